From an optimization exercise on the open Yosys and OpenROAD flow, aimed at small area, a short achievable clock period and few clock cycles per item; shortcuts taken in it are not production practice.
Only simulation tests tie the RTL to the original design; equivalence was not proved.
Runs are listed by start time; runs that overlapped did not see each other's results, and the first one shown may already differ from the original design.
Some runs may be left out. An edit can pass the tests and still lose a function that they never use.

**flow/run.sh**
```bash
#!/bin/bash
# synth_recipe.tcl (not shown) runs the flow's synth.tcl, then flattens the netlist and writes it again
# the make line also repeats each setting of config.mk as NAME=value (left out here)
make -C /OpenROAD-flow-scripts/flow DESIGN_CONFIG=/design/flow/config.mk WORK_HOME=/design/flow/orfs CLKGATE_MAP_FILE= SYNTH_SCRIPT=/design/flow/synth_recipe.tcl finish
```
**flow/config.mk**
```make
export PLATFORM = sky130hd
export DESIGN_NAME = wtm32
export DESIGN_NICKNAME = wtm32
export VERILOG_FILES = /design/flow/design.v
export SDC_FILE = /design/flow/constraint.sdc
export NUM_CORES = 4
export LEC_CHECK = 0
export CAP_MARGIN = 20
export CORE_MARGIN = 2
export CORE_UTILIZATION = 40
export SLEW_MARGIN = 20
```
**flow/constraint.sdc**
```tcl
create_clock -name core_clock -period 8.0 [get_ports {clk}]
set_input_delay 1.6000 -clock core_clock [delete_from_list [all_inputs] [get_ports {clk}]]
set_output_delay 1.6000 -clock core_clock [all_outputs]
set_load 0.01 [all_outputs]
```
**flow/design.v**
```verilog
`timescale 1ns/10ps
`default_nettype none
module wtm32 (
  input  wire logic        clk,
  input  wire logic        arst_n,
  input  wire logic        in_valid,
  input  wire logic [31:0] in_a,
  input  wire logic [31:0] in_b,
  output logic             in_ready,
  output logic             out_valid,
  output logic [63:0]      out_product,
  input  wire logic        credit_ret
);
  logic [2:0] credits;
  logic       accept;
  logic       v1, v2;
  assign in_ready = (credits != 3'd0);
  assign accept   = in_valid & in_ready;
  always_ff @(posedge clk or negedge arst_n) begin
    if (!arst_n) begin
      credits   <= 3'd4;
      v1        <= 1'b0;
      v2        <= 1'b0;
      out_valid <= 1'b0;
    end else begin
      case ({accept, credit_ret})
        2'b10:   credits <= credits - 3'd1;
        2'b01:   credits <= credits + 3'd1;
        default: credits <= credits;
      endcase
      v1        <= accept;
      v2        <= v1;
      out_valid <= v2;
    end
  end
  logic [31:0] a_q, b_q;
  logic [240:0] cs_q;
  logic [240:0] cs_d;
  logic [63:0] row_x, row_y;
  logic p1;
  logic p2;
  logic s3;
  logic c4;
  logic p5;
  logic p6;
  logic p7;
  logic s8;
  logic c9;
  logic p10;
  logic p11;
  logic s12;
  logic c13;
  logic p14;
  logic p15;
  logic p16;
  logic s17;
  logic c18;
  logic p19;
  logic p20;
  logic p21;
  logic s22;
  logic c23;
  logic p24;
  logic p25;
  logic s26;
  logic c27;
  logic p28;
  logic p29;
  logic p30;
  logic s31;
  logic c32;
  logic p33;
  logic p34;
  logic p35;
  logic s36;
  logic c37;
  logic p38;
  logic p39;
  logic p40;
  logic s41;
  logic c42;
  logic p43;
  logic p44;
  logic s45;
  logic c46;
  logic p47;
  logic p48;
  logic p49;
  logic s50;
  logic c51;
  logic p52;
  logic p53;
  logic p54;
  logic s55;
  logic c56;
  logic p57;
  logic p58;
  logic p59;
  logic s60;
  logic c61;
  logic p62;
  logic p63;
  logic s64;
  logic c65;
  logic p66;
  logic p67;
  logic p68;
  logic s69;
  logic c70;
  logic p71;
  logic p72;
  logic p73;
  logic s74;
  logic c75;
  logic p76;
  logic p77;
  logic p78;
  logic s79;
  logic c80;
  logic p81;
  logic p82;
  logic p83;
  logic s84;
  logic c85;
  logic p86;
  logic p87;
  logic p88;
  logic s89;
  logic c90;
  logic p91;
  logic p92;
  logic p93;
  logic s94;
  logic c95;
  logic p96;
  logic p97;
  logic s98;
  logic c99;
  logic p100;
  logic p101;
  logic p102;
  logic s103;
  logic c104;
  logic p105;
  logic p106;
  logic s107;
  logic c108;
  logic p109;
  logic p110;
  logic p111;
  logic s112;
  logic c113;
  logic p114;
  logic p115;
  logic p116;
  logic s117;
  logic c118;
  logic p119;
  logic p120;
  logic s121;
  logic c122;
  logic p123;
  logic p124;
  logic p125;
  logic s126;
  logic c127;
  logic p128;
  logic p129;
  logic p130;
  logic s131;
  logic c132;
  logic p133;
  logic p134;
  logic p135;
  logic s136;
  logic c137;
  logic p138;
  logic p139;
  logic s140;
  logic c141;
  logic p142;
  logic p143;
  logic p144;
  logic s145;
  logic c146;
  logic p147;
  logic p148;
  logic p149;
  logic s150;
  logic c151;
  logic p152;
  logic p153;
  logic p154;
  logic s155;
  logic c156;
  logic p157;
  logic p158;
  logic p159;
  logic s160;
  logic c161;
  logic p162;
  logic p163;
  logic s164;
  logic c165;
  logic p166;
  logic p167;
  logic p168;
  logic s169;
  logic c170;
  logic p171;
  logic p172;
  logic p173;
  logic s174;
  logic c175;
  logic p176;
  logic p177;
  logic p178;
  logic s179;
  logic c180;
  logic p181;
  logic p182;
  logic p183;
  logic s184;
  logic c185;
  logic p186;
  logic p187;
  logic p188;
  logic s189;
  logic c190;
  logic p191;
  logic p192;
  logic s193;
  logic c194;
  logic p195;
  logic p196;
  logic p197;
  logic s198;
  logic c199;
  logic p200;
  logic p201;
  logic p202;
  logic s203;
  logic c204;
  logic p205;
  logic p206;
  logic p207;
  logic s208;
  logic c209;
  logic p210;
  logic p211;
  logic p212;
  logic s213;
  logic c214;
  logic p215;
  logic p216;
  logic p217;
  logic s218;
  logic c219;
  logic p220;
  logic p221;
  logic p222;
  logic s223;
  logic c224;
  logic p225;
  logic p226;
  logic s227;
  logic c228;
  logic p229;
  logic p230;
  logic p231;
  logic s232;
  logic c233;
  logic p234;
  logic p235;
  logic p236;
  logic s237;
  logic c238;
  logic p239;
  logic p240;
  logic p241;
  logic s242;
  logic c243;
  logic p244;
  logic p245;
  logic p246;
  logic s247;
  logic c248;
  logic p249;
  logic p250;
  logic p251;
  logic s252;
  logic c253;
  logic p254;
  logic p255;
  logic p256;
  logic s257;
  logic c258;
  logic p259;
  logic p260;
  logic p261;
  logic s262;
  logic c263;
  logic p264;
  logic p265;
  logic s266;
  logic c267;
  logic p268;
  logic p269;
  logic p270;
  logic s271;
  logic c272;
  logic p273;
  logic p274;
  logic p275;
  logic s276;
  logic c277;
  logic p278;
  logic p279;
  logic p280;
  logic s281;
  logic c282;
  logic p283;
  logic p284;
  logic p285;
  logic s286;
  logic c287;
  logic p288;
  logic p289;
  logic p290;
  logic s291;
  logic c292;
  logic p293;
  logic p294;
  logic p295;
  logic s296;
  logic c297;
  logic p298;
  logic p299;
  logic p300;
  logic s301;
  logic c302;
  logic p303;
  logic p304;
  logic p305;
  logic s306;
  logic c307;
  logic p308;
  logic p309;
  logic s310;
  logic c311;
  logic p312;
  logic p313;
  logic s314;
  logic c315;
  logic p316;
  logic p317;
  logic p318;
  logic s319;
  logic c320;
  logic p321;
  logic p322;
  logic p323;
  logic s324;
  logic c325;
  logic p326;
  logic p327;
  logic p328;
  logic s329;
  logic c330;
  logic p331;
  logic p332;
  logic p333;
  logic s334;
  logic c335;
  logic p336;
  logic p337;
  logic p338;
  logic s339;
  logic c340;
  logic p341;
  logic p342;
  logic p343;
  logic s344;
  logic c345;
  logic p346;
  logic p347;
  logic p348;
  logic s349;
  logic c350;
  logic p351;
  logic p352;
  logic p353;
  logic s354;
  logic c355;
  logic s356;
  logic c357;
  logic p358;
  logic p359;
  logic p360;
  logic s361;
  logic c362;
  logic p363;
  logic p364;
  logic p365;
  logic s366;
  logic c367;
  logic p368;
  logic p369;
  logic p370;
  logic s371;
  logic c372;
  logic p373;
  logic p374;
  logic p375;
  logic s376;
  logic c377;
  logic p378;
  logic p379;
  logic p380;
  logic s381;
  logic c382;
  logic p383;
  logic p384;
  logic p385;
  logic s386;
  logic c387;
  logic p388;
  logic p389;
  logic p390;
  logic s391;
  logic c392;
  logic p393;
  logic p394;
  logic p395;
  logic s396;
  logic c397;
  logic s398;
  logic c399;
  logic p400;
  logic s401;
  logic c402;
  logic p403;
  logic p404;
  logic p405;
  logic s406;
  logic c407;
  logic p408;
  logic p409;
  logic p410;
  logic s411;
  logic c412;
  logic p413;
  logic p414;
  logic p415;
  logic s416;
  logic c417;
  logic p418;
  logic p419;
  logic p420;
  logic s421;
  logic c422;
  logic p423;
  logic p424;
  logic p425;
  logic s426;
  logic c427;
  logic p428;
  logic p429;
  logic p430;
  logic s431;
  logic c432;
  logic p433;
  logic p434;
  logic p435;
  logic s436;
  logic c437;
  logic s438;
  logic c439;
  logic s440;
  logic c441;
  logic p442;
  logic p443;
  logic s444;
  logic c445;
  logic p446;
  logic p447;
  logic p448;
  logic s449;
  logic c450;
  logic p451;
  logic p452;
  logic p453;
  logic s454;
  logic c455;
  logic p456;
  logic p457;
  logic p458;
  logic s459;
  logic c460;
  logic p461;
  logic p462;
  logic p463;
  logic s464;
  logic c465;
  logic p466;
  logic p467;
  logic p468;
  logic s469;
  logic c470;
  logic p471;
  logic p472;
  logic p473;
  logic s474;
  logic c475;
  logic s476;
  logic c477;
  logic s478;
  logic c479;
  logic p480;
  logic s481;
  logic c482;
  logic p483;
  logic p484;
  logic p485;
  logic s486;
  logic c487;
  logic p488;
  logic p489;
  logic p490;
  logic s491;
  logic c492;
  logic p493;
  logic p494;
  logic p495;
  logic s496;
  logic c497;
  logic p498;
  logic p499;
  logic p500;
  logic s501;
  logic c502;
  logic p503;
  logic p504;
  logic p505;
  logic s506;
  logic c507;
  logic p508;
  logic p509;
  logic p510;
  logic s511;
  logic c512;
  logic s513;
  logic c514;
  logic s515;
  logic c516;
  logic p517;
  logic p518;
  logic s519;
  logic c520;
  logic p521;
  logic p522;
  logic p523;
  logic s524;
  logic c525;
  logic p526;
  logic p527;
  logic p528;
  logic s529;
  logic c530;
  logic p531;
  logic p532;
  logic p533;
  logic s534;
  logic c535;
  logic p536;
  logic p537;
  logic p538;
  logic s539;
  logic c540;
  logic p541;
  logic p542;
  logic p543;
  logic s544;
  logic c545;
  logic p546;
  logic p547;
  logic p548;
  logic s549;
  logic c550;
  logic s551;
  logic c552;
  logic p553;
  logic s554;
  logic c555;
  logic p556;
  logic p557;
  logic p558;
  logic s559;
  logic c560;
  logic p561;
  logic p562;
  logic p563;
  logic s564;
  logic c565;
  logic p566;
  logic p567;
  logic p568;
  logic s569;
  logic c570;
  logic p571;
  logic p572;
  logic p573;
  logic s574;
  logic c575;
  logic p576;
  logic p577;
  logic p578;
  logic s579;
  logic c580;
  logic p581;
  logic p582;
  logic p583;
  logic s584;
  logic c585;
  logic p586;
  logic p587;
  logic p588;
  logic s589;
  logic c590;
  logic s591;
  logic c592;
  logic p593;
  logic p594;
  logic p595;
  logic s596;
  logic c597;
  logic p598;
  logic p599;
  logic p600;
  logic s601;
  logic c602;
  logic p603;
  logic p604;
  logic p605;
  logic s606;
  logic c607;
  logic p608;
  logic p609;
  logic p610;
  logic s611;
  logic c612;
  logic p613;
  logic p614;
  logic p615;
  logic s616;
  logic c617;
  logic p618;
  logic p619;
  logic p620;
  logic s621;
  logic c622;
  logic p623;
  logic p624;
  logic p625;
  logic s626;
  logic c627;
  logic p628;
  logic p629;
  logic p630;
  logic s631;
  logic c632;
  logic p633;
  logic p634;
  logic s635;
  logic c636;
  logic p637;
  logic p638;
  logic p639;
  logic s640;
  logic c641;
  logic p642;
  logic p643;
  logic p644;
  logic s645;
  logic c646;
  logic p647;
  logic p648;
  logic p649;
  logic s650;
  logic c651;
  logic p652;
  logic p653;
  logic p654;
  logic s655;
  logic c656;
  logic p657;
  logic p658;
  logic p659;
  logic s660;
  logic c661;
  logic p662;
  logic p663;
  logic p664;
  logic s665;
  logic c666;
  logic p667;
  logic p668;
  logic p669;
  logic s670;
  logic c671;
  logic p672;
  logic p673;
  logic p674;
  logic s675;
  logic c676;
  logic p677;
  logic p678;
  logic p679;
  logic s680;
  logic c681;
  logic p682;
  logic p683;
  logic p684;
  logic s685;
  logic c686;
  logic p687;
  logic p688;
  logic p689;
  logic s690;
  logic c691;
  logic p692;
  logic p693;
  logic p694;
  logic s695;
  logic c696;
  logic p697;
  logic p698;
  logic p699;
  logic s700;
  logic c701;
  logic p702;
  logic p703;
  logic p704;
  logic s705;
  logic c706;
  logic p707;
  logic p708;
  logic p709;
  logic s710;
  logic c711;
  logic p712;
  logic p713;
  logic p714;
  logic s715;
  logic c716;
  logic p717;
  logic p718;
  logic p719;
  logic s720;
  logic c721;
  logic p722;
  logic p723;
  logic p724;
  logic s725;
  logic c726;
  logic p727;
  logic p728;
  logic p729;
  logic s730;
  logic c731;
  logic p732;
  logic p733;
  logic p734;
  logic s735;
  logic c736;
  logic p737;
  logic p738;
  logic p739;
  logic s740;
  logic c741;
  logic p742;
  logic p743;
  logic p744;
  logic s745;
  logic c746;
  logic p747;
  logic p748;
  logic p749;
  logic s750;
  logic c751;
  logic p752;
  logic p753;
  logic p754;
  logic s755;
  logic c756;
  logic p757;
  logic p758;
  logic p759;
  logic s760;
  logic c761;
  logic p762;
  logic p763;
  logic p764;
  logic s765;
  logic c766;
  logic p767;
  logic p768;
  logic p769;
  logic s770;
  logic c771;
  logic p772;
  logic p773;
  logic p774;
  logic s775;
  logic c776;
  logic p777;
  logic p778;
  logic p779;
  logic s780;
  logic c781;
  logic p782;
  logic p783;
  logic p784;
  logic s785;
  logic c786;
  logic p787;
  logic p788;
  logic p789;
  logic s790;
  logic c791;
  logic p792;
  logic p793;
  logic p794;
  logic s795;
  logic c796;
  logic p797;
  logic p798;
  logic p799;
  logic s800;
  logic c801;
  logic p802;
  logic p803;
  logic p804;
  logic s805;
  logic c806;
  logic p807;
  logic p808;
  logic p809;
  logic s810;
  logic c811;
  logic p812;
  logic p813;
  logic p814;
  logic s815;
  logic c816;
  logic p817;
  logic p818;
  logic p819;
  logic s820;
  logic c821;
  logic p822;
  logic p823;
  logic p824;
  logic s825;
  logic c826;
  logic p827;
  logic p828;
  logic p829;
  logic s830;
  logic c831;
  logic p832;
  logic p833;
  logic p834;
  logic s835;
  logic c836;
  logic p837;
  logic p838;
  logic p839;
  logic s840;
  logic c841;
  logic p842;
  logic p843;
  logic p844;
  logic s845;
  logic c846;
  logic p847;
  logic p848;
  logic p849;
  logic s850;
  logic c851;
  logic p852;
  logic p853;
  logic p854;
  logic s855;
  logic c856;
  logic p857;
  logic p858;
  logic s859;
  logic c860;
  logic p861;
  logic p862;
  logic p863;
  logic s864;
  logic c865;
  logic p866;
  logic p867;
  logic s868;
  logic c869;
  logic p870;
  logic p871;
  logic p872;
  logic s873;
  logic c874;
  logic p875;
  logic p876;
  logic p877;
  logic s878;
  logic c879;
  logic p880;
  logic p881;
  logic s882;
  logic c883;
  logic p884;
  logic p885;
  logic p886;
  logic s887;
  logic c888;
  logic p889;
  logic p890;
  logic p891;
  logic s892;
  logic c893;
  logic p894;
  logic p895;
  logic p896;
  logic s897;
  logic c898;
  logic p899;
  logic p900;
  logic s901;
  logic c902;
  logic p903;
  logic p904;
  logic p905;
  logic s906;
  logic c907;
  logic p908;
  logic p909;
  logic p910;
  logic s911;
  logic c912;
  logic p913;
  logic p914;
  logic p915;
  logic s916;
  logic c917;
  logic p918;
  logic p919;
  logic p920;
  logic s921;
  logic c922;
  logic p923;
  logic p924;
  logic s925;
  logic c926;
  logic p927;
  logic p928;
  logic p929;
  logic s930;
  logic c931;
  logic p932;
  logic p933;
  logic p934;
  logic s935;
  logic c936;
  logic p937;
  logic p938;
  logic p939;
  logic s940;
  logic c941;
  logic p942;
  logic p943;
  logic p944;
  logic s945;
  logic c946;
  logic p947;
  logic p948;
  logic p949;
  logic s950;
  logic c951;
  logic p952;
  logic p953;
  logic s954;
  logic c955;
  logic p956;
  logic p957;
  logic s958;
  logic c959;
  logic p960;
  logic p961;
  logic p962;
  logic s963;
  logic c964;
  logic p965;
  logic p966;
  logic p967;
  logic s968;
  logic c969;
  logic p970;
  logic p971;
  logic p972;
  logic s973;
  logic c974;
  logic p975;
  logic p976;
  logic p977;
  logic s978;
  logic c979;
  logic p980;
  logic p981;
  logic p982;
  logic s983;
  logic c984;
  logic s985;
  logic c986;
  logic p987;
  logic p988;
  logic p989;
  logic s990;
  logic c991;
  logic p992;
  logic p993;
  logic p994;
  logic s995;
  logic c996;
  logic p997;
  logic p998;
  logic p999;
  logic s1000;
  logic c1001;
  logic p1002;
  logic p1003;
  logic p1004;
  logic s1005;
  logic c1006;
  logic p1007;
  logic p1008;
  logic p1009;
  logic s1010;
  logic c1011;
  logic s1012;
  logic c1013;
  logic p1014;
  logic s1015;
  logic c1016;
  logic p1017;
  logic p1018;
  logic p1019;
  logic s1020;
  logic c1021;
  logic p1022;
  logic p1023;
  logic p1024;
  logic s1025;
  logic c1026;
  logic p1027;
  logic p1028;
  logic p1029;
  logic s1030;
  logic c1031;
  logic p1032;
  logic p1033;
  logic p1034;
  logic s1035;
  logic c1036;
  logic s1037;
  logic c1038;
  logic s1039;
  logic c1040;
  logic p1041;
  logic p1042;
  logic s1043;
  logic c1044;
  logic p1045;
  logic p1046;
  logic p1047;
  logic s1048;
  logic c1049;
  logic p1050;
  logic p1051;
  logic p1052;
  logic s1053;
  logic c1054;
  logic p1055;
  logic p1056;
  logic p1057;
  logic s1058;
  logic c1059;
  logic s1060;
  logic c1061;
  logic s1062;
  logic c1063;
  logic s1064;
  logic c1065;
  logic p1066;
  logic p1067;
  logic p1068;
  logic s1069;
  logic c1070;
  logic p1071;
  logic p1072;
  logic p1073;
  logic s1074;
  logic c1075;
  logic p1076;
  logic p1077;
  logic p1078;
  logic s1079;
  logic c1080;
  logic s1081;
  logic c1082;
  logic s1083;
  logic c1084;
  logic s1085;
  logic c1086;
  logic p1087;
  logic s1088;
  logic c1089;
  logic p1090;
  logic p1091;
  logic p1092;
  logic s1093;
  logic c1094;
  logic p1095;
  logic p1096;
  logic p1097;
  logic s1098;
  logic c1099;
  logic s1100;
  logic c1101;
  logic s1102;
  logic c1103;
  logic s1104;
  logic c1105;
  logic s1106;
  logic c1107;
  logic p1108;
  logic p1109;
  logic s1110;
  logic c1111;
  logic p1112;
  logic p1113;
  logic p1114;
  logic s1115;
  logic c1116;
  logic s1117;
  logic c1118;
  logic s1119;
  logic c1120;
  logic s1121;
  logic c1122;
  logic s1123;
  logic c1124;
  logic s1125;
  logic c1126;
  logic p1127;
  logic p1128;
  logic p1129;
  logic s1130;
  logic c1131;
  logic s1132;
  logic c1133;
  logic s1134;
  logic c1135;
  logic s1136;
  logic c1137;
  logic s1138;
  logic c1139;
  logic s1140;
  logic c1141;
  logic p1142;
  logic s1143;
  logic c1144;
  logic s1145;
  logic c1146;
  logic s1147;
  logic c1148;
  logic s1149;
  logic c1150;
  logic s1151;
  logic c1152;
  logic s1153;
  logic c1154;
  logic s1155;
  logic c1156;
  logic s1157;
  logic c1158;
  logic s1159;
  logic c1160;
  logic s1161;
  logic c1162;
  logic s1163;
  logic c1164;
  logic s1165;
  logic c1166;
  logic s1167;
  logic c1168;
  logic s1169;
  logic c1170;
  logic s1171;
  logic c1172;
  logic s1173;
  logic c1174;
  logic s1175;
  logic c1176;
  logic s1177;
  logic c1178;
  logic s1179;
  logic c1180;
  logic s1181;
  logic c1182;
  logic s1183;
  logic c1184;
  logic s1185;
  logic c1186;
  logic s1187;
  logic c1188;
  logic s1189;
  logic c1190;
  logic s1191;
  logic c1192;
  logic s1193;
  logic c1194;
  logic s1195;
  logic c1196;
  logic s1197;
  logic c1198;
  logic s1199;
  logic c1200;
  logic s1201;
  logic c1202;
  logic s1203;
  logic c1204;
  logic s1205;
  logic c1206;
  logic s1207;
  logic c1208;
  logic s1209;
  logic c1210;
  logic s1211;
  logic c1212;
  logic s1213;
  logic c1214;
  logic s1215;
  logic c1216;
  logic s1217;
  logic c1218;
  logic s1219;
  logic c1220;
  logic s1221;
  logic c1222;
  logic s1223;
  logic c1224;
  logic s1225;
  logic c1226;
  logic s1227;
  logic c1228;
  logic s1229;
  logic c1230;
  logic s1231;
  logic c1232;
  logic s1233;
  logic c1234;
  logic s1235;
  logic c1236;
  logic s1237;
  logic c1238;
  logic s1239;
  logic c1240;
  logic s1241;
  logic c1242;
  logic s1243;
  logic c1244;
  logic s1245;
  logic c1246;
  logic s1247;
  logic c1248;
  logic s1249;
  logic c1250;
  logic s1251;
  logic c1252;
  logic s1253;
  logic c1254;
  logic s1255;
  logic c1256;
  logic s1257;
  logic c1258;
  logic s1259;
  logic c1260;
  logic s1261;
  logic c1262;
  logic p1263;
  logic s1264;
  logic c1265;
  logic s1266;
  logic c1267;
  logic s1268;
  logic c1269;
  logic s1270;
  logic c1271;
  logic s1272;
  logic c1273;
  logic s1274;
  logic c1275;
  logic p1276;
  logic p1277;
  logic p1278;
  logic s1279;
  logic c1280;
  logic s1281;
  logic c1282;
  logic s1283;
  logic c1284;
  logic s1285;
  logic c1286;
  logic s1287;
  logic c1288;
  logic p1289;
  logic p1290;
  logic s1291;
  logic c1292;
  logic p1293;
  logic p1294;
  logic p1295;
  logic s1296;
  logic c1297;
  logic s1298;
  logic c1299;
  logic s1300;
  logic c1301;
  logic s1302;
  logic c1303;
  logic p1304;
  logic s1305;
  logic c1306;
  logic p1307;
  logic p1308;
  logic p1309;
  logic s1310;
  logic c1311;
  logic p1312;
  logic p1313;
  logic p1314;
  logic s1315;
  logic c1316;
  logic s1317;
  logic c1318;
  logic s1319;
  logic c1320;
  logic s1321;
  logic c1322;
  logic p1323;
  logic p1324;
  logic p1325;
  logic s1326;
  logic c1327;
  logic p1328;
  logic p1329;
  logic p1330;
  logic s1331;
  logic c1332;
  logic p1333;
  logic p1334;
  logic p1335;
  logic s1336;
  logic c1337;
  logic s1338;
  logic c1339;
  logic s1340;
  logic c1341;
  logic p1342;
  logic p1343;
  logic s1344;
  logic c1345;
  logic p1346;
  logic p1347;
  logic p1348;
  logic s1349;
  logic c1350;
  logic p1351;
  logic p1352;
  logic p1353;
  logic s1354;
  logic c1355;
  logic p1356;
  logic p1357;
  logic p1358;
  logic s1359;
  logic c1360;
  logic s1361;
  logic c1362;
  logic p1363;
  logic s1364;
  logic c1365;
  logic p1366;
  logic p1367;
  logic p1368;
  logic s1369;
  logic c1370;
  logic p1371;
  logic p1372;
  logic p1373;
  logic s1374;
  logic c1375;
  logic p1376;
  logic p1377;
  logic p1378;
  logic s1379;
  logic c1380;
  logic p1381;
  logic p1382;
  logic p1383;
  logic s1384;
  logic c1385;
  logic s1386;
  logic c1387;
  logic p1388;
  logic p1389;
  logic p1390;
  logic s1391;
  logic c1392;
  logic p1393;
  logic p1394;
  logic p1395;
  logic s1396;
  logic c1397;
  logic p1398;
  logic p1399;
  logic p1400;
  logic s1401;
  logic c1402;
  logic p1403;
  logic p1404;
  logic p1405;
  logic s1406;
  logic c1407;
  logic p1408;
  logic p1409;
  logic p1410;
  logic s1411;
  logic c1412;
  logic p1413;
  logic p1414;
  logic s1415;
  logic c1416;
  logic p1417;
  logic p1418;
  logic p1419;
  logic s1420;
  logic c1421;
  logic p1422;
  logic p1423;
  logic p1424;
  logic s1425;
  logic c1426;
  logic p1427;
  logic p1428;
  logic p1429;
  logic s1430;
  logic c1431;
  logic p1432;
  logic p1433;
  logic p1434;
  logic s1435;
  logic c1436;
  logic p1437;
  logic p1438;
  logic p1439;
  logic s1440;
  logic c1441;
  logic p1442;
  logic p1443;
  logic p1444;
  logic s1445;
  logic c1446;
  logic p1447;
  logic p1448;
  logic p1449;
  logic s1450;
  logic c1451;
  logic p1452;
  logic p1453;
  logic p1454;
  logic s1455;
  logic c1456;
  logic p1457;
  logic p1458;
  logic p1459;
  logic s1460;
  logic c1461;
  logic p1462;
  logic p1463;
  logic p1464;
  logic s1465;
  logic c1466;
  logic p1467;
  logic p1468;
  logic p1469;
  logic s1470;
  logic c1471;
  logic p1472;
  logic p1473;
  logic p1474;
  logic s1475;
  logic c1476;
  logic p1477;
  logic p1478;
  logic p1479;
  logic s1480;
  logic c1481;
  logic p1482;
  logic p1483;
  logic p1484;
  logic s1485;
  logic c1486;
  logic p1487;
  logic p1488;
  logic p1489;
  logic s1490;
  logic c1491;
  logic p1492;
  logic p1493;
  logic p1494;
  logic s1495;
  logic c1496;
  logic p1497;
  logic p1498;
  logic p1499;
  logic s1500;
  logic c1501;
  logic p1502;
  logic p1503;
  logic p1504;
  logic s1505;
  logic c1506;
  logic p1507;
  logic p1508;
  logic p1509;
  logic s1510;
  logic c1511;
  logic p1512;
  logic p1513;
  logic p1514;
  logic s1515;
  logic c1516;
  logic p1517;
  logic p1518;
  logic s1519;
  logic c1520;
  logic p1521;
  logic p1522;
  logic p1523;
  logic s1524;
  logic c1525;
  logic p1526;
  logic p1527;
  logic s1528;
  logic c1529;
  logic p1530;
  logic p1531;
  logic p1532;
  logic s1533;
  logic c1534;
  logic p1535;
  logic p1536;
  logic p1537;
  logic s1538;
  logic c1539;
  logic p1540;
  logic p1541;
  logic s1542;
  logic c1543;
  logic p1544;
  logic p1545;
  logic p1546;
  logic s1547;
  logic c1548;
  logic p1549;
  logic p1550;
  logic p1551;
  logic s1552;
  logic c1553;
  logic p1554;
  logic p1555;
  logic p1556;
  logic s1557;
  logic c1558;
  logic p1559;
  logic p1560;
  logic s1561;
  logic c1562;
  logic p1563;
  logic p1564;
  logic s1565;
  logic c1566;
  logic p1567;
  logic p1568;
  logic p1569;
  logic s1570;
  logic c1571;
  logic p1572;
  logic p1573;
  logic p1574;
  logic s1575;
  logic c1576;
  logic p1577;
  logic p1578;
  logic p1579;
  logic s1580;
  logic c1581;
  logic s1582;
  logic c1583;
  logic p1584;
  logic p1585;
  logic p1586;
  logic s1587;
  logic c1588;
  logic p1589;
  logic p1590;
  logic p1591;
  logic s1592;
  logic c1593;
  logic p1594;
  logic p1595;
  logic p1596;
  logic s1597;
  logic c1598;
  logic s1599;
  logic c1600;
  logic p1601;
  logic s1602;
  logic c1603;
  logic p1604;
  logic p1605;
  logic p1606;
  logic s1607;
  logic c1608;
  logic p1609;
  logic p1610;
  logic p1611;
  logic s1612;
  logic c1613;
  logic s1614;
  logic c1615;
  logic s1616;
  logic c1617;
  logic p1618;
  logic p1619;
  logic s1620;
  logic c1621;
  logic p1622;
  logic p1623;
  logic p1624;
  logic s1625;
  logic c1626;
  logic s1627;
  logic c1628;
  logic s1629;
  logic c1630;
  logic s1631;
  logic c1632;
  logic p1633;
  logic p1634;
  logic p1635;
  logic s1636;
  logic c1637;
  logic s1638;
  logic c1639;
  logic s1640;
  logic c1641;
  logic s1642;
  logic c1643;
  logic p1644;
  logic s1645;
  logic c1646;
  logic s1647;
  logic c1648;
  logic s1649;
  logic c1650;
  logic s1651;
  logic c1652;
  logic s1653;
  logic c1654;
  logic s1655;
  logic c1656;
  logic s1657;
  logic c1658;
  logic s1659;
  logic c1660;
  logic s1661;
  logic c1662;
  logic s1663;
  logic c1664;
  logic s1665;
  logic c1666;
  logic s1667;
  logic c1668;
  logic s1669;
  logic c1670;
  logic s1671;
  logic c1672;
  logic s1673;
  logic c1674;
  logic s1675;
  logic c1676;
  logic s1677;
  logic c1678;
  logic s1679;
  logic c1680;
  logic s1681;
  logic c1682;
  logic s1683;
  logic c1684;
  logic s1685;
  logic c1686;
  logic s1687;
  logic c1688;
  logic s1689;
  logic c1690;
  logic s1691;
  logic c1692;
  logic s1693;
  logic c1694;
  logic s1695;
  logic c1696;
  logic s1697;
  logic c1698;
  logic s1699;
  logic c1700;
  logic s1701;
  logic c1702;
  logic s1703;
  logic c1704;
  logic s1705;
  logic c1706;
  logic s1707;
  logic c1708;
  logic s1709;
  logic c1710;
  logic s1711;
  logic c1712;
  logic s1713;
  logic c1714;
  logic s1715;
  logic c1716;
  logic s1717;
  logic c1718;
  logic s1719;
  logic c1720;
  logic s1721;
  logic c1722;
  logic s1723;
  logic c1724;
  logic s1725;
  logic c1726;
  logic s1727;
  logic c1728;
  logic s1729;
  logic c1730;
  logic s1731;
  logic c1732;
  logic s1733;
  logic c1734;
  logic s1735;
  logic c1736;
  logic s1737;
  logic c1738;
  logic s1739;
  logic c1740;
  logic s1741;
  logic c1742;
  logic s1743;
  logic c1744;
  logic s1745;
  logic c1746;
  logic s1747;
  logic c1748;
  logic s1749;
  logic c1750;
  logic s1751;
  logic c1752;
  logic s1753;
  logic c1754;
  logic s1755;
  logic c1756;
  logic s1757;
  logic c1758;
  logic s1759;
  logic c1760;
  logic s1761;
  logic c1762;
  logic s1763;
  logic c1764;
  logic s1765;
  logic c1766;
  logic s1767;
  logic c1768;
  logic s1769;
  logic c1770;
  logic s1771;
  logic c1772;
  logic s1773;
  logic c1774;
  logic s1775;
  logic c1776;
  logic s1777;
  logic c1778;
  logic s1779;
  logic c1780;
  logic s1781;
  logic c1782;
  logic s1783;
  logic c1784;
  logic s1785;
  logic c1786;
  logic s1787;
  logic c1788;
  logic s1789;
  logic c1790;
  logic s1791;
  logic c1792;
  logic s1793;
  logic c1794;
  logic s1795;
  logic c1796;
  logic s1797;
  logic c1798;
  logic s1799;
  logic c1800;
  logic s1801;
  logic c1802;
  logic s1803;
  logic c1804;
  logic s1805;
  logic c1806;
  logic s1807;
  logic c1808;
  logic s1809;
  logic c1810;
  logic s1811;
  logic c1812;
  logic s1813;
  logic c1814;
  logic s1815;
  logic c1816;
  logic s1817;
  logic c1818;
  logic s1819;
  logic c1820;
  logic s1821;
  logic c1822;
  logic s1823;
  logic c1824;
  logic s1825;
  logic c1826;
  logic s1827;
  logic c1828;
  logic s1829;
  logic c1830;
  logic s1831;
  logic c1832;
  logic s1833;
  logic c1834;
  logic s1835;
  logic c1836;
  logic s1837;
  logic c1838;
  logic s1839;
  logic c1840;
  logic s1841;
  logic c1842;
  logic s1843;
  logic c1844;
  logic s1845;
  logic c1846;
  logic s1847;
  logic c1848;
  logic s1849;
  logic c1850;
  logic s1851;
  logic c1852;
  logic s1853;
  logic c1854;
  logic s1855;
  logic c1856;
  logic s1857;
  logic c1858;
  logic s1859;
  logic c1860;
  logic s1861;
  logic c1862;
  logic s1863;
  logic c1864;
  logic s1865;
  logic c1866;
  logic s1867;
  logic c1868;
  logic p1869;
  logic s1870;
  logic c1871;
  logic s1872;
  logic c1873;
  logic s1874;
  logic c1875;
  logic s1876;
  logic c1877;
  logic p1878;
  logic p1879;
  logic p1880;
  logic s1881;
  logic c1882;
  logic s1883;
  logic c1884;
  logic s1885;
  logic c1886;
  logic p1887;
  logic p1888;
  logic s1889;
  logic c1890;
  logic p1891;
  logic p1892;
  logic p1893;
  logic s1894;
  logic c1895;
  logic s1896;
  logic c1897;
  logic p1898;
  logic s1899;
  logic c1900;
  logic p1901;
  logic p1902;
  logic p1903;
  logic s1904;
  logic c1905;
  logic p1906;
  logic p1907;
  logic p1908;
  logic s1909;
  logic c1910;
  logic s1911;
  logic c1912;
  logic p1913;
  logic p1914;
  logic p1915;
  logic s1916;
  logic c1917;
  logic p1918;
  logic p1919;
  logic p1920;
  logic s1921;
  logic c1922;
  logic p1923;
  logic p1924;
  logic p1925;
  logic s1926;
  logic c1927;
  logic p1928;
  logic p1929;
  logic s1930;
  logic c1931;
  logic p1932;
  logic p1933;
  logic p1934;
  logic s1935;
  logic c1936;
  logic p1937;
  logic p1938;
  logic p1939;
  logic s1940;
  logic c1941;
  logic p1942;
  logic p1943;
  logic p1944;
  logic s1945;
  logic c1946;
  logic p1947;
  logic p1948;
  logic p1949;
  logic s1950;
  logic c1951;
  logic p1952;
  logic p1953;
  logic p1954;
  logic s1955;
  logic c1956;
  logic p1957;
  logic p1958;
  logic p1959;
  logic s1960;
  logic c1961;
  logic p1962;
  logic p1963;
  logic p1964;
  logic s1965;
  logic c1966;
  logic p1967;
  logic p1968;
  logic p1969;
  logic s1970;
  logic c1971;
  logic p1972;
  logic p1973;
  logic p1974;
  logic s1975;
  logic c1976;
  logic p1977;
  logic p1978;
  logic s1979;
  logic c1980;
  logic p1981;
  logic p1982;
  logic p1983;
  logic s1984;
  logic c1985;
  logic p1986;
  logic p1987;
  logic s1988;
  logic c1989;
  logic p1990;
  logic p1991;
  logic p1992;
  logic s1993;
  logic c1994;
  logic p1995;
  logic p1996;
  logic p1997;
  logic s1998;
  logic c1999;
  logic p2000;
  logic p2001;
  logic s2002;
  logic c2003;
  logic p2004;
  logic p2005;
  logic s2006;
  logic c2007;
  logic p2008;
  logic p2009;
  logic p2010;
  logic s2011;
  logic c2012;
  logic p2013;
  logic p2014;
  logic p2015;
  logic s2016;
  logic c2017;
  logic s2018;
  logic c2019;
  logic p2020;
  logic p2021;
  logic p2022;
  logic s2023;
  logic c2024;
  logic p2025;
  logic p2026;
  logic p2027;
  logic s2028;
  logic c2029;
  logic s2030;
  logic c2031;
  logic p2032;
  logic s2033;
  logic c2034;
  logic p2035;
  logic p2036;
  logic p2037;
  logic s2038;
  logic c2039;
  logic s2040;
  logic c2041;
  logic s2042;
  logic c2043;
  logic p2044;
  logic p2045;
  logic s2046;
  logic c2047;
  logic s2048;
  logic c2049;
  logic s2050;
  logic c2051;
  logic p2052;
  logic s2053;
  logic c2054;
  logic s2055;
  logic c2056;
  logic s2057;
  logic c2058;
  logic p2059;
  logic s2060;
  logic c2061;
  logic s2062;
  logic c2063;
  logic s2064;
  logic c2065;
  logic p2066;
  logic s2067;
  logic c2068;
  logic s2069;
  logic c2070;
  logic s2071;
  logic c2072;
  logic p2073;
  logic s2074;
  logic c2075;
  logic s2076;
  logic c2077;
  logic s2078;
  logic c2079;
  logic p2080;
  logic s2081;
  logic c2082;
  logic s2083;
  logic c2084;
  logic s2085;
  logic c2086;
  logic p2087;
  logic s2088;
  logic c2089;
  logic s2090;
  logic c2091;
  logic s2092;
  logic c2093;
  logic p2094;
  logic s2095;
  logic c2096;
  logic s2097;
  logic c2098;
  logic s2099;
  logic c2100;
  logic p2101;
  logic s2102;
  logic c2103;
  logic s2104;
  logic c2105;
  logic s2106;
  logic c2107;
  logic p2108;
  logic s2109;
  logic c2110;
  logic s2111;
  logic c2112;
  logic s2113;
  logic c2114;
  logic p2115;
  logic s2116;
  logic c2117;
  logic s2118;
  logic c2119;
  logic s2120;
  logic c2121;
  logic p2122;
  logic s2123;
  logic c2124;
  logic s2125;
  logic c2126;
  logic s2127;
  logic c2128;
  logic p2129;
  logic s2130;
  logic c2131;
  logic s2132;
  logic c2133;
  logic s2134;
  logic c2135;
  logic p2136;
  logic s2137;
  logic c2138;
  logic s2139;
  logic c2140;
  logic s2141;
  logic c2142;
  logic p2143;
  logic s2144;
  logic c2145;
  logic s2146;
  logic c2147;
  logic s2148;
  logic c2149;
  logic p2150;
  logic s2151;
  logic c2152;
  logic s2153;
  logic c2154;
  logic s2155;
  logic c2156;
  logic p2157;
  logic s2158;
  logic c2159;
  logic s2160;
  logic c2161;
  logic s2162;
  logic c2163;
  logic p2164;
  logic s2165;
  logic c2166;
  logic s2167;
  logic c2168;
  logic s2169;
  logic c2170;
  logic p2171;
  logic s2172;
  logic c2173;
  logic s2174;
  logic c2175;
  logic s2176;
  logic c2177;
  logic p2178;
  logic s2179;
  logic c2180;
  logic s2181;
  logic c2182;
  logic s2183;
  logic c2184;
  logic p2185;
  logic s2186;
  logic c2187;
  logic s2188;
  logic c2189;
  logic s2190;
  logic c2191;
  logic p2192;
  logic s2193;
  logic c2194;
  logic s2195;
  logic c2196;
  logic s2197;
  logic c2198;
  logic p2199;
  logic s2200;
  logic c2201;
  logic s2202;
  logic c2203;
  logic s2204;
  logic c2205;
  logic p2206;
  logic s2207;
  logic c2208;
  logic s2209;
  logic c2210;
  logic s2211;
  logic c2212;
  logic p2213;
  logic s2214;
  logic c2215;
  logic s2216;
  logic c2217;
  logic s2218;
  logic c2219;
  logic p2220;
  logic s2221;
  logic c2222;
  logic s2223;
  logic c2224;
  logic s2225;
  logic c2226;
  logic p2227;
  logic s2228;
  logic c2229;
  logic s2230;
  logic c2231;
  logic s2232;
  logic c2233;
  logic p2234;
  logic s2235;
  logic c2236;
  logic s2237;
  logic c2238;
  logic s2239;
  logic c2240;
  logic p2241;
  logic s2242;
  logic c2243;
  logic s2244;
  logic c2245;
  logic s2246;
  logic c2247;
  logic p2248;
  logic s2249;
  logic c2250;
  logic s2251;
  logic c2252;
  logic s2253;
  logic c2254;
  logic p2255;
  logic s2256;
  logic c2257;
  logic s2258;
  logic c2259;
  logic s2260;
  logic c2261;
  logic p2262;
  logic s2263;
  logic c2264;
  logic s2265;
  logic c2266;
  logic s2267;
  logic c2268;
  logic p2269;
  logic s2270;
  logic c2271;
  logic s2272;
  logic c2273;
  logic s2274;
  logic c2275;
  logic p2276;
  logic s2277;
  logic c2278;
  logic s2279;
  logic c2280;
  logic s2281;
  logic c2282;
  logic p2283;
  logic s2284;
  logic c2285;
  logic s2286;
  logic c2287;
  logic s2288;
  logic c2289;
  logic p2290;
  logic s2291;
  logic c2292;
  logic s2293;
  logic c2294;
  logic s2295;
  logic c2296;
  logic p2297;
  logic s2298;
  logic c2299;
  logic s2300;
  logic c2301;
  logic s2302;
  logic c2303;
  logic p2304;
  logic s2305;
  logic c2306;
  logic s2307;
  logic c2308;
  logic s2309;
  logic c2310;
  logic p2311;
  logic s2312;
  logic c2313;
  logic s2314;
  logic c2315;
  logic s2316;
  logic c2317;
  logic p2318;
  logic s2319;
  logic c2320;
  logic s2321;
  logic c2322;
  logic s2323;
  logic c2324;
  logic p2325;
  logic p2326;
  logic s2327;
  logic c2328;
  logic s2329;
  logic c2330;
  logic p2331;
  logic s2332;
  logic c2333;
  logic p2334;
  logic p2335;
  logic p2336;
  logic s2337;
  logic c2338;
  logic s2339;
  logic c2340;
  logic p2341;
  logic p2342;
  logic p2343;
  logic s2344;
  logic c2345;
  logic p2346;
  logic p2347;
  logic p2348;
  logic s2349;
  logic c2350;
  logic p2351;
  logic p2352;
  logic s2353;
  logic c2354;
  logic p2355;
  logic p2356;
  logic p2357;
  logic s2358;
  logic c2359;
  logic p2360;
  logic p2361;
  logic p2362;
  logic s2363;
  logic c2364;
  logic p2365;
  logic p2366;
  logic p2367;
  logic s2368;
  logic c2369;
  logic p2370;
  logic p2371;
  logic p2372;
  logic s2373;
  logic c2374;
  logic p2375;
  logic p2376;
  logic p2377;
  logic s2378;
  logic c2379;
  logic p2380;
  logic p2381;
  logic s2382;
  logic c2383;
  logic p2384;
  logic p2385;
  logic p2386;
  logic s2387;
  logic c2388;
  logic p2389;
  logic p2390;
  logic s2391;
  logic c2392;
  logic p2393;
  logic p2394;
  logic s2395;
  logic c2396;
  logic p2397;
  logic p2398;
  logic p2399;
  logic s2400;
  logic c2401;
  logic s2402;
  logic c2403;
  logic p2404;
  logic p2405;
  logic p2406;
  logic s2407;
  logic c2408;
  logic s2409;
  logic c2410;
  logic p2411;
  logic s2412;
  logic c2413;
  logic s2414;
  logic c2415;
  logic s2416;
  logic c2417;
  logic s2418;
  logic c2419;
  logic s2420;
  logic c2421;
  logic s2422;
  logic c2423;
  logic s2424;
  logic c2425;
  logic s2426;
  logic c2427;
  logic s2428;
  logic c2429;
  logic s2430;
  logic c2431;
  logic s2432;
  logic c2433;
  logic s2434;
  logic c2435;
  logic s2436;
  logic c2437;
  logic s2438;
  logic c2439;
  logic s2440;
  logic c2441;
  logic s2442;
  logic c2443;
  logic s2444;
  logic c2445;
  logic s2446;
  logic c2447;
  logic s2448;
  logic c2449;
  logic s2450;
  logic c2451;
  logic s2452;
  logic c2453;
  logic s2454;
  logic c2455;
  logic s2456;
  logic c2457;
  logic s2458;
  logic c2459;
  logic s2460;
  logic c2461;
  logic s2462;
  logic c2463;
  logic s2464;
  logic c2465;
  logic s2466;
  logic c2467;
  logic s2468;
  logic c2469;
  logic s2470;
  logic c2471;
  logic s2472;
  logic c2473;
  logic s2474;
  logic c2475;
  logic s2476;
  logic c2477;
  logic s2478;
  logic c2479;
  logic s2480;
  logic c2481;
  logic s2482;
  logic c2483;
  logic s2484;
  logic c2485;
  logic s2486;
  logic c2487;
  logic s2488;
  logic c2489;
  logic s2490;
  logic c2491;
  logic s2492;
  logic c2493;
  logic s2494;
  logic c2495;
  logic s2496;
  logic c2497;
  logic s2498;
  logic c2499;
  logic s2500;
  logic c2501;
  logic s2502;
  logic c2503;
  logic s2504;
  logic c2505;
  logic s2506;
  logic c2507;
  logic s2508;
  logic c2509;
  logic s2510;
  logic c2511;
  logic s2512;
  logic c2513;
  logic s2514;
  logic c2515;
  logic s2516;
  logic c2517;
  logic s2518;
  logic c2519;
  logic s2520;
  logic c2521;
  logic s2522;
  logic c2523;
  logic s2524;
  logic c2525;
  logic s2526;
  logic c2527;
  logic s2528;
  logic c2529;
  logic s2530;
  logic c2531;
  logic s2532;
  logic c2533;
  logic s2534;
  logic c2535;
  logic s2536;
  logic c2537;
  logic s2538;
  logic c2539;
  logic s2540;
  logic c2541;
  logic s2542;
  logic c2543;
  logic s2544;
  logic c2545;
  logic s2546;
  logic c2547;
  logic s2548;
  logic c2549;
  logic s2550;
  logic c2551;
  logic s2552;
  logic c2553;
  logic s2554;
  logic c2555;
  logic s2556;
  logic c2557;
  logic s2558;
  logic c2559;
  logic s2560;
  logic c2561;
  logic s2562;
  logic c2563;
  logic s2564;
  logic c2565;
  logic s2566;
  logic c2567;
  logic s2568;
  logic c2569;
  logic s2570;
  logic c2571;
  logic s2572;
  logic c2573;
  logic s2574;
  logic c2575;
  logic s2576;
  logic c2577;
  logic s2578;
  logic c2579;
  logic s2580;
  logic c2581;
  logic s2582;
  logic c2583;
  logic s2584;
  logic c2585;
  logic s2586;
  logic c2587;
  logic s2588;
  logic c2589;
  logic s2590;
  logic c2591;
  logic s2592;
  logic c2593;
  logic s2594;
  logic c2595;
  logic s2596;
  logic c2597;
  logic s2598;
  logic c2599;
  logic s2600;
  logic c2601;
  logic s2602;
  logic c2603;
  logic p2604;
  logic s2605;
  logic c2606;
  logic s2607;
  logic c2608;
  logic p2609;
  logic p2610;
  logic p2611;
  logic s2612;
  logic c2613;
  logic p2614;
  logic p2615;
  logic s2616;
  logic c2617;
  logic p2618;
  logic p2619;
  logic p2620;
  logic s2621;
  logic c2622;
  logic p2623;
  logic p2624;
  logic p2625;
  logic s2626;
  logic c2627;
  logic p2628;
  logic p2629;
  logic p2630;
  logic p2631;
  logic p2632;
  logic p2633;
  logic p2634;
  logic p2635;
  logic p2636;
  logic p2637;
  logic p2638;
  logic p2639;
  logic p2640;
  logic p2641;
  logic p2642;
  logic p2643;
  logic p2644;
  logic p2645;
  logic p2646;
  logic p2647;
  logic p2648;
  logic s2649;
  logic c2650;
  logic s2651;
  logic c2652;
  logic s2653;
  logic c2654;
  logic s2655;
  logic c2656;
  logic s2657;
  logic c2658;
  logic s2659;
  logic c2660;
  logic s2661;
  logic c2662;
  logic s2663;
  logic c2664;
  logic s2665;
  logic c2666;
  logic s2667;
  logic c2668;
  logic s2669;
  logic c2670;
  logic s2671;
  logic c2672;
  logic s2673;
  logic c2674;
  logic s2675;
  logic c2676;
  logic s2677;
  logic c2678;
  logic s2679;
  logic c2680;
  logic s2681;
  logic c2682;
  logic s2683;
  logic c2684;
  logic s2685;
  logic c2686;
  logic s2687;
  logic c2688;
  logic s2689;
  logic c2690;
  logic s2691;
  logic c2692;
  logic s2693;
  logic c2694;
  logic s2695;
  logic c2696;
  logic s2697;
  logic c2698;
  logic s2699;
  logic c2700;
  logic s2701;
  logic c2702;
  logic s2703;
  logic c2704;
  logic s2705;
  logic c2706;
  logic s2707;
  logic c2708;
  logic s2709;
  logic c2710;
  logic s2711;
  logic c2712;
  logic s2713;
  logic c2714;
  logic s2715;
  logic c2716;
  logic s2717;
  logic c2718;
  logic s2719;
  logic c2720;
  logic s2721;
  logic c2722;
  logic s2723;
  logic c2724;
  logic s2725;
  logic c2726;
  logic s2727;
  logic c2728;
  logic s2729;
  logic c2730;
  logic s2731;
  logic c2732;
  logic s2733;
  logic c2734;
  logic s2735;
  logic c2736;
  logic s2737;
  logic c2738;
  logic s2739;
  logic c2740;
  logic s2741;
  logic c2742;
  logic s2743;
  logic c2744;
  logic s2745;
  logic c2746;
  logic s2747;
  logic c2748;
  logic s2749;
  logic c2750;
  logic s2751;
  logic c2752;
  logic s2753;
  logic c2754;
  logic s2755;
  logic c2756;
  logic s2757;
  logic c2758;
  logic s2759;
  logic c2760;
  logic s2761;
  logic c2762;
  logic s2763;
  logic c2764;
  logic s2765;
  logic c2766;
  logic s2767;
  logic c2768;
  logic s2769;
  logic c2770;
  logic s2771;
  logic c2772;
  logic s2773;
  logic c2774;
  logic s2775;
  logic c2776;
  logic s2777;
  logic c2778;
  logic s2779;
  logic c2780;
  logic s2781;
  logic c2782;
  logic s2783;
  logic c2784;
  logic s2785;
  logic c2786;
  logic s2787;
  logic c2788;
  logic s2789;
  logic c2790;
  logic s2791;
  logic c2792;
  logic s2793;
  logic c2794;
  logic s2795;
  logic c2796;
  logic s2797;
  logic c2798;
  logic s2799;
  logic c2800;
  logic s2801;
  logic c2802;
  logic s2803;
  logic c2804;
  logic s2805;
  logic c2806;
  logic s2807;
  logic c2808;
  logic s2809;
  logic c2810;
  logic s2811;
  logic c2812;
  logic s2813;
  logic c2814;
  logic s2815;
  logic c2816;
  logic s2817;
  logic c2818;
  logic s2819;
  logic c2820;
  logic s2821;
  logic c2822;
  logic s2823;
  logic c2824;
  logic s2825;
  logic c2826;
  logic s2827;
  logic c2828;
  logic s2829;
  logic c2830;
  logic s2831;
  logic c2832;
  logic s2833;
  logic c2834;
  logic s2835;
  logic c2836;
  logic s2837;
  logic c2838;
  logic s2839;
  logic c2840;
  logic s2841;
  logic c2842;
  logic s2843;
  logic c2844;
  logic s2845;
  logic c2846;
  logic s2847;
  logic c2848;
  logic s2849;
  logic c2850;
  logic s2851;
  logic c2852;
  logic s2853;
  logic c2854;
  logic s2855;
  logic c2856;
  logic s2857;
  logic c2858;
  logic s2859;
  logic c2860;
  logic s2861;
  logic c2862;
  logic s2863;
  logic c2864;
  logic s2865;
  logic c2866;
  logic s2867;
  logic c2868;
  logic s2869;
  logic c2870;
  logic s2871;
  logic c2872;
  logic s2873;
  logic c2874;
  logic s2875;
  logic c2876;
  logic s2877;
  logic c2878;
  logic s2879;
  logic c2880;
  logic s2881;
  logic c2882;
  logic s2883;
  logic c2884;
  assign p1 = (a_q[0] & b_q[28]);
  assign p2 = (a_q[1] & b_q[27]);
  assign s3 = p1 ^ p2;
  assign c4 = p1 & p2;
  assign p5 = (a_q[0] & b_q[29]);
  assign p6 = (a_q[1] & b_q[28]);
  assign p7 = (a_q[2] & b_q[27]);
  assign s8 = p5 ^ p6 ^ p7;
  assign c9 = (p5 & p6) | (p5 & p7) | (p6 & p7);
  assign p10 = (a_q[3] & b_q[26]);
  assign p11 = (a_q[4] & b_q[25]);
  assign s12 = p10 ^ p11;
  assign c13 = p10 & p11;
  assign p14 = (a_q[0] & b_q[30]);
  assign p15 = (a_q[1] & b_q[29]);
  assign p16 = (a_q[2] & b_q[28]);
  assign s17 = p14 ^ p15 ^ p16;
  assign c18 = (p14 & p15) | (p14 & p16) | (p15 & p16);
  assign p19 = (a_q[3] & b_q[27]);
  assign p20 = (a_q[4] & b_q[26]);
  assign p21 = (a_q[5] & b_q[25]);
  assign s22 = p19 ^ p20 ^ p21;
  assign c23 = (p19 & p20) | (p19 & p21) | (p20 & p21);
  assign p24 = (a_q[6] & b_q[24]);
  assign p25 = (a_q[7] & b_q[23]);
  assign s26 = p24 ^ p25;
  assign c27 = p24 & p25;
  assign p28 = (a_q[0] & b_q[31]);
  assign p29 = (a_q[1] & b_q[30]);
  assign p30 = (a_q[2] & b_q[29]);
  assign s31 = p28 ^ p29 ^ p30;
  assign c32 = (p28 & p29) | (p28 & p30) | (p29 & p30);
  assign p33 = (a_q[3] & b_q[28]);
  assign p34 = (a_q[4] & b_q[27]);
  assign p35 = (a_q[5] & b_q[26]);
  assign s36 = p33 ^ p34 ^ p35;
  assign c37 = (p33 & p34) | (p33 & p35) | (p34 & p35);
  assign p38 = (a_q[6] & b_q[25]);
  assign p39 = (a_q[7] & b_q[24]);
  assign p40 = (a_q[8] & b_q[23]);
  assign s41 = p38 ^ p39 ^ p40;
  assign c42 = (p38 & p39) | (p38 & p40) | (p39 & p40);
  assign p43 = (a_q[9] & b_q[22]);
  assign p44 = (a_q[10] & b_q[21]);
  assign s45 = p43 ^ p44;
  assign c46 = p43 & p44;
  assign p47 = (a_q[1] & b_q[31]);
  assign p48 = (a_q[2] & b_q[30]);
  assign p49 = (a_q[3] & b_q[29]);
  assign s50 = p47 ^ p48 ^ p49;
  assign c51 = (p47 & p48) | (p47 & p49) | (p48 & p49);
  assign p52 = (a_q[4] & b_q[28]);
  assign p53 = (a_q[5] & b_q[27]);
  assign p54 = (a_q[6] & b_q[26]);
  assign s55 = p52 ^ p53 ^ p54;
  assign c56 = (p52 & p53) | (p52 & p54) | (p53 & p54);
  assign p57 = (a_q[7] & b_q[25]);
  assign p58 = (a_q[8] & b_q[24]);
  assign p59 = (a_q[9] & b_q[23]);
  assign s60 = p57 ^ p58 ^ p59;
  assign c61 = (p57 & p58) | (p57 & p59) | (p58 & p59);
  assign p62 = (a_q[10] & b_q[22]);
  assign p63 = (a_q[11] & b_q[21]);
  assign s64 = p62 ^ p63;
  assign c65 = p62 & p63;
  assign p66 = (a_q[2] & b_q[31]);
  assign p67 = (a_q[3] & b_q[30]);
  assign p68 = (a_q[4] & b_q[29]);
  assign s69 = p66 ^ p67 ^ p68;
  assign c70 = (p66 & p67) | (p66 & p68) | (p67 & p68);
  assign p71 = (a_q[5] & b_q[28]);
  assign p72 = (a_q[6] & b_q[27]);
  assign p73 = (a_q[7] & b_q[26]);
  assign s74 = p71 ^ p72 ^ p73;
  assign c75 = (p71 & p72) | (p71 & p73) | (p72 & p73);
  assign p76 = (a_q[8] & b_q[25]);
  assign p77 = (a_q[9] & b_q[24]);
  assign p78 = (a_q[10] & b_q[23]);
  assign s79 = p76 ^ p77 ^ p78;
  assign c80 = (p76 & p77) | (p76 & p78) | (p77 & p78);
  assign p81 = (a_q[3] & b_q[31]);
  assign p82 = (a_q[4] & b_q[30]);
  assign p83 = (a_q[5] & b_q[29]);
  assign s84 = p81 ^ p82 ^ p83;
  assign c85 = (p81 & p82) | (p81 & p83) | (p82 & p83);
  assign p86 = (a_q[6] & b_q[28]);
  assign p87 = (a_q[7] & b_q[27]);
  assign p88 = (a_q[8] & b_q[26]);
  assign s89 = p86 ^ p87 ^ p88;
  assign c90 = (p86 & p87) | (p86 & p88) | (p87 & p88);
  assign p91 = (a_q[4] & b_q[31]);
  assign p92 = (a_q[5] & b_q[30]);
  assign p93 = (a_q[6] & b_q[29]);
  assign s94 = p91 ^ p92 ^ p93;
  assign c95 = (p91 & p92) | (p91 & p93) | (p92 & p93);
  assign p96 = (a_q[0] & b_q[19]);
  assign p97 = (a_q[1] & b_q[18]);
  assign s98 = p96 ^ p97;
  assign c99 = p96 & p97;
  assign p100 = (a_q[0] & b_q[20]);
  assign p101 = (a_q[1] & b_q[19]);
  assign p102 = (a_q[2] & b_q[18]);
  assign s103 = p100 ^ p101 ^ p102;
  assign c104 = (p100 & p101) | (p100 & p102) | (p101 & p102);
  assign p105 = (a_q[3] & b_q[17]);
  assign p106 = (a_q[4] & b_q[16]);
  assign s107 = p105 ^ p106;
  assign c108 = p105 & p106;
  assign p109 = (a_q[0] & b_q[21]);
  assign p110 = (a_q[1] & b_q[20]);
  assign p111 = (a_q[2] & b_q[19]);
  assign s112 = p109 ^ p110 ^ p111;
  assign c113 = (p109 & p110) | (p109 & p111) | (p110 & p111);
  assign p114 = (a_q[3] & b_q[18]);
  assign p115 = (a_q[4] & b_q[17]);
  assign p116 = (a_q[5] & b_q[16]);
  assign s117 = p114 ^ p115 ^ p116;
  assign c118 = (p114 & p115) | (p114 & p116) | (p115 & p116);
  assign p119 = (a_q[6] & b_q[15]);
  assign p120 = (a_q[7] & b_q[14]);
  assign s121 = p119 ^ p120;
  assign c122 = p119 & p120;
  assign p123 = (a_q[0] & b_q[22]);
  assign p124 = (a_q[1] & b_q[21]);
  assign p125 = (a_q[2] & b_q[20]);
  assign s126 = p123 ^ p124 ^ p125;
  assign c127 = (p123 & p124) | (p123 & p125) | (p124 & p125);
  assign p128 = (a_q[3] & b_q[19]);
  assign p129 = (a_q[4] & b_q[18]);
  assign p130 = (a_q[5] & b_q[17]);
  assign s131 = p128 ^ p129 ^ p130;
  assign c132 = (p128 & p129) | (p128 & p130) | (p129 & p130);
  assign p133 = (a_q[6] & b_q[16]);
  assign p134 = (a_q[7] & b_q[15]);
  assign p135 = (a_q[8] & b_q[14]);
  assign s136 = p133 ^ p134 ^ p135;
  assign c137 = (p133 & p134) | (p133 & p135) | (p134 & p135);
  assign p138 = (a_q[9] & b_q[13]);
  assign p139 = (a_q[10] & b_q[12]);
  assign s140 = p138 ^ p139;
  assign c141 = p138 & p139;
  assign p142 = (a_q[0] & b_q[23]);
  assign p143 = (a_q[1] & b_q[22]);
  assign p144 = (a_q[2] & b_q[21]);
  assign s145 = p142 ^ p143 ^ p144;
  assign c146 = (p142 & p143) | (p142 & p144) | (p143 & p144);
  assign p147 = (a_q[3] & b_q[20]);
  assign p148 = (a_q[4] & b_q[19]);
  assign p149 = (a_q[5] & b_q[18]);
  assign s150 = p147 ^ p148 ^ p149;
  assign c151 = (p147 & p148) | (p147 & p149) | (p148 & p149);
  assign p152 = (a_q[6] & b_q[17]);
  assign p153 = (a_q[7] & b_q[16]);
  assign p154 = (a_q[8] & b_q[15]);
  assign s155 = p152 ^ p153 ^ p154;
  assign c156 = (p152 & p153) | (p152 & p154) | (p153 & p154);
  assign p157 = (a_q[9] & b_q[14]);
  assign p158 = (a_q[10] & b_q[13]);
  assign p159 = (a_q[11] & b_q[12]);
  assign s160 = p157 ^ p158 ^ p159;
  assign c161 = (p157 & p158) | (p157 & p159) | (p158 & p159);
  assign p162 = (a_q[12] & b_q[11]);
  assign p163 = (a_q[13] & b_q[10]);
  assign s164 = p162 ^ p163;
  assign c165 = p162 & p163;
  assign p166 = (a_q[0] & b_q[24]);
  assign p167 = (a_q[1] & b_q[23]);
  assign p168 = (a_q[2] & b_q[22]);
  assign s169 = p166 ^ p167 ^ p168;
  assign c170 = (p166 & p167) | (p166 & p168) | (p167 & p168);
  assign p171 = (a_q[3] & b_q[21]);
  assign p172 = (a_q[4] & b_q[20]);
  assign p173 = (a_q[5] & b_q[19]);
  assign s174 = p171 ^ p172 ^ p173;
  assign c175 = (p171 & p172) | (p171 & p173) | (p172 & p173);
  assign p176 = (a_q[6] & b_q[18]);
  assign p177 = (a_q[7] & b_q[17]);
  assign p178 = (a_q[8] & b_q[16]);
  assign s179 = p176 ^ p177 ^ p178;
  assign c180 = (p176 & p177) | (p176 & p178) | (p177 & p178);
  assign p181 = (a_q[9] & b_q[15]);
  assign p182 = (a_q[10] & b_q[14]);
  assign p183 = (a_q[11] & b_q[13]);
  assign s184 = p181 ^ p182 ^ p183;
  assign c185 = (p181 & p182) | (p181 & p183) | (p182 & p183);
  assign p186 = (a_q[12] & b_q[12]);
  assign p187 = (a_q[13] & b_q[11]);
  assign p188 = (a_q[14] & b_q[10]);
  assign s189 = p186 ^ p187 ^ p188;
  assign c190 = (p186 & p187) | (p186 & p188) | (p187 & p188);
  assign p191 = (a_q[15] & b_q[9]);
  assign p192 = (a_q[16] & b_q[8]);
  assign s193 = p191 ^ p192;
  assign c194 = p191 & p192;
  assign p195 = (a_q[0] & b_q[25]);
  assign p196 = (a_q[1] & b_q[24]);
  assign p197 = (a_q[2] & b_q[23]);
  assign s198 = p195 ^ p196 ^ p197;
  assign c199 = (p195 & p196) | (p195 & p197) | (p196 & p197);
  assign p200 = (a_q[3] & b_q[22]);
  assign p201 = (a_q[4] & b_q[21]);
  assign p202 = (a_q[5] & b_q[20]);
  assign s203 = p200 ^ p201 ^ p202;
  assign c204 = (p200 & p201) | (p200 & p202) | (p201 & p202);
  assign p205 = (a_q[6] & b_q[19]);
  assign p206 = (a_q[7] & b_q[18]);
  assign p207 = (a_q[8] & b_q[17]);
  assign s208 = p205 ^ p206 ^ p207;
  assign c209 = (p205 & p206) | (p205 & p207) | (p206 & p207);
  assign p210 = (a_q[9] & b_q[16]);
  assign p211 = (a_q[10] & b_q[15]);
  assign p212 = (a_q[11] & b_q[14]);
  assign s213 = p210 ^ p211 ^ p212;
  assign c214 = (p210 & p211) | (p210 & p212) | (p211 & p212);
  assign p215 = (a_q[12] & b_q[13]);
  assign p216 = (a_q[13] & b_q[12]);
  assign p217 = (a_q[14] & b_q[11]);
  assign s218 = p215 ^ p216 ^ p217;
  assign c219 = (p215 & p216) | (p215 & p217) | (p216 & p217);
  assign p220 = (a_q[15] & b_q[10]);
  assign p221 = (a_q[16] & b_q[9]);
  assign p222 = (a_q[17] & b_q[8]);
  assign s223 = p220 ^ p221 ^ p222;
  assign c224 = (p220 & p221) | (p220 & p222) | (p221 & p222);
  assign p225 = (a_q[18] & b_q[7]);
  assign p226 = (a_q[19] & b_q[6]);
  assign s227 = p225 ^ p226;
  assign c228 = p225 & p226;
  assign p229 = (a_q[0] & b_q[26]);
  assign p230 = (a_q[1] & b_q[25]);
  assign p231 = (a_q[2] & b_q[24]);
  assign s232 = p229 ^ p230 ^ p231;
  assign c233 = (p229 & p230) | (p229 & p231) | (p230 & p231);
  assign p234 = (a_q[3] & b_q[23]);
  assign p235 = (a_q[4] & b_q[22]);
  assign p236 = (a_q[5] & b_q[21]);
  assign s237 = p234 ^ p235 ^ p236;
  assign c238 = (p234 & p235) | (p234 & p236) | (p235 & p236);
  assign p239 = (a_q[6] & b_q[20]);
  assign p240 = (a_q[7] & b_q[19]);
  assign p241 = (a_q[8] & b_q[18]);
  assign s242 = p239 ^ p240 ^ p241;
  assign c243 = (p239 & p240) | (p239 & p241) | (p240 & p241);
  assign p244 = (a_q[9] & b_q[17]);
  assign p245 = (a_q[10] & b_q[16]);
  assign p246 = (a_q[11] & b_q[15]);
  assign s247 = p244 ^ p245 ^ p246;
  assign c248 = (p244 & p245) | (p244 & p246) | (p245 & p246);
  assign p249 = (a_q[12] & b_q[14]);
  assign p250 = (a_q[13] & b_q[13]);
  assign p251 = (a_q[14] & b_q[12]);
  assign s252 = p249 ^ p250 ^ p251;
  assign c253 = (p249 & p250) | (p249 & p251) | (p250 & p251);
  assign p254 = (a_q[15] & b_q[11]);
  assign p255 = (a_q[16] & b_q[10]);
  assign p256 = (a_q[17] & b_q[9]);
  assign s257 = p254 ^ p255 ^ p256;
  assign c258 = (p254 & p255) | (p254 & p256) | (p255 & p256);
  assign p259 = (a_q[18] & b_q[8]);
  assign p260 = (a_q[19] & b_q[7]);
  assign p261 = (a_q[20] & b_q[6]);
  assign s262 = p259 ^ p260 ^ p261;
  assign c263 = (p259 & p260) | (p259 & p261) | (p260 & p261);
  assign p264 = (a_q[21] & b_q[5]);
  assign p265 = (a_q[22] & b_q[4]);
  assign s266 = p264 ^ p265;
  assign c267 = p264 & p265;
  assign p268 = (a_q[0] & b_q[27]);
  assign p269 = (a_q[1] & b_q[26]);
  assign p270 = (a_q[2] & b_q[25]);
  assign s271 = p268 ^ p269 ^ p270;
  assign c272 = (p268 & p269) | (p268 & p270) | (p269 & p270);
  assign p273 = (a_q[3] & b_q[24]);
  assign p274 = (a_q[4] & b_q[23]);
  assign p275 = (a_q[5] & b_q[22]);
  assign s276 = p273 ^ p274 ^ p275;
  assign c277 = (p273 & p274) | (p273 & p275) | (p274 & p275);
  assign p278 = (a_q[6] & b_q[21]);
  assign p279 = (a_q[7] & b_q[20]);
  assign p280 = (a_q[8] & b_q[19]);
  assign s281 = p278 ^ p279 ^ p280;
  assign c282 = (p278 & p279) | (p278 & p280) | (p279 & p280);
  assign p283 = (a_q[9] & b_q[18]);
  assign p284 = (a_q[10] & b_q[17]);
  assign p285 = (a_q[11] & b_q[16]);
  assign s286 = p283 ^ p284 ^ p285;
  assign c287 = (p283 & p284) | (p283 & p285) | (p284 & p285);
  assign p288 = (a_q[12] & b_q[15]);
  assign p289 = (a_q[13] & b_q[14]);
  assign p290 = (a_q[14] & b_q[13]);
  assign s291 = p288 ^ p289 ^ p290;
  assign c292 = (p288 & p289) | (p288 & p290) | (p289 & p290);
  assign p293 = (a_q[15] & b_q[12]);
  assign p294 = (a_q[16] & b_q[11]);
  assign p295 = (a_q[17] & b_q[10]);
  assign s296 = p293 ^ p294 ^ p295;
  assign c297 = (p293 & p294) | (p293 & p295) | (p294 & p295);
  assign p298 = (a_q[18] & b_q[9]);
  assign p299 = (a_q[19] & b_q[8]);
  assign p300 = (a_q[20] & b_q[7]);
  assign s301 = p298 ^ p299 ^ p300;
  assign c302 = (p298 & p299) | (p298 & p300) | (p299 & p300);
  assign p303 = (a_q[21] & b_q[6]);
  assign p304 = (a_q[22] & b_q[5]);
  assign p305 = (a_q[23] & b_q[4]);
  assign s306 = p303 ^ p304 ^ p305;
  assign c307 = (p303 & p304) | (p303 & p305) | (p304 & p305);
  assign p308 = (a_q[24] & b_q[3]);
  assign p309 = (a_q[25] & b_q[2]);
  assign s310 = p308 ^ p309;
  assign c311 = p308 & p309;
  assign p312 = (a_q[2] & b_q[26]);
  assign p313 = (a_q[3] & b_q[25]);
  assign s314 = s3 ^ p312 ^ p313;
  assign c315 = (s3 & p312) | (s3 & p313) | (p312 & p313);
  assign p316 = (a_q[4] & b_q[24]);
  assign p317 = (a_q[5] & b_q[23]);
  assign p318 = (a_q[6] & b_q[22]);
  assign s319 = p316 ^ p317 ^ p318;
  assign c320 = (p316 & p317) | (p316 & p318) | (p317 & p318);
  assign p321 = (a_q[7] & b_q[21]);
  assign p322 = (a_q[8] & b_q[20]);
  assign p323 = (a_q[9] & b_q[19]);
  assign s324 = p321 ^ p322 ^ p323;
  assign c325 = (p321 & p322) | (p321 & p323) | (p322 & p323);
  assign p326 = (a_q[10] & b_q[18]);
  assign p327 = (a_q[11] & b_q[17]);
  assign p328 = (a_q[12] & b_q[16]);
  assign s329 = p326 ^ p327 ^ p328;
  assign c330 = (p326 & p327) | (p326 & p328) | (p327 & p328);
  assign p331 = (a_q[13] & b_q[15]);
  assign p332 = (a_q[14] & b_q[14]);
  assign p333 = (a_q[15] & b_q[13]);
  assign s334 = p331 ^ p332 ^ p333;
  assign c335 = (p331 & p332) | (p331 & p333) | (p332 & p333);
  assign p336 = (a_q[16] & b_q[12]);
  assign p337 = (a_q[17] & b_q[11]);
  assign p338 = (a_q[18] & b_q[10]);
  assign s339 = p336 ^ p337 ^ p338;
  assign c340 = (p336 & p337) | (p336 & p338) | (p337 & p338);
  assign p341 = (a_q[19] & b_q[9]);
  assign p342 = (a_q[20] & b_q[8]);
  assign p343 = (a_q[21] & b_q[7]);
  assign s344 = p341 ^ p342 ^ p343;
  assign c345 = (p341 & p342) | (p341 & p343) | (p342 & p343);
  assign p346 = (a_q[22] & b_q[6]);
  assign p347 = (a_q[23] & b_q[5]);
  assign p348 = (a_q[24] & b_q[4]);
  assign s349 = p346 ^ p347 ^ p348;
  assign c350 = (p346 & p347) | (p346 & p348) | (p347 & p348);
  assign p351 = (a_q[25] & b_q[3]);
  assign p352 = (a_q[26] & b_q[2]);
  assign p353 = (a_q[27] & b_q[1]);
  assign s354 = p351 ^ p352 ^ p353;
  assign c355 = (p351 & p352) | (p351 & p353) | (p352 & p353);
  assign s356 = c4 ^ s8 ^ s12;
  assign c357 = (c4 & s8) | (c4 & s12) | (s8 & s12);
  assign p358 = (a_q[5] & b_q[24]);
  assign p359 = (a_q[6] & b_q[23]);
  assign p360 = (a_q[7] & b_q[22]);
  assign s361 = p358 ^ p359 ^ p360;
  assign c362 = (p358 & p359) | (p358 & p360) | (p359 & p360);
  assign p363 = (a_q[8] & b_q[21]);
  assign p364 = (a_q[9] & b_q[20]);
  assign p365 = (a_q[10] & b_q[19]);
  assign s366 = p363 ^ p364 ^ p365;
  assign c367 = (p363 & p364) | (p363 & p365) | (p364 & p365);
  assign p368 = (a_q[11] & b_q[18]);
  assign p369 = (a_q[12] & b_q[17]);
  assign p370 = (a_q[13] & b_q[16]);
  assign s371 = p368 ^ p369 ^ p370;
  assign c372 = (p368 & p369) | (p368 & p370) | (p369 & p370);
  assign p373 = (a_q[14] & b_q[15]);
  assign p374 = (a_q[15] & b_q[14]);
  assign p375 = (a_q[16] & b_q[13]);
  assign s376 = p373 ^ p374 ^ p375;
  assign c377 = (p373 & p374) | (p373 & p375) | (p374 & p375);
  assign p378 = (a_q[17] & b_q[12]);
  assign p379 = (a_q[18] & b_q[11]);
  assign p380 = (a_q[19] & b_q[10]);
  assign s381 = p378 ^ p379 ^ p380;
  assign c382 = (p378 & p379) | (p378 & p380) | (p379 & p380);
  assign p383 = (a_q[20] & b_q[9]);
  assign p384 = (a_q[21] & b_q[8]);
  assign p385 = (a_q[22] & b_q[7]);
  assign s386 = p383 ^ p384 ^ p385;
  assign c387 = (p383 & p384) | (p383 & p385) | (p384 & p385);
  assign p388 = (a_q[23] & b_q[6]);
  assign p389 = (a_q[24] & b_q[5]);
  assign p390 = (a_q[25] & b_q[4]);
  assign s391 = p388 ^ p389 ^ p390;
  assign c392 = (p388 & p389) | (p388 & p390) | (p389 & p390);
  assign p393 = (a_q[26] & b_q[3]);
  assign p394 = (a_q[27] & b_q[2]);
  assign p395 = (a_q[28] & b_q[1]);
  assign s396 = p393 ^ p394 ^ p395;
  assign c397 = (p393 & p394) | (p393 & p395) | (p394 & p395);
  assign s398 = c9 ^ c13 ^ s17;
  assign c399 = (c9 & c13) | (c9 & s17) | (c13 & s17);
  assign p400 = (a_q[8] & b_q[22]);
  assign s401 = s22 ^ s26 ^ p400;
  assign c402 = (s22 & s26) | (s22 & p400) | (s26 & p400);
  assign p403 = (a_q[9] & b_q[21]);
  assign p404 = (a_q[10] & b_q[20]);
  assign p405 = (a_q[11] & b_q[19]);
  assign s406 = p403 ^ p404 ^ p405;
  assign c407 = (p403 & p404) | (p403 & p405) | (p404 & p405);
  assign p408 = (a_q[12] & b_q[18]);
  assign p409 = (a_q[13] & b_q[17]);
  assign p410 = (a_q[14] & b_q[16]);
  assign s411 = p408 ^ p409 ^ p410;
  assign c412 = (p408 & p409) | (p408 & p410) | (p409 & p410);
  assign p413 = (a_q[15] & b_q[15]);
  assign p414 = (a_q[16] & b_q[14]);
  assign p415 = (a_q[17] & b_q[13]);
  assign s416 = p413 ^ p414 ^ p415;
  assign c417 = (p413 & p414) | (p413 & p415) | (p414 & p415);
  assign p418 = (a_q[18] & b_q[12]);
  assign p419 = (a_q[19] & b_q[11]);
  assign p420 = (a_q[20] & b_q[10]);
  assign s421 = p418 ^ p419 ^ p420;
  assign c422 = (p418 & p419) | (p418 & p420) | (p419 & p420);
  assign p423 = (a_q[21] & b_q[9]);
  assign p424 = (a_q[22] & b_q[8]);
  assign p425 = (a_q[23] & b_q[7]);
  assign s426 = p423 ^ p424 ^ p425;
  assign c427 = (p423 & p424) | (p423 & p425) | (p424 & p425);
  assign p428 = (a_q[24] & b_q[6]);
  assign p429 = (a_q[25] & b_q[5]);
  assign p430 = (a_q[26] & b_q[4]);
  assign s431 = p428 ^ p429 ^ p430;
  assign c432 = (p428 & p429) | (p428 & p430) | (p429 & p430);
  assign p433 = (a_q[27] & b_q[3]);
  assign p434 = (a_q[28] & b_q[2]);
  assign p435 = (a_q[29] & b_q[1]);
  assign s436 = p433 ^ p434 ^ p435;
  assign c437 = (p433 & p434) | (p433 & p435) | (p434 & p435);
  assign s438 = c18 ^ c23 ^ c27;
  assign c439 = (c18 & c23) | (c18 & c27) | (c23 & c27);
  assign s440 = s31 ^ s36 ^ s41;
  assign c441 = (s31 & s36) | (s31 & s41) | (s36 & s41);
  assign p442 = (a_q[11] & b_q[20]);
  assign p443 = (a_q[12] & b_q[19]);
  assign s444 = s45 ^ p442 ^ p443;
  assign c445 = (s45 & p442) | (s45 & p443) | (p442 & p443);
  assign p446 = (a_q[13] & b_q[18]);
  assign p447 = (a_q[14] & b_q[17]);
  assign p448 = (a_q[15] & b_q[16]);
  assign s449 = p446 ^ p447 ^ p448;
  assign c450 = (p446 & p447) | (p446 & p448) | (p447 & p448);
  assign p451 = (a_q[16] & b_q[15]);
  assign p452 = (a_q[17] & b_q[14]);
  assign p453 = (a_q[18] & b_q[13]);
  assign s454 = p451 ^ p452 ^ p453;
  assign c455 = (p451 & p452) | (p451 & p453) | (p452 & p453);
  assign p456 = (a_q[19] & b_q[12]);
  assign p457 = (a_q[20] & b_q[11]);
  assign p458 = (a_q[21] & b_q[10]);
  assign s459 = p456 ^ p457 ^ p458;
  assign c460 = (p456 & p457) | (p456 & p458) | (p457 & p458);
  assign p461 = (a_q[22] & b_q[9]);
  assign p462 = (a_q[23] & b_q[8]);
  assign p463 = (a_q[24] & b_q[7]);
  assign s464 = p461 ^ p462 ^ p463;
  assign c465 = (p461 & p462) | (p461 & p463) | (p462 & p463);
  assign p466 = (a_q[25] & b_q[6]);
  assign p467 = (a_q[26] & b_q[5]);
  assign p468 = (a_q[27] & b_q[4]);
  assign s469 = p466 ^ p467 ^ p468;
  assign c470 = (p466 & p467) | (p466 & p468) | (p467 & p468);
  assign p471 = (a_q[28] & b_q[3]);
  assign p472 = (a_q[29] & b_q[2]);
  assign p473 = (a_q[30] & b_q[1]);
  assign s474 = p471 ^ p472 ^ p473;
  assign c475 = (p471 & p472) | (p471 & p473) | (p472 & p473);
  assign s476 = c32 ^ c37 ^ c42;
  assign c477 = (c32 & c37) | (c32 & c42) | (c37 & c42);
  assign s478 = c46 ^ s50 ^ s55;
  assign c479 = (c46 & s50) | (c46 & s55) | (s50 & s55);
  assign p480 = (a_q[12] & b_q[20]);
  assign s481 = s60 ^ s64 ^ p480;
  assign c482 = (s60 & s64) | (s60 & p480) | (s64 & p480);
  assign p483 = (a_q[13] & b_q[19]);
  assign p484 = (a_q[14] & b_q[18]);
  assign p485 = (a_q[15] & b_q[17]);
  assign s486 = p483 ^ p484 ^ p485;
  assign c487 = (p483 & p484) | (p483 & p485) | (p484 & p485);
  assign p488 = (a_q[16] & b_q[16]);
  assign p489 = (a_q[17] & b_q[15]);
  assign p490 = (a_q[18] & b_q[14]);
  assign s491 = p488 ^ p489 ^ p490;
  assign c492 = (p488 & p489) | (p488 & p490) | (p489 & p490);
  assign p493 = (a_q[19] & b_q[13]);
  assign p494 = (a_q[20] & b_q[12]);
  assign p495 = (a_q[21] & b_q[11]);
  assign s496 = p493 ^ p494 ^ p495;
  assign c497 = (p493 & p494) | (p493 & p495) | (p494 & p495);
  assign p498 = (a_q[22] & b_q[10]);
  assign p499 = (a_q[23] & b_q[9]);
  assign p500 = (a_q[24] & b_q[8]);
  assign s501 = p498 ^ p499 ^ p500;
  assign c502 = (p498 & p499) | (p498 & p500) | (p499 & p500);
  assign p503 = (a_q[25] & b_q[7]);
  assign p504 = (a_q[26] & b_q[6]);
  assign p505 = (a_q[27] & b_q[5]);
  assign s506 = p503 ^ p504 ^ p505;
  assign c507 = (p503 & p504) | (p503 & p505) | (p504 & p505);
  assign p508 = (a_q[28] & b_q[4]);
  assign p509 = (a_q[29] & b_q[3]);
  assign p510 = (a_q[30] & b_q[2]);
  assign s511 = p508 ^ p509 ^ p510;
  assign c512 = (p508 & p509) | (p508 & p510) | (p509 & p510);
  assign s513 = c51 ^ c56 ^ c61;
  assign c514 = (c51 & c56) | (c51 & c61) | (c56 & c61);
  assign s515 = c65 ^ s69 ^ s74;
  assign c516 = (c65 & s69) | (c65 & s74) | (s69 & s74);
  assign p517 = (a_q[11] & b_q[22]);
  assign p518 = (a_q[12] & b_q[21]);
  assign s519 = s79 ^ p517 ^ p518;
  assign c520 = (s79 & p517) | (s79 & p518) | (p517 & p518);
  assign p521 = (a_q[13] & b_q[20]);
  assign p522 = (a_q[14] & b_q[19]);
  assign p523 = (a_q[15] & b_q[18]);
  assign s524 = p521 ^ p522 ^ p523;
  assign c525 = (p521 & p522) | (p521 & p523) | (p522 & p523);
  assign p526 = (a_q[16] & b_q[17]);
  assign p527 = (a_q[17] & b_q[16]);
  assign p528 = (a_q[18] & b_q[15]);
  assign s529 = p526 ^ p527 ^ p528;
  assign c530 = (p526 & p527) | (p526 & p528) | (p527 & p528);
  assign p531 = (a_q[19] & b_q[14]);
  assign p532 = (a_q[20] & b_q[13]);
  assign p533 = (a_q[21] & b_q[12]);
  assign s534 = p531 ^ p532 ^ p533;
  assign c535 = (p531 & p532) | (p531 & p533) | (p532 & p533);
  assign p536 = (a_q[22] & b_q[11]);
  assign p537 = (a_q[23] & b_q[10]);
  assign p538 = (a_q[24] & b_q[9]);
  assign s539 = p536 ^ p537 ^ p538;
  assign c540 = (p536 & p537) | (p536 & p538) | (p537 & p538);
  assign p541 = (a_q[25] & b_q[8]);
  assign p542 = (a_q[26] & b_q[7]);
  assign p543 = (a_q[27] & b_q[6]);
  assign s544 = p541 ^ p542 ^ p543;
  assign c545 = (p541 & p542) | (p541 & p543) | (p542 & p543);
  assign p546 = (a_q[28] & b_q[5]);
  assign p547 = (a_q[29] & b_q[4]);
  assign p548 = (a_q[30] & b_q[3]);
  assign s549 = p546 ^ p547 ^ p548;
  assign c550 = (p546 & p547) | (p546 & p548) | (p547 & p548);
  assign s551 = c70 ^ c75 ^ c80;
  assign c552 = (c70 & c75) | (c70 & c80) | (c75 & c80);
  assign p553 = (a_q[9] & b_q[25]);
  assign s554 = s84 ^ s89 ^ p553;
  assign c555 = (s84 & s89) | (s84 & p553) | (s89 & p553);
  assign p556 = (a_q[10] & b_q[24]);
  assign p557 = (a_q[11] & b_q[23]);
  assign p558 = (a_q[12] & b_q[22]);
  assign s559 = p556 ^ p557 ^ p558;
  assign c560 = (p556 & p557) | (p556 & p558) | (p557 & p558);
  assign p561 = (a_q[13] & b_q[21]);
  assign p562 = (a_q[14] & b_q[20]);
  assign p563 = (a_q[15] & b_q[19]);
  assign s564 = p561 ^ p562 ^ p563;
  assign c565 = (p561 & p562) | (p561 & p563) | (p562 & p563);
  assign p566 = (a_q[16] & b_q[18]);
  assign p567 = (a_q[17] & b_q[17]);
  assign p568 = (a_q[18] & b_q[16]);
  assign s569 = p566 ^ p567 ^ p568;
  assign c570 = (p566 & p567) | (p566 & p568) | (p567 & p568);
  assign p571 = (a_q[19] & b_q[15]);
  assign p572 = (a_q[20] & b_q[14]);
  assign p573 = (a_q[21] & b_q[13]);
  assign s574 = p571 ^ p572 ^ p573;
  assign c575 = (p571 & p572) | (p571 & p573) | (p572 & p573);
  assign p576 = (a_q[22] & b_q[12]);
  assign p577 = (a_q[23] & b_q[11]);
  assign p578 = (a_q[24] & b_q[10]);
  assign s579 = p576 ^ p577 ^ p578;
  assign c580 = (p576 & p577) | (p576 & p578) | (p577 & p578);
  assign p581 = (a_q[25] & b_q[9]);
  assign p582 = (a_q[26] & b_q[8]);
  assign p583 = (a_q[27] & b_q[7]);
  assign s584 = p581 ^ p582 ^ p583;
  assign c585 = (p581 & p582) | (p581 & p583) | (p582 & p583);
  assign p586 = (a_q[28] & b_q[6]);
  assign p587 = (a_q[29] & b_q[5]);
  assign p588 = (a_q[30] & b_q[4]);
  assign s589 = p586 ^ p587 ^ p588;
  assign c590 = (p586 & p587) | (p586 & p588) | (p587 & p588);
  assign s591 = c85 ^ c90 ^ s94;
  assign c592 = (c85 & c90) | (c85 & s94) | (c90 & s94);
  assign p593 = (a_q[7] & b_q[28]);
  assign p594 = (a_q[8] & b_q[27]);
  assign p595 = (a_q[9] & b_q[26]);
  assign s596 = p593 ^ p594 ^ p595;
  assign c597 = (p593 & p594) | (p593 & p595) | (p594 & p595);
  assign p598 = (a_q[10] & b_q[25]);
  assign p599 = (a_q[11] & b_q[24]);
  assign p600 = (a_q[12] & b_q[23]);
  assign s601 = p598 ^ p599 ^ p600;
  assign c602 = (p598 & p599) | (p598 & p600) | (p599 & p600);
  assign p603 = (a_q[13] & b_q[22]);
  assign p604 = (a_q[14] & b_q[21]);
  assign p605 = (a_q[15] & b_q[20]);
  assign s606 = p603 ^ p604 ^ p605;
  assign c607 = (p603 & p604) | (p603 & p605) | (p604 & p605);
  assign p608 = (a_q[16] & b_q[19]);
  assign p609 = (a_q[17] & b_q[18]);
  assign p610 = (a_q[18] & b_q[17]);
  assign s611 = p608 ^ p609 ^ p610;
  assign c612 = (p608 & p609) | (p608 & p610) | (p609 & p610);
  assign p613 = (a_q[19] & b_q[16]);
  assign p614 = (a_q[20] & b_q[15]);
  assign p615 = (a_q[21] & b_q[14]);
  assign s616 = p613 ^ p614 ^ p615;
  assign c617 = (p613 & p614) | (p613 & p615) | (p614 & p615);
  assign p618 = (a_q[22] & b_q[13]);
  assign p619 = (a_q[23] & b_q[12]);
  assign p620 = (a_q[24] & b_q[11]);
  assign s621 = p618 ^ p619 ^ p620;
  assign c622 = (p618 & p619) | (p618 & p620) | (p619 & p620);
  assign p623 = (a_q[25] & b_q[10]);
  assign p624 = (a_q[26] & b_q[9]);
  assign p625 = (a_q[27] & b_q[8]);
  assign s626 = p623 ^ p624 ^ p625;
  assign c627 = (p623 & p624) | (p623 & p625) | (p624 & p625);
  assign p628 = (a_q[28] & b_q[7]);
  assign p629 = (a_q[29] & b_q[6]);
  assign p630 = (a_q[30] & b_q[5]);
  assign s631 = p628 ^ p629 ^ p630;
  assign c632 = (p628 & p629) | (p628 & p630) | (p629 & p630);
  assign p633 = (a_q[5] & b_q[31]);
  assign p634 = (a_q[6] & b_q[30]);
  assign s635 = c95 ^ p633 ^ p634;
  assign c636 = (c95 & p633) | (c95 & p634) | (p633 & p634);
  assign p637 = (a_q[7] & b_q[29]);
  assign p638 = (a_q[8] & b_q[28]);
  assign p639 = (a_q[9] & b_q[27]);
  assign s640 = p637 ^ p638 ^ p639;
  assign c641 = (p637 & p638) | (p637 & p639) | (p638 & p639);
  assign p642 = (a_q[10] & b_q[26]);
  assign p643 = (a_q[11] & b_q[25]);
  assign p644 = (a_q[12] & b_q[24]);
  assign s645 = p642 ^ p643 ^ p644;
  assign c646 = (p642 & p643) | (p642 & p644) | (p643 & p644);
  assign p647 = (a_q[13] & b_q[23]);
  assign p648 = (a_q[14] & b_q[22]);
  assign p649 = (a_q[15] & b_q[21]);
  assign s650 = p647 ^ p648 ^ p649;
  assign c651 = (p647 & p648) | (p647 & p649) | (p648 & p649);
  assign p652 = (a_q[16] & b_q[20]);
  assign p653 = (a_q[17] & b_q[19]);
  assign p654 = (a_q[18] & b_q[18]);
  assign s655 = p652 ^ p653 ^ p654;
  assign c656 = (p652 & p653) | (p652 & p654) | (p653 & p654);
  assign p657 = (a_q[19] & b_q[17]);
  assign p658 = (a_q[20] & b_q[16]);
  assign p659 = (a_q[21] & b_q[15]);
  assign s660 = p657 ^ p658 ^ p659;
  assign c661 = (p657 & p658) | (p657 & p659) | (p658 & p659);
  assign p662 = (a_q[22] & b_q[14]);
  assign p663 = (a_q[23] & b_q[13]);
  assign p664 = (a_q[24] & b_q[12]);
  assign s665 = p662 ^ p663 ^ p664;
  assign c666 = (p662 & p663) | (p662 & p664) | (p663 & p664);
  assign p667 = (a_q[25] & b_q[11]);
  assign p668 = (a_q[26] & b_q[10]);
  assign p669 = (a_q[27] & b_q[9]);
  assign s670 = p667 ^ p668 ^ p669;
  assign c671 = (p667 & p668) | (p667 & p669) | (p668 & p669);
  assign p672 = (a_q[28] & b_q[8]);
  assign p673 = (a_q[29] & b_q[7]);
  assign p674 = (a_q[30] & b_q[6]);
  assign s675 = p672 ^ p673 ^ p674;
  assign c676 = (p672 & p673) | (p672 & p674) | (p673 & p674);
  assign p677 = (a_q[6] & b_q[31]);
  assign p678 = (a_q[7] & b_q[30]);
  assign p679 = (a_q[8] & b_q[29]);
  assign s680 = p677 ^ p678 ^ p679;
  assign c681 = (p677 & p678) | (p677 & p679) | (p678 & p679);
  assign p682 = (a_q[9] & b_q[28]);
  assign p683 = (a_q[10] & b_q[27]);
  assign p684 = (a_q[11] & b_q[26]);
  assign s685 = p682 ^ p683 ^ p684;
  assign c686 = (p682 & p683) | (p682 & p684) | (p683 & p684);
  assign p687 = (a_q[12] & b_q[25]);
  assign p688 = (a_q[13] & b_q[24]);
  assign p689 = (a_q[14] & b_q[23]);
  assign s690 = p687 ^ p688 ^ p689;
  assign c691 = (p687 & p688) | (p687 & p689) | (p688 & p689);
  assign p692 = (a_q[15] & b_q[22]);
  assign p693 = (a_q[16] & b_q[21]);
  assign p694 = (a_q[17] & b_q[20]);
  assign s695 = p692 ^ p693 ^ p694;
  assign c696 = (p692 & p693) | (p692 & p694) | (p693 & p694);
  assign p697 = (a_q[18] & b_q[19]);
  assign p698 = (a_q[19] & b_q[18]);
  assign p699 = (a_q[20] & b_q[17]);
  assign s700 = p697 ^ p698 ^ p699;
  assign c701 = (p697 & p698) | (p697 & p699) | (p698 & p699);
  assign p702 = (a_q[21] & b_q[16]);
  assign p703 = (a_q[22] & b_q[15]);
  assign p704 = (a_q[23] & b_q[14]);
  assign s705 = p702 ^ p703 ^ p704;
  assign c706 = (p702 & p703) | (p702 & p704) | (p703 & p704);
  assign p707 = (a_q[24] & b_q[13]);
  assign p708 = (a_q[25] & b_q[12]);
  assign p709 = (a_q[26] & b_q[11]);
  assign s710 = p707 ^ p708 ^ p709;
  assign c711 = (p707 & p708) | (p707 & p709) | (p708 & p709);
  assign p712 = (a_q[27] & b_q[10]);
  assign p713 = (a_q[28] & b_q[9]);
  assign p714 = (a_q[29] & b_q[8]);
  assign s715 = p712 ^ p713 ^ p714;
  assign c716 = (p712 & p713) | (p712 & p714) | (p713 & p714);
  assign p717 = (a_q[7] & b_q[31]);
  assign p718 = (a_q[8] & b_q[30]);
  assign p719 = (a_q[9] & b_q[29]);
  assign s720 = p717 ^ p718 ^ p719;
  assign c721 = (p717 & p718) | (p717 & p719) | (p718 & p719);
  assign p722 = (a_q[10] & b_q[28]);
  assign p723 = (a_q[11] & b_q[27]);
  assign p724 = (a_q[12] & b_q[26]);
  assign s725 = p722 ^ p723 ^ p724;
  assign c726 = (p722 & p723) | (p722 & p724) | (p723 & p724);
  assign p727 = (a_q[13] & b_q[25]);
  assign p728 = (a_q[14] & b_q[24]);
  assign p729 = (a_q[15] & b_q[23]);
  assign s730 = p727 ^ p728 ^ p729;
  assign c731 = (p727 & p728) | (p727 & p729) | (p728 & p729);
  assign p732 = (a_q[16] & b_q[22]);
  assign p733 = (a_q[17] & b_q[21]);
  assign p734 = (a_q[18] & b_q[20]);
  assign s735 = p732 ^ p733 ^ p734;
  assign c736 = (p732 & p733) | (p732 & p734) | (p733 & p734);
  assign p737 = (a_q[19] & b_q[19]);
  assign p738 = (a_q[20] & b_q[18]);
  assign p739 = (a_q[21] & b_q[17]);
  assign s740 = p737 ^ p738 ^ p739;
  assign c741 = (p737 & p738) | (p737 & p739) | (p738 & p739);
  assign p742 = (a_q[22] & b_q[16]);
  assign p743 = (a_q[23] & b_q[15]);
  assign p744 = (a_q[24] & b_q[14]);
  assign s745 = p742 ^ p743 ^ p744;
  assign c746 = (p742 & p743) | (p742 & p744) | (p743 & p744);
  assign p747 = (a_q[25] & b_q[13]);
  assign p748 = (a_q[26] & b_q[12]);
  assign p749 = (a_q[27] & b_q[11]);
  assign s750 = p747 ^ p748 ^ p749;
  assign c751 = (p747 & p748) | (p747 & p749) | (p748 & p749);
  assign p752 = (a_q[8] & b_q[31]);
  assign p753 = (a_q[9] & b_q[30]);
  assign p754 = (a_q[10] & b_q[29]);
  assign s755 = p752 ^ p753 ^ p754;
  assign c756 = (p752 & p753) | (p752 & p754) | (p753 & p754);
  assign p757 = (a_q[11] & b_q[28]);
  assign p758 = (a_q[12] & b_q[27]);
  assign p759 = (a_q[13] & b_q[26]);
  assign s760 = p757 ^ p758 ^ p759;
  assign c761 = (p757 & p758) | (p757 & p759) | (p758 & p759);
  assign p762 = (a_q[14] & b_q[25]);
  assign p763 = (a_q[15] & b_q[24]);
  assign p764 = (a_q[16] & b_q[23]);
  assign s765 = p762 ^ p763 ^ p764;
  assign c766 = (p762 & p763) | (p762 & p764) | (p763 & p764);
  assign p767 = (a_q[17] & b_q[22]);
  assign p768 = (a_q[18] & b_q[21]);
  assign p769 = (a_q[19] & b_q[20]);
  assign s770 = p767 ^ p768 ^ p769;
  assign c771 = (p767 & p768) | (p767 & p769) | (p768 & p769);
  assign p772 = (a_q[20] & b_q[19]);
  assign p773 = (a_q[21] & b_q[18]);
  assign p774 = (a_q[22] & b_q[17]);
  assign s775 = p772 ^ p773 ^ p774;
  assign c776 = (p772 & p773) | (p772 & p774) | (p773 & p774);
  assign p777 = (a_q[23] & b_q[16]);
  assign p778 = (a_q[24] & b_q[15]);
  assign p779 = (a_q[25] & b_q[14]);
  assign s780 = p777 ^ p778 ^ p779;
  assign c781 = (p777 & p778) | (p777 & p779) | (p778 & p779);
  assign p782 = (a_q[9] & b_q[31]);
  assign p783 = (a_q[10] & b_q[30]);
  assign p784 = (a_q[11] & b_q[29]);
  assign s785 = p782 ^ p783 ^ p784;
  assign c786 = (p782 & p783) | (p782 & p784) | (p783 & p784);
  assign p787 = (a_q[12] & b_q[28]);
  assign p788 = (a_q[13] & b_q[27]);
  assign p789 = (a_q[14] & b_q[26]);
  assign s790 = p787 ^ p788 ^ p789;
  assign c791 = (p787 & p788) | (p787 & p789) | (p788 & p789);
  assign p792 = (a_q[15] & b_q[25]);
  assign p793 = (a_q[16] & b_q[24]);
  assign p794 = (a_q[17] & b_q[23]);
  assign s795 = p792 ^ p793 ^ p794;
  assign c796 = (p792 & p793) | (p792 & p794) | (p793 & p794);
  assign p797 = (a_q[18] & b_q[22]);
  assign p798 = (a_q[19] & b_q[21]);
  assign p799 = (a_q[20] & b_q[20]);
  assign s800 = p797 ^ p798 ^ p799;
  assign c801 = (p797 & p798) | (p797 & p799) | (p798 & p799);
  assign p802 = (a_q[21] & b_q[19]);
  assign p803 = (a_q[22] & b_q[18]);
  assign p804 = (a_q[23] & b_q[17]);
  assign s805 = p802 ^ p803 ^ p804;
  assign c806 = (p802 & p803) | (p802 & p804) | (p803 & p804);
  assign p807 = (a_q[10] & b_q[31]);
  assign p808 = (a_q[11] & b_q[30]);
  assign p809 = (a_q[12] & b_q[29]);
  assign s810 = p807 ^ p808 ^ p809;
  assign c811 = (p807 & p808) | (p807 & p809) | (p808 & p809);
  assign p812 = (a_q[13] & b_q[28]);
  assign p813 = (a_q[14] & b_q[27]);
  assign p814 = (a_q[15] & b_q[26]);
  assign s815 = p812 ^ p813 ^ p814;
  assign c816 = (p812 & p813) | (p812 & p814) | (p813 & p814);
  assign p817 = (a_q[16] & b_q[25]);
  assign p818 = (a_q[17] & b_q[24]);
  assign p819 = (a_q[18] & b_q[23]);
  assign s820 = p817 ^ p818 ^ p819;
  assign c821 = (p817 & p818) | (p817 & p819) | (p818 & p819);
  assign p822 = (a_q[19] & b_q[22]);
  assign p823 = (a_q[20] & b_q[21]);
  assign p824 = (a_q[21] & b_q[20]);
  assign s825 = p822 ^ p823 ^ p824;
  assign c826 = (p822 & p823) | (p822 & p824) | (p823 & p824);
  assign p827 = (a_q[11] & b_q[31]);
  assign p828 = (a_q[12] & b_q[30]);
  assign p829 = (a_q[13] & b_q[29]);
  assign s830 = p827 ^ p828 ^ p829;
  assign c831 = (p827 & p828) | (p827 & p829) | (p828 & p829);
  assign p832 = (a_q[14] & b_q[28]);
  assign p833 = (a_q[15] & b_q[27]);
  assign p834 = (a_q[16] & b_q[26]);
  assign s835 = p832 ^ p833 ^ p834;
  assign c836 = (p832 & p833) | (p832 & p834) | (p833 & p834);
  assign p837 = (a_q[17] & b_q[25]);
  assign p838 = (a_q[18] & b_q[24]);
  assign p839 = (a_q[19] & b_q[23]);
  assign s840 = p837 ^ p838 ^ p839;
  assign c841 = (p837 & p838) | (p837 & p839) | (p838 & p839);
  assign p842 = (a_q[12] & b_q[31]);
  assign p843 = (a_q[13] & b_q[30]);
  assign p844 = (a_q[14] & b_q[29]);
  assign s845 = p842 ^ p843 ^ p844;
  assign c846 = (p842 & p843) | (p842 & p844) | (p843 & p844);
  assign p847 = (a_q[15] & b_q[28]);
  assign p848 = (a_q[16] & b_q[27]);
  assign p849 = (a_q[17] & b_q[26]);
  assign s850 = p847 ^ p848 ^ p849;
  assign c851 = (p847 & p848) | (p847 & p849) | (p848 & p849);
  assign p852 = (a_q[13] & b_q[31]);
  assign p853 = (a_q[14] & b_q[30]);
  assign p854 = (a_q[15] & b_q[29]);
  assign s855 = p852 ^ p853 ^ p854;
  assign c856 = (p852 & p853) | (p852 & p854) | (p853 & p854);
  assign p857 = (a_q[0] & b_q[13]);
  assign p858 = (a_q[1] & b_q[12]);
  assign s859 = p857 ^ p858;
  assign c860 = p857 & p858;
  assign p861 = (a_q[0] & b_q[14]);
  assign p862 = (a_q[1] & b_q[13]);
  assign p863 = (a_q[2] & b_q[12]);
  assign s864 = p861 ^ p862 ^ p863;
  assign c865 = (p861 & p862) | (p861 & p863) | (p862 & p863);
  assign p866 = (a_q[3] & b_q[11]);
  assign p867 = (a_q[4] & b_q[10]);
  assign s868 = p866 ^ p867;
  assign c869 = p866 & p867;
  assign p870 = (a_q[0] & b_q[15]);
  assign p871 = (a_q[1] & b_q[14]);
  assign p872 = (a_q[2] & b_q[13]);
  assign s873 = p870 ^ p871 ^ p872;
  assign c874 = (p870 & p871) | (p870 & p872) | (p871 & p872);
  assign p875 = (a_q[3] & b_q[12]);
  assign p876 = (a_q[4] & b_q[11]);
  assign p877 = (a_q[5] & b_q[10]);
  assign s878 = p875 ^ p876 ^ p877;
  assign c879 = (p875 & p876) | (p875 & p877) | (p876 & p877);
  assign p880 = (a_q[6] & b_q[9]);
  assign p881 = (a_q[7] & b_q[8]);
  assign s882 = p880 ^ p881;
  assign c883 = p880 & p881;
  assign p884 = (a_q[0] & b_q[16]);
  assign p885 = (a_q[1] & b_q[15]);
  assign p886 = (a_q[2] & b_q[14]);
  assign s887 = p884 ^ p885 ^ p886;
  assign c888 = (p884 & p885) | (p884 & p886) | (p885 & p886);
  assign p889 = (a_q[3] & b_q[13]);
  assign p890 = (a_q[4] & b_q[12]);
  assign p891 = (a_q[5] & b_q[11]);
  assign s892 = p889 ^ p890 ^ p891;
  assign c893 = (p889 & p890) | (p889 & p891) | (p890 & p891);
  assign p894 = (a_q[6] & b_q[10]);
  assign p895 = (a_q[7] & b_q[9]);
  assign p896 = (a_q[8] & b_q[8]);
  assign s897 = p894 ^ p895 ^ p896;
  assign c898 = (p894 & p895) | (p894 & p896) | (p895 & p896);
  assign p899 = (a_q[9] & b_q[7]);
  assign p900 = (a_q[10] & b_q[6]);
  assign s901 = p899 ^ p900;
  assign c902 = p899 & p900;
  assign p903 = (a_q[0] & b_q[17]);
  assign p904 = (a_q[1] & b_q[16]);
  assign p905 = (a_q[2] & b_q[15]);
  assign s906 = p903 ^ p904 ^ p905;
  assign c907 = (p903 & p904) | (p903 & p905) | (p904 & p905);
  assign p908 = (a_q[3] & b_q[14]);
  assign p909 = (a_q[4] & b_q[13]);
  assign p910 = (a_q[5] & b_q[12]);
  assign s911 = p908 ^ p909 ^ p910;
  assign c912 = (p908 & p909) | (p908 & p910) | (p909 & p910);
  assign p913 = (a_q[6] & b_q[11]);
  assign p914 = (a_q[7] & b_q[10]);
  assign p915 = (a_q[8] & b_q[9]);
  assign s916 = p913 ^ p914 ^ p915;
  assign c917 = (p913 & p914) | (p913 & p915) | (p914 & p915);
  assign p918 = (a_q[9] & b_q[8]);
  assign p919 = (a_q[10] & b_q[7]);
  assign p920 = (a_q[11] & b_q[6]);
  assign s921 = p918 ^ p919 ^ p920;
  assign c922 = (p918 & p919) | (p918 & p920) | (p919 & p920);
  assign p923 = (a_q[12] & b_q[5]);
  assign p924 = (a_q[13] & b_q[4]);
  assign s925 = p923 ^ p924;
  assign c926 = p923 & p924;
  assign p927 = (a_q[0] & b_q[18]);
  assign p928 = (a_q[1] & b_q[17]);
  assign p929 = (a_q[2] & b_q[16]);
  assign s930 = p927 ^ p928 ^ p929;
  assign c931 = (p927 & p928) | (p927 & p929) | (p928 & p929);
  assign p932 = (a_q[3] & b_q[15]);
  assign p933 = (a_q[4] & b_q[14]);
  assign p934 = (a_q[5] & b_q[13]);
  assign s935 = p932 ^ p933 ^ p934;
  assign c936 = (p932 & p933) | (p932 & p934) | (p933 & p934);
  assign p937 = (a_q[6] & b_q[12]);
  assign p938 = (a_q[7] & b_q[11]);
  assign p939 = (a_q[8] & b_q[10]);
  assign s940 = p937 ^ p938 ^ p939;
  assign c941 = (p937 & p938) | (p937 & p939) | (p938 & p939);
  assign p942 = (a_q[9] & b_q[9]);
  assign p943 = (a_q[10] & b_q[8]);
  assign p944 = (a_q[11] & b_q[7]);
  assign s945 = p942 ^ p943 ^ p944;
  assign c946 = (p942 & p943) | (p942 & p944) | (p943 & p944);
  assign p947 = (a_q[12] & b_q[6]);
  assign p948 = (a_q[13] & b_q[5]);
  assign p949 = (a_q[14] & b_q[4]);
  assign s950 = p947 ^ p948 ^ p949;
  assign c951 = (p947 & p948) | (p947 & p949) | (p948 & p949);
  assign p952 = (a_q[15] & b_q[3]);
  assign p953 = (a_q[16] & b_q[2]);
  assign s954 = p952 ^ p953;
  assign c955 = p952 & p953;
  assign p956 = (a_q[2] & b_q[17]);
  assign p957 = (a_q[3] & b_q[16]);
  assign s958 = s98 ^ p956 ^ p957;
  assign c959 = (s98 & p956) | (s98 & p957) | (p956 & p957);
  assign p960 = (a_q[4] & b_q[15]);
  assign p961 = (a_q[5] & b_q[14]);
  assign p962 = (a_q[6] & b_q[13]);
  assign s963 = p960 ^ p961 ^ p962;
  assign c964 = (p960 & p961) | (p960 & p962) | (p961 & p962);
  assign p965 = (a_q[7] & b_q[12]);
  assign p966 = (a_q[8] & b_q[11]);
  assign p967 = (a_q[9] & b_q[10]);
  assign s968 = p965 ^ p966 ^ p967;
  assign c969 = (p965 & p966) | (p965 & p967) | (p966 & p967);
  assign p970 = (a_q[10] & b_q[9]);
  assign p971 = (a_q[11] & b_q[8]);
  assign p972 = (a_q[12] & b_q[7]);
  assign s973 = p970 ^ p971 ^ p972;
  assign c974 = (p970 & p971) | (p970 & p972) | (p971 & p972);
  assign p975 = (a_q[13] & b_q[6]);
  assign p976 = (a_q[14] & b_q[5]);
  assign p977 = (a_q[15] & b_q[4]);
  assign s978 = p975 ^ p976 ^ p977;
  assign c979 = (p975 & p976) | (p975 & p977) | (p976 & p977);
  assign p980 = (a_q[16] & b_q[3]);
  assign p981 = (a_q[17] & b_q[2]);
  assign p982 = (a_q[18] & b_q[1]);
  assign s983 = p980 ^ p981 ^ p982;
  assign c984 = (p980 & p981) | (p980 & p982) | (p981 & p982);
  assign s985 = c99 ^ s103 ^ s107;
  assign c986 = (c99 & s103) | (c99 & s107) | (s103 & s107);
  assign p987 = (a_q[5] & b_q[15]);
  assign p988 = (a_q[6] & b_q[14]);
  assign p989 = (a_q[7] & b_q[13]);
  assign s990 = p987 ^ p988 ^ p989;
  assign c991 = (p987 & p988) | (p987 & p989) | (p988 & p989);
  assign p992 = (a_q[8] & b_q[12]);
  assign p993 = (a_q[9] & b_q[11]);
  assign p994 = (a_q[10] & b_q[10]);
  assign s995 = p992 ^ p993 ^ p994;
  assign c996 = (p992 & p993) | (p992 & p994) | (p993 & p994);
  assign p997 = (a_q[11] & b_q[9]);
  assign p998 = (a_q[12] & b_q[8]);
  assign p999 = (a_q[13] & b_q[7]);
  assign s1000 = p997 ^ p998 ^ p999;
  assign c1001 = (p997 & p998) | (p997 & p999) | (p998 & p999);
  assign p1002 = (a_q[14] & b_q[6]);
  assign p1003 = (a_q[15] & b_q[5]);
  assign p1004 = (a_q[16] & b_q[4]);
  assign s1005 = p1002 ^ p1003 ^ p1004;
  assign c1006 = (p1002 & p1003) | (p1002 & p1004) | (p1003 & p1004);
  assign p1007 = (a_q[17] & b_q[3]);
  assign p1008 = (a_q[18] & b_q[2]);
  assign p1009 = (a_q[19] & b_q[1]);
  assign s1010 = p1007 ^ p1008 ^ p1009;
  assign c1011 = (p1007 & p1008) | (p1007 & p1009) | (p1008 & p1009);
  assign s1012 = c104 ^ c108 ^ s112;
  assign c1013 = (c104 & c108) | (c104 & s112) | (c108 & s112);
  assign p1014 = (a_q[8] & b_q[13]);
  assign s1015 = s117 ^ s121 ^ p1014;
  assign c1016 = (s117 & s121) | (s117 & p1014) | (s121 & p1014);
  assign p1017 = (a_q[9] & b_q[12]);
  assign p1018 = (a_q[10] & b_q[11]);
  assign p1019 = (a_q[11] & b_q[10]);
  assign s1020 = p1017 ^ p1018 ^ p1019;
  assign c1021 = (p1017 & p1018) | (p1017 & p1019) | (p1018 & p1019);
  assign p1022 = (a_q[12] & b_q[9]);
  assign p1023 = (a_q[13] & b_q[8]);
  assign p1024 = (a_q[14] & b_q[7]);
  assign s1025 = p1022 ^ p1023 ^ p1024;
  assign c1026 = (p1022 & p1023) | (p1022 & p1024) | (p1023 & p1024);
  assign p1027 = (a_q[15] & b_q[6]);
  assign p1028 = (a_q[16] & b_q[5]);
  assign p1029 = (a_q[17] & b_q[4]);
  assign s1030 = p1027 ^ p1028 ^ p1029;
  assign c1031 = (p1027 & p1028) | (p1027 & p1029) | (p1028 & p1029);
  assign p1032 = (a_q[18] & b_q[3]);
  assign p1033 = (a_q[19] & b_q[2]);
  assign p1034 = (a_q[20] & b_q[1]);
  assign s1035 = p1032 ^ p1033 ^ p1034;
  assign c1036 = (p1032 & p1033) | (p1032 & p1034) | (p1033 & p1034);
  assign s1037 = c113 ^ c118 ^ c122;
  assign c1038 = (c113 & c118) | (c113 & c122) | (c118 & c122);
  assign s1039 = s126 ^ s131 ^ s136;
  assign c1040 = (s126 & s131) | (s126 & s136) | (s131 & s136);
  assign p1041 = (a_q[11] & b_q[11]);
  assign p1042 = (a_q[12] & b_q[10]);
  assign s1043 = s140 ^ p1041 ^ p1042;
  assign c1044 = (s140 & p1041) | (s140 & p1042) | (p1041 & p1042);
  assign p1045 = (a_q[13] & b_q[9]);
  assign p1046 = (a_q[14] & b_q[8]);
  assign p1047 = (a_q[15] & b_q[7]);
  assign s1048 = p1045 ^ p1046 ^ p1047;
  assign c1049 = (p1045 & p1046) | (p1045 & p1047) | (p1046 & p1047);
  assign p1050 = (a_q[16] & b_q[6]);
  assign p1051 = (a_q[17] & b_q[5]);
  assign p1052 = (a_q[18] & b_q[4]);
  assign s1053 = p1050 ^ p1051 ^ p1052;
  assign c1054 = (p1050 & p1051) | (p1050 & p1052) | (p1051 & p1052);
  assign p1055 = (a_q[19] & b_q[3]);
  assign p1056 = (a_q[20] & b_q[2]);
  assign p1057 = (a_q[21] & b_q[1]);
  assign s1058 = p1055 ^ p1056 ^ p1057;
  assign c1059 = (p1055 & p1056) | (p1055 & p1057) | (p1056 & p1057);
  assign s1060 = c127 ^ c132 ^ c137;
  assign c1061 = (c127 & c132) | (c127 & c137) | (c132 & c137);
  assign s1062 = c141 ^ s145 ^ s150;
  assign c1063 = (c141 & s145) | (c141 & s150) | (s145 & s150);
  assign s1064 = s155 ^ s160 ^ s164;
  assign c1065 = (s155 & s160) | (s155 & s164) | (s160 & s164);
  assign p1066 = (a_q[14] & b_q[9]);
  assign p1067 = (a_q[15] & b_q[8]);
  assign p1068 = (a_q[16] & b_q[7]);
  assign s1069 = p1066 ^ p1067 ^ p1068;
  assign c1070 = (p1066 & p1067) | (p1066 & p1068) | (p1067 & p1068);
  assign p1071 = (a_q[17] & b_q[6]);
  assign p1072 = (a_q[18] & b_q[5]);
  assign p1073 = (a_q[19] & b_q[4]);
  assign s1074 = p1071 ^ p1072 ^ p1073;
  assign c1075 = (p1071 & p1072) | (p1071 & p1073) | (p1072 & p1073);
  assign p1076 = (a_q[20] & b_q[3]);
  assign p1077 = (a_q[21] & b_q[2]);
  assign p1078 = (a_q[22] & b_q[1]);
  assign s1079 = p1076 ^ p1077 ^ p1078;
  assign c1080 = (p1076 & p1077) | (p1076 & p1078) | (p1077 & p1078);
  assign s1081 = c146 ^ c151 ^ c156;
  assign c1082 = (c146 & c151) | (c146 & c156) | (c151 & c156);
  assign s1083 = c161 ^ c165 ^ s169;
  assign c1084 = (c161 & c165) | (c161 & s169) | (c165 & s169);
  assign s1085 = s174 ^ s179 ^ s184;
  assign c1086 = (s174 & s179) | (s174 & s184) | (s179 & s184);
  assign p1087 = (a_q[17] & b_q[7]);
  assign s1088 = s189 ^ s193 ^ p1087;
  assign c1089 = (s189 & s193) | (s189 & p1087) | (s193 & p1087);
  assign p1090 = (a_q[18] & b_q[6]);
  assign p1091 = (a_q[19] & b_q[5]);
  assign p1092 = (a_q[20] & b_q[4]);
  assign s1093 = p1090 ^ p1091 ^ p1092;
  assign c1094 = (p1090 & p1091) | (p1090 & p1092) | (p1091 & p1092);
  assign p1095 = (a_q[21] & b_q[3]);
  assign p1096 = (a_q[22] & b_q[2]);
  assign p1097 = (a_q[23] & b_q[1]);
  assign s1098 = p1095 ^ p1096 ^ p1097;
  assign c1099 = (p1095 & p1096) | (p1095 & p1097) | (p1096 & p1097);
  assign s1100 = c170 ^ c175 ^ c180;
  assign c1101 = (c170 & c175) | (c170 & c180) | (c175 & c180);
  assign s1102 = c185 ^ c190 ^ c194;
  assign c1103 = (c185 & c190) | (c185 & c194) | (c190 & c194);
  assign s1104 = s198 ^ s203 ^ s208;
  assign c1105 = (s198 & s203) | (s198 & s208) | (s203 & s208);
  assign s1106 = s213 ^ s218 ^ s223;
  assign c1107 = (s213 & s218) | (s213 & s223) | (s218 & s223);
  assign p1108 = (a_q[20] & b_q[5]);
  assign p1109 = (a_q[21] & b_q[4]);
  assign s1110 = s227 ^ p1108 ^ p1109;
  assign c1111 = (s227 & p1108) | (s227 & p1109) | (p1108 & p1109);
  assign p1112 = (a_q[22] & b_q[3]);
  assign p1113 = (a_q[23] & b_q[2]);
  assign p1114 = (a_q[24] & b_q[1]);
  assign s1115 = p1112 ^ p1113 ^ p1114;
  assign c1116 = (p1112 & p1113) | (p1112 & p1114) | (p1113 & p1114);
  assign s1117 = c199 ^ c204 ^ c209;
  assign c1118 = (c199 & c204) | (c199 & c209) | (c204 & c209);
  assign s1119 = c214 ^ c219 ^ c224;
  assign c1120 = (c214 & c219) | (c214 & c224) | (c219 & c224);
  assign s1121 = c228 ^ s232 ^ s237;
  assign c1122 = (c228 & s232) | (c228 & s237) | (s232 & s237);
  assign s1123 = s242 ^ s247 ^ s252;
  assign c1124 = (s242 & s247) | (s242 & s252) | (s247 & s252);
  assign s1125 = s257 ^ s262 ^ s266;
  assign c1126 = (s257 & s262) | (s257 & s266) | (s262 & s266);
  assign p1127 = (a_q[23] & b_q[3]);
  assign p1128 = (a_q[24] & b_q[2]);
  assign p1129 = (a_q[25] & b_q[1]);
  assign s1130 = p1127 ^ p1128 ^ p1129;
  assign c1131 = (p1127 & p1128) | (p1127 & p1129) | (p1128 & p1129);
  assign s1132 = c233 ^ c238 ^ c243;
  assign c1133 = (c233 & c238) | (c233 & c243) | (c238 & c243);
  assign s1134 = c248 ^ c253 ^ c258;
  assign c1135 = (c248 & c253) | (c248 & c258) | (c253 & c258);
  assign s1136 = c263 ^ c267 ^ s271;
  assign c1137 = (c263 & c267) | (c263 & s271) | (c267 & s271);
  assign s1138 = s276 ^ s281 ^ s286;
  assign c1139 = (s276 & s281) | (s276 & s286) | (s281 & s286);
  assign s1140 = s291 ^ s296 ^ s301;
  assign c1141 = (s291 & s296) | (s291 & s301) | (s296 & s301);
  assign p1142 = (a_q[26] & b_q[1]);
  assign s1143 = s306 ^ s310 ^ p1142;
  assign c1144 = (s306 & s310) | (s306 & p1142) | (s310 & p1142);
  assign s1145 = c272 ^ c277 ^ c282;
  assign c1146 = (c272 & c277) | (c272 & c282) | (c277 & c282);
  assign s1147 = c287 ^ c292 ^ c297;
  assign c1148 = (c287 & c292) | (c287 & c297) | (c292 & c297);
  assign s1149 = c302 ^ c307 ^ c311;
  assign c1150 = (c302 & c307) | (c302 & c311) | (c307 & c311);
  assign s1151 = s314 ^ s319 ^ s324;
  assign c1152 = (s314 & s319) | (s314 & s324) | (s319 & s324);
  assign s1153 = s329 ^ s334 ^ s339;
  assign c1154 = (s329 & s334) | (s329 & s339) | (s334 & s339);
  assign s1155 = s344 ^ s349 ^ s354;
  assign c1156 = (s344 & s349) | (s344 & s354) | (s349 & s354);
  assign s1157 = c315 ^ c320 ^ c325;
  assign c1158 = (c315 & c320) | (c315 & c325) | (c320 & c325);
  assign s1159 = c330 ^ c335 ^ c340;
  assign c1160 = (c330 & c335) | (c330 & c340) | (c335 & c340);
  assign s1161 = c345 ^ c350 ^ c355;
  assign c1162 = (c345 & c350) | (c345 & c355) | (c350 & c355);
  assign s1163 = s356 ^ s361 ^ s366;
  assign c1164 = (s356 & s361) | (s356 & s366) | (s361 & s366);
  assign s1165 = s371 ^ s376 ^ s381;
  assign c1166 = (s371 & s376) | (s371 & s381) | (s376 & s381);
  assign s1167 = s386 ^ s391 ^ s396;
  assign c1168 = (s386 & s391) | (s386 & s396) | (s391 & s396);
  assign s1169 = c357 ^ c362 ^ c367;
  assign c1170 = (c357 & c362) | (c357 & c367) | (c362 & c367);
  assign s1171 = c372 ^ c377 ^ c382;
  assign c1172 = (c372 & c377) | (c372 & c382) | (c377 & c382);
  assign s1173 = c387 ^ c392 ^ c397;
  assign c1174 = (c387 & c392) | (c387 & c397) | (c392 & c397);
  assign s1175 = s398 ^ s401 ^ s406;
  assign c1176 = (s398 & s401) | (s398 & s406) | (s401 & s406);
  assign s1177 = s411 ^ s416 ^ s421;
  assign c1178 = (s411 & s416) | (s411 & s421) | (s416 & s421);
  assign s1179 = s426 ^ s431 ^ s436;
  assign c1180 = (s426 & s431) | (s426 & s436) | (s431 & s436);
  assign s1181 = c399 ^ c402 ^ c407;
  assign c1182 = (c399 & c402) | (c399 & c407) | (c402 & c407);
  assign s1183 = c412 ^ c417 ^ c422;
  assign c1184 = (c412 & c417) | (c412 & c422) | (c417 & c422);
  assign s1185 = c427 ^ c432 ^ c437;
  assign c1186 = (c427 & c432) | (c427 & c437) | (c432 & c437);
  assign s1187 = s438 ^ s440 ^ s444;
  assign c1188 = (s438 & s440) | (s438 & s444) | (s440 & s444);
  assign s1189 = s449 ^ s454 ^ s459;
  assign c1190 = (s449 & s454) | (s449 & s459) | (s454 & s459);
  assign s1191 = s464 ^ s469 ^ s474;
  assign c1192 = (s464 & s469) | (s464 & s474) | (s469 & s474);
  assign s1193 = c439 ^ c441 ^ c445;
  assign c1194 = (c439 & c441) | (c439 & c445) | (c441 & c445);
  assign s1195 = c450 ^ c455 ^ c460;
  assign c1196 = (c450 & c455) | (c450 & c460) | (c455 & c460);
  assign s1197 = c465 ^ c470 ^ c475;
  assign c1198 = (c465 & c470) | (c465 & c475) | (c470 & c475);
  assign s1199 = s476 ^ s478 ^ s481;
  assign c1200 = (s476 & s478) | (s476 & s481) | (s478 & s481);
  assign s1201 = s486 ^ s491 ^ s496;
  assign c1202 = (s486 & s491) | (s486 & s496) | (s491 & s496);
  assign s1203 = s501 ^ s506 ^ s511;
  assign c1204 = (s501 & s506) | (s501 & s511) | (s506 & s511);
  assign s1205 = c477 ^ c479 ^ c482;
  assign c1206 = (c477 & c479) | (c477 & c482) | (c479 & c482);
  assign s1207 = c487 ^ c492 ^ c497;
  assign c1208 = (c487 & c492) | (c487 & c497) | (c492 & c497);
  assign s1209 = c502 ^ c507 ^ c512;
  assign c1210 = (c502 & c507) | (c502 & c512) | (c507 & c512);
  assign s1211 = s513 ^ s515 ^ s519;
  assign c1212 = (s513 & s515) | (s513 & s519) | (s515 & s519);
  assign s1213 = s524 ^ s529 ^ s534;
  assign c1214 = (s524 & s529) | (s524 & s534) | (s529 & s534);
  assign s1215 = s539 ^ s544 ^ s549;
  assign c1216 = (s539 & s544) | (s539 & s549) | (s544 & s549);
  assign s1217 = c514 ^ c516 ^ c520;
  assign c1218 = (c514 & c516) | (c514 & c520) | (c516 & c520);
  assign s1219 = c525 ^ c530 ^ c535;
  assign c1220 = (c525 & c530) | (c525 & c535) | (c530 & c535);
  assign s1221 = c540 ^ c545 ^ c550;
  assign c1222 = (c540 & c545) | (c540 & c550) | (c545 & c550);
  assign s1223 = s551 ^ s554 ^ s559;
  assign c1224 = (s551 & s554) | (s551 & s559) | (s554 & s559);
  assign s1225 = s564 ^ s569 ^ s574;
  assign c1226 = (s564 & s569) | (s564 & s574) | (s569 & s574);
  assign s1227 = s579 ^ s584 ^ s589;
  assign c1228 = (s579 & s584) | (s579 & s589) | (s584 & s589);
  assign s1229 = c552 ^ c555 ^ c560;
  assign c1230 = (c552 & c555) | (c552 & c560) | (c555 & c560);
  assign s1231 = c565 ^ c570 ^ c575;
  assign c1232 = (c565 & c570) | (c565 & c575) | (c570 & c575);
  assign s1233 = c580 ^ c585 ^ c590;
  assign c1234 = (c580 & c585) | (c580 & c590) | (c585 & c590);
  assign s1235 = s591 ^ s596 ^ s601;
  assign c1236 = (s591 & s596) | (s591 & s601) | (s596 & s601);
  assign s1237 = s606 ^ s611 ^ s616;
  assign c1238 = (s606 & s611) | (s606 & s616) | (s611 & s616);
  assign s1239 = s621 ^ s626 ^ s631;
  assign c1240 = (s621 & s626) | (s621 & s631) | (s626 & s631);
  assign s1241 = c592 ^ c597 ^ c602;
  assign c1242 = (c592 & c597) | (c592 & c602) | (c597 & c602);
  assign s1243 = c607 ^ c612 ^ c617;
  assign c1244 = (c607 & c612) | (c607 & c617) | (c612 & c617);
  assign s1245 = c622 ^ c627 ^ c632;
  assign c1246 = (c622 & c627) | (c622 & c632) | (c627 & c632);
  assign s1247 = s635 ^ s640 ^ s645;
  assign c1248 = (s635 & s640) | (s635 & s645) | (s640 & s645);
  assign s1249 = s650 ^ s655 ^ s660;
  assign c1250 = (s650 & s655) | (s650 & s660) | (s655 & s660);
  assign s1251 = s665 ^ s670 ^ s675;
  assign c1252 = (s665 & s670) | (s665 & s675) | (s670 & s675);
  assign s1253 = c636 ^ c641 ^ c646;
  assign c1254 = (c636 & c641) | (c636 & c646) | (c641 & c646);
  assign s1255 = c651 ^ c656 ^ c661;
  assign c1256 = (c651 & c656) | (c651 & c661) | (c656 & c661);
  assign s1257 = c666 ^ c671 ^ c676;
  assign c1258 = (c666 & c671) | (c666 & c676) | (c671 & c676);
  assign s1259 = s680 ^ s685 ^ s690;
  assign c1260 = (s680 & s685) | (s680 & s690) | (s685 & s690);
  assign s1261 = s695 ^ s700 ^ s705;
  assign c1262 = (s695 & s700) | (s695 & s705) | (s700 & s705);
  assign p1263 = (a_q[30] & b_q[7]);
  assign s1264 = s710 ^ s715 ^ p1263;
  assign c1265 = (s710 & s715) | (s710 & p1263) | (s715 & p1263);
  assign s1266 = c681 ^ c686 ^ c691;
  assign c1267 = (c681 & c686) | (c681 & c691) | (c686 & c691);
  assign s1268 = c696 ^ c701 ^ c706;
  assign c1269 = (c696 & c701) | (c696 & c706) | (c701 & c706);
  assign s1270 = c711 ^ c716 ^ s720;
  assign c1271 = (c711 & c716) | (c711 & s720) | (c716 & s720);
  assign s1272 = s725 ^ s730 ^ s735;
  assign c1273 = (s725 & s730) | (s725 & s735) | (s730 & s735);
  assign s1274 = s740 ^ s745 ^ s750;
  assign c1275 = (s740 & s745) | (s740 & s750) | (s745 & s750);
  assign p1276 = (a_q[28] & b_q[10]);
  assign p1277 = (a_q[29] & b_q[9]);
  assign p1278 = (a_q[30] & b_q[8]);
  assign s1279 = p1276 ^ p1277 ^ p1278;
  assign c1280 = (p1276 & p1277) | (p1276 & p1278) | (p1277 & p1278);
  assign s1281 = c721 ^ c726 ^ c731;
  assign c1282 = (c721 & c726) | (c721 & c731) | (c726 & c731);
  assign s1283 = c736 ^ c741 ^ c746;
  assign c1284 = (c736 & c741) | (c736 & c746) | (c741 & c746);
  assign s1285 = c751 ^ s755 ^ s760;
  assign c1286 = (c751 & s755) | (c751 & s760) | (s755 & s760);
  assign s1287 = s765 ^ s770 ^ s775;
  assign c1288 = (s765 & s770) | (s765 & s775) | (s770 & s775);
  assign p1289 = (a_q[26] & b_q[13]);
  assign p1290 = (a_q[27] & b_q[12]);
  assign s1291 = s780 ^ p1289 ^ p1290;
  assign c1292 = (s780 & p1289) | (s780 & p1290) | (p1289 & p1290);
  assign p1293 = (a_q[28] & b_q[11]);
  assign p1294 = (a_q[29] & b_q[10]);
  assign p1295 = (a_q[30] & b_q[9]);
  assign s1296 = p1293 ^ p1294 ^ p1295;
  assign c1297 = (p1293 & p1294) | (p1293 & p1295) | (p1294 & p1295);
  assign s1298 = c756 ^ c761 ^ c766;
  assign c1299 = (c756 & c761) | (c756 & c766) | (c761 & c766);
  assign s1300 = c771 ^ c776 ^ c781;
  assign c1301 = (c771 & c776) | (c771 & c781) | (c776 & c781);
  assign s1302 = s785 ^ s790 ^ s795;
  assign c1303 = (s785 & s790) | (s785 & s795) | (s790 & s795);
  assign p1304 = (a_q[24] & b_q[16]);
  assign s1305 = s800 ^ s805 ^ p1304;
  assign c1306 = (s800 & s805) | (s800 & p1304) | (s805 & p1304);
  assign p1307 = (a_q[25] & b_q[15]);
  assign p1308 = (a_q[26] & b_q[14]);
  assign p1309 = (a_q[27] & b_q[13]);
  assign s1310 = p1307 ^ p1308 ^ p1309;
  assign c1311 = (p1307 & p1308) | (p1307 & p1309) | (p1308 & p1309);
  assign p1312 = (a_q[28] & b_q[12]);
  assign p1313 = (a_q[29] & b_q[11]);
  assign p1314 = (a_q[30] & b_q[10]);
  assign s1315 = p1312 ^ p1313 ^ p1314;
  assign c1316 = (p1312 & p1313) | (p1312 & p1314) | (p1313 & p1314);
  assign s1317 = c786 ^ c791 ^ c796;
  assign c1318 = (c786 & c791) | (c786 & c796) | (c791 & c796);
  assign s1319 = c801 ^ c806 ^ s810;
  assign c1320 = (c801 & c806) | (c801 & s810) | (c806 & s810);
  assign s1321 = s815 ^ s820 ^ s825;
  assign c1322 = (s815 & s820) | (s815 & s825) | (s820 & s825);
  assign p1323 = (a_q[22] & b_q[19]);
  assign p1324 = (a_q[23] & b_q[18]);
  assign p1325 = (a_q[24] & b_q[17]);
  assign s1326 = p1323 ^ p1324 ^ p1325;
  assign c1327 = (p1323 & p1324) | (p1323 & p1325) | (p1324 & p1325);
  assign p1328 = (a_q[25] & b_q[16]);
  assign p1329 = (a_q[26] & b_q[15]);
  assign p1330 = (a_q[27] & b_q[14]);
  assign s1331 = p1328 ^ p1329 ^ p1330;
  assign c1332 = (p1328 & p1329) | (p1328 & p1330) | (p1329 & p1330);
  assign p1333 = (a_q[28] & b_q[13]);
  assign p1334 = (a_q[29] & b_q[12]);
  assign p1335 = (a_q[30] & b_q[11]);
  assign s1336 = p1333 ^ p1334 ^ p1335;
  assign c1337 = (p1333 & p1334) | (p1333 & p1335) | (p1334 & p1335);
  assign s1338 = c811 ^ c816 ^ c821;
  assign c1339 = (c811 & c816) | (c811 & c821) | (c816 & c821);
  assign s1340 = c826 ^ s830 ^ s835;
  assign c1341 = (c826 & s830) | (c826 & s835) | (s830 & s835);
  assign p1342 = (a_q[20] & b_q[22]);
  assign p1343 = (a_q[21] & b_q[21]);
  assign s1344 = s840 ^ p1342 ^ p1343;
  assign c1345 = (s840 & p1342) | (s840 & p1343) | (p1342 & p1343);
  assign p1346 = (a_q[22] & b_q[20]);
  assign p1347 = (a_q[23] & b_q[19]);
  assign p1348 = (a_q[24] & b_q[18]);
  assign s1349 = p1346 ^ p1347 ^ p1348;
  assign c1350 = (p1346 & p1347) | (p1346 & p1348) | (p1347 & p1348);
  assign p1351 = (a_q[25] & b_q[17]);
  assign p1352 = (a_q[26] & b_q[16]);
  assign p1353 = (a_q[27] & b_q[15]);
  assign s1354 = p1351 ^ p1352 ^ p1353;
  assign c1355 = (p1351 & p1352) | (p1351 & p1353) | (p1352 & p1353);
  assign p1356 = (a_q[28] & b_q[14]);
  assign p1357 = (a_q[29] & b_q[13]);
  assign p1358 = (a_q[30] & b_q[12]);
  assign s1359 = p1356 ^ p1357 ^ p1358;
  assign c1360 = (p1356 & p1357) | (p1356 & p1358) | (p1357 & p1358);
  assign s1361 = c831 ^ c836 ^ c841;
  assign c1362 = (c831 & c836) | (c831 & c841) | (c836 & c841);
  assign p1363 = (a_q[18] & b_q[25]);
  assign s1364 = s845 ^ s850 ^ p1363;
  assign c1365 = (s845 & s850) | (s845 & p1363) | (s850 & p1363);
  assign p1366 = (a_q[19] & b_q[24]);
  assign p1367 = (a_q[20] & b_q[23]);
  assign p1368 = (a_q[21] & b_q[22]);
  assign s1369 = p1366 ^ p1367 ^ p1368;
  assign c1370 = (p1366 & p1367) | (p1366 & p1368) | (p1367 & p1368);
  assign p1371 = (a_q[22] & b_q[21]);
  assign p1372 = (a_q[23] & b_q[20]);
  assign p1373 = (a_q[24] & b_q[19]);
  assign s1374 = p1371 ^ p1372 ^ p1373;
  assign c1375 = (p1371 & p1372) | (p1371 & p1373) | (p1372 & p1373);
  assign p1376 = (a_q[25] & b_q[18]);
  assign p1377 = (a_q[26] & b_q[17]);
  assign p1378 = (a_q[27] & b_q[16]);
  assign s1379 = p1376 ^ p1377 ^ p1378;
  assign c1380 = (p1376 & p1377) | (p1376 & p1378) | (p1377 & p1378);
  assign p1381 = (a_q[28] & b_q[15]);
  assign p1382 = (a_q[29] & b_q[14]);
  assign p1383 = (a_q[30] & b_q[13]);
  assign s1384 = p1381 ^ p1382 ^ p1383;
  assign c1385 = (p1381 & p1382) | (p1381 & p1383) | (p1382 & p1383);
  assign s1386 = c846 ^ c851 ^ s855;
  assign c1387 = (c846 & c851) | (c846 & s855) | (c851 & s855);
  assign p1388 = (a_q[16] & b_q[28]);
  assign p1389 = (a_q[17] & b_q[27]);
  assign p1390 = (a_q[18] & b_q[26]);
  assign s1391 = p1388 ^ p1389 ^ p1390;
  assign c1392 = (p1388 & p1389) | (p1388 & p1390) | (p1389 & p1390);
  assign p1393 = (a_q[19] & b_q[25]);
  assign p1394 = (a_q[20] & b_q[24]);
  assign p1395 = (a_q[21] & b_q[23]);
  assign s1396 = p1393 ^ p1394 ^ p1395;
  assign c1397 = (p1393 & p1394) | (p1393 & p1395) | (p1394 & p1395);
  assign p1398 = (a_q[22] & b_q[22]);
  assign p1399 = (a_q[23] & b_q[21]);
  assign p1400 = (a_q[24] & b_q[20]);
  assign s1401 = p1398 ^ p1399 ^ p1400;
  assign c1402 = (p1398 & p1399) | (p1398 & p1400) | (p1399 & p1400);
  assign p1403 = (a_q[25] & b_q[19]);
  assign p1404 = (a_q[26] & b_q[18]);
  assign p1405 = (a_q[27] & b_q[17]);
  assign s1406 = p1403 ^ p1404 ^ p1405;
  assign c1407 = (p1403 & p1404) | (p1403 & p1405) | (p1404 & p1405);
  assign p1408 = (a_q[28] & b_q[16]);
  assign p1409 = (a_q[29] & b_q[15]);
  assign p1410 = (a_q[30] & b_q[14]);
  assign s1411 = p1408 ^ p1409 ^ p1410;
  assign c1412 = (p1408 & p1409) | (p1408 & p1410) | (p1409 & p1410);
  assign p1413 = (a_q[14] & b_q[31]);
  assign p1414 = (a_q[15] & b_q[30]);
  assign s1415 = c856 ^ p1413 ^ p1414;
  assign c1416 = (c856 & p1413) | (c856 & p1414) | (p1413 & p1414);
  assign p1417 = (a_q[16] & b_q[29]);
  assign p1418 = (a_q[17] & b_q[28]);
  assign p1419 = (a_q[18] & b_q[27]);
  assign s1420 = p1417 ^ p1418 ^ p1419;
  assign c1421 = (p1417 & p1418) | (p1417 & p1419) | (p1418 & p1419);
  assign p1422 = (a_q[19] & b_q[26]);
  assign p1423 = (a_q[20] & b_q[25]);
  assign p1424 = (a_q[21] & b_q[24]);
  assign s1425 = p1422 ^ p1423 ^ p1424;
  assign c1426 = (p1422 & p1423) | (p1422 & p1424) | (p1423 & p1424);
  assign p1427 = (a_q[22] & b_q[23]);
  assign p1428 = (a_q[23] & b_q[22]);
  assign p1429 = (a_q[24] & b_q[21]);
  assign s1430 = p1427 ^ p1428 ^ p1429;
  assign c1431 = (p1427 & p1428) | (p1427 & p1429) | (p1428 & p1429);
  assign p1432 = (a_q[25] & b_q[20]);
  assign p1433 = (a_q[26] & b_q[19]);
  assign p1434 = (a_q[27] & b_q[18]);
  assign s1435 = p1432 ^ p1433 ^ p1434;
  assign c1436 = (p1432 & p1433) | (p1432 & p1434) | (p1433 & p1434);
  assign p1437 = (a_q[28] & b_q[17]);
  assign p1438 = (a_q[29] & b_q[16]);
  assign p1439 = (a_q[30] & b_q[15]);
  assign s1440 = p1437 ^ p1438 ^ p1439;
  assign c1441 = (p1437 & p1438) | (p1437 & p1439) | (p1438 & p1439);
  assign p1442 = (a_q[15] & b_q[31]);
  assign p1443 = (a_q[16] & b_q[30]);
  assign p1444 = (a_q[17] & b_q[29]);
  assign s1445 = p1442 ^ p1443 ^ p1444;
  assign c1446 = (p1442 & p1443) | (p1442 & p1444) | (p1443 & p1444);
  assign p1447 = (a_q[18] & b_q[28]);
  assign p1448 = (a_q[19] & b_q[27]);
  assign p1449 = (a_q[20] & b_q[26]);
  assign s1450 = p1447 ^ p1448 ^ p1449;
  assign c1451 = (p1447 & p1448) | (p1447 & p1449) | (p1448 & p1449);
  assign p1452 = (a_q[21] & b_q[25]);
  assign p1453 = (a_q[22] & b_q[24]);
  assign p1454 = (a_q[23] & b_q[23]);
  assign s1455 = p1452 ^ p1453 ^ p1454;
  assign c1456 = (p1452 & p1453) | (p1452 & p1454) | (p1453 & p1454);
  assign p1457 = (a_q[24] & b_q[22]);
  assign p1458 = (a_q[25] & b_q[21]);
  assign p1459 = (a_q[26] & b_q[20]);
  assign s1460 = p1457 ^ p1458 ^ p1459;
  assign c1461 = (p1457 & p1458) | (p1457 & p1459) | (p1458 & p1459);
  assign p1462 = (a_q[27] & b_q[19]);
  assign p1463 = (a_q[28] & b_q[18]);
  assign p1464 = (a_q[29] & b_q[17]);
  assign s1465 = p1462 ^ p1463 ^ p1464;
  assign c1466 = (p1462 & p1463) | (p1462 & p1464) | (p1463 & p1464);
  assign p1467 = (a_q[16] & b_q[31]);
  assign p1468 = (a_q[17] & b_q[30]);
  assign p1469 = (a_q[18] & b_q[29]);
  assign s1470 = p1467 ^ p1468 ^ p1469;
  assign c1471 = (p1467 & p1468) | (p1467 & p1469) | (p1468 & p1469);
  assign p1472 = (a_q[19] & b_q[28]);
  assign p1473 = (a_q[20] & b_q[27]);
  assign p1474 = (a_q[21] & b_q[26]);
  assign s1475 = p1472 ^ p1473 ^ p1474;
  assign c1476 = (p1472 & p1473) | (p1472 & p1474) | (p1473 & p1474);
  assign p1477 = (a_q[22] & b_q[25]);
  assign p1478 = (a_q[23] & b_q[24]);
  assign p1479 = (a_q[24] & b_q[23]);
  assign s1480 = p1477 ^ p1478 ^ p1479;
  assign c1481 = (p1477 & p1478) | (p1477 & p1479) | (p1478 & p1479);
  assign p1482 = (a_q[25] & b_q[22]);
  assign p1483 = (a_q[26] & b_q[21]);
  assign p1484 = (a_q[27] & b_q[20]);
  assign s1485 = p1482 ^ p1483 ^ p1484;
  assign c1486 = (p1482 & p1483) | (p1482 & p1484) | (p1483 & p1484);
  assign p1487 = (a_q[17] & b_q[31]);
  assign p1488 = (a_q[18] & b_q[30]);
  assign p1489 = (a_q[19] & b_q[29]);
  assign s1490 = p1487 ^ p1488 ^ p1489;
  assign c1491 = (p1487 & p1488) | (p1487 & p1489) | (p1488 & p1489);
  assign p1492 = (a_q[20] & b_q[28]);
  assign p1493 = (a_q[21] & b_q[27]);
  assign p1494 = (a_q[22] & b_q[26]);
  assign s1495 = p1492 ^ p1493 ^ p1494;
  assign c1496 = (p1492 & p1493) | (p1492 & p1494) | (p1493 & p1494);
  assign p1497 = (a_q[23] & b_q[25]);
  assign p1498 = (a_q[24] & b_q[24]);
  assign p1499 = (a_q[25] & b_q[23]);
  assign s1500 = p1497 ^ p1498 ^ p1499;
  assign c1501 = (p1497 & p1498) | (p1497 & p1499) | (p1498 & p1499);
  assign p1502 = (a_q[18] & b_q[31]);
  assign p1503 = (a_q[19] & b_q[30]);
  assign p1504 = (a_q[20] & b_q[29]);
  assign s1505 = p1502 ^ p1503 ^ p1504;
  assign c1506 = (p1502 & p1503) | (p1502 & p1504) | (p1503 & p1504);
  assign p1507 = (a_q[21] & b_q[28]);
  assign p1508 = (a_q[22] & b_q[27]);
  assign p1509 = (a_q[23] & b_q[26]);
  assign s1510 = p1507 ^ p1508 ^ p1509;
  assign c1511 = (p1507 & p1508) | (p1507 & p1509) | (p1508 & p1509);
  assign p1512 = (a_q[19] & b_q[31]);
  assign p1513 = (a_q[20] & b_q[30]);
  assign p1514 = (a_q[21] & b_q[29]);
  assign s1515 = p1512 ^ p1513 ^ p1514;
  assign c1516 = (p1512 & p1513) | (p1512 & p1514) | (p1513 & p1514);
  assign p1517 = (a_q[0] & b_q[9]);
  assign p1518 = (a_q[1] & b_q[8]);
  assign s1519 = p1517 ^ p1518;
  assign c1520 = p1517 & p1518;
  assign p1521 = (a_q[0] & b_q[10]);
  assign p1522 = (a_q[1] & b_q[9]);
  assign p1523 = (a_q[2] & b_q[8]);
  assign s1524 = p1521 ^ p1522 ^ p1523;
  assign c1525 = (p1521 & p1522) | (p1521 & p1523) | (p1522 & p1523);
  assign p1526 = (a_q[3] & b_q[7]);
  assign p1527 = (a_q[4] & b_q[6]);
  assign s1528 = p1526 ^ p1527;
  assign c1529 = p1526 & p1527;
  assign p1530 = (a_q[0] & b_q[11]);
  assign p1531 = (a_q[1] & b_q[10]);
  assign p1532 = (a_q[2] & b_q[9]);
  assign s1533 = p1530 ^ p1531 ^ p1532;
  assign c1534 = (p1530 & p1531) | (p1530 & p1532) | (p1531 & p1532);
  assign p1535 = (a_q[3] & b_q[8]);
  assign p1536 = (a_q[4] & b_q[7]);
  assign p1537 = (a_q[5] & b_q[6]);
  assign s1538 = p1535 ^ p1536 ^ p1537;
  assign c1539 = (p1535 & p1536) | (p1535 & p1537) | (p1536 & p1537);
  assign p1540 = (a_q[6] & b_q[5]);
  assign p1541 = (a_q[7] & b_q[4]);
  assign s1542 = p1540 ^ p1541;
  assign c1543 = p1540 & p1541;
  assign p1544 = (a_q[0] & b_q[12]);
  assign p1545 = (a_q[1] & b_q[11]);
  assign p1546 = (a_q[2] & b_q[10]);
  assign s1547 = p1544 ^ p1545 ^ p1546;
  assign c1548 = (p1544 & p1545) | (p1544 & p1546) | (p1545 & p1546);
  assign p1549 = (a_q[3] & b_q[9]);
  assign p1550 = (a_q[4] & b_q[8]);
  assign p1551 = (a_q[5] & b_q[7]);
  assign s1552 = p1549 ^ p1550 ^ p1551;
  assign c1553 = (p1549 & p1550) | (p1549 & p1551) | (p1550 & p1551);
  assign p1554 = (a_q[6] & b_q[6]);
  assign p1555 = (a_q[7] & b_q[5]);
  assign p1556 = (a_q[8] & b_q[4]);
  assign s1557 = p1554 ^ p1555 ^ p1556;
  assign c1558 = (p1554 & p1555) | (p1554 & p1556) | (p1555 & p1556);
  assign p1559 = (a_q[9] & b_q[3]);
  assign p1560 = (a_q[10] & b_q[2]);
  assign s1561 = p1559 ^ p1560;
  assign c1562 = p1559 & p1560;
  assign p1563 = (a_q[2] & b_q[11]);
  assign p1564 = (a_q[3] & b_q[10]);
  assign s1565 = s859 ^ p1563 ^ p1564;
  assign c1566 = (s859 & p1563) | (s859 & p1564) | (p1563 & p1564);
  assign p1567 = (a_q[4] & b_q[9]);
  assign p1568 = (a_q[5] & b_q[8]);
  assign p1569 = (a_q[6] & b_q[7]);
  assign s1570 = p1567 ^ p1568 ^ p1569;
  assign c1571 = (p1567 & p1568) | (p1567 & p1569) | (p1568 & p1569);
  assign p1572 = (a_q[7] & b_q[6]);
  assign p1573 = (a_q[8] & b_q[5]);
  assign p1574 = (a_q[9] & b_q[4]);
  assign s1575 = p1572 ^ p1573 ^ p1574;
  assign c1576 = (p1572 & p1573) | (p1572 & p1574) | (p1573 & p1574);
  assign p1577 = (a_q[10] & b_q[3]);
  assign p1578 = (a_q[11] & b_q[2]);
  assign p1579 = (a_q[12] & b_q[1]);
  assign s1580 = p1577 ^ p1578 ^ p1579;
  assign c1581 = (p1577 & p1578) | (p1577 & p1579) | (p1578 & p1579);
  assign s1582 = c860 ^ s864 ^ s868;
  assign c1583 = (c860 & s864) | (c860 & s868) | (s864 & s868);
  assign p1584 = (a_q[5] & b_q[9]);
  assign p1585 = (a_q[6] & b_q[8]);
  assign p1586 = (a_q[7] & b_q[7]);
  assign s1587 = p1584 ^ p1585 ^ p1586;
  assign c1588 = (p1584 & p1585) | (p1584 & p1586) | (p1585 & p1586);
  assign p1589 = (a_q[8] & b_q[6]);
  assign p1590 = (a_q[9] & b_q[5]);
  assign p1591 = (a_q[10] & b_q[4]);
  assign s1592 = p1589 ^ p1590 ^ p1591;
  assign c1593 = (p1589 & p1590) | (p1589 & p1591) | (p1590 & p1591);
  assign p1594 = (a_q[11] & b_q[3]);
  assign p1595 = (a_q[12] & b_q[2]);
  assign p1596 = (a_q[13] & b_q[1]);
  assign s1597 = p1594 ^ p1595 ^ p1596;
  assign c1598 = (p1594 & p1595) | (p1594 & p1596) | (p1595 & p1596);
  assign s1599 = c865 ^ c869 ^ s873;
  assign c1600 = (c865 & c869) | (c865 & s873) | (c869 & s873);
  assign p1601 = (a_q[8] & b_q[7]);
  assign s1602 = s878 ^ s882 ^ p1601;
  assign c1603 = (s878 & s882) | (s878 & p1601) | (s882 & p1601);
  assign p1604 = (a_q[9] & b_q[6]);
  assign p1605 = (a_q[10] & b_q[5]);
  assign p1606 = (a_q[11] & b_q[4]);
  assign s1607 = p1604 ^ p1605 ^ p1606;
  assign c1608 = (p1604 & p1605) | (p1604 & p1606) | (p1605 & p1606);
  assign p1609 = (a_q[12] & b_q[3]);
  assign p1610 = (a_q[13] & b_q[2]);
  assign p1611 = (a_q[14] & b_q[1]);
  assign s1612 = p1609 ^ p1610 ^ p1611;
  assign c1613 = (p1609 & p1610) | (p1609 & p1611) | (p1610 & p1611);
  assign s1614 = c874 ^ c879 ^ c883;
  assign c1615 = (c874 & c879) | (c874 & c883) | (c879 & c883);
  assign s1616 = s887 ^ s892 ^ s897;
  assign c1617 = (s887 & s892) | (s887 & s897) | (s892 & s897);
  assign p1618 = (a_q[11] & b_q[5]);
  assign p1619 = (a_q[12] & b_q[4]);
  assign s1620 = s901 ^ p1618 ^ p1619;
  assign c1621 = (s901 & p1618) | (s901 & p1619) | (p1618 & p1619);
  assign p1622 = (a_q[13] & b_q[3]);
  assign p1623 = (a_q[14] & b_q[2]);
  assign p1624 = (a_q[15] & b_q[1]);
  assign s1625 = p1622 ^ p1623 ^ p1624;
  assign c1626 = (p1622 & p1623) | (p1622 & p1624) | (p1623 & p1624);
  assign s1627 = c888 ^ c893 ^ c898;
  assign c1628 = (c888 & c893) | (c888 & c898) | (c893 & c898);
  assign s1629 = c902 ^ s906 ^ s911;
  assign c1630 = (c902 & s906) | (c902 & s911) | (s906 & s911);
  assign s1631 = s916 ^ s921 ^ s925;
  assign c1632 = (s916 & s921) | (s916 & s925) | (s921 & s925);
  assign p1633 = (a_q[14] & b_q[3]);
  assign p1634 = (a_q[15] & b_q[2]);
  assign p1635 = (a_q[16] & b_q[1]);
  assign s1636 = p1633 ^ p1634 ^ p1635;
  assign c1637 = (p1633 & p1634) | (p1633 & p1635) | (p1634 & p1635);
  assign s1638 = c907 ^ c912 ^ c917;
  assign c1639 = (c907 & c912) | (c907 & c917) | (c912 & c917);
  assign s1640 = c922 ^ c926 ^ s930;
  assign c1641 = (c922 & c926) | (c922 & s930) | (c926 & s930);
  assign s1642 = s935 ^ s940 ^ s945;
  assign c1643 = (s935 & s940) | (s935 & s945) | (s940 & s945);
  assign p1644 = (a_q[17] & b_q[1]);
  assign s1645 = s950 ^ s954 ^ p1644;
  assign c1646 = (s950 & s954) | (s950 & p1644) | (s954 & p1644);
  assign s1647 = c931 ^ c936 ^ c941;
  assign c1648 = (c931 & c936) | (c931 & c941) | (c936 & c941);
  assign s1649 = c946 ^ c951 ^ c955;
  assign c1650 = (c946 & c951) | (c946 & c955) | (c951 & c955);
  assign s1651 = s958 ^ s963 ^ s968;
  assign c1652 = (s958 & s963) | (s958 & s968) | (s963 & s968);
  assign s1653 = s973 ^ s978 ^ s983;
  assign c1654 = (s973 & s978) | (s973 & s983) | (s978 & s983);
  assign s1655 = c959 ^ c964 ^ c969;
  assign c1656 = (c959 & c964) | (c959 & c969) | (c964 & c969);
  assign s1657 = c974 ^ c979 ^ c984;
  assign c1658 = (c974 & c979) | (c974 & c984) | (c979 & c984);
  assign s1659 = s985 ^ s990 ^ s995;
  assign c1660 = (s985 & s990) | (s985 & s995) | (s990 & s995);
  assign s1661 = s1000 ^ s1005 ^ s1010;
  assign c1662 = (s1000 & s1005) | (s1000 & s1010) | (s1005 & s1010);
  assign s1663 = c986 ^ c991 ^ c996;
  assign c1664 = (c986 & c991) | (c986 & c996) | (c991 & c996);
  assign s1665 = c1001 ^ c1006 ^ c1011;
  assign c1666 = (c1001 & c1006) | (c1001 & c1011) | (c1006 & c1011);
  assign s1667 = s1012 ^ s1015 ^ s1020;
  assign c1668 = (s1012 & s1015) | (s1012 & s1020) | (s1015 & s1020);
  assign s1669 = s1025 ^ s1030 ^ s1035;
  assign c1670 = (s1025 & s1030) | (s1025 & s1035) | (s1030 & s1035);
  assign s1671 = c1013 ^ c1016 ^ c1021;
  assign c1672 = (c1013 & c1016) | (c1013 & c1021) | (c1016 & c1021);
  assign s1673 = c1026 ^ c1031 ^ c1036;
  assign c1674 = (c1026 & c1031) | (c1026 & c1036) | (c1031 & c1036);
  assign s1675 = s1037 ^ s1039 ^ s1043;
  assign c1676 = (s1037 & s1039) | (s1037 & s1043) | (s1039 & s1043);
  assign s1677 = s1048 ^ s1053 ^ s1058;
  assign c1678 = (s1048 & s1053) | (s1048 & s1058) | (s1053 & s1058);
  assign s1679 = c1038 ^ c1040 ^ c1044;
  assign c1680 = (c1038 & c1040) | (c1038 & c1044) | (c1040 & c1044);
  assign s1681 = c1049 ^ c1054 ^ c1059;
  assign c1682 = (c1049 & c1054) | (c1049 & c1059) | (c1054 & c1059);
  assign s1683 = s1060 ^ s1062 ^ s1064;
  assign c1684 = (s1060 & s1062) | (s1060 & s1064) | (s1062 & s1064);
  assign s1685 = s1069 ^ s1074 ^ s1079;
  assign c1686 = (s1069 & s1074) | (s1069 & s1079) | (s1074 & s1079);
  assign s1687 = c1061 ^ c1063 ^ c1065;
  assign c1688 = (c1061 & c1063) | (c1061 & c1065) | (c1063 & c1065);
  assign s1689 = c1070 ^ c1075 ^ c1080;
  assign c1690 = (c1070 & c1075) | (c1070 & c1080) | (c1075 & c1080);
  assign s1691 = s1081 ^ s1083 ^ s1085;
  assign c1692 = (s1081 & s1083) | (s1081 & s1085) | (s1083 & s1085);
  assign s1693 = s1088 ^ s1093 ^ s1098;
  assign c1694 = (s1088 & s1093) | (s1088 & s1098) | (s1093 & s1098);
  assign s1695 = c1082 ^ c1084 ^ c1086;
  assign c1696 = (c1082 & c1084) | (c1082 & c1086) | (c1084 & c1086);
  assign s1697 = c1089 ^ c1094 ^ c1099;
  assign c1698 = (c1089 & c1094) | (c1089 & c1099) | (c1094 & c1099);
  assign s1699 = s1100 ^ s1102 ^ s1104;
  assign c1700 = (s1100 & s1102) | (s1100 & s1104) | (s1102 & s1104);
  assign s1701 = s1106 ^ s1110 ^ s1115;
  assign c1702 = (s1106 & s1110) | (s1106 & s1115) | (s1110 & s1115);
  assign s1703 = c1101 ^ c1103 ^ c1105;
  assign c1704 = (c1101 & c1103) | (c1101 & c1105) | (c1103 & c1105);
  assign s1705 = c1107 ^ c1111 ^ c1116;
  assign c1706 = (c1107 & c1111) | (c1107 & c1116) | (c1111 & c1116);
  assign s1707 = s1117 ^ s1119 ^ s1121;
  assign c1708 = (s1117 & s1119) | (s1117 & s1121) | (s1119 & s1121);
  assign s1709 = s1123 ^ s1125 ^ s1130;
  assign c1710 = (s1123 & s1125) | (s1123 & s1130) | (s1125 & s1130);
  assign s1711 = c1118 ^ c1120 ^ c1122;
  assign c1712 = (c1118 & c1120) | (c1118 & c1122) | (c1120 & c1122);
  assign s1713 = c1124 ^ c1126 ^ c1131;
  assign c1714 = (c1124 & c1126) | (c1124 & c1131) | (c1126 & c1131);
  assign s1715 = s1132 ^ s1134 ^ s1136;
  assign c1716 = (s1132 & s1134) | (s1132 & s1136) | (s1134 & s1136);
  assign s1717 = s1138 ^ s1140 ^ s1143;
  assign c1718 = (s1138 & s1140) | (s1138 & s1143) | (s1140 & s1143);
  assign s1719 = c1133 ^ c1135 ^ c1137;
  assign c1720 = (c1133 & c1135) | (c1133 & c1137) | (c1135 & c1137);
  assign s1721 = c1139 ^ c1141 ^ c1144;
  assign c1722 = (c1139 & c1141) | (c1139 & c1144) | (c1141 & c1144);
  assign s1723 = s1145 ^ s1147 ^ s1149;
  assign c1724 = (s1145 & s1147) | (s1145 & s1149) | (s1147 & s1149);
  assign s1725 = s1151 ^ s1153 ^ s1155;
  assign c1726 = (s1151 & s1153) | (s1151 & s1155) | (s1153 & s1155);
  assign s1727 = c1146 ^ c1148 ^ c1150;
  assign c1728 = (c1146 & c1148) | (c1146 & c1150) | (c1148 & c1150);
  assign s1729 = c1152 ^ c1154 ^ c1156;
  assign c1730 = (c1152 & c1154) | (c1152 & c1156) | (c1154 & c1156);
  assign s1731 = s1157 ^ s1159 ^ s1161;
  assign c1732 = (s1157 & s1159) | (s1157 & s1161) | (s1159 & s1161);
  assign s1733 = s1163 ^ s1165 ^ s1167;
  assign c1734 = (s1163 & s1165) | (s1163 & s1167) | (s1165 & s1167);
  assign s1735 = c1158 ^ c1160 ^ c1162;
  assign c1736 = (c1158 & c1160) | (c1158 & c1162) | (c1160 & c1162);
  assign s1737 = c1164 ^ c1166 ^ c1168;
  assign c1738 = (c1164 & c1166) | (c1164 & c1168) | (c1166 & c1168);
  assign s1739 = s1169 ^ s1171 ^ s1173;
  assign c1740 = (s1169 & s1171) | (s1169 & s1173) | (s1171 & s1173);
  assign s1741 = s1175 ^ s1177 ^ s1179;
  assign c1742 = (s1175 & s1177) | (s1175 & s1179) | (s1177 & s1179);
  assign s1743 = c1170 ^ c1172 ^ c1174;
  assign c1744 = (c1170 & c1172) | (c1170 & c1174) | (c1172 & c1174);
  assign s1745 = c1176 ^ c1178 ^ c1180;
  assign c1746 = (c1176 & c1178) | (c1176 & c1180) | (c1178 & c1180);
  assign s1747 = s1181 ^ s1183 ^ s1185;
  assign c1748 = (s1181 & s1183) | (s1181 & s1185) | (s1183 & s1185);
  assign s1749 = s1187 ^ s1189 ^ s1191;
  assign c1750 = (s1187 & s1189) | (s1187 & s1191) | (s1189 & s1191);
  assign s1751 = c1182 ^ c1184 ^ c1186;
  assign c1752 = (c1182 & c1184) | (c1182 & c1186) | (c1184 & c1186);
  assign s1753 = c1188 ^ c1190 ^ c1192;
  assign c1754 = (c1188 & c1190) | (c1188 & c1192) | (c1190 & c1192);
  assign s1755 = s1193 ^ s1195 ^ s1197;
  assign c1756 = (s1193 & s1195) | (s1193 & s1197) | (s1195 & s1197);
  assign s1757 = s1199 ^ s1201 ^ s1203;
  assign c1758 = (s1199 & s1201) | (s1199 & s1203) | (s1201 & s1203);
  assign s1759 = c1194 ^ c1196 ^ c1198;
  assign c1760 = (c1194 & c1196) | (c1194 & c1198) | (c1196 & c1198);
  assign s1761 = c1200 ^ c1202 ^ c1204;
  assign c1762 = (c1200 & c1202) | (c1200 & c1204) | (c1202 & c1204);
  assign s1763 = s1205 ^ s1207 ^ s1209;
  assign c1764 = (s1205 & s1207) | (s1205 & s1209) | (s1207 & s1209);
  assign s1765 = s1211 ^ s1213 ^ s1215;
  assign c1766 = (s1211 & s1213) | (s1211 & s1215) | (s1213 & s1215);
  assign s1767 = c1206 ^ c1208 ^ c1210;
  assign c1768 = (c1206 & c1208) | (c1206 & c1210) | (c1208 & c1210);
  assign s1769 = c1212 ^ c1214 ^ c1216;
  assign c1770 = (c1212 & c1214) | (c1212 & c1216) | (c1214 & c1216);
  assign s1771 = s1217 ^ s1219 ^ s1221;
  assign c1772 = (s1217 & s1219) | (s1217 & s1221) | (s1219 & s1221);
  assign s1773 = s1223 ^ s1225 ^ s1227;
  assign c1774 = (s1223 & s1225) | (s1223 & s1227) | (s1225 & s1227);
  assign s1775 = c1218 ^ c1220 ^ c1222;
  assign c1776 = (c1218 & c1220) | (c1218 & c1222) | (c1220 & c1222);
  assign s1777 = c1224 ^ c1226 ^ c1228;
  assign c1778 = (c1224 & c1226) | (c1224 & c1228) | (c1226 & c1228);
  assign s1779 = s1229 ^ s1231 ^ s1233;
  assign c1780 = (s1229 & s1231) | (s1229 & s1233) | (s1231 & s1233);
  assign s1781 = s1235 ^ s1237 ^ s1239;
  assign c1782 = (s1235 & s1237) | (s1235 & s1239) | (s1237 & s1239);
  assign s1783 = c1230 ^ c1232 ^ c1234;
  assign c1784 = (c1230 & c1232) | (c1230 & c1234) | (c1232 & c1234);
  assign s1785 = c1236 ^ c1238 ^ c1240;
  assign c1786 = (c1236 & c1238) | (c1236 & c1240) | (c1238 & c1240);
  assign s1787 = s1241 ^ s1243 ^ s1245;
  assign c1788 = (s1241 & s1243) | (s1241 & s1245) | (s1243 & s1245);
  assign s1789 = s1247 ^ s1249 ^ s1251;
  assign c1790 = (s1247 & s1249) | (s1247 & s1251) | (s1249 & s1251);
  assign s1791 = c1242 ^ c1244 ^ c1246;
  assign c1792 = (c1242 & c1244) | (c1242 & c1246) | (c1244 & c1246);
  assign s1793 = c1248 ^ c1250 ^ c1252;
  assign c1794 = (c1248 & c1250) | (c1248 & c1252) | (c1250 & c1252);
  assign s1795 = s1253 ^ s1255 ^ s1257;
  assign c1796 = (s1253 & s1255) | (s1253 & s1257) | (s1255 & s1257);
  assign s1797 = s1259 ^ s1261 ^ s1264;
  assign c1798 = (s1259 & s1261) | (s1259 & s1264) | (s1261 & s1264);
  assign s1799 = c1254 ^ c1256 ^ c1258;
  assign c1800 = (c1254 & c1256) | (c1254 & c1258) | (c1256 & c1258);
  assign s1801 = c1260 ^ c1262 ^ c1265;
  assign c1802 = (c1260 & c1262) | (c1260 & c1265) | (c1262 & c1265);
  assign s1803 = s1266 ^ s1268 ^ s1270;
  assign c1804 = (s1266 & s1268) | (s1266 & s1270) | (s1268 & s1270);
  assign s1805 = s1272 ^ s1274 ^ s1279;
  assign c1806 = (s1272 & s1274) | (s1272 & s1279) | (s1274 & s1279);
  assign s1807 = c1267 ^ c1269 ^ c1271;
  assign c1808 = (c1267 & c1269) | (c1267 & c1271) | (c1269 & c1271);
  assign s1809 = c1273 ^ c1275 ^ c1280;
  assign c1810 = (c1273 & c1275) | (c1273 & c1280) | (c1275 & c1280);
  assign s1811 = s1281 ^ s1283 ^ s1285;
  assign c1812 = (s1281 & s1283) | (s1281 & s1285) | (s1283 & s1285);
  assign s1813 = s1287 ^ s1291 ^ s1296;
  assign c1814 = (s1287 & s1291) | (s1287 & s1296) | (s1291 & s1296);
  assign s1815 = c1282 ^ c1284 ^ c1286;
  assign c1816 = (c1282 & c1284) | (c1282 & c1286) | (c1284 & c1286);
  assign s1817 = c1288 ^ c1292 ^ c1297;
  assign c1818 = (c1288 & c1292) | (c1288 & c1297) | (c1292 & c1297);
  assign s1819 = s1298 ^ s1300 ^ s1302;
  assign c1820 = (s1298 & s1300) | (s1298 & s1302) | (s1300 & s1302);
  assign s1821 = s1305 ^ s1310 ^ s1315;
  assign c1822 = (s1305 & s1310) | (s1305 & s1315) | (s1310 & s1315);
  assign s1823 = c1299 ^ c1301 ^ c1303;
  assign c1824 = (c1299 & c1301) | (c1299 & c1303) | (c1301 & c1303);
  assign s1825 = c1306 ^ c1311 ^ c1316;
  assign c1826 = (c1306 & c1311) | (c1306 & c1316) | (c1311 & c1316);
  assign s1827 = s1317 ^ s1319 ^ s1321;
  assign c1828 = (s1317 & s1319) | (s1317 & s1321) | (s1319 & s1321);
  assign s1829 = s1326 ^ s1331 ^ s1336;
  assign c1830 = (s1326 & s1331) | (s1326 & s1336) | (s1331 & s1336);
  assign s1831 = c1318 ^ c1320 ^ c1322;
  assign c1832 = (c1318 & c1320) | (c1318 & c1322) | (c1320 & c1322);
  assign s1833 = c1327 ^ c1332 ^ c1337;
  assign c1834 = (c1327 & c1332) | (c1327 & c1337) | (c1332 & c1337);
  assign s1835 = s1338 ^ s1340 ^ s1344;
  assign c1836 = (s1338 & s1340) | (s1338 & s1344) | (s1340 & s1344);
  assign s1837 = s1349 ^ s1354 ^ s1359;
  assign c1838 = (s1349 & s1354) | (s1349 & s1359) | (s1354 & s1359);
  assign s1839 = c1339 ^ c1341 ^ c1345;
  assign c1840 = (c1339 & c1341) | (c1339 & c1345) | (c1341 & c1345);
  assign s1841 = c1350 ^ c1355 ^ c1360;
  assign c1842 = (c1350 & c1355) | (c1350 & c1360) | (c1355 & c1360);
  assign s1843 = s1361 ^ s1364 ^ s1369;
  assign c1844 = (s1361 & s1364) | (s1361 & s1369) | (s1364 & s1369);
  assign s1845 = s1374 ^ s1379 ^ s1384;
  assign c1846 = (s1374 & s1379) | (s1374 & s1384) | (s1379 & s1384);
  assign s1847 = c1362 ^ c1365 ^ c1370;
  assign c1848 = (c1362 & c1365) | (c1362 & c1370) | (c1365 & c1370);
  assign s1849 = c1375 ^ c1380 ^ c1385;
  assign c1850 = (c1375 & c1380) | (c1375 & c1385) | (c1380 & c1385);
  assign s1851 = s1386 ^ s1391 ^ s1396;
  assign c1852 = (s1386 & s1391) | (s1386 & s1396) | (s1391 & s1396);
  assign s1853 = s1401 ^ s1406 ^ s1411;
  assign c1854 = (s1401 & s1406) | (s1401 & s1411) | (s1406 & s1411);
  assign s1855 = c1387 ^ c1392 ^ c1397;
  assign c1856 = (c1387 & c1392) | (c1387 & c1397) | (c1392 & c1397);
  assign s1857 = c1402 ^ c1407 ^ c1412;
  assign c1858 = (c1402 & c1407) | (c1402 & c1412) | (c1407 & c1412);
  assign s1859 = s1415 ^ s1420 ^ s1425;
  assign c1860 = (s1415 & s1420) | (s1415 & s1425) | (s1420 & s1425);
  assign s1861 = s1430 ^ s1435 ^ s1440;
  assign c1862 = (s1430 & s1435) | (s1430 & s1440) | (s1435 & s1440);
  assign s1863 = c1416 ^ c1421 ^ c1426;
  assign c1864 = (c1416 & c1421) | (c1416 & c1426) | (c1421 & c1426);
  assign s1865 = c1431 ^ c1436 ^ c1441;
  assign c1866 = (c1431 & c1436) | (c1431 & c1441) | (c1436 & c1441);
  assign s1867 = s1445 ^ s1450 ^ s1455;
  assign c1868 = (s1445 & s1450) | (s1445 & s1455) | (s1450 & s1455);
  assign p1869 = (a_q[30] & b_q[16]);
  assign s1870 = s1460 ^ s1465 ^ p1869;
  assign c1871 = (s1460 & s1465) | (s1460 & p1869) | (s1465 & p1869);
  assign s1872 = c1446 ^ c1451 ^ c1456;
  assign c1873 = (c1446 & c1451) | (c1446 & c1456) | (c1451 & c1456);
  assign s1874 = c1461 ^ c1466 ^ s1470;
  assign c1875 = (c1461 & c1466) | (c1461 & s1470) | (c1466 & s1470);
  assign s1876 = s1475 ^ s1480 ^ s1485;
  assign c1877 = (s1475 & s1480) | (s1475 & s1485) | (s1480 & s1485);
  assign p1878 = (a_q[28] & b_q[19]);
  assign p1879 = (a_q[29] & b_q[18]);
  assign p1880 = (a_q[30] & b_q[17]);
  assign s1881 = p1878 ^ p1879 ^ p1880;
  assign c1882 = (p1878 & p1879) | (p1878 & p1880) | (p1879 & p1880);
  assign s1883 = c1471 ^ c1476 ^ c1481;
  assign c1884 = (c1471 & c1476) | (c1471 & c1481) | (c1476 & c1481);
  assign s1885 = c1486 ^ s1490 ^ s1495;
  assign c1886 = (c1486 & s1490) | (c1486 & s1495) | (s1490 & s1495);
  assign p1887 = (a_q[26] & b_q[22]);
  assign p1888 = (a_q[27] & b_q[21]);
  assign s1889 = s1500 ^ p1887 ^ p1888;
  assign c1890 = (s1500 & p1887) | (s1500 & p1888) | (p1887 & p1888);
  assign p1891 = (a_q[28] & b_q[20]);
  assign p1892 = (a_q[29] & b_q[19]);
  assign p1893 = (a_q[30] & b_q[18]);
  assign s1894 = p1891 ^ p1892 ^ p1893;
  assign c1895 = (p1891 & p1892) | (p1891 & p1893) | (p1892 & p1893);
  assign s1896 = c1491 ^ c1496 ^ c1501;
  assign c1897 = (c1491 & c1496) | (c1491 & c1501) | (c1496 & c1501);
  assign p1898 = (a_q[24] & b_q[25]);
  assign s1899 = s1505 ^ s1510 ^ p1898;
  assign c1900 = (s1505 & s1510) | (s1505 & p1898) | (s1510 & p1898);
  assign p1901 = (a_q[25] & b_q[24]);
  assign p1902 = (a_q[26] & b_q[23]);
  assign p1903 = (a_q[27] & b_q[22]);
  assign s1904 = p1901 ^ p1902 ^ p1903;
  assign c1905 = (p1901 & p1902) | (p1901 & p1903) | (p1902 & p1903);
  assign p1906 = (a_q[28] & b_q[21]);
  assign p1907 = (a_q[29] & b_q[20]);
  assign p1908 = (a_q[30] & b_q[19]);
  assign s1909 = p1906 ^ p1907 ^ p1908;
  assign c1910 = (p1906 & p1907) | (p1906 & p1908) | (p1907 & p1908);
  assign s1911 = c1506 ^ c1511 ^ s1515;
  assign c1912 = (c1506 & c1511) | (c1506 & s1515) | (c1511 & s1515);
  assign p1913 = (a_q[22] & b_q[28]);
  assign p1914 = (a_q[23] & b_q[27]);
  assign p1915 = (a_q[24] & b_q[26]);
  assign s1916 = p1913 ^ p1914 ^ p1915;
  assign c1917 = (p1913 & p1914) | (p1913 & p1915) | (p1914 & p1915);
  assign p1918 = (a_q[25] & b_q[25]);
  assign p1919 = (a_q[26] & b_q[24]);
  assign p1920 = (a_q[27] & b_q[23]);
  assign s1921 = p1918 ^ p1919 ^ p1920;
  assign c1922 = (p1918 & p1919) | (p1918 & p1920) | (p1919 & p1920);
  assign p1923 = (a_q[28] & b_q[22]);
  assign p1924 = (a_q[29] & b_q[21]);
  assign p1925 = (a_q[30] & b_q[20]);
  assign s1926 = p1923 ^ p1924 ^ p1925;
  assign c1927 = (p1923 & p1924) | (p1923 & p1925) | (p1924 & p1925);
  assign p1928 = (a_q[20] & b_q[31]);
  assign p1929 = (a_q[21] & b_q[30]);
  assign s1930 = c1516 ^ p1928 ^ p1929;
  assign c1931 = (c1516 & p1928) | (c1516 & p1929) | (p1928 & p1929);
  assign p1932 = (a_q[22] & b_q[29]);
  assign p1933 = (a_q[23] & b_q[28]);
  assign p1934 = (a_q[24] & b_q[27]);
  assign s1935 = p1932 ^ p1933 ^ p1934;
  assign c1936 = (p1932 & p1933) | (p1932 & p1934) | (p1933 & p1934);
  assign p1937 = (a_q[25] & b_q[26]);
  assign p1938 = (a_q[26] & b_q[25]);
  assign p1939 = (a_q[27] & b_q[24]);
  assign s1940 = p1937 ^ p1938 ^ p1939;
  assign c1941 = (p1937 & p1938) | (p1937 & p1939) | (p1938 & p1939);
  assign p1942 = (a_q[28] & b_q[23]);
  assign p1943 = (a_q[29] & b_q[22]);
  assign p1944 = (a_q[30] & b_q[21]);
  assign s1945 = p1942 ^ p1943 ^ p1944;
  assign c1946 = (p1942 & p1943) | (p1942 & p1944) | (p1943 & p1944);
  assign p1947 = (a_q[21] & b_q[31]);
  assign p1948 = (a_q[22] & b_q[30]);
  assign p1949 = (a_q[23] & b_q[29]);
  assign s1950 = p1947 ^ p1948 ^ p1949;
  assign c1951 = (p1947 & p1948) | (p1947 & p1949) | (p1948 & p1949);
  assign p1952 = (a_q[24] & b_q[28]);
  assign p1953 = (a_q[25] & b_q[27]);
  assign p1954 = (a_q[26] & b_q[26]);
  assign s1955 = p1952 ^ p1953 ^ p1954;
  assign c1956 = (p1952 & p1953) | (p1952 & p1954) | (p1953 & p1954);
  assign p1957 = (a_q[27] & b_q[25]);
  assign p1958 = (a_q[28] & b_q[24]);
  assign p1959 = (a_q[29] & b_q[23]);
  assign s1960 = p1957 ^ p1958 ^ p1959;
  assign c1961 = (p1957 & p1958) | (p1957 & p1959) | (p1958 & p1959);
  assign p1962 = (a_q[22] & b_q[31]);
  assign p1963 = (a_q[23] & b_q[30]);
  assign p1964 = (a_q[24] & b_q[29]);
  assign s1965 = p1962 ^ p1963 ^ p1964;
  assign c1966 = (p1962 & p1963) | (p1962 & p1964) | (p1963 & p1964);
  assign p1967 = (a_q[25] & b_q[28]);
  assign p1968 = (a_q[26] & b_q[27]);
  assign p1969 = (a_q[27] & b_q[26]);
  assign s1970 = p1967 ^ p1968 ^ p1969;
  assign c1971 = (p1967 & p1968) | (p1967 & p1969) | (p1968 & p1969);
  assign p1972 = (a_q[23] & b_q[31]);
  assign p1973 = (a_q[24] & b_q[30]);
  assign p1974 = (a_q[25] & b_q[29]);
  assign s1975 = p1972 ^ p1973 ^ p1974;
  assign c1976 = (p1972 & p1973) | (p1972 & p1974) | (p1973 & p1974);
  assign p1977 = (a_q[0] & b_q[6]);
  assign p1978 = (a_q[1] & b_q[5]);
  assign s1979 = p1977 ^ p1978;
  assign c1980 = p1977 & p1978;
  assign p1981 = (a_q[0] & b_q[7]);
  assign p1982 = (a_q[1] & b_q[6]);
  assign p1983 = (a_q[2] & b_q[5]);
  assign s1984 = p1981 ^ p1982 ^ p1983;
  assign c1985 = (p1981 & p1982) | (p1981 & p1983) | (p1982 & p1983);
  assign p1986 = (a_q[3] & b_q[4]);
  assign p1987 = (a_q[4] & b_q[3]);
  assign s1988 = p1986 ^ p1987;
  assign c1989 = p1986 & p1987;
  assign p1990 = (a_q[0] & b_q[8]);
  assign p1991 = (a_q[1] & b_q[7]);
  assign p1992 = (a_q[2] & b_q[6]);
  assign s1993 = p1990 ^ p1991 ^ p1992;
  assign c1994 = (p1990 & p1991) | (p1990 & p1992) | (p1991 & p1992);
  assign p1995 = (a_q[3] & b_q[5]);
  assign p1996 = (a_q[4] & b_q[4]);
  assign p1997 = (a_q[5] & b_q[3]);
  assign s1998 = p1995 ^ p1996 ^ p1997;
  assign c1999 = (p1995 & p1996) | (p1995 & p1997) | (p1996 & p1997);
  assign p2000 = (a_q[6] & b_q[2]);
  assign p2001 = (a_q[7] & b_q[1]);
  assign s2002 = p2000 ^ p2001;
  assign c2003 = p2000 & p2001;
  assign p2004 = (a_q[2] & b_q[7]);
  assign p2005 = (a_q[3] & b_q[6]);
  assign s2006 = s1519 ^ p2004 ^ p2005;
  assign c2007 = (s1519 & p2004) | (s1519 & p2005) | (p2004 & p2005);
  assign p2008 = (a_q[4] & b_q[5]);
  assign p2009 = (a_q[5] & b_q[4]);
  assign p2010 = (a_q[6] & b_q[3]);
  assign s2011 = p2008 ^ p2009 ^ p2010;
  assign c2012 = (p2008 & p2009) | (p2008 & p2010) | (p2009 & p2010);
  assign p2013 = (a_q[7] & b_q[2]);
  assign p2014 = (a_q[8] & b_q[1]);
  assign p2015 = (a_q[9] & b_q[0]);
  assign s2016 = p2013 ^ p2014 ^ p2015;
  assign c2017 = (p2013 & p2014) | (p2013 & p2015) | (p2014 & p2015);
  assign s2018 = c1520 ^ s1524 ^ s1528;
  assign c2019 = (c1520 & s1524) | (c1520 & s1528) | (s1524 & s1528);
  assign p2020 = (a_q[5] & b_q[5]);
  assign p2021 = (a_q[6] & b_q[4]);
  assign p2022 = (a_q[7] & b_q[3]);
  assign s2023 = p2020 ^ p2021 ^ p2022;
  assign c2024 = (p2020 & p2021) | (p2020 & p2022) | (p2021 & p2022);
  assign p2025 = (a_q[8] & b_q[2]);
  assign p2026 = (a_q[9] & b_q[1]);
  assign p2027 = (a_q[10] & b_q[0]);
  assign s2028 = p2025 ^ p2026 ^ p2027;
  assign c2029 = (p2025 & p2026) | (p2025 & p2027) | (p2026 & p2027);
  assign s2030 = c1525 ^ c1529 ^ s1533;
  assign c2031 = (c1525 & c1529) | (c1525 & s1533) | (c1529 & s1533);
  assign p2032 = (a_q[8] & b_q[3]);
  assign s2033 = s1538 ^ s1542 ^ p2032;
  assign c2034 = (s1538 & s1542) | (s1538 & p2032) | (s1542 & p2032);
  assign p2035 = (a_q[9] & b_q[2]);
  assign p2036 = (a_q[10] & b_q[1]);
  assign p2037 = (a_q[11] & b_q[0]);
  assign s2038 = p2035 ^ p2036 ^ p2037;
  assign c2039 = (p2035 & p2036) | (p2035 & p2037) | (p2036 & p2037);
  assign s2040 = c1534 ^ c1539 ^ c1543;
  assign c2041 = (c1534 & c1539) | (c1534 & c1543) | (c1539 & c1543);
  assign s2042 = s1547 ^ s1552 ^ s1557;
  assign c2043 = (s1547 & s1552) | (s1547 & s1557) | (s1552 & s1557);
  assign p2044 = (a_q[11] & b_q[1]);
  assign p2045 = (a_q[12] & b_q[0]);
  assign s2046 = s1561 ^ p2044 ^ p2045;
  assign c2047 = (s1561 & p2044) | (s1561 & p2045) | (p2044 & p2045);
  assign s2048 = c1548 ^ c1553 ^ c1558;
  assign c2049 = (c1548 & c1553) | (c1548 & c1558) | (c1553 & c1558);
  assign s2050 = c1562 ^ s1565 ^ s1570;
  assign c2051 = (c1562 & s1565) | (c1562 & s1570) | (s1565 & s1570);
  assign p2052 = (a_q[13] & b_q[0]);
  assign s2053 = s1575 ^ s1580 ^ p2052;
  assign c2054 = (s1575 & s1580) | (s1575 & p2052) | (s1580 & p2052);
  assign s2055 = c1566 ^ c1571 ^ c1576;
  assign c2056 = (c1566 & c1571) | (c1566 & c1576) | (c1571 & c1576);
  assign s2057 = c1581 ^ s1582 ^ s1587;
  assign c2058 = (c1581 & s1582) | (c1581 & s1587) | (s1582 & s1587);
  assign p2059 = (a_q[14] & b_q[0]);
  assign s2060 = s1592 ^ s1597 ^ p2059;
  assign c2061 = (s1592 & s1597) | (s1592 & p2059) | (s1597 & p2059);
  assign s2062 = c1583 ^ c1588 ^ c1593;
  assign c2063 = (c1583 & c1588) | (c1583 & c1593) | (c1588 & c1593);
  assign s2064 = c1598 ^ s1599 ^ s1602;
  assign c2065 = (c1598 & s1599) | (c1598 & s1602) | (s1599 & s1602);
  assign p2066 = (a_q[15] & b_q[0]);
  assign s2067 = s1607 ^ s1612 ^ p2066;
  assign c2068 = (s1607 & s1612) | (s1607 & p2066) | (s1612 & p2066);
  assign s2069 = c1600 ^ c1603 ^ c1608;
  assign c2070 = (c1600 & c1603) | (c1600 & c1608) | (c1603 & c1608);
  assign s2071 = c1613 ^ s1614 ^ s1616;
  assign c2072 = (c1613 & s1614) | (c1613 & s1616) | (s1614 & s1616);
  assign p2073 = (a_q[16] & b_q[0]);
  assign s2074 = s1620 ^ s1625 ^ p2073;
  assign c2075 = (s1620 & s1625) | (s1620 & p2073) | (s1625 & p2073);
  assign s2076 = c1615 ^ c1617 ^ c1621;
  assign c2077 = (c1615 & c1617) | (c1615 & c1621) | (c1617 & c1621);
  assign s2078 = c1626 ^ s1627 ^ s1629;
  assign c2079 = (c1626 & s1627) | (c1626 & s1629) | (s1627 & s1629);
  assign p2080 = (a_q[17] & b_q[0]);
  assign s2081 = s1631 ^ s1636 ^ p2080;
  assign c2082 = (s1631 & s1636) | (s1631 & p2080) | (s1636 & p2080);
  assign s2083 = c1628 ^ c1630 ^ c1632;
  assign c2084 = (c1628 & c1630) | (c1628 & c1632) | (c1630 & c1632);
  assign s2085 = c1637 ^ s1638 ^ s1640;
  assign c2086 = (c1637 & s1638) | (c1637 & s1640) | (s1638 & s1640);
  assign p2087 = (a_q[18] & b_q[0]);
  assign s2088 = s1642 ^ s1645 ^ p2087;
  assign c2089 = (s1642 & s1645) | (s1642 & p2087) | (s1645 & p2087);
  assign s2090 = c1639 ^ c1641 ^ c1643;
  assign c2091 = (c1639 & c1641) | (c1639 & c1643) | (c1641 & c1643);
  assign s2092 = c1646 ^ s1647 ^ s1649;
  assign c2093 = (c1646 & s1647) | (c1646 & s1649) | (s1647 & s1649);
  assign p2094 = (a_q[19] & b_q[0]);
  assign s2095 = s1651 ^ s1653 ^ p2094;
  assign c2096 = (s1651 & s1653) | (s1651 & p2094) | (s1653 & p2094);
  assign s2097 = c1648 ^ c1650 ^ c1652;
  assign c2098 = (c1648 & c1650) | (c1648 & c1652) | (c1650 & c1652);
  assign s2099 = c1654 ^ s1655 ^ s1657;
  assign c2100 = (c1654 & s1655) | (c1654 & s1657) | (s1655 & s1657);
  assign p2101 = (a_q[20] & b_q[0]);
  assign s2102 = s1659 ^ s1661 ^ p2101;
  assign c2103 = (s1659 & s1661) | (s1659 & p2101) | (s1661 & p2101);
  assign s2104 = c1656 ^ c1658 ^ c1660;
  assign c2105 = (c1656 & c1658) | (c1656 & c1660) | (c1658 & c1660);
  assign s2106 = c1662 ^ s1663 ^ s1665;
  assign c2107 = (c1662 & s1663) | (c1662 & s1665) | (s1663 & s1665);
  assign p2108 = (a_q[21] & b_q[0]);
  assign s2109 = s1667 ^ s1669 ^ p2108;
  assign c2110 = (s1667 & s1669) | (s1667 & p2108) | (s1669 & p2108);
  assign s2111 = c1664 ^ c1666 ^ c1668;
  assign c2112 = (c1664 & c1666) | (c1664 & c1668) | (c1666 & c1668);
  assign s2113 = c1670 ^ s1671 ^ s1673;
  assign c2114 = (c1670 & s1671) | (c1670 & s1673) | (s1671 & s1673);
  assign p2115 = (a_q[22] & b_q[0]);
  assign s2116 = s1675 ^ s1677 ^ p2115;
  assign c2117 = (s1675 & s1677) | (s1675 & p2115) | (s1677 & p2115);
  assign s2118 = c1672 ^ c1674 ^ c1676;
  assign c2119 = (c1672 & c1674) | (c1672 & c1676) | (c1674 & c1676);
  assign s2120 = c1678 ^ s1679 ^ s1681;
  assign c2121 = (c1678 & s1679) | (c1678 & s1681) | (s1679 & s1681);
  assign p2122 = (a_q[23] & b_q[0]);
  assign s2123 = s1683 ^ s1685 ^ p2122;
  assign c2124 = (s1683 & s1685) | (s1683 & p2122) | (s1685 & p2122);
  assign s2125 = c1680 ^ c1682 ^ c1684;
  assign c2126 = (c1680 & c1682) | (c1680 & c1684) | (c1682 & c1684);
  assign s2127 = c1686 ^ s1687 ^ s1689;
  assign c2128 = (c1686 & s1687) | (c1686 & s1689) | (s1687 & s1689);
  assign p2129 = (a_q[24] & b_q[0]);
  assign s2130 = s1691 ^ s1693 ^ p2129;
  assign c2131 = (s1691 & s1693) | (s1691 & p2129) | (s1693 & p2129);
  assign s2132 = c1688 ^ c1690 ^ c1692;
  assign c2133 = (c1688 & c1690) | (c1688 & c1692) | (c1690 & c1692);
  assign s2134 = c1694 ^ s1695 ^ s1697;
  assign c2135 = (c1694 & s1695) | (c1694 & s1697) | (s1695 & s1697);
  assign p2136 = (a_q[25] & b_q[0]);
  assign s2137 = s1699 ^ s1701 ^ p2136;
  assign c2138 = (s1699 & s1701) | (s1699 & p2136) | (s1701 & p2136);
  assign s2139 = c1696 ^ c1698 ^ c1700;
  assign c2140 = (c1696 & c1698) | (c1696 & c1700) | (c1698 & c1700);
  assign s2141 = c1702 ^ s1703 ^ s1705;
  assign c2142 = (c1702 & s1703) | (c1702 & s1705) | (s1703 & s1705);
  assign p2143 = (a_q[26] & b_q[0]);
  assign s2144 = s1707 ^ s1709 ^ p2143;
  assign c2145 = (s1707 & s1709) | (s1707 & p2143) | (s1709 & p2143);
  assign s2146 = c1704 ^ c1706 ^ c1708;
  assign c2147 = (c1704 & c1706) | (c1704 & c1708) | (c1706 & c1708);
  assign s2148 = c1710 ^ s1711 ^ s1713;
  assign c2149 = (c1710 & s1711) | (c1710 & s1713) | (s1711 & s1713);
  assign p2150 = (a_q[27] & b_q[0]);
  assign s2151 = s1715 ^ s1717 ^ p2150;
  assign c2152 = (s1715 & s1717) | (s1715 & p2150) | (s1717 & p2150);
  assign s2153 = c1712 ^ c1714 ^ c1716;
  assign c2154 = (c1712 & c1714) | (c1712 & c1716) | (c1714 & c1716);
  assign s2155 = c1718 ^ s1719 ^ s1721;
  assign c2156 = (c1718 & s1719) | (c1718 & s1721) | (s1719 & s1721);
  assign p2157 = (a_q[28] & b_q[0]);
  assign s2158 = s1723 ^ s1725 ^ p2157;
  assign c2159 = (s1723 & s1725) | (s1723 & p2157) | (s1725 & p2157);
  assign s2160 = c1720 ^ c1722 ^ c1724;
  assign c2161 = (c1720 & c1722) | (c1720 & c1724) | (c1722 & c1724);
  assign s2162 = c1726 ^ s1727 ^ s1729;
  assign c2163 = (c1726 & s1727) | (c1726 & s1729) | (s1727 & s1729);
  assign p2164 = (a_q[29] & b_q[0]);
  assign s2165 = s1731 ^ s1733 ^ p2164;
  assign c2166 = (s1731 & s1733) | (s1731 & p2164) | (s1733 & p2164);
  assign s2167 = c1728 ^ c1730 ^ c1732;
  assign c2168 = (c1728 & c1730) | (c1728 & c1732) | (c1730 & c1732);
  assign s2169 = c1734 ^ s1735 ^ s1737;
  assign c2170 = (c1734 & s1735) | (c1734 & s1737) | (s1735 & s1737);
  assign p2171 = (a_q[30] & b_q[0]);
  assign s2172 = s1739 ^ s1741 ^ p2171;
  assign c2173 = (s1739 & s1741) | (s1739 & p2171) | (s1741 & p2171);
  assign s2174 = c1736 ^ c1738 ^ c1740;
  assign c2175 = (c1736 & c1738) | (c1736 & c1740) | (c1738 & c1740);
  assign s2176 = c1742 ^ s1743 ^ s1745;
  assign c2177 = (c1742 & s1743) | (c1742 & s1745) | (s1743 & s1745);
  assign p2178 = (a_q[31] & b_q[0]);
  assign s2179 = s1747 ^ s1749 ^ p2178;
  assign c2180 = (s1747 & s1749) | (s1747 & p2178) | (s1749 & p2178);
  assign s2181 = c1744 ^ c1746 ^ c1748;
  assign c2182 = (c1744 & c1746) | (c1744 & c1748) | (c1746 & c1748);
  assign s2183 = c1750 ^ s1751 ^ s1753;
  assign c2184 = (c1750 & s1751) | (c1750 & s1753) | (s1751 & s1753);
  assign p2185 = (a_q[31] & b_q[1]);
  assign s2186 = s1755 ^ s1757 ^ p2185;
  assign c2187 = (s1755 & s1757) | (s1755 & p2185) | (s1757 & p2185);
  assign s2188 = c1752 ^ c1754 ^ c1756;
  assign c2189 = (c1752 & c1754) | (c1752 & c1756) | (c1754 & c1756);
  assign s2190 = c1758 ^ s1759 ^ s1761;
  assign c2191 = (c1758 & s1759) | (c1758 & s1761) | (s1759 & s1761);
  assign p2192 = (a_q[31] & b_q[2]);
  assign s2193 = s1763 ^ s1765 ^ p2192;
  assign c2194 = (s1763 & s1765) | (s1763 & p2192) | (s1765 & p2192);
  assign s2195 = c1760 ^ c1762 ^ c1764;
  assign c2196 = (c1760 & c1762) | (c1760 & c1764) | (c1762 & c1764);
  assign s2197 = c1766 ^ s1767 ^ s1769;
  assign c2198 = (c1766 & s1767) | (c1766 & s1769) | (s1767 & s1769);
  assign p2199 = (a_q[31] & b_q[3]);
  assign s2200 = s1771 ^ s1773 ^ p2199;
  assign c2201 = (s1771 & s1773) | (s1771 & p2199) | (s1773 & p2199);
  assign s2202 = c1768 ^ c1770 ^ c1772;
  assign c2203 = (c1768 & c1770) | (c1768 & c1772) | (c1770 & c1772);
  assign s2204 = c1774 ^ s1775 ^ s1777;
  assign c2205 = (c1774 & s1775) | (c1774 & s1777) | (s1775 & s1777);
  assign p2206 = (a_q[31] & b_q[4]);
  assign s2207 = s1779 ^ s1781 ^ p2206;
  assign c2208 = (s1779 & s1781) | (s1779 & p2206) | (s1781 & p2206);
  assign s2209 = c1776 ^ c1778 ^ c1780;
  assign c2210 = (c1776 & c1778) | (c1776 & c1780) | (c1778 & c1780);
  assign s2211 = c1782 ^ s1783 ^ s1785;
  assign c2212 = (c1782 & s1783) | (c1782 & s1785) | (s1783 & s1785);
  assign p2213 = (a_q[31] & b_q[5]);
  assign s2214 = s1787 ^ s1789 ^ p2213;
  assign c2215 = (s1787 & s1789) | (s1787 & p2213) | (s1789 & p2213);
  assign s2216 = c1784 ^ c1786 ^ c1788;
  assign c2217 = (c1784 & c1786) | (c1784 & c1788) | (c1786 & c1788);
  assign s2218 = c1790 ^ s1791 ^ s1793;
  assign c2219 = (c1790 & s1791) | (c1790 & s1793) | (s1791 & s1793);
  assign p2220 = (a_q[31] & b_q[6]);
  assign s2221 = s1795 ^ s1797 ^ p2220;
  assign c2222 = (s1795 & s1797) | (s1795 & p2220) | (s1797 & p2220);
  assign s2223 = c1792 ^ c1794 ^ c1796;
  assign c2224 = (c1792 & c1794) | (c1792 & c1796) | (c1794 & c1796);
  assign s2225 = c1798 ^ s1799 ^ s1801;
  assign c2226 = (c1798 & s1799) | (c1798 & s1801) | (s1799 & s1801);
  assign p2227 = (a_q[31] & b_q[7]);
  assign s2228 = s1803 ^ s1805 ^ p2227;
  assign c2229 = (s1803 & s1805) | (s1803 & p2227) | (s1805 & p2227);
  assign s2230 = c1800 ^ c1802 ^ c1804;
  assign c2231 = (c1800 & c1802) | (c1800 & c1804) | (c1802 & c1804);
  assign s2232 = c1806 ^ s1807 ^ s1809;
  assign c2233 = (c1806 & s1807) | (c1806 & s1809) | (s1807 & s1809);
  assign p2234 = (a_q[31] & b_q[8]);
  assign s2235 = s1811 ^ s1813 ^ p2234;
  assign c2236 = (s1811 & s1813) | (s1811 & p2234) | (s1813 & p2234);
  assign s2237 = c1808 ^ c1810 ^ c1812;
  assign c2238 = (c1808 & c1810) | (c1808 & c1812) | (c1810 & c1812);
  assign s2239 = c1814 ^ s1815 ^ s1817;
  assign c2240 = (c1814 & s1815) | (c1814 & s1817) | (s1815 & s1817);
  assign p2241 = (a_q[31] & b_q[9]);
  assign s2242 = s1819 ^ s1821 ^ p2241;
  assign c2243 = (s1819 & s1821) | (s1819 & p2241) | (s1821 & p2241);
  assign s2244 = c1816 ^ c1818 ^ c1820;
  assign c2245 = (c1816 & c1818) | (c1816 & c1820) | (c1818 & c1820);
  assign s2246 = c1822 ^ s1823 ^ s1825;
  assign c2247 = (c1822 & s1823) | (c1822 & s1825) | (s1823 & s1825);
  assign p2248 = (a_q[31] & b_q[10]);
  assign s2249 = s1827 ^ s1829 ^ p2248;
  assign c2250 = (s1827 & s1829) | (s1827 & p2248) | (s1829 & p2248);
  assign s2251 = c1824 ^ c1826 ^ c1828;
  assign c2252 = (c1824 & c1826) | (c1824 & c1828) | (c1826 & c1828);
  assign s2253 = c1830 ^ s1831 ^ s1833;
  assign c2254 = (c1830 & s1831) | (c1830 & s1833) | (s1831 & s1833);
  assign p2255 = (a_q[31] & b_q[11]);
  assign s2256 = s1835 ^ s1837 ^ p2255;
  assign c2257 = (s1835 & s1837) | (s1835 & p2255) | (s1837 & p2255);
  assign s2258 = c1832 ^ c1834 ^ c1836;
  assign c2259 = (c1832 & c1834) | (c1832 & c1836) | (c1834 & c1836);
  assign s2260 = c1838 ^ s1839 ^ s1841;
  assign c2261 = (c1838 & s1839) | (c1838 & s1841) | (s1839 & s1841);
  assign p2262 = (a_q[31] & b_q[12]);
  assign s2263 = s1843 ^ s1845 ^ p2262;
  assign c2264 = (s1843 & s1845) | (s1843 & p2262) | (s1845 & p2262);
  assign s2265 = c1840 ^ c1842 ^ c1844;
  assign c2266 = (c1840 & c1842) | (c1840 & c1844) | (c1842 & c1844);
  assign s2267 = c1846 ^ s1847 ^ s1849;
  assign c2268 = (c1846 & s1847) | (c1846 & s1849) | (s1847 & s1849);
  assign p2269 = (a_q[31] & b_q[13]);
  assign s2270 = s1851 ^ s1853 ^ p2269;
  assign c2271 = (s1851 & s1853) | (s1851 & p2269) | (s1853 & p2269);
  assign s2272 = c1848 ^ c1850 ^ c1852;
  assign c2273 = (c1848 & c1850) | (c1848 & c1852) | (c1850 & c1852);
  assign s2274 = c1854 ^ s1855 ^ s1857;
  assign c2275 = (c1854 & s1855) | (c1854 & s1857) | (s1855 & s1857);
  assign p2276 = (a_q[31] & b_q[14]);
  assign s2277 = s1859 ^ s1861 ^ p2276;
  assign c2278 = (s1859 & s1861) | (s1859 & p2276) | (s1861 & p2276);
  assign s2279 = c1856 ^ c1858 ^ c1860;
  assign c2280 = (c1856 & c1858) | (c1856 & c1860) | (c1858 & c1860);
  assign s2281 = c1862 ^ s1863 ^ s1865;
  assign c2282 = (c1862 & s1863) | (c1862 & s1865) | (s1863 & s1865);
  assign p2283 = (a_q[31] & b_q[15]);
  assign s2284 = s1867 ^ s1870 ^ p2283;
  assign c2285 = (s1867 & s1870) | (s1867 & p2283) | (s1870 & p2283);
  assign s2286 = c1864 ^ c1866 ^ c1868;
  assign c2287 = (c1864 & c1866) | (c1864 & c1868) | (c1866 & c1868);
  assign s2288 = c1871 ^ s1872 ^ s1874;
  assign c2289 = (c1871 & s1872) | (c1871 & s1874) | (s1872 & s1874);
  assign p2290 = (a_q[31] & b_q[16]);
  assign s2291 = s1876 ^ s1881 ^ p2290;
  assign c2292 = (s1876 & s1881) | (s1876 & p2290) | (s1881 & p2290);
  assign s2293 = c1873 ^ c1875 ^ c1877;
  assign c2294 = (c1873 & c1875) | (c1873 & c1877) | (c1875 & c1877);
  assign s2295 = c1882 ^ s1883 ^ s1885;
  assign c2296 = (c1882 & s1883) | (c1882 & s1885) | (s1883 & s1885);
  assign p2297 = (a_q[31] & b_q[17]);
  assign s2298 = s1889 ^ s1894 ^ p2297;
  assign c2299 = (s1889 & s1894) | (s1889 & p2297) | (s1894 & p2297);
  assign s2300 = c1884 ^ c1886 ^ c1890;
  assign c2301 = (c1884 & c1886) | (c1884 & c1890) | (c1886 & c1890);
  assign s2302 = c1895 ^ s1896 ^ s1899;
  assign c2303 = (c1895 & s1896) | (c1895 & s1899) | (s1896 & s1899);
  assign p2304 = (a_q[31] & b_q[18]);
  assign s2305 = s1904 ^ s1909 ^ p2304;
  assign c2306 = (s1904 & s1909) | (s1904 & p2304) | (s1909 & p2304);
  assign s2307 = c1897 ^ c1900 ^ c1905;
  assign c2308 = (c1897 & c1900) | (c1897 & c1905) | (c1900 & c1905);
  assign s2309 = c1910 ^ s1911 ^ s1916;
  assign c2310 = (c1910 & s1911) | (c1910 & s1916) | (s1911 & s1916);
  assign p2311 = (a_q[31] & b_q[19]);
  assign s2312 = s1921 ^ s1926 ^ p2311;
  assign c2313 = (s1921 & s1926) | (s1921 & p2311) | (s1926 & p2311);
  assign s2314 = c1912 ^ c1917 ^ c1922;
  assign c2315 = (c1912 & c1917) | (c1912 & c1922) | (c1917 & c1922);
  assign s2316 = c1927 ^ s1930 ^ s1935;
  assign c2317 = (c1927 & s1930) | (c1927 & s1935) | (s1930 & s1935);
  assign p2318 = (a_q[31] & b_q[20]);
  assign s2319 = s1940 ^ s1945 ^ p2318;
  assign c2320 = (s1940 & s1945) | (s1940 & p2318) | (s1945 & p2318);
  assign s2321 = c1931 ^ c1936 ^ c1941;
  assign c2322 = (c1931 & c1936) | (c1931 & c1941) | (c1936 & c1941);
  assign s2323 = c1946 ^ s1950 ^ s1955;
  assign c2324 = (c1946 & s1950) | (c1946 & s1955) | (s1950 & s1955);
  assign p2325 = (a_q[30] & b_q[22]);
  assign p2326 = (a_q[31] & b_q[21]);
  assign s2327 = s1960 ^ p2325 ^ p2326;
  assign c2328 = (s1960 & p2325) | (s1960 & p2326) | (p2325 & p2326);
  assign s2329 = c1951 ^ c1956 ^ c1961;
  assign c2330 = (c1951 & c1956) | (c1951 & c1961) | (c1956 & c1961);
  assign p2331 = (a_q[28] & b_q[25]);
  assign s2332 = s1965 ^ s1970 ^ p2331;
  assign c2333 = (s1965 & s1970) | (s1965 & p2331) | (s1970 & p2331);
  assign p2334 = (a_q[29] & b_q[24]);
  assign p2335 = (a_q[30] & b_q[23]);
  assign p2336 = (a_q[31] & b_q[22]);
  assign s2337 = p2334 ^ p2335 ^ p2336;
  assign c2338 = (p2334 & p2335) | (p2334 & p2336) | (p2335 & p2336);
  assign s2339 = c1966 ^ c1971 ^ s1975;
  assign c2340 = (c1966 & c1971) | (c1966 & s1975) | (c1971 & s1975);
  assign p2341 = (a_q[26] & b_q[28]);
  assign p2342 = (a_q[27] & b_q[27]);
  assign p2343 = (a_q[28] & b_q[26]);
  assign s2344 = p2341 ^ p2342 ^ p2343;
  assign c2345 = (p2341 & p2342) | (p2341 & p2343) | (p2342 & p2343);
  assign p2346 = (a_q[29] & b_q[25]);
  assign p2347 = (a_q[30] & b_q[24]);
  assign p2348 = (a_q[31] & b_q[23]);
  assign s2349 = p2346 ^ p2347 ^ p2348;
  assign c2350 = (p2346 & p2347) | (p2346 & p2348) | (p2347 & p2348);
  assign p2351 = (a_q[24] & b_q[31]);
  assign p2352 = (a_q[25] & b_q[30]);
  assign s2353 = c1976 ^ p2351 ^ p2352;
  assign c2354 = (c1976 & p2351) | (c1976 & p2352) | (p2351 & p2352);
  assign p2355 = (a_q[26] & b_q[29]);
  assign p2356 = (a_q[27] & b_q[28]);
  assign p2357 = (a_q[28] & b_q[27]);
  assign s2358 = p2355 ^ p2356 ^ p2357;
  assign c2359 = (p2355 & p2356) | (p2355 & p2357) | (p2356 & p2357);
  assign p2360 = (a_q[29] & b_q[26]);
  assign p2361 = (a_q[30] & b_q[25]);
  assign p2362 = (a_q[31] & b_q[24]);
  assign s2363 = p2360 ^ p2361 ^ p2362;
  assign c2364 = (p2360 & p2361) | (p2360 & p2362) | (p2361 & p2362);
  assign p2365 = (a_q[25] & b_q[31]);
  assign p2366 = (a_q[26] & b_q[30]);
  assign p2367 = (a_q[27] & b_q[29]);
  assign s2368 = p2365 ^ p2366 ^ p2367;
  assign c2369 = (p2365 & p2366) | (p2365 & p2367) | (p2366 & p2367);
  assign p2370 = (a_q[28] & b_q[28]);
  assign p2371 = (a_q[29] & b_q[27]);
  assign p2372 = (a_q[30] & b_q[26]);
  assign s2373 = p2370 ^ p2371 ^ p2372;
  assign c2374 = (p2370 & p2371) | (p2370 & p2372) | (p2371 & p2372);
  assign p2375 = (a_q[26] & b_q[31]);
  assign p2376 = (a_q[27] & b_q[30]);
  assign p2377 = (a_q[28] & b_q[29]);
  assign s2378 = p2375 ^ p2376 ^ p2377;
  assign c2379 = (p2375 & p2376) | (p2375 & p2377) | (p2376 & p2377);
  assign p2380 = (a_q[0] & b_q[4]);
  assign p2381 = (a_q[1] & b_q[3]);
  assign s2382 = p2380 ^ p2381;
  assign c2383 = p2380 & p2381;
  assign p2384 = (a_q[0] & b_q[5]);
  assign p2385 = (a_q[1] & b_q[4]);
  assign p2386 = (a_q[2] & b_q[3]);
  assign s2387 = p2384 ^ p2385 ^ p2386;
  assign c2388 = (p2384 & p2385) | (p2384 & p2386) | (p2385 & p2386);
  assign p2389 = (a_q[3] & b_q[2]);
  assign p2390 = (a_q[4] & b_q[1]);
  assign s2391 = p2389 ^ p2390;
  assign c2392 = p2389 & p2390;
  assign p2393 = (a_q[2] & b_q[4]);
  assign p2394 = (a_q[3] & b_q[3]);
  assign s2395 = s1979 ^ p2393 ^ p2394;
  assign c2396 = (s1979 & p2393) | (s1979 & p2394) | (p2393 & p2394);
  assign p2397 = (a_q[4] & b_q[2]);
  assign p2398 = (a_q[5] & b_q[1]);
  assign p2399 = (a_q[6] & b_q[0]);
  assign s2400 = p2397 ^ p2398 ^ p2399;
  assign c2401 = (p2397 & p2398) | (p2397 & p2399) | (p2398 & p2399);
  assign s2402 = c1980 ^ s1984 ^ s1988;
  assign c2403 = (c1980 & s1984) | (c1980 & s1988) | (s1984 & s1988);
  assign p2404 = (a_q[5] & b_q[2]);
  assign p2405 = (a_q[6] & b_q[1]);
  assign p2406 = (a_q[7] & b_q[0]);
  assign s2407 = p2404 ^ p2405 ^ p2406;
  assign c2408 = (p2404 & p2405) | (p2404 & p2406) | (p2405 & p2406);
  assign s2409 = c1985 ^ c1989 ^ s1993;
  assign c2410 = (c1985 & c1989) | (c1985 & s1993) | (c1989 & s1993);
  assign p2411 = (a_q[8] & b_q[0]);
  assign s2412 = s1998 ^ s2002 ^ p2411;
  assign c2413 = (s1998 & s2002) | (s1998 & p2411) | (s2002 & p2411);
  assign s2414 = c1994 ^ c1999 ^ c2003;
  assign c2415 = (c1994 & c1999) | (c1994 & c2003) | (c1999 & c2003);
  assign s2416 = s2006 ^ s2011 ^ s2016;
  assign c2417 = (s2006 & s2011) | (s2006 & s2016) | (s2011 & s2016);
  assign s2418 = c2007 ^ c2012 ^ c2017;
  assign c2419 = (c2007 & c2012) | (c2007 & c2017) | (c2012 & c2017);
  assign s2420 = s2018 ^ s2023 ^ s2028;
  assign c2421 = (s2018 & s2023) | (s2018 & s2028) | (s2023 & s2028);
  assign s2422 = c2019 ^ c2024 ^ c2029;
  assign c2423 = (c2019 & c2024) | (c2019 & c2029) | (c2024 & c2029);
  assign s2424 = s2030 ^ s2033 ^ s2038;
  assign c2425 = (s2030 & s2033) | (s2030 & s2038) | (s2033 & s2038);
  assign s2426 = c2031 ^ c2034 ^ c2039;
  assign c2427 = (c2031 & c2034) | (c2031 & c2039) | (c2034 & c2039);
  assign s2428 = s2040 ^ s2042 ^ s2046;
  assign c2429 = (s2040 & s2042) | (s2040 & s2046) | (s2042 & s2046);
  assign s2430 = c2041 ^ c2043 ^ c2047;
  assign c2431 = (c2041 & c2043) | (c2041 & c2047) | (c2043 & c2047);
  assign s2432 = s2048 ^ s2050 ^ s2053;
  assign c2433 = (s2048 & s2050) | (s2048 & s2053) | (s2050 & s2053);
  assign s2434 = c2049 ^ c2051 ^ c2054;
  assign c2435 = (c2049 & c2051) | (c2049 & c2054) | (c2051 & c2054);
  assign s2436 = s2055 ^ s2057 ^ s2060;
  assign c2437 = (s2055 & s2057) | (s2055 & s2060) | (s2057 & s2060);
  assign s2438 = c2056 ^ c2058 ^ c2061;
  assign c2439 = (c2056 & c2058) | (c2056 & c2061) | (c2058 & c2061);
  assign s2440 = s2062 ^ s2064 ^ s2067;
  assign c2441 = (s2062 & s2064) | (s2062 & s2067) | (s2064 & s2067);
  assign s2442 = c2063 ^ c2065 ^ c2068;
  assign c2443 = (c2063 & c2065) | (c2063 & c2068) | (c2065 & c2068);
  assign s2444 = s2069 ^ s2071 ^ s2074;
  assign c2445 = (s2069 & s2071) | (s2069 & s2074) | (s2071 & s2074);
  assign s2446 = c2070 ^ c2072 ^ c2075;
  assign c2447 = (c2070 & c2072) | (c2070 & c2075) | (c2072 & c2075);
  assign s2448 = s2076 ^ s2078 ^ s2081;
  assign c2449 = (s2076 & s2078) | (s2076 & s2081) | (s2078 & s2081);
  assign s2450 = c2077 ^ c2079 ^ c2082;
  assign c2451 = (c2077 & c2079) | (c2077 & c2082) | (c2079 & c2082);
  assign s2452 = s2083 ^ s2085 ^ s2088;
  assign c2453 = (s2083 & s2085) | (s2083 & s2088) | (s2085 & s2088);
  assign s2454 = c2084 ^ c2086 ^ c2089;
  assign c2455 = (c2084 & c2086) | (c2084 & c2089) | (c2086 & c2089);
  assign s2456 = s2090 ^ s2092 ^ s2095;
  assign c2457 = (s2090 & s2092) | (s2090 & s2095) | (s2092 & s2095);
  assign s2458 = c2091 ^ c2093 ^ c2096;
  assign c2459 = (c2091 & c2093) | (c2091 & c2096) | (c2093 & c2096);
  assign s2460 = s2097 ^ s2099 ^ s2102;
  assign c2461 = (s2097 & s2099) | (s2097 & s2102) | (s2099 & s2102);
  assign s2462 = c2098 ^ c2100 ^ c2103;
  assign c2463 = (c2098 & c2100) | (c2098 & c2103) | (c2100 & c2103);
  assign s2464 = s2104 ^ s2106 ^ s2109;
  assign c2465 = (s2104 & s2106) | (s2104 & s2109) | (s2106 & s2109);
  assign s2466 = c2105 ^ c2107 ^ c2110;
  assign c2467 = (c2105 & c2107) | (c2105 & c2110) | (c2107 & c2110);
  assign s2468 = s2111 ^ s2113 ^ s2116;
  assign c2469 = (s2111 & s2113) | (s2111 & s2116) | (s2113 & s2116);
  assign s2470 = c2112 ^ c2114 ^ c2117;
  assign c2471 = (c2112 & c2114) | (c2112 & c2117) | (c2114 & c2117);
  assign s2472 = s2118 ^ s2120 ^ s2123;
  assign c2473 = (s2118 & s2120) | (s2118 & s2123) | (s2120 & s2123);
  assign s2474 = c2119 ^ c2121 ^ c2124;
  assign c2475 = (c2119 & c2121) | (c2119 & c2124) | (c2121 & c2124);
  assign s2476 = s2125 ^ s2127 ^ s2130;
  assign c2477 = (s2125 & s2127) | (s2125 & s2130) | (s2127 & s2130);
  assign s2478 = c2126 ^ c2128 ^ c2131;
  assign c2479 = (c2126 & c2128) | (c2126 & c2131) | (c2128 & c2131);
  assign s2480 = s2132 ^ s2134 ^ s2137;
  assign c2481 = (s2132 & s2134) | (s2132 & s2137) | (s2134 & s2137);
  assign s2482 = c2133 ^ c2135 ^ c2138;
  assign c2483 = (c2133 & c2135) | (c2133 & c2138) | (c2135 & c2138);
  assign s2484 = s2139 ^ s2141 ^ s2144;
  assign c2485 = (s2139 & s2141) | (s2139 & s2144) | (s2141 & s2144);
  assign s2486 = c2140 ^ c2142 ^ c2145;
  assign c2487 = (c2140 & c2142) | (c2140 & c2145) | (c2142 & c2145);
  assign s2488 = s2146 ^ s2148 ^ s2151;
  assign c2489 = (s2146 & s2148) | (s2146 & s2151) | (s2148 & s2151);
  assign s2490 = c2147 ^ c2149 ^ c2152;
  assign c2491 = (c2147 & c2149) | (c2147 & c2152) | (c2149 & c2152);
  assign s2492 = s2153 ^ s2155 ^ s2158;
  assign c2493 = (s2153 & s2155) | (s2153 & s2158) | (s2155 & s2158);
  assign s2494 = c2154 ^ c2156 ^ c2159;
  assign c2495 = (c2154 & c2156) | (c2154 & c2159) | (c2156 & c2159);
  assign s2496 = s2160 ^ s2162 ^ s2165;
  assign c2497 = (s2160 & s2162) | (s2160 & s2165) | (s2162 & s2165);
  assign s2498 = c2161 ^ c2163 ^ c2166;
  assign c2499 = (c2161 & c2163) | (c2161 & c2166) | (c2163 & c2166);
  assign s2500 = s2167 ^ s2169 ^ s2172;
  assign c2501 = (s2167 & s2169) | (s2167 & s2172) | (s2169 & s2172);
  assign s2502 = c2168 ^ c2170 ^ c2173;
  assign c2503 = (c2168 & c2170) | (c2168 & c2173) | (c2170 & c2173);
  assign s2504 = s2174 ^ s2176 ^ s2179;
  assign c2505 = (s2174 & s2176) | (s2174 & s2179) | (s2176 & s2179);
  assign s2506 = c2175 ^ c2177 ^ c2180;
  assign c2507 = (c2175 & c2177) | (c2175 & c2180) | (c2177 & c2180);
  assign s2508 = s2181 ^ s2183 ^ s2186;
  assign c2509 = (s2181 & s2183) | (s2181 & s2186) | (s2183 & s2186);
  assign s2510 = c2182 ^ c2184 ^ c2187;
  assign c2511 = (c2182 & c2184) | (c2182 & c2187) | (c2184 & c2187);
  assign s2512 = s2188 ^ s2190 ^ s2193;
  assign c2513 = (s2188 & s2190) | (s2188 & s2193) | (s2190 & s2193);
  assign s2514 = c2189 ^ c2191 ^ c2194;
  assign c2515 = (c2189 & c2191) | (c2189 & c2194) | (c2191 & c2194);
  assign s2516 = s2195 ^ s2197 ^ s2200;
  assign c2517 = (s2195 & s2197) | (s2195 & s2200) | (s2197 & s2200);
  assign s2518 = c2196 ^ c2198 ^ c2201;
  assign c2519 = (c2196 & c2198) | (c2196 & c2201) | (c2198 & c2201);
  assign s2520 = s2202 ^ s2204 ^ s2207;
  assign c2521 = (s2202 & s2204) | (s2202 & s2207) | (s2204 & s2207);
  assign s2522 = c2203 ^ c2205 ^ c2208;
  assign c2523 = (c2203 & c2205) | (c2203 & c2208) | (c2205 & c2208);
  assign s2524 = s2209 ^ s2211 ^ s2214;
  assign c2525 = (s2209 & s2211) | (s2209 & s2214) | (s2211 & s2214);
  assign s2526 = c2210 ^ c2212 ^ c2215;
  assign c2527 = (c2210 & c2212) | (c2210 & c2215) | (c2212 & c2215);
  assign s2528 = s2216 ^ s2218 ^ s2221;
  assign c2529 = (s2216 & s2218) | (s2216 & s2221) | (s2218 & s2221);
  assign s2530 = c2217 ^ c2219 ^ c2222;
  assign c2531 = (c2217 & c2219) | (c2217 & c2222) | (c2219 & c2222);
  assign s2532 = s2223 ^ s2225 ^ s2228;
  assign c2533 = (s2223 & s2225) | (s2223 & s2228) | (s2225 & s2228);
  assign s2534 = c2224 ^ c2226 ^ c2229;
  assign c2535 = (c2224 & c2226) | (c2224 & c2229) | (c2226 & c2229);
  assign s2536 = s2230 ^ s2232 ^ s2235;
  assign c2537 = (s2230 & s2232) | (s2230 & s2235) | (s2232 & s2235);
  assign s2538 = c2231 ^ c2233 ^ c2236;
  assign c2539 = (c2231 & c2233) | (c2231 & c2236) | (c2233 & c2236);
  assign s2540 = s2237 ^ s2239 ^ s2242;
  assign c2541 = (s2237 & s2239) | (s2237 & s2242) | (s2239 & s2242);
  assign s2542 = c2238 ^ c2240 ^ c2243;
  assign c2543 = (c2238 & c2240) | (c2238 & c2243) | (c2240 & c2243);
  assign s2544 = s2244 ^ s2246 ^ s2249;
  assign c2545 = (s2244 & s2246) | (s2244 & s2249) | (s2246 & s2249);
  assign s2546 = c2245 ^ c2247 ^ c2250;
  assign c2547 = (c2245 & c2247) | (c2245 & c2250) | (c2247 & c2250);
  assign s2548 = s2251 ^ s2253 ^ s2256;
  assign c2549 = (s2251 & s2253) | (s2251 & s2256) | (s2253 & s2256);
  assign s2550 = c2252 ^ c2254 ^ c2257;
  assign c2551 = (c2252 & c2254) | (c2252 & c2257) | (c2254 & c2257);
  assign s2552 = s2258 ^ s2260 ^ s2263;
  assign c2553 = (s2258 & s2260) | (s2258 & s2263) | (s2260 & s2263);
  assign s2554 = c2259 ^ c2261 ^ c2264;
  assign c2555 = (c2259 & c2261) | (c2259 & c2264) | (c2261 & c2264);
  assign s2556 = s2265 ^ s2267 ^ s2270;
  assign c2557 = (s2265 & s2267) | (s2265 & s2270) | (s2267 & s2270);
  assign s2558 = c2266 ^ c2268 ^ c2271;
  assign c2559 = (c2266 & c2268) | (c2266 & c2271) | (c2268 & c2271);
  assign s2560 = s2272 ^ s2274 ^ s2277;
  assign c2561 = (s2272 & s2274) | (s2272 & s2277) | (s2274 & s2277);
  assign s2562 = c2273 ^ c2275 ^ c2278;
  assign c2563 = (c2273 & c2275) | (c2273 & c2278) | (c2275 & c2278);
  assign s2564 = s2279 ^ s2281 ^ s2284;
  assign c2565 = (s2279 & s2281) | (s2279 & s2284) | (s2281 & s2284);
  assign s2566 = c2280 ^ c2282 ^ c2285;
  assign c2567 = (c2280 & c2282) | (c2280 & c2285) | (c2282 & c2285);
  assign s2568 = s2286 ^ s2288 ^ s2291;
  assign c2569 = (s2286 & s2288) | (s2286 & s2291) | (s2288 & s2291);
  assign s2570 = c2287 ^ c2289 ^ c2292;
  assign c2571 = (c2287 & c2289) | (c2287 & c2292) | (c2289 & c2292);
  assign s2572 = s2293 ^ s2295 ^ s2298;
  assign c2573 = (s2293 & s2295) | (s2293 & s2298) | (s2295 & s2298);
  assign s2574 = c2294 ^ c2296 ^ c2299;
  assign c2575 = (c2294 & c2296) | (c2294 & c2299) | (c2296 & c2299);
  assign s2576 = s2300 ^ s2302 ^ s2305;
  assign c2577 = (s2300 & s2302) | (s2300 & s2305) | (s2302 & s2305);
  assign s2578 = c2301 ^ c2303 ^ c2306;
  assign c2579 = (c2301 & c2303) | (c2301 & c2306) | (c2303 & c2306);
  assign s2580 = s2307 ^ s2309 ^ s2312;
  assign c2581 = (s2307 & s2309) | (s2307 & s2312) | (s2309 & s2312);
  assign s2582 = c2308 ^ c2310 ^ c2313;
  assign c2583 = (c2308 & c2310) | (c2308 & c2313) | (c2310 & c2313);
  assign s2584 = s2314 ^ s2316 ^ s2319;
  assign c2585 = (s2314 & s2316) | (s2314 & s2319) | (s2316 & s2319);
  assign s2586 = c2315 ^ c2317 ^ c2320;
  assign c2587 = (c2315 & c2317) | (c2315 & c2320) | (c2317 & c2320);
  assign s2588 = s2321 ^ s2323 ^ s2327;
  assign c2589 = (s2321 & s2323) | (s2321 & s2327) | (s2323 & s2327);
  assign s2590 = c2322 ^ c2324 ^ c2328;
  assign c2591 = (c2322 & c2324) | (c2322 & c2328) | (c2324 & c2328);
  assign s2592 = s2329 ^ s2332 ^ s2337;
  assign c2593 = (s2329 & s2332) | (s2329 & s2337) | (s2332 & s2337);
  assign s2594 = c2330 ^ c2333 ^ c2338;
  assign c2595 = (c2330 & c2333) | (c2330 & c2338) | (c2333 & c2338);
  assign s2596 = s2339 ^ s2344 ^ s2349;
  assign c2597 = (s2339 & s2344) | (s2339 & s2349) | (s2344 & s2349);
  assign s2598 = c2340 ^ c2345 ^ c2350;
  assign c2599 = (c2340 & c2345) | (c2340 & c2350) | (c2345 & c2350);
  assign s2600 = s2353 ^ s2358 ^ s2363;
  assign c2601 = (s2353 & s2358) | (s2353 & s2363) | (s2358 & s2363);
  assign s2602 = c2354 ^ c2359 ^ c2364;
  assign c2603 = (c2354 & c2359) | (c2354 & c2364) | (c2359 & c2364);
  assign p2604 = (a_q[31] & b_q[25]);
  assign s2605 = s2368 ^ s2373 ^ p2604;
  assign c2606 = (s2368 & s2373) | (s2368 & p2604) | (s2373 & p2604);
  assign s2607 = c2369 ^ c2374 ^ s2378;
  assign c2608 = (c2369 & c2374) | (c2369 & s2378) | (c2374 & s2378);
  assign p2609 = (a_q[29] & b_q[28]);
  assign p2610 = (a_q[30] & b_q[27]);
  assign p2611 = (a_q[31] & b_q[26]);
  assign s2612 = p2609 ^ p2610 ^ p2611;
  assign c2613 = (p2609 & p2610) | (p2609 & p2611) | (p2610 & p2611);
  assign p2614 = (a_q[27] & b_q[31]);
  assign p2615 = (a_q[28] & b_q[30]);
  assign s2616 = c2379 ^ p2614 ^ p2615;
  assign c2617 = (c2379 & p2614) | (c2379 & p2615) | (p2614 & p2615);
  assign p2618 = (a_q[29] & b_q[29]);
  assign p2619 = (a_q[30] & b_q[28]);
  assign p2620 = (a_q[31] & b_q[27]);
  assign s2621 = p2618 ^ p2619 ^ p2620;
  assign c2622 = (p2618 & p2619) | (p2618 & p2620) | (p2619 & p2620);
  assign p2623 = (a_q[28] & b_q[31]);
  assign p2624 = (a_q[29] & b_q[30]);
  assign p2625 = (a_q[30] & b_q[29]);
  assign s2626 = p2623 ^ p2624 ^ p2625;
  assign c2627 = (p2623 & p2624) | (p2623 & p2625) | (p2624 & p2625);
  assign p2628 = (a_q[0] & b_q[0]);
  assign p2629 = (a_q[0] & b_q[1]);
  assign p2630 = (a_q[1] & b_q[0]);
  assign p2631 = (a_q[0] & b_q[2]);
  assign p2632 = (a_q[1] & b_q[1]);
  assign p2633 = (a_q[2] & b_q[0]);
  assign p2634 = (a_q[0] & b_q[3]);
  assign p2635 = (a_q[1] & b_q[2]);
  assign p2636 = (a_q[2] & b_q[1]);
  assign p2637 = (a_q[3] & b_q[0]);
  assign p2638 = (a_q[2] & b_q[2]);
  assign p2639 = (a_q[3] & b_q[1]);
  assign p2640 = (a_q[4] & b_q[0]);
  assign p2641 = (a_q[5] & b_q[0]);
  assign p2642 = (a_q[31] & b_q[28]);
  assign p2643 = (a_q[29] & b_q[31]);
  assign p2644 = (a_q[30] & b_q[30]);
  assign p2645 = (a_q[31] & b_q[29]);
  assign p2646 = (a_q[30] & b_q[31]);
  assign p2647 = (a_q[31] & b_q[30]);
  assign p2648 = (a_q[31] & b_q[31]);
  assign s2649 = cs_q[6] ^ cs_q[7];
  assign c2650 = cs_q[6] & cs_q[7];
  assign s2651 = cs_q[10] ^ cs_q[11] ^ cs_q[12];
  assign c2652 = (cs_q[10] & cs_q[11]) | (cs_q[10] & cs_q[12]) | (cs_q[11] & cs_q[12]);
  assign s2653 = cs_q[14] ^ cs_q[15] ^ cs_q[16];
  assign c2654 = (cs_q[14] & cs_q[15]) | (cs_q[14] & cs_q[16]) | (cs_q[15] & cs_q[16]);
  assign s2655 = cs_q[18] ^ cs_q[19] ^ cs_q[20];
  assign c2656 = (cs_q[18] & cs_q[19]) | (cs_q[18] & cs_q[20]) | (cs_q[19] & cs_q[20]);
  assign s2657 = cs_q[22] ^ cs_q[23] ^ cs_q[24];
  assign c2658 = (cs_q[22] & cs_q[23]) | (cs_q[22] & cs_q[24]) | (cs_q[23] & cs_q[24]);
  assign s2659 = cs_q[26] ^ cs_q[27] ^ cs_q[28];
  assign c2660 = (cs_q[26] & cs_q[27]) | (cs_q[26] & cs_q[28]) | (cs_q[27] & cs_q[28]);
  assign s2661 = cs_q[30] ^ cs_q[31] ^ cs_q[32];
  assign c2662 = (cs_q[30] & cs_q[31]) | (cs_q[30] & cs_q[32]) | (cs_q[31] & cs_q[32]);
  assign s2663 = cs_q[34] ^ cs_q[35] ^ cs_q[36];
  assign c2664 = (cs_q[34] & cs_q[35]) | (cs_q[34] & cs_q[36]) | (cs_q[35] & cs_q[36]);
  assign s2665 = cs_q[38] ^ cs_q[39] ^ cs_q[40];
  assign c2666 = (cs_q[38] & cs_q[39]) | (cs_q[38] & cs_q[40]) | (cs_q[39] & cs_q[40]);
  assign s2667 = cs_q[42] ^ cs_q[43] ^ cs_q[44];
  assign c2668 = (cs_q[42] & cs_q[43]) | (cs_q[42] & cs_q[44]) | (cs_q[43] & cs_q[44]);
  assign s2669 = cs_q[46] ^ cs_q[47] ^ cs_q[48];
  assign c2670 = (cs_q[46] & cs_q[47]) | (cs_q[46] & cs_q[48]) | (cs_q[47] & cs_q[48]);
  assign s2671 = cs_q[50] ^ cs_q[51] ^ cs_q[52];
  assign c2672 = (cs_q[50] & cs_q[51]) | (cs_q[50] & cs_q[52]) | (cs_q[51] & cs_q[52]);
  assign s2673 = cs_q[54] ^ cs_q[55] ^ cs_q[56];
  assign c2674 = (cs_q[54] & cs_q[55]) | (cs_q[54] & cs_q[56]) | (cs_q[55] & cs_q[56]);
  assign s2675 = cs_q[58] ^ cs_q[59] ^ cs_q[60];
  assign c2676 = (cs_q[58] & cs_q[59]) | (cs_q[58] & cs_q[60]) | (cs_q[59] & cs_q[60]);
  assign s2677 = cs_q[62] ^ cs_q[63] ^ cs_q[64];
  assign c2678 = (cs_q[62] & cs_q[63]) | (cs_q[62] & cs_q[64]) | (cs_q[63] & cs_q[64]);
  assign s2679 = cs_q[66] ^ cs_q[67] ^ cs_q[68];
  assign c2680 = (cs_q[66] & cs_q[67]) | (cs_q[66] & cs_q[68]) | (cs_q[67] & cs_q[68]);
  assign s2681 = cs_q[70] ^ cs_q[71] ^ cs_q[72];
  assign c2682 = (cs_q[70] & cs_q[71]) | (cs_q[70] & cs_q[72]) | (cs_q[71] & cs_q[72]);
  assign s2683 = cs_q[74] ^ cs_q[75] ^ cs_q[76];
  assign c2684 = (cs_q[74] & cs_q[75]) | (cs_q[74] & cs_q[76]) | (cs_q[75] & cs_q[76]);
  assign s2685 = cs_q[78] ^ cs_q[79] ^ cs_q[80];
  assign c2686 = (cs_q[78] & cs_q[79]) | (cs_q[78] & cs_q[80]) | (cs_q[79] & cs_q[80]);
  assign s2687 = cs_q[82] ^ cs_q[83] ^ cs_q[84];
  assign c2688 = (cs_q[82] & cs_q[83]) | (cs_q[82] & cs_q[84]) | (cs_q[83] & cs_q[84]);
  assign s2689 = cs_q[86] ^ cs_q[87] ^ cs_q[88];
  assign c2690 = (cs_q[86] & cs_q[87]) | (cs_q[86] & cs_q[88]) | (cs_q[87] & cs_q[88]);
  assign s2691 = cs_q[90] ^ cs_q[91] ^ cs_q[92];
  assign c2692 = (cs_q[90] & cs_q[91]) | (cs_q[90] & cs_q[92]) | (cs_q[91] & cs_q[92]);
  assign s2693 = cs_q[94] ^ cs_q[95] ^ cs_q[96];
  assign c2694 = (cs_q[94] & cs_q[95]) | (cs_q[94] & cs_q[96]) | (cs_q[95] & cs_q[96]);
  assign s2695 = cs_q[98] ^ cs_q[99] ^ cs_q[100];
  assign c2696 = (cs_q[98] & cs_q[99]) | (cs_q[98] & cs_q[100]) | (cs_q[99] & cs_q[100]);
  assign s2697 = cs_q[102] ^ cs_q[103] ^ cs_q[104];
  assign c2698 = (cs_q[102] & cs_q[103]) | (cs_q[102] & cs_q[104]) | (cs_q[103] & cs_q[104]);
  assign s2699 = cs_q[106] ^ cs_q[107] ^ cs_q[108];
  assign c2700 = (cs_q[106] & cs_q[107]) | (cs_q[106] & cs_q[108]) | (cs_q[107] & cs_q[108]);
  assign s2701 = cs_q[110] ^ cs_q[111] ^ cs_q[112];
  assign c2702 = (cs_q[110] & cs_q[111]) | (cs_q[110] & cs_q[112]) | (cs_q[111] & cs_q[112]);
  assign s2703 = cs_q[114] ^ cs_q[115] ^ cs_q[116];
  assign c2704 = (cs_q[114] & cs_q[115]) | (cs_q[114] & cs_q[116]) | (cs_q[115] & cs_q[116]);
  assign s2705 = cs_q[118] ^ cs_q[119] ^ cs_q[120];
  assign c2706 = (cs_q[118] & cs_q[119]) | (cs_q[118] & cs_q[120]) | (cs_q[119] & cs_q[120]);
  assign s2707 = cs_q[122] ^ cs_q[123] ^ cs_q[124];
  assign c2708 = (cs_q[122] & cs_q[123]) | (cs_q[122] & cs_q[124]) | (cs_q[123] & cs_q[124]);
  assign s2709 = cs_q[126] ^ cs_q[127] ^ cs_q[128];
  assign c2710 = (cs_q[126] & cs_q[127]) | (cs_q[126] & cs_q[128]) | (cs_q[127] & cs_q[128]);
  assign s2711 = cs_q[130] ^ cs_q[131] ^ cs_q[132];
  assign c2712 = (cs_q[130] & cs_q[131]) | (cs_q[130] & cs_q[132]) | (cs_q[131] & cs_q[132]);
  assign s2713 = cs_q[134] ^ cs_q[135] ^ cs_q[136];
  assign c2714 = (cs_q[134] & cs_q[135]) | (cs_q[134] & cs_q[136]) | (cs_q[135] & cs_q[136]);
  assign s2715 = cs_q[138] ^ cs_q[139] ^ cs_q[140];
  assign c2716 = (cs_q[138] & cs_q[139]) | (cs_q[138] & cs_q[140]) | (cs_q[139] & cs_q[140]);
  assign s2717 = cs_q[142] ^ cs_q[143] ^ cs_q[144];
  assign c2718 = (cs_q[142] & cs_q[143]) | (cs_q[142] & cs_q[144]) | (cs_q[143] & cs_q[144]);
  assign s2719 = cs_q[146] ^ cs_q[147] ^ cs_q[148];
  assign c2720 = (cs_q[146] & cs_q[147]) | (cs_q[146] & cs_q[148]) | (cs_q[147] & cs_q[148]);
  assign s2721 = cs_q[150] ^ cs_q[151] ^ cs_q[152];
  assign c2722 = (cs_q[150] & cs_q[151]) | (cs_q[150] & cs_q[152]) | (cs_q[151] & cs_q[152]);
  assign s2723 = cs_q[154] ^ cs_q[155] ^ cs_q[156];
  assign c2724 = (cs_q[154] & cs_q[155]) | (cs_q[154] & cs_q[156]) | (cs_q[155] & cs_q[156]);
  assign s2725 = cs_q[158] ^ cs_q[159] ^ cs_q[160];
  assign c2726 = (cs_q[158] & cs_q[159]) | (cs_q[158] & cs_q[160]) | (cs_q[159] & cs_q[160]);
  assign s2727 = cs_q[162] ^ cs_q[163] ^ cs_q[164];
  assign c2728 = (cs_q[162] & cs_q[163]) | (cs_q[162] & cs_q[164]) | (cs_q[163] & cs_q[164]);
  assign s2729 = cs_q[166] ^ cs_q[167] ^ cs_q[168];
  assign c2730 = (cs_q[166] & cs_q[167]) | (cs_q[166] & cs_q[168]) | (cs_q[167] & cs_q[168]);
  assign s2731 = cs_q[170] ^ cs_q[171] ^ cs_q[172];
  assign c2732 = (cs_q[170] & cs_q[171]) | (cs_q[170] & cs_q[172]) | (cs_q[171] & cs_q[172]);
  assign s2733 = cs_q[174] ^ cs_q[175] ^ cs_q[176];
  assign c2734 = (cs_q[174] & cs_q[175]) | (cs_q[174] & cs_q[176]) | (cs_q[175] & cs_q[176]);
  assign s2735 = cs_q[178] ^ cs_q[179] ^ cs_q[180];
  assign c2736 = (cs_q[178] & cs_q[179]) | (cs_q[178] & cs_q[180]) | (cs_q[179] & cs_q[180]);
  assign s2737 = cs_q[182] ^ cs_q[183] ^ cs_q[184];
  assign c2738 = (cs_q[182] & cs_q[183]) | (cs_q[182] & cs_q[184]) | (cs_q[183] & cs_q[184]);
  assign s2739 = cs_q[186] ^ cs_q[187] ^ cs_q[188];
  assign c2740 = (cs_q[186] & cs_q[187]) | (cs_q[186] & cs_q[188]) | (cs_q[187] & cs_q[188]);
  assign s2741 = cs_q[190] ^ cs_q[191] ^ cs_q[192];
  assign c2742 = (cs_q[190] & cs_q[191]) | (cs_q[190] & cs_q[192]) | (cs_q[191] & cs_q[192]);
  assign s2743 = cs_q[194] ^ cs_q[195] ^ cs_q[196];
  assign c2744 = (cs_q[194] & cs_q[195]) | (cs_q[194] & cs_q[196]) | (cs_q[195] & cs_q[196]);
  assign s2745 = cs_q[198] ^ cs_q[199] ^ cs_q[200];
  assign c2746 = (cs_q[198] & cs_q[199]) | (cs_q[198] & cs_q[200]) | (cs_q[199] & cs_q[200]);
  assign s2747 = cs_q[202] ^ cs_q[203] ^ cs_q[204];
  assign c2748 = (cs_q[202] & cs_q[203]) | (cs_q[202] & cs_q[204]) | (cs_q[203] & cs_q[204]);
  assign s2749 = cs_q[206] ^ cs_q[207] ^ cs_q[208];
  assign c2750 = (cs_q[206] & cs_q[207]) | (cs_q[206] & cs_q[208]) | (cs_q[207] & cs_q[208]);
  assign s2751 = cs_q[210] ^ cs_q[211] ^ cs_q[212];
  assign c2752 = (cs_q[210] & cs_q[211]) | (cs_q[210] & cs_q[212]) | (cs_q[211] & cs_q[212]);
  assign s2753 = cs_q[214] ^ cs_q[215] ^ cs_q[216];
  assign c2754 = (cs_q[214] & cs_q[215]) | (cs_q[214] & cs_q[216]) | (cs_q[215] & cs_q[216]);
  assign s2755 = cs_q[218] ^ cs_q[219] ^ cs_q[220];
  assign c2756 = (cs_q[218] & cs_q[219]) | (cs_q[218] & cs_q[220]) | (cs_q[219] & cs_q[220]);
  assign s2757 = cs_q[222] ^ cs_q[223] ^ cs_q[224];
  assign c2758 = (cs_q[222] & cs_q[223]) | (cs_q[222] & cs_q[224]) | (cs_q[223] & cs_q[224]);
  assign s2759 = cs_q[226] ^ cs_q[227] ^ cs_q[228];
  assign c2760 = (cs_q[226] & cs_q[227]) | (cs_q[226] & cs_q[228]) | (cs_q[227] & cs_q[228]);
  assign s2761 = cs_q[230] ^ cs_q[231] ^ cs_q[232];
  assign c2762 = (cs_q[230] & cs_q[231]) | (cs_q[230] & cs_q[232]) | (cs_q[231] & cs_q[232]);
  assign s2763 = cs_q[234] ^ cs_q[235] ^ cs_q[236];
  assign c2764 = (cs_q[234] & cs_q[235]) | (cs_q[234] & cs_q[236]) | (cs_q[235] & cs_q[236]);
  assign s2765 = cs_q[3] ^ cs_q[4];
  assign c2766 = cs_q[3] & cs_q[4];
  assign s2767 = s2649 ^ cs_q[8] ^ cs_q[9];
  assign c2768 = (s2649 & cs_q[8]) | (s2649 & cs_q[9]) | (cs_q[8] & cs_q[9]);
  assign s2769 = c2650 ^ s2651 ^ cs_q[13];
  assign c2770 = (c2650 & s2651) | (c2650 & cs_q[13]) | (s2651 & cs_q[13]);
  assign s2771 = c2652 ^ s2653 ^ cs_q[17];
  assign c2772 = (c2652 & s2653) | (c2652 & cs_q[17]) | (s2653 & cs_q[17]);
  assign s2773 = c2654 ^ s2655 ^ cs_q[21];
  assign c2774 = (c2654 & s2655) | (c2654 & cs_q[21]) | (s2655 & cs_q[21]);
  assign s2775 = c2656 ^ s2657 ^ cs_q[25];
  assign c2776 = (c2656 & s2657) | (c2656 & cs_q[25]) | (s2657 & cs_q[25]);
  assign s2777 = c2658 ^ s2659 ^ cs_q[29];
  assign c2778 = (c2658 & s2659) | (c2658 & cs_q[29]) | (s2659 & cs_q[29]);
  assign s2779 = c2660 ^ s2661 ^ cs_q[33];
  assign c2780 = (c2660 & s2661) | (c2660 & cs_q[33]) | (s2661 & cs_q[33]);
  assign s2781 = c2662 ^ s2663 ^ cs_q[37];
  assign c2782 = (c2662 & s2663) | (c2662 & cs_q[37]) | (s2663 & cs_q[37]);
  assign s2783 = c2664 ^ s2665 ^ cs_q[41];
  assign c2784 = (c2664 & s2665) | (c2664 & cs_q[41]) | (s2665 & cs_q[41]);
  assign s2785 = c2666 ^ s2667 ^ cs_q[45];
  assign c2786 = (c2666 & s2667) | (c2666 & cs_q[45]) | (s2667 & cs_q[45]);
  assign s2787 = c2668 ^ s2669 ^ cs_q[49];
  assign c2788 = (c2668 & s2669) | (c2668 & cs_q[49]) | (s2669 & cs_q[49]);
  assign s2789 = c2670 ^ s2671 ^ cs_q[53];
  assign c2790 = (c2670 & s2671) | (c2670 & cs_q[53]) | (s2671 & cs_q[53]);
  assign s2791 = c2672 ^ s2673 ^ cs_q[57];
  assign c2792 = (c2672 & s2673) | (c2672 & cs_q[57]) | (s2673 & cs_q[57]);
  assign s2793 = c2674 ^ s2675 ^ cs_q[61];
  assign c2794 = (c2674 & s2675) | (c2674 & cs_q[61]) | (s2675 & cs_q[61]);
  assign s2795 = c2676 ^ s2677 ^ cs_q[65];
  assign c2796 = (c2676 & s2677) | (c2676 & cs_q[65]) | (s2677 & cs_q[65]);
  assign s2797 = c2678 ^ s2679 ^ cs_q[69];
  assign c2798 = (c2678 & s2679) | (c2678 & cs_q[69]) | (s2679 & cs_q[69]);
  assign s2799 = c2680 ^ s2681 ^ cs_q[73];
  assign c2800 = (c2680 & s2681) | (c2680 & cs_q[73]) | (s2681 & cs_q[73]);
  assign s2801 = c2682 ^ s2683 ^ cs_q[77];
  assign c2802 = (c2682 & s2683) | (c2682 & cs_q[77]) | (s2683 & cs_q[77]);
  assign s2803 = c2684 ^ s2685 ^ cs_q[81];
  assign c2804 = (c2684 & s2685) | (c2684 & cs_q[81]) | (s2685 & cs_q[81]);
  assign s2805 = c2686 ^ s2687 ^ cs_q[85];
  assign c2806 = (c2686 & s2687) | (c2686 & cs_q[85]) | (s2687 & cs_q[85]);
  assign s2807 = c2688 ^ s2689 ^ cs_q[89];
  assign c2808 = (c2688 & s2689) | (c2688 & cs_q[89]) | (s2689 & cs_q[89]);
  assign s2809 = c2690 ^ s2691 ^ cs_q[93];
  assign c2810 = (c2690 & s2691) | (c2690 & cs_q[93]) | (s2691 & cs_q[93]);
  assign s2811 = c2692 ^ s2693 ^ cs_q[97];
  assign c2812 = (c2692 & s2693) | (c2692 & cs_q[97]) | (s2693 & cs_q[97]);
  assign s2813 = c2694 ^ s2695 ^ cs_q[101];
  assign c2814 = (c2694 & s2695) | (c2694 & cs_q[101]) | (s2695 & cs_q[101]);
  assign s2815 = c2696 ^ s2697 ^ cs_q[105];
  assign c2816 = (c2696 & s2697) | (c2696 & cs_q[105]) | (s2697 & cs_q[105]);
  assign s2817 = c2698 ^ s2699 ^ cs_q[109];
  assign c2818 = (c2698 & s2699) | (c2698 & cs_q[109]) | (s2699 & cs_q[109]);
  assign s2819 = c2700 ^ s2701 ^ cs_q[113];
  assign c2820 = (c2700 & s2701) | (c2700 & cs_q[113]) | (s2701 & cs_q[113]);
  assign s2821 = c2702 ^ s2703 ^ cs_q[117];
  assign c2822 = (c2702 & s2703) | (c2702 & cs_q[117]) | (s2703 & cs_q[117]);
  assign s2823 = c2704 ^ s2705 ^ cs_q[121];
  assign c2824 = (c2704 & s2705) | (c2704 & cs_q[121]) | (s2705 & cs_q[121]);
  assign s2825 = c2706 ^ s2707 ^ cs_q[125];
  assign c2826 = (c2706 & s2707) | (c2706 & cs_q[125]) | (s2707 & cs_q[125]);
  assign s2827 = c2708 ^ s2709 ^ cs_q[129];
  assign c2828 = (c2708 & s2709) | (c2708 & cs_q[129]) | (s2709 & cs_q[129]);
  assign s2829 = c2710 ^ s2711 ^ cs_q[133];
  assign c2830 = (c2710 & s2711) | (c2710 & cs_q[133]) | (s2711 & cs_q[133]);
  assign s2831 = c2712 ^ s2713 ^ cs_q[137];
  assign c2832 = (c2712 & s2713) | (c2712 & cs_q[137]) | (s2713 & cs_q[137]);
  assign s2833 = c2714 ^ s2715 ^ cs_q[141];
  assign c2834 = (c2714 & s2715) | (c2714 & cs_q[141]) | (s2715 & cs_q[141]);
  assign s2835 = c2716 ^ s2717 ^ cs_q[145];
  assign c2836 = (c2716 & s2717) | (c2716 & cs_q[145]) | (s2717 & cs_q[145]);
  assign s2837 = c2718 ^ s2719 ^ cs_q[149];
  assign c2838 = (c2718 & s2719) | (c2718 & cs_q[149]) | (s2719 & cs_q[149]);
  assign s2839 = c2720 ^ s2721 ^ cs_q[153];
  assign c2840 = (c2720 & s2721) | (c2720 & cs_q[153]) | (s2721 & cs_q[153]);
  assign s2841 = c2722 ^ s2723 ^ cs_q[157];
  assign c2842 = (c2722 & s2723) | (c2722 & cs_q[157]) | (s2723 & cs_q[157]);
  assign s2843 = c2724 ^ s2725 ^ cs_q[161];
  assign c2844 = (c2724 & s2725) | (c2724 & cs_q[161]) | (s2725 & cs_q[161]);
  assign s2845 = c2726 ^ s2727 ^ cs_q[165];
  assign c2846 = (c2726 & s2727) | (c2726 & cs_q[165]) | (s2727 & cs_q[165]);
  assign s2847 = c2728 ^ s2729 ^ cs_q[169];
  assign c2848 = (c2728 & s2729) | (c2728 & cs_q[169]) | (s2729 & cs_q[169]);
  assign s2849 = c2730 ^ s2731 ^ cs_q[173];
  assign c2850 = (c2730 & s2731) | (c2730 & cs_q[173]) | (s2731 & cs_q[173]);
  assign s2851 = c2732 ^ s2733 ^ cs_q[177];
  assign c2852 = (c2732 & s2733) | (c2732 & cs_q[177]) | (s2733 & cs_q[177]);
  assign s2853 = c2734 ^ s2735 ^ cs_q[181];
  assign c2854 = (c2734 & s2735) | (c2734 & cs_q[181]) | (s2735 & cs_q[181]);
  assign s2855 = c2736 ^ s2737 ^ cs_q[185];
  assign c2856 = (c2736 & s2737) | (c2736 & cs_q[185]) | (s2737 & cs_q[185]);
  assign s2857 = c2738 ^ s2739 ^ cs_q[189];
  assign c2858 = (c2738 & s2739) | (c2738 & cs_q[189]) | (s2739 & cs_q[189]);
  assign s2859 = c2740 ^ s2741 ^ cs_q[193];
  assign c2860 = (c2740 & s2741) | (c2740 & cs_q[193]) | (s2741 & cs_q[193]);
  assign s2861 = c2742 ^ s2743 ^ cs_q[197];
  assign c2862 = (c2742 & s2743) | (c2742 & cs_q[197]) | (s2743 & cs_q[197]);
  assign s2863 = c2744 ^ s2745 ^ cs_q[201];
  assign c2864 = (c2744 & s2745) | (c2744 & cs_q[201]) | (s2745 & cs_q[201]);
  assign s2865 = c2746 ^ s2747 ^ cs_q[205];
  assign c2866 = (c2746 & s2747) | (c2746 & cs_q[205]) | (s2747 & cs_q[205]);
  assign s2867 = c2748 ^ s2749 ^ cs_q[209];
  assign c2868 = (c2748 & s2749) | (c2748 & cs_q[209]) | (s2749 & cs_q[209]);
  assign s2869 = c2750 ^ s2751 ^ cs_q[213];
  assign c2870 = (c2750 & s2751) | (c2750 & cs_q[213]) | (s2751 & cs_q[213]);
  assign s2871 = c2752 ^ s2753 ^ cs_q[217];
  assign c2872 = (c2752 & s2753) | (c2752 & cs_q[217]) | (s2753 & cs_q[217]);
  assign s2873 = c2754 ^ s2755 ^ cs_q[221];
  assign c2874 = (c2754 & s2755) | (c2754 & cs_q[221]) | (s2755 & cs_q[221]);
  assign s2875 = c2756 ^ s2757 ^ cs_q[225];
  assign c2876 = (c2756 & s2757) | (c2756 & cs_q[225]) | (s2757 & cs_q[225]);
  assign s2877 = c2758 ^ s2759 ^ cs_q[229];
  assign c2878 = (c2758 & s2759) | (c2758 & cs_q[229]) | (s2759 & cs_q[229]);
  assign s2879 = c2760 ^ s2761 ^ cs_q[233];
  assign c2880 = (c2760 & s2761) | (c2760 & cs_q[233]) | (s2761 & cs_q[233]);
  assign s2881 = c2762 ^ s2763 ^ cs_q[237];
  assign c2882 = (c2762 & s2763) | (c2762 & cs_q[237]) | (s2763 & cs_q[237]);
  assign s2883 = c2764 ^ cs_q[238] ^ cs_q[239];
  assign c2884 = (c2764 & cs_q[238]) | (c2764 & cs_q[239]) | (cs_q[238] & cs_q[239]);
  assign cs_d[0] = p2628;
  assign cs_d[1] = p2629;
  assign cs_d[2] = p2630;
  assign cs_d[3] = p2631;
  assign cs_d[4] = p2632;
  assign cs_d[5] = p2633;
  assign cs_d[6] = p2634;
  assign cs_d[7] = p2635;
  assign cs_d[8] = p2636;
  assign cs_d[9] = p2637;
  assign cs_d[10] = s2382;
  assign cs_d[11] = p2638;
  assign cs_d[12] = p2639;
  assign cs_d[13] = p2640;
  assign cs_d[14] = c2383;
  assign cs_d[15] = s2387;
  assign cs_d[16] = s2391;
  assign cs_d[17] = p2641;
  assign cs_d[18] = c2388;
  assign cs_d[19] = c2392;
  assign cs_d[20] = s2395;
  assign cs_d[21] = s2400;
  assign cs_d[22] = c2396;
  assign cs_d[23] = c2401;
  assign cs_d[24] = s2402;
  assign cs_d[25] = s2407;
  assign cs_d[26] = c2403;
  assign cs_d[27] = c2408;
  assign cs_d[28] = s2409;
  assign cs_d[29] = s2412;
  assign cs_d[30] = c2410;
  assign cs_d[31] = c2413;
  assign cs_d[32] = s2414;
  assign cs_d[33] = s2416;
  assign cs_d[34] = c2415;
  assign cs_d[35] = c2417;
  assign cs_d[36] = s2418;
  assign cs_d[37] = s2420;
  assign cs_d[38] = c2419;
  assign cs_d[39] = c2421;
  assign cs_d[40] = s2422;
  assign cs_d[41] = s2424;
  assign cs_d[42] = c2423;
  assign cs_d[43] = c2425;
  assign cs_d[44] = s2426;
  assign cs_d[45] = s2428;
  assign cs_d[46] = c2427;
  assign cs_d[47] = c2429;
  assign cs_d[48] = s2430;
  assign cs_d[49] = s2432;
  assign cs_d[50] = c2431;
  assign cs_d[51] = c2433;
  assign cs_d[52] = s2434;
  assign cs_d[53] = s2436;
  assign cs_d[54] = c2435;
  assign cs_d[55] = c2437;
  assign cs_d[56] = s2438;
  assign cs_d[57] = s2440;
  assign cs_d[58] = c2439;
  assign cs_d[59] = c2441;
  assign cs_d[60] = s2442;
  assign cs_d[61] = s2444;
  assign cs_d[62] = c2443;
  assign cs_d[63] = c2445;
  assign cs_d[64] = s2446;
  assign cs_d[65] = s2448;
  assign cs_d[66] = c2447;
  assign cs_d[67] = c2449;
  assign cs_d[68] = s2450;
  assign cs_d[69] = s2452;
  assign cs_d[70] = c2451;
  assign cs_d[71] = c2453;
  assign cs_d[72] = s2454;
  assign cs_d[73] = s2456;
  assign cs_d[74] = c2455;
  assign cs_d[75] = c2457;
  assign cs_d[76] = s2458;
  assign cs_d[77] = s2460;
  assign cs_d[78] = c2459;
  assign cs_d[79] = c2461;
  assign cs_d[80] = s2462;
  assign cs_d[81] = s2464;
  assign cs_d[82] = c2463;
  assign cs_d[83] = c2465;
  assign cs_d[84] = s2466;
  assign cs_d[85] = s2468;
  assign cs_d[86] = c2467;
  assign cs_d[87] = c2469;
  assign cs_d[88] = s2470;
  assign cs_d[89] = s2472;
  assign cs_d[90] = c2471;
  assign cs_d[91] = c2473;
  assign cs_d[92] = s2474;
  assign cs_d[93] = s2476;
  assign cs_d[94] = c2475;
  assign cs_d[95] = c2477;
  assign cs_d[96] = s2478;
  assign cs_d[97] = s2480;
  assign cs_d[98] = c2479;
  assign cs_d[99] = c2481;
  assign cs_d[100] = s2482;
  assign cs_d[101] = s2484;
  assign cs_d[102] = c2483;
  assign cs_d[103] = c2485;
  assign cs_d[104] = s2486;
  assign cs_d[105] = s2488;
  assign cs_d[106] = c2487;
  assign cs_d[107] = c2489;
  assign cs_d[108] = s2490;
  assign cs_d[109] = s2492;
  assign cs_d[110] = c2491;
  assign cs_d[111] = c2493;
  assign cs_d[112] = s2494;
  assign cs_d[113] = s2496;
  assign cs_d[114] = c2495;
  assign cs_d[115] = c2497;
  assign cs_d[116] = s2498;
  assign cs_d[117] = s2500;
  assign cs_d[118] = c2499;
  assign cs_d[119] = c2501;
  assign cs_d[120] = s2502;
  assign cs_d[121] = s2504;
  assign cs_d[122] = c2503;
  assign cs_d[123] = c2505;
  assign cs_d[124] = s2506;
  assign cs_d[125] = s2508;
  assign cs_d[126] = c2507;
  assign cs_d[127] = c2509;
  assign cs_d[128] = s2510;
  assign cs_d[129] = s2512;
  assign cs_d[130] = c2511;
  assign cs_d[131] = c2513;
  assign cs_d[132] = s2514;
  assign cs_d[133] = s2516;
  assign cs_d[134] = c2515;
  assign cs_d[135] = c2517;
  assign cs_d[136] = s2518;
  assign cs_d[137] = s2520;
  assign cs_d[138] = c2519;
  assign cs_d[139] = c2521;
  assign cs_d[140] = s2522;
  assign cs_d[141] = s2524;
  assign cs_d[142] = c2523;
  assign cs_d[143] = c2525;
  assign cs_d[144] = s2526;
  assign cs_d[145] = s2528;
  assign cs_d[146] = c2527;
  assign cs_d[147] = c2529;
  assign cs_d[148] = s2530;
  assign cs_d[149] = s2532;
  assign cs_d[150] = c2531;
  assign cs_d[151] = c2533;
  assign cs_d[152] = s2534;
  assign cs_d[153] = s2536;
  assign cs_d[154] = c2535;
  assign cs_d[155] = c2537;
  assign cs_d[156] = s2538;
  assign cs_d[157] = s2540;
  assign cs_d[158] = c2539;
  assign cs_d[159] = c2541;
  assign cs_d[160] = s2542;
  assign cs_d[161] = s2544;
  assign cs_d[162] = c2543;
  assign cs_d[163] = c2545;
  assign cs_d[164] = s2546;
  assign cs_d[165] = s2548;
  assign cs_d[166] = c2547;
  assign cs_d[167] = c2549;
  assign cs_d[168] = s2550;
  assign cs_d[169] = s2552;
  assign cs_d[170] = c2551;
  assign cs_d[171] = c2553;
  assign cs_d[172] = s2554;
  assign cs_d[173] = s2556;
  assign cs_d[174] = c2555;
  assign cs_d[175] = c2557;
  assign cs_d[176] = s2558;
  assign cs_d[177] = s2560;
  assign cs_d[178] = c2559;
  assign cs_d[179] = c2561;
  assign cs_d[180] = s2562;
  assign cs_d[181] = s2564;
  assign cs_d[182] = c2563;
  assign cs_d[183] = c2565;
  assign cs_d[184] = s2566;
  assign cs_d[185] = s2568;
  assign cs_d[186] = c2567;
  assign cs_d[187] = c2569;
  assign cs_d[188] = s2570;
  assign cs_d[189] = s2572;
  assign cs_d[190] = c2571;
  assign cs_d[191] = c2573;
  assign cs_d[192] = s2574;
  assign cs_d[193] = s2576;
  assign cs_d[194] = c2575;
  assign cs_d[195] = c2577;
  assign cs_d[196] = s2578;
  assign cs_d[197] = s2580;
  assign cs_d[198] = c2579;
  assign cs_d[199] = c2581;
  assign cs_d[200] = s2582;
  assign cs_d[201] = s2584;
  assign cs_d[202] = c2583;
  assign cs_d[203] = c2585;
  assign cs_d[204] = s2586;
  assign cs_d[205] = s2588;
  assign cs_d[206] = c2587;
  assign cs_d[207] = c2589;
  assign cs_d[208] = s2590;
  assign cs_d[209] = s2592;
  assign cs_d[210] = c2591;
  assign cs_d[211] = c2593;
  assign cs_d[212] = s2594;
  assign cs_d[213] = s2596;
  assign cs_d[214] = c2595;
  assign cs_d[215] = c2597;
  assign cs_d[216] = s2598;
  assign cs_d[217] = s2600;
  assign cs_d[218] = c2599;
  assign cs_d[219] = c2601;
  assign cs_d[220] = s2602;
  assign cs_d[221] = s2605;
  assign cs_d[222] = c2603;
  assign cs_d[223] = c2606;
  assign cs_d[224] = s2607;
  assign cs_d[225] = s2612;
  assign cs_d[226] = c2608;
  assign cs_d[227] = c2613;
  assign cs_d[228] = s2616;
  assign cs_d[229] = s2621;
  assign cs_d[230] = c2617;
  assign cs_d[231] = c2622;
  assign cs_d[232] = s2626;
  assign cs_d[233] = p2642;
  assign cs_d[234] = c2627;
  assign cs_d[235] = p2643;
  assign cs_d[236] = p2644;
  assign cs_d[237] = p2645;
  assign cs_d[238] = p2646;
  assign cs_d[239] = p2647;
  assign cs_d[240] = p2648;
  assign row_x = {1'b0, c2884, c2882, c2880, c2878, c2876, c2874, c2872, c2870, c2868, c2866, c2864, c2862, c2860, c2858, c2856, c2854, c2852, c2850, c2848, c2846, c2844, c2842, c2840, c2838, c2836, c2834, c2832, c2830, c2828, c2826, c2824, c2822, c2820, c2818, c2816, c2814, c2812, c2810, c2808, c2806, c2804, c2802, c2800, c2798, c2796, c2794, c2792, c2790, c2788, c2786, c2784, c2782, c2780, c2778, c2776, c2774, c2772, c2770, c2768, c2766, s2765, cs_q[1], cs_q[0]};
  assign row_y = {1'b0, cs_q[240], s2883, s2881, s2879, s2877, s2875, s2873, s2871, s2869, s2867, s2865, s2863, s2861, s2859, s2857, s2855, s2853, s2851, s2849, s2847, s2845, s2843, s2841, s2839, s2837, s2835, s2833, s2831, s2829, s2827, s2825, s2823, s2821, s2819, s2817, s2815, s2813, s2811, s2809, s2807, s2805, s2803, s2801, s2799, s2797, s2795, s2793, s2791, s2789, s2787, s2785, s2783, s2781, s2779, s2777, s2775, s2773, s2771, s2769, s2767, cs_q[5], cs_q[2], 1'b0};
  always_ff @(posedge clk) begin
    a_q <= in_a;
    b_q <= in_b;
    cs_q <= cs_d;
    out_product <= row_x + row_y;
  end
endmodule
`default_nettype wire
```
==> impl_metrics.yaml, run 1 <==
outcome:
  status: "no timing/DRC/antenna violations"
timing:
  setup_violations: 0
  fin_skew_ns: 0.02374
  drv_slew: 0
  hold_viol: 0
  fmax_ghz: 0.2273
  setup_tns_ns: 0
  post-route-min-period_ns: 4.399
  worst_pin_slew_ns: 1.189
  period_share_pct: 54.99
  slew_headroom_pct: 20.72
  rsz0062_at_grt: "false"
critical_path:
  end_kind: "flip-flop"
  path_cells: "nand2_1, fa_1, fa_1, inv_1, fa_1, inv_1, fa_1, fa_1, inv_1, fa_1"
  cp_common_cell: "fa_1"
  crit_path_top_delay_cell: "dfxtp_2"
  rrSetupSlack_ns: 3.60
  reg2reg_depth: 10
  cp_top_family: "adder cells"
  crit_buf_inv: 3
  path_depth: 10
  rr_startpoint: "b_q[28]"
  worst_ep_arrival_time_ns: 4.89
  critPathKind: "flip-flop to flip-flop"
  r2r-end: "cs_q[125]"
  start_kind: "flip-flop"
  worstPathRequired_ns: 8.49
  critPathMaxStageDelay_ns: 0.93
  path_max_fanout: 32
drt:
  wl_per_cell_um: 23.43
  drt_pass1_iterations: 5
  via_per_inst: 5.140
  drc: 0
  drt-total-wl_um: 119900
  drtIter0Drc: 2178
  vias: 26300
  antenna_left: 0
floorplan:
  die_height_um: 314.8
  ios: 134
  start_util_pct: 40.54
  core_area_um2: 95290
  chipWidth_um: 314.8
  dieArea_um2: 99090
  rows: 113
synthesis:
  syn-cell-area_um2: 38630
  synth_nets: 4859
  ys.flop_type: "dfxtp_1"
  netlist_top_cells_area: "fa_1 47%, dfxtp_1 19%, and2_1 10%"
  ys_async_sr_fraction_pct: 1.600
  synth-seq-cells: 375
  ys_seq_area_share_pct: 19.51
  avgSynthCellArea_um2: 10.18
  yosys.cell_types.count: 62
  synth_cells: 3796
  synth_edf_count: 0
  ys_warn_count: 1
  synth_top_area_cell: "fa_1"
  synth_top_area_share_pct: 46.69
clock_tree:
  cts_resized: 0
  clock_path_buffers: 3
  h-tree-depth: 2
  root_buffer: "clkbuf_16"
  clkTransAtPathRegs_ns: 0.06
  cts_tree: "built"
  cts_made_buffers: 48
  clk_latency_ns: 0.62
  cts_hold_buf: 0
  clock_sinks: 375
  cts_setup_buffers: 0
layout:
  mostFrequentLayoutCells: "901 x fa_1, 697 x inv_1, 636 x and2_1"
  drive_above_1_share_pct: 5.116
  layout_commonest_cell: "fa_1"
  area_growth_pct: 11.16
  fin_area_um2: 42950
  finalNetCount: 4875
  fill_cells: 9072
global_routing:
  first_global_vias: 29049
  grt_pass1_wl_um: 182700
  grt_max_degree: 33
  antenna_found_initial: 7
  grt_overflow_total: 0
  grtUsageTotal_pct: 25.00
min_path:
  hp-class: "flip-flop to flip-flop"
  min_to: "out_product[0]"
  whs_path_depth: 0
  holdCritStartpoint: "cs_q[0]"
placement:
  io_buffers: 133
  post-dp-hpwl_um: 79440
  finalWeightedCongestion: 0.8709
  place_area_um2: 41160
flow_run:
  drv_cap: 0
## kinds of logic (layout without fill, tap and decap cells)
family / Yosys count / after routing / share of synthesized area, %
compound gates: 222 / 222 / 3.838
xor+xnor: 59 / 59 / 1.338
fa+ha+maj: 995 / 995 / 49.73
buf+inv: 919 / 974 / 8.951
flops: 375 / 375 / 19.51
mux: 1 / 1 / 0.02914
other cells: 0 / 1 / 0
simple gates: 1225 / 1225 / 16.60
## cell type report
class / count / area [um2] / share of cell area, %
timing repair buffer: 188 / 1744 / 4.061
sequential: 375 / 7582 / 17.66
tap: 1265 / 1583 / 3.685
clock inverter: 26 / 400.4 / 0.9323
inverter: 697 / 2616 / 6.092
multi-input combinational: 2502 / 27640 / 64.35
antenna: 1 / 2.502 / 0.005827
clock buffer: 63 / 1380 / 3.213
## worst reg2reg max path, cell delays in order, from the launching register on
cell	delay, ns
dfxtp_2	0.93
nand2_1	0.18
fa_1	0.50
fa_1	0.55
inv_1	0.05
fa_1	0.50
inv_1	0.05
fa_1	0.49
fa_1	0.52
inv_1	0.05
fa_1	0.47
## through the flow
stage	hold WS (ns)	worst slack, ns	util [%]	std cells
after floorplan	0.3096	4.060	-	3796
after global placement	0.3129	3.691	43.20	5027
after detailed placement	0.3164	3.619	43.20	5027
after CTS	0.3298	3.628	45.06	5116
after global routing	0.3477	3.504	45.06	5116
final	0.3258	3.601	45.07	5117
## worst max-delay path by stage
stage / startpoint / to / slack, ns
final: b_q[28] / cs_q[125] / 3.60
after global routing: b_q[28] / cs_q[125] / 3.50
after CTS: b_q[28] / cs_q[125] / 3.63
after detailed placement: b_q[28] / cs_q[125] / 3.62
after global placement: b_q[28] / cs_q[129] / 3.69
after floorplan: b_q[23] / cs_q[121] / 4.06
## synthesized netlist by cell type, types with 4 or more instances
cell        n
a211oi_1   10
a21o_1     31
a21oi_1    70
a31oi_1    10
and2_1    636
and3_1      5
and4_1      6
buf_2       7
clkbuf_1  215
dfrtp_1     5
dfxtp_1   369
fa_1      901
ha_1       94
inv_1     697
nand2_1   461
nand2b_1    4
nand3_1    13
nand4_1    21
nor2_1     37
nor2b_1     4
nor3_1     14
nor4_1      7
o211ai_1    8
o21a_1      6
o21ai_0    38
o21bai_1   10
o31ai_1     5
or3_1       6
xnor2_1    31
xor2_1     28
## flip-flops by register name, summed over array words and instances, names as in the netlist
signal	count
cs_q	241
out_product	64
a_q	32
b_q	32
credits	3
out_valid	1
v1	1
v2	1
## layer usage
| metal | track usage, % | part of all wire [%] | routed length, um |
|---|---|---|---|
| met2 | 40.05 | 46 | 55150 |
| met4 | 7.078 | 3.1 | 3660 |
| met5 | 0 | 0.048 | 58 |
| met3 | 5.466 | 8.9 | 10670 |
| met1 | 34.22 | 42 | 50340 |
Testbench counts, summed over its fixed seeds: cycles 3,224, items 3,200.
Power of run 1 is not shown: the default activity estimate is doubtful for this run.
--- run 2: outline of the changes from run 1 ---
flow/design.v: 6058 -> 6166 lines; modules unchanged: 0
  wtm32: edited, 6055 -> 6163 lines, shown in part
==> module wtm32, changes in run 2, first 109 of 2136 lines <==
@@ -32,8 +32,8 @@
     end
   end
   logic [31:0] a_q, b_q;
-  logic [240:0] cs_q;
-  logic [240:0] cs_d;
+  logic [348:0] cs_q;
+  logic [348:0] cs_d;
   logic [63:0] row_x, row_y;
   logic p1;
   logic p2;
@@ -2416,273 +2416,273 @@
   logic c2379;
   logic p2380;
   logic p2381;
-  logic s2382;
-  logic c2383;
+  logic p2382;
+  logic p2383;
   logic p2384;
   logic p2385;
   logic p2386;
-  logic s2387;
-  logic c2388;
+  logic p2387;
+  logic p2388;
   logic p2389;
   logic p2390;
-  logic s2391;
-  logic c2392;
+  logic p2391;
+  logic p2392;
   logic p2393;
   logic p2394;
-  logic s2395;
-  logic c2396;
+  logic p2395;
+  logic p2396;
   logic p2397;
   logic p2398;
   logic p2399;
-  logic s2400;
-  logic c2401;
-  logic s2402;
-  logic c2403;
+  logic p2400;
+  logic p2401;
+  logic p2402;
+  logic p2403;
   logic p2404;
   logic p2405;
   logic p2406;
-  logic s2407;
-  logic c2408;
-  logic s2409;
-  logic c2410;
+  logic p2407;
+  logic p2408;
+  logic p2409;
+  logic p2410;
   logic p2411;
-  logic s2412;
-  logic c2413;
-  logic s2414;
-  logic c2415;
-  logic s2416;
-  logic c2417;
-  logic s2418;
-  logic c2419;
-  logic s2420;
-  logic c2421;
-  logic s2422;
-  logic c2423;
-  logic s2424;
-  logic c2425;
-  logic s2426;
-  logic c2427;
-  logic s2428;
-  logic c2429;
-  logic s2430;
-  logic c2431;
-  logic s2432;
-  logic c2433;
-  logic s2434;
-  logic c2435;
-  logic s2436;
-  logic c2437;
-  logic s2438;
-  logic c2439;
-  logic s2440;
-  logic c2441;
-  logic s2442;
-  logic c2443;
-  logic s2444;
-  logic c2445;
-  logic s2446;
-  logic c2447;
-  logic s2448;
-  logic c2449;
-  logic s2450;
-  logic c2451;
-  logic s2452;
-  logic c2453;
-  logic s2454;
-  logic c2455;
-  logic s2456;
-  logic c2457;
-  logic s2458;
-  logic c2459;
==> run 2 against run 1 <==
  * Utilization decreased by 0.32 points
  * Cell count increased by 13%
  * Sequential cell count increased by 108
  * Wire length increased by 6.6%
  * Area after synthesis increased by 10%
  * Global-route usage decreased by 0.80 points
  * First-iteration DRC count increased by 2.3%
  * Synthesized cell count increased by 14%
  * Worst hold slack improved by 0.0039 ns
  * Clock skew increased by 0.022 ns
  * Critical path type unchanged
  * Maximum frequency decreased by 16%
  * Worst setup slack got worse by 0.85 ns
==> impl_metrics.yaml, run 2 <==
global_routing:
  grt_overflow_total: 0
  antenna_found_initial: 6
  grtUsageTotal_pct: 24.20
  first_global_vias: 30719
  grt_max_degree: 33
  grt_pass1_wl_um: 193900
synthesis:
  synth_cells: 4315
  yosys.cell_types.count: 69
  ys_seq_area_share_pct: 22.77
  synth-seq-cells: 483
  synth_edf_count: 0
  synth_top_area_share_pct: 42.33
  avgSynthCellArea_um2: 9.875
  syn-cell-area_um2: 42610
  synth_nets: 5378
  synth_common_cells: "1,129 x inv_1, 901 x fa_1, 742 x and2_1"
  yosysMostFrequentCell: "inv_1"
  ys_async_sr_fraction_pct: 1.242
  netlist_top_cells_area: "fa_1 42%, dfxtp_1 22%, and2_1 11%"
  synth_top_area_cell: "fa_1"
  ys_warn_count: 1
  ys.flop_type: "dfxtp_1"
timing:
  slew_headroom_pct: 18.41
  setup_slack_ns: 2.754
  period_share_pct: 65.57
  hold_viol: 0
  fmax_ghz: 0.1906
  post-route-min-period_ns: 5.246
  rsz0062_at_grt: "false"
  worst_pin_slew_ns: 1.224
  fin_skew_ns: 0.04530
  setup_tns_ns: 0
  drv_slew: 0
  setup_violations: 0
critical_path:
  worst_ep_arrival_time_ns: 5.79
  worstPathRequired_ns: 8.55
  end_kind: "flip-flop"
  path_max_fanout: 7
  critPathKind: "flip-flop to flip-flop"
  start_kind: "flip-flop"
min_path:
  hp-class: "flip-flop to flip-flop"
layout:
  layout_commonest_cell: "inv_1"
  regMostFlops: "cs_q"
  finalNetCount: 5398
  mostFrequentLayoutCells: "1,129 x inv_1, 901 x fa_1, 742 x and2_1"
  area_growth_pct: 10.70
  top_regs: "cs_q: 349 flops, out_product: 64 flops"
  drive_above_1_share_pct: 4.656
  largest_register_ffs: 349
clock_tree:
  h-tree-depth: 2
  cts_setup_buffers: 0
  clkTransAtPathRegs_ns: 0.06
  cts_tree: "built"
  clock_path_buffers: 3
  clock_sinks: 483
  clk_latency_ns: 0.69
  root_buffer: "clkbuf_16"
  cts_resized: 0
  cts_hold_buf: 0
  cts_made_buffers: 58
floorplan:
  dieArea_um2: 109200
  start_util_pct: 40.42
  rows: 119
  chipWidth_um: 330.4
  die_height_um: 330.4
  core_area_um2: 105400
  ios: 134
outcome:
  status: "no timing/DRC/antenna violations"
drt:
  wl_per_cell_um: 22.14
  vias: 28550
  antenna_left: 0
  drtIter0Drc: 2229
  via_per_inst: 4.945
  drt_pass1_iterations: 18
  drt-total-wl_um: 127800
  drc: 0
placement:
  finalWeightedCongestion: 0.8901
  post-dp-hpwl_um: 82390
  io_buffers: 133
  pre_cts_slack_ns: 2.799
flow_run:
  drv_cap: 0
## run 2: final timing paths
path / from / to / slack [ns] / cells past startpoint
max: cs_q[129] / out_product[57] / 2.75 / 16
min: cs_q[0] / out_product[0] / 0.33 / 0
max reg2reg: cs_q[129] / out_product[57] / 2.75 / 16
min reg2reg: cs_q[0] / out_product[0] / 0.33 / 0
max in group asynchronous: arst_n / credits[2] / 6.56 / 1
min in group asynchronous: arst_n / v1 / 1.17 / 1
## run 2: kinds of logic after synthesis
kind of cell | count (synthesis) | share of synthesized area [%]
AO/OA/AOI/OAI | 227 | 3.477
XOR/XNOR | 62 | 1.274
adder cells (fa/ha/maj) | 995 | 45.09
buffers and inverters | 1355 | 12.04
flip-flops | 483 | 22.77
multiplexers | 1 | 0.02643
AND/OR/NAND/NOR | 1192 | 15.33
## run 2: routing by layer
| metal | track usage [%] | vias up | share of wire, % |
|---|---|---|---|
| li1 | - | 12200 | - |
| met1 | 33.30 | 14771 | 42 |
| met2 | 37.83 | 1305 | 45 |
| met3 | 5.731 | 270 | 9.3 |
| met4 | 7.663 | 4 | 3.5 |
| met5 | 0 | - | 0.020 |
## run 2: per-stage QoR
| step | std cells | hold WS [ns] | utilization, % | area (um2) |
|---|---|---|---|---|
| after floorplan | 4315 | 0.3096 | - | 42610 |
| after global placement | 5666 | 0.3138 | 42.91 | 45230 |
| after detailed placement | 5666 | 0.3168 | 42.91 | 45230 |
| after CTS | 5772 | 0.3321 | 44.74 | 47160 |
| after global routing | 5772 | 0.3434 | 44.74 | 47170 |
| final | 5773 | 0.3297 | 44.74 | 47170 |
## run 2: worst max-delay path, stage by stage (launching register included)
cell and delay, ns:
dfxtp_1 0.30, inv_1 0.05, fa_1 0.52, inv_1 0.05
fa_1 0.52, inv_1 0.05, fa_1 0.49, inv_1 0.05
ha_1 0.54, nand4_1 0.21, or2_1 0.30, o41a_1 0.46
a311oi_1 0.70, nor2_1 0.23, o21ai_1 0.33, a41oi_1 0.18
xnor2_1 0.15
## run 2: final cells by class
type,count,area [um2]
multi-input combinational,2477,27780
clock inverter,24,279.0
timing repair buffer,186,1729
tap,1391,1740
antenna,1,2.502
sequential,483,9747
inverter,1129,4238
clock buffer,82,1652
fill,10105,58250
Testbench counts for the RTL of run 2, summed over its fixed seeds: cycles 3,224, items 3,200.
Power of run 2 is left out: the tool's default activity adds up to more than one toggle a clock period on the data nets, which glitch-free logic cannot reach.
--- run 3: outline of the changes from run 2 ---
flow/design.v: 6166 -> 3623 lines; modules unchanged: 0
  wtm32: edited, 6163 -> 3620 lines, shown in part
==> module wtm32, changes in run 3, first 107 of 8865 lines <==
@@ -32,8 +32,16 @@
     end
   end
   logic [31:0] a_q, b_q;
-  logic [348:0] cs_q;
-  logic [348:0] cs_d;
+  logic [16:0] bd_one, bd_two, bd_neg, bq_one, bq_two, bq_neg;
+  logic [34:0] bx;
+  assign bx = {2'b0, in_b, 1'b0};
+  for (genvar i = 0; i < 17; i++) begin : g_benc
+    assign bd_one[i] = bx[2*i+1] ^ bx[2*i];
+    assign bd_two[i] = (bx[2*i+2] & ~bx[2*i+1] & ~bx[2*i]) | (~bx[2*i+2] & bx[2*i+1] & bx[2*i]);
+    assign bd_neg[i] = bx[2*i+2];
+  end
+  logic [243:0] cs_q;
+  logic [243:0] cs_d;
   logic [63:0] row_x, row_y;
   logic p1;
   logic p2;
@@ -41,118 +49,118 @@
   logic c4;
   logic p5;
   logic p6;
-  logic p7;
-  logic s8;
-  logic c9;
+  logic s7;
+  logic c8;
+  logic p9;
   logic p10;
   logic p11;
   logic s12;
   logic c13;
   logic p14;
   logic p15;
-  logic p16;
-  logic s17;
-  logic c18;
+  logic s16;
+  logic c17;
+  logic p18;
   logic p19;
   logic p20;
-  logic p21;
-  logic s22;
-  logic c23;
+  logic s21;
+  logic c22;
+  logic p23;
   logic p24;
-  logic p25;
-  logic s26;
-  logic c27;
+  logic s25;
+  logic c26;
+  logic p27;
   logic p28;
   logic p29;
-  logic p30;
-  logic s31;
-  logic c32;
+  logic s30;
+  logic c31;
+  logic p32;
   logic p33;
   logic p34;
-  logic p35;
-  logic s36;
-  logic c37;
+  logic s35;
+  logic c36;
+  logic p37;
   logic p38;
-  logic p39;
-  logic p40;
-  logic s41;
-  logic c42;
+  logic s39;
+  logic c40;
+  logic p41;
+  logic p42;
   logic p43;
-  logic p44;
-  logic s45;
-  logic c46;
+  logic s44;
+  logic c45;
+  logic p46;
   logic p47;
   logic p48;
-  logic p49;
-  logic s50;
-  logic c51;
+  logic s49;
+  logic c50;
+  logic p51;
   logic p52;
-  logic p53;
-  logic p54;
-  logic s55;
-  logic c56;
+  logic s53;
+  logic c54;
+  logic p55;
+  logic p56;
   logic p57;
-  logic p58;
--- a/flow/config.mk
+++ b/flow/config.mk
@@ -5,7 +5,9 @@
 export SDC_FILE = /design/flow/constraint.sdc
 export NUM_CORES = 4
 export LEC_CHECK = 0
+export ABC_CLOCK_PERIOD_IN_PS = 3500
 export CAP_MARGIN = 20
 export CORE_MARGIN = 2
 export CORE_UTILIZATION = 40
+export SETUP_SLACK_MARGIN = 4.5
 export SLEW_MARGIN = 20
==> run 3 against run 2 <==
  * Still clean
  * First-iteration DRC count rose by 40%
  * Via count fell by 8.2%
  * Non-clock buffer count rose by 85
  * Register-to-register slack improved by 1.3 ns
  * Largest cell class unchanged
==> impl_metrics.yaml, run 3 <==
drt:
  via_per_inst: 5.595
  drtIter0Drc: 3126
  vias: 26198
  drt-total-wl_um: 113900
  wl_per_cell_um: 24.34
  drc: 0
  drt_pass1_iterations: 7
  antenna_left: 0
global_routing:
  grt_max_degree: 37
  grtUsageTotal_pct: 25.89
  grt_pass1_wl_um: 170600
  first_global_vias: 27012
  grt_overflow_total: 0
  antenna_found_initial: 5
layout:
  top_regs: "cs_q: 242 flops, out_product: 64 flops, a_q: 32 flops"
  fin_area_um2: 39720
  mostFrequentLayoutCells: "567 x inv_1, 526 x xnor2_1, 497 x a22oi_1"
  layout_commonest_cell: "inv_1"
  finalNetCount: 4152
  largest_register_ffs: 242
  regMostFlops: "cs_q"
  diodes: 0
  drive_above_1_share_pct: 11.93
  area_growth_pct: 16.54
min_path:
  hp-class: "flip-flop to flip-flop"
floorplan:
  dieArea_um2: 87560
  start_util_pct: 40.22
  rows: 107
  die_height_um: 295.9
  chipWidth_um: 295.9
  ios: 134
  core_area_um2: 84750
synthesis:
  ys_warn_count: 1
  netlist_top_cells_area: "fa_1 27%, dfxtp_1 23%, xnor2_1 14%"
  yosysMostFrequentCell: "inv_1"
  synth_cells: 3502
  synth_compound_area_share_pct: 15.60
  ys_async_sr_fraction_pct: 1.531
  synth_nets: 4149
  ys_seq_area_share_pct: 23.12
  synthSimpleGateAreaFrac_pct: 3.917
  ys.flop_type: "dfxtp_1"
  synthXorXnorAreaFrac_pct: 15.75
  synth_fa_ha_area_share_pct: 31.41
  synth_comb_area_leader: "adder cells"
  synth_common_cells: "577 x inv_1, 535 x xnor2_1, 497 x a22oi_1"
  syn-cell-area_um2: 34090
  yosys.cell_types.count: 72
  synth_top_area_cell: "fa_1"
  avgSynthCellArea_um2: 9.733
  synth.area.mux_share_pct: 0.2313
  synth-seq-cells: 392
  synth_edf_count: 0
  synth_top_area_share_pct: 26.84
timing:
  slew_headroom_pct: 28.01
  period_share_pct: 49.94
  fmax_ghz: 0.2503
  hold_viol: 0
  worst_pin_slew_ns: 1.080
  post-route-min-period_ns: 3.995
  setup_tns_ns: 0
  setup_violations: 0
  rsz0062_at_grt: "true"
  drv_slew: 0
  fin_skew_ns: 0.01537
clock_tree:
  cts_made_buffers: 45
  clkTransAtPathRegs_ns: 0.06
  root_buffer: "clkbuf_16"
  clock_path_buffers: 3
  cts_tree: "built"
  clk_latency_ns: 0.59
  h-tree-depth: 2
  clock_sinks: 392
flow_run:
  drv_cap: 0
critical_path:
  worst_ep_arrival_time_ns: 4.47
  start_kind: "flip-flop"
  path_max_fanout: 6
  worstPathRequired_ns: 8.47
  critPathKind: "flip-flop to flip-flop"
  end_kind: "flip-flop"
placement:
  finalWeightedCongestion: 0.8777
  post-dp-hpwl_um: 75250
  place_area_um2: 36390
  io_buffers: 133
outcome:
  status: "no timing/DRC/antenna violations"
## run 3: changes by cell type after synthesis, moves of 91 or more
cell / delta
nand2_1: -238
and2_1: -719
fa_1: -444
inv_1: -552
a22oi_1: +497
xnor2_1: +501
dfxtp_1: -91
## run 3: final timing paths
path / startpoint / to / slack, ns / cells past startpoint
worst max-delay path: cs_q[53] / out_product[54] / 4.00 / 12
worst min-delay path: v2 / out_valid / 0.35 / 0
worst max register to register: cs_q[53] / out_product[54] / 4.00 / 12
worst min register to register: v2 / out_valid / 0.35 / 0
max in group asynchronous: arst_n / credits[2] / 6.48 / 1
min in group asynchronous: arst_n / out_valid / 1.25 / 1
## run 3: kinds of logic (layout without fill, tap and decap cells)
family / count (synthesis) / after routing
flops: 392 / 392
buf+inv: 903 / 939
fa+ha+maj: 582 / 582
compound gates: 740 / 740
xor+xnor: 613 / 613
simple gates: 265 / 265
mux: 7 / 7
## run 3: per-layer routing
layer,vias to the layer above,GRT usage (%),share of wire (%)
met5,-,0,0.011
met4,2,8.976,3.8
met3,325,8.034,13
met2,1633,38.37,42
met1,12988,35.63,41
li1,11250,-,-
## run 3: metrics by stage
step | setup WS, ns | cells | utilization [%] | hold slack [ns]
after floorplan | 4.439 | 3502 | - | 0.3290
after global placement | 3.661 | 4536 | 42.95 | 0.3330
after detailed placement | 3.603 | 4536 | 42.95 | 0.3373
after CTS | 4.081 | 4651 | 45.87 | 0.3506
after global routing | 3.898 | 4682 | 46.87 | 0.3687
final | 4.005 | 4682 | 46.87 | 0.3480
## run 3: timing repair
action                                  4_1_cts  5_1_grt
resized for setup                           160      139
setup buffers                                35       30
endpoints found under the hold margin         0        0
endpoints found under the setup margin      161       83
gates cloned                                  0        1
hold buffers                                  0        0
pin swaps                                    55       41
## run 3: worst max-delay path, cell delays in order (launching register included)
cell and delay [ns]:
dfxtp_2 0.32, fa_1 0.56, inv_2 0.06, fa_2 0.62
inv_2 0.06, ha_4 0.25, and3_4 0.18, a2111o_1 0.42
and4b_2 0.29, or3_4 0.46, a211oi_4 0.39, o21bai_1 0.15
xnor2_1 0.14
## run 3: cell type report
cell class / instances / area [um2]
fillers: 7912 / 45020
multi-input cells: 2207 / 23760
flip-flops and latches: 392 / 7960
repair buffers: 271 / 2775
inverters: 588 / 2262
well taps: 1144 / 1431
clock buffers: 59 / 1292
clock inverters: 21 / 236.5
Testbench counts for the RTL of run 3, summed over its fixed seeds: cycles 3,224, items 3,200.
Power of run 3 is left out for the same reason.
==> inputs of run 4 (changes only) <==
==> flow/config.mk (replaced) <==
export PLATFORM = sky130hd
export DESIGN_NAME = wtm32
export DESIGN_NICKNAME = wtm32
export VERILOG_FILES = /design/flow/design.v
export SDC_FILE = /design/flow/constraint.sdc
export NUM_CORES = 4
export LEC_CHECK = 0
export CAP_MARGIN = 20
export CORE_MARGIN = 2
export CORE_UTILIZATION = 40
export SLEW_MARGIN = 20
==> run 4 against run 3 <==
  * Still clean on timing, DRC and antenna
  * Global-route usage is 0.14 points higher
  * Cell count decreased by 1.3%
  * Critical path depth grew 3
  * Register-to-register slack got worse by 0.74 ns
  * Sequential share of layout area rose by 0.92 points
  * Count of clock-buffer cells in the layout is 3 lower
  * Via count shrank 1.7%
  * Wire length decreased by 0.16%
  * Sequential cell count stayed put
  * Cell area is 4.9% lower
  * Maximum frequency is 16% lower
==> impl_metrics.yaml, run 4 <==
outcome:
  status: "no timing/DRC/antenna violations"
timing:
  fmax_ghz: 0.2113
  post-route-min-period_ns: 4.732
  setup_violations: 0
  fin_skew_ns: 0.02371
  rsz0062_at_grt: "false"
  slew_headroom_pct: 25.45
  worst_pin_slew_ns: 1.111
  hold_viol: 0
  setup_slack_ns: 3.268
  period_share_pct: 59.15
  drv_slew: 0
  setup_tns_ns: 0
  whs_ns: 0.3512
clock_tree:
  cts_made_buffers: 46
  cts_setup_buffers: 0
  clock_sinks: 392
  h-tree-depth: 2
  cts_hold_buf: 0
  root_buffer: "clkbuf_16"
  clkTransAtPathRegs_ns: 0.06
  clock_path_buffers: 3
  cts_tree: "built"
  clk_latency_ns: 0.61
  cts_resized: 0
drt:
  antenna_left: 0
  drt_pass1_iterations: 6
  drc: 0
  via_per_inst: 5.570
  drtIter0Drc: 3100
  drt-total-wl_um: 113800
  vias: 25744
  wl_per_cell_um: 24.61
layout:
  mostFrequentLayoutCells: "577 x inv_1, 535 x xnor2_1, 497 x a22oi_1"
  fill_cells: 8035
  regMostFlops: "cs_q"
  top_regs: "cs_q: 242 flops, out_product: 64 flops, a_q: 32 flops"
  area_growth_pct: 10.88
  multi_input_area_um2: 22810
  layout_commonest_cell: "inv_1"
  finalNetCount: 4089
  final_cell_count_no_fill: 4622
  diodes: 0
  register_area_um2: 7921
  drive_above_1_share_pct: 6.239
  largest_register_ffs: 242
min_path:
  whs_path_depth: 0
  hp-class: "flip-flop to flip-flop"
critical_path:
  crit_path_top_delay_cell: "fa_1"
  end_kind: "flip-flop"
  worstPathRequired_ns: 8.46
  path_max_fanout: 8
  reg2reg_depth: 15
  path_depth: 15
  critPathKind: "flip-flop to flip-flop"
  path_cells: "fa_1, inv_1, fa_1, inv_1, ha_1, nand4_1, nor3_1, nand4_1, nor4b_1, nor3_1, buf_4, o31ai_4, a21oi_2, o41ai_2, xnor2_1"
  crit_buf_inv: 3
  start_kind: "flip-flop"
  worst_ep_arrival_time_ns: 5.20
  critPathMaxStageDelay_ns: 0.52
  cp_top_family: "simple AND/OR/NAND/NOR gates"
synthesis:
  synth_common_cells: "577 x inv_1, 535 x xnor2_1, 497 x a22oi_1"
  synth_top_area_share_pct: 26.84
  ys_seq_area_share_pct: 23.12
  syn-cell-area_um2: 34090
  ys_async_sr_fraction_pct: 1.531
  synth_top_area_cell: "fa_1"
  yosys.cell_types.count: 72
  avgSynthCellArea_um2: 9.733
  synth_cells: 3502
  synth-seq-cells: 392
  synth_edf_count: 0
  ys_warn_count: 1
  netlist_top_cells_area: "fa_1 27%, dfxtp_1 23%, xnor2_1 14%"
  yosysMostFrequentCell: "inv_1"
  ys.flop_type: "dfxtp_1"
  synth_nets: 4149
floorplan:
  dieArea_um2: 87560
  ios: 134
  die_height_um: 295.9
  rows: 107
  start_util_pct: 40.22
  chipWidth_um: 295.9
  core_area_um2: 84750
global_routing:
  grtUsageTotal_pct: 26.03
  grt_max_degree: 53
  grt_overflow_total: 0
  first_global_vias: 26392
  grt_pass1_wl_um: 170500
  antenna_found_initial: 3
placement:
  io_buffers: 133
  post-dp-hpwl_um: 75250
  dp.cells: 4538
  pre_cts_slack_ns: 3.242
  finalWeightedCongestion: 0.8831
flow_run:
  drv_cap: 0
-- run 4: kinds of logic after synthesis --
family,after synthesis,share of synthesized area [%]
buffers and inverters,903,9.974
AOI/OAI and AO/OA,740,15.60
xor gates and xnor gates,613,15.75
adders and majority gates,582,31.41
DFF,392,23.12
and+or+nand+nor,265,3.917
muxes,7,0.2313
-- run 4: path summary, 6_finish.rpt --
check / startpoint / end / slack (ns)
setup / recovery: cs_q[99] / out_product[63] / 3.27
min in group asynchronous: arst_n / v2 / 1.24
hold reg to reg: v1 / v2 / 0.35
setup reg to reg: cs_q[99] / out_product[63] / 3.27
hold / removal: v1 / v2 / 0.35
max in group asynchronous: arst_n / credits[2] / 6.49
-- run 4: layout make-up --
cell class                 instances  area share, %
tap                             1144          3.787
sequential                       392          20.96
multi-input combinational       2207          60.35
clock buffer                      56          3.251
timing repair buffer             207          4.993
clock inverter                    28         0.8211
inverter                         588          5.840
-- run 4: metal layers --
layer  wire length [um]  GRT usage (%)  up-vias
met5                 32              0        -
met3              13990          7.772      275
met2              48180          38.21     1631
met4               3954          9.187        4
li1                   -              -    11122
met1              47610          36.25    12712
-- run 4: metrics by stage --
step                      utilization, %  instance area, um2
after detailed placement           42.78               36250
after floorplan                        -               34090
final                              44.60               37790
after CTS                          44.59               37790
after global routing               44.60               37790
after global placement             42.78               36250
Power of run 4 is left out for the same reason.
==> inputs of run 5 (changes only) <==
--- a/flow/config.mk
+++ b/flow/config.mk
@@ -5,7 +5,9 @@
 export SDC_FILE = /design/flow/constraint.sdc
 export NUM_CORES = 4
 export LEC_CHECK = 0
+export ABC_CLOCK_PERIOD_IN_PS = 1500
 export CAP_MARGIN = 20
 export CORE_MARGIN = 2
 export CORE_UTILIZATION = 40
+export SETUP_SLACK_MARGIN = 4.5
 export SLEW_MARGIN = 20
==> run 5 against run 4 <==
  * Still clean on timing, DRC and antenna
  * Wire length increased by 0.16%
  * Clock skew is 0.0083 ns lower
  * Utilization rose by 2.3 points
  * Synthesized cell count stayed put
  * Count of clock-buffer cells in the layout increased by 3
  * Register-to-register slack better by 0.74 ns
  * Critical path type unchanged
  * Highest routed layer unchanged
==> impl_metrics.yaml, run 5 <==
timing:
  post-route-min-period_ns: 3.995
  setup_violations: 0
  setup_tns_ns: 0
  period_share_pct: 49.94
  drv_slew: 0
  slew_headroom_pct: 28.01
  fmax_ghz: 0.2503
  worst_pin_slew_ns: 1.080
  hold_viol: 0
  fin_skew_ns: 0.01537
  rsz0062_at_grt: "true"
layout:
  drive_above_1_share_pct: 11.93
  finalNetCount: 4152
  area_growth_pct: 16.54
  regMostFlops: "cs_q"
  layout_commonest_cell: "inv_1"
  fill_cells: 7912
  diodes: 0
  mostFrequentLayoutCells: "567 x inv_1, 526 x xnor2_1, 497 x a22oi_1"
  top_regs: "cs_q: 242 flops, out_product: 64 flops, a_q: 32 flops"
  largest_register_ffs: 242
placement:
  io_buffers: 133
  post-dp-hpwl_um: 75250
  finalWeightedCongestion: 0.8777
synthesis:
  synth_cells: 3502
  avgSynthCellArea_um2: 9.733
  ys_warn_count: 1
  yosys.cell_types.count: 72
  ys.flop_type: "dfxtp_1"
  synth_nets: 4149
  synth_top_area_cell: "fa_1"
  synth_edf_count: 0
  yosysMostFrequentCell: "inv_1"
  netlist_top_cells_area: "fa_1 27%, dfxtp_1 23%, xnor2_1 14%"
  synth_common_cells: "577 x inv_1, 535 x xnor2_1, 497 x a22oi_1"
  ys_async_sr_fraction_pct: 1.531
  syn-cell-area_um2: 34090
  synth_top_area_share_pct: 26.84
  synth-seq-cells: 392
  ys_seq_area_share_pct: 23.12
clock_tree:
  cts_made_buffers: 45
  cts_tree: "built"
  h-tree-depth: 2
  cts_hold_buf: 0
  clock_sinks: 392
  clkTransAtPathRegs_ns: 0.06
  clock_path_buffers: 3
  clk_latency_ns: 0.59
  root_buffer: "clkbuf_16"
critical_path:
  end_kind: "flip-flop"
  endpoint: "out_product[54]"
  rrSetupSlack_ns: 4.00
  worst_ep_arrival_time_ns: 4.47
  r2r-end: "out_product[54]"
  worstPathRequired_ns: 8.47
  start_kind: "flip-flop"
  startpoint: "cs_q[53]"
  rr_startpoint: "cs_q[53]"
  reg2reg_depth: 12
  path_max_fanout: 6
  critPathKind: "flip-flop to flip-flop"
floorplan:
  dieArea_um2: 87560
  die_height_um: 295.9
  chipWidth_um: 295.9
  start_util_pct: 40.22
  ios: 134
  core_area_um2: 84750
  rows: 107
global_routing:
  grt_pass1_wl_um: 170600
  first_global_vias: 27012
  grt_max_degree: 37
  grt_overflow_total: 0
  antenna_found_initial: 5
  grtUsageTotal_pct: 25.89
flow_run:
  drv_cap: 0
drt:
  vias: 26198
  drt_pass1_iterations: 7
  drc: 0
  drt-total-wl_um: 113900
  wl_per_cell_um: 24.34
  via_per_inst: 5.595
  drtIter0Drc: 3126
  antenna_left: 0
outcome:
  status: "no timing/DRC/antenna violations"
min_path:
  hp-class: "flip-flop to flip-flop"
[run 5: cell count changes in the layout (fill, tap and decap cells not counted), moves of 12 or more]
cell	change
ha_4	+21
dfxtp_4	+12
a21oi_2	+15
o21ai_2	+16
buf_6	+51
ha_1	-28
a21oi_1	-21
[run 5: repair_timing]
| item | in CTS | in global routing |
|---|---|---|
| setup endpoints to repair | 161 | 83 |
| pin swaps | 55 | 41 |
| setup buffers | 35 | 30 |
| resized for setup | 160 | 139 |
| cloned | 0 | 1 |
[run 5: cells by family after synthesis]
kind of cell / count (synthesis) / share of synthesized area (%)
AOI/OAI and AO/OA: 740 / 15.60
muxes: 7 / 0.2313
adders and majority gates: 582 / 31.41
and+or+nand+nor: 265 / 3.917
DFF: 392 / 23.12
xor gates and xnor gates: 613 / 15.75
buffers and inverters: 903 / 9.974
[run 5: worst max-delay path, cell delays in order (launching register included)]
cell      delay, ns
dfxtp_2        0.32
fa_1           0.56
inv_2          0.06
fa_2           0.62
inv_2          0.06
ha_4           0.25
and3_4         0.18
a2111o_1       0.42
and4b_2        0.29
or3_4          0.46
a211oi_4       0.39
o21bai_1       0.15
xnor2_1        0.14
[run 5: layout make-up]
type | instances | area (um2) | area share, %
Multi-Input combinational cell | 2207 | 23760 | 59.83
Sequential cell | 392 | 7960 | 20.04
Timing Repair Buffer | 271 | 2775 | 6.986
Inverter | 588 | 2262 | 5.695
Tap cell | 1144 | 1431 | 3.603
Clock buffer | 59 | 1292 | 3.254
Clock inverter | 21 | 236.5 | 0.5953
[run 5: worst min path at each step]
| stage | depth (start not counted) | slack (ns) | from | to |
|---|---|---|---|---|
| 2_1_floorplan | 0 | 0.33 | bq_neg[3] | cs_q[18] |
| 3_3_place_gp | 0 | 0.33 | v2 | out_valid |
| 3_5_place_dp | 0 | 0.34 | v2 | out_valid |
| 4_1_cts | 0 | 0.35 | v2 | out_valid |
| 5_1_grt | 0 | 0.37 | v1 | v2 |
| 6_report | 0 | 0.35 | v2 | out_valid |
[run 5: routing by layer]
layer / up-vias / track usage, % / share of wire, %
met4: 2 / 8.976 / 3.8
li1: 11250 / - / -
met2: 1633 / 38.37 / 42
met5: - / 0 / 0.011
met3: 325 / 8.034 / 13
met1: 12988 / 35.63 / 41
[run 5: stage by stage]
step           utilization, %  std cells  area [um2]  hold WS, ns  setup WS, ns
4_1_cts                 45.87       4651       38880       0.3506         4.081
6_report                46.87       4682       39720       0.3480         4.005
5_1_grt                 46.87       4682       39720       0.3687         3.898
2_1_floorplan               -       3502       34270       0.3290         4.439
3_3_place_gp            42.95       4536       36390       0.3330         3.661
3_5_place_dp            42.95       4536       36390       0.3373         3.603
Power of run 5 is left out for the same reason.
==> run 6: too many edits to list; what changed since run 5 <==
flow/design.v: 3623 -> 4628 lines; modules unchanged: 0
  wtm32: edited, 3620 -> 4587 lines, shown in part
  wtm_fa: new, 4 lines
  wtm_ha: new, 4 lines
  wtm_bpp: new, 3 lines
  wtm_bpp1: new, 3 lines
  wtm_and2: new, 3 lines
  wtm_nand2: new, 3 lines
  wtm_nor2: new, 3 lines
  wtm_xor2: new, 3 lines
  wtm_xnor2: new, 3 lines
  wtm_inv: new, 3 lines
  wtm_aoi21: new, 3 lines
  wtm_oai21: new, 3 lines
==> module wtm32 as of run 6, first 73 of 4587 lines <==
module wtm32 (
  input  wire logic        clk,
  input  wire logic        arst_n,
  input  wire logic        in_valid,
  input  wire logic [31:0] in_a,
  input  wire logic [31:0] in_b,
  output logic             in_ready,
  output logic             out_valid,
  output logic [63:0]      out_product,
  input  wire logic        credit_ret
);
  logic [2:0] credits;
  logic       accept;
  logic       v1, v2;
  assign in_ready = (credits != 3'd0);
  assign accept   = in_valid & in_ready;
  always_ff @(posedge clk or negedge arst_n) begin
    if (!arst_n) begin
      credits   <= 3'd4;
      v1        <= 1'b0;
      v2        <= 1'b0;
      out_valid <= 1'b0;
    end else begin
      case ({accept, credit_ret})
        2'b10:   credits <= credits - 3'd1;
        2'b01:   credits <= credits + 3'd1;
        default: credits <= credits;
      endcase
      v1        <= accept;
      v2        <= v1;
      out_valid <= v2;
    end
  end
  logic [31:0] a_q;
  logic [16:0] bd_one, bd_two, bd_neg, bq_one, bq_two, bq_neg, bq_pos;
  logic [34:0] bx;
  assign bx = {2'b0, in_b, 1'b0};
  for (genvar i = 0; i < 17; i++) begin : g_benc
    assign bd_one[i] = bx[2*i+1] ^ bx[2*i];
    assign bd_two[i] = (bx[2*i+2] & ~bx[2*i+1] & ~bx[2*i]) | (~bx[2*i+2] & bx[2*i+1] & bx[2*i]);
    assign bd_neg[i] = bx[2*i+2];
  end
  assign bq_pos = ~bq_neg;
  logic [241:0] cs_q, cs_d;
  logic [63:0] row_x, row_y, sum;
  logic pp1;
  logic pp3;
  logic pp5;
  logic pp7;
  logic pp9;
  logic pp11;
  logic pp13;
  logic pp15;
  logic pp17;
  logic pp19;
  logic pp21;
  logic pp23;
  logic pp25;
  logic pp27;
  logic pp29;
  logic pp31;
  logic pp33;
  logic pp35;
  logic pp37;
  logic pp39;
  logic pp41;
  logic pp43;
  logic pp45;
  logic pp47;
  logic pp49;
  logic pp51;
  logic pp53;
  logic pp55;
==> module wtm_fa as of run 6 <==
module wtm_fa (input wire logic a, b, c, output logic s, co);
  assign s  = a ^ b ^ c;
  assign co = (a & b) | (a & c) | (b & c);
endmodule
==> module wtm_ha as of run 6 <==
module wtm_ha (input wire logic a, b, output logic s, co);
  assign s  = a ^ b;
  assign co = a & b;
endmodule
==> module wtm_bpp as of run 6 <==
module wtm_bpp (input wire logic one, two, neg, x1, x0, output logic pp);
  assign pp = ((one & x1) | (two & x0)) ^ neg;
endmodule
==> module wtm_bpp1 as of run 6 <==
module wtm_bpp1 (input wire logic one, neg, x, output logic pp);
  assign pp = (one & x) ^ neg;
endmodule
==> module wtm_and2 as of run 6 <==
module wtm_and2 (input wire logic a, b, output logic y);
  assign y = a & b;
endmodule
==> module wtm_nand2 as of run 6 <==
module wtm_nand2 (input wire logic a, b, output logic y);
  assign y = ~(a & b);
endmodule
==> module wtm_nor2 as of run 6 <==
module wtm_nor2 (input wire logic a, b, output logic y);
  assign y = ~(a | b);
endmodule
==> module wtm_xor2 as of run 6 <==
module wtm_xor2 (input wire logic a, b, output logic y);
  assign y = a ^ b;
endmodule
==> module wtm_xnor2 as of run 6 <==
module wtm_xnor2 (input wire logic a, b, output logic y);
  assign y = ~(a ^ b);
endmodule
==> module wtm_inv as of run 6 <==
module wtm_inv (input wire logic a, output logic y);
  assign y = ~a;
endmodule
==> module wtm_aoi21 as of run 6 <==
module wtm_aoi21 (input wire logic a, b, c, output logic y);
  assign y = ~(a | (b & c));
endmodule
==> module wtm_oai21 as of run 6 <==
module wtm_oai21 (input wire logic a, b, c, output logic y);
  assign y = ~(a & (b | c));
endmodule
==> flow/config.mk (replaced) <==
export PLATFORM = sky130hd
export DESIGN_NAME = wtm32
export DESIGN_NICKNAME = wtm32
export VERILOG_FILES = /design/flow/design.v
export SDC_FILE = /design/flow/constraint.sdc
export NUM_CORES = 4
export LEC_CHECK = 0
export CAP_MARGIN = 20
export CORE_MARGIN = 2
export CORE_UTILIZATION = 40
export SLEW_MARGIN = 20
export SYNTH_HIERARCHICAL = 1
==> run 6 against run 5 <==
  * Synthesized cell count shrank 16%
  * Critical path type unchanged
  * Critical path depth shrank 5
  * Largest cell class unchanged
  * Area after synthesis grew 0.80%
  * Clock skew grew 0.013 ns
  * Cell count shrank 6.6%
  * Highest routed layer is now met4
  * Count of clock-buffer cells in the layout grew 5
==> impl_metrics.yaml, run 6 <==
floorplan:
  die_height_um: 297.1
  core_area_um2: 85150
  rows: 107
  ios: 134
  chipWidth_um: 297.1
  start_util_pct: 40.35
  dieArea_um2: 88260
critical_path:
  path_cells: "buf_4, a22oi_2, xnor2_1, fa_1, fa_1, fa_1, fa_1"
  worstPathRequired_ns: 8.47
  critPathKind: "flip-flop to flip-flop"
  path_max_fanout: 17
  worst_ep_arrival_time_ns: 4.21
  start_kind: "flip-flop"
  end_kind: "flip-flop"
  critPathMaxStageDelay_ns: 0.66
  crit_path_top_delay_cell: "dfxtp_2"
  cp_common_cell: "fa_1"
timing:
  slew_headroom_pct: 21.84
  drv_slew: 0
  post-route-min-period_ns: 3.738
  fin_skew_ns: 0.02818
  rsz0062_at_grt: "false"
  setup_violations: 0
  setup_tns_ns: 0
  period_share_pct: 46.73
  fmax_ghz: 0.2675
  worst_pin_slew_ns: 1.172
  hold_viol: 0
  setup_slack_ns: 4.262
synthesis:
  synth_cells: 2925
  ys_async_sr_fraction_pct: 1.531
  netlist_top_cells_area: "fa_1 27%, dfxtp_1 22%, a22oi_2 18%"
  synth-seq-cells: 392
  yosysMostFrequentCell: "xnor2_1"
  ys.flop_type: "dfxtp_1"
  yosys.cell_types.count: 22
  synth_edf_count: 0
  synth_common_cells: "614 x xnor2_1, 496 x a22oi_2, 467 x fa_1"
  synth_top_area_share_pct: 27.21
  synth_top_area_cell: "fa_1"
  synth_nets: 3519
  avgSynthCellArea_um2: 11.75
  ys_warn_count: 7
  ys_seq_area_share_pct: 22.93
  syn-cell-area_um2: 34360
min_path:
  hp-class: "flip-flop to flip-flop"
placement:
  pre_cts_slack_ns: 4.326
  place_area_um2: 37810
  io_buffers: 133
  finalWeightedCongestion: 0.9079
  dp.cells: 4281
  post-dp-hpwl_um: 80610
layout:
  finalNetCount: 3781
  area_growth_pct: 14.90
  fill_cells: 7934
  top_regs: "cs_q: 242 flops, out_product: 64 flops, a_q: 32 flops"
  mostFrequentLayoutCells: "614 x xnor2_1, 496 x a22oi_2, 467 x fa_1"
  fin_area_um2: 39480
  final_cell_count_no_fill: 4372
  layout_commonest_cell: "xnor2_1"
  drive_above_1_share_pct: 27.42
  regMostFlops: "cs_q"
  largest_register_ffs: 242
clock_tree:
  cts_made_buffers: 48
  cts_tree: "built"
  clock_path_buffers: 3
  cts_resized: 0
  cts_setup_buffers: 0
  clkTransAtPathRegs_ns: 0.06
  h-tree-depth: 2
  clock_sinks: 392
  root_buffer: "clkbuf_16"
  clk_latency_ns: 0.61
  cts_hold_buf: 0
outcome:
  status: "no timing/DRC/antenna violations"
global_routing:
  first_global_vias: 27035
  grt_overflow_total: 0
  grt_max_degree: 54
  antenna_found_initial: 1
  grtUsageTotal_pct: 27.57
  grt_pass1_wl_um: 181600
flow_run:
  drv_cap: 0
drt:
  via_per_inst: 5.748
  wl_per_cell_um: 27.94
  drtIter0Drc: 2101
  drc: 0
  vias: 25131
  drt-total-wl_um: 122200
  drt_pass1_iterations: 5
  antenna_left: 0
-- run 6: changes by cell type after synthesis, sizes merged, moves of 45 or more --
cell,delta
clkbuf,-270
nor2,+110
xnor2,+79
o21ai,+120
ha,-63
nand2,+101
buf,-45
a21oi,+74
inv,-485
-- run 6: worst paths after layout --
path                       slack [ns]  startpoint         end  cells past startpoint
max reg2reg                      4.26   bq_one[7]   cs_q[118]                      7
min reg2reg                      0.36          v2   out_valid                      0
min                              0.36          v2   out_valid                      0
max                              4.26   bq_one[7]   cs_q[118]                      7
max in group asynchronous        6.49      arst_n  credits[2]                      1
min in group asynchronous        1.24      arst_n  credits[1]                      1
-- run 6: metal layers --
| metal | vias to the layer above | global-route usage [%] | routed length, um | share of wire (%) |
|---|---|---|---|---|
| met4 | 0 | 9.488 | 4141 | 3.4 |
| met2 | 1222 | 44.95 | 56540 | 46 |
| li1 | 10718 | - | - | - |
| met3 | 248 | 5.470 | 10110 | 8.3 |
| met1 | 12943 | 36.54 | 51390 | 42 |
| met5 | - | 0 | 0 | 0 |
-- run 6: cells by family (layout without fill, tap and decap cells) --
kind of cell	after synthesis	in the layout	share of synthesized area, %
AOI/OAI and AO/OA	824	824	24.43
other	0	1	0
muxes	1	1	0.03277
DFF	392	392	22.93
buffers and inverters	96	398	1.049
xor gates and xnor gates	672	672	17.13
adders and majority gates	526	526	29.36
and+or+nand+nor	414	414	5.065
-- run 6: layout make-up --
cell class | count | area, um2 | share of cell area [%]
diodes | 1 | 2.502 | 0.006338
clock buffers | 64 | 1333 | 3.375
clock inverters | 26 | 331.6 | 0.8398
inverters | 96 | 360.3 | 0.9127
multi-input cells | 2437 | 26120 | 66.16
flip-flops and latches | 392 | 7978 | 20.21
well taps | 1144 | 1431 | 3.626
repair buffers | 212 | 1924 | 4.874
-- run 6: stage by stage --
step                hold slack, ns  utilization (%)
CTS                         0.3625            46.36
floorplan                   0.3312                -
detailed placement          0.3411            44.41
global route                0.3732            46.36
global placement            0.3361            44.41
finish                      0.3577            46.37
-- run 6: worst max-delay path: cells and delay by family, from the launching register on --
family                     cells  cell delay, ns
DFF                            1            0.66
buffers and inverters          1            0.43
xor gates and xnor gates       1            0.35
AOI/OAI and AO/OA              1            0.14
adders and majority gates      4            2.02
-- run 6: per-module statistics from Yosys (local to each module, per instance) --
module     cell area (um2)  times used  cells inside  flops+latches
wtm32                 8850           1           552            392
wtm_and2             6.256          32             1              0
wtm_aoi21            8.758         146             1              0
wtm_bpp              21.27         496             2              0
wtm_bpp1             12.51          32             2              0
wtm_fa               20.02         466             1              0
wtm_ha               12.51          44             1              0
wtm_inv              3.754          20             1              0
wtm_nand2            3.754         169             1              0
wtm_nor2             3.754         147             1              0
wtm_oai21            5.005         167             1              0
wtm_xnor2            8.758          85             1              0
wtm_xor2             8.758          41             1              0
Testbench counts for the RTL of run 6, summed over its fixed seeds: cycles 3,224, items 3,200.
Power of run 6 is left out for the same reason.
==> inputs of run 7 (changes only) <==
--- a/flow/config.mk
+++ b/flow/config.mk
@@ -8,5 +8,6 @@
 export CAP_MARGIN = 20
 export CORE_MARGIN = 2
 export CORE_UTILIZATION = 40
+export SETUP_SLACK_MARGIN = 4.8
 export SLEW_MARGIN = 20
 export SYNTH_HIERARCHICAL = 1
==> run 7 against run 6 <==
  * Still clean
  * Sequential cell count unchanged
  * Via count up 4.7%
  * Wire length grew 7.4%
  * Cell area is 8.6% higher
  * First-iteration DRC count up 15%
  * Synthesized cell count stayed put
  * Utilization increased by 4.0 points
  * Critical path depth fell by 1
  * Non-clock buffer count up 178
  * Worst setup slack better by 0.57 ns
  * Critical path type unchanged
==> impl_metrics.yaml, run 7 <==
critical_path:
  critPathKind: "flip-flop to flip-flop"
  path_max_fanout: 35
  worst_ep_arrival_time_ns: 3.65
  end_kind: "flip-flop"
  worstPathRequired_ns: 8.49
  start_kind: "flip-flop"
synthesis:
  yosysMostFrequentCell: "xnor2_1"
  yosys.cell_types.count: 22
  synth_top_area_cell: "fa_1"
  netlist_top_cells_area: "fa_1 27%, dfxtp_1 22%, a22oi_2 18%"
  synth_cells: 2925
  ys_async_sr_fraction_pct: 1.531
  ys_seq_area_share_pct: 22.93
  avgSynthCellArea_um2: 11.75
  synth_common_cells: "614 x xnor2_1, 496 x a22oi_2, 467 x fa_1"
  synth_top_area_share_pct: 27.21
  synth-seq-cells: 392
  ys.flop_type: "dfxtp_1"
  synth_nets: 3519
  ys_warn_count: 7
  syn-cell-area_um2: 34360
  synth_edf_count: 0
global_routing:
  grtUsageTotal_pct: 28.80
  grt_overflow_total: 0
  first_global_vias: 27160
  grt_max_degree: 46
  grt_pass1_wl_um: 186900
  antenna_found_initial: 1
clock_tree:
  clock_path_buffers: 3
  cts_made_buffers: 49
  cts_tree: "built"
  root_buffer: "clkbuf_16"
  cts_hold_buf: 0
  clock_sinks: 392
  clk_latency_ns: 0.62
  h-tree-depth: 2
  clkTransAtPathRegs_ns: 0.06
placement:
  finalWeightedCongestion: 0.9406
  post-dp-hpwl_um: 78130
  io_buffers: 133
layout:
  diodes: 0
  area_growth_pct: 24.74
  top_regs: "cs_q: 242 flops, out_product: 64 flops, a_q: 32 flops"
  fill_cells: 7746
  final_util_pct: 50.34
  layout_commonest_cell: "xnor2_1"
  drive_above_1_share_pct: 35.26
  register_area_um2: 8068
  mostFrequentLayoutCells: "562 x xnor2_1, 496 x a22oi_2, 445 x fa_1"
  largest_register_ffs: 242
  finalNetCount: 3960
  multi_input_area_um2: 27040
  regMostFlops: "cs_q"
timing:
  slew_headroom_pct: 44.97
  rsz0062_at_grt: "true"
  period_share_pct: 39.56
  fin_skew_ns: 0.03110
  post-route-min-period_ns: 3.165
  setup_violations: 0
  fmax_ghz: 0.3160
  hold_viol: 0
  setup_tns_ns: 0
  drv_slew: 0
  worst_pin_slew_ns: 0.8255
floorplan:
  ios: 134
  rows: 107
  core_area_um2: 85150
  dieArea_um2: 88260
  chipWidth_um: 297.1
  start_util_pct: 40.35
  die_height_um: 297.1
drt:
  drc: 0
  via_per_inst: 5.781
  drtIter0Drc: 2409
  wl_per_cell_um: 28.85
  drt_pass1_iterations: 6
  antenna_left: 0
  vias: 26304
  drt-total-wl_um: 131300
flow_run:
  drv_cap: 0
min_path:
  hp-class: "flip-flop to flip-flop"
outcome:
  status: "no timing/DRC/antenna violations"
## run 7: per-module statistics from Yosys, one instance, submodules excluded, a selection
module     cells  copies in the design  flops+latches
wtm32        552                     1            392
wtm_and2       1                    32              0
wtm_bpp1       2                    32              0
wtm_fa         1                   466              0
wtm_nor2       1                   147              0
wtm_oai21      1                   167              0
wtm_xnor2      1                    85              0
wtm_xor2       1                    41              0
## run 7: cells by family (layout without fill, tap and decap cells)
logic type / count (synthesis) / in the layout / share of synthesized area (%)
and+or+nand+nor: 414 / 414 / 5.065
xor gates and xnor gates: 672 / 672 / 17.13
adders and majority gates: 526 / 526 / 29.36
AOI/OAI and AO/OA: 824 / 824 / 24.43
muxes: 1 / 1 / 0.03277
DFF: 392 / 392 / 22.93
buffers and inverters: 96 / 577 / 1.049
## run 7: worst max-delay path, cell delays in order, from the launching register on
cell,delay (ns)
dfxtp_2,0.32
clkbuf_8,0.42
xnor2_1,0.19
fa_1,0.53
fa_1,0.54
fa_1,0.56
fa_1,0.40
## run 7: repair_timing
| item | CTS | global route |
|---|---|---|
| endpoints found under the setup margin | 124 | 68 |
| resized for setup | 128 | 147 |
| cloned | 0 | 4 |
| setup buffers | 84 | 113 |
| pin swaps | 1 | 21 |
## run 7: layer usage
metal	vias up	GRT usage [%]	wire length, um
met3	347	5.551	11990
met4	2	11.90	5659
li1	11086	-	-
met5	-	0	13
met2	1399	46.51	60720
met1	13470	37.88	52870
## run 7: area by class of cell
cell class              instances  share of cell area [%]
inverters                      96                  0.8407
flip-flops and latches        392                   18.82
clock buffers                  53                   2.992
well taps                    1144                   3.340
multi-input cells            2437                   63.10
clock inverters                38                  0.9954
repair buffers                390                   9.914
## run 7: stage by stage
step	std cells	setup slack (ns)	cell area [um2]	hold WS, ns
2_1_floorplan	2925	4.801	34510	0.3312
3_3_place_gp	4258	4.419	37700	0.3360
3_5_place_dp	4258	4.390	37700	0.3397
4_1_cts	4433	4.754	41100	0.3533
5_1_grt	4550	4.724	42860	0.3556
6_report	4550	4.835	42860	0.3500
## run 7: final timing paths
| path | from | endpoint | slack, ns | depth (start not counted) |
|---|---|---|---|---|
| max in group asynchronous | arst_n | credits[2] | 6.49 | 1 |
| worst max-delay path | bq_neg[9] | cs_q[142] | 4.84 | 6 |
| worst max register to register | bq_neg[9] | cs_q[142] | 4.84 | 6 |
| worst min-delay path | v2 | out_valid | 0.35 | 0 |
| min in group asynchronous | arst_n | out_valid | 1.24 | 1 |
| worst min register to register | v2 | out_valid | 0.35 | 0 |
Power of run 7 is left out for the same reason.
==> inputs of run 8 (changes only) <==
==> flow/flow/run.sh (new file) <==
#!/bin/bash
# Own flow: the standard synthesis, then every combinational cell that
# synthesis sized above drive 1 is set back to drive 1 (hierarchical
# synthesis sizes each leaf module alone, without its real load), then
# the standard layout from floorplan to finish.  Timing repair in the
# layout steps upsizes again where a path needs it.
set -euo pipefail
bash standard.sh synth > synth_std.log 2>&1
R=orfs/results/${FLOW_PLATFORM}/wtm32/base
python3 flow/downsize.py "$R/1_2_yosys.v" > downsize.log 2>&1
rm -f "$R/1_synth.odb" "$R/1_synth.sdc"
bash standard.sh > layout_std.log 2>&1
==> flow/flow/downsize.py (new file) <==
#!/usr/bin/env python3
"""Set combinational cells of a sky130hd netlist to drive strength 1.
Flip-flops, latches, buffers, clock cells and tie cells are left alone."""
import re, sys
path = sys.argv[1]
src = open(path).read()
KEEP = ('df', 'dl', 'sdf', 'edf', 'buf', 'clk', 'conb', 'tap', 'fill', 'decap', 'diode', 'dly', 'ha_', 'fa_')
import os
lib = os.path.join(os.environ.get('FLOW_HOME', '/OpenROAD-flow-scripts/flow'),
                   'platforms/sky130hd/lib/sky130_fd_sc_hd__tt_025C_1v80.lib')
cells = set(re.findall(r'cell \("sky130_fd_sc_hd__(\w+)"\)', open(lib).read()))
count = {}
def repl(m):
    base, size = m.group(1), m.group(2)
    name = base + '_' + size
    if size in ('0', '1') or name.startswith(KEEP) or (base + '_1') not in cells:
        return m.group(0)
    count[name] = count.get(name, 0) + 1
    return 'sky130_fd_sc_hd__' + base + '_1 '
out = re.sub(r'\bsky130_fd_sc_hd__([a-z0-9]+(?:_[a-z0-9]+)*?)_(\d+)\s', repl, src)
open(path, 'w').write(out)
for k, v in sorted(count.items()):
    print(k, '->', k.rsplit('_', 1)[0] + '_1', v)
==> flow/standard.sh (new file) <==
#!/bin/bash
# synth_recipe.tcl (not shown) runs the flow's synth.tcl, then flattens the netlist and writes it again
# the make line also repeats each setting of config.mk as NAME=value (left out here)
make -C /OpenROAD-flow-scripts/flow DESIGN_CONFIG=/design/flow/config.mk WORK_HOME=/design/flow/orfs CLKGATE_MAP_FILE= SYNTH_SCRIPT=/design/flow/synth_recipe.tcl "${@:-finish}"
removed: flow/run.sh
==> run 8 against run 7 <==
  * Area after synthesis is 8.8% lower
  * Critical endpoint is now out_product[14]
  * First-iteration DRC count is 40% higher
  * Sequential share of layout area is 1.9 points higher
  * Die area is 8.7% lower
==> impl_metrics.yaml, run 8 <==
drt:
  via_per_inst: 6.005
  antenna_left: 0
  drt_pass1_iterations: 6
  vias: 26014
  wl_per_cell_um: 28.50
  drc: 0
  drt-total-wl_um: 123500
  drtIter0Drc: 3368
critical_path:
  path_cells: "ha_1, fa_1, xnor2_2, nor2_1, nand2_1, o21ai_1, a21oi_2, buf_4, buf_4, buf_4, xor2_1"
  critPathKind: "flip-flop to flip-flop"
  cp_common_cell: "buf_4"
  reg2reg_depth: 11
  start_kind: "flip-flop"
  worstPathRequired_ns: 8.49
  end_kind: "flip-flop"
  startpoint: "cs_q[8]"
  rrSetupSlack_ns: 4.77
  worst_ep_arrival_time_ns: 3.72
  r2r-end: "out_product[14]"
  endpoint: "out_product[14]"
  critPathMaxStageDelay_ns: 0.54
  path_max_fanout: 4
  crit_path_top_delay_cell: "fa_1"
  rr_startpoint: "cs_q[8]"
floorplan:
  chipWidth_um: 283.8
  start_util_pct: 40.43
  dieArea_um2: 80560
  rows: 102
  core_area_um2: 77470
  ios: 134
  die_height_um: 283.8
global_routing:
  antenna_found_initial: 0
  grt_pass1_wl_um: 177200
  grtUsageTotal_pct: 29.42
  first_global_vias: 27446
  grt_max_degree: 68
  grt_overflow_total: 0
layout:
  area_growth_pct: 23.33
  fin_area_um2: 38630
  final_cell_count_no_fill: 4332
  finalNetCount: 3854
  regMostFlops: "cs_q"
  largest_register_ffs: 242
  mostFrequentLayoutCells: "562 x xnor2_1, 493 x a22oi_1, 449 x fa_1"
  diodes: 0
  top_regs: "cs_q: 242 flops, out_product: 64 flops, a_q: 32 flops"
  layout_commonest_cell: "xnor2_1"
  drive_above_1_share_pct: 13.24
synthesis:
  synth_nets: 3519
  syn-cell-area_um2: 31320
  synth_cells: 2925
  ys_warn_count: 7
  avgSynthCellArea_um2: 10.71
timing:
  rsz0062_at_grt: "true"
  setup_tns_ns: 0
  fin_skew_ns: 0.02530
  hold_viol: 0
  worst_pin_slew_ns: 0.9732
  drv_slew: 0
  setup_slack_ns: 4.767
  slew_headroom_pct: 35.12
  post-route-min-period_ns: 3.233
  fmax_ghz: 0.3093
  period_share_pct: 40.41
  setup_violations: 0
placement:
  io_buffers: 133
  post-dp-hpwl_um: 74450
  finalWeightedCongestion: 1.054
  place_area_um2: 34550
  pre_cts_slack_ns: 4.264
  dp.cells: 4168
clock_tree:
  cts_tree: "built"
  clk_latency_ns: 0.61
  h-tree-depth: 2
  root_buffer: "clkbuf_16"
  clkTransAtPathRegs_ns: 0.06
  cts_made_buffers: 46
  clock_path_buffers: 3
  clock_sinks: 392
  cts_hold_buf: 0
flow_run:
  drv_cap: 0
outcome:
  status: "no timing/DRC/antenna violations"
min_path:
  whs_path_depth: 0
  hp-class: "flip-flop to flip-flop"
[run 8: worst min-delay path by stage]
stage / from / to / slack [ns]
global placement: v1 / v2 / 0.34
CTS: v2 / out_valid / 0.36
finish: v2 / out_valid / 0.35
global route: v1 / v2 / 0.38
floorplan: v2 / out_valid / 0.33
detailed placement: v1 / v2 / 0.34
[run 8: worst max-delay path: cells and delay by family (launching register included)]
| kind | cells | cell delay [ns] |
|---|---|---|
| AO/OA/AOI/OAI | 2 | 0.73 |
| XOR/XNOR | 2 | 0.44 |
| adder cells (fa/ha/maj) | 2 | 0.85 |
| buffers and inverters | 3 | 0.44 |
| flip-flops | 1 | 0.30 |
| AND/OR/NAND/NOR | 2 | 0.36 |
[run 8: layout make-up]
class                   instances  area, um2
repair buffers                287       3314
flip-flops and latches        392       8008
clock buffers                  56       1292
clock inverters                24      306.5
inverters                      96      360.3
multi-input cells            2437      24040
fillers                      7027      38840
well taps                    1040       1301
[run 8: what timing repair did]
item	CTS	global route
resized for setup	162	192
cloned	0	9
endpoints found under the hold margin	0	0
pin swaps	15	35
setup endpoints to repair	133	86
setup buffers	21	54
[run 8: per-stage QoR]
step / hold slack (ns) / utilization (%)
floorplan: 0.3312 / -
global route: 0.3764 / 49.86
global placement: 0.3358 / 44.60
finish: 0.3518 / 49.86
detailed placement: 0.3365 / 44.60
CTS: 0.3591 / 48.01
[run 8: metal layers]
layer,up-vias,wire length [um],global-route usage (%)
li1,10844,-,-
met1,12970,46420,37.60
met2,1797,56030,47.06
met3,403,13960,6.728
met4,0,7052,14.19
met5,-,0,0
Power of run 8 is left out for the same reason.
==> run 9: too many edits to list; what changed since run 8 <==
flow/design.v: 4628 -> 4644 lines; modules unchanged: 12
  wtm32: edited, 4587 -> 4600 lines, shown in part
  wtm_dreg: new, 3 lines
==> module wtm32, changes in run 9, first 60 of 1319 lines <==
@@ -9,29 +9,40 @@
   output logic [63:0]      out_product,
   input  wire logic        credit_ret
 );
-  logic [2:0] credits;
+  logic [2:0] credits, credits_nx;
+  logic       ready;
   logic       accept;
   logic       v1, v2;
-  assign in_ready = (credits != 3'd0);
-  assign accept   = in_valid & in_ready;
+  assign in_ready = ready;
+  assign accept   = in_valid & ready;
+  always_comb begin
+    case ({accept, credit_ret})
+      2'b10:   credits_nx = credits - 3'd1;
+      2'b01:   credits_nx = credits + 3'd1;
+      default: credits_nx = credits;
+    endcase
+  end
   always_ff @(posedge clk or negedge arst_n) begin
     if (!arst_n) begin
       credits   <= 3'd4;
+      ready     <= 1'b1;
       v1        <= 1'b0;
       v2        <= 1'b0;
       out_valid <= 1'b0;
     end else begin
-      case ({accept, credit_ret})
-        2'b10:   credits <= credits - 3'd1;
-        2'b01:   credits <= credits + 3'd1;
-        default: credits <= credits;
-      endcase
+      credits   <= credits_nx;
+      ready     <= (credits_nx != 3'd0);
       v1        <= accept;
       v2        <= v1;
       out_valid <= v2;
     end
   end
-  logic [31:0] a_q;
+  logic [31:0] a_q0;
+  logic [31:0] a_q1;
+  logic [31:0] a_q2;
+  logic [31:0] a_q3;
+  logic [16:0] bq0_one, bq0_two, bq0_neg;
+  logic [16:0] bq1_one, bq1_two, bq1_neg;
   logic [16:0] bd_one, bd_two, bd_neg, bq_one, bq_two, bq_neg, bq_pos;
   logic [34:0] bx;
   assign bx = {2'b0, in_b, 1'b0};
@@ -40,7 +51,7 @@
     assign bd_two[i] = (bx[2*i+2] & ~bx[2*i+1] & ~bx[2*i]) | (~bx[2*i+2] & bx[2*i+1] & bx[2*i]);
     assign bd_neg[i] = bx[2*i+2];
   end
-  assign bq_pos = ~bq_neg;
+  assign bq_pos = ~bq1_neg;
   logic [241:0] cs_q, cs_d;
   logic [63:0] row_x, row_y, sum;
   logic pp1;
@@ -2442,566 +2453,566 @@
==> module wtm_dreg as of run 9 <==
module wtm_dreg #(parameter int N = 1) (input wire logic clk, input wire logic [N-1:0] d, output logic [N-1:0] q);
  always_ff @(posedge clk) q <= d;
endmodule
--- a/flow/config.mk
+++ b/flow/config.mk
@@ -8,6 +8,6 @@
 export CAP_MARGIN = 20
 export CORE_MARGIN = 2
 export CORE_UTILIZATION = 40
-export SETUP_SLACK_MARGIN = 4.8
+export SETUP_SLACK_MARGIN = 5
 export SLEW_MARGIN = 20
 export SYNTH_HIERARCHICAL = 1
==> run 9 against run 8 <==
  * Utilization up 1.8 points
  * Critical path type unchanged
  * Critical endpoint is now out_product[62]
  * Worst setup slack better by 0.036 ns
  * Global-route usage down 4.7 points
  * Count of clock-buffer cells in the layout up 17
==> impl_metrics.yaml, run 9 <==
floorplan:
  dieArea_um2: 88050
  ios: 134
  chipWidth_um: 296.7
  start_util_pct: 40.32
  core_area_um2: 85010
  rows: 107
  die_height_um: 296.7
critical_path:
  worst_ep_arrival_time_ns: 3.68
  end_kind: "flip-flop"
  cp_top_family: "adder cells"
  rr_startpoint: "cs_q[29]"
  start_kind: "flip-flop"
  crit_buf_inv: 3
  startpoint: "cs_q[29]"
  crit_path_top_delay_cell: "fa_1"
  path_cells: "fa_1, fa_2, xnor2_4, buf_12, nor2_4, a21oi_2, buf_4, o21ai_4, a21oi_2, buf_4, o21ai_4, a21oi_4, xor2_2"
  path_max_fanout: 3
  worstPathRequired_ns: 8.49
  critPathMaxStageDelay_ns: 0.60
  critPathKind: "flip-flop to flip-flop"
min_path:
  hp-class: "flip-flop to flip-flop"
  holdCritStartpoint: "v1"
global_routing:
  grt_max_degree: 19
  first_global_vias: 26779
  grt_overflow_total: 0
  grt_pass1_wl_um: 167800
  grtUsageTotal_pct: 24.76
  antenna_found_initial: 2
clock_tree:
  root_buffer: "clkbuf_16"
  cts_hold_buf: 0
  cts_made_buffers: 59
  clk_latency_ns: 0.65
  cts_tree: "built"
  clock_sinks: 539
  clkTransAtPathRegs_ns: 0.06
  h-tree-depth: 2
  clock_path_buffers: 3
layout:
  regMostFlops: "cs_q"
  area_growth_pct: 28.16
  diodes: 0
  register_area_um2: 11140
  layout_commonest_cell: "xnor2_1"
  mostFrequentLayoutCells: "523 x xnor2_1, 447 x a22oi_1, 409 x dfxtp_1"
  top_regs: "cs_q: 242 flops, out_product: 64 flops"
  drive_above_1_share_pct: 25.65
  finalNetCount: 4023
  fill_cells: 7445
  multi_input_area_um2: 26250
  largest_register_ffs: 242
timing:
  fmax_ghz: 0.3128
  period_share_pct: 39.96
  setup_tns_ns: 0
  worst_pin_slew_ns: 1.120
  setup_violations: 0
  drv_slew: 0
  hold_viol: 0
  fin_skew_ns: 0.02691
  post-route-min-period_ns: 3.197
  slew_headroom_pct: 25.22
  rsz0062_at_grt: "true"
synthesis:
  avgSynthCellArea_um2: 11.15
  synth_nets: 3668
  ys_warn_count: 9
  syn-cell-area_um2: 34280
  synth_cells: 3074
drt:
  vias: 25896
  via_per_inst: 5.604
  drt-total-wl_um: 113300
  wl_per_cell_um: 24.51
  drc: 0
  antenna_left: 0
  drtIter0Drc: 2320
  drt_pass1_iterations: 6
placement:
  finalWeightedCongestion: 0.9499
  io_buffers: 133
  post-dp-hpwl_um: 88020
outcome:
  status: "no timing/DRC/antenna violations"
flow_run:
  drv_cap: 0
==> run 9: what timing repair did <==
action                     CTS  global route
setup endpoints to repair  212           135
setup buffers               93            62
gates resized for setup    526           391
pin swaps                  153           204
==> run 9: worst register-to-register path, stage by stage, from the launching register on <==
cell,delay (ns)
dfxtp_2,0.32
fa_1,0.60
fa_2,0.51
xnor2_4,0.18
buf_12,0.14
nor2_4,0.15
a21oi_2,0.08
buf_4,0.15
o21ai_4,0.21
a21oi_2,0.06
buf_4,0.16
o21ai_4,0.19
a21oi_4,0.11
xor2_2,0.19
==> run 9: routing by layer <==
metal | share of wire (%) | wire length, um | vias up | track usage, %
li1 | - | - | 11383 | -
met1 | 44 | 49710 | 13236 | 35.08
met2 | 45 | 51060 | 1041 | 39.00
met3 | 7.1 | 8005 | 232 | 3.906
met4 | 3.9 | 4454 | 4 | 7.457
met5 | 0.024 | 27 | - | 0
==> run 9: final cells by class <==
type | count | share of cell area [%]
clock inverter | 36 | 1.088
timing repair buffer | 294 | 6.004
multi-input combinational | 2439 | 59.76
sequential | 539 | 25.36
inverter | 96 | 0.8202
tap | 1144 | 3.258
clock buffer | 73 | 3.708
==> run 9: path summary, 6_finish.rpt <==
path                            slack [ns]  cells past startpoint              end
worst max-delay path                  4.80                     13  out_product[62]
worst min-delay path                  0.35                      0               v2
worst max register to register        4.80                     13  out_product[62]
worst min register to register        0.35                      0               v2
max in group asynchronous             6.48                      1       credits[2]
min in group asynchronous             1.23                      1               v1
==> run 9: metrics by stage <==
stage               area, um2  utilization [%]  hold WS [ns]  worst slack [ns]  cells
floorplan               34300                -        0.3312             5.033   3074
global placement        37110            43.65        0.3355             3.794   4357
detailed placement      37110            43.65        0.3379             3.916   4357
CTS                     41660            49.01        0.3520             4.822   4559
global route            43930            51.68        0.3673             4.756   4621
finish                  43930            51.68        0.3486             4.803   4621
Testbench counts for the RTL of run 9, summed over its fixed seeds: cycles 3,224, items 3,200.
Power of run 9 is left out for the same reason.
--- run 10: outline of the changes from run 9 ---
flow/design.v: 4644 -> 4588 lines; modules unchanged: 13
  wtm32: edited, 4600 -> 4544 lines, shown in part
==> module wtm32 as of run 10, first 69 of 4544 lines <==
module wtm32 (
  input  wire logic        clk,
  input  wire logic        arst_n,
  input  wire logic        in_valid,
  input  wire logic [31:0] in_a,
  input  wire logic [31:0] in_b,
  output logic             in_ready,
  output logic             out_valid,
  output logic [63:0]      out_product,
  input  wire logic        credit_ret
);
  logic [2:0] credits, credits_nx;
  logic       ready;
  logic       accept;
  logic       v1, v2;
  assign in_ready = ready;
  assign accept   = in_valid & ready;
  always_comb begin
    case ({accept, credit_ret})
      2'b10:   credits_nx = credits - 3'd1;
      2'b01:   credits_nx = credits + 3'd1;
      default: credits_nx = credits;
    endcase
  end
  always_ff @(posedge clk or negedge arst_n) begin
    if (!arst_n) begin
      credits   <= 3'd4;
      ready     <= 1'b1;
      v1        <= 1'b0;
      v2        <= 1'b0;
      out_valid <= 1'b0;
    end else begin
      credits   <= credits_nx;
      ready     <= (credits_nx != 3'd0);
      v1        <= accept;
      v2        <= v1;
      out_valid <= v2;
    end
  end
  logic [31:0] a_q;
  logic [16:0] bd_one, bd_two, bd_neg, bq_one, bq_two, bq_neg, bq_pos;
  logic [34:0] bx;
  assign bx = {2'b0, in_b, 1'b0};
  for (genvar i = 0; i < 17; i++) begin : g_benc
    assign bd_one[i] = bx[2*i+1] ^ bx[2*i];
    assign bd_two[i] = (bx[2*i+2] & ~bx[2*i+1] & ~bx[2*i]) | (~bx[2*i+2] & bx[2*i+1] & bx[2*i]);
    assign bd_neg[i] = bx[2*i+2];
  end
  assign bq_pos = ~bq_neg;
  logic [170:0] cs_q, cs_d;
  logic [63:0] row_x, row_y, sum;
  logic pp1;
  logic pp3;
  logic pp5;
  logic pp7;
  logic pp9;
  logic pp11;
  logic pp13;
  logic pp15;
  logic pp17;
  logic pp19;
  logic pp21;
  logic pp23;
  logic pp25;
  logic pp27;
  logic pp29;
  logic pp31;
  logic pp33;
  logic pp35;
--- a/flow/config.mk
+++ b/flow/config.mk
@@ -8,6 +8,6 @@
 export CAP_MARGIN = 20
 export CORE_MARGIN = 2
 export CORE_UTILIZATION = 40
-export SETUP_SLACK_MARGIN = 5
+export SETUP_SLACK_MARGIN = 4.6
 export SLEW_MARGIN = 20
 export SYNTH_HIERARCHICAL = 1
==> run 10 against run 9 <==
  * Sequential share of layout area fell by 6.3 points
  * Global-route usage up 4.4 points
  * Count of clock-buffer cells in the layout down 25
  * Worst hold slack worse by 0.0042 ns
  * Area after synthesis fell by 13%
  * Worst setup slack got worse by 0.21 ns
==> impl_metrics.yaml, run 10 <==
outcome:
  status: "no timing/DRC/antenna violations"
timing:
  setup_violations: 0
  worst_pin_slew_ns: 0.7863
  rsz0062_at_grt: "true"
  fmax_ghz: 0.2936
  fin_skew_ns: 0.03764
  setup_tns_ns: 0
  post-route-min-period_ns: 3.406
  slew_headroom_pct: 47.58
  hold_viol: 0
  period_share_pct: 42.58
  drv_slew: 0
critical_path:
  worstPathRequired_ns: 8.43
  r2r-end: "cs_q[83]"
  rr_startpoint: "bq_one[11]"
  end_kind: "flip-flop"
  start_kind: "flip-flop"
  worst_ep_arrival_time_ns: 3.84
  rrSetupSlack_ns: 4.59
  path_max_fanout: 32
  reg2reg_depth: 6
  critPathKind: "flip-flop to flip-flop"
layout:
  top_regs: "cs_q: 171 flops, out_product: 64 flops, a_q: 32 flops"
  largest_register_ffs: 171
  layout_commonest_cell: "xnor2_1"
  drive_above_1_share_pct: 7.304
  finalNetCount: 3671
  regMostFlops: "cs_q"
  mostFrequentLayoutCells: "583 x xnor2_1, 496 x a22oi_1, 473 x fa_1"
  area_growth_pct: 17.31
clock_tree:
  clk_latency_ns: 0.59
  clock_path_buffers: 3
  cts_hold_buf: 0
  clkTransAtPathRegs_ns: 0.06
  cts_tree: "built"
  clock_sinks: 322
  h-tree-depth: 2
  root_buffer: "clkbuf_16"
  cts_made_buffers: 41
synthesis:
  synth_cells: 2854
  synth_nets: 3447
  syn-cell-area_um2: 29920
  ys_warn_count: 7
  avgSynthCellArea_um2: 10.48
floorplan:
  core_area_um2: 74200
  chipWidth_um: 277.5
  ios: 134
  rows: 100
  die_height_um: 277.5
  start_util_pct: 40.32
  dieArea_um2: 77000
global_routing:
  antenna_found_initial: 4
  grtUsageTotal_pct: 29.13
  grt_max_degree: 68
  grt_overflow_total: 0
  first_global_vias: 27440
  grt_pass1_wl_um: 169400
drt:
  drtIter0Drc: 2990
  vias: 25335
  via_per_inst: 6.211
  antenna_left: 0
  drc: 0
  drt_pass1_iterations: 8
  wl_per_cell_um: 29.09
  drt-total-wl_um: 118600
min_path:
  whs_path_depth: 0
  holdCritStartpoint: "v2"
  min_to: "out_valid"
  hp-class: "flip-flop to flip-flop"
flow_run:
  drv_cap: 0
placement:
  post-dp-hpwl_um: 73560
  finalWeightedCongestion: 0.9575
  io_buffers: 133
## run 10: critical path, cell delays in order, from the launching register on
cell and delay (ns):
dfxtp_4 0.75, a22oi_1 0.22, xnor2_1 0.26, fa_1 0.52
fa_1 0.55, fa_1 0.46, fa_1 0.49
## run 10: worst max-delay path by stage
stage / cells past startpoint / to / startpoint
6_report: 6 / cs_q[83] / bq_one[11]
5_1_grt: 10 / out_product[60] / cs_q[56]
4_1_cts: 10 / out_product[39] / cs_q[78]
3_5_place_dp: 6 / cs_q[63] / a_q[9]
3_3_place_gp: 10 / out_product[40] / cs_q[106]
2_1_floorplan: 6 / cs_q[33] / a_q[18]
## run 10: layout make-up
| cell class | instances | area [um2] |
|---|---|---|
| Timing Repair Buffer | 181 | 2058 |
| Antenna cell | 2 | 5.005 |
| Inverter | 114 | 427.9 |
| Clock inverter | 25 | 277.8 |
| Clock buffer | 48 | 1072 |
| Sequential cell | 322 | 6695 |
| Multi-Input combinational cell | 2418 | 23350 |
| Fill cell | 6784 | 39100 |
| Tap cell | 969 | 1212 |
## run 10: per-layer routing
| metal | wire length (um) | track usage [%] |
|---|---|---|
| met1 | 43820 | 35.95 |
| met2 | 52260 | 46.40 |
| met3 | 15170 | 8.734 |
| met4 | 7323 | 14.24 |
| met5 | 74 | 0.6879 |
## run 10: metrics by stage
step	instances	hold WS, ns	setup slack [ns]	utilization [%]	cell area, um2
global placement	3985	0.3414	4.308	44.16	32760
global route	4077	0.3647	4.492	47.29	35090
detailed placement	3985	0.3356	4.306	44.16	32760
floorplan	2854	0.3312	4.686	-	29940
finish	4079	0.3444	4.594	47.30	35090
CTS	4058	0.3475	4.614	46.39	34420
## run 10: repair_timing
item                                    CTS  global route
pin swaps                                 0             3
setup buffers                             0            19
endpoints found under the hold margin     0             0
gates cloned                              0             0
endpoints found under the setup margin  124            72
gates resized for setup                  77            53
Testbench counts for the RTL of run 10, summed over its fixed seeds: cycles 3,224, items 3,200.
Power of run 10 is not shown: the default activity estimate is doubtful for this run.
--- run 11: outline of the changes from run 10 ---
flow/design.v: 4588 -> 4593 lines; modules unchanged: 13
  wtm32: edited, 4544 -> 4546 lines, shown in part
  wtm_maj3: new, 3 lines
==> module wtm32, changes in run 11, first 107 of 2250 lines <==
@@ -47,7 +47,7 @@
     assign bd_neg[i] = bx[2*i+2];
   end
   assign bq_pos = ~bq_neg;
-  logic [170:0] cs_q, cs_d;
+  logic [172:0] cs_q, cs_d;
   logic [63:0] row_x, row_y, sum;
   logic pp1;
   logic pp3;
@@ -1097,42 +1097,44 @@
   logic c1842;
   logic s1844;
   logic c1845;
-  logic s1847;
-  logic c1848;
-  logic s1850;
-  logic c1851;
-  logic s1853;
-  logic c1854;
-  logic s1856;
-  logic c1857;
-  logic s1859;
-  logic c1860;
-  logic s1862;
-  logic c1863;
-  logic s1865;
-  logic c1866;
-  logic s1868;
-  logic c1869;
-  logic s1871;
-  logic c1872;
-  logic s1874;
-  logic c1875;
-  logic s1877;
-  logic c1878;
-  logic s1880;
-  logic c1881;
-  logic s1883;
-  logic c1884;
-  logic s1886;
-  logic c1887;
-  logic s1889;
-  logic c1890;
-  logic s1892;
-  logic c1893;
-  logic s1895;
-  logic c1896;
-  logic s1898;
-  logic c1899;
+  logic s1846;
+  logic c1847;
+  logic s1849;
+  logic c1850;
+  logic s1852;
+  logic c1853;
+  logic s1855;
+  logic c1856;
+  logic s1858;
+  logic c1859;
+  logic s1861;
+  logic c1862;
+  logic s1864;
+  logic c1865;
+  logic s1866;
+  logic c1867;
+  logic s1869;
+  logic c1870;
+  logic s1872;
+  logic c1873;
+  logic s1875;
+  logic c1876;
+  logic s1878;
+  logic c1879;
+  logic s1881;
+  logic c1882;
+  logic s1884;
+  logic c1885;
+  logic s1887;
+  logic c1888;
+  logic s1890;
+  logic c1891;
+  logic s1893;
+  logic c1894;
+  logic s1896;
+  logic c1897;
+  logic s1899;
+  logic c1900;
   logic s1901;
   logic c1902;
   logic s1904;
@@ -1145,12 +1147,12 @@
   logic c1914;
   logic s1916;
   logic c1917;
-  logic s1919;
-  logic c1920;
-  logic s1922;
-  logic c1923;
-  logic s1925;
-  logic c1926;
+  logic s1918;
+  logic c1919;
+  logic s1921;
+  logic c1922;
+  logic s1924;
+  logic c1925;
   logic s1927;
==> module wtm_maj3 as of run 11 <==
module wtm_maj3 (input wire logic a, b, c, output logic y);
  assign y = (a & b) | (a & c) | (b & c);
endmodule
==> run 11 against run 10 <==
  * Still clean on timing, DRC and antenna
  * Highest routed layer unchanged
  * Worst hold slack improved by 0.0019 ns
  * Area after synthesis rose by 0.27%
  * Maximum frequency rose by 0.23%
  * Critical path type unchanged
  * Synthesized cell count rose by 0.42%
  * Global-route usage fell by 0.22 points
  * Clock skew fell by 0.024 ns
  * Register-to-register slack barely moved
  * Worst setup slack improved by 0.0078 ns
  * Wire length fell by 4.9%
  * Cell count rose by 0.20%
  * Count of clock-buffer cells in the layout rose by 3
==> impl_metrics.yaml, run 11 <==
layout:
  finalNetCount: 3683
  mostFrequentLayoutCells: "589 x xnor2_1, 496 x a22oi_1, 470 x fa_1"
  area_growth_pct: 15.96
  final_cell_count_no_fill: 4087
  diodes: 0
  layout_commonest_cell: "xnor2_1"
  fill_cells: 7042
  drive_above_1_share_pct: 6.382
  top_regs: "cs_q: 173 flops, out_product: 64 flops, a_q: 32 flops"
  multi_input_area_um2: 23240
  largest_register_ffs: 173
  register_area_um2: 6686
  fin_area_um2: 34780
  regMostFlops: "cs_q"
timing:
  period_share_pct: 42.48
  slew_headroom_pct: 37.08
  post-route-min-period_ns: 3.398
  fin_skew_ns: 0.01367
  setup_slack_ns: 4.602
  rsz0062_at_grt: "true"
  drv_slew: 0
  setup_tns_ns: 0
  setup_violations: 0
  fmax_ghz: 0.2943
  worst_pin_slew_ns: 0.9437
  hold_viol: 0
placement:
  post-dp-hpwl_um: 71360
  place_area_um2: 32920
  io_buffers: 133
  pre_cts_slack_ns: 4.349
  dp.cells: 4010
  finalWeightedCongestion: 0.9776
floorplan:
  chipWidth_um: 277.9
  start_util_pct: 40.36
  core_area_um2: 74320
  ios: 134
  die_height_um: 277.9
  rows: 100
  dieArea_um2: 77200
critical_path:
  end_kind: "flip-flop"
  endpoint: "out_product[39]"
  worst_ep_arrival_time_ns: 3.87
  path_max_fanout: 4
  startpoint: "cs_q[94]"
  r2r-end: "out_product[39]"
  rr_startpoint: "cs_q[94]"
  worstPathRequired_ns: 8.47
  rrSetupSlack_ns: 4.60
  start_kind: "flip-flop"
  critPathKind: "flip-flop to flip-flop"
  reg2reg_depth: 10
global_routing:
  grt_max_degree: 68
  grt_overflow_total: 0
  antenna_found_initial: 2
  grtUsageTotal_pct: 28.91
  first_global_vias: 26095
  grt_pass1_wl_um: 166700
drt:
  top_layer: "met5"
  drt-total-wl_um: 112900
  wl_per_cell_um: 27.62
  drtIter0Drc: 2795
  wl_met3_um: 13420
  drt_pass1_iterations: 6
  antenna_left: 0
  drc: 0
  wl_met2_um: 50740
  vias: 24722
  via_per_inst: 6.049
  met1Wirelength_um: 44030
clock_tree:
  root_buffer: "clkbuf_16"
  clock_path_buffers: 3
  h-tree-depth: 2
  clk_latency_ns: 0.58
  cts_tree: "built"
  clock_sinks: 324
  clkTransAtPathRegs_ns: 0.06
  cts_made_buffers: 41
synthesis:
  avgSynthCellArea_um2: 10.47
  synth_cells: 2866
  syn-cell-area_um2: 30000
  ys_warn_count: 7
  synth_nets: 3462
flow_run:
  drv_cap: 0
outcome:
  status: "no timing/DRC/antenna violations"
min_path:
  hp-class: "flip-flop to flip-flop"
[run 11: through the flow]
stage,hold slack [ns],utilization [%]
6_report,0.3464,46.80
5_1_grt,0.3546,46.80
4_1_cts,0.3496,46.45
3_5_place_dp,0.3362,44.30
3_3_place_gp,0.3348,44.30
2_1_floorplan,0.3312,-
[run 11: worst min-delay path by stage]
stage / from / cells after the start / end / slack, ns
3_3_place_gp: v2 / 0 / out_valid / 0.33
6_report: v2 / 0 / out_valid / 0.35
5_1_grt: v2 / 0 / out_valid / 0.35
4_1_cts: v2 / 0 / out_valid / 0.35
2_1_floorplan: v2 / 0 / out_valid / 0.33
3_5_place_dp: v2 / 0 / out_valid / 0.34
[run 11: timing repair]
action,CTS,global route
pin swaps,0,1
hold buffers,0,0
gates resized for setup,48,43
setup buffers,0,3
cloned,0,0
setup endpoints to repair,63,47
[run 11: routing by layer]
| layer | track usage [%] | up-vias |
|---|---|---|
| met4 | 11.63 | 4 |
| met1 | 36.81 | 12284 |
| met3 | 8.978 | 339 |
| li1 | - | 10393 |
| met2 | 45.69 | 1702 |
| met5 | 0.1251 | - |
[run 11: worst max-delay path: stages, from the launching register on]
cell     delay (ns)
dfxtp_1        0.32
fa_1           0.57
fa_1           0.54
xnor2_2        0.35
o21ai_1        0.18
a21oi_1        0.23
o21ai_1        0.15
a21oi_1        0.26
o21ai_1        0.14
a21oi_2        0.30
xor2_2         0.25
[run 11: final cells by class]
class	count	share of cell area, %
clock buffer	51	3.291
clock inverter	23	0.8021
inverter	121	1.306
multi-input combinational	2421	66.81
sequential	324	19.22
tap	969	3.485
timing repair buffer	178	5.079
Testbench counts for the RTL of run 11, summed over its fixed seeds: cycles 3,224, items 3,200.
Power of run 11 is not shown: the default activity estimate is doubtful for this run.
--- run 12: outline of the changes from run 11 ---
flow/design.v: 4593 -> 4591 lines; modules unchanged: 14
  wtm32: edited, 4546 -> 4544 lines, shown in part
==> module wtm32, changes in run 12, first 107 of 2247 lines <==
@@ -47,7 +47,7 @@
     assign bd_neg[i] = bx[2*i+2];
   end
   assign bq_pos = ~bq_neg;
-  logic [172:0] cs_q, cs_d;
+  logic [170:0] cs_q, cs_d;
   logic [63:0] row_x, row_y, sum;
   logic pp1;
   logic pp3;
@@ -1097,44 +1097,42 @@
   logic c1842;
   logic s1844;
   logic c1845;
-  logic s1846;
-  logic c1847;
-  logic s1849;
-  logic c1850;
-  logic s1852;
-  logic c1853;
-  logic s1855;
-  logic c1856;
-  logic s1858;
-  logic c1859;
-  logic s1861;
-  logic c1862;
-  logic s1864;
-  logic c1865;
-  logic s1866;
-  logic c1867;
-  logic s1869;
-  logic c1870;
-  logic s1872;
-  logic c1873;
-  logic s1875;
-  logic c1876;
-  logic s1878;
-  logic c1879;
-  logic s1881;
-  logic c1882;
-  logic s1884;
-  logic c1885;
-  logic s1887;
-  logic c1888;
-  logic s1890;
-  logic c1891;
-  logic s1893;
-  logic c1894;
-  logic s1896;
-  logic c1897;
-  logic s1899;
-  logic c1900;
+  logic s1847;
+  logic c1848;
+  logic s1850;
+  logic c1851;
+  logic s1853;
+  logic c1854;
+  logic s1856;
+  logic c1857;
+  logic s1859;
+  logic c1860;
+  logic s1862;
+  logic c1863;
+  logic s1865;
+  logic c1866;
+  logic s1868;
+  logic c1869;
+  logic s1871;
+  logic c1872;
+  logic s1874;
+  logic c1875;
+  logic s1877;
+  logic c1878;
+  logic s1880;
+  logic c1881;
+  logic s1883;
+  logic c1884;
+  logic s1886;
+  logic c1887;
+  logic s1889;
+  logic c1890;
+  logic s1892;
+  logic c1893;
+  logic s1895;
+  logic c1896;
+  logic s1898;
+  logic c1899;
   logic s1901;
   logic c1902;
   logic s1904;
@@ -1147,12 +1145,12 @@
   logic c1914;
   logic s1916;
   logic c1917;
-  logic s1918;
-  logic c1919;
-  logic s1921;
-  logic c1922;
-  logic s1924;
-  logic c1925;
+  logic s1919;
+  logic c1920;
+  logic s1922;
+  logic c1923;
+  logic s1925;
+  logic c1926;
   logic s1927;
--- a/flow/config.mk
+++ b/flow/config.mk
@@ -8,6 +8,7 @@
 export CAP_MARGIN = 20
 export CORE_MARGIN = 2
 export CORE_UTILIZATION = 40
-export SETUP_SLACK_MARGIN = 4.6
+export PLACE_DENSITY = 0.75
+export SETUP_SLACK_MARGIN = 4.7
 export SLEW_MARGIN = 20
 export SYNTH_HIERARCHICAL = 1
==> run 12 against run 11 <==
  * Sequential cell count decreased by 2
  * Synthesized cell count decreased by 0.42%
  * Utilization increased by 1.4 points
  * Area after synthesis decreased by 0.27%
  * Worst setup slack improved by 0.030 ns
  * Register-to-register slack improved by 0.03 ns
  * Critical path depth decreased by 4
  * Count of clock-buffer cells in the layout decreased by 4
  * Non-clock buffer count increased by 34
  * Cell count increased by 0.54%
  * Via count increased by 8.0%
==> impl_metrics.yaml, run 12 <==
outcome:
  status: "no timing/DRC/antenna violations"
clock_tree:
  cts_made_buffers: 39
  clock_path_buffers: 3
  root_buffer: "clkbuf_16"
  cts_tree: "built"
  h-tree-depth: 2
  clkTransAtPathRegs_ns: 0.07
  clk_latency_ns: 0.61
  clock_sinks: 322
global_routing:
  grtUsageTotal_pct: 28.11
  grt_overflow_total: 0
  antenna_found_initial: 2
  grt_max_degree: 68
  grt_pass1_wl_um: 165800
  first_global_vias: 27392
floorplan:
  rows: 100
  dieArea_um2: 77000
  ios: 134
  chipWidth_um: 277.5
  core_area_um2: 74200
  start_util_pct: 40.32
  die_height_um: 277.5
timing:
  drv_slew: 0
  setup_violations: 0
  hold_viol: 0
  setup_tns_ns: 0
  post-route-min-period_ns: 3.368
  fin_skew_ns: 0.04277
  fmax_ghz: 0.2969
  rsz0062_at_grt: "true"
  worst_pin_slew_ns: 0.7005
  period_share_pct: 42.10
  slew_headroom_pct: 53.30
critical_path:
  start_kind: "flip-flop"
  worstPathRequired_ns: 8.45
  reg2reg_depth: 6
  critPathMaxStageDelay_ns: 0.73
  path_cells: "a22oi_1, xnor2_1, fa_1, fa_1, fa_1, fa_1"
  end_kind: "flip-flop"
  worst_ep_arrival_time_ns: 3.82
  cp_common_cell: "fa_1"
  critPathKind: "flip-flop to flip-flop"
  crit_path_top_delay_cell: "dfxtp_4"
  path_depth: 6
  crit_buf_inv: 0
  cp_top_family: "adder cells"
  path_max_fanout: 33
layout:
  register_area_um2: 6709
  largest_register_ffs: 171
  finalNetCount: 3700
  fill_cells: 6614
  mostFrequentLayoutCells: "584 x xnor2_1, 496 x a22oi_1, 473 x fa_1"
  layout_commonest_cell: "xnor2_1"
  drive_above_1_share_pct: 8.386
  multi_input_area_um2: 23320
  area_growth_pct: 19.55
  regMostFlops: "cs_q"
  top_regs: "cs_q: 171 flops, out_product: 64 flops, a_q: 32 flops"
drt:
  vias: 26707
  drt_pass1_iterations: 8
  wl_per_cell_um: 29.56
  drc: 0
  drt-total-wl_um: 121500
  drtIter0Drc: 4060
  antenna_left: 0
  via_per_inst: 6.500
synthesis:
  synth_nets: 3447
  synth_cells: 2854
  syn-cell-area_um2: 29920
  ys_warn_count: 7
  avgSynthCellArea_um2: 10.48
min_path:
  whs_path_depth: 0
  hp-class: "flip-flop to flip-flop"
flow_run:
  drv_cap: 0
placement:
  post-dp-hpwl_um: 69350
  finalWeightedCongestion: 0.9731
  io_buffers: 133
## run 12: cell types whose count changed in the layout (fill, tap and decap cells not counted), moves of 5 or more
cell / previous run / this run
buf_4: 22 / 8
a21oi_2: 4 / 11
buf_16: 0 / 25
dfxtp_1: 263 / 243
dfxtp_4: 38 / 54
a21oi_1: 135 / 128
buf_12: 1 / 22
ha_1: 58 / 52
xnor2_1: 589 / 584
inv_1: 121 / 114
## run 12: worst reg2reg max path: stages, from the launching register on
cell and delay, ns:
dfxtp_4 0.73, a22oi_1 0.22, xnor2_1 0.20, fa_1 0.58, fa_1 0.47, fa_1 0.54
fa_1 0.47
## run 12: layer usage
| layer | GRT usage [%] | vias up | wire length [um] |
|---|---|---|---|
| li1 | - | 10459 | - |
| met1 | 34.46 | 12852 | 41750 |
| met2 | 43.38 | 2565 | 50790 |
| met3 | 10.75 | 831 | 19670 |
| met4 | 13.70 | 0 | 9244 |
| met5 | 0 | - | 0 |
## run 12: worst paths after layout
kind / startpoint / endpoint / slack, ns
worst max-delay path: a_q[5] / cs_q[33] / 4.63
worst min-delay path: v2 / out_valid / 0.35
worst max register to register: a_q[5] / cs_q[33] / 4.63
worst min register to register: v2 / out_valid / 0.35
max in group asynchronous: arst_n / ready / 6.45
min in group asynchronous: arst_n / credits[1] / 1.26
## run 12: cell type report
class | instances | area share (%)
antenna | 4 | 0.02799
clock buffer | 47 | 2.925
clock inverter | 23 | 0.6262
inverter | 114 | 1.196
multi-input combinational | 2418 | 65.21
sequential | 322 | 18.76
tap | 969 | 3.390
timing repair buffer | 212 | 7.868
## run 12: through the flow
step | cells | util (%) | worst slack (ns) | hold WS (ns) | area, um2
floorplan | 2854 | - | 4.746 | 0.3312 | 29940
global placement | 3982 | 44.13 | 4.360 | 0.3364 | 32740
detailed placement | 3982 | 44.13 | 4.337 | 0.3358 | 32740
CTS | 4052 | 46.19 | 4.667 | 0.3488 | 34270
global route | 4105 | 48.19 | 4.617 | 0.3647 | 35760
finish | 4109 | 48.20 | 4.632 | 0.3455 | 35770
## run 12: what timing repair did
action | 4_1_cts | 5_1_grt
hold buffers | 0 | 0
gates cloned | 0 | 0
resized for setup | 73 | 65
pin swaps | 0 | 4
endpoints found under the setup margin | 128 | 117
setup buffers | 0 | 53
Testbench counts for the RTL of run 12, summed over its fixed seeds: cycles 3,224, items 3,200.
Power of run 12 is not shown: the default activity estimate is doubtful for this run.
==> run 13: too many edits to list; what changed since run 12 <==
flow/design.v: 4591 -> 4738 lines; modules unchanged: 14
  wtm32: edited, 4544 -> 4691 lines, shown in part
==> module wtm32, changes in run 13, first 111 of 3709 lines <==
@@ -1515,78 +1515,61 @@
   logic c2461;
   logic s2463;
   logic c2464;
-  logic s2466;
-  logic c2467;
+  logic x2465;
   logic s2469;
   logic c2470;
-  logic s2472;
-  logic c2473;
+  logic x2471;
   logic s2475;
   logic c2476;
-  logic s2478;
-  logic c2479;
+  logic x2477;
   logic s2481;
   logic c2482;
-  logic s2484;
-  logic c2485;
+  logic x2483;
   logic s2487;
   logic c2488;
-  logic s2490;
-  logic c2491;
+  logic x2489;
   logic s2493;
   logic c2494;
-  logic s2496;
-  logic c2497;
+  logic x2495;
   logic s2499;
   logic c2500;
-  logic s2502;
-  logic c2503;
+  logic x2501;
   logic s2505;
   logic c2506;
-  logic s2508;
-  logic c2509;
+  logic x2507;
   logic s2511;
   logic c2512;
-  logic s2514;
-  logic c2515;
+  logic x2513;
   logic s2517;
   logic c2518;
-  logic s2520;
-  logic c2521;
+  logic x2519;
   logic s2523;
   logic c2524;
-  logic s2526;
-  logic c2527;
+  logic x2525;
   logic s2529;
   logic c2530;
-  logic s2532;
-  logic c2533;
+  logic x2531;
   logic s2535;
   logic c2536;
-  logic s2538;
-  logic c2539;
+  logic x2537;
   logic s2541;
   logic c2542;
-  logic s2544;
-  logic c2545;
+  logic x2543;
   logic s2547;
   logic c2548;
   logic s2550;
   logic c2551;
-  logic s2553;
-  logic c2554;
+  logic x2552;
   logic s2556;
   logic c2557;
   logic s2559;
   logic c2560;
-  logic s2562;
-  logic c2563;
+  logic x2561;
   logic s2565;
   logic c2566;
   logic s2568;
   logic c2569;
-  logic s2571;
-  logic c2572;
+  logic x2570;
   logic s2574;
   logic c2575;
   logic s2577;
@@ -1617,848 +1600,914 @@
   logic c2614;
   logic s2616;
   logic c2617;
-  logic s2619;
-  logic c2620;
+  logic x2618;
   logic s2622;
   logic c2623;
-  logic s2625;
-  logic c2626;
+  logic x2624;
   logic s2628;
   logic c2629;
-  logic s2631;
==> run 13 against run 12 <==
  * Register-to-register slack hardly changed
  * Sequential share of layout area fell by 0.24 points
  * Area after synthesis up 1.2%
  * Sequential cell count is the same
  * Cell count is 2.6% higher
  * Clock skew shrank 0.0098 ns
  * Cell area is 1.0% higher
  * Worst hold slack improved by 0.0075 ns
  * Via count is 1.7% higher
  * Highest routed layer is now met5
==> impl_metrics.yaml, run 13 <==
outcome:
  status: "no timing/DRC/antenna violations"
critical_path:
  cp_top_family: "adder cells"
  cp_common_cell: "fa_1"
  rr_startpoint: "bq_two[1]"
  critPathMaxStageDelay_ns: 0.56
  path_cells: "clkbuf_8, a22oi_1, xnor2_1, fa_1, fa_1, fa_1, fa_1"
  startpoint: "bq_two[1]"
  critPathKind: "flip-flop to flip-flop"
  crit_buf_inv: 1
  path_max_fanout: 32
  worstPathRequired_ns: 8.43
  start_kind: "flip-flop"
  crit_path_top_delay_cell: "fa_1"
  end_kind: "flip-flop"
  worst_ep_arrival_time_ns: 3.81
synthesis:
  syn-cell-area_um2: 30280
  avgSynthCellArea_um2: 10.26
  synth_cells: 2952
  synth_nets: 3496
  ys_warn_count: 7
timing:
  hold_viol: 0
  worst_pin_slew_ns: 0.6674
  period_share_pct: 42.19
  fin_skew_ns: 0.03301
  setup_slack_ns: 4.625
  slew_headroom_pct: 55.51
  fmax_ghz: 0.2963
  rsz0062_at_grt: "false"
  setup_violations: 0
  setup_tns_ns: 0
  drv_slew: 0
  post-route-min-period_ns: 3.375
floorplan:
  ios: 134
  rows: 100
  dieArea_um2: 77930
  chipWidth_um: 279.2
  core_area_um2: 74700
  die_height_um: 279.2
  start_util_pct: 40.54
drt:
  via_per_inst: 6.444
  wl_per_cell_um: 28.74
  vias: 27155
  drtIter0Drc: 4106
  drt-total-wl_um: 121100
  drc: 0
  antenna_left: 0
  drt_pass1_iterations: 13
layout:
  top_regs: "cs_q: 171 flops, out_product: 64 flops, a_q: 32 flops"
  layout_commonest_cell: "xnor2_1"
  regMostFlops: "cs_q"
  drive_above_1_share_pct: 7.645
  mostFrequentLayoutCells: "597 x xnor2_1, 496 x a22oi_1, 424 x fa_1"
  area_growth_pct: 19.30
  finalNetCount: 3758
  largest_register_ffs: 171
  fill_cells: 6663
placement:
  finalWeightedCongestion: 0.9567
  post-dp-hpwl_um: 70070
  io_buffers: 133
  pre_cts_slack_ns: 4.333
clock_tree:
  cts_tree: "built"
  clock_sinks: 322
  cts_made_buffers: 39
  clkTransAtPathRegs_ns: 0.06
  h-tree-depth: 2
  cts_hold_buf: 0
  clock_path_buffers: 3
  clk_latency_ns: 0.61
  root_buffer: "clkbuf_16"
global_routing:
  antenna_found_initial: 7
  first_global_vias: 27372
  grt_overflow_total: 0
  grt_max_degree: 68
  grt_pass1_wl_um: 163800
  grtUsageTotal_pct: 27.66
min_path:
  holdCritStartpoint: "v1"
  hp-class: "flip-flop to flip-flop"
flow_run:
  drv_cap: 0
[run 13: path summary, 6_finish.rpt]
check	endpoint	slack, ns	depth (start not counted)
min	v2	0.35	0
max in group asynchronous	credits[2]	6.44	1
max reg2reg	cs_q[39]	4.62	7
max	cs_q[39]	4.62	7
min reg2reg	v2	0.35	0
min in group asynchronous	credits[0]	1.27	1
[run 13: stage by stage]
step                utilization (%)  hold slack, ns  std cells  area, um2
floorplan                         -          0.3312       2952      30300
global placement              44.37          0.3357       4085      33140
detailed placement            44.37          0.3363       4085      33140
CTS                           46.50          0.3594       4157      34730
global route                  48.36          0.3600       4213      36130
finish                        48.37          0.3530       4214      36130
[run 13: layer usage]
layer	wire [um]	global-route usage, %	part of all wire (%)
met3	19350	11.61	16
met5	168	0	0.14
met4	9635	13.47	8.0
met2	50500	42.76	42
met1	41460	33.12	34
[run 13: timing repair]
item,in CTS,in global routing
gates resized for setup,67,54
setup buffers,1,56
setup endpoints to repair,117,81
gates cloned,0,0
[run 13: cell type report]
class	count	area (um2)	area share, %
Clock buffer	47	1076	2.978
Antenna cell	1	2.502	0.006926
Timing Repair Buffer	221	2932	8.114
Sequential cell	322	6690	18.52
Multi-Input combinational cell	2516	23510	65.06
Clock inverter	24	281.5	0.7792
Tap cell	969	1212	3.356
Inverter	114	427.9	1.184
Testbench counts for the RTL of run 13, summed over its fixed seeds: cycles 3,224, items 3,200.
Power of run 13 is not shown: the default activity estimate is doubtful for this run.
==> run 14: too many edits to list; what changed since run 13 <==
flow/design.v: 4738 -> 4053 lines; modules unchanged: 14
  wtm32: edited, 4691 -> 4006 lines, shown in part
==> module wtm32, changes in run 14, first 111 of 3171 lines <==
@@ -1515,61 +1515,78 @@
   logic c2461;
   logic s2463;
   logic c2464;
-  logic x2465;
+  logic s2466;
+  logic c2467;
   logic s2469;
   logic c2470;
-  logic x2471;
+  logic s2472;
+  logic c2473;
   logic s2475;
   logic c2476;
-  logic x2477;
+  logic s2478;
+  logic c2479;
   logic s2481;
   logic c2482;
-  logic x2483;
+  logic s2484;
+  logic c2485;
   logic s2487;
   logic c2488;
-  logic x2489;
+  logic s2490;
+  logic c2491;
   logic s2493;
   logic c2494;
-  logic x2495;
+  logic s2496;
+  logic c2497;
   logic s2499;
   logic c2500;
-  logic x2501;
+  logic s2502;
+  logic c2503;
   logic s2505;
   logic c2506;
-  logic x2507;
+  logic s2508;
+  logic c2509;
   logic s2511;
   logic c2512;
-  logic x2513;
+  logic s2514;
+  logic c2515;
   logic s2517;
   logic c2518;
-  logic x2519;
+  logic s2520;
+  logic c2521;
   logic s2523;
   logic c2524;
-  logic x2525;
+  logic s2526;
+  logic c2527;
   logic s2529;
   logic c2530;
-  logic x2531;
+  logic s2532;
+  logic c2533;
   logic s2535;
   logic c2536;
-  logic x2537;
+  logic s2538;
+  logic c2539;
   logic s2541;
   logic c2542;
-  logic x2543;
+  logic s2544;
+  logic c2545;
   logic s2547;
   logic c2548;
   logic s2550;
   logic c2551;
-  logic x2552;
+  logic s2553;
+  logic c2554;
   logic s2556;
   logic c2557;
   logic s2559;
   logic c2560;
-  logic x2561;
+  logic s2562;
+  logic c2563;
   logic s2565;
   logic c2566;
   logic s2568;
   logic c2569;
-  logic x2570;
+  logic s2571;
+  logic c2572;
   logic s2574;
   logic c2575;
   logic s2577;
@@ -1600,914 +1617,579 @@
   logic c2614;
   logic s2616;
   logic c2617;
-  logic x2618;
+  logic s2619;
+  logic c2620;
   logic s2622;
   logic c2623;
-  logic x2624;
+  logic s2625;
+  logic c2626;
   logic s2628;
   logic c2629;
-  logic x2630;
==> flow/flow/run.sh (replaced) <==
#!/bin/bash
# Own flow: the standard synthesis, then every combinational cell that
# synthesis sized above drive 1 is set back to drive 1 (hierarchical
# synthesis sizes each leaf module alone, without its real load), then
# the standard layout from floorplan to finish.  Timing repair in the
# layout steps upsizes again where a path needs it.  Every port still gets
# its own buffer, but a buf_1 rather than the default clkdlybuf4s50_1.
set -euo pipefail
bash standard.sh synth > synth_std.log 2>&1
R=orfs/results/${FLOW_PLATFORM}/wtm32/base
python3 flow/downsize.py "$R/1_2_yosys.v" > downsize.log 2>&1
rm -f "$R/1_synth.odb" "$R/1_synth.sdc"
export BUFFER_PORTS_ARGS="-buffer_cell sky130_fd_sc_hd__buf_1"
bash standard.sh > layout_std.log 2>&1
--- a/flow/config.mk
+++ b/flow/config.mk
@@ -8,7 +8,6 @@
 export CAP_MARGIN = 20
 export CORE_MARGIN = 2
 export CORE_UTILIZATION = 40
-export PLACE_DENSITY = 0.75
-export SETUP_SLACK_MARGIN = 4.7
+export SETUP_SLACK_MARGIN = 4.6
 export SLEW_MARGIN = 20
 export SYNTH_HIERARCHICAL = 1
==> run 14 against run 13 <==
  * Still clean on timing, DRC and antenna
  * Sequential share of layout area up 1.6 points
  * Register-to-register slack worse by 0.05 ns
  * Area after synthesis down 5.0%
  * Global-route usage increased by 1.6 points
  * Worst hold slack hardly changed
  * First-iteration DRC count decreased by 23%
  * Synthesized cell count down 12%
  * Count of clock-buffer cells in the layout is 2 higher
==> impl_metrics.yaml, run 14 <==
outcome:
  status: "no timing/DRC/antenna violations"
global_routing:
  first_global_vias: 25675
  top_usage_layer: "met2"
  met3_usage_pct: 9.010
  grtUsageTotal_pct: 29.25
  grt_max_degree: 68
  antenna_found_initial: 0
  grt_overflow_total: 0
  grt_pass1_wl_um: 161600
  grt.met1_usage_pct: 36.61
  met2_usage_pct: 46.55
critical_path:
  path_cells: "ha_1, fa_1, xnor2_1, o21ai_1, a21oi_1, o21ai_1, a21oi_1, o21ai_1, a21oi_2, o21ai_1, xnor2_2"
  end_kind: "flip-flop"
  start_kind: "flip-flop"
  crit_path_top_delay_cell: "fa_1"
  crit_buf_inv: 0
  path_max_fanout: 3
  cp_top_family: "compound AO/OA/AOI/OAI gates"
  critPathMaxStageDelay_ns: 0.50
  worst_ep_arrival_time_ns: 3.87
  worstPathRequired_ns: 8.44
  critPathKind: "flip-flop to flip-flop"
  cp_common_cell: "o21ai_1"
synthesis:
  avgSynthCellArea_um2: 11.12
  syn-cell-area_um2: 28760
  synth_cells: 2586
  ys_warn_count: 7
  synth_nets: 3179
clock_tree:
  clkTransAtPathRegs_ns: 0.07
  cts_tree: "built"
  clk_latency_ns: 0.60
  clock_path_buffers: 3
  cts_made_buffers: 40
  h-tree-depth: 2
  root_buffer: "clkbuf_16"
  clock_sinks: 322
  cts_hold_buf: 0
layout:
  area_growth_pct: 15.33
  finalNetCount: 3415
  mostFrequentLayoutCells: "607 x xnor2_1, 496 x a22oi_1, 473 x fa_1"
  fin_area_um2: 33160
  largest_register_ffs: 171
  regMostFlops: "cs_q"
  top_regs: "cs_q: 171 flops, out_product: 64 flops, a_q: 32 flops"
  drive_above_1_share_pct: 8.690
  layout_commonest_cell: "xnor2_1"
timing:
  fin_skew_ns: 0.03684
  hold_viol: 0
  fmax_ghz: 0.2920
  setup_violations: 0
  period_share_pct: 42.81
  slew_headroom_pct: 46.81
  post-route-min-period_ns: 3.425
  setup_tns_ns: 0
  rsz0062_at_grt: "true"
  drv_slew: 0
  worst_pin_slew_ns: 0.7979
placement:
  finalWeightedCongestion: 0.9658
  io_buffers: 133
  post-dp-hpwl_um: 66450
  place_area_um2: 30770
drt:
  drc: 0
  antenna_left: 0
  drt-total-wl_um: 117700
  drt_pass1_iterations: 7
  vias: 24029
  via_per_inst: 6.312
  wl_per_cell_um: 30.92
  drtIter0Drc: 3158
floorplan:
  chipWidth_um: 272.1
  core_area_um2: 71360
  rows: 98
  die_height_um: 272.1
  dieArea_um2: 74050
  start_util_pct: 40.30
  ios: 134
flow_run:
  drv_cap: 0
min_path:
  hp-class: "flip-flop to flip-flop"
## run 14: cell types whose count changed in the layout (fill, tap and decap cells not counted), sizes merged, moves of 6 or more
cell           previous run  this run
buf                      86       194
clkdlybuf4s50           133         0
o21ai                   176       123
clkinvlp                  2         8
a21oi                   139        69
maj3                     49         0
nand2                   202       148
xnor2                   611       629
nor2                    148        73
inv                     123       105
fa                      424       473
xor2                    153        37
## run 14: worst register-to-register path: cells and delay by family, from the launching register on
| family | cells | cell delay (ns) |
|---|---|---|
| XOR/XNOR | 2 | 0.65 |
| adder cells (fa/ha/maj) | 2 | 0.80 |
| flip-flops | 1 | 0.30 |
| AO/OA/AOI/OAI | 7 | 1.51 |
## run 14: layer usage
layer  vias to the layer above  wire [um]  part of all wire (%)
met4                         2       7516                   6.4
met1                     12053      42190                    36
met3                       515      15720                    13
met2                      1978      52250                    44
li1                       9481          -                     -
met5                         -         48                 0.041
## run 14: cell type report
class | instances | area, um2
Antenna cell | 3 | 7.507
Clock buffer | 49 | 1066
Clock inverter | 25 | 239.0
Fill cell | 6585 | 38200
Inverter | 98 | 367.9
Multi-Input combinational cell | 2166 | 22210
Sequential cell | 322 | 6680
Tap cell | 950 | 1189
Timing Repair Buffer | 194 | 1405
## run 14: worst paths after layout
kind                           from         endpoint  slack, ns  cells after the start
hold reg to reg                  v1               v2       0.35                      0
hold / removal                   v1               v2       0.35                      0
setup reg to reg           cs_q[59]  out_product[37]       4.57                     11
max in group asynchronous    arst_n            ready       6.77                      1
min in group asynchronous    arst_n       credits[1]       0.89                      1
setup / recovery           cs_q[59]  out_product[37]       4.57                     11
## run 14: what timing repair did
action                                  in CTS  in global routing
endpoints found under the setup margin     123                 78
gates cloned                                 0                  0
gates resized for setup                     61                 68
hold endpoints to repair                     0                  0
setup buffers                                0                 28
## run 14: metrics by stage
stage	hold slack (ns)	utilization, %	setup slack [ns]	instances
after floorplan	0.3312	-	4.746	2586
after global placement	0.3371	43.12	4.178	3702
after detailed placement	0.3411	43.12	4.193	3702
after CTS	0.3542	45.19	4.467	3776
after global routing	0.3701	46.46	4.522	3804
final	0.3527	46.47	4.575	3807
Testbench counts for the RTL of run 14, summed over its fixed seeds: cycles 3,224, items 3,200.
Power of run 14 is not shown: the default activity estimate is doubtful for this run.
==> inputs of run 15 (changes only) <==
--- a/flow/config.mk
+++ b/flow/config.mk
@@ -8,6 +8,6 @@
 export CAP_MARGIN = 20
 export CORE_MARGIN = 2
 export CORE_UTILIZATION = 40
-export SETUP_SLACK_MARGIN = 4.6
+export SETUP_SLACK_MARGIN = 4.4
 export SLEW_MARGIN = 20
 export SYNTH_HIERARCHICAL = 1
==> run 15 against run 14 <==
  * Largest cell class unchanged
  * First-iteration DRC count grew 2.2%
  * Area after synthesis is the same
  * Cell area shrank 2.5%
  * Wire length shrank 6.4%
  * Cell count shrank 0.81%
  * Via count shrank 1.2%
  * Utilization shrank 1.2 points
  * Sequential share of layout area grew 0.55 points
  * Clock skew grew 0.0038 ns
  * Worst hold slack lost 0.0020 ns
==> impl_metrics.yaml, run 15 <==
timing:
  fin_skew_ns: 0.04066
  post-route-min-period_ns: 3.559
  hold_viol: 0
  worst_pin_slew_ns: 0.9801
  rsz0062_at_grt: "true"
  setup_tns_ns: 0
  slew_headroom_pct: 34.66
  fmax_ghz: 0.2810
  period_share_pct: 44.49
  drv_slew: 0
  setup_violations: 0
flow_run:
  drv_cap: 0
critical_path:
  start_kind: "flip-flop"
  critPathKind: "flip-flop to flip-flop"
  worst_ep_arrival_time_ns: 4.04
  path_max_fanout: 33
  end_kind: "flip-flop"
  worstPathRequired_ns: 8.48
floorplan:
  dieArea_um2: 74050
  rows: 98
  die_height_um: 272.1
  ios: 134
  chipWidth_um: 272.1
  start_util_pct: 40.30
  core_area_um2: 71360
global_routing:
  first_global_vias: 25769
  antenna_found_initial: 2
  grt_max_degree: 68
  grtUsageTotal_pct: 29.38
  grt_overflow_total: 0
  grt_pass1_wl_um: 162300
clock_tree:
  clkTransAtPathRegs_ns: 0.06
  clock_path_buffers: 3
  cts_made_buffers: 41
  cts_hold_buf: 0
  h-tree-depth: 2
  root_buffer: "clkbuf_16"
  clk_latency_ns: 0.60
  cts_tree: "built"
  clock_sinks: 322
placement:
  finalWeightedCongestion: 0.9300
  io_buffers: 133
  post-dp-hpwl_um: 66480
drt:
  drt-total-wl_um: 110200
  wl_per_cell_um: 29.17
  antenna_left: 0
  drt_pass1_iterations: 9
  vias: 23740
  via_per_inst: 6.287
  drc: 0
  drtIter0Drc: 3229
synthesis:
  ys_warn_count: 7
  syn-cell-area_um2: 28760
  synth_nets: 3179
  avgSynthCellArea_um2: 11.12
  synth_cells: 2586
layout:
  final_util_pct: 45.30
  drive_above_1_share_pct: 6.440
  area_growth_pct: 12.41
  regMostFlops: "cs_q"
  layout_commonest_cell: "xnor2_1"
  diodes: 0
  finalNetCount: 3386
  mostFrequentLayoutCells: "627 x xnor2_1, 496 x a22oi_1, 473 x fa_1"
  top_regs: "cs_q: 171 flops, out_product: 64 flops, a_q: 32 flops"
  largest_register_ffs: 171
outcome:
  status: "no timing/DRC/antenna violations"
min_path:
  hp-class: "flip-flop to flip-flop"
[run 15: worst max-delay path, cell delays in order (launching register included)]
cell     delay [ns]
dfxtp_1        0.32
buf_4          0.52
a22oi_1        0.22
xnor2_1        0.20
fa_1           0.49
fa_1           0.50
fa_1           0.52
fa_1           0.66
[run 15: per-stage QoR]
step / hold slack, ns / instance area (um2) / worst slack (ns) / std cells
after CTS: 0.3517 / 32220 / 4.402 / 3776
after floorplan: 0.3312 / 28770 / 4.408 / 2586
after global routing: 0.3639 / 32320 / 4.302 / 3776
final: 0.3507 / 32320 / 4.441 / 3776
after global placement: 0.3375 / 30760 / 4.220 / 3700
after detailed placement: 0.3373 / 30760 / 4.183 / 3700
[run 15: what timing repair did]
item                                    CTS  global route
endpoints found under the setup margin   79            78
resized for setup                        32            31
setup buffers                             0             0
[run 15: per-layer routing]
| metal | part of all wire, % | vias up | wire (um) | global-route usage [%] |
|---|---|---|---|---|
| met3 | 12 | 527 | 13720 | 9.019 |
| met4 | 6.0 | 2 | 6642 | 15.63 |
| met2 | 44 | 1942 | 48900 | 46.13 |
| li1 | - | 9416 | - | - |
| met1 | 37 | 11853 | 40880 | 36.32 |
| met5 | 0.010 | - | 11 | 0 |
[run 15: layout make-up]
cell class	count	area (um2)
fillers	6669	39040
multi-input cells	2166	21970
flip-flops and latches	322	6688
well taps	950	1189
clock buffers	53	1154
repair buffers	164	732.0
inverters	98	367.9
clock inverters	23	226.5
[run 15: worst paths after layout]
kind                       cells past startpoint  slack, ns    start         end
max reg2reg                                    7       4.44  a_q[25]    cs_q[64]
max in group asynchronous                      1       6.77   arst_n  credits[2]
min in group asynchronous                      1       0.92   arst_n  credits[1]
max                                            7       4.44  a_q[25]    cs_q[64]
min reg2reg                                    0       0.35       v2   out_valid
min                                            0       0.35       v2   out_valid
Power of run 15 is not shown: the default activity estimate is doubtful for this run.
==> inputs of run 16 (changes only) <==
--- a/flow/config.mk
+++ b/flow/config.mk
@@ -8,6 +8,7 @@
 export CAP_MARGIN = 20
 export CORE_MARGIN = 2
 export CORE_UTILIZATION = 40
-export SETUP_SLACK_MARGIN = 4.4
+export SETUP_SLACK_MARGIN = 4.8
 export SLEW_MARGIN = 20
 export SYNTH_HIERARCHICAL = 1
+export TNS_END_PERCENT = 0
==> run 16 against run 15 <==
  * Still clean
  * Area after synthesis stayed put
  * Wire length is 21% higher
  * Global-route usage is 0.57 points higher
  * Cell area is 11% higher
  * Non-clock buffer count is 177 higher
  * Sequential cell count stayed put
  * Count of clock-buffer cells in the layout is 6 lower
  * Critical path type unchanged
  * Critical endpoint is now cs_q[42]
==> impl_metrics.yaml, run 16 <==
layout:
  diodes: 0
  finalNetCount: 3562
  drive_above_1_share_pct: 15.07
  fill_cells: 6247
  largest_register_ffs: 171
  top_regs: "cs_q: 171 flops, out_product: 64 flops, a_q: 32 flops"
  regMostFlops: "cs_q"
  mostFrequentLayoutCells: "599 x xnor2_1, 496 x a22oi_1, 472 x fa_1"
  area_growth_pct: 24.94
  fin_area_um2: 35930
  layout_commonest_cell: "xnor2_1"
timing:
  hold_viol: 0
  fmax_ghz: 0.2945
  rsz0062_at_grt: "true"
  slew_headroom_pct: 54.65
  post-route-min-period_ns: 3.395
  period_share_pct: 42.44
  worst_pin_slew_ns: 0.6802
  setup_violations: 0
  fin_skew_ns: 0.03503
  setup_tns_ns: 0
  drv_slew: 0
  whs_ns: 0.3514
min_path:
  whs_path_depth: 0
  holdCritStartpoint: "v1"
  hp-class: "flip-flop to flip-flop"
  min_to: "v2"
critical_path:
  rrSetupSlack_ns: 4.60
  startpoint: "bq_one[2]"
  reg2reg_depth: 7
  rr_startpoint: "bq_one[2]"
  r2r-end: "cs_q[42]"
  critPathMaxStageDelay_ns: 0.60
  cp_common_cell: "fa_1"
  end_kind: "flip-flop"
  path_cells: "buf_12, a22oi_1, xnor2_1, fa_1, fa_1, fa_1, fa_1"
  start_kind: "flip-flop"
  worstPathRequired_ns: 8.46
  worst_ep_arrival_time_ns: 3.86
  crit_path_top_delay_cell: "dfxtp_4"
  path_max_fanout: 17
  critPathKind: "flip-flop to flip-flop"
  crit_buf_inv: 1
  cp_top_family: "adder cells"
floorplan:
  chipWidth_um: 272.1
  die_height_um: 272.1
  ios: 134
  core_area_um2: 71360
  start_util_pct: 40.30
  dieArea_um2: 74050
  rows: 98
flow_run:
  drv_cap: 0
drt:
  drt_pass1_iterations: 7
  wl_per_cell_um: 33.66
  drtIter0Drc: 4310
  vias: 25762
  drt-total-wl_um: 132900
  antenna_left: 0
  drc: 0
  via_per_inst: 6.524
synthesis:
  syn-cell-area_um2: 28760
  avgSynthCellArea_um2: 11.12
  synth_nets: 3179
  ys_warn_count: 7
  synth_cells: 2586
global_routing:
  grt_max_degree: 68
  antenna_found_initial: 3
  grt_overflow_total: 0
  grtUsageTotal_pct: 29.95
  grt_pass1_wl_um: 164000
  first_global_vias: 25443
clock_tree:
  clkTransAtPathRegs_ns: 0.07
  clk_latency_ns: 0.59
  root_buffer: "clkbuf_16"
  cts_tree: "built"
  clock_sinks: 322
  clock_path_buffers: 3
  h-tree-depth: 2
  cts_made_buffers: 40
placement:
  io_buffers: 133
  post-dp-hpwl_um: 66410
  finalWeightedCongestion: 0.9353
  place_area_um2: 30690
outcome:
  status: "no timing/DRC/antenna violations"
## run 16: cell types whose count changed in the layout (fill, tap and decap cells not counted), sizes merged
cell      change
buf         +166
inv           -1
clkinv        +3
bufinv        +4
clkbuf        +5
clkinvlp      -4
## run 16: final cells by class
| cell class | count | area [um2] | area share [%] |
|---|---|---|---|
| Sequential cell | 322 | 6729 | 18.73 |
| Timing Repair Buffer | 341 | 3807 | 10.60 |
| Clock inverter | 25 | 331.6 | 0.9229 |
| Inverter | 98 | 367.9 | 1.024 |
| Multi-Input combinational cell | 2166 | 22430 | 62.42 |
| Clock buffer | 47 | 1079 | 3.002 |
| Tap cell | 950 | 1189 | 3.308 |
## run 16: worst max path at each step
stage	to	slack, ns	cells past startpoint
after global placement	cs_q[109]	4.30	6
after global routing	cs_q[45]	4.65	7
after CTS	cs_q[101]	4.69	6
final	cs_q[42]	4.60	7
after detailed placement	cs_q[101]	4.24	6
after floorplan	cs_q[81]	4.79	6
## run 16: per-layer routing
metal | GRT usage (%) | share of wire [%] | vias to the layer above
li1 | - | - | 9788
met1 | 37.56 | 35 | 12644
met2 | 45.64 | 42 | 2579
met3 | 9.953 | 15 | 745
met4 | 16.31 | 8.0 | 6
met5 | 0 | 0.069 | -
## run 16: timing repair
item | in CTS | in global routing
pin swaps | 1 | 13
gates resized for setup | 105 | 90
setup buffers | 7 | 181
endpoints found under the setup margin | 153 | 143
hold buffers | 0 | 0
## run 16: metrics by stage
| step | std cells | setup slack [ns] | util (%) |
|---|---|---|---|
| after floorplan | 2586 | 4.786 | - |
| after global placement | 3689 | 4.301 | 43.00 |
| after global routing | 3949 | 4.649 | 50.35 |
| final | 3949 | 4.605 | 50.35 |
| after detailed placement | 3689 | 4.237 | 43.00 |
| after CTS | 3768 | 4.687 | 45.71 |
Power of run 16 is not shown: the default activity estimate is doubtful for this run.
## Run 17: large edit since run 16, in outline
flow/design.v: 4053 -> 4055 lines; modules unchanged: 14
  wtm32: edited, 4006 -> 4008 lines, shown in part
==> module wtm32 as of run 17, first 69 of 4008 lines <==
module wtm32 (
  input  wire logic        clk,
  input  wire logic        arst_n,
  input  wire logic        in_valid,
  input  wire logic [31:0] in_a,
  input  wire logic [31:0] in_b,
  output logic             in_ready,
  output logic             out_valid,
  output logic [63:0]      out_product,
  input  wire logic        credit_ret
);
  logic [2:0] credits, credits_nx;
  logic       ready;
  logic       accept;
  logic       v1, v2;
  assign in_ready = ready;
  assign accept   = in_valid & ready;
  always_comb begin
    case ({accept, credit_ret})
      2'b10:   credits_nx = credits - 3'd1;
      2'b01:   credits_nx = credits + 3'd1;
      default: credits_nx = credits;
    endcase
  end
  always_ff @(posedge clk or negedge arst_n) begin
    if (!arst_n) begin
      credits   <= 3'd4;
      ready     <= 1'b1;
      v1        <= 1'b0;
      v2        <= 1'b0;
      out_valid <= 1'b0;
    end else begin
      credits   <= credits_nx;
      ready     <= (credits_nx != 3'd0);
      v1        <= accept;
      v2        <= v1;
      out_valid <= v2;
    end
  end
  logic [31:0] a_q0;
  logic [31:0] a_q1;
  logic [16:0] bd_one, bd_two, bd_neg, bq_one, bq_two, bq_neg, bq_pos;
  logic [34:0] bx;
  assign bx = {2'b0, in_b, 1'b0};
  for (genvar i = 0; i < 17; i++) begin : g_benc
    assign bd_one[i] = bx[2*i+1] ^ bx[2*i];
    assign bd_two[i] = (bx[2*i+2] & ~bx[2*i+1] & ~bx[2*i]) | (~bx[2*i+2] & bx[2*i+1] & bx[2*i]);
    assign bd_neg[i] = bx[2*i+2];
  end
  assign bq_pos = ~bq_neg;
  logic [170:0] cs_q, cs_d;
  logic [63:0] row_x, row_y, sum;
  logic pp1;
  logic pp3;
  logic pp5;
  logic pp7;
  logic pp9;
  logic pp11;
  logic pp13;
  logic pp15;
  logic pp17;
  logic pp19;
  logic pp21;
  logic pp23;
  logic pp25;
  logic pp27;
  logic pp29;
  logic pp31;
  logic pp33;
--- a/flow/config.mk
+++ b/flow/config.mk
@@ -8,7 +8,6 @@
 export CAP_MARGIN = 20
 export CORE_MARGIN = 2
 export CORE_UTILIZATION = 40
-export SETUP_SLACK_MARGIN = 4.8
+export SETUP_SLACK_MARGIN = 4.6
 export SLEW_MARGIN = 20
 export SYNTH_HIERARCHICAL = 1
-export TNS_END_PERCENT = 0
==> run 17 against run 16 <==
  * First-iteration DRC count fell by 36%
  * Register-to-register slack got worse by 0.04 ns
  * Worst hold slack improved by 0.0093 ns
  * Area after synthesis rose by 2.2%
  * Global-route usage fell by 1.6 points
  * Still clean on timing, DRC and antenna
  * Highest routed layer unchanged
  * Die area rose by 2.2%
==> impl_metrics.yaml, run 17 <==
outcome:
  status: "no timing/DRC/antenna violations"
layout:
  regMostFlops: "cs_q"
  diodes: 0
  area_growth_pct: 14.33
  largest_register_ffs: 171
  drive_above_1_share_pct: 8.548
  fill_cells: 6745
  top_regs: "cs_q: 171 flops, out_product: 64 flops"
  layout_commonest_cell: "xnor2_1"
  finalNetCount: 3428
  mostFrequentLayoutCells: "617 x xnor2_1, 496 x a22oi_1, 473 x fa_1"
clock_tree:
  h-tree-depth: 2
  clock_sinks: 354
  cts_tree: "built"
  clk_latency_ns: 0.60
  root_buffer: "clkbuf_16"
  clock_path_buffers: 3
  cts_made_buffers: 40
  clkTransAtPathRegs_ns: 0.07
timing:
  setup_tns_ns: 0
  worst_pin_slew_ns: 0.7506
  setup_violations: 0
  fin_skew_ns: 0.04470
  fmax_ghz: 0.2910
  rsz0062_at_grt: "true"
  slew_headroom_pct: 49.96
  post-route-min-period_ns: 3.437
  period_share_pct: 42.96
  drv_slew: 0
  hold_viol: 0
floorplan:
  die_height_um: 275.1
  chipWidth_um: 275.1
  dieArea_um2: 75680
  rows: 99
  start_util_pct: 40.36
  ios: 134
  core_area_um2: 72830
drt:
  drc: 0
  drtIter0Drc: 2756
  via_per_inst: 6.205
  drt-total-wl_um: 112400
  drt_pass1_iterations: 7
  antenna_left: 0
  vias: 23733
  wl_per_cell_um: 29.38
global_routing:
  grt_max_degree: 68
  antenna_found_initial: 6
  grt_overflow_total: 0
  grt_pass1_wl_um: 160000
  first_global_vias: 25469
  grtUsageTotal_pct: 28.39
placement:
  post-dp-hpwl_um: 70980
  finalWeightedCongestion: 0.9593
  io_buffers: 133
synthesis:
  synth_nets: 3211
  ys_warn_count: 8
  avgSynthCellArea_um2: 11.23
  synth_cells: 2618
  syn-cell-area_um2: 29400
critical_path:
  end_kind: "flip-flop"
  critPathKind: "flip-flop to flip-flop"
  reg2reg_depth: 6
  worst_ep_arrival_time_ns: 3.87
  worstPathRequired_ns: 8.43
  path_max_fanout: 18
  start_kind: "flip-flop"
flow_run:
  drv_cap: 0
min_path:
  hp-class: "flip-flop to flip-flop"
  whs_path_depth: 0
==> run 17: final timing paths <==
kind                               startpoint        end  slack (ns)
worst min register to register             v1         v2        0.36
max in group asynchronous              arst_n      ready        6.77
worst min-delay path                       v1         v2        0.36
worst max-delay path            u_areg0.q[14]   cs_q[61]        4.56
min in group asynchronous              arst_n  out_valid        0.90
worst max register to register  u_areg0.q[14]   cs_q[61]        4.56
==> run 17: per-layer routing <==
layer | global-route usage, % | vias up | share of wire [%]
met3 | 9.575 | 466 | 13
met1 | 35.27 | 11904 | 37
met2 | 44.53 | 1825 | 44
li1 | - | 9532 | -
met5 | 0 | - | 0.036
met4 | 13.30 | 6 | 5.6
==> run 17: repair_timing <==
action | in CTS | in global routing
hold buffers | 0 | 0
pin swaps | 0 | 2
endpoints found under the setup margin | 113 | 92
gates resized for setup | 83 | 64
setup buffers | 0 | 21
==> run 17: layout make-up <==
| class | count | area (um2) | area share, % |
|---|---|---|---|
| clock inverters | 23 | 291.5 | 0.8674 |
| repair buffers | 175 | 1215 | 3.615 |
| multi-input cells | 2166 | 22060 | 65.63 |
| well taps | 959 | 1200 | 3.570 |
| flip-flops and latches | 354 | 7355 | 21.88 |
| clock buffers | 50 | 1121 | 3.336 |
| inverters | 98 | 367.9 | 1.095 |
==> run 17: worst max-delay path, cell delays in order, from the launching register on <==
cell	delay (ns)
dfxtp_2	0.72
a22oi_1	0.16
xnor2_1	0.20
fa_1	0.63
fa_1	0.49
fa_1	0.60
fa_1	0.45
==> run 17: stage by stage <==
| stage | hold WS, ns | area (um2) | utilization (%) | cells | worst slack [ns] |
|---|---|---|---|---|---|
| final | 0.3607 | 33610 | 46.14 | 3825 | 4.563 |
| after global routing | 0.3710 | 33610 | 46.14 | 3825 | 4.586 |
| after CTS | 0.3664 | 32890 | 45.15 | 3804 | 4.602 |
| after detailed placement | 0.3410 | 31310 | 42.98 | 3731 | 4.179 |
| after global placement | 0.3389 | 31310 | 42.98 | 3731 | 4.134 |
| after floorplan | 0.3312 | 29420 | - | 2618 | 4.760 |
Testbench counts for the RTL of run 17, summed over its fixed seeds: cycles 3,224, items 3,200.
Power of run 17 is not shown: the default activity estimate is doubtful for this run.
==> inputs of run 18 (changes only) <==
==> flow/design.v: back to that of run 14 <==
--- a/flow/config.mk
+++ b/flow/config.mk
@@ -8,6 +8,8 @@
 export CAP_MARGIN = 20
 export CORE_MARGIN = 2
 export CORE_UTILIZATION = 40
-export SETUP_SLACK_MARGIN = 4.6
+export CTS_CLUSTER_DIAMETER = 80
+export CTS_CLUSTER_SIZE = 35
+export SETUP_SLACK_MARGIN = 4.5
 export SLEW_MARGIN = 20
 export SYNTH_HIERARCHICAL = 1
==> run 18 against run 17 <==
  * Register-to-register slack lost 0.09 ns
  * Wire length shrank 1.3%
  * Cell count decreased by 1.7%
==> impl_metrics.yaml, run 18 <==
drt:
  via_per_inst: 6.247
  drc: 0
  antenna_left: 0
  drtIter0Drc: 3090
  drt-total-wl_um: 110900
  wl_per_cell_um: 29.49
  vias: 23481
  drt_pass1_iterations: 9
layout:
  diodes: 0
  top_regs: "cs_q: 171 flops, out_product: 64 flops, a_q: 32 flops"
  finalNetCount: 3381
  area_growth_pct: 12.41
  largest_register_ffs: 171
  regMostFlops: "cs_q"
  fin_area_um2: 32320
  mostFrequentLayoutCells: "617 x xnor2_1, 496 x a22oi_1, 473 x fa_1"
  fill_cells: 6643
  layout_commonest_cell: "xnor2_1"
  drive_above_1_share_pct: 6.657
timing:
  rsz0062_at_grt: "true"
  hold_viol: 0
  setup_violations: 0
  drv_slew: 0
  period_share_pct: 44.09
  slew_headroom_pct: 36.12
  fin_skew_ns: 0.03379
  setup_tns_ns: 0
  fmax_ghz: 0.2835
  post-route-min-period_ns: 3.527
  worst_pin_slew_ns: 0.9582
floorplan:
  rows: 98
  dieArea_um2: 74050
  ios: 134
  start_util_pct: 40.30
  chipWidth_um: 272.1
  die_height_um: 272.1
  core_area_um2: 71360
global_routing:
  first_global_vias: 25495
  grt_max_degree: 68
  grtUsageTotal_pct: 28.96
  grt_pass1_wl_um: 160800
  antenna_found_initial: 0
  grt_overflow_total: 0
critical_path:
  path_max_fanout: 33
  crit_path_top_delay_cell: "fa_1"
  worstPathRequired_ns: 8.47
  cp_common_cell: "fa_1"
  critPathMaxStageDelay_ns: 0.58
  critPathKind: "flip-flop to flip-flop"
  start_kind: "flip-flop"
  worst_ep_arrival_time_ns: 4.00
  path_cells: "buf_4, a22oi_1, xnor2_1, fa_1, fa_1, fa_1, fa_1"
  end_kind: "flip-flop"
clock_tree:
  clkTransAtPathRegs_ns: 0.09
  clk_latency_ns: 0.62
  root_buffer: "clkbuf_16"
  cts_hold_buf: 0
  cts_tree: "built"
  h-tree-depth: 1
  clock_path_buffers: 3
  cts_made_buffers: 27
  clock_sinks: 322
placement:
  io_buffers: 133
  post-dp-hpwl_um: 66450
  place_area_um2: 30770
  finalWeightedCongestion: 0.9658
synthesis:
  synth_nets: 3179
  ys_warn_count: 7
  syn-cell-area_um2: 28760
  avgSynthCellArea_um2: 11.12
  synth_cells: 2586
flow_run:
  drv_cap: 0
outcome:
  status: "no timing/DRC/antenna violations"
min_path:
  hp-class: "flip-flop to flip-flop"
## run 18: path summary, 6_finish.rpt
path                            cells after the start          to  slack (ns)    start
worst max-delay path                                7    cs_q[93]        4.47  a_q[25]
worst max register to register                      7    cs_q[93]        4.47  a_q[25]
max in group asynchronous                           1       ready        6.83   arst_n
worst min-delay path                                0   out_valid        0.36       v2
worst min register to register                      0   out_valid        0.36       v2
min in group asynchronous                           1  credits[1]        0.86   arst_n
## run 18: layer usage
metal  share of wire [%]  global-route usage (%)
met1                  37                   36.65
met4                 5.1                   12.16
met2                  45                   46.56
met5                   0                       0
met3                  12                   8.164
## run 18: what timing repair did
action,4_1_cts,5_1_grt
setup buffers,0,7
setup endpoints to repair,108,48
gates resized for setup,55,27
## run 18: worst max-delay path, delay by kind of cell (launching register included)
| kind | cells | cell delay [ns] |
|---|---|---|
| buffers and inverters | 1 | 0.52 |
| flip-flops | 1 | 0.32 |
| AO/OA/AOI/OAI | 1 | 0.21 |
| adder cells (fa/ha/maj) | 4 | 2.04 |
| XOR/XNOR | 1 | 0.28 |
## run 18: cell type report
type / instances / area [um2] / share of cell area [%]
multi-input combinational: 2166 / 22080 / 68.31
timing repair buffer: 173 / 878.3 / 2.717
sequential: 322 / 6680 / 20.67
clock buffer: 27 / 675.6 / 2.090
inverter: 98 / 367.9 / 1.138
tap: 950 / 1189 / 3.677
clock inverter: 23 / 451.7 / 1.397
## run 18: per-stage QoR
stage	cells	hold slack, ns	worst slack [ns]	utilization [%]
global placement	3702	0.3371	4.178	43.12
finish	3759	0.3573	4.473	45.30
floorplan	2586	0.3312	4.746	-
detailed placement	3702	0.3411	4.193	43.12
CTS	3752	0.3632	4.353	44.91
global route	3759	0.3751	4.423	45.30
Testbench counts for the RTL of run 18, summed over its fixed seeds: cycles 3,224, items 3,200.
Power of run 18 is not shown: the default activity estimate is doubtful for this run.
==> inputs of run 19 (changes only) <==
--- a/flow/config.mk
+++ b/flow/config.mk
@@ -7,9 +7,7 @@
 export LEC_CHECK = 0
 export CAP_MARGIN = 20
 export CORE_MARGIN = 2
-export CORE_UTILIZATION = 40
-export CTS_CLUSTER_DIAMETER = 80
-export CTS_CLUSTER_SIZE = 35
+export CORE_UTILIZATION = 55
 export SETUP_SLACK_MARGIN = 4.5
 export SLEW_MARGIN = 20
 export SYNTH_HIERARCHICAL = 1
==> run 19 against run 18 <==
  * Still clean
  * Die area decreased by 27%
  * Cell count decreased by 7.0%
  * Maximum frequency increased by 0.60%
  * Non-clock buffer count decreased by 13
  * Area after synthesis unchanged
  * Cell area decreased by 1.0%
  * Critical endpoint is now cs_q[101]
==> impl_metrics.yaml, run 19 <==
timing:
  slew_headroom_pct: 40.70
  post-route-min-period_ns: 3.506
  worst_pin_slew_ns: 0.8895
  period_share_pct: 43.82
  rsz0062_at_grt: "true"
  fmax_ghz: 0.2852
  setup_tns_ns: 0
  drv_slew: 0
  fin_skew_ns: 0.01670
  setup_violations: 0
  hold_viol: 0
layout:
  fill_cells: 4329
  multi_input_area_um2: 22020
  mostFrequentLayoutCells: "625 x xnor2_1, 496 x a22oi_1, 473 x fa_1"
  diodes: 0
  top_regs: "cs_q: 171 flops, out_product: 64 flops, a_q: 32 flops"
  largest_register_ffs: 171
  regMostFlops: "cs_q"
  layout_commonest_cell: "xnor2_1"
  finalNetCount: 3379
  register_area_um2: 6706
  drive_above_1_share_pct: 6.823
  area_growth_pct: 11.24
drt:
  drt-total-wl_um: 106000
  antenna_left: 0
  drc: 0
  drtIter0Drc: 3106
  top_layer: "met5"
  met1Wirelength_um: 40480
  drt_pass1_iterations: 7
  wl_met2_um: 45710
  wl_met3_um: 15410
  via_per_inst: 6.699
  vias: 23408
  wl_per_cell_um: 30.35
floorplan:
  core_area_um2: 51510
  start_util_pct: 55.83
  die_height_um: 232.7
  rows: 83
  chipWidth_um: 232.7
  dieArea_um2: 54130
  ios: 134
clock_tree:
  clock_path_buffers: 3
  cts_made_buffers: 38
  clock_sinks: 322
  cts_tree: "built"
  h-tree-depth: 2
  clkTransAtPathRegs_ns: 0.06
  clk_latency_ns: 0.57
  root_buffer: "clkbuf_16"
critical_path:
  path_max_fanout: 33
  end_kind: "flip-flop"
  critPathMaxStageDelay_ns: 0.62
  reg2reg_depth: 7
  r2r-end: "cs_q[101]"
  startpoint: "a_q[25]"
  path_depth: 7
  cp_common_cell: "fa_1"
  worst_ep_arrival_time_ns: 3.92
  start_kind: "flip-flop"
  cp_top_family: "adder cells"
  rrSetupSlack_ns: 4.49
  worstPathRequired_ns: 8.42
  rr_startpoint: "a_q[25]"
  crit_buf_inv: 1
  endpoint: "cs_q[101]"
  path_cells: "buf_4, a22oi_1, xnor2_1, fa_1, fa_1, fa_1, fa_1"
  crit_path_top_delay_cell: "fa_1"
  critPathKind: "flip-flop to flip-flop"
global_routing:
  grt_overflow_total: 0
  grt_pass1_wl_um: 157200
  grtUsageTotal_pct: 39.65
  antenna_found_initial: 2
  first_global_vias: 25062
  grt_max_degree: 68
flow_run:
  drv_cap: 0
synthesis:
  synth_nets: 3179
  avgSynthCellArea_um2: 11.12
  synth_cells: 2586
  syn-cell-area_um2: 28760
  ys_warn_count: 7
placement:
  finalWeightedCongestion: 0.9659
  io_buffers: 133
  post-dp-hpwl_um: 64110
outcome:
  status: "no timing/DRC/antenna violations"
min_path:
  hp-class: "flip-flop to flip-flop"
  holdCritStartpoint: "v2"
-- run 19: how the worst min path moves through the flow --
stage                end  cells after the start
4_1_cts        out_valid                      0
3_5_place_dp          v2                      0
3_3_place_gp          v2                      0
6_report       out_valid                      0
5_1_grt        out_valid                      0
2_1_floorplan  out_valid                      0
-- run 19: routing by layer --
layer	GRT usage, %	up-vias
met5	0	-
met4	15.45	4
met2	59.24	1931
met3	14.66	413
met1	52.40	11666
li1	-	9394
-- run 19: area by class of cell --
type	instances	share of cell area, %
clock buffers	45	3.352
clock inverters	23	0.7510
inverters	98	1.150
multi-input cells	2166	68.84
flip-flops and latches	322	20.97
well taps	680	2.660
repair buffers	160	2.280
-- run 19: stage by stage --
stage / hold slack, ns / instances / setup slack, ns / utilization (%) / cell area [um2]
6_report: 0.3596 / 3494 / 4.494 / 62.10 / 31990
5_1_grt: 0.3686 / 3494 / 4.463 / 62.10 / 31990
4_1_cts: 0.3594 / 3493 / 4.484 / 61.82 / 31840
3_5_place_dp: 0.3449 / 3425 / 4.245 / 59.00 / 30390
3_3_place_gp: 0.3410 / 3425 / 4.326 / 59.00 / 30390
2_1_floorplan: 0.3312 / 2586 / 4.746 / - / 28780
-- run 19: timing repair --
action	in CTS	in global routing
setup endpoints to repair	95	77
pin swaps	0	0
resized for setup	54	31
hold buffers	0	0
setup buffers	0	1
Power of run 19 is not shown: the default activity estimate is doubtful for this run.
==> inputs of run 20 (changes only) <==
--- a/flow/config.mk
+++ b/flow/config.mk
@@ -8,6 +8,8 @@
 export CAP_MARGIN = 20
 export CORE_MARGIN = 2
 export CORE_UTILIZATION = 55
+export CTS_CLUSTER_DIAMETER = 80
+export CTS_CLUSTER_SIZE = 35
 export SETUP_SLACK_MARGIN = 4.5
 export SLEW_MARGIN = 20
 export SYNTH_HIERARCHICAL = 1
==> run 20 against run 19 <==
  * First-iteration DRC count up 8.2%
  * Critical endpoint unchanged
  * Cell count shrank 0.43%
  * Wire length rose by 1.9%
  * Synthesized cell count stayed put
  * Worst hold slack better by 0.0074 ns
  * Critical path type unchanged
  * Count of clock-buffer cells in the layout decreased by 20
  * Highest routed layer unchanged
==> impl_metrics.yaml, run 20 <==
clock_tree:
  clkTransAtPathRegs_ns: 0.09
  clock_sinks: 322
  clock_path_buffers: 3
  cts_tree: "built"
  clk_latency_ns: 0.61
  cts_made_buffers: 24
  h-tree-depth: 1
  root_buffer: "clkbuf_16"
  cts_hold_buf: 0
layout:
  fill_cells: 4325
  diodes: 0
  regMostFlops: "cs_q"
  multi_input_area_um2: 22040
  largest_register_ffs: 171
  register_area_um2: 6706
  area_growth_pct: 10.95
  finalNetCount: 3374
  layout_commonest_cell: "xnor2_1"
  top_regs: "cs_q: 171 flops, out_product: 64 flops, a_q: 32 flops"
  drive_above_1_share_pct: 6.395
  final_cell_count_no_fill: 3479
  mostFrequentLayoutCells: "623 x xnor2_1, 496 x a22oi_1, 473 x fa_1"
critical_path:
  critPathMaxStageDelay_ns: 0.67
  start_kind: "flip-flop"
  cp_common_cell: "fa_1"
  path_max_fanout: 35
  critPathKind: "flip-flop to flip-flop"
  endpoint: "cs_q[101]"
  cp_top_family: "adder cells"
  rrSetupSlack_ns: 4.50
  path_depth: 6
  reg2reg_depth: 6
  path_cells: "buf_4, xnor2_1, fa_1, fa_1, fa_1, fa_1"
  crit_path_top_delay_cell: "buf_4"
  startpoint: "bq_neg[8]"
  worst_ep_arrival_time_ns: 3.95
  end_kind: "flip-flop"
  crit_buf_inv: 1
  rr_startpoint: "bq_neg[8]"
  worstPathRequired_ns: 8.45
  r2r-end: "cs_q[101]"
flow_run:
  drv_cap: 0
timing:
  worst_pin_slew_ns: 0.8895
  slew_headroom_pct: 40.70
  fin_skew_ns: 0.03549
  setup_slack_ns: 4.497
  setup_violations: 0
  post-route-min-period_ns: 3.503
  fmax_ghz: 0.2855
  drv_slew: 0
  period_share_pct: 43.78
  setup_tns_ns: 0
  rsz0062_at_grt: "true"
  hold_viol: 0
floorplan:
  chipWidth_um: 232.7
  start_util_pct: 55.83
  die_height_um: 232.7
  rows: 83
  core_area_um2: 51510
  dieArea_um2: 54130
  ios: 134
drt:
  wl_per_cell_um: 31.07
  antenna_left: 0
  vias: 23351
  via_per_inst: 6.712
  drt-total-wl_um: 108100
  drc: 0
  drt_pass1_iterations: 7
  drtIter0Drc: 3362
placement:
  io_buffers: 133
  pre_cts_slack_ns: 4.245
  finalWeightedCongestion: 0.9659
  post-dp-hpwl_um: 64110
  dp.cells: 3425
synthesis:
  ys_warn_count: 7
  synth_cells: 2586
  synth_nets: 3179
  avgSynthCellArea_um2: 11.12
  syn-cell-area_um2: 28760
min_path:
  whs_path_depth: 0
  hp-class: "flip-flop to flip-flop"
global_routing:
  antenna_found_initial: 0
  first_global_vias: 24945
  grtUsageTotal_pct: 39.40
  grt_pass1_wl_um: 156600
  grt_overflow_total: 0
  grt_max_degree: 68
outcome:
  status: "no timing/DRC/antenna violations"
[run 20: worst reg2reg max path, cell delays in order, from the launching register on]
cell and delay, ns:
dfxtp_2 0.32, buf_4 0.67, xnor2_1 0.25, fa_1 0.56, fa_1 0.58, fa_1 0.46
fa_1 0.52
[run 20: cell type report]
class	instances	share of cell area (%)
repair buffers	169	2.957
inverters	98	1.153
clock inverters	19	1.176
multi-input cells	2166	69.07
flip-flops and latches	322	21.02
well taps	680	2.667
clock buffers	25	1.961
[run 20: stage by stage]
step / hold slack (ns) / utilization (%) / area (um2)
finish: 0.3670 / 61.94 / 31910
global route: 0.3783 / 61.94 / 31910
CTS: 0.3684 / 61.22 / 31530
detailed placement: 0.3449 / 59.00 / 30390
global placement: 0.3410 / 59.00 / 30390
floorplan: 0.3312 / - / 28780
[run 20: worst min-delay path by stage]
stage	endpoint	start
2_1_floorplan	out_valid	v2
3_3_place_gp	v2	v1
3_5_place_dp	v2	v1
4_1_cts	out_valid	v2
5_1_grt	out_valid	v2
6_report	out_valid	v2
[run 20: repair_timing]
action,4_1_cts,5_1_grt
setup buffers,0,10
endpoints found under the setup margin,100,84
resized for setup,55,34
[run 20: layer usage]
metal  vias up  wire [um]  GRT usage, %
met5         -         93             0
met1     11598      40230         52.14
met2      1985      46210         59.16
met3       396      16330         14.44
li1       9370          -             -
met4         2       5227         14.83
Power of run 20 is not shown: the default activity estimate is doubtful for this run.
==> inputs of run 21 (changes only) <==
--- a/flow/config.mk
+++ b/flow/config.mk
@@ -7,7 +7,7 @@
 export LEC_CHECK = 0
 export CAP_MARGIN = 20
 export CORE_MARGIN = 2
-export CORE_UTILIZATION = 55
+export CORE_UTILIZATION = 68
 export CTS_CLUSTER_DIAMETER = 80
 export CTS_CLUSTER_SIZE = 35
 export SETUP_SLACK_MARGIN = 4.5
==> run 21 against run 20 <==
  * Via count rose by 4.3%
  * First-iteration DRC count rose by 27%
  * Sequential share of layout area rose by 0.31 points
==> impl_metrics.yaml, run 21 <==
critical_path:
  reg2reg_depth: 6
  worst_ep_arrival_time_ns: 3.98
  critPathMaxStageDelay_ns: 0.67
  path_cells: "buf_4, xnor2_1, fa_1, fa_1, fa_1, fa_1"
  rr_startpoint: "bq_neg[5]"
  end_kind: "flip-flop"
  crit_path_top_delay_cell: "buf_4"
  cp_common_cell: "fa_1"
  startpoint: "bq_neg[5]"
  rrSetupSlack_ns: 4.46
  critPathKind: "flip-flop to flip-flop"
  start_kind: "flip-flop"
  r2r-end: "cs_q[122]"
  worstPathRequired_ns: 8.44
  endpoint: "cs_q[122]"
  path_max_fanout: 35
floorplan:
  die_height_um: 209.6
  ios: 134
  rows: 75
  core_area_um2: 41850
  dieArea_um2: 43950
  chipWidth_um: 209.6
  start_util_pct: 68.71
global_routing:
  antenna_found_initial: 2
  grtUsageTotal_pct: 46.12
  grt_overflow_total: 0
  first_global_vias: 25900
  grt_max_degree: 68
  grt_pass1_wl_um: 151900
clock_tree:
  cts_made_buffers: 21
  cts_hold_buf: 0
  root_buffer: "clkbuf_16"
  clock_sinks: 322
  cts_tree: "built"
  clk_latency_ns: 0.61
  clkTransAtPathRegs_ns: 0.11
  h-tree-depth: 1
  clock_path_buffers: 3
timing:
  fin_skew_ns: 0.05196
  drv_slew: 0
  setup_violations: 0
  fmax_ghz: 0.2822
  setup_tns_ns: 0
  post-route-min-period_ns: 3.543
  worst_pin_slew_ns: 0.9051
  slew_headroom_pct: 39.66
  rsz0062_at_grt: "true"
  period_share_pct: 44.29
  hold_viol: 0
placement:
  io_buffers: 133
  finalWeightedCongestion: 0.9950
  place_area_um2: 30250
  post-dp-hpwl_um: 62200
layout:
  register_area_um2: 6684
  fin_area_um2: 31340
  layout_commonest_cell: "xnor2_1"
  mostFrequentLayoutCells: "627 x xnor2_1, 496 x a22oi_1, 473 x fa_1"
  finalNetCount: 3368
  top_regs: "cs_q: 171 flops, out_product: 64 flops, a_q: 32 flops"
  multi_input_area_um2: 21990
  area_growth_pct: 8.989
  largest_register_ffs: 171
  drive_above_1_share_pct: 5.556
  fill_cells: 2976
  final_util_pct: 74.88
  regMostFlops: "cs_q"
synthesis:
  avgSynthCellArea_um2: 11.12
  syn-cell-area_um2: 28760
  ys_warn_count: 7
  synth_cells: 2586
  synth_nets: 3179
drt:
  via_per_inst: 7.311
  drc: 0
  drtIter0Drc: 4270
  antenna_left: 0
  drt-total-wl_um: 101700
  drt_pass1_iterations: 12
  wl_per_cell_um: 30.54
  vias: 24347
outcome:
  status: "no timing/DRC/antenna violations"
flow_run:
  drv_cap: 0
min_path:
  hp-class: "flip-flop to flip-flop"
[run 21: metrics by stage]
step | hold slack [ns] | worst slack, ns | std cells
after global placement | 0.3385 | 4.405 | 3290
final | 0.3690 | 4.457 | 3330
after detailed placement | 0.3418 | 4.302 | 3290
after CTS | 0.3663 | 4.514 | 3328
after floorplan | 0.3312 | 4.746 | 2586
after global routing | 0.3884 | 4.447 | 3329
[run 21: how the worst min path moves through the flow]
stage	cells after the start	startpoint	slack [ns]	end
after global placement	0	v1	0.34	v2
after global routing	0	v2	0.39	out_valid
after CTS	0	v1	0.37	v2
after detailed placement	0	v2	0.34	out_valid
after floorplan	0	v2	0.33	out_valid
final	0	v1	0.37	v2
[run 21: routing by layer]
metal / track usage, % / routed length (um) / up-vias
li1: - / - / 9341
met1: 57.05 / 34480 / 11790
met2: 68.00 / 43420 / 2541
met3: 21.01 / 16980 / 666
met4: 23.58 / 6695 / 9
met5: 3.671 / 121 / -
[run 21: timing repair]
item                                    4_1_cts  5_1_grt
cloned                                        0        0
endpoints found under the setup margin       83       69
resized for setup                            44       27
setup buffers                                 0        1
[run 21: cell type report]
type	instances	area share [%]
multi-input combinational	2166	70.17
clock inverter	16	0.9901
tap	539	2.152
antenna	1	0.007984
clock buffer	22	1.689
inverter	98	1.174
timing repair buffer	166	2.495
sequential	322	21.33
[run 21: critical path, delay by kind of cell, from the launching register on]
| kind | cells | cell delay, ns |
|---|---|---|
| adders and majority gates | 4 | 2.08 |
| buffers and inverters | 1 | 0.67 |
| xor gates and xnor gates | 1 | 0.26 |
| DFF | 1 | 0.33 |
Power of run 21 is not shown: the default activity estimate is doubtful for this run.
==> inputs of run 22 (changes only) <==
--- a/flow/config.mk
+++ b/flow/config.mk
@@ -7,9 +7,10 @@
 export LEC_CHECK = 0
 export CAP_MARGIN = 20
 export CORE_MARGIN = 2
-export CORE_UTILIZATION = 68
+export CORE_UTILIZATION = 55
 export CTS_CLUSTER_DIAMETER = 80
 export CTS_CLUSTER_SIZE = 35
-export SETUP_SLACK_MARGIN = 4.5
+export SETUP_SLACK_MARGIN = 4.6
 export SLEW_MARGIN = 20
 export SYNTH_HIERARCHICAL = 1
+export TNS_END_PERCENT = 0
==> run 22 against run 21 <==
  * Clock skew down 0.020 ns
  * Non-clock buffer count is 7 lower
  * Sequential cell count stayed put
  * Global-route usage is 6.7 points lower
  * Wire length increased by 3.7%
  * Critical path type unchanged
  * Largest cell class unchanged
==> impl_metrics.yaml, run 22 <==
layout:
  diodes: 0
  final_cell_count_no_fill: 3469
  mostFrequentLayoutCells: "626 x xnor2_1, 496 x a22oi_1, 473 x fa_1"
  top_regs: "cs_q: 171 flops, out_product: 64 flops, a_q: 32 flops"
  finalNetCount: 3364
  layout_commonest_cell: "xnor2_1"
  area_growth_pct: 10.06
  regMostFlops: "cs_q"
  largest_register_ffs: 171
  drive_above_1_share_pct: 5.988
placement:
  dp.cells: 3425
  io_buffers: 133
  finalWeightedCongestion: 0.9659
  post-dp-hpwl_um: 64110
floorplan:
  dieArea_um2: 54130
  die_height_um: 232.7
  core_area_um2: 51510
  chipWidth_um: 232.7
  start_util_pct: 55.83
  rows: 83
  ios: 134
synthesis:
  ys_warn_count: 7
  synth_nets: 3179
  avgSynthCellArea_um2: 11.12
  syn-cell-area_um2: 28760
  synth_cells: 2586
drt:
  via_per_inst: 6.687
  drc: 0
  drtIter0Drc: 3178
  antenna_left: 0
  wl_met2_um: 45390
  wl_per_cell_um: 30.41
  vias: 23196
  top_layer: "met4"
  drt_pass1_iterations: 7
  wl_met3_um: 15340
  met1Wirelength_um: 40220
  drt-total-wl_um: 105500
timing:
  drv_slew: 0
  slew_headroom_pct: 39.50
  setup_violations: 0
  setup_tns_ns: 0
  worst_pin_slew_ns: 0.9075
  hold_viol: 0
  fin_skew_ns: 0.03147
  rsz0062_at_grt: "true"
  post-route-min-period_ns: 3.574
  fmax_ghz: 0.2798
  period_share_pct: 44.68
clock_tree:
  cts_tree: "built"
  cts_made_buffers: 24
  root_buffer: "clkbuf_16"
  h-tree-depth: 1
  clock_sinks: 322
  cts_resized: 48
  clock_path_buffers: 3
  clkTransAtPathRegs_ns: 0.10
  clk_latency_ns: 0.61
  cts_setup_buffers: 0
  cts_hold_buf: 0
critical_path:
  r2r-end: "cs_q[101]"
  critPathKind: "flip-flop to flip-flop"
  cp_top_family: "adder cells"
  critPathMaxStageDelay_ns: 0.80
  rrSetupSlack_ns: 4.43
  crit_buf_inv: 0
  endpoint: "cs_q[101]"
  crit_path_top_delay_cell: "dfxtp_4"
  worst_ep_arrival_time_ns: 4.02
  start_kind: "flip-flop"
  path_depth: 6
  end_kind: "flip-flop"
  path_max_fanout: 32
  rr_startpoint: "bq_one[5]"
  worstPathRequired_ns: 8.44
  reg2reg_depth: 6
  startpoint: "bq_one[5]"
  cp_common_cell: "fa_1"
  path_cells: "a22oi_1, xnor2_1, fa_1, fa_1, fa_1, fa_1"
global_routing:
  first_global_vias: 24941
  grtUsageTotal_pct: 39.40
  grt_overflow_total: 0
  grt_pass1_wl_um: 156600
  antenna_found_initial: 0
  grt_max_degree: 68
flow_run:
  drv_cap: 0
outcome:
  status: "no timing/DRC/antenna violations"
min_path:
  hp-class: "flip-flop to flip-flop"
  whs_path_depth: 0
run 22: metrics by stage:
stage	setup WS [ns]	util, %	cell area [um2]	hold WS, ns
after floorplan	4.746	-	28780	0.3312
final	4.426	61.44	31650	0.3670
after global placement	4.326	59.00	30390	0.3410
after global routing	4.454	61.44	31650	0.3783
after detailed placement	4.245	59.00	30390	0.3449
after CTS	4.437	61.18	31510	0.3684
run 22: worst min path at each step:
stage               start        end  slack (ns)
floorplan              v2  out_valid        0.33
global placement       v1         v2        0.34
detailed placement     v1         v2        0.34
CTS                    v2  out_valid        0.37
global route           v2  out_valid        0.38
finish                 v2  out_valid        0.37
run 22: area by class of cell:
type,count,area (um2)
clock buffer,25,625.6
clock inverter,19,375.4
fill,4359,19860
inverter,98,367.9
multi-input combinational,2166,22020
sequential,322,6706
tap,680,850.8
timing repair buffer,159,705.7
run 22: metal layers:
layer,track usage [%],vias to the layer above
met5,0,-
met4,14.93,0
met3,14.47,373
met2,59.11,1895
met1,52.12,11582
li1,-,9346
Power of run 22 is not shown: the default activity estimate is doubtful for this run.
==> inputs of run 23 (changes only) <==
==> flow/config.mk (replaced) <==
export PLATFORM = sky130hd
export DESIGN_NAME = wtm32
export DESIGN_NICKNAME = wtm32
export VERILOG_FILES = /design/flow/design.v
export SDC_FILE = /design/flow/constraint.sdc
export NUM_CORES = 4
export LEC_CHECK = 0
export CAP_MARGIN = 20
export CORE_MARGIN = 2
export CORE_UTILIZATION = 68
export SETUP_SLACK_MARGIN = 4.5
export SLEW_MARGIN = 20
export SYNTH_HIERARCHICAL = 1
==> run 23 against run 22 <==
  * Worst hold slack worse by 0.0020 ns
  * Synthesized cell count stayed put
  * Maximum frequency is 1.2% higher
  * Cell count is 3.1% lower
  * Area after synthesis stayed put
==> impl_metrics.yaml, run 23 <==
timing:
  setup_tns_ns: 0
  fin_skew_ns: 0.02100
  setup_violations: 0
  post-route-min-period_ns: 3.532
  period_share_pct: 44.15
  slew_headroom_pct: 36.86
  rsz0062_at_grt: "true"
  fmax_ghz: 0.2831
  drv_slew: 0
  worst_pin_slew_ns: 0.9471
  hold_viol: 0
layout:
  layout_commonest_cell: "xnor2_1"
  regMostFlops: "cs_q"
  area_growth_pct: 10.60
  fin_area_um2: 31810
  mostFrequentLayoutCells: "628 x xnor2_1, 496 x a22oi_1, 473 x fa_1"
  top_regs: "cs_q: 171 flops, out_product: 64 flops, a_q: 32 flops"
  final_cell_count_no_fill: 3363
  largest_register_ffs: 171
  fill_cells: 2894
  drive_above_1_share_pct: 6.345
  finalNetCount: 3386
critical_path:
  rr_startpoint: "a_q[21]"
  critPathKind: "flip-flop to flip-flop"
  end_kind: "flip-flop"
  path_max_fanout: 33
  endpoint: "cs_q[93]"
  worstPathRequired_ns: 8.44
  reg2reg_depth: 6
  start_kind: "flip-flop"
  startpoint: "a_q[21]"
  worst_ep_arrival_time_ns: 3.97
  r2r-end: "cs_q[93]"
  rrSetupSlack_ns: 4.47
global_routing:
  first_global_vias: 26034
  grt_max_degree: 68
  grt_pass1_wl_um: 152700
  grtUsageTotal_pct: 46.75
  antenna_found_initial: 1
  grt_overflow_total: 0
drt:
  antenna_left: 0
  drc: 0
  vias: 24472
  drt-total-wl_um: 103000
  drtIter0Drc: 4112
  via_per_inst: 7.277
  drt_pass1_iterations: 13
  wl_per_cell_um: 30.61
floorplan:
  chipWidth_um: 209.6
  rows: 75
  dieArea_um2: 43950
  ios: 134
  core_area_um2: 41850
  die_height_um: 209.6
  start_util_pct: 68.71
clock_tree:
  cts_tree: "built"
  h-tree-depth: 2
  clkTransAtPathRegs_ns: 0.06
  root_buffer: "clkbuf_16"
  clock_sinks: 322
  clock_path_buffers: 3
  clk_latency_ns: 0.58
  cts_made_buffers: 37
  cts_hold_buf: 0
flow_run:
  drv_cap: 0
placement:
  io_buffers: 133
  dp.cells: 3290
  place_area_um2: 30250
  finalWeightedCongestion: 0.9950
  post-dp-hpwl_um: 62200
min_path:
  hp-class: "flip-flop to flip-flop"
  holdCritStartpoint: "v2"
synthesis:
  syn-cell-area_um2: 28760
  synth_cells: 2586
  synth_nets: 3179
  ys_warn_count: 7
  avgSynthCellArea_um2: 11.12
outcome:
  status: "no timing/DRC/antenna violations"
## run 23: worst min-delay path by stage
stage,endpoint,slack [ns],cells past startpoint
2_1_floorplan,out_valid,0.33,0
3_3_place_gp,v2,0.34,0
3_5_place_dp,out_valid,0.34,0
4_1_cts,v2,0.36,0
5_1_grt,out_valid,0.38,0
6_report,out_valid,0.37,0
## run 23: area by class of cell
| cell class | instances | area, um2 | area share [%] |
|---|---|---|---|
| multi-input cells | 2166 | 21970 | 69.06 |
| flip-flops and latches | 322 | 6684 | 21.01 |
| clock buffers | 49 | 1052 | 3.308 |
| repair buffers | 168 | 810.8 | 2.549 |
| well taps | 539 | 674.4 | 2.120 |
| inverters | 98 | 367.9 | 1.157 |
| clock inverters | 18 | 242.7 | 0.7632 |
| diodes | 3 | 7.507 | 0.02360 |
## run 23: repair_timing
| item | CTS | global route |
|---|---|---|
| setup endpoints to repair | 75 | 72 |
| setup buffers | 0 | 3 |
| resized for setup | 39 | 28 |
| pin swaps | 0 | 0 |
## run 23: per-stage QoR
step / utilization, % / hold slack (ns) / setup slack [ns]
global route: 75.98 / 0.3764 / 4.411
finish: 75.99 / 0.3650 / 4.468
floorplan: - / 0.3312 / 4.746
global placement: 72.28 / 0.3385 / 4.405
CTS: 75.61 / 0.3635 / 4.475
detailed placement: 72.28 / 0.3418 / 4.302
## run 23: worst max-delay path: stages, from the launching register on
cell and delay (ns):
dfxtp_4 0.77, a22oi_1 0.23, xnor2_1 0.21, fa_1 0.66, fa_1 0.48, fa_1 0.58
fa_1 0.45
## run 23: layer usage
metal  share of wire (%)  global-route usage [%]  routed length [um]
met1                  34                   57.15               34720
met2                  42                   68.69               43600
met3                  17                   21.53               17260
met4                 7.1                   26.24                7275
met5               0.089                  0.8899                  92
Power of run 23 is not shown: the default activity estimate is doubtful for this run.
==> inputs of run 24 (changes only) <==
--- a/flow/config.mk
+++ b/flow/config.mk
@@ -8,6 +8,8 @@
 export CAP_MARGIN = 20
 export CORE_MARGIN = 2
 export CORE_UTILIZATION = 68
+export CTS_CLUSTER_DIAMETER = 60
+export CTS_CLUSTER_SIZE = 30
 export SETUP_SLACK_MARGIN = 4.5
 export SLEW_MARGIN = 20
 export SYNTH_HIERARCHICAL = 1
==> run 24 against run 23 <==
  * Cell count shrank 0.36%
  * Clock skew increased by 0.024 ns
  * Critical path depth unchanged
  * Wire length up 0.36%
  * Register-to-register slack worse by 0.02 ns
  * Area after synthesis did not move
  * Worst setup slack lost 0.022 ns
  * Sequential cell count stayed put
  * Via count down 0.34%
==> impl_metrics.yaml, run 24 <==
floorplan:
  start_util_pct: 68.71
  core_area_um2: 41850
  chipWidth_um: 209.6
  die_height_um: 209.6
  ios: 134
  dieArea_um2: 43950
  rows: 75
clock_tree:
  clkTransAtPathRegs_ns: 0.08
  cts_hold_buf: 0
  root_buffer: "clkbuf_16"
  clk_latency_ns: 0.62
  cts_made_buffers: 28
  h-tree-depth: 1
  clock_sinks: 322
  cts_tree: "built"
  clock_path_buffers: 3
drt:
  vias: 24390
  wl_per_cell_um: 30.83
  drt_pass1_iterations: 13
  drc: 0
  wl_met3_um: 17940
  drt-total-wl_um: 103300
  via_per_inst: 7.278
  met1Wirelength_um: 34580
  drtIter0Drc: 3899
  antenna_left: 0
  wl_met2_um: 43340
  top_layer: "met5"
timing:
  fin_skew_ns: 0.04469
  drv_slew: 0
  worst_pin_slew_ns: 0.9629
  slew_headroom_pct: 35.80
  hold_viol: 0
  rsz0062_at_grt: "true"
  period_share_pct: 44.42
  fmax_ghz: 0.2814
  post-route-min-period_ns: 3.554
  setup_tns_ns: 0
  setup_violations: 0
critical_path:
  start_kind: "flip-flop"
  path_max_fanout: 32
  worstPathRequired_ns: 8.46
  worst_ep_arrival_time_ns: 4.01
  rr_startpoint: "bq_one[8]"
  startpoint: "bq_one[8]"
  end_kind: "flip-flop"
  critPathKind: "flip-flop to flip-flop"
layout:
  regMostFlops: "cs_q"
  top_regs: "cs_q: 171 flops, out_product: 64 flops, a_q: 32 flops"
  finalNetCount: 3382
  area_growth_pct: 10.45
  mostFrequentLayoutCells: "626 x xnor2_1, 496 x a22oi_1, 473 x fa_1"
  fill_cells: 2897
  layout_commonest_cell: "xnor2_1"
  fin_area_um2: 31760
  drive_above_1_share_pct: 6.261
  largest_register_ffs: 171
global_routing:
  antenna_found_initial: 2
  grtUsageTotal_pct: 45.99
  grt_overflow_total: 0
  grt_max_degree: 68
  first_global_vias: 25704
  grt_pass1_wl_um: 151100
placement:
  io_buffers: 133
  place_area_um2: 30250
  finalWeightedCongestion: 0.9950
  post-dp-hpwl_um: 62200
outcome:
  status: "no timing/DRC/antenna violations"
min_path:
  hp-class: "flip-flop to flip-flop"
  holdCritStartpoint: "v1"
synthesis:
  syn-cell-area_um2: 28760
  synth_cells: 2586
  avgSynthCellArea_um2: 11.12
  ys_warn_count: 7
  synth_nets: 3179
flow_run:
  drv_cap: 0
==> run 24: through the flow <==
stage	hold WS, ns	cells	setup WS (ns)	utilization (%)
6_report	0.3635	3351	4.446	75.89
3_5_place_dp	0.3418	3290	4.302	72.28
2_1_floorplan	0.3312	2586	4.746	-
3_3_place_gp	0.3385	3290	4.405	72.28
5_1_grt	0.3855	3350	4.406	75.88
4_1_cts	0.3613	3342	4.496	75.21
==> run 24: critical path: stages, from the launching register on <==
cell     delay, ns
dfxtp_4       0.75
a22oi_1       0.24
xnor2_1       0.30
fa_1          0.52
fa_1          0.53
fa_1          0.60
fa_1          0.46
==> run 24: repair_timing <==
item,in CTS,in global routing
setup endpoints to repair,78,63
gates resized for setup,45,29
setup buffers,0,8
==> run 24: worst paths after layout <==
kind | to | slack [ns] | cells past startpoint
min in group asynchronous | v1 | 0.88 | 1
hold / removal | v2 | 0.36 | 0
setup reg to reg | cs_q[93] | 4.45 | 6
hold reg to reg | v2 | 0.36 | 0
max in group asynchronous | credits[2] | 6.82 | 1
setup / recovery | cs_q[93] | 4.45 | 6
==> run 24: per-layer routing <==
| metal | track usage [%] | vias to the layer above |
|---|---|---|
| met4 | 23.31 | 6 |
| li1 | - | 9388 |
| met5 | 1.780 | - |
| met2 | 67.49 | 2482 |
| met1 | 56.25 | 11814 |
| met3 | 22.65 | 700 |
==> run 24: cell type report <==
cell class	instances	area (um2)	share of cell area (%)
multi-input combinational	2166	21990	69.23
sequential	322	6684	21.04
timing repair buffer	173	932.1	2.935
clock buffer	30	739.5	2.328
tap	539	674.4	2.123
clock inverter	22	372.9	1.174
inverter	98	367.9	1.158
antenna	1	2.502	0.007879
Power of run 24 is not shown: the default activity estimate is doubtful for this run.

## separate check: timing with driven ports
The results above use ideal ports. As a check the final layouts listed here were re-extracted and re-timed, cells and wires unchanged.
Step 1 sets driving cells, clkbuf_16 on the clock port and buf_2 on the other inputs (assumed; they add their load-dependent delay and slew).
Step 2, shift: input delay + t, output delay - t, t = (earliest + latest rising clock arrival at the registers) / 2. This alone moves slack from input paths to output paths.
a / b / c = ideal ports / drivers / drivers and shift; a / b = the first two.
run | t, ns | slack for setup (ns) | hold WS [ns] | worst setup path after step 2 | slew at the worst register clock pin (ns)
run 1 | 0.675 | 3.601 / 3.601 / 3.601 | 0.326 / 0.326 / 0.326 | register to register | 0.07 / 0.07
run 2 | 0.736 | 2.754 / 2.754 / 2.754 | 0.330 / 0.330 / 0.330 | register to register | 0.07 / 0.07
run 3 | 0.650 | 4.005 / 4.005 / 4.005 | 0.348 / 0.348 / 0.348 | register to register | 0.07 / 0.07
run 4 | 0.659 | 3.268 / 3.268 / 3.268 | 0.351 / 0.351 / 0.351 | register to register | 0.07 / 0.07
run 5 | 0.650 | 4.005 / 4.005 / 4.005 | 0.348 / 0.348 / 0.348 | register to register | 0.07 / 0.07
run 6 | 0.663 | 4.262 / 4.262 / 4.262 | 0.358 / 0.358 / 0.358 | register to register | 0.06 / 0.06
run 7 | 0.669 | 4.835 / 4.805 / 4.770 | 0.350 / 0.350 / 0.350 | input to register | 0.07 / 0.07
run 8 | 0.657 | 4.767 / 4.767 / 4.767 | 0.352 / 0.352 / 0.352 | register to register | 0.07 / 0.07
run 9 | 0.696 | 4.803 / 4.803 / 4.576 | 0.349 / 0.349 / 0.349 | input to register | 0.08 / 0.08
run 10 | 0.637 | 4.594 / 4.594 / 4.536 | 0.344 / 0.344 / 0.344 | input to register | 0.07 / 0.07
run 11 | 0.631 | 4.602 / 4.602 / 4.581 | 0.346 / 0.346 / 0.346 | input to register | 0.07 / 0.07
run 12 | 0.651 | 4.632 / 4.632 / 4.546 | 0.346 / 0.346 / 0.346 | input to register | 0.07 / 0.07
run 13 | 0.661 | 4.625 / 4.625 / 4.540 | 0.353 / 0.353 / 0.353 | input to register | 0.07 / 0.07
run 14 | 0.643 | 4.575 / 4.575 / 4.575 | 0.353 / 0.353 / 0.353 | register to register | 0.07 / 0.07
run 15 | 0.643 | 4.441 / 4.441 / 4.441 | 0.351 / 0.351 / 0.351 | register to register | 0.07 / 0.07
run 16 | 0.635 | 4.605 / 4.605 / 4.605 | 0.351 / 0.351 / 0.351 | register to register | 0.07 / 0.07
run 17 | 0.649 | 4.563 / 4.563 / 4.563 | 0.361 / 0.361 / 0.361 | register to register | 0.07 / 0.07
run 18 | 0.671 | 4.473 / 4.473 / 4.473 | 0.357 / 0.357 / 0.357 | register to register | 0.10 / 0.10
run 19 | 0.619 | 4.494 / 4.494 / 4.494 | 0.360 / 0.360 / 0.360 | register to register | 0.07 / 0.07
run 20 | 0.657 | 4.497 / 4.497 / 4.497 | 0.367 / 0.367 / 0.367 | register to register | 0.11 / 0.11
run 21 | 0.640 | 4.457 / 4.457 / 4.457 | 0.369 / 0.369 / 0.369 | register to register | 0.12 / 0.12
run 22 | 0.661 | 4.426 / 4.426 / 4.426 | 0.367 / 0.367 / 0.367 | register to register | 0.11 / 0.11
run 23 | 0.631 | 4.468 / 4.468 / 4.468 | 0.365 / 0.365 / 0.365 | register to register | 0.07 / 0.07
run 24 | 0.659 | 4.446 / 4.446 / 4.446 | 0.364 / 0.364 / 0.364 | register to register | 0.09 / 0.09
After both steps every run listed still meets setup and hold. The setup slack of run 9, which loses most, moves by 0.000 ns with the drivers and by -0.227 ns with both steps.
